This is an optimization exercise on Yosys and OpenROAD, whose aim is small area, a short achievable clock period and few clock cycles per item, not a production implementation. RTL that was checked went through simulation tests only; none was proved equivalent to the original. Order is by start time. A run may have started before the one above it ended, and the first run may already hold edits. Some runs may be left out. An edit can pass the tests and still lose a function that they never use. Function not checked in runs 8, 9, 11 and 12: the RTL went through the layout flow alone. Power figures rest on the tool's default switching activity, not on a simulated workload.

**flow/config.mk**
```make
export PLATFORM = sky130hd
export DESIGN_NAME = fp_alu
export DESIGN_NICKNAME = fp_alu
export VERILOG_FILES = /design/flow/design.v
export SDC_FILE = /design/flow/constraint.sdc
export NUM_CORES = 4
export LEC_CHECK = 0
export CAP_MARGIN = 20
export CORE_MARGIN = 2
export CORE_UTILIZATION = 40
export SLEW_MARGIN = 20
```
**flow/constraint.sdc**
```tcl
create_clock -name core_clock -period 15.0 [get_ports {clk}]
set_input_delay 3.0000 -clock core_clock [delete_from_list [all_inputs] [get_ports {clk}]]
set_output_delay 3.0000 -clock core_clock [all_outputs]
set_load 0.01 [all_outputs]
```
**flow/design.v**
```verilog
`default_nettype none
package fp_pkg;
    localparam int EXP_W    = 8;
    localparam int MANT_W   = 23;
    localparam int WORD_W   = 1 + EXP_W + MANT_W;
    localparam int EXP_BIAS = 127;
    localparam int EXP_MAX  = (1 << EXP_W) - 1;   
    typedef logic [WORD_W-1:0] fp_word_t;
    typedef logic [EXP_W-1:0]  fp_exp_t;
    typedef logic [MANT_W-1:0] fp_mant_t;
    typedef logic [MANT_W:0]   fp_sig_t;    
    typedef struct packed {
        logic     sign;
        fp_exp_t  exp;
        fp_mant_t mant;
        logic     is_nan;
        logic     is_inf;
        logic     is_zero;    
    } fp_class_t;
    typedef struct packed {
        logic invalid;
        logic overflow;
        logic underflow;
    } fp_flags_t;
    typedef enum logic [1:0] {
        OP_ADD  = 2'd0,
        OP_SUB  = 2'd1,
        OP_MUL  = 2'd2,
        OP_RSVD = 2'd3
    } fp_op_t;
    localparam fp_word_t QNAN = {1'b0, {EXP_W{1'b1}}, 1'b1, {(MANT_W-1){1'b0}}};
endpackage
`default_nettype wire
`default_nettype none
module fp_unpack (
    input  fp_pkg::fp_word_t  word,
    output fp_pkg::fp_class_t cls
);
    logic     sign_f;
    fp_pkg::fp_exp_t  exp_f;
    fp_pkg::fp_mant_t mant_f;
    logic     exp_ones;
    logic     mant_nz;
    assign sign_f = word[fp_pkg::WORD_W-1];
    assign exp_f  = word[fp_pkg::WORD_W-2 -: fp_pkg::EXP_W];
    assign mant_f = word[fp_pkg::MANT_W-1:0];
    assign exp_ones = (exp_f == fp_pkg::fp_exp_t'(fp_pkg::EXP_MAX));
    assign mant_nz  = |mant_f;
    always_comb begin
        cls.sign    = sign_f;
        cls.exp     = exp_f;
        cls.mant    = mant_f;
        cls.is_nan  = exp_ones && mant_nz;
        cls.is_inf  = exp_ones && !mant_nz;
        cls.is_zero = (exp_f == '0);   
    end
endmodule
`default_nettype wire
`default_nettype none
module fp_add_sub (
    input  fp_pkg::fp_class_t a,
    input  fp_pkg::fp_class_t b,
    input  logic      subtract,
    output fp_pkg::fp_word_t  result,
    output fp_pkg::fp_flags_t flags
);
    logic        sign_b_eff;
    fp_pkg::fp_sig_t     sig_a;
    fp_pkg::fp_sig_t     sig_b;
    fp_pkg::fp_exp_t     exp_big;
    fp_pkg::fp_exp_t     exp_diff;
    logic [47:0] al_a;
    logic [47:0] al_b;
    logic [48:0] sum;
    logic        sign_res;
    logic [5:0]  lz;
    logic [8:0]  exp_inc;
    logic [47:0] norm;
    function automatic [5:0] lead_zeros(input logic [47:0] v);
        lead_zeros = 6'd48;
        for (int i = 0; i < 48; i++) begin
            if (v[i])
                lead_zeros = 6'(47 - i);   
        end
    endfunction
    assign sign_b_eff = b.sign ^ subtract;
    assign sig_a      = {1'b1, a.mant};
    assign sig_b      = {1'b1, b.mant};
    always_comb begin
        if (a.exp >= b.exp) begin
            exp_big  = a.exp;
            exp_diff = a.exp - b.exp;
            al_a     = {sig_a, 24'b0};
            al_b     = {sig_b, 24'b0} >> exp_diff;
        end else begin
            exp_big  = b.exp;
            exp_diff = b.exp - a.exp;
            al_a     = {sig_a, 24'b0} >> exp_diff;
            al_b     = {sig_b, 24'b0};
        end
        if (a.sign == sign_b_eff) begin
            sum      = {1'b0, al_a} + {1'b0, al_b};
            sign_res = a.sign;
        end else if (al_a >= al_b) begin
            sum      = {1'b0, al_a - al_b};
            sign_res = a.sign;
        end else begin
            sum      = {1'b0, al_b - al_a};
            sign_res = sign_b_eff;
        end
        lz      = lead_zeros(sum[47:0]);
        exp_inc = {1'b0, exp_big} + 9'd1;
        norm    = sum[47:0] << lz;
    end
    always_comb begin
        flags  = '0;
        result = '0;
        if (a.is_nan || b.is_nan) begin
            result        = fp_pkg::QNAN;
            flags.invalid = 1'b1;
        end else if (a.is_inf && b.is_inf && (a.sign != sign_b_eff)) begin
            result        = fp_pkg::QNAN;   
            flags.invalid = 1'b1;
        end else if (a.is_inf) begin
            result = {a.sign, {fp_pkg::EXP_W{1'b1}}, {fp_pkg::MANT_W{1'b0}}};
        end else if (b.is_inf) begin
            result = {sign_b_eff, {fp_pkg::EXP_W{1'b1}}, {fp_pkg::MANT_W{1'b0}}};
        end else if (a.is_zero && b.is_zero) begin
            result = {a.sign & sign_b_eff, {(fp_pkg::WORD_W-1){1'b0}}};
        end else if (a.is_zero) begin
            result = {sign_b_eff, b.exp, b.mant};
        end else if (b.is_zero) begin
            result = {a.sign, a.exp, a.mant};
        end else if (sum[48]) begin
            if (exp_inc >= 9'(fp_pkg::EXP_MAX)) begin
                result         = {sign_res, {fp_pkg::EXP_W{1'b1}}, {fp_pkg::MANT_W{1'b0}}};
                flags.overflow = 1'b1;
            end else begin
                result = {sign_res, exp_inc[fp_pkg::EXP_W-1:0], sum[47:25]};
            end
        end else if (sum[47]) begin
            result = {sign_res, exp_big, sum[46:24]};
        end else if (sum == '0) begin
            result = '0;
        end else if ({2'b00, lz} >= exp_big) begin
            result          = {sign_res, {(fp_pkg::WORD_W-1){1'b0}}};
            flags.underflow = 1'b1;
        end else begin
            result = {sign_res, exp_big - {2'b00, lz}, norm[46:24]};
        end
    end
endmodule
`default_nettype wire
`default_nettype none
module fp_mul (
    input  fp_pkg::fp_class_t a,
    input  fp_pkg::fp_class_t b,
    output fp_pkg::fp_word_t  result,
    output fp_pkg::fp_flags_t flags
);
    logic               sign_res;
    fp_pkg::fp_sig_t            sig_a;
    fp_pkg::fp_sig_t            sig_b;
    logic [47:0]        prod;
    logic signed [10:0] exp_wide;    
    fp_pkg::fp_mant_t           mant_res;
    assign sign_res = a.sign ^ b.sign;
    assign sig_a    = {1'b1, a.mant};
    assign sig_b    = {1'b1, b.mant};
    always_comb begin
        prod     = {24'b0, sig_a} * {24'b0, sig_b};
        exp_wide = 11'({3'b000, a.exp} + {3'b000, b.exp} - 11'(fp_pkg::EXP_BIAS)
                       + {10'b0, prod[47]});
        if (prod[47])
            mant_res = prod[46:24];
        else
            mant_res = prod[45:23];
    end
    always_comb begin
        flags  = '0;
        result = '0;
        if (a.is_nan || b.is_nan) begin
            result        = fp_pkg::QNAN;
            flags.invalid = 1'b1;
        end else if ((a.is_zero && b.is_inf) || (a.is_inf && b.is_zero)) begin
            result        = fp_pkg::QNAN;
            flags.invalid = 1'b1;
        end else if (a.is_inf || b.is_inf) begin
            result = {sign_res, {fp_pkg::EXP_W{1'b1}}, {fp_pkg::MANT_W{1'b0}}};
        end else if (a.is_zero || b.is_zero) begin
            result = {sign_res, {(fp_pkg::WORD_W-1){1'b0}}};
        end else if (exp_wide >= 11'(fp_pkg::EXP_MAX)) begin
            result         = {sign_res, {fp_pkg::EXP_W{1'b1}}, {fp_pkg::MANT_W{1'b0}}};
            flags.overflow = 1'b1;
        end else if (exp_wide <= 11'sd0) begin
            result          = {sign_res, {(fp_pkg::WORD_W-1){1'b0}}};
            flags.underflow = 1'b1;
        end else begin
            result = {sign_res, exp_wide[fp_pkg::EXP_W-1:0], mant_res};
        end
    end
endmodule
`default_nettype wire
`default_nettype none
module fp_alu (
    input  logic      clk,
    input  logic      rst,
    input  logic      start,
    input  fp_pkg::fp_word_t  op_a,
    input  fp_pkg::fp_word_t  op_b,
    input  fp_pkg::fp_op_t    op_code,
    output fp_pkg::fp_word_t  result,
    output fp_pkg::fp_flags_t flags,
    output logic      valid_out
);
    typedef enum logic {
        IDLE,
        COMPUTE
    } state_t;
    state_t    state;
    fp_pkg::fp_word_t  lat_a;
    fp_pkg::fp_word_t  lat_b;
    fp_pkg::fp_op_t    lat_op;
    fp_pkg::fp_class_t cls_a;
    fp_pkg::fp_class_t cls_b;
    fp_pkg::fp_word_t  add_result;
    fp_pkg::fp_flags_t add_flags;
    fp_pkg::fp_word_t  mul_result;
    fp_pkg::fp_flags_t mul_flags;
    fp_pkg::fp_word_t  sel_result;
    fp_pkg::fp_flags_t sel_flags;
    fp_unpack i_unpack_a (.word(lat_a), .cls(cls_a));
    fp_unpack i_unpack_b (.word(lat_b), .cls(cls_b));
    fp_add_sub i_add_sub (
        .a        (cls_a),
        .b        (cls_b),
        .subtract (lat_op == fp_pkg::OP_SUB),
        .result   (add_result),
        .flags    (add_flags)
    );
    fp_mul i_mul (
        .a      (cls_a),
        .b      (cls_b),
        .result (mul_result),
        .flags  (mul_flags)
    );
    always_comb begin
        sel_result = fp_pkg::QNAN;    
        sel_flags  = 3'b100;   
        case (lat_op)
            fp_pkg::OP_ADD, fp_pkg::OP_SUB: begin
                sel_result = add_result;
                sel_flags  = add_flags;
            end
            fp_pkg::OP_MUL: begin
                sel_result = mul_result;
                sel_flags  = mul_flags;
            end
            default: ;
        endcase
    end
    always_ff @(posedge clk) begin
        if (state == IDLE && start) begin
            lat_a  <= op_a;
            lat_b  <= op_b;
            lat_op <= op_code;
        end
    end
    always_ff @(posedge clk or posedge rst) begin
        if (rst) begin
            state     <= IDLE;
            result    <= '0;
            flags     <= '0;
            valid_out <= 1'b0;
        end else begin
            case (state)
                IDLE: begin
                    valid_out <= 1'b0;
                    if (start)
                        state <= COMPUTE;
                end
                COMPUTE: begin
                    result    <= sel_result;
                    flags     <= sel_flags;
                    valid_out <= 1'b1;
                    state     <= IDLE;
                end
                default: state <= IDLE;
            endcase
        end
    end
endmodule
`default_nettype wire
```
**flow/run.sh**
```bash
#!/bin/bash
# synth_recipe.tcl (not shown) runs the flow's synth.tcl, then flattens the netlist and writes it again
# the make line also repeats each setting of config.mk as NAME=value (left out here)
make -C /OpenROAD-flow-scripts/flow DESIGN_CONFIG=/design/flow/config.mk WORK_HOME=/design/flow/orfs CLKGATE_MAP_FILE= SYNTH_SCRIPT=/design/flow/synth_recipe.tcl finish
```
==> results of run 1 <==
[per-stage QoR]
| step | cells | TNS [ps] | hold slack, ps | area (um2) | util (%) |
|---|---|---|---|---|---|
| 2_1_floorplan | 5573 | 0 | 351.9 | 43020 | - |
| 3_3_place_gp | 6861 | -4992 | 494.8 | 45570 | 42.63 |
| 3_5_place_dp | 6862 | -331.6 | 483.7 | 45580 | 42.64 |
| 4_1_cts | 6878 | 0 | 506.9 | 45910 | 42.95 |
| 5_1_grt | 6880 | 0 | 528.6 | 45970 | 43.00 |
| 6_report | 6885 | 0 | 507.8 | 45980 | 43.01 |
[layer usage]
| layer | vias up | routed length [um] | track usage (%) |
|---|---|---|---|
| met5 | - | 0 | 0 |
| met4 | 0 | 9479 | 13.63 |
| met3 | 405 | 21100 | 7.304 |
| met2 | 2537 | 82960 | 52.52 |
| met1 | 21800 | 82580 | 49.28 |
| li1 | 18980 | - | - |
[worst max-delay path: cells and delay by family (launching register included)]
kind	cells	cell delay, ps
AO/OA/AOI/OAI	20	5250
multiplexers	1	220
adder cells (fa/ha/maj)	4	1370
AND/OR/NAND/NOR	18	5640
buffers and inverters	5	1280
flip-flops	1	540
[layout make-up]
class	count	area, um2
antenna	5	12.51
multi-input combinational	4371	36070
timing repair buffer	251	2145
sequential	103	2908
inverter	736	2763
clock buffer	9	225.2
tap	1403	1755
fill	11140	60920
clock inverter	7	98.84
[flip-flops by register name, summed over array words and instances, names as in the netlist]
signal,cells
flags,3
lat_a,32
lat_b,32
lat_op,2
result,32
state,1
valid_out,1
[cells in the mapped netlist (31+ instances only)]
cell type	instances
mux2i_1	168
a211oi_1	63
o31ai_1	49
a21oi_1	317
inv_1	729
nor2b_1	41
clkbuf_1	274
nand2_1	668
a22o_1	31
ha_1	324
and3_1	38
mux2_2	56
o21bai_1	45
nand4_1	40
nor3_1	146
and2_1	249
a21o_1	63
a31oi_1	44
fa_1	486
o211ai_1	69
edfxtp_1	66
dfrtp_1	37
nand2b_1	32
xnor2_1	72
buf_1	40
nand3_1	108
nor4_1	54
o21ai_0	236
nor2_1	370
[cells in the final DEF, fill, tap and decap left out, drive strengths merged, types with 57 or more instances in the layout]
cell and instances:
and2 250, o211ai 69, fa 486, a21o 64
ha 324, a211oi 68, nor2 373, nand2 670
edfxtp 66, clkdlybuf4s50 104, buf 147, mux2i 168
nor4 57, xnor2 75, mux2 58, inv 732
nand3 108, nor3 148, o21ai 252, a21oi 324
[final timing paths]
path | endpoint | cells after the start | slack, ps | startpoint
setup / recovery | result[19]$_DFFE_PP0P_ | 48 | 460 | lat_a[26]$_DFFE_PP_
hold / removal | result[21]$_DFFE_PP0P_ | 1 | 510 | result[21]$_DFFE_PP0P_
setup reg to reg | result[19]$_DFFE_PP0P_ | 48 | 460 | lat_a[26]$_DFFE_PP_
hold reg to reg | result[21]$_DFFE_PP0P_ | 1 | 510 | result[21]$_DFFE_PP0P_
max in group asynchronous | result[5]$_DFFE_PP0P_ | 3 | 11580 | rst
min in group asynchronous | result[6]$_DFFE_PP0P_ | 3 | 3030 | rst
[logic make-up after synthesis]
family | count (synthesis) | share of synthesized area, %
compound gates | 1321 | 21.23
fa+ha+maj | 810 | 32.04
simple gates | 1897 | 21.30
xor+xnor | 94 | 2.010
mux | 249 | 6.666
flops | 103 | 6.759
buf+inv | 1099 | 9.996
[repair_timing]
action                     in CTS  in global routing
cloned                          0                  0
setup endpoints to repair       6                 29
hold endpoints to repair        0                  0
gates resized for setup         2                  7
==> impl_metrics.py, run 1 <==
metrics = {
    "status": {
        "outcome": "no timing/DRC/antenna violations",
    },
    "place": {
        "dp_slack_ps": -140.7,
        "hpwl_um": 156900,
        "portBuffers": 104,
        "gp_congestion": 1.044,
    },
    "sta": {
        "final_max_slew_viol_count": 0,
        "fmax_mhz": 68.78,
        "setup_slack_ps": 460.2,
        "hold_viol_final": 0,
        "fin_crit_sh_pct": 96.93,
        "rsz0062_at_grt": "false",
        "relSlewSlack_pct": 14.38,
        "clock_skew_ps": 30.80,
        "finalSetupViolations": 0,
        "tightest_slew_ps": 1275,
        "fin_crit_ps": 14540,
    },
    "critical_path": {
        "required_ps": 15210,
        "cpMostUsedCell": "o21ai_0",
        "cp_slowest_cell": "or4_1",
        "critical_path_class": "flip-flop to flip-flop",
        "critPathArrivalTime_ps": 14750,
        "max_stage_delay_ps": 760,
        "start_kind": "flip-flop",
        "crit_path_end_kind": "flip-flop",
        "worst-path-max-fanout": 18,
    },
    "logic_synthesis": {
        "ys_types": 127,
        "seq_area_frac_synth_pct": 6.759,
        "syn-num-nets": 6452,
        "synth_area_leaders": "fa_1 (23%), ha_1 (9.4%), inv_1 (6.4%), nand2_1 (5.8%), edfxtp_1 (4.6%)",
        "synth.cell_area_um2": 43020,
        "yosys.area.top_type": "fa_1",
        "synthCells": 5573,
        "synth_enable_flop_cells": 66,
        "syn_area_per_cell_um2": 7.720,
        "synth-seq-cells": 103,
        "synthFlopType": "edfxtp_1",
        "synthArstFlopShare_pct": 35.92,
        "ys_warn_count": 4,
        "synth_top_area_share_pct": 22.62,
    },
    "cts": {
        "post_cts_buffers": 0,
        "numCtsBuffers": 9,
        "cts_sinks": 103,
        "cts.path.max_buffers": 2,
        "cts_root_buffer": "clkbuf_16",
        "clk_pin_slew_ps": 110,
        "cts_tree": "built",
        "cts_hold_buf": 0,
        "h-tree-depth": 3,
        "insertion_delay_ps": 420,
    },
    "routing": {
        "wl_per_cell_um": 28.48,
        "via_per_inst": 6.350,
        "vias": 43720,
        "postRouteAntennaNets": 0,
        "drtIter0Drc": 5646,
        "drtPass1Iterations": 6,
        "drc": 0,
        "finalWirelength_um": 196100,
    },
    "min_path": {
        "holdCritPathClass": "flip-flop to flip-flop",
    },
    "layout": {
        "drive_gt1_share_pct": 6.810,
        "nets": 6351,
        "area_delta_synth_final_pct": 6.881,
    },
    "floorplanning": {
        "num_rows": 120,
        "dieArea_um2": 110200,
        "start_util_pct": 40.24,
        "die_x_um": 332.0,
        "core-area_um2": 106900,
        "ioPinCount": 105,
        "die_h_um": 332.0,
    },
    "grt": {
        "grt_pass1_wl_um": 290200,
        "grt_max_degree": 68,
        "gr-total-overflow": 0,
        "grt.total_usage_pct": 35.06,
        "antenna_found_initial": 5,
        "grt_pass1_vias": 42400,
    },
    "job": {
        "drv_cap": 0,
    },
}
Testbench counts, summed over its fixed seeds: cycles 64,008, ops 32,000.
Power of run 1 is not shown: the default activity estimate is doubtful for this run.
==> run 2, diff against run 1 <==
==> flow/design.v (replaced) <==
`default_nettype none
package fp_pkg;
    localparam int EXP_W    = 8;
    localparam int MANT_W   = 23;
    localparam int WORD_W   = 1 + EXP_W + MANT_W;
    localparam int EXP_BIAS = 127;
    localparam int EXP_MAX  = (1 << EXP_W) - 1;   
    typedef logic [WORD_W-1:0] fp_word_t;
    typedef logic [EXP_W-1:0]  fp_exp_t;
    typedef logic [MANT_W-1:0] fp_mant_t;
    typedef logic [MANT_W:0]   fp_sig_t;    
    typedef struct packed {
        logic     sign;
        fp_exp_t  exp;
        fp_mant_t mant;
        logic     is_nan;
        logic     is_inf;
        logic     is_zero;    
    } fp_class_t;
    typedef struct packed {
        logic invalid;
        logic overflow;
        logic underflow;
    } fp_flags_t;
    typedef enum logic [1:0] {
        OP_ADD  = 2'd0,
        OP_SUB  = 2'd1,
        OP_MUL  = 2'd2,
        OP_RSVD = 2'd3
    } fp_op_t;
    localparam fp_word_t QNAN = {1'b0, {EXP_W{1'b1}}, 1'b1, {(MANT_W-1){1'b0}}};
endpackage
`default_nettype wire
`default_nettype none
module fp_unpack (
    input  fp_pkg::fp_word_t  word,
    output fp_pkg::fp_class_t cls
);
    logic     sign_f;
    fp_pkg::fp_exp_t  exp_f;
    fp_pkg::fp_mant_t mant_f;
    logic     exp_ones;
    logic     mant_nz;
    assign sign_f = word[fp_pkg::WORD_W-1];
    assign exp_f  = word[fp_pkg::WORD_W-2 -: fp_pkg::EXP_W];
    assign mant_f = word[fp_pkg::MANT_W-1:0];
    assign exp_ones = (exp_f == fp_pkg::fp_exp_t'(fp_pkg::EXP_MAX));
    assign mant_nz  = |mant_f;
    always_comb begin
        cls.sign    = sign_f;
        cls.exp     = exp_f;
        cls.mant    = mant_f;
        cls.is_nan  = exp_ones && mant_nz;
        cls.is_inf  = exp_ones && !mant_nz;
        cls.is_zero = (exp_f == '0);   
    end
endmodule
`default_nettype wire
`default_nettype none
module fp_add_sub (
    input  fp_pkg::fp_class_t a,
    input  fp_pkg::fp_class_t b,
    input  logic      subtract,
    output fp_pkg::fp_word_t  result,
    output fp_pkg::fp_flags_t flags
);
    logic        sign_b_eff;
    logic        eff_sub;
    logic        swap;
    logic        exp_lt;
    logic [8:0]  d_ab;
    logic [8:0]  d_ba;
    logic [7:0]  exp_diff;
    logic [7:0]  exp_x;
    logic        sign_x;
    logic [23:0] sig_x;
    logic [23:0] sig_y;
    logic [24:0] win_y;       
    logic        sticky;      
    logic [23:0] st_mask;
    logic [25:0] sum;         
    logic [4:0]  lz;
    logic [25:0] norm;
    logic [8:0]  exp_res;
    logic        ovf;
    logic        unf;
    logic        zero_res;
    assign sign_b_eff = b.sign ^ subtract;
    assign eff_sub    = a.sign ^ sign_b_eff;
    assign swap   = {a.exp, a.mant} < {b.exp, b.mant};
    assign d_ab   = {1'b0, a.exp} - {1'b0, b.exp};
    assign d_ba   = {1'b0, b.exp} - {1'b0, a.exp};
    assign exp_lt = d_ab[8];
    assign exp_diff = exp_lt ? d_ba[7:0] : d_ab[7:0];
    assign exp_x  = swap ? b.exp : a.exp;
    assign sign_x = swap ? sign_b_eff : a.sign;
    assign sig_x  = swap ? {1'b1, b.mant} : {1'b1, a.mant};
    assign sig_y  = swap ? {1'b1, a.mant} : {1'b1, b.mant};
    assign win_y = (exp_diff > 8'd24) ? 25'd0 : ({sig_y, 1'b0} >> exp_diff[4:0]);
    always_comb begin
        for (int i = 0; i < 24; i++)
            st_mask[i] = ({1'b0, exp_diff} >= 9'(i + 2)) && ({1'b0, exp_diff} <= 9'(i + 24));
    end
    assign sticky = |(sig_y & st_mask);
    assign sum = {1'b0, sig_x, 1'b0} + ({1'b0, win_y} ^ {26{eff_sub}}) + {25'd0, eff_sub & ~sticky};
    always_comb begin
        lz = 5'd25;
        for (int i = 0; i < 26; i++)
            if (sum[i]) lz = 5'(25 - i);
    end
    assign norm     = sum << lz;
    assign zero_res = (sum == 26'd0);
    assign exp_res  = {1'b0, exp_x} + 9'd1 - {4'd0, lz};
    assign ovf      = sum[25] && (exp_x == 8'd254);
    assign unf      = {4'd0, lz} > {1'b0, exp_x};
    always_comb begin
        flags  = '0;
        result = '0;
        if (a.is_nan || b.is_nan) begin
            result        = fp_pkg::QNAN;
            flags.invalid = 1'b1;
        end else if (a.is_inf && b.is_inf && eff_sub) begin
            result        = fp_pkg::QNAN;   
            flags.invalid = 1'b1;
        end else if (a.is_inf) begin
            result = {a.sign, {fp_pkg::EXP_W{1'b1}}, {fp_pkg::MANT_W{1'b0}}};
        end else if (b.is_inf) begin
            result = {sign_b_eff, {fp_pkg::EXP_W{1'b1}}, {fp_pkg::MANT_W{1'b0}}};
        end else if (a.is_zero && b.is_zero) begin
            result = {a.sign & sign_b_eff, {(fp_pkg::WORD_W-1){1'b0}}};
        end else if (a.is_zero) begin
            result = {sign_b_eff, b.exp, b.mant};
        end else if (b.is_zero) begin
            result = {a.sign, a.exp, a.mant};
        end else if (zero_res) begin
            result = '0;
        end else if (ovf) begin
            result         = {sign_x, {fp_pkg::EXP_W{1'b1}}, {fp_pkg::MANT_W{1'b0}}};
            flags.overflow = 1'b1;
        end else if (unf) begin
            result          = {sign_x, {(fp_pkg::WORD_W-1){1'b0}}};
            flags.underflow = 1'b1;
        end else begin
            result = {sign_x, exp_res[7:0], norm[24:2]};
        end
    end
endmodule
`default_nettype wire
`default_nettype none
module fp_sig_mul (
    input  logic [23:0] x,
    input  logic [23:0] y,
    output logic [47:0] p
);
    logic [12:0] b_one, b_two, b_neg;
    logic pp1;
    logic pp2;
    logic pp3;
    logic pp4;
    logic pp5;
    logic pp6;
    logic pp7;
    logic pp8;
    logic pp9;
    logic pp10;
    logic pp11;
    logic pp12;
    logic pp13;
    logic pp14;
    logic pp15;
    logic pp16;
    logic pp17;
    logic pp18;
    logic pp19;
    logic pp20;
    logic pp21;
    logic pp22;
    logic pp23;
    logic pp24;
    logic pp25;
    logic ns26;
    logic pp27;
    logic pp28;
    logic pp29;
    logic pp30;
    logic pp31;
    logic pp32;
    logic pp33;
    logic pp34;
    logic pp35;
    logic pp36;
    logic pp37;
    logic pp38;
    logic pp39;
    logic pp40;
    logic pp41;
    logic pp42;
    logic pp43;
    logic pp44;
    logic pp45;
    logic pp46;
    logic pp47;
    logic pp48;
    logic pp49;
    logic pp50;
    logic pp51;
    logic ns52;
    logic pp53;
    logic pp54;
    logic pp55;
    logic pp56;
    logic pp57;
    logic pp58;
    logic pp59;
    logic pp60;
    logic pp61;
    logic pp62;
    logic pp63;
    logic pp64;
    logic pp65;
    logic pp66;
    logic pp67;
    logic pp68;
    logic pp69;
    logic pp70;
    logic pp71;
    logic pp72;
    logic pp73;
    logic pp74;
    logic pp75;
    logic pp76;
    logic pp77;
    logic ns78;
    logic pp79;
    logic pp80;
    logic pp81;
    logic pp82;
    logic pp83;
    logic pp84;
    logic pp85;
    logic pp86;
    logic pp87;
    logic pp88;
    logic pp89;
    logic pp90;
    logic pp91;
    logic pp92;
    logic pp93;
    logic pp94;
    logic pp95;
    logic pp96;
    logic pp97;
    logic pp98;
    logic pp99;
    logic pp100;
    logic pp101;
    logic pp102;
    logic pp103;
    logic ns104;
    logic pp105;
    logic pp106;
    logic pp107;
    logic pp108;
    logic pp109;
    logic pp110;
    logic pp111;
    logic pp112;
    logic pp113;
    logic pp114;
    logic pp115;
    logic pp116;
    logic pp117;
    logic pp118;
    logic pp119;
    logic pp120;
    logic pp121;
    logic pp122;
    logic pp123;
    logic pp124;
    logic pp125;
    logic pp126;
    logic pp127;
    logic pp128;
    logic pp129;
    logic ns130;
    logic pp131;
    logic pp132;
    logic pp133;
    logic pp134;
    logic pp135;
    logic pp136;
    logic pp137;
    logic pp138;
    logic pp139;
    logic pp140;
    logic pp141;
    logic pp142;
    logic pp143;
    logic pp144;
    logic pp145;
    logic pp146;
    logic pp147;
    logic pp148;
    logic pp149;
    logic pp150;
    logic pp151;
    logic pp152;
    logic pp153;
    logic pp154;
    logic pp155;
    logic ns156;
    logic pp157;
    logic pp158;
    logic pp159;
    logic pp160;
    logic pp161;
    logic pp162;
    logic pp163;
    logic pp164;
    logic pp165;
    logic pp166;
    logic pp167;
    logic pp168;
    logic pp169;
    logic pp170;
    logic pp171;
    logic pp172;
    logic pp173;
    logic pp174;
    logic pp175;
    logic pp176;
    logic pp177;
    logic pp178;
    logic pp179;
    logic pp180;
    logic pp181;
    logic ns182;
    logic pp183;
    logic pp184;
    logic pp185;
    logic pp186;
    logic pp187;
    logic pp188;
    logic pp189;
    logic pp190;
    logic pp191;
    logic pp192;
    logic pp193;
    logic pp194;
    logic pp195;
    logic pp196;
    logic pp197;
    logic pp198;
    logic pp199;
    logic pp200;
    logic pp201;
    logic pp202;
    logic pp203;
    logic pp204;
    logic pp205;
    logic pp206;
    logic pp207;
    logic ns208;
    logic pp209;
    logic pp210;
    logic pp211;
    logic pp212;
    logic pp213;
    logic pp214;
    logic pp215;
    logic pp216;
    logic pp217;
    logic pp218;
    logic pp219;
    logic pp220;
    logic pp221;
    logic pp222;
    logic pp223;
    logic pp224;
    logic pp225;
    logic pp226;
    logic pp227;
    logic pp228;
    logic pp229;
    logic pp230;
    logic pp231;
    logic pp232;
    logic pp233;
    logic ns234;
    logic pp235;
    logic pp236;
    logic pp237;
    logic pp238;
    logic pp239;
    logic pp240;
    logic pp241;
    logic pp242;
    logic pp243;
    logic pp244;
    logic pp245;
    logic pp246;
    logic pp247;
    logic pp248;
    logic pp249;
    logic pp250;
    logic pp251;
    logic pp252;
    logic pp253;
    logic pp254;
    logic pp255;
    logic pp256;
    logic pp257;
    logic pp258;
    logic pp259;
    logic ns260;
    logic pp261;
    logic pp262;
    logic pp263;
    logic pp264;
    logic pp265;
    logic pp266;
    logic pp267;
    logic pp268;
    logic pp269;
    logic pp270;
    logic pp271;
    logic pp272;
    logic pp273;
    logic pp274;
    logic pp275;
    logic pp276;
    logic pp277;
    logic pp278;
    logic pp279;
    logic pp280;
    logic pp281;
    logic pp282;
    logic pp283;
    logic pp284;
    logic pp285;
    logic ns286;
    logic pp287;
    logic pp288;
    logic pp289;
    logic pp290;
    logic pp291;
    logic pp292;
    logic pp293;
    logic pp294;
    logic pp295;
    logic pp296;
    logic pp297;
    logic pp298;
    logic pp299;
    logic pp300;
    logic pp301;
    logic pp302;
    logic pp303;
    logic pp304;
    logic pp305;
    logic pp306;
    logic pp307;
    logic pp308;
    logic pp309;
    logic pp310;
    logic pp311;
    logic ns312;
    logic pp313;
    logic pp314;
    logic pp315;
    logic pp316;
    logic pp317;
    logic pp318;
    logic pp319;
    logic pp320;
    logic pp321;
    logic pp322;
    logic pp323;
    logic pp324;
    logic pp325;
    logic pp326;
    logic pp327;
    logic pp328;
    logic pp329;
    logic pp330;
    logic pp331;
    logic pp332;
    logic pp333;
    logic pp334;
    logic pp335;
    logic pp336;
    logic s337;
    logic c338;
    logic s339;
    logic c340;
    logic s341;
    logic c342;
    logic s343;
    logic c344;
    logic s345;
    logic c346;
    logic s347;
    logic c348;
    logic s349;
    logic c350;
    logic s351;
    logic c352;
    logic s353;
    logic c354;
    logic s355;
    logic c356;
    logic s357;
    logic c358;
    logic s359;
    logic c360;
    logic s361;
    logic c362;
    logic s363;
    logic c364;
    logic s365;
    logic c366;
    logic s367;
    logic c368;
    logic s369;
    logic c370;
    logic s371;
    logic c372;
    logic s373;
    logic c374;
    logic s375;
    logic c376;
    logic s377;
    logic c378;
    logic s379;
    logic c380;
    logic s381;
    logic c382;
    logic s383;
    logic c384;
    logic s385;
    logic c386;
    logic s387;
    logic c388;
    logic s389;
    logic c390;
    logic s391;
    logic c392;
    logic s393;
    logic c394;
    logic s395;
    logic c396;
    logic s397;
    logic c398;
    logic s399;
    logic c400;
    logic s401;
    logic c402;
    logic s403;
    logic c404;
    logic s405;
    logic c406;
    logic s407;
    logic c408;
    logic s409;
    logic c410;
    logic s411;
    logic c412;
    logic s413;
    logic c414;
    logic s415;
    logic c416;
    logic s417;
    logic c418;
    logic s419;
    logic c420;
    logic s421;
    logic c422;
    logic s423;
    logic c424;
    logic s425;
    logic c426;
    logic s427;
    logic c428;
    logic s429;
    logic c430;
    logic s431;
    logic c432;
    logic s433;
    logic c434;
    logic s435;
    logic c436;
    logic s437;
    logic c438;
    logic s439;
    logic c440;
    logic s441;
    logic c442;
    logic s443;
    logic c444;
    logic s445;
    logic c446;
    logic s447;
    logic c448;
    logic s449;
    logic c450;
    logic s451;
    logic c452;
    logic s453;
    logic c454;
    logic s455;
    logic c456;
    logic s457;
    logic c458;
    logic s459;
    logic c460;
    logic s461;
    logic c462;
    logic s463;
    logic c464;
    logic s465;
    logic c466;
    logic s467;
    logic c468;
    logic s469;
    logic c470;
    logic s471;
    logic c472;
    logic s473;
    logic c474;
    logic s475;
    logic c476;
    logic s477;
    logic c478;
    logic s479;
    logic c480;
    logic s481;
    logic c482;
    logic s483;
    logic c484;
    logic s485;
    logic c486;
    logic s487;
    logic c488;
    logic s489;
    logic c490;
    logic s491;
    logic c492;
    logic s493;
    logic c494;
    logic s495;
    logic c496;
    logic s497;
    logic c498;
    logic s499;
    logic c500;
    logic s501;
    logic c502;
    logic s503;
    logic c504;
    logic s505;
    logic c506;
    logic s507;
    logic c508;
    logic s509;
    logic c510;
    logic s511;
    logic c512;
    logic s513;
    logic c514;
    logic s515;
    logic c516;
    logic s517;
    logic c518;
    logic s519;
    logic c520;
    logic s521;
    logic c522;
    logic s523;
    logic c524;
    logic s525;
    logic c526;
    logic s527;
    logic c528;
    logic s529;
    logic c530;
    logic s531;
    logic c532;
    logic s533;
    logic c534;
    logic s535;
    logic c536;
    logic s537;
    logic c538;
    logic s539;
    logic c540;
    logic s541;
    logic c542;
    logic s543;
    logic c544;
    logic s545;
    logic c546;
    logic s547;
    logic c548;
    logic s549;
    logic c550;
    logic s551;
    logic c552;
    logic s553;
    logic c554;
    logic s555;
    logic c556;
    logic s557;
    logic c558;
    logic s559;
    logic c560;
    logic s561;
    logic c562;
    logic s563;
    logic c564;
    logic s565;
    logic c566;
    logic s567;
    logic c568;
    logic s569;
    logic c570;
    logic s571;
    logic c572;
    logic s573;
    logic c574;
    logic s575;
    logic c576;
    logic s577;
    logic c578;
    logic s579;
    logic c580;
    logic s581;
    logic c582;
    logic s583;
    logic c584;
    logic s585;
    logic c586;
    logic s587;
    logic c588;
    logic s589;
    logic c590;
    logic s591;
    logic c592;
    logic s593;
    logic c594;
    logic s595;
    logic c596;
    logic s597;
    logic c598;
    logic s599;
    logic c600;
    logic s601;
    logic c602;
    logic s603;
    logic c604;
    logic s605;
    logic c606;
    logic s607;
    logic c608;
    logic s609;
    logic c610;
    logic s611;
    logic c612;
    logic s613;
    logic c614;
    logic s615;
    logic c616;
    logic s617;
    logic c618;
    logic s619;
    logic c620;
    logic s621;
    logic c622;
    logic s623;
    logic c624;
    logic s625;
    logic c626;
    logic s627;
    logic c628;
    logic s629;
    logic c630;
    logic s631;
    logic c632;
    logic s633;
    logic c634;
    logic s635;
    logic c636;
    logic s637;
    logic c638;
    logic s639;
    logic c640;
    logic s641;
    logic c642;
    logic s643;
    logic c644;
    logic s645;
    logic c646;
    logic s647;
    logic c648;
    logic s649;
    logic c650;
    logic s651;
    logic c652;
    logic s653;
    logic c654;
    logic s655;
    logic c656;
    logic s657;
    logic c658;
    logic s659;
    logic c660;
    logic s661;
    logic c662;
    logic s663;
    logic c664;
    logic s665;
    logic c666;
    logic s667;
    logic c668;
    logic s669;
    logic c670;
    logic s671;
    logic c672;
    logic s673;
    logic c674;
    logic s675;
    logic c676;
    logic s677;
    logic c678;
    logic s679;
    logic c680;
    logic s681;
    logic c682;
    logic s683;
    logic c684;
    logic s685;
    logic c686;
    logic s687;
    logic c688;
    logic s689;
    logic c690;
    logic s691;
    logic c692;
    logic s693;
    logic c694;
    logic s695;
    logic c696;
    logic s697;
    logic c698;
    logic s699;
    logic c700;
    logic s701;
    logic c702;
    logic s703;
    logic c704;
    logic s705;
    logic c706;
    logic s707;
    logic c708;
    logic s709;
    logic c710;
    logic s711;
    logic c712;
    logic s713;
    logic c714;
    logic s715;
    logic c716;
    logic s717;
    logic c718;
    logic s719;
    logic c720;
    logic s721;
    logic c722;
    logic s723;
    logic c724;
    logic s725;
    logic c726;
    logic s727;
    logic c728;
    logic s729;
    logic c730;
    logic s731;
    logic c732;
    logic s733;
    logic c734;
    logic s735;
    logic c736;
    logic s737;
    logic c738;
    logic s739;
    logic c740;
    logic s741;
    logic c742;
    logic s743;
    logic c744;
    logic s745;
    logic c746;
    logic s747;
    logic c748;
    logic s749;
    logic c750;
    logic s751;
    logic c752;
    logic s753;
    logic c754;
    logic s755;
    logic c756;
    logic s757;
    logic c758;
    logic s759;
    logic c760;
    logic s761;
    logic c762;
    logic s763;
    logic c764;
    logic s765;
    logic c766;
    logic s767;
    logic c768;
    logic s769;
    logic c770;
    logic s771;
    logic c772;
    logic s773;
    logic c774;
    logic s775;
    logic c776;
    logic s777;
    logic c778;
    logic s779;
    logic c780;
    logic s781;
    logic c782;
    logic s783;
    logic c784;
    logic s785;
    logic c786;
    logic s787;
    logic c788;
    logic s789;
    logic c790;
    logic s791;
    logic c792;
    logic s793;
    logic c794;
    logic s795;
    logic c796;
    logic s797;
    logic c798;
    logic s799;
    logic c800;
    logic s801;
    logic c802;
    logic s803;
    logic c804;
    logic s805;
    logic c806;
    logic s807;
    logic c808;
    logic s809;
    logic c810;
    logic s811;
    logic c812;
    logic s813;
    logic c814;
    logic s815;
    logic c816;
    logic s817;
    logic c818;
    logic s819;
    logic c820;
    logic s821;
    logic c822;
    logic s823;
    logic c824;
    logic s825;
    logic c826;
    logic s827;
    logic c828;
    logic s829;
    logic c830;
    logic s831;
    logic c832;
    logic s833;
    logic c834;
    logic s835;
    logic c836;
    logic s837;
    logic c838;
    logic s839;
    logic c840;
    logic s841;
    logic c842;
    logic s843;
    logic c844;
    logic s845;
    logic c846;
    logic s847;
    logic c848;
    logic s849;
    logic c850;
    logic s851;
    logic c852;
    logic s853;
    logic c854;
    logic s855;
    logic c856;
    logic s857;
    logic c858;
    logic s859;
    logic c860;
    logic s861;
    logic c862;
    logic s863;
    logic c864;
    logic s865;
    logic c866;
    logic s867;
    logic c868;
    logic s869;
    logic c870;
    logic s871;
    logic c872;
    logic s873;
    logic c874;
    logic s875;
    logic c876;
    logic s877;
    logic c878;
    logic s879;
    logic c880;
    logic s881;
    logic c882;
    logic s883;
    logic c884;
    logic s885;
    logic c886;
    logic s887;
    logic c888;
    logic s889;
    logic c890;
    logic s891;
    logic c892;
    logic s893;
    logic c894;
    logic s895;
    logic c896;
    logic s897;
    logic c898;
    logic s899;
    logic c900;
    logic s901;
    logic c902;
    logic s903;
    logic c904;
    logic s905;
    logic c906;
    logic s907;
    logic c908;
    logic s909;
    logic c910;
    logic s911;
    logic c912;
    logic s913;
    logic c914;
    logic s915;
    logic c916;
    logic s917;
    logic c918;
    logic s919;
    logic c920;
    logic s921;
    logic c922;
    logic s923;
    logic c924;
    logic s925;
    logic c926;
    logic s927;
    logic c928;
    logic s929;
    logic c930;
    logic s931;
    logic c932;
    assign b_one[0] = y[0] ^ 1'b0;
    assign b_two[0] = (y[1] & ~y[0] & ~1'b0) | (~y[1] & y[0] & 1'b0);
    assign b_neg[0] = y[1];
    assign b_one[1] = y[2] ^ y[1];
    assign b_two[1] = (y[3] & ~y[2] & ~y[1]) | (~y[3] & y[2] & y[1]);
    assign b_neg[1] = y[3];
    assign b_one[2] = y[4] ^ y[3];
    assign b_two[2] = (y[5] & ~y[4] & ~y[3]) | (~y[5] & y[4] & y[3]);
    assign b_neg[2] = y[5];
    assign b_one[3] = y[6] ^ y[5];
    assign b_two[3] = (y[7] & ~y[6] & ~y[5]) | (~y[7] & y[6] & y[5]);
    assign b_neg[3] = y[7];
    assign b_one[4] = y[8] ^ y[7];
    assign b_two[4] = (y[9] & ~y[8] & ~y[7]) | (~y[9] & y[8] & y[7]);
    assign b_neg[4] = y[9];
    assign b_one[5] = y[10] ^ y[9];
    assign b_two[5] = (y[11] & ~y[10] & ~y[9]) | (~y[11] & y[10] & y[9]);
    assign b_neg[5] = y[11];
    assign b_one[6] = y[12] ^ y[11];
    assign b_two[6] = (y[13] & ~y[12] & ~y[11]) | (~y[13] & y[12] & y[11]);
    assign b_neg[6] = y[13];
    assign b_one[7] = y[14] ^ y[13];
    assign b_two[7] = (y[15] & ~y[14] & ~y[13]) | (~y[15] & y[14] & y[13]);
    assign b_neg[7] = y[15];
    assign b_one[8] = y[16] ^ y[15];
    assign b_two[8] = (y[17] & ~y[16] & ~y[15]) | (~y[17] & y[16] & y[15]);
    assign b_neg[8] = y[17];
    assign b_one[9] = y[18] ^ y[17];
    assign b_two[9] = (y[19] & ~y[18] & ~y[17]) | (~y[19] & y[18] & y[17]);
    assign b_neg[9] = y[19];
    assign b_one[10] = y[20] ^ y[19];
    assign b_two[10] = (y[21] & ~y[20] & ~y[19]) | (~y[21] & y[20] & y[19]);
    assign b_neg[10] = y[21];
    assign b_one[11] = y[22] ^ y[21];
    assign b_two[11] = (y[23] & ~y[22] & ~y[21]) | (~y[23] & y[22] & y[21]);
    assign b_neg[11] = y[23];
    assign b_one[12] = 1'b0 ^ y[23];
    assign b_two[12] = (1'b0 & ~1'b0 & ~y[23]) | (~1'b0 & 1'b0 & y[23]);
    assign b_neg[12] = 1'b0;
    assign pp1 = ((b_one[0] & x[0])) ^ b_neg[0];
    assign pp2 = ((b_one[0] & x[1]) | (b_two[0] & x[0])) ^ b_neg[0];
    assign pp3 = ((b_one[0] & x[2]) | (b_two[0] & x[1])) ^ b_neg[0];
    assign pp4 = ((b_one[0] & x[3]) | (b_two[0] & x[2])) ^ b_neg[0];
    assign pp5 = ((b_one[0] & x[4]) | (b_two[0] & x[3])) ^ b_neg[0];
    assign pp6 = ((b_one[0] & x[5]) | (b_two[0] & x[4])) ^ b_neg[0];
    assign pp7 = ((b_one[0] & x[6]) | (b_two[0] & x[5])) ^ b_neg[0];
    assign pp8 = ((b_one[0] & x[7]) | (b_two[0] & x[6])) ^ b_neg[0];
    assign pp9 = ((b_one[0] & x[8]) | (b_two[0] & x[7])) ^ b_neg[0];
    assign pp10 = ((b_one[0] & x[9]) | (b_two[0] & x[8])) ^ b_neg[0];
    assign pp11 = ((b_one[0] & x[10]) | (b_two[0] & x[9])) ^ b_neg[0];
    assign pp12 = ((b_one[0] & x[11]) | (b_two[0] & x[10])) ^ b_neg[0];
    assign pp13 = ((b_one[0] & x[12]) | (b_two[0] & x[11])) ^ b_neg[0];
    assign pp14 = ((b_one[0] & x[13]) | (b_two[0] & x[12])) ^ b_neg[0];
    assign pp15 = ((b_one[0] & x[14]) | (b_two[0] & x[13])) ^ b_neg[0];
    assign pp16 = ((b_one[0] & x[15]) | (b_two[0] & x[14])) ^ b_neg[0];
    assign pp17 = ((b_one[0] & x[16]) | (b_two[0] & x[15])) ^ b_neg[0];
    assign pp18 = ((b_one[0] & x[17]) | (b_two[0] & x[16])) ^ b_neg[0];
    assign pp19 = ((b_one[0] & x[18]) | (b_two[0] & x[17])) ^ b_neg[0];
    assign pp20 = ((b_one[0] & x[19]) | (b_two[0] & x[18])) ^ b_neg[0];
    assign pp21 = ((b_one[0] & x[20]) | (b_two[0] & x[19])) ^ b_neg[0];
    assign pp22 = ((b_one[0] & x[21]) | (b_two[0] & x[20])) ^ b_neg[0];
    assign pp23 = ((b_one[0] & x[22]) | (b_two[0] & x[21])) ^ b_neg[0];
    assign pp24 = ((b_one[0] & x[23]) | (b_two[0] & x[22])) ^ b_neg[0];
    assign pp25 = ((b_two[0] & x[23])) ^ b_neg[0];
    assign ns26 = ~b_neg[0];
    assign pp27 = ((b_one[1] & x[0])) ^ b_neg[1];
    assign pp28 = ((b_one[1] & x[1]) | (b_two[1] & x[0])) ^ b_neg[1];
    assign pp29 = ((b_one[1] & x[2]) | (b_two[1] & x[1])) ^ b_neg[1];
    assign pp30 = ((b_one[1] & x[3]) | (b_two[1] & x[2])) ^ b_neg[1];
    assign pp31 = ((b_one[1] & x[4]) | (b_two[1] & x[3])) ^ b_neg[1];
    assign pp32 = ((b_one[1] & x[5]) | (b_two[1] & x[4])) ^ b_neg[1];
    assign pp33 = ((b_one[1] & x[6]) | (b_two[1] & x[5])) ^ b_neg[1];
    assign pp34 = ((b_one[1] & x[7]) | (b_two[1] & x[6])) ^ b_neg[1];
    assign pp35 = ((b_one[1] & x[8]) | (b_two[1] & x[7])) ^ b_neg[1];
    assign pp36 = ((b_one[1] & x[9]) | (b_two[1] & x[8])) ^ b_neg[1];
    assign pp37 = ((b_one[1] & x[10]) | (b_two[1] & x[9])) ^ b_neg[1];
    assign pp38 = ((b_one[1] & x[11]) | (b_two[1] & x[10])) ^ b_neg[1];
    assign pp39 = ((b_one[1] & x[12]) | (b_two[1] & x[11])) ^ b_neg[1];
    assign pp40 = ((b_one[1] & x[13]) | (b_two[1] & x[12])) ^ b_neg[1];
    assign pp41 = ((b_one[1] & x[14]) | (b_two[1] & x[13])) ^ b_neg[1];
    assign pp42 = ((b_one[1] & x[15]) | (b_two[1] & x[14])) ^ b_neg[1];
    assign pp43 = ((b_one[1] & x[16]) | (b_two[1] & x[15])) ^ b_neg[1];
    assign pp44 = ((b_one[1] & x[17]) | (b_two[1] & x[16])) ^ b_neg[1];
    assign pp45 = ((b_one[1] & x[18]) | (b_two[1] & x[17])) ^ b_neg[1];
    assign pp46 = ((b_one[1] & x[19]) | (b_two[1] & x[18])) ^ b_neg[1];
    assign pp47 = ((b_one[1] & x[20]) | (b_two[1] & x[19])) ^ b_neg[1];
    assign pp48 = ((b_one[1] & x[21]) | (b_two[1] & x[20])) ^ b_neg[1];
    assign pp49 = ((b_one[1] & x[22]) | (b_two[1] & x[21])) ^ b_neg[1];
    assign pp50 = ((b_one[1] & x[23]) | (b_two[1] & x[22])) ^ b_neg[1];
    assign pp51 = ((b_two[1] & x[23])) ^ b_neg[1];
    assign ns52 = ~b_neg[1];
    assign pp53 = ((b_one[2] & x[0])) ^ b_neg[2];
    assign pp54 = ((b_one[2] & x[1]) | (b_two[2] & x[0])) ^ b_neg[2];
    assign pp55 = ((b_one[2] & x[2]) | (b_two[2] & x[1])) ^ b_neg[2];
    assign pp56 = ((b_one[2] & x[3]) | (b_two[2] & x[2])) ^ b_neg[2];
    assign pp57 = ((b_one[2] & x[4]) | (b_two[2] & x[3])) ^ b_neg[2];
    assign pp58 = ((b_one[2] & x[5]) | (b_two[2] & x[4])) ^ b_neg[2];
    assign pp59 = ((b_one[2] & x[6]) | (b_two[2] & x[5])) ^ b_neg[2];
    assign pp60 = ((b_one[2] & x[7]) | (b_two[2] & x[6])) ^ b_neg[2];
    assign pp61 = ((b_one[2] & x[8]) | (b_two[2] & x[7])) ^ b_neg[2];
    assign pp62 = ((b_one[2] & x[9]) | (b_two[2] & x[8])) ^ b_neg[2];
    assign pp63 = ((b_one[2] & x[10]) | (b_two[2] & x[9])) ^ b_neg[2];
    assign pp64 = ((b_one[2] & x[11]) | (b_two[2] & x[10])) ^ b_neg[2];
    assign pp65 = ((b_one[2] & x[12]) | (b_two[2] & x[11])) ^ b_neg[2];
    assign pp66 = ((b_one[2] & x[13]) | (b_two[2] & x[12])) ^ b_neg[2];
    assign pp67 = ((b_one[2] & x[14]) | (b_two[2] & x[13])) ^ b_neg[2];
    assign pp68 = ((b_one[2] & x[15]) | (b_two[2] & x[14])) ^ b_neg[2];
    assign pp69 = ((b_one[2] & x[16]) | (b_two[2] & x[15])) ^ b_neg[2];
    assign pp70 = ((b_one[2] & x[17]) | (b_two[2] & x[16])) ^ b_neg[2];
    assign pp71 = ((b_one[2] & x[18]) | (b_two[2] & x[17])) ^ b_neg[2];
    assign pp72 = ((b_one[2] & x[19]) | (b_two[2] & x[18])) ^ b_neg[2];
    assign pp73 = ((b_one[2] & x[20]) | (b_two[2] & x[19])) ^ b_neg[2];
    assign pp74 = ((b_one[2] & x[21]) | (b_two[2] & x[20])) ^ b_neg[2];
    assign pp75 = ((b_one[2] & x[22]) | (b_two[2] & x[21])) ^ b_neg[2];
    assign pp76 = ((b_one[2] & x[23]) | (b_two[2] & x[22])) ^ b_neg[2];
    assign pp77 = ((b_two[2] & x[23])) ^ b_neg[2];
    assign ns78 = ~b_neg[2];
    assign pp79 = ((b_one[3] & x[0])) ^ b_neg[3];
    assign pp80 = ((b_one[3] & x[1]) | (b_two[3] & x[0])) ^ b_neg[3];
    assign pp81 = ((b_one[3] & x[2]) | (b_two[3] & x[1])) ^ b_neg[3];
    assign pp82 = ((b_one[3] & x[3]) | (b_two[3] & x[2])) ^ b_neg[3];
    assign pp83 = ((b_one[3] & x[4]) | (b_two[3] & x[3])) ^ b_neg[3];
    assign pp84 = ((b_one[3] & x[5]) | (b_two[3] & x[4])) ^ b_neg[3];
    assign pp85 = ((b_one[3] & x[6]) | (b_two[3] & x[5])) ^ b_neg[3];
    assign pp86 = ((b_one[3] & x[7]) | (b_two[3] & x[6])) ^ b_neg[3];
    assign pp87 = ((b_one[3] & x[8]) | (b_two[3] & x[7])) ^ b_neg[3];
    assign pp88 = ((b_one[3] & x[9]) | (b_two[3] & x[8])) ^ b_neg[3];
    assign pp89 = ((b_one[3] & x[10]) | (b_two[3] & x[9])) ^ b_neg[3];
    assign pp90 = ((b_one[3] & x[11]) | (b_two[3] & x[10])) ^ b_neg[3];
    assign pp91 = ((b_one[3] & x[12]) | (b_two[3] & x[11])) ^ b_neg[3];
    assign pp92 = ((b_one[3] & x[13]) | (b_two[3] & x[12])) ^ b_neg[3];
    assign pp93 = ((b_one[3] & x[14]) | (b_two[3] & x[13])) ^ b_neg[3];
    assign pp94 = ((b_one[3] & x[15]) | (b_two[3] & x[14])) ^ b_neg[3];
    assign pp95 = ((b_one[3] & x[16]) | (b_two[3] & x[15])) ^ b_neg[3];
    assign pp96 = ((b_one[3] & x[17]) | (b_two[3] & x[16])) ^ b_neg[3];
    assign pp97 = ((b_one[3] & x[18]) | (b_two[3] & x[17])) ^ b_neg[3];
    assign pp98 = ((b_one[3] & x[19]) | (b_two[3] & x[18])) ^ b_neg[3];
    assign pp99 = ((b_one[3] & x[20]) | (b_two[3] & x[19])) ^ b_neg[3];
    assign pp100 = ((b_one[3] & x[21]) | (b_two[3] & x[20])) ^ b_neg[3];
    assign pp101 = ((b_one[3] & x[22]) | (b_two[3] & x[21])) ^ b_neg[3];
    assign pp102 = ((b_one[3] & x[23]) | (b_two[3] & x[22])) ^ b_neg[3];
    assign pp103 = ((b_two[3] & x[23])) ^ b_neg[3];
    assign ns104 = ~b_neg[3];
    assign pp105 = ((b_one[4] & x[0])) ^ b_neg[4];
    assign pp106 = ((b_one[4] & x[1]) | (b_two[4] & x[0])) ^ b_neg[4];
    assign pp107 = ((b_one[4] & x[2]) | (b_two[4] & x[1])) ^ b_neg[4];
    assign pp108 = ((b_one[4] & x[3]) | (b_two[4] & x[2])) ^ b_neg[4];
    assign pp109 = ((b_one[4] & x[4]) | (b_two[4] & x[3])) ^ b_neg[4];
    assign pp110 = ((b_one[4] & x[5]) | (b_two[4] & x[4])) ^ b_neg[4];
    assign pp111 = ((b_one[4] & x[6]) | (b_two[4] & x[5])) ^ b_neg[4];
    assign pp112 = ((b_one[4] & x[7]) | (b_two[4] & x[6])) ^ b_neg[4];
    assign pp113 = ((b_one[4] & x[8]) | (b_two[4] & x[7])) ^ b_neg[4];
    assign pp114 = ((b_one[4] & x[9]) | (b_two[4] & x[8])) ^ b_neg[4];
    assign pp115 = ((b_one[4] & x[10]) | (b_two[4] & x[9])) ^ b_neg[4];
    assign pp116 = ((b_one[4] & x[11]) | (b_two[4] & x[10])) ^ b_neg[4];
    assign pp117 = ((b_one[4] & x[12]) | (b_two[4] & x[11])) ^ b_neg[4];
    assign pp118 = ((b_one[4] & x[13]) | (b_two[4] & x[12])) ^ b_neg[4];
    assign pp119 = ((b_one[4] & x[14]) | (b_two[4] & x[13])) ^ b_neg[4];
    assign pp120 = ((b_one[4] & x[15]) | (b_two[4] & x[14])) ^ b_neg[4];
    assign pp121 = ((b_one[4] & x[16]) | (b_two[4] & x[15])) ^ b_neg[4];
    assign pp122 = ((b_one[4] & x[17]) | (b_two[4] & x[16])) ^ b_neg[4];
    assign pp123 = ((b_one[4] & x[18]) | (b_two[4] & x[17])) ^ b_neg[4];
    assign pp124 = ((b_one[4] & x[19]) | (b_two[4] & x[18])) ^ b_neg[4];
    assign pp125 = ((b_one[4] & x[20]) | (b_two[4] & x[19])) ^ b_neg[4];
    assign pp126 = ((b_one[4] & x[21]) | (b_two[4] & x[20])) ^ b_neg[4];
    assign pp127 = ((b_one[4] & x[22]) | (b_two[4] & x[21])) ^ b_neg[4];
    assign pp128 = ((b_one[4] & x[23]) | (b_two[4] & x[22])) ^ b_neg[4];
    assign pp129 = ((b_two[4] & x[23])) ^ b_neg[4];
    assign ns130 = ~b_neg[4];
    assign pp131 = ((b_one[5] & x[0])) ^ b_neg[5];
    assign pp132 = ((b_one[5] & x[1]) | (b_two[5] & x[0])) ^ b_neg[5];
    assign pp133 = ((b_one[5] & x[2]) | (b_two[5] & x[1])) ^ b_neg[5];
    assign pp134 = ((b_one[5] & x[3]) | (b_two[5] & x[2])) ^ b_neg[5];
    assign pp135 = ((b_one[5] & x[4]) | (b_two[5] & x[3])) ^ b_neg[5];
    assign pp136 = ((b_one[5] & x[5]) | (b_two[5] & x[4])) ^ b_neg[5];
    assign pp137 = ((b_one[5] & x[6]) | (b_two[5] & x[5])) ^ b_neg[5];
    assign pp138 = ((b_one[5] & x[7]) | (b_two[5] & x[6])) ^ b_neg[5];
    assign pp139 = ((b_one[5] & x[8]) | (b_two[5] & x[7])) ^ b_neg[5];
    assign pp140 = ((b_one[5] & x[9]) | (b_two[5] & x[8])) ^ b_neg[5];
    assign pp141 = ((b_one[5] & x[10]) | (b_two[5] & x[9])) ^ b_neg[5];
    assign pp142 = ((b_one[5] & x[11]) | (b_two[5] & x[10])) ^ b_neg[5];
    assign pp143 = ((b_one[5] & x[12]) | (b_two[5] & x[11])) ^ b_neg[5];
    assign pp144 = ((b_one[5] & x[13]) | (b_two[5] & x[12])) ^ b_neg[5];
    assign pp145 = ((b_one[5] & x[14]) | (b_two[5] & x[13])) ^ b_neg[5];
    assign pp146 = ((b_one[5] & x[15]) | (b_two[5] & x[14])) ^ b_neg[5];
    assign pp147 = ((b_one[5] & x[16]) | (b_two[5] & x[15])) ^ b_neg[5];
    assign pp148 = ((b_one[5] & x[17]) | (b_two[5] & x[16])) ^ b_neg[5];
    assign pp149 = ((b_one[5] & x[18]) | (b_two[5] & x[17])) ^ b_neg[5];
    assign pp150 = ((b_one[5] & x[19]) | (b_two[5] & x[18])) ^ b_neg[5];
    assign pp151 = ((b_one[5] & x[20]) | (b_two[5] & x[19])) ^ b_neg[5];
    assign pp152 = ((b_one[5] & x[21]) | (b_two[5] & x[20])) ^ b_neg[5];
    assign pp153 = ((b_one[5] & x[22]) | (b_two[5] & x[21])) ^ b_neg[5];
    assign pp154 = ((b_one[5] & x[23]) | (b_two[5] & x[22])) ^ b_neg[5];
    assign pp155 = ((b_two[5] & x[23])) ^ b_neg[5];
    assign ns156 = ~b_neg[5];
    assign pp157 = ((b_one[6] & x[0])) ^ b_neg[6];
    assign pp158 = ((b_one[6] & x[1]) | (b_two[6] & x[0])) ^ b_neg[6];
    assign pp159 = ((b_one[6] & x[2]) | (b_two[6] & x[1])) ^ b_neg[6];
    assign pp160 = ((b_one[6] & x[3]) | (b_two[6] & x[2])) ^ b_neg[6];
    assign pp161 = ((b_one[6] & x[4]) | (b_two[6] & x[3])) ^ b_neg[6];
    assign pp162 = ((b_one[6] & x[5]) | (b_two[6] & x[4])) ^ b_neg[6];
    assign pp163 = ((b_one[6] & x[6]) | (b_two[6] & x[5])) ^ b_neg[6];
    assign pp164 = ((b_one[6] & x[7]) | (b_two[6] & x[6])) ^ b_neg[6];
    assign pp165 = ((b_one[6] & x[8]) | (b_two[6] & x[7])) ^ b_neg[6];
    assign pp166 = ((b_one[6] & x[9]) | (b_two[6] & x[8])) ^ b_neg[6];
    assign pp167 = ((b_one[6] & x[10]) | (b_two[6] & x[9])) ^ b_neg[6];
    assign pp168 = ((b_one[6] & x[11]) | (b_two[6] & x[10])) ^ b_neg[6];
    assign pp169 = ((b_one[6] & x[12]) | (b_two[6] & x[11])) ^ b_neg[6];
    assign pp170 = ((b_one[6] & x[13]) | (b_two[6] & x[12])) ^ b_neg[6];
    assign pp171 = ((b_one[6] & x[14]) | (b_two[6] & x[13])) ^ b_neg[6];
    assign pp172 = ((b_one[6] & x[15]) | (b_two[6] & x[14])) ^ b_neg[6];
    assign pp173 = ((b_one[6] & x[16]) | (b_two[6] & x[15])) ^ b_neg[6];
    assign pp174 = ((b_one[6] & x[17]) | (b_two[6] & x[16])) ^ b_neg[6];
    assign pp175 = ((b_one[6] & x[18]) | (b_two[6] & x[17])) ^ b_neg[6];
    assign pp176 = ((b_one[6] & x[19]) | (b_two[6] & x[18])) ^ b_neg[6];
    assign pp177 = ((b_one[6] & x[20]) | (b_two[6] & x[19])) ^ b_neg[6];
    assign pp178 = ((b_one[6] & x[21]) | (b_two[6] & x[20])) ^ b_neg[6];
    assign pp179 = ((b_one[6] & x[22]) | (b_two[6] & x[21])) ^ b_neg[6];
    assign pp180 = ((b_one[6] & x[23]) | (b_two[6] & x[22])) ^ b_neg[6];
    assign pp181 = ((b_two[6] & x[23])) ^ b_neg[6];
    assign ns182 = ~b_neg[6];
    assign pp183 = ((b_one[7] & x[0])) ^ b_neg[7];
    assign pp184 = ((b_one[7] & x[1]) | (b_two[7] & x[0])) ^ b_neg[7];
    assign pp185 = ((b_one[7] & x[2]) | (b_two[7] & x[1])) ^ b_neg[7];
    assign pp186 = ((b_one[7] & x[3]) | (b_two[7] & x[2])) ^ b_neg[7];
    assign pp187 = ((b_one[7] & x[4]) | (b_two[7] & x[3])) ^ b_neg[7];
    assign pp188 = ((b_one[7] & x[5]) | (b_two[7] & x[4])) ^ b_neg[7];
    assign pp189 = ((b_one[7] & x[6]) | (b_two[7] & x[5])) ^ b_neg[7];
    assign pp190 = ((b_one[7] & x[7]) | (b_two[7] & x[6])) ^ b_neg[7];
    assign pp191 = ((b_one[7] & x[8]) | (b_two[7] & x[7])) ^ b_neg[7];
    assign pp192 = ((b_one[7] & x[9]) | (b_two[7] & x[8])) ^ b_neg[7];
    assign pp193 = ((b_one[7] & x[10]) | (b_two[7] & x[9])) ^ b_neg[7];
    assign pp194 = ((b_one[7] & x[11]) | (b_two[7] & x[10])) ^ b_neg[7];
    assign pp195 = ((b_one[7] & x[12]) | (b_two[7] & x[11])) ^ b_neg[7];
    assign pp196 = ((b_one[7] & x[13]) | (b_two[7] & x[12])) ^ b_neg[7];
    assign pp197 = ((b_one[7] & x[14]) | (b_two[7] & x[13])) ^ b_neg[7];
    assign pp198 = ((b_one[7] & x[15]) | (b_two[7] & x[14])) ^ b_neg[7];
    assign pp199 = ((b_one[7] & x[16]) | (b_two[7] & x[15])) ^ b_neg[7];
    assign pp200 = ((b_one[7] & x[17]) | (b_two[7] & x[16])) ^ b_neg[7];
    assign pp201 = ((b_one[7] & x[18]) | (b_two[7] & x[17])) ^ b_neg[7];
    assign pp202 = ((b_one[7] & x[19]) | (b_two[7] & x[18])) ^ b_neg[7];
    assign pp203 = ((b_one[7] & x[20]) | (b_two[7] & x[19])) ^ b_neg[7];
    assign pp204 = ((b_one[7] & x[21]) | (b_two[7] & x[20])) ^ b_neg[7];
    assign pp205 = ((b_one[7] & x[22]) | (b_two[7] & x[21])) ^ b_neg[7];
    assign pp206 = ((b_one[7] & x[23]) | (b_two[7] & x[22])) ^ b_neg[7];
    assign pp207 = ((b_two[7] & x[23])) ^ b_neg[7];
    assign ns208 = ~b_neg[7];
    assign pp209 = ((b_one[8] & x[0])) ^ b_neg[8];
    assign pp210 = ((b_one[8] & x[1]) | (b_two[8] & x[0])) ^ b_neg[8];
    assign pp211 = ((b_one[8] & x[2]) | (b_two[8] & x[1])) ^ b_neg[8];
    assign pp212 = ((b_one[8] & x[3]) | (b_two[8] & x[2])) ^ b_neg[8];
    assign pp213 = ((b_one[8] & x[4]) | (b_two[8] & x[3])) ^ b_neg[8];
    assign pp214 = ((b_one[8] & x[5]) | (b_two[8] & x[4])) ^ b_neg[8];
    assign pp215 = ((b_one[8] & x[6]) | (b_two[8] & x[5])) ^ b_neg[8];
    assign pp216 = ((b_one[8] & x[7]) | (b_two[8] & x[6])) ^ b_neg[8];
    assign pp217 = ((b_one[8] & x[8]) | (b_two[8] & x[7])) ^ b_neg[8];
    assign pp218 = ((b_one[8] & x[9]) | (b_two[8] & x[8])) ^ b_neg[8];
    assign pp219 = ((b_one[8] & x[10]) | (b_two[8] & x[9])) ^ b_neg[8];
    assign pp220 = ((b_one[8] & x[11]) | (b_two[8] & x[10])) ^ b_neg[8];
    assign pp221 = ((b_one[8] & x[12]) | (b_two[8] & x[11])) ^ b_neg[8];
    assign pp222 = ((b_one[8] & x[13]) | (b_two[8] & x[12])) ^ b_neg[8];
    assign pp223 = ((b_one[8] & x[14]) | (b_two[8] & x[13])) ^ b_neg[8];
    assign pp224 = ((b_one[8] & x[15]) | (b_two[8] & x[14])) ^ b_neg[8];
    assign pp225 = ((b_one[8] & x[16]) | (b_two[8] & x[15])) ^ b_neg[8];
    assign pp226 = ((b_one[8] & x[17]) | (b_two[8] & x[16])) ^ b_neg[8];
    assign pp227 = ((b_one[8] & x[18]) | (b_two[8] & x[17])) ^ b_neg[8];
    assign pp228 = ((b_one[8] & x[19]) | (b_two[8] & x[18])) ^ b_neg[8];
    assign pp229 = ((b_one[8] & x[20]) | (b_two[8] & x[19])) ^ b_neg[8];
    assign pp230 = ((b_one[8] & x[21]) | (b_two[8] & x[20])) ^ b_neg[8];
    assign pp231 = ((b_one[8] & x[22]) | (b_two[8] & x[21])) ^ b_neg[8];
    assign pp232 = ((b_one[8] & x[23]) | (b_two[8] & x[22])) ^ b_neg[8];
    assign pp233 = ((b_two[8] & x[23])) ^ b_neg[8];
    assign ns234 = ~b_neg[8];
    assign pp235 = ((b_one[9] & x[0])) ^ b_neg[9];
    assign pp236 = ((b_one[9] & x[1]) | (b_two[9] & x[0])) ^ b_neg[9];
    assign pp237 = ((b_one[9] & x[2]) | (b_two[9] & x[1])) ^ b_neg[9];
    assign pp238 = ((b_one[9] & x[3]) | (b_two[9] & x[2])) ^ b_neg[9];
    assign pp239 = ((b_one[9] & x[4]) | (b_two[9] & x[3])) ^ b_neg[9];
    assign pp240 = ((b_one[9] & x[5]) | (b_two[9] & x[4])) ^ b_neg[9];
    assign pp241 = ((b_one[9] & x[6]) | (b_two[9] & x[5])) ^ b_neg[9];
    assign pp242 = ((b_one[9] & x[7]) | (b_two[9] & x[6])) ^ b_neg[9];
    assign pp243 = ((b_one[9] & x[8]) | (b_two[9] & x[7])) ^ b_neg[9];
    assign pp244 = ((b_one[9] & x[9]) | (b_two[9] & x[8])) ^ b_neg[9];
    assign pp245 = ((b_one[9] & x[10]) | (b_two[9] & x[9])) ^ b_neg[9];
    assign pp246 = ((b_one[9] & x[11]) | (b_two[9] & x[10])) ^ b_neg[9];
    assign pp247 = ((b_one[9] & x[12]) | (b_two[9] & x[11])) ^ b_neg[9];
    assign pp248 = ((b_one[9] & x[13]) | (b_two[9] & x[12])) ^ b_neg[9];
    assign pp249 = ((b_one[9] & x[14]) | (b_two[9] & x[13])) ^ b_neg[9];
    assign pp250 = ((b_one[9] & x[15]) | (b_two[9] & x[14])) ^ b_neg[9];
    assign pp251 = ((b_one[9] & x[16]) | (b_two[9] & x[15])) ^ b_neg[9];
    assign pp252 = ((b_one[9] & x[17]) | (b_two[9] & x[16])) ^ b_neg[9];
    assign pp253 = ((b_one[9] & x[18]) | (b_two[9] & x[17])) ^ b_neg[9];
    assign pp254 = ((b_one[9] & x[19]) | (b_two[9] & x[18])) ^ b_neg[9];
    assign pp255 = ((b_one[9] & x[20]) | (b_two[9] & x[19])) ^ b_neg[9];
    assign pp256 = ((b_one[9] & x[21]) | (b_two[9] & x[20])) ^ b_neg[9];
    assign pp257 = ((b_one[9] & x[22]) | (b_two[9] & x[21])) ^ b_neg[9];
    assign pp258 = ((b_one[9] & x[23]) | (b_two[9] & x[22])) ^ b_neg[9];
    assign pp259 = ((b_two[9] & x[23])) ^ b_neg[9];
    assign ns260 = ~b_neg[9];
    assign pp261 = ((b_one[10] & x[0])) ^ b_neg[10];
    assign pp262 = ((b_one[10] & x[1]) | (b_two[10] & x[0])) ^ b_neg[10];
    assign pp263 = ((b_one[10] & x[2]) | (b_two[10] & x[1])) ^ b_neg[10];
    assign pp264 = ((b_one[10] & x[3]) | (b_two[10] & x[2])) ^ b_neg[10];
    assign pp265 = ((b_one[10] & x[4]) | (b_two[10] & x[3])) ^ b_neg[10];
    assign pp266 = ((b_one[10] & x[5]) | (b_two[10] & x[4])) ^ b_neg[10];
    assign pp267 = ((b_one[10] & x[6]) | (b_two[10] & x[5])) ^ b_neg[10];
    assign pp268 = ((b_one[10] & x[7]) | (b_two[10] & x[6])) ^ b_neg[10];
    assign pp269 = ((b_one[10] & x[8]) | (b_two[10] & x[7])) ^ b_neg[10];
    assign pp270 = ((b_one[10] & x[9]) | (b_two[10] & x[8])) ^ b_neg[10];
    assign pp271 = ((b_one[10] & x[10]) | (b_two[10] & x[9])) ^ b_neg[10];
    assign pp272 = ((b_one[10] & x[11]) | (b_two[10] & x[10])) ^ b_neg[10];
    assign pp273 = ((b_one[10] & x[12]) | (b_two[10] & x[11])) ^ b_neg[10];
    assign pp274 = ((b_one[10] & x[13]) | (b_two[10] & x[12])) ^ b_neg[10];
    assign pp275 = ((b_one[10] & x[14]) | (b_two[10] & x[13])) ^ b_neg[10];
    assign pp276 = ((b_one[10] & x[15]) | (b_two[10] & x[14])) ^ b_neg[10];
    assign pp277 = ((b_one[10] & x[16]) | (b_two[10] & x[15])) ^ b_neg[10];
    assign pp278 = ((b_one[10] & x[17]) | (b_two[10] & x[16])) ^ b_neg[10];
    assign pp279 = ((b_one[10] & x[18]) | (b_two[10] & x[17])) ^ b_neg[10];
    assign pp280 = ((b_one[10] & x[19]) | (b_two[10] & x[18])) ^ b_neg[10];
    assign pp281 = ((b_one[10] & x[20]) | (b_two[10] & x[19])) ^ b_neg[10];
    assign pp282 = ((b_one[10] & x[21]) | (b_two[10] & x[20])) ^ b_neg[10];
    assign pp283 = ((b_one[10] & x[22]) | (b_two[10] & x[21])) ^ b_neg[10];
    assign pp284 = ((b_one[10] & x[23]) | (b_two[10] & x[22])) ^ b_neg[10];
    assign pp285 = ((b_two[10] & x[23])) ^ b_neg[10];
    assign ns286 = ~b_neg[10];
    assign pp287 = ((b_one[11] & x[0])) ^ b_neg[11];
    assign pp288 = ((b_one[11] & x[1]) | (b_two[11] & x[0])) ^ b_neg[11];
    assign pp289 = ((b_one[11] & x[2]) | (b_two[11] & x[1])) ^ b_neg[11];
    assign pp290 = ((b_one[11] & x[3]) | (b_two[11] & x[2])) ^ b_neg[11];
    assign pp291 = ((b_one[11] & x[4]) | (b_two[11] & x[3])) ^ b_neg[11];
    assign pp292 = ((b_one[11] & x[5]) | (b_two[11] & x[4])) ^ b_neg[11];
    assign pp293 = ((b_one[11] & x[6]) | (b_two[11] & x[5])) ^ b_neg[11];
    assign pp294 = ((b_one[11] & x[7]) | (b_two[11] & x[6])) ^ b_neg[11];
    assign pp295 = ((b_one[11] & x[8]) | (b_two[11] & x[7])) ^ b_neg[11];
    assign pp296 = ((b_one[11] & x[9]) | (b_two[11] & x[8])) ^ b_neg[11];
    assign pp297 = ((b_one[11] & x[10]) | (b_two[11] & x[9])) ^ b_neg[11];
    assign pp298 = ((b_one[11] & x[11]) | (b_two[11] & x[10])) ^ b_neg[11];
    assign pp299 = ((b_one[11] & x[12]) | (b_two[11] & x[11])) ^ b_neg[11];
    assign pp300 = ((b_one[11] & x[13]) | (b_two[11] & x[12])) ^ b_neg[11];
    assign pp301 = ((b_one[11] & x[14]) | (b_two[11] & x[13])) ^ b_neg[11];
    assign pp302 = ((b_one[11] & x[15]) | (b_two[11] & x[14])) ^ b_neg[11];
    assign pp303 = ((b_one[11] & x[16]) | (b_two[11] & x[15])) ^ b_neg[11];
    assign pp304 = ((b_one[11] & x[17]) | (b_two[11] & x[16])) ^ b_neg[11];
    assign pp305 = ((b_one[11] & x[18]) | (b_two[11] & x[17])) ^ b_neg[11];
    assign pp306 = ((b_one[11] & x[19]) | (b_two[11] & x[18])) ^ b_neg[11];
    assign pp307 = ((b_one[11] & x[20]) | (b_two[11] & x[19])) ^ b_neg[11];
    assign pp308 = ((b_one[11] & x[21]) | (b_two[11] & x[20])) ^ b_neg[11];
    assign pp309 = ((b_one[11] & x[22]) | (b_two[11] & x[21])) ^ b_neg[11];
    assign pp310 = ((b_one[11] & x[23]) | (b_two[11] & x[22])) ^ b_neg[11];
    assign pp311 = ((b_two[11] & x[23])) ^ b_neg[11];
    assign ns312 = ~b_neg[11];
    assign pp313 = b_one[12] & x[0];
    assign pp314 = b_one[12] & x[1];
    assign pp315 = b_one[12] & x[2];
    assign pp316 = b_one[12] & x[3];
    assign pp317 = b_one[12] & x[4];
    assign pp318 = b_one[12] & x[5];
    assign pp319 = b_one[12] & x[6];
    assign pp320 = b_one[12] & x[7];
    assign pp321 = b_one[12] & x[8];
    assign pp322 = b_one[12] & x[9];
    assign pp323 = b_one[12] & x[10];
    assign pp324 = b_one[12] & x[11];
    assign pp325 = b_one[12] & x[12];
    assign pp326 = b_one[12] & x[13];
    assign pp327 = b_one[12] & x[14];
    assign pp328 = b_one[12] & x[15];
    assign pp329 = b_one[12] & x[16];
    assign pp330 = b_one[12] & x[17];
    assign pp331 = b_one[12] & x[18];
    assign pp332 = b_one[12] & x[19];
    assign pp333 = b_one[12] & x[20];
    assign pp334 = b_one[12] & x[21];
    assign pp335 = b_one[12] & x[22];
    assign pp336 = b_one[12] & x[23];
    assign s337 = 1'b1 ^ ns26;
    assign c338 = 1'b1 & ns26;
    assign s339 = 1'b1 ^ pp51;
    assign c340 = 1'b1 & pp51;
    assign s341 = b_neg[8] ^ pp17;
    assign c342 = b_neg[8] & pp17;
    assign s343 = pp18 ^ pp42;
    assign c344 = pp18 & pp42;
    assign s345 = b_neg[9] ^ pp19 ^ pp43;
    assign c346 = (b_neg[9] & pp19) | (b_neg[9] & pp43) | (pp19 & pp43);
    assign s347 = pp67 ^ pp91;
    assign c348 = pp67 & pp91;
    assign s349 = pp20 ^ pp44 ^ pp68;
    assign c350 = (pp20 & pp44) | (pp20 & pp68) | (pp44 & pp68);
    assign s351 = pp92 ^ pp116;
    assign c352 = pp92 & pp116;
    assign s353 = b_neg[10] ^ pp21 ^ pp45;
    assign c354 = (b_neg[10] & pp21) | (b_neg[10] & pp45) | (pp21 & pp45);
    assign s355 = pp69 ^ pp93 ^ pp117;
    assign c356 = (pp69 & pp93) | (pp69 & pp117) | (pp93 & pp117);
    assign s357 = pp141 ^ pp165;
    assign c358 = pp141 & pp165;
    assign s359 = pp22 ^ pp46 ^ pp70;
    assign c360 = (pp22 & pp46) | (pp22 & pp70) | (pp46 & pp70);
    assign s361 = pp94 ^ pp118 ^ pp142;
    assign c362 = (pp94 & pp118) | (pp94 & pp142) | (pp118 & pp142);
    assign s363 = pp166 ^ pp190;
    assign c364 = pp166 & pp190;
    assign s365 = b_neg[11] ^ pp23 ^ pp47;
    assign c366 = (b_neg[11] & pp23) | (b_neg[11] & pp47) | (pp23 & pp47);
    assign s367 = pp71 ^ pp95 ^ pp119;
    assign c368 = (pp71 & pp95) | (pp71 & pp119) | (pp95 & pp119);
    assign s369 = pp143 ^ pp167 ^ pp191;
    assign c370 = (pp143 & pp167) | (pp143 & pp191) | (pp167 & pp191);
    assign s371 = pp215 ^ pp239;
    assign c372 = pp215 & pp239;
    assign s373 = pp24 ^ pp48 ^ pp72;
    assign c374 = (pp24 & pp48) | (pp24 & pp72) | (pp48 & pp72);
    assign s375 = pp96 ^ pp120 ^ pp144;
    assign c376 = (pp96 & pp120) | (pp96 & pp144) | (pp120 & pp144);
    assign s377 = pp168 ^ pp192 ^ pp216;
    assign c378 = (pp168 & pp192) | (pp168 & pp216) | (pp192 & pp216);
    assign s379 = pp240 ^ pp264;
    assign c380 = pp240 & pp264;
    assign s381 = pp25 ^ pp49 ^ pp73;
    assign c382 = (pp25 & pp49) | (pp25 & pp73) | (pp49 & pp73);
    assign s383 = pp97 ^ pp121 ^ pp145;
    assign c384 = (pp97 & pp121) | (pp97 & pp145) | (pp121 & pp145);
    assign s385 = pp169 ^ pp193 ^ pp217;
    assign c386 = (pp169 & pp193) | (pp169 & pp217) | (pp193 & pp217);
    assign s387 = pp241 ^ pp265 ^ pp289;
    assign c388 = (pp241 & pp265) | (pp241 & pp289) | (pp265 & pp289);
    assign s389 = pp50 ^ pp74 ^ pp98;
    assign c390 = (pp50 & pp74) | (pp50 & pp98) | (pp74 & pp98);
    assign s391 = pp122 ^ pp146 ^ pp170;
    assign c392 = (pp122 & pp146) | (pp122 & pp170) | (pp146 & pp170);
    assign s393 = pp194 ^ pp218 ^ pp242;
    assign c394 = (pp194 & pp218) | (pp194 & pp242) | (pp218 & pp242);
    assign s395 = pp266 ^ pp290 ^ pp314;
    assign c396 = (pp266 & pp290) | (pp266 & pp314) | (pp290 & pp314);
    assign s397 = pp75 ^ pp99 ^ pp123;
    assign c398 = (pp75 & pp99) | (pp75 & pp123) | (pp99 & pp123);
    assign s399 = pp147 ^ pp171 ^ pp195;
    assign c400 = (pp147 & pp171) | (pp147 & pp195) | (pp171 & pp195);
    assign s401 = pp219 ^ pp243 ^ pp267;
    assign c402 = (pp219 & pp243) | (pp219 & pp267) | (pp243 & pp267);
    assign s403 = pp291 ^ pp315 ^ c338;
    assign c404 = (pp291 & pp315) | (pp291 & c338) | (pp315 & c338);
    assign s405 = ns52 ^ pp76 ^ pp100;
    assign c406 = (ns52 & pp76) | (ns52 & pp100) | (pp76 & pp100);
    assign s407 = pp124 ^ pp148 ^ pp172;
    assign c408 = (pp124 & pp148) | (pp124 & pp172) | (pp148 & pp172);
    assign s409 = pp196 ^ pp220 ^ pp244;
    assign c410 = (pp196 & pp220) | (pp196 & pp244) | (pp220 & pp244);
    assign s411 = pp268 ^ pp292 ^ pp316;
    assign c412 = (pp268 & pp292) | (pp268 & pp316) | (pp292 & pp316);
    assign s413 = 1'b1 ^ pp77 ^ pp101;
    assign c414 = (1'b1 & pp77) | (1'b1 & pp101) | (pp77 & pp101);
    assign s415 = pp125 ^ pp149 ^ pp173;
    assign c416 = (pp125 & pp149) | (pp125 & pp173) | (pp149 & pp173);
    assign s417 = pp197 ^ pp221 ^ pp245;
    assign c418 = (pp197 & pp221) | (pp197 & pp245) | (pp221 & pp245);
    assign s419 = pp269 ^ pp293;
    assign c420 = pp269 & pp293;
    assign s421 = ns78 ^ pp102 ^ pp126;
    assign c422 = (ns78 & pp102) | (ns78 & pp126) | (pp102 & pp126);
    assign s423 = pp150 ^ pp174 ^ pp198;
    assign c424 = (pp150 & pp174) | (pp150 & pp198) | (pp174 & pp198);
    assign s425 = pp222 ^ pp246 ^ pp270;
    assign c426 = (pp222 & pp246) | (pp222 & pp270) | (pp246 & pp270);
    assign s427 = 1'b1 ^ pp103 ^ pp127;
    assign c428 = (1'b1 & pp103) | (1'b1 & pp127) | (pp103 & pp127);
    assign s429 = pp151 ^ pp175 ^ pp199;
    assign c430 = (pp151 & pp175) | (pp151 & pp199) | (pp175 & pp199);
    assign s431 = pp223 ^ pp247;
    assign c432 = pp223 & pp247;
    assign s433 = ns104 ^ pp128 ^ pp152;
    assign c434 = (ns104 & pp128) | (ns104 & pp152) | (pp128 & pp152);
    assign s435 = pp176 ^ pp200 ^ pp224;
    assign c436 = (pp176 & pp200) | (pp176 & pp224) | (pp200 & pp224);
    assign s437 = 1'b1 ^ pp129 ^ pp153;
    assign c438 = (1'b1 & pp129) | (1'b1 & pp153) | (pp129 & pp153);
    assign s439 = pp177 ^ pp201;
    assign c440 = pp177 & pp201;
    assign s441 = ns130 ^ pp154 ^ pp178;
    assign c442 = (ns130 & pp154) | (ns130 & pp178) | (pp154 & pp178);
    assign s443 = 1'b1 ^ pp155;
    assign c444 = 1'b1 & pp155;
    assign s445 = b_neg[5] ^ pp11;
    assign c446 = b_neg[5] & pp11;
    assign s447 = pp12 ^ pp36;
    assign c448 = pp12 & pp36;
    assign s449 = b_neg[6] ^ pp13 ^ pp37;
    assign c450 = (b_neg[6] & pp13) | (b_neg[6] & pp37) | (pp13 & pp37);
    assign s451 = pp61 ^ pp85;
    assign c452 = pp61 & pp85;
    assign s453 = pp14 ^ pp38 ^ pp62;
    assign c454 = (pp14 & pp38) | (pp14 & pp62) | (pp38 & pp62);
    assign s455 = pp86 ^ pp110;
    assign c456 = pp86 & pp110;
    assign s457 = b_neg[7] ^ pp15 ^ pp39;
    assign c458 = (b_neg[7] & pp15) | (b_neg[7] & pp39) | (pp15 & pp39);
    assign s459 = pp63 ^ pp87 ^ pp111;
    assign c460 = (pp63 & pp87) | (pp63 & pp111) | (pp87 & pp111);
    assign s461 = pp135 ^ pp159;
    assign c462 = pp135 & pp159;
    assign s463 = pp16 ^ pp40 ^ pp64;
    assign c464 = (pp16 & pp40) | (pp16 & pp64) | (pp40 & pp64);
    assign s465 = pp88 ^ pp112 ^ pp136;
    assign c466 = (pp88 & pp112) | (pp88 & pp136) | (pp112 & pp136);
    assign s467 = pp160 ^ pp184;
    assign c468 = pp160 & pp184;
    assign s469 = pp41 ^ pp65 ^ pp89;
    assign c470 = (pp41 & pp65) | (pp41 & pp89) | (pp65 & pp89);
    assign s471 = pp113 ^ pp137 ^ pp161;
    assign c472 = (pp113 & pp137) | (pp113 & pp161) | (pp137 & pp161);
    assign s473 = pp185 ^ pp209 ^ s341;
    assign c474 = (pp185 & pp209) | (pp185 & s341) | (pp209 & s341);
    assign s475 = pp66 ^ pp90 ^ pp114;
    assign c476 = (pp66 & pp90) | (pp66 & pp114) | (pp90 & pp114);
    assign s477 = pp138 ^ pp162 ^ pp186;
    assign c478 = (pp138 & pp162) | (pp138 & pp186) | (pp162 & pp186);
    assign s479 = pp210 ^ s343 ^ c342;
    assign c480 = (pp210 & s343) | (pp210 & c342) | (s343 & c342);
    assign s481 = pp115 ^ pp139 ^ pp163;
    assign c482 = (pp115 & pp139) | (pp115 & pp163) | (pp139 & pp163);
    assign s483 = pp187 ^ pp211 ^ pp235;
    assign c484 = (pp187 & pp211) | (pp187 & pp235) | (pp211 & pp235);
    assign s485 = s347 ^ c344 ^ s345;
    assign c486 = (s347 & c344) | (s347 & s345) | (c344 & s345);
    assign s487 = pp140 ^ pp164 ^ pp188;
    assign c488 = (pp140 & pp164) | (pp140 & pp188) | (pp164 & pp188);
    assign s489 = pp212 ^ pp236 ^ s351;
    assign c490 = (pp212 & pp236) | (pp212 & s351) | (pp236 & s351);
    assign s491 = c348 ^ s349 ^ c346;
    assign c492 = (c348 & s349) | (c348 & c346) | (s349 & c346);
    assign s493 = pp189 ^ pp213 ^ pp237;
    assign c494 = (pp189 & pp213) | (pp189 & pp237) | (pp213 & pp237);
    assign s495 = pp261 ^ s357 ^ c352;
    assign c496 = (pp261 & s357) | (pp261 & c352) | (s357 & c352);
    assign s497 = s353 ^ s355 ^ c350;
    assign c498 = (s353 & s355) | (s353 & c350) | (s355 & c350);
    assign s499 = pp214 ^ pp238 ^ pp262;
    assign c500 = (pp214 & pp238) | (pp214 & pp262) | (pp238 & pp262);
    assign s501 = s363 ^ c358 ^ s359;
    assign c502 = (s363 & c358) | (s363 & s359) | (c358 & s359);
    assign s503 = s361 ^ c354 ^ c356;
    assign c504 = (s361 & c354) | (s361 & c356) | (c354 & c356);
    assign s505 = pp263 ^ pp287 ^ s371;
    assign c506 = (pp263 & pp287) | (pp263 & s371) | (pp287 & s371);
    assign s507 = c364 ^ s365 ^ s367;
    assign c508 = (c364 & s365) | (c364 & s367) | (s365 & s367);
    assign s509 = s369 ^ c360 ^ c362;
    assign c510 = (s369 & c360) | (s369 & c362) | (c360 & c362);
    assign s511 = pp288 ^ s379 ^ c372;
    assign c512 = (pp288 & s379) | (pp288 & c372) | (s379 & c372);
    assign s513 = s373 ^ s375 ^ s377;
    assign c514 = (s373 & s375) | (s373 & s377) | (s375 & s377);
    assign s515 = c366 ^ c368 ^ c370;
    assign c516 = (c366 & c368) | (c366 & c370) | (c368 & c370);
    assign s517 = pp313 ^ c380 ^ s381;
    assign c518 = (pp313 & c380) | (pp313 & s381) | (c380 & s381);
    assign s519 = s383 ^ s385 ^ s387;
    assign c520 = (s383 & s385) | (s383 & s387) | (s385 & s387);
    assign s521 = c374 ^ c376 ^ c378;
    assign c522 = (c374 & c376) | (c374 & c378) | (c376 & c378);
    assign s523 = s337 ^ s389 ^ s391;
    assign c524 = (s337 & s389) | (s337 & s391) | (s389 & s391);
    assign s525 = s393 ^ s395 ^ c382;
    assign c526 = (s393 & s395) | (s393 & c382) | (s395 & c382);
    assign s527 = c384 ^ c386 ^ c388;
    assign c528 = (c384 & c386) | (c384 & c388) | (c386 & c388);
    assign s529 = s339 ^ s397 ^ s399;
    assign c530 = (s339 & s397) | (s339 & s399) | (s397 & s399);
    assign s531 = s401 ^ s403 ^ c390;
    assign c532 = (s401 & s403) | (s401 & c390) | (s403 & c390);
    assign s533 = c392 ^ c394 ^ c396;
    assign c534 = (c392 & c394) | (c392 & c396) | (c394 & c396);
    assign s535 = c340 ^ s405 ^ s407;
    assign c536 = (c340 & s405) | (c340 & s407) | (s405 & s407);
    assign s537 = s409 ^ s411 ^ c398;
    assign c538 = (s409 & s411) | (s409 & c398) | (s411 & c398);
    assign s539 = c400 ^ c402 ^ c404;
    assign c540 = (c400 & c402) | (c400 & c404) | (c402 & c404);
    assign s541 = pp317 ^ s419 ^ s413;
    assign c542 = (pp317 & s419) | (pp317 & s413) | (s419 & s413);
    assign s543 = s415 ^ s417 ^ c406;
    assign c544 = (s415 & s417) | (s415 & c406) | (s417 & c406);
    assign s545 = c408 ^ c410 ^ c412;
    assign c546 = (c408 & c410) | (c408 & c412) | (c410 & c412);
    assign s547 = pp294 ^ pp318 ^ c420;
    assign c548 = (pp294 & pp318) | (pp294 & c420) | (pp318 & c420);
    assign s549 = s421 ^ s423 ^ s425;
    assign c550 = (s421 & s423) | (s421 & s425) | (s423 & s425);
    assign s551 = c414 ^ c416 ^ c418;
    assign c552 = (c414 & c416) | (c414 & c418) | (c416 & c418);
    assign s553 = pp271 ^ pp295 ^ pp319;
    assign c554 = (pp271 & pp295) | (pp271 & pp319) | (pp295 & pp319);
    assign s555 = s431 ^ s427 ^ s429;
    assign c556 = (s431 & s427) | (s431 & s429) | (s427 & s429);
    assign s557 = c422 ^ c424 ^ c426;
    assign c558 = (c422 & c424) | (c422 & c426) | (c424 & c426);
    assign s559 = pp248 ^ pp272 ^ pp296;
    assign c560 = (pp248 & pp272) | (pp248 & pp296) | (pp272 & pp296);
    assign s561 = pp320 ^ c432 ^ s433;
    assign c562 = (pp320 & c432) | (pp320 & s433) | (c432 & s433);
    assign s563 = s435 ^ c428 ^ c430;
    assign c564 = (s435 & c428) | (s435 & c430) | (c428 & c430);
    assign s565 = pp225 ^ pp249 ^ pp273;
    assign c566 = (pp225 & pp249) | (pp225 & pp273) | (pp249 & pp273);
    assign s567 = pp297 ^ pp321 ^ s439;
    assign c568 = (pp297 & pp321) | (pp297 & s439) | (pp321 & s439);
    assign s569 = s437 ^ c434 ^ c436;
    assign c570 = (s437 & c434) | (s437 & c436) | (c434 & c436);
    assign s571 = pp202 ^ pp226 ^ pp250;
    assign c572 = (pp202 & pp226) | (pp202 & pp250) | (pp226 & pp250);
    assign s573 = pp274 ^ pp298 ^ pp322;
    assign c574 = (pp274 & pp298) | (pp274 & pp322) | (pp298 & pp322);
    assign s575 = c440 ^ s441 ^ c438;
    assign c576 = (c440 & s441) | (c440 & c438) | (s441 & c438);
    assign s577 = pp179 ^ pp203 ^ pp227;
    assign c578 = (pp179 & pp203) | (pp179 & pp227) | (pp203 & pp227);
    assign s579 = pp251 ^ pp275 ^ pp299;
    assign c580 = (pp251 & pp275) | (pp251 & pp299) | (pp275 & pp299);
    assign s581 = pp323 ^ s443 ^ c442;
    assign c582 = (pp323 & s443) | (pp323 & c442) | (s443 & c442);
    assign s583 = ns156 ^ pp180 ^ pp204;
    assign c584 = (ns156 & pp180) | (ns156 & pp204) | (pp180 & pp204);
    assign s585 = pp228 ^ pp252 ^ pp276;
    assign c586 = (pp228 & pp252) | (pp228 & pp276) | (pp252 & pp276);
    assign s587 = pp300 ^ pp324 ^ c444;
    assign c588 = (pp300 & pp324) | (pp300 & c444) | (pp324 & c444);
    assign s589 = 1'b1 ^ pp181 ^ pp205;
    assign c590 = (1'b1 & pp181) | (1'b1 & pp205) | (pp181 & pp205);
    assign s591 = pp229 ^ pp253 ^ pp277;
    assign c592 = (pp229 & pp253) | (pp229 & pp277) | (pp253 & pp277);
    assign s593 = pp301 ^ pp325;
    assign c594 = pp301 & pp325;
    assign s595 = ns182 ^ pp206 ^ pp230;
    assign c596 = (ns182 & pp206) | (ns182 & pp230) | (pp206 & pp230);
    assign s597 = pp254 ^ pp278 ^ pp302;
    assign c598 = (pp254 & pp278) | (pp254 & pp302) | (pp278 & pp302);
    assign s599 = 1'b1 ^ pp207 ^ pp231;
    assign c600 = (1'b1 & pp207) | (1'b1 & pp231) | (pp207 & pp231);
    assign s601 = pp255 ^ pp279;
    assign c602 = pp255 & pp279;
    assign s603 = ns208 ^ pp232 ^ pp256;
    assign c604 = (ns208 & pp232) | (ns208 & pp256) | (pp232 & pp256);
    assign s605 = 1'b1 ^ pp233;
    assign c606 = 1'b1 & pp233;
    assign s607 = b_neg[3] ^ pp7;
    assign c608 = b_neg[3] & pp7;
    assign s609 = pp8 ^ pp32;
    assign c610 = pp8 & pp32;
    assign s611 = b_neg[4] ^ pp9 ^ pp33;
    assign c612 = (b_neg[4] & pp9) | (b_neg[4] & pp33) | (pp9 & pp33);
    assign s613 = pp57 ^ pp81;
    assign c614 = pp57 & pp81;
    assign s615 = pp10 ^ pp34 ^ pp58;
    assign c616 = (pp10 & pp34) | (pp10 & pp58) | (pp34 & pp58);
    assign s617 = pp82 ^ pp106;
    assign c618 = pp82 & pp106;
    assign s619 = pp35 ^ pp59 ^ pp83;
    assign c620 = (pp35 & pp59) | (pp35 & pp83) | (pp59 & pp83);
    assign s621 = pp107 ^ pp131 ^ s445;
    assign c622 = (pp107 & pp131) | (pp107 & s445) | (pp131 & s445);
    assign s623 = pp60 ^ pp84 ^ pp108;
    assign c624 = (pp60 & pp84) | (pp60 & pp108) | (pp84 & pp108);
    assign s625 = pp132 ^ s447 ^ c446;
    assign c626 = (pp132 & s447) | (pp132 & c446) | (s447 & c446);
    assign s627 = pp109 ^ pp133 ^ pp157;
    assign c628 = (pp109 & pp133) | (pp109 & pp157) | (pp133 & pp157);
    assign s629 = s451 ^ c448 ^ s449;
    assign c630 = (s451 & c448) | (s451 & s449) | (c448 & s449);
    assign s631 = pp134 ^ pp158 ^ s455;
    assign c632 = (pp134 & pp158) | (pp134 & s455) | (pp158 & s455);
    assign s633 = c452 ^ s453 ^ c450;
    assign c634 = (c452 & s453) | (c452 & c450) | (s453 & c450);
    assign s635 = pp183 ^ s461 ^ c456;
    assign c636 = (pp183 & s461) | (pp183 & c456) | (s461 & c456);
    assign s637 = s457 ^ s459 ^ c454;
    assign c638 = (s457 & s459) | (s457 & c454) | (s459 & c454);
    assign s639 = s467 ^ c462 ^ s463;
    assign c640 = (s467 & c462) | (s467 & s463) | (c462 & s463);
    assign s641 = s465 ^ c458 ^ c460;
    assign c642 = (s465 & c458) | (s465 & c460) | (c458 & c460);
    assign s643 = c468 ^ s469 ^ s471;
    assign c644 = (c468 & s469) | (c468 & s471) | (s469 & s471);
    assign s645 = c464 ^ c466 ^ s473;
    assign c646 = (c464 & c466) | (c464 & s473) | (c466 & s473);
    assign s647 = s475 ^ s477 ^ c470;
    assign c648 = (s475 & s477) | (s475 & c470) | (s477 & c470);
    assign s649 = c472 ^ s479 ^ c474;
    assign c650 = (c472 & s479) | (c472 & c474) | (s479 & c474);
    assign s651 = s481 ^ s483 ^ c476;
    assign c652 = (s481 & s483) | (s481 & c476) | (s483 & c476);
    assign s653 = c478 ^ c480 ^ s485;
    assign c654 = (c478 & c480) | (c478 & s485) | (c480 & s485);
    assign s655 = s487 ^ c482 ^ c484;
    assign c656 = (s487 & c482) | (s487 & c484) | (c482 & c484);
    assign s657 = s489 ^ s491 ^ c486;
    assign c658 = (s489 & s491) | (s489 & c486) | (s491 & c486);
    assign s659 = s493 ^ c488 ^ s495;
    assign c660 = (s493 & c488) | (s493 & s495) | (c488 & s495);
    assign s661 = c490 ^ s497 ^ c492;
    assign c662 = (c490 & s497) | (c490 & c492) | (s497 & c492);
    assign s663 = s499 ^ c494 ^ c496;
    assign c664 = (s499 & c494) | (s499 & c496) | (c494 & c496);
    assign s665 = s501 ^ s503 ^ c498;
    assign c666 = (s501 & s503) | (s501 & c498) | (s503 & c498);
    assign s667 = c500 ^ s505 ^ s507;
    assign c668 = (c500 & s505) | (c500 & s507) | (s505 & s507);
    assign s669 = s509 ^ c502 ^ c504;
    assign c670 = (s509 & c502) | (s509 & c504) | (c502 & c504);
    assign s671 = s511 ^ c506 ^ s513;
    assign c672 = (s511 & c506) | (s511 & s513) | (c506 & s513);
    assign s673 = s515 ^ c508 ^ c510;
    assign c674 = (s515 & c508) | (s515 & c510) | (c508 & c510);
    assign s675 = c512 ^ s517 ^ s519;
    assign c676 = (c512 & s517) | (c512 & s519) | (s517 & s519);
    assign s677 = s521 ^ c514 ^ c516;
    assign c678 = (s521 & c514) | (s521 & c516) | (c514 & c516);
    assign s679 = s523 ^ s525 ^ s527;
    assign c680 = (s523 & s525) | (s523 & s527) | (s525 & s527);
    assign s681 = c518 ^ c520 ^ c522;
    assign c682 = (c518 & c520) | (c518 & c522) | (c520 & c522);
    assign s683 = s529 ^ s531 ^ s533;
    assign c684 = (s529 & s531) | (s529 & s533) | (s531 & s533);
    assign s685 = c524 ^ c526 ^ c528;
    assign c686 = (c524 & c526) | (c524 & c528) | (c526 & c528);
    assign s687 = s535 ^ s537 ^ s539;
    assign c688 = (s535 & s537) | (s535 & s539) | (s537 & s539);
    assign s689 = c530 ^ c532 ^ c534;
    assign c690 = (c530 & c532) | (c530 & c534) | (c532 & c534);
    assign s691 = s541 ^ s543 ^ s545;
    assign c692 = (s541 & s543) | (s541 & s545) | (s543 & s545);
    assign s693 = c536 ^ c538 ^ c540;
    assign c694 = (c536 & c538) | (c536 & c540) | (c538 & c540);
    assign s695 = s547 ^ s549 ^ s551;
    assign c696 = (s547 & s549) | (s547 & s551) | (s549 & s551);
    assign s697 = c542 ^ c544 ^ c546;
    assign c698 = (c542 & c544) | (c542 & c546) | (c544 & c546);
    assign s699 = s553 ^ c548 ^ s555;
    assign c700 = (s553 & c548) | (s553 & s555) | (c548 & s555);
    assign s701 = s557 ^ c550 ^ c552;
    assign c702 = (s557 & c550) | (s557 & c552) | (c550 & c552);
    assign s703 = s559 ^ c554 ^ s561;
    assign c704 = (s559 & c554) | (s559 & s561) | (c554 & s561);
    assign s705 = s563 ^ c556 ^ c558;
    assign c706 = (s563 & c556) | (s563 & c558) | (c556 & c558);
    assign s707 = s565 ^ c560 ^ s567;
    assign c708 = (s565 & c560) | (s565 & s567) | (c560 & s567);
    assign s709 = s569 ^ c562 ^ c564;
    assign c710 = (s569 & c562) | (s569 & c564) | (c562 & c564);
    assign s711 = s571 ^ s573 ^ c566;
    assign c712 = (s571 & s573) | (s571 & c566) | (s573 & c566);
    assign s713 = c568 ^ s575 ^ c570;
    assign c714 = (c568 & s575) | (c568 & c570) | (s575 & c570);
    assign s715 = s577 ^ s579 ^ c572;
    assign c716 = (s577 & s579) | (s577 & c572) | (s579 & c572);
    assign s717 = c574 ^ s581 ^ c576;
    assign c718 = (c574 & s581) | (c574 & c576) | (s581 & c576);
    assign s719 = s583 ^ s585 ^ c578;
    assign c720 = (s583 & s585) | (s583 & c578) | (s585 & c578);
    assign s721 = c580 ^ s587 ^ c582;
    assign c722 = (c580 & s587) | (c580 & c582) | (s587 & c582);
    assign s723 = s593 ^ s589 ^ s591;
    assign c724 = (s593 & s589) | (s593 & s591) | (s589 & s591);
    assign s725 = c584 ^ c586 ^ c588;
    assign c726 = (c584 & c586) | (c584 & c588) | (c586 & c588);
    assign s727 = pp326 ^ c594 ^ s595;
    assign c728 = (pp326 & c594) | (pp326 & s595) | (c594 & s595);
    assign s729 = s597 ^ c590 ^ c592;
    assign c730 = (s597 & c590) | (s597 & c592) | (c590 & c592);
    assign s731 = pp303 ^ pp327 ^ s601;
    assign c732 = (pp303 & pp327) | (pp303 & s601) | (pp327 & s601);
    assign s733 = s599 ^ c596 ^ c598;
    assign c734 = (s599 & c596) | (s599 & c598) | (c596 & c598);
    assign s735 = pp280 ^ pp304 ^ pp328;
    assign c736 = (pp280 & pp304) | (pp280 & pp328) | (pp304 & pp328);
    assign s737 = c602 ^ s603 ^ c600;
    assign c738 = (c602 & s603) | (c602 & c600) | (s603 & c600);
    assign s739 = pp257 ^ pp281 ^ pp305;
    assign c740 = (pp257 & pp281) | (pp257 & pp305) | (pp281 & pp305);
    assign s741 = pp329 ^ s605 ^ c604;
    assign c742 = (pp329 & s605) | (pp329 & c604) | (s605 & c604);
    assign s743 = ns234 ^ pp258 ^ pp282;
    assign c744 = (ns234 & pp258) | (ns234 & pp282) | (pp258 & pp282);
    assign s745 = pp306 ^ pp330 ^ c606;
    assign c746 = (pp306 & pp330) | (pp306 & c606) | (pp330 & c606);
    assign s747 = 1'b1 ^ pp259 ^ pp283;
    assign c748 = (1'b1 & pp259) | (1'b1 & pp283) | (pp259 & pp283);
    assign s749 = pp307 ^ pp331;
    assign c750 = pp307 & pp331;
    assign s751 = ns260 ^ pp284 ^ pp308;
    assign c752 = (ns260 & pp284) | (ns260 & pp308) | (pp284 & pp308);
    assign s753 = 1'b1 ^ pp285;
    assign c754 = 1'b1 & pp285;
    assign s755 = b_neg[2] ^ pp5;
    assign c756 = b_neg[2] & pp5;
    assign s757 = pp6 ^ pp30;
    assign c758 = pp6 & pp30;
    assign s759 = pp31 ^ pp55 ^ pp79;
    assign c760 = (pp31 & pp55) | (pp31 & pp79) | (pp55 & pp79);
    assign s761 = pp56 ^ pp80 ^ s609;
    assign c762 = (pp56 & pp80) | (pp56 & s609) | (pp80 & s609);
    assign s763 = pp105 ^ s613 ^ c610;
    assign c764 = (pp105 & s613) | (pp105 & c610) | (s613 & c610);
    assign s765 = s617 ^ c614 ^ s615;
    assign c766 = (s617 & c614) | (s617 & s615) | (c614 & s615);
    assign s767 = c618 ^ s619 ^ c616;
    assign c768 = (c618 & s619) | (c618 & c616) | (s619 & c616);
    assign s769 = s623 ^ c620 ^ s625;
    assign c770 = (s623 & c620) | (s623 & s625) | (c620 & s625);
    assign s771 = s627 ^ c624 ^ c626;
    assign c772 = (s627 & c624) | (s627 & c626) | (c624 & c626);
    assign s773 = c628 ^ s631 ^ s633;
    assign c774 = (c628 & s631) | (c628 & s633) | (s631 & s633);
    assign s775 = s635 ^ c632 ^ s637;
    assign c776 = (s635 & c632) | (s635 & s637) | (c632 & s637);
    assign s777 = c636 ^ s639 ^ s641;
    assign c778 = (c636 & s639) | (c636 & s641) | (s639 & s641);
    assign s779 = s643 ^ c640 ^ c642;
    assign c780 = (s643 & c640) | (s643 & c642) | (c640 & c642);
    assign s781 = s647 ^ c644 ^ s649;
    assign c782 = (s647 & c644) | (s647 & s649) | (c644 & s649);
    assign s783 = s651 ^ c648 ^ c650;
    assign c784 = (s651 & c648) | (s651 & c650) | (c648 & c650);
    assign s785 = s655 ^ c652 ^ s657;
    assign c786 = (s655 & c652) | (s655 & s657) | (c652 & s657);
    assign s787 = c656 ^ s659 ^ s661;
    assign c788 = (c656 & s659) | (c656 & s661) | (s659 & s661);
    assign s789 = s663 ^ c660 ^ s665;
    assign c790 = (s663 & c660) | (s663 & s665) | (c660 & s665);
    assign s791 = c664 ^ s667 ^ s669;
    assign c792 = (c664 & s667) | (c664 & s669) | (s667 & s669);
    assign s793 = s671 ^ s673 ^ c668;
    assign c794 = (s671 & s673) | (s671 & c668) | (s673 & c668);
    assign s795 = s675 ^ s677 ^ c672;
    assign c796 = (s675 & s677) | (s675 & c672) | (s677 & c672);
    assign s797 = s679 ^ s681 ^ c676;
    assign c798 = (s679 & s681) | (s679 & c676) | (s681 & c676);
    assign s799 = s683 ^ s685 ^ c680;
    assign c800 = (s683 & s685) | (s683 & c680) | (s685 & c680);
    assign s801 = s687 ^ s689 ^ c684;
    assign c802 = (s687 & s689) | (s687 & c684) | (s689 & c684);
    assign s803 = s691 ^ s693 ^ c688;
    assign c804 = (s691 & s693) | (s691 & c688) | (s693 & c688);
    assign s805 = s695 ^ s697 ^ c692;
    assign c806 = (s695 & s697) | (s695 & c692) | (s697 & c692);
    assign s807 = s699 ^ s701 ^ c696;
    assign c808 = (s699 & s701) | (s699 & c696) | (s701 & c696);
    assign s809 = s703 ^ s705 ^ c700;
    assign c810 = (s703 & s705) | (s703 & c700) | (s705 & c700);
    assign s811 = s707 ^ s709 ^ c704;
    assign c812 = (s707 & s709) | (s707 & c704) | (s709 & c704);
    assign s813 = s711 ^ c708 ^ s713;
    assign c814 = (s711 & c708) | (s711 & s713) | (c708 & s713);
    assign s815 = s715 ^ c712 ^ s717;
    assign c816 = (s715 & c712) | (s715 & s717) | (c712 & s717);
    assign s817 = s719 ^ c716 ^ s721;
    assign c818 = (s719 & c716) | (s719 & s721) | (c716 & s721);
    assign s819 = s723 ^ c720 ^ s725;
    assign c820 = (s723 & c720) | (s723 & s725) | (c720 & s725);
    assign s821 = s727 ^ s729 ^ c724;
    assign c822 = (s727 & s729) | (s727 & c724) | (s729 & c724);
    assign s823 = s731 ^ s733 ^ c728;
    assign c824 = (s731 & s733) | (s731 & c728) | (s733 & c728);
    assign s825 = s735 ^ c732 ^ s737;
    assign c826 = (s735 & c732) | (s735 & s737) | (c732 & s737);
    assign s827 = s739 ^ c736 ^ s741;
    assign c828 = (s739 & c736) | (s739 & s741) | (c736 & s741);
    assign s829 = s743 ^ c740 ^ s745;
    assign c830 = (s743 & c740) | (s743 & s745) | (c740 & s745);
    assign s831 = s749 ^ s747 ^ c744;
    assign c832 = (s749 & s747) | (s749 & c744) | (s747 & c744);
    assign s833 = pp332 ^ c750 ^ s751;
    assign c834 = (pp332 & c750) | (pp332 & s751) | (c750 & s751);
    assign s835 = pp309 ^ pp333 ^ s753;
    assign c836 = (pp309 & pp333) | (pp309 & s753) | (pp333 & s753);
    assign s837 = ns286 ^ pp310 ^ pp334;
    assign c838 = (ns286 & pp310) | (ns286 & pp334) | (pp310 & pp334);
    assign s839 = 1'b1 ^ pp311;
    assign c840 = 1'b1 & pp311;
    assign s841 = b_neg[1] ^ pp3;
    assign c842 = b_neg[1] & pp3;
    assign s843 = pp4 ^ pp28;
    assign c844 = pp4 & pp28;
    assign s845 = pp29 ^ pp53 ^ s755;
    assign c846 = (pp29 & pp53) | (pp29 & s755) | (pp53 & s755);
    assign s847 = pp54 ^ s757 ^ c756;
    assign c848 = (pp54 & s757) | (pp54 & c756) | (s757 & c756);
    assign s849 = s607 ^ c758 ^ s759;
    assign c850 = (s607 & c758) | (s607 & s759) | (c758 & s759);
    assign s851 = c608 ^ c760 ^ s761;
    assign c852 = (c608 & c760) | (c608 & s761) | (c760 & s761);
    assign s853 = s611 ^ s763 ^ c762;
    assign c854 = (s611 & s763) | (s611 & c762) | (s763 & c762);
    assign s855 = c612 ^ c764 ^ s765;
    assign c856 = (c612 & c764) | (c612 & s765) | (c764 & s765);
    assign s857 = s621 ^ s767 ^ c766;
    assign c858 = (s621 & s767) | (s621 & c766) | (s767 & c766);
    assign s859 = c622 ^ c768 ^ s769;
    assign c860 = (c622 & c768) | (c622 & s769) | (c768 & s769);
    assign s861 = s629 ^ s771 ^ c770;
    assign c862 = (s629 & s771) | (s629 & c770) | (s771 & c770);
    assign s863 = c630 ^ c772 ^ s773;
    assign c864 = (c630 & c772) | (c630 & s773) | (c772 & s773);
    assign s865 = c634 ^ s775 ^ c774;
    assign c866 = (c634 & s775) | (c634 & c774) | (s775 & c774);
    assign s867 = c638 ^ s777 ^ c776;
    assign c868 = (c638 & s777) | (c638 & c776) | (s777 & c776);
    assign s869 = s645 ^ s779 ^ c778;
    assign c870 = (s645 & s779) | (s645 & c778) | (s779 & c778);
    assign s871 = c646 ^ c780 ^ s781;
    assign c872 = (c646 & c780) | (c646 & s781) | (c780 & s781);
    assign s873 = s653 ^ s783 ^ c782;
    assign c874 = (s653 & s783) | (s653 & c782) | (s783 & c782);
    assign s875 = c654 ^ c784 ^ s785;
    assign c876 = (c654 & c784) | (c654 & s785) | (c784 & s785);
    assign s877 = c658 ^ s787 ^ c786;
    assign c878 = (c658 & s787) | (c658 & c786) | (s787 & c786);
    assign s879 = c662 ^ s789 ^ c788;
    assign c880 = (c662 & s789) | (c662 & c788) | (s789 & c788);
    assign s881 = c666 ^ s791 ^ c790;
    assign c882 = (c666 & s791) | (c666 & c790) | (s791 & c790);
    assign s883 = c670 ^ s793 ^ c792;
    assign c884 = (c670 & s793) | (c670 & c792) | (s793 & c792);
    assign s885 = c674 ^ s795 ^ c794;
    assign c886 = (c674 & s795) | (c674 & c794) | (s795 & c794);
    assign s887 = c678 ^ s797 ^ c796;
    assign c888 = (c678 & s797) | (c678 & c796) | (s797 & c796);
    assign s889 = c682 ^ s799 ^ c798;
    assign c890 = (c682 & s799) | (c682 & c798) | (s799 & c798);
    assign s891 = c686 ^ s801 ^ c800;
    assign c892 = (c686 & s801) | (c686 & c800) | (s801 & c800);
    assign s893 = c690 ^ s803 ^ c802;
    assign c894 = (c690 & s803) | (c690 & c802) | (s803 & c802);
    assign s895 = c694 ^ s805 ^ c804;
    assign c896 = (c694 & s805) | (c694 & c804) | (s805 & c804);
    assign s897 = c698 ^ s807 ^ c806;
    assign c898 = (c698 & s807) | (c698 & c806) | (s807 & c806);
    assign s899 = c702 ^ s809 ^ c808;
    assign c900 = (c702 & s809) | (c702 & c808) | (s809 & c808);
    assign s901 = c706 ^ s811 ^ c810;
    assign c902 = (c706 & s811) | (c706 & c810) | (s811 & c810);
    assign s903 = c710 ^ s813 ^ c812;
    assign c904 = (c710 & s813) | (c710 & c812) | (s813 & c812);
    assign s905 = c714 ^ s815 ^ c814;
    assign c906 = (c714 & s815) | (c714 & c814) | (s815 & c814);
    assign s907 = c718 ^ s817 ^ c816;
    assign c908 = (c718 & s817) | (c718 & c816) | (s817 & c816);
    assign s909 = c722 ^ s819 ^ c818;
    assign c910 = (c722 & s819) | (c722 & c818) | (s819 & c818);
    assign s911 = c726 ^ s821 ^ c820;
    assign c912 = (c726 & s821) | (c726 & c820) | (s821 & c820);
    assign s913 = c730 ^ s823 ^ c822;
    assign c914 = (c730 & s823) | (c730 & c822) | (s823 & c822);
    assign s915 = c734 ^ s825 ^ c824;
    assign c916 = (c734 & s825) | (c734 & c824) | (s825 & c824);
    assign s917 = c738 ^ s827 ^ c826;
    assign c918 = (c738 & s827) | (c738 & c826) | (s827 & c826);
    assign s919 = c742 ^ s829 ^ c828;
    assign c920 = (c742 & s829) | (c742 & c828) | (s829 & c828);
    assign s921 = c746 ^ s831 ^ c830;
    assign c922 = (c746 & s831) | (c746 & c830) | (s831 & c830);
    assign s923 = c748 ^ s833 ^ c832;
    assign c924 = (c748 & s833) | (c748 & c832) | (s833 & c832);
    assign s925 = c752 ^ s835 ^ c834;
    assign c926 = (c752 & s835) | (c752 & c834) | (s835 & c834);
    assign s927 = c754 ^ s837 ^ c836;
    assign c928 = (c754 & s837) | (c754 & c836) | (s837 & c836);
    assign s929 = pp335 ^ s839 ^ c838;
    assign c930 = (pp335 & s839) | (pp335 & c838) | (s839 & c838);
    assign s931 = ns312 ^ pp336 ^ c840;
    assign c932 = (ns312 & pp336) | (ns312 & c840) | (pp336 & c840);
    logic [47:0] row0, row1;
    assign row0 = {s931, s929, s927, s925, s923, s921, s919, s917, s915, s913, s911, s909, s907, s905, s903, s901, s899, s897, s895, s893, s891, s889, s887, s885, s883, s881, s879, s877, s875, s873, s871, s869, s867, s865, s863, s861, s859, s857, s855, s853, s851, s849, s847, s845, s843, pp27, pp2, b_neg[0]};
    assign row1 = {c930, c928, c926, c924, c922, c920, c918, c916, c914, c912, c910, c908, c906, c904, c902, c900, c898, c896, c894, c892, c890, c888, c886, c884, c882, c880, c878, c876, c874, c872, c870, c868, c866, c864, c862, c860, c858, c856, c854, c852, c850, c848, c846, c844, c842, s841, 1'b0, pp1};
    assign p = row0 + row1;
endmodule
module fp_mul (
    input  fp_pkg::fp_class_t a,
    input  fp_pkg::fp_class_t b,
    output fp_pkg::fp_word_t  result,
    output fp_pkg::fp_flags_t flags
);
    logic               sign_res;
    logic [47:0]        prod;
    logic signed [10:0] exp_lo;      
    logic signed [10:0] exp_hi;      
    logic               ovf;
    logic               unf;
    fp_pkg::fp_mant_t   mant_res;
    assign sign_res = a.sign ^ b.sign;
    fp_sig_mul i_sig_mul (
        .x ({1'b1, a.mant}),
        .y ({1'b1, b.mant}),
        .p (prod)
    );
    assign exp_lo = 11'({3'b000, a.exp} + {3'b000, b.exp} - 11'(fp_pkg::EXP_BIAS));
    assign exp_hi = 11'({3'b000, a.exp} + {3'b000, b.exp} - 11'(fp_pkg::EXP_BIAS - 1));
    assign ovf      = prod[47] ? (exp_hi >= 11'sd255) : (exp_lo >= 11'sd255);
    assign unf      = prod[47] ? (exp_hi <= 11'sd0)   : (exp_lo <= 11'sd0);
    assign mant_res = prod[47] ? prod[46:24] : prod[45:23];
    always_comb begin
        flags  = '0;
        result = '0;
        if (a.is_nan || b.is_nan) begin
            result        = fp_pkg::QNAN;
            flags.invalid = 1'b1;
        end else if ((a.is_zero && b.is_inf) || (a.is_inf && b.is_zero)) begin
            result        = fp_pkg::QNAN;
            flags.invalid = 1'b1;
        end else if (a.is_inf || b.is_inf) begin
            result = {sign_res, {fp_pkg::EXP_W{1'b1}}, {fp_pkg::MANT_W{1'b0}}};
        end else if (a.is_zero || b.is_zero) begin
            result = {sign_res, {(fp_pkg::WORD_W-1){1'b0}}};
        end else if (ovf) begin
            result         = {sign_res, {fp_pkg::EXP_W{1'b1}}, {fp_pkg::MANT_W{1'b0}}};
            flags.overflow = 1'b1;
        end else if (unf) begin
            result          = {sign_res, {(fp_pkg::WORD_W-1){1'b0}}};
            flags.underflow = 1'b1;
        end else begin
            result = {sign_res, (prod[47] ? exp_hi[7:0] : exp_lo[7:0]), mant_res};
        end
    end
endmodule
`default_nettype wire
`default_nettype none
module fp_alu (
    input  logic      clk,
    input  logic      rst,
    input  logic      start,
    input  fp_pkg::fp_word_t  op_a,
    input  fp_pkg::fp_word_t  op_b,
    input  fp_pkg::fp_op_t    op_code,
    output fp_pkg::fp_word_t  result,
    output fp_pkg::fp_flags_t flags,
    output logic      valid_out
);
    fp_pkg::fp_class_t cls_a;
    fp_pkg::fp_class_t cls_b;
    fp_pkg::fp_word_t  add_result;
    fp_pkg::fp_flags_t add_flags;
    fp_pkg::fp_word_t  mul_result;
    fp_pkg::fp_flags_t mul_flags;
    fp_pkg::fp_word_t  sel_result;
    fp_pkg::fp_flags_t sel_flags;
    fp_unpack i_unpack_a (.word(op_a), .cls(cls_a));
    fp_unpack i_unpack_b (.word(op_b), .cls(cls_b));
    fp_add_sub i_add_sub (
        .a        (cls_a),
        .b        (cls_b),
        .subtract (op_code == fp_pkg::OP_SUB),
        .result   (add_result),
        .flags    (add_flags)
    );
    fp_mul i_mul (
        .a      (cls_a),
        .b      (cls_b),
        .result (mul_result),
        .flags  (mul_flags)
    );
    always_comb begin
        sel_result = fp_pkg::QNAN;
        sel_flags  = 3'b100;
        case (op_code)
            fp_pkg::OP_ADD, fp_pkg::OP_SUB: begin
                sel_result = add_result;
                sel_flags  = add_flags;
            end
            fp_pkg::OP_MUL: begin
                sel_result = mul_result;
                sel_flags  = mul_flags;
            end
            default: ;
        endcase
    end
    always_ff @(posedge clk) begin
        result <= sel_result;
        flags  <= sel_flags;
    end
    always_ff @(posedge clk or posedge rst) begin
        if (rst)
            valid_out <= 1'b0;
        else
            valid_out <= start;
    end
endmodule
`default_nettype wire
==> run 2 against run 1 <==
Synthesized cell count shrank 24%; first-iteration DRC count decreased by 22%; highest routed layer is now met5; largest cell class unchanged; sequential share of layout area shrank 4.0 points; critical endpoint is now result[30]$_DFF_P_; hold slack improved by 2300 ps.
==> impl_metrics.py, run 2 <==
metrics = {
    "status": {
        "outcome": "no timing/DRC/antenna violations",
    },
    "cts": {
        "cts_root_buffer": "clkbuf_16",
        "numCtsBuffers": 5,
        "ctsResizeCount": 0,
        "h-tree-depth": 2,
        "clk_pin_slew_ps": 70,
        "post_cts_buffers": 0,
        "cts.path.max_buffers": 2,
        "cts_sinks": 36,
        "cts_hold_buf": 0,
        "cts_tree": "built",
    },
    "layout": {
        "top_register": "result",
        "layout_commonest_cell": "a21oi_1",
        "final_cell_mix": "a21oi_1 (407), nor2_1 (368), inv_1 (358)",
        "antenna_cells": 0,
        "drive_gt1_share_pct": 6.582,
        "nets": 4531,
        "area_delta_synth_final_pct": 5.781,
        "largest_reg_flops": 32,
        "reg_top3": "result: 32 flops, flags: 3 flops, valid_out: 1 flops",
    },
    "critical_path": {
        "critical_path_class": "primary input to flip-flop",
        "start_kind": "primary input",
        "required_ps": 15160,
        "worst-path-max-fanout": 13,
        "critPathArrivalTime_ps": 14190,
        "crit_path_end_kind": "flip-flop",
        "cp_slowest_cell": "o311ai_0",
        "max_stage_delay_ps": 710,
        "worstSetupStartpoint": "op_a[26]",
    },
    "logic_synthesis": {
        "synth.cell_area_um2": 29020,
        "synth_enable_flop_cells": 0,
        "ys_warn_count": 4,
        "synth_area_leaders": "fa_1 (18%), ha_1 (7.6%), a21oi_1 (7.0%), o21ai_0 (6.0%), nor2_1 (4.9%)",
        "synthArstFlopShare_pct": 2.778,
        "syn-num-nets": 4714,
        "synthFlopType": "dfxtp_1",
        "syn_area_per_cell_um2": 6.897,
        "synth_common_cells": "a21oi_1 (408), nor2_1 (376), inv_1 (358)",
        "ys_types": 107,
        "synthCells": 4208,
        "yosysMostFrequentCell": "a21oi_1",
        "synth_top_area_share_pct": 18.00,
        "yosys.area.top_type": "fa_1",
        "seq_area_frac_synth_pct": 2.501,
        "synth-seq-cells": 36,
    },
    "min_path": {
        "holdCritPathClass": "primary input to async pin",
    },
    "sta": {
        "fmax_mhz": 71.29,
        "finalSetupViolations": 0,
        "rsz0062_at_grt": "false",
        "fin_crit_ps": 14030,
        "hold_viol_final": 0,
        "final_max_slew_viol_count": 0,
        "relSlewSlack_pct": 26.02,
        "fin_crit_sh_pct": 93.51,
        "setup-tns-final_ps": 0,
        "tightest_slew_ps": 1107,
        "whs_ps": 2836,
    },
    "floorplanning": {
        "start_util_pct": 40.53,
        "dieArea_um2": 74730,
        "die_h_um": 273.4,
        "die_x_um": 273.4,
        "num_rows": 98,
        "ioPinCount": 105,
        "core-area_um2": 71610,
    },
    "grt": {
        "grt_pass1_wl_um": 199400,
        "grt_pass1_vias": 30550,
        "grt.total_usage_pct": 34.78,
        "gr-total-overflow": 0,
        "antenna_found_initial": 2,
        "grt_max_degree": 86,
    },
    "routing": {
        "wl_per_cell_um": 26.92,
        "vias": 33120,
        "finalWirelength_um": 133900,
        "drtPass1Iterations": 6,
        "postRouteAntennaNets": 0,
        "drtIter0Drc": 4391,
        "via_per_inst": 6.656,
        "drc": 0,
    },
    "place": {
        "hpwl_um": 99040,
        "gp_congestion": 1.020,
        "portBuffers": 104,
    },
    "job": {
        "drv_cap": 0,
    },
}
run 2: layout make-up:
type,instances,area (um2)
fill,7665,40910
multi-input combinational,3362,25300
timing repair buffer,242,1892
inverter,378,1419
tap,950,1189
sequential,36,725.7
clock buffer,5,125.1
clock inverter,3,46.29
run 2: logic make-up (layout without fill, tap and decap cells):
group	count (synthesis)	after routing	share of synthesized area (%)
simple gates	1071	1071	16.76
fa+ha+maj	471	471	26.76
buf+inv	810	628	10.66
flops	36	36	2.501
xor+xnor	108	108	3.311
compound gates	1582	1582	35.49
mux	130	130	4.514
run 2: final timing paths:
path	end	slack [ps]	cells after the start
min in group core_clock	valid_out$_DFF_PP0_	3140	1
hold / removal	valid_out$_DFF_PP0_	2840	2
max in group asynchronous	valid_out$_DFF_PP0_	12080	2
setup / recovery	result[30]$_DFF_P_	970	43
run 2: metal layers:
| layer | track usage [%] | up-vias | part of all wire [%] |
|---|---|---|---|
| met5 | 0 | - | 0.013 |
| met4 | 17.43 | 4 | 5.9 |
| met3 | 6.895 | 394 | 11 |
| met2 | 51.38 | 2091 | 41 |
| met1 | 47.99 | 15930 | 41 |
| li1 | - | 14700 | - |
run 2: critical path: cells and delay by family:
| kind | cells | cell delay [ps] |
|---|---|---|
| AOI/OAI and AO/OA | 20 | 4580 |
| and+or+nand+nor | 11 | 3270 |
| adders and majority gates | 6 | 2260 |
| buffers and inverters | 5 | 900 |
| xor gates and xnor gates | 1 | 130 |
run 2: through the flow:
step	setup slack, ps	cells	instance area (um2)	utilization (%)
2_1_floorplan	2956	4208	29020	-
3_3_place_gp	941.9	4968	30510	42.61
6_report	973.1	4976	30700	42.87
4_1_cts	1147	4976	30690	42.85
5_1_grt	280.5	4976	30700	42.87
3_5_place_dp	879.0	4968	30510	42.61
Testbench counts for the RTL of run 2, summed over its fixed seeds: cycles 32,008, ops 32,000.
Power of run 2 is not shown: the default activity estimate is doubtful for this run.
==> run 3, diff against run 2 <==
--- a/flow/config.mk
+++ b/flow/config.mk
@@ -5,7 +5,9 @@
 export SDC_FILE = /design/flow/constraint.sdc
 export NUM_CORES = 4
 export LEC_CHECK = 0
+export ABC_AREA = 1
 export CAP_MARGIN = 20
 export CORE_MARGIN = 2
 export CORE_UTILIZATION = 40
+export SETUP_SLACK_MARGIN = 4
 export SLEW_MARGIN = 20
==> run 3 against run 2 <==
Die area is 17% lower; via count down 20%; hold slack worse by 4.4 ps; non-clock buffer count up 56.
==> impl_metrics.py, run 3 <==
metrics = {
    "status": {
        "outcome": "no timing/DRC/antenna violations",
    },
    "logic_synthesis": {
        "synth_area_leaders": "fa_1 (22%), xor2_1 (12%), nand2_1 (11%), ha_1 (9.2%), inv_1 (8.7%)",
        "yosys.area.top_type": "fa_1",
        "ys_warn_count": 4,
        "synth-seq-cells": 36,
        "synth.cell_area_um2": 23890,
        "synthArstFlopShare_pct": 2.778,
        "syn-num-nets": 4065,
        "ys_types": 66,
        "syn_area_per_cell_um2": 6.712,
        "synth_common_cells": "nand2_1 (677), inv_1 (553), xor2_1 (316)",
        "yosysMostFrequentCell": "nand2_1",
        "synth_top_area_share_pct": 21.87,
        "synthCells": 3559,
        "synthFlopType": "dfxtp_1",
        "seq_area_frac_synth_pct": 3.038,
        "synth_enable_flop_cells": 0,
    },
    "floorplanning": {
        "die_x_um": 248.4,
        "num_rows": 89,
        "ioPinCount": 105,
        "dieArea_um2": 61690,
        "core-area_um2": 59020,
        "die_h_um": 248.4,
        "start_util_pct": 40.48,
    },
    "layout": {
        "area_delta_synth_final_pct": 17.70,
        "largest_reg_flops": 32,
        "layout_commonest_cell": "nand2_1",
        "reg_top3": "result: 32 flops, flags: 3 flops, valid_out: 1 flops",
        "nets": 4176,
        "top_register": "result",
        "final_cell_mix": "nand2_1 (635), inv_1 (533), xor2_1 (316)",
        "utilization_pct": 47.64,
        "stdcell_area_um2": 28120,
        "drive_gt1_share_pct": 13.81,
        "fillers": 6132,
    },
    "grt": {
        "antenna_found_initial": 2,
        "grt_pass1_vias": 24630,
        "grt.total_usage_pct": 32.85,
        "grt_pass1_wl_um": 153600,
        "grt_max_degree": 55,
        "gr-total-overflow": 0,
    },
    "cts": {
        "h-tree-depth": 2,
        "cts_sinks": 36,
        "cts_root_buffer": "clkbuf_16",
        "numCtsBuffers": 5,
        "cts_tree": "built",
        "clk_pin_slew_ps": 60,
        "cts.path.max_buffers": 2,
    },
    "critical_path": {
        "crit_path_end_kind": "flip-flop",
        "critPathTopFamily": "simple AND/OR/NAND/NOR gates",
        "critical_path_class": "primary input to flip-flop",
        "start_kind": "primary input",
        "required_ps": 15170,
        "cp.buffers_inverters": 7,
        "cpMostUsedCell": "nand2_2",
        "cp_slowest_cell": "fa_2",
        "worst-path-max-fanout": 14,
        "max_stage_delay_ps": 370,
        "critPathArrivalTime_ps": 10830,
    },
    "routing": {
        "vias": 26380,
        "route.met3.wl_um": 11410,
        "drtPass1Iterations": 6,
        "postRouteAntennaNets": 0,
        "via_per_inst": 5.934,
        "drtIter0Drc": 2880,
        "drc": 0,
        "wl_met1_um": 43250,
        "highest_layer": "met5",
        "met2WireLength_um": 44410,
        "finalWirelength_um": 104200,
        "wl_per_cell_um": 23.45,
    },
    "sta": {
        "setup_slack_ps": 4339,
        "rsz0062_at_grt": "false",
        "fin_crit_sh_pct": 71.07,
        "finalSetupViolations": 0,
        "tightest_slew_ps": 982.1,
        "fmax_mhz": 93.80,
        "final_max_slew_viol_count": 0,
        "fin_crit_ps": 10660,
        "relSlewSlack_pct": 34.37,
        "setup-tns-final_ps": 0,
        "hold_viol_final": 0,
    },
    "job": {
        "drv_cap": 0,
    },
    "place": {
        "dpl_cell_area_um2": 25580,
        "portBuffers": 104,
        "hpwl_um": 76460,
        "gp_congestion": 1.035,
        "dp_slack_ps": 1450,
    },
    "min_path": {
        "holdCritPathClass": "primary input to async pin",
    },
}
-- run 3: cells by family (layout without fill, tap and decap cells) --
kind of cell               Yosys count  in the layout  synth area share (%)
other                                0              2                     0
DFF                                 36             36                 3.038
AOI/OAI and AO/OA                  860            860                 21.14
xor gates and xnor gates           339            339                 12.60
buffers and inverters              801            904                 12.96
and+or+nand+nor                   1080           1089                 18.92
muxes                                6              6                0.2514
adders and majority gates          437            437                 31.09
-- run 3: stage by stage --
stage                     hold WS, ps  instances
final                            2831       4446
after CTS                        2838       4369
after floorplan                  2729       3559
after detailed placement         3152       4301
after global placement           3141       4301
after global routing             2840       4444
-- run 3: path summary, 6_finish.rpt --
path,startpoint,end,slack [ps],cells past startpoint
hold / removal,rst,valid_out$_DFF_PP0_,2830,2
min in group core_clock,start,valid_out$_DFF_PP0_,3140,1
max in group asynchronous,rst,valid_out$_DFF_PP0_,12080,2
setup / recovery,op_b[2],result[29]$_DFF_P_,4340,60
-- run 3: timing repair --
item | in CTS | in global routing
setup buffers | 51 | 71
pin swaps | 36 | 69
gates cloned | 9 | 4
hold buffers | 0 | 0
resized for setup | 263 | 281
setup endpoints to repair | 34 | 32
-- run 3: final cells by class --
class / instances / area (um2) / share of cell area (%)
repair inverters: 2 / 10.01 / 0.03560
flip-flops and latches: 36 / 725.7 / 2.581
inverters: 596 / 2392 / 8.508
well taps: 773 / 967.2 / 3.440
clock buffers: 6 / 128.9 / 0.4583
repair buffers: 298 / 2649 / 9.421
clock inverters: 2 / 35.03 / 0.1246
diodes: 2 / 5.005 / 0.01780
multi-input cells: 2731 / 21200 / 75.41
-- run 3: metal layers --
metal,track usage (%),vias up
met5,0,-
met4,13.22,2
met3,6.733,313
met2,49.30,1587
met1,45.88,12580
li1,-,11900
Power of run 3 is not shown: default switching activity piles up to over one toggle a cycle in this logic, so the estimate is an artifact.
==> run 4, diff against run 3 <==
--- a/flow/config.mk
+++ b/flow/config.mk
@@ -9,5 +9,4 @@
 export CAP_MARGIN = 20
 export CORE_MARGIN = 2
 export CORE_UTILIZATION = 40
-export SETUP_SLACK_MARGIN = 4
 export SLEW_MARGIN = 20
==> run 4 against run 3 <==
Still clean on timing, DRC and antenna; hold slack better by 2.9 ps; sequential share of layout area up 0.24 points; count of clock-buffer cells in the layout down 1; fmax is 21% lower; synthesized area is the same; cell area shrank 8.4%; largest cell class unchanged.
==> impl_metrics.py, run 4 <==
metrics = {
    "critical_path": {
        "cpMostUsedCell": "nand2_1",
        "worstSetupStartpoint": "op_a[23]",
        "required_ps": 15150,
        "crit_path_end_kind": "flip-flop",
        "max_stage_delay_ps": 690,
        "cp.buffers_inverters": 10,
        "critical_path_class": "primary input to flip-flop",
        "critPathArrivalTime_ps": 13680,
        "critPathTopFamily": "simple AND/OR/NAND/NOR gates",
        "crit_end": "result[30]$_DFF_P_",
        "start_kind": "primary input",
        "cp_slowest_cell": "o21ai_4",
        "worst-path-max-fanout": 34,
        "crit_cells": 63,
    },
    "logic_synthesis": {
        "synth_enable_flop_cells": 0,
        "synth_common_cells": "nand2_1 (677), inv_1 (553), xor2_1 (316)",
        "ys_types": 66,
        "synthArstFlopShare_pct": 2.778,
        "synthCells": 3559,
        "synth.cell_area_um2": 23890,
        "syn-num-nets": 4065,
        "synth-seq-cells": 36,
        "seq_area_frac_synth_pct": 3.038,
        "syn_area_per_cell_um2": 6.712,
        "synth_area_leaders": "fa_1 (22%), xor2_1 (12%), nand2_1 (11%), ha_1 (9.2%), inv_1 (8.7%)",
        "synth_top_area_share_pct": 21.87,
        "yosysMostFrequentCell": "nand2_1",
        "ys_warn_count": 4,
        "yosys.area.top_type": "fa_1",
        "synthFlopType": "dfxtp_1",
    },
    "grt": {
        "grt_pass1_wl_um": 152300,
        "grt_max_degree": 91,
        "antenna_found_initial": 2,
        "gr-total-overflow": 0,
        "grt.total_usage_pct": 32.86,
        "grt_pass1_vias": 24450,
    },
    "sta": {
        "hold_viol_final": 0,
        "tightest_slew_ps": 1127,
        "finalSetupViolations": 0,
        "fin_crit_sh_pct": 90.23,
        "fin_crit_ps": 13530,
        "whs_ps": 2834,
        "fmax_mhz": 73.88,
        "setup-tns-final_ps": 0,
        "final_max_slew_viol_count": 0,
        "rsz0062_at_grt": "false",
        "relSlewSlack_pct": 24.77,
    },
    "status": {
        "outcome": "no timing/DRC/antenna violations",
    },
    "routing": {
        "drtIter0Drc": 2790,
        "finalWirelength_um": 102200,
        "via_per_inst": 5.894,
        "wl_per_cell_um": 23.71,
        "vias": 25400,
        "drtPass1Iterations": 6,
        "drc": 0,
        "postRouteAntennaNets": 0,
    },
    "layout": {
        "final_cell_mix": "nand2_1 (676), inv_1 (553), xor2_1 (316)",
        "antenna_cells": 0,
        "layout_commonest_cell": "nand2_1",
        "area_delta_synth_final_pct": 7.856,
        "drive_gt1_share_pct": 4.213,
        "utilization_pct": 43.66,
        "top_register": "result",
        "nets": 4042,
        "multi_input_area_um2": 20090,
        "largest_reg_flops": 32,
        "fillers": 6334,
        "regArea_um2": 725.7,
        "reg_top3": "result: 32 flops, flags: 3 flops, valid_out: 1 flops",
    },
    "cts": {
        "cts_sinks": 36,
        "clk_pin_slew_ps": 60,
        "cts_hold_buf": 0,
        "cts_root_buffer": "clkbuf_16",
        "post_cts_buffers": 0,
        "numCtsBuffers": 5,
        "cts_tree": "built",
        "cts.path.max_buffers": 2,
        "ctsResizeCount": 0,
        "h-tree-depth": 2,
    },
    "floorplanning": {
        "core-area_um2": 59020,
        "dieArea_um2": 61690,
        "die_x_um": 248.4,
        "num_rows": 89,
        "start_util_pct": 40.48,
        "die_h_um": 248.4,
        "ioPinCount": 105,
    },
    "job": {
        "drv_cap": 0,
    },
    "min_path": {
        "holdCritPathClass": "primary input to async pin",
    },
    "place": {
        "hpwl_um": 78270,
        "gp_congestion": 1.080,
        "portBuffers": 104,
    },
}
run 4: kinds of logic after synthesis:
group / Yosys count / share of synthesized area, %
muxes: 6 / 0.2514
and+or+nand+nor: 1080 / 18.92
adders and majority gates: 437 / 31.09
AOI/OAI and AO/OA: 860 / 21.14
DFF: 36 / 3.038
buffers and inverters: 801 / 12.96
xor gates and xnor gates: 339 / 12.60
run 4: per-stage QoR:
step                      std cells  setup slack [ps]  cell area (um2)
after floorplan                3559              3675            23890
after global placement         4302              1429            25600
after detailed placement       4302              1311            25600
after CTS                      4310              1624            25770
after global routing           4310             371.1            25770
final                          4310              1465            25770
run 4: final cells by class:
type,instances,share of cell area [%]
Multi-Input combinational cell,2722,77.97
Inverter,596,8.702
Timing Repair Buffer,175,6.109
Tap cell,773,3.754
Sequential cell,36,2.816
Clock buffer,5,0.4856
Clock inverter,3,0.1651
run 4: how the worst min path moves through the flow:
| stage | startpoint | to | slack [ps] |
|---|---|---|---|
| 2_1_floorplan | rst | valid_out$_DFF_PP0_ | 2730 |
| 3_3_place_gp | rst | valid_out$_DFF_PP0_ | 3140 |
| 3_5_place_dp | rst | valid_out$_DFF_PP0_ | 3140 |
| 4_1_cts | rst | valid_out$_DFF_PP0_ | 2830 |
| 5_1_grt | rst | valid_out$_DFF_PP0_ | 2860 |
| 6_report | rst | valid_out$_DFF_PP0_ | 2830 |
run 4: layer usage:
| metal | up-vias | wire length [um] | global-route usage, % |
|---|---|---|---|
| met5 | - | 26 | 0 |
| met4 | 4 | 4478 | 12.96 |
| met3 | 246 | 12090 | 8.587 |
| met2 | 1444 | 42680 | 48.29 |
| met1 | 12130 | 42920 | 45.68 |
| li1 | 11580 | - | - |
Power of run 4 is left out for the same reason.
==> run 5, diff against run 4 <==
--- a/flow/config.mk
+++ b/flow/config.mk
@@ -9,4 +9,5 @@
 export CAP_MARGIN = 20
 export CORE_MARGIN = 2
 export CORE_UTILIZATION = 40
+export SETUP_SLACK_MARGIN = 5
 export SLEW_MARGIN = 20
==> run 5 against run 4 <==
First-iteration DRC count grew 22%; sequential cell count is the same; synthesized cell count is the same; via count grew 6.7%; die area is the same; sequential share of layout area shrank 0.41 points; cell area grew 17%; wire length grew 5.3%; worst setup slack gained 3000 ps; critical path depth shrank 2; fmax grew 29%; non-clock buffer count grew 211; critical path type unchanged; critical endpoint is now result[29]$_DFF_P_; highest routed layer is now met4.
==> impl_metrics.py, run 5 <==
metrics = {
    "cts": {
        "cts_sinks": 36,
        "cts_tree": "built",
        "clk_pin_slew_ps": 60,
        "cts.path.max_buffers": 2,
        "h-tree-depth": 2,
        "numCtsBuffers": 5,
        "cts_root_buffer": "clkbuf_16",
    },
    "critical_path": {
        "critical_path_class": "primary input to flip-flop",
        "start_kind": "primary input",
        "crit_path_end_kind": "flip-flop",
        "max_stage_delay_ps": 340,
        "crit_cells": 61,
        "cp_slowest_cell": "fa_2",
        "worst-path-max-fanout": 5,
        "critPathTopFamily": "simple AND/OR/NAND/NOR gates",
        "required_ps": 15160,
        "critPathArrivalTime_ps": 10660,
        "cp.buffers_inverters": 9,
        "cpMostUsedCell": "nand2_2",
    },
    "layout": {
        "final_cell_mix": "nand2_1 (609), inv_1 (503), xor2_1 (313)",
        "fillers": 5890,
        "reg_top3": "result: 32 flops, flags: 3 flops, valid_out: 1 flops",
        "drive_gt1_share_pct": 20.48,
        "top_register": "result",
        "layout_commonest_cell": "nand2_1",
        "multi_input_area_um2": 22110,
        "area_delta_synth_final_pct": 26.09,
        "stdcell_area_um2": 30120,
        "nets": 4269,
        "largest_reg_flops": 32,
        "regArea_um2": 725.7,
    },
    "logic_synthesis": {
        "syn-num-nets": 4065,
        "synth_enable_flop_cells": 0,
        "syn_area_per_cell_um2": 6.712,
        "synthArstFlopShare_pct": 2.778,
        "synthFlopType": "dfxtp_1",
        "synth.cell_area_um2": 23890,
        "ys_types": 66,
        "synth_top_area_share_pct": 21.87,
        "yosys.area.top_type": "fa_1",
        "synth-seq-cells": 36,
        "seq_area_frac_synth_pct": 3.038,
        "synthCells": 3559,
        "ys_warn_count": 4,
        "synth_common_cells": "nand2_1 (677), inv_1 (553), xor2_1 (316)",
        "yosysMostFrequentCell": "nand2_1",
        "synth_area_leaders": "fa_1 (22%), xor2_1 (12%), nand2_1 (11%), ha_1 (9.2%), inv_1 (8.7%)",
    },
    "place": {
        "gp_congestion": 1.032,
        "hpwl_um": 75960,
        "portBuffers": 104,
        "dpl_cell_area_um2": 25880,
    },
    "routing": {
        "vias": 27120,
        "drtPass1Iterations": 6,
        "via_per_inst": 5.971,
        "drtIter0Drc": 3409,
        "finalWirelength_um": 107600,
        "wl_per_cell_um": 23.70,
        "postRouteAntennaNets": 0,
        "drc": 0,
    },
    "grt": {
        "grt_pass1_vias": 25380,
        "antenna_found_initial": 7,
        "grt_max_degree": 55,
        "gr-total-overflow": 0,
        "grt_pass1_wl_um": 159100,
        "grt.total_usage_pct": 34.24,
    },
    "floorplanning": {
        "core-area_um2": 59020,
        "die_x_um": 248.4,
        "ioPinCount": 105,
        "start_util_pct": 40.48,
        "num_rows": 89,
        "dieArea_um2": 61690,
        "die_h_um": 248.4,
    },
    "sta": {
        "final_max_slew_viol_count": 0,
        "fin_crit_ps": 10500,
        "rsz0062_at_grt": "true",
        "finalSetupViolations": 0,
        "fmax_mhz": 95.25,
        "hold_viol_final": 0,
        "fin_crit_sh_pct": 69.99,
        "tightest_slew_ps": 970.3,
        "setup-tns-final_ps": 0,
        "relSlewSlack_pct": 34.63,
    },
    "min_path": {
        "holdCritPathClass": "primary input to async pin",
    },
    "status": {
        "outcome": "no timing/DRC/antenna violations",
    },
    "job": {
        "drv_cap": 0,
    },
}
-- run 5: changes by cell type in the layout (fill, tap and decap cells not counted), moves of 24 or more --
| cell | change |
|---|---|
| buf_4 | +143 |
| o21ai_0 | -89 |
| nand2_1 | -67 |
| clkdlybuf4s50_1 | -60 |
| inv_1 | -50 |
| nand2_2 | +49 |
| o21ai_2 | +47 |
| buf_6 | +43 |
| ha_1 | -35 |
| nor2_1 | -29 |
| buf_12 | +27 |
| a21oi_1 | -26 |
| ha_4 | +26 |
| o21ai_4 | +24 |
-- run 5: cell type report --
class / instances / share of cell area, %
inverters: 596 / 8.237
multi-input cells: 2733 / 73.40
diodes: 4 / 0.03323
repair inverters: 5 / 0.09553
clock buffers: 5 / 0.4154
flip-flops and latches: 36 / 2.409
well taps: 773 / 3.211
clock inverters: 3 / 0.1537
repair buffers: 386 / 12.05
-- run 5: kinds of logic after synthesis --
family | Yosys count | share of synthesized area, %
DFF | 36 | 3.038
muxes | 6 | 0.2514
and+or+nand+nor | 1080 | 18.92
AOI/OAI and AO/OA | 860 | 21.14
buffers and inverters | 801 | 12.96
xor gates and xnor gates | 339 | 12.60
adders and majority gates | 437 | 31.09
-- run 5: worst max-delay path by stage --
stage	startpoint	endpoint	slack [ps]
2_1_floorplan	op_a[25]	result[29]$_DFF_P_	4780
3_3_place_gp	op_a[27]	result[29]$_DFF_P_	1410
3_5_place_dp	op_a[27]	result[29]$_DFF_P_	1310
4_1_cts	op_b[1]	result[29]$_DFF_P_	4730
5_1_grt	op_a[23]	result[29]$_DFF_P_	4120
6_report	op_a[23]	result[29]$_DFF_P_	4500
-- run 5: stage by stage --
stage	hold slack, ps	util, %	worst slack, ps	instances
floorplan	2729	-	4783	3559
global placement	3143	43.85	1410	4297
detailed placement	3148	43.85	1313	4297
CTS	2830	49.74	4726	4496
global route	2853	51.03	4115	4540
finish	2838	51.04	4501	4541
-- run 5: timing repair --
| action | 4_1_cts | 5_1_grt |
|---|---|---|
| endpoints found under the setup margin | 34 | 34 |
| resized for setup | 720 | 122 |
| setup buffers | 167 | 41 |
| pin swaps | 126 | 74 |
| hold buffers | 0 | 0 |
| gates cloned | 24 | 0 |
-- run 5: metal layers --
metal | vias up | share of wire, % | track usage, %
met5 | - | 0 | 0
met4 | 0 | 6.1 | 16.47
met3 | 386 | 12 | 8.371
met2 | 1748 | 42 | 51.63
met1 | 12850 | 39 | 45.75
li1 | 12130 | - | -
Power of run 5 is left out for the same reason.
==> run 6, diff against run 5 <==
--- a/flow/config.mk
+++ b/flow/config.mk
@@ -5,9 +5,8 @@
 export SDC_FILE = /design/flow/constraint.sdc
 export NUM_CORES = 4
 export LEC_CHECK = 0
-export ABC_AREA = 1
 export CAP_MARGIN = 20
 export CORE_MARGIN = 2
 export CORE_UTILIZATION = 40
-export SETUP_SLACK_MARGIN = 5
+export SETUP_SLACK_MARGIN = 4
 export SLEW_MARGIN = 20
==> run 6 against run 5 <==
Via count increased by 26%; die area up 21%; synthesized area increased by 21%; hold slack got worse by 10 ps; first-iteration DRC count increased by 40%; cell count up 14%; fmax decreased by 7.0%; count of clock-buffer cells in the layout grew 1; sequential cell count did not move; cell area increased by 15%; sequential share of layout area shrank 0.32 points; utilization shrank 2.6 points; critical path type unchanged; critical endpoint is now result[30]$_DFF_P_.
==> impl_metrics.py, run 6 <==
metrics = {
    "logic_synthesis": {
        "ys_warn_count": 4,
        "yosysMostFrequentCell": "a21oi_1",
        "synth_enable_flop_cells": 0,
        "synth.cell_area_um2": 29020,
        "synthFlopType": "dfxtp_1",
        "synth_top_area_share_pct": 18.00,
        "syn-num-nets": 4714,
        "yosys.area.top_type": "fa_1",
        "seq_area_frac_synth_pct": 2.501,
        "ys_types": 107,
        "synth_common_cells": "a21oi_1 (408), nor2_1 (376), inv_1 (358)",
        "synth_area_leaders": "fa_1 (18%), ha_1 (7.6%), a21oi_1 (7.0%), o21ai_0 (6.0%), nor2_1 (4.9%)",
        "synthCells": 4208,
        "synthArstFlopShare_pct": 2.778,
        "syn_area_per_cell_um2": 6.897,
        "synth-seq-cells": 36,
    },
    "floorplanning": {
        "die_x_um": 273.4,
        "ioPinCount": 105,
        "num_rows": 98,
        "start_util_pct": 40.53,
        "dieArea_um2": 74730,
        "core-area_um2": 71610,
        "die_h_um": 273.4,
    },
    "layout": {
        "fillers": 7209,
        "regArea_um2": 725.7,
        "nets": 4734,
        "multi_input_area_um2": 27180,
        "top_register": "result",
        "layout_commonest_cell": "a21oi_1",
        "drive_gt1_share_pct": 18.04,
        "area_delta_synth_final_pct": 19.51,
        "final_cell_mix": "a21oi_1 (388), nor2_1 (348), inv_1 (337)",
        "reg_top3": "result: 32 flops, flags: 3 flops, valid_out: 1 flops",
        "largest_reg_flops": 32,
        "antenna_cells": 0,
    },
    "routing": {
        "via_per_inst": 6.615,
        "drtIter0Drc": 4769,
        "postRouteAntennaNets": 0,
        "drc": 0,
        "drtPass1Iterations": 10,
        "wl_per_cell_um": 26.52,
        "finalWirelength_um": 137400,
        "vias": 34260,
    },
    "cts": {
        "h-tree-depth": 2,
        "cts_tree": "built",
        "clk_pin_slew_ps": 60,
        "cts_root_buffer": "clkbuf_16",
        "cts_sinks": 36,
        "numCtsBuffers": 5,
        "cts.path.max_buffers": 2,
    },
    "grt": {
        "grt.total_usage_pct": 35.17,
        "gr-total-overflow": 0,
        "antenna_found_initial": 3,
        "grt_pass1_wl_um": 202300,
        "grt_max_degree": 87,
        "grt_pass1_vias": 31420,
    },
    "critical_path": {
        "critical_path_class": "primary input to flip-flop",
        "cpMostUsedCell": "a21o_1",
        "critPathArrivalTime_ps": 11450,
        "start_kind": "primary input",
        "worst-path-max-fanout": 10,
        "crit_path_end_kind": "flip-flop",
        "cp_slowest_cell": "or3_4",
        "worstSetupStartpoint": "op_b[8]",
        "max_stage_delay_ps": 370,
        "required_ps": 15160,
    },
    "sta": {
        "final_max_slew_viol_count": 0,
        "fin_crit_sh_pct": 75.30,
        "fmax_mhz": 88.54,
        "finalSetupViolations": 0,
        "fin_crit_ps": 11290,
        "relSlewSlack_pct": 23.19,
        "setup-tns-final_ps": 0,
        "rsz0062_at_grt": "true",
        "tightest_slew_ps": 1134,
        "hold_viol_final": 0,
    },
    "place": {
        "portBuffers": 104,
        "hpwl_um": 96380,
        "gp_congestion": 1.024,
    },
    "job": {
        "drv_cap": 0,
    },
    "min_path": {
        "holdCritPathClass": "primary input to async pin",
    },
    "status": {
        "outcome": "no timing/DRC/antenna violations",
    },
}
run 6: final cells by class:
class,count,share of cell area (%)
Timing Repair inverter,1,0.02525
Inverter,378,4.361
Timing Repair Buffer,443,11.25
Clock inverter,2,0.1010
Clock buffer,6,0.3716
Multi-Input combinational cell,3363,78.37
Sequential cell,36,2.092
Tap cell,950,3.427
run 6: repair_timing:
item	CTS	global route
gates cloned	4	2
pin swaps	99	93
endpoints found under the hold margin	0	0
hold buffers	0	0
resized for setup	399	227
endpoints found under the setup margin	34	33
setup buffers	137	62
run 6: final timing paths:
kind                                  endpoint  slack [ps]  depth (start not counted)
worst min-delay path       valid_out$_DFF_PP0_        2830                          2
max in group asynchronous  valid_out$_DFF_PP0_       12080                          2
worst max-delay path        result[30]$_DFF_P_        3710                         43
min in group core_clock    valid_out$_DFF_PP0_        3140                          1
run 6: layer usage:
| metal | vias to the layer above | wire [um] | GRT usage (%) | share of wire (%) |
|---|---|---|---|---|
| met5 | - | 21 | 0 | 0.015 |
| met4 | 6 | 8134 | 16.49 | 5.9 |
| met3 | 479 | 17060 | 8.640 | 12 |
| met2 | 2376 | 57490 | 52.29 | 42 |
| met1 | 16270 | 54660 | 47.65 | 40 |
| li1 | 15130 | - | - | - |
run 6: cell families after synthesis:
logic type / share of synthesized area (%)
AO/OA/AOI/OAI: 35.49
AND/OR/NAND/NOR: 16.76
buffers and inverters: 10.66
adder cells (fa/ha/maj): 26.76
multiplexers: 4.514
XOR/XNOR: 3.311
flip-flops: 2.501
run 6: critical path: cells and delay by family:
family                   cells  cell delay, ps
AO/OA/AOI/OAI               20            4290
XOR/XNOR                     2             270
adder cells (fa/ha/maj)      5            1230
buffers and inverters        7             960
multiplexers                 4             890
AND/OR/NAND/NOR              5             780
run 6: through the flow:
stage	utilization, %	hold slack (ps)	cell area, um2	std cells	worst slack, ps
after global placement	42.80	3143	30650	4965	1380
after CTS	46.48	2832	33280	5114	3912
after detailed placement	42.80	3145	30650	4965	1213
final	48.43	2828	34680	5179	3706
after floorplan	-	2729	29260	4208	3919
after global routing	48.43	2859	34680	5179	3350
Power of run 6 is not shown: the default activity estimate is doubtful for this run.
==> run 7, diff against run 6 <==
--- a/flow/config.mk
+++ b/flow/config.mk
@@ -5,8 +5,9 @@
 export SDC_FILE = /design/flow/constraint.sdc
 export NUM_CORES = 4
 export LEC_CHECK = 0
+export ABC_AREA = 1
 export CAP_MARGIN = 20
 export CORE_MARGIN = 2
 export CORE_UTILIZATION = 40
-export SETUP_SLACK_MARGIN = 4
+export SETUP_SLACK_MARGIN = 3
 export SLEW_MARGIN = 20
==> run 7 against run 6 <==
Cell area shrank 22%; critical path type unchanged; still clean on timing, DRC and antenna; sequential cell count unchanged; cell count down 16%.
==> impl_metrics.py, run 7 <==
metrics = {
    "status": {
        "outcome": "no timing/DRC/antenna violations",
    },
    "logic_synthesis": {
        "synthMuxAreaShare_pct": 0.2514,
        "yosysMostFrequentCell": "nand2_1",
        "ys_warn_count": 4,
        "syn-num-nets": 4065,
        "yosys.area_share.xor_xnor_pct": 12.60,
        "synth.cell_area_um2": 23890,
        "seq_area_frac_synth_pct": 3.038,
        "synth_top_area_share_pct": 21.87,
        "synth_enable_flop_cells": 0,
        "synth-seq-cells": 36,
        "syn_area_per_cell_um2": 6.712,
        "synth_compound_area_share_pct": 21.14,
        "synthCells": 3559,
        "synth_common_cells": "nand2_1 (677), inv_1 (553), xor2_1 (316)",
        "yosys.area.top_type": "fa_1",
        "synth-simple-area-share_pct": 18.92,
        "synthFlopType": "dfxtp_1",
        "synth_area_leaders": "fa_1 (22%), xor2_1 (12%), nand2_1 (11%), ha_1 (9.2%), inv_1 (8.7%)",
        "synthAdderAreaFrac_pct": 31.09,
        "synthArstFlopShare_pct": 2.778,
        "ys_types": 66,
        "synth_comb_area_leader": "adder cells",
    },
    "layout": {
        "top_register": "result",
        "area_delta_synth_final_pct": 12.81,
        "layout_commonest_cell": "nand2_1",
        "drive_gt1_share_pct": 8.671,
        "largest_reg_flops": 32,
        "stdcell_count": 4371,
        "reg_top3": "result: 32 flops, flags: 3 flops, valid_out: 1 flops",
        "utilization_pct": 45.66,
        "final_cell_mix": "nand2_1 (668), inv_1 (542), xor2_1 (316)",
        "nets": 4103,
        "antenna_cells": 0,
    },
    "grt": {
        "grt_pass1_wl_um": 153500,
        "grt.total_usage_pct": 33.09,
        "grt_max_degree": 46,
        "met2_usage_pct": 48.75,
        "use_met3_pct": 8.651,
        "grt_pass1_vias": 24610,
        "met1_usage_pct": 45.93,
        "gr-total-overflow": 0,
        "antenna_found_initial": 2,
        "gr-max-usage-layer": "met2",
    },
    "critical_path": {
        "max_stage_delay_ps": 640,
        "crit_path_end_kind": "flip-flop",
        "required_ps": 15230,
        "critical_path_class": "primary input to flip-flop",
        "worst-path-max-fanout": 33,
        "worstSetupStartpoint": "op_b[9]",
        "critPathArrivalTime_ps": 11930,
        "cpMostUsedCell": "inv_1",
        "cp_slowest_cell": "clkdlybuf4s50_1",
        "start_kind": "primary input",
    },
    "cts": {
        "clk_pin_slew_ps": 70,
        "h-tree-depth": 2,
        "cts_root_buffer": "clkbuf_16",
        "cts_hold_buf": 0,
        "cts.path.max_buffers": 2,
        "numCtsBuffers": 5,
        "cts_sinks": 36,
        "cts_tree": "built",
    },
    "sta": {
        "fin_crit_ps": 11690,
        "setup-tns-final_ps": 0,
        "tightest_slew_ps": 1115,
        "hold_viol_final": 0,
        "setup_slack_ps": 3306,
        "fin_crit_sh_pct": 77.96,
        "rsz0062_at_grt": "true",
        "relSlewSlack_pct": 25.56,
        "final_max_slew_viol_count": 0,
        "finalSetupViolations": 0,
        "fmax_mhz": 85.51,
    },
    "routing": {
        "drtPass1Iterations": 6,
        "finalWirelength_um": 104400,
        "drc": 0,
        "postRouteAntennaNets": 0,
        "via_per_inst": 5.895,
        "drtIter0Drc": 2868,
        "wl_per_cell_um": 23.89,
        "vias": 25770,
    },
    "floorplanning": {
        "core-area_um2": 59020,
        "dieArea_um2": 61690,
        "die_h_um": 248.4,
        "num_rows": 89,
        "die_x_um": 248.4,
        "ioPinCount": 105,
        "start_util_pct": 40.48,
    },
    "place": {
        "hpwl_um": 78270,
        "placedCellCount": 4302,
        "dp_slack_ps": 1311,
        "gp_congestion": 1.080,
        "portBuffers": 104,
    },
    "job": {
        "drv_cap": 0,
    },
    "min_path": {
        "holdCritPathClass": "primary input to async pin",
    },
}
run 7: cell types whose count changed in the layout (fill, tap and decap cells not counted), moves of 168 or more:
cell	before	now
a21oi_1	388	192
buf_4	281	113
inv_1	337	542
nand2_1	307	668
nor2_1	348	150
xor2_1	26	316
run 7: worst max-delay path, delay by kind of cell:
family,cells,cell delay [ps]
AOI/OAI and AO/OA,9,2150
xor gates and xnor gates,1,190
adders and majority gates,6,2930
buffers and inverters,10,2250
and+or+nand+nor,6,1350
run 7: kinds of logic (layout without fill, tap and decap cells):
family                     Yosys count  after routing
muxes                                6              6
buffers and inverters              801            832
xor gates and xnor gates           339            339
adders and majority gates          437            437
DFF                                 36             36
and+or+nand+nor                   1080           1087
AOI/OAI and AO/OA                  860            861
run 7: routing by layer:
layer	routed length, um	up-vias
li1	-	11740
met1	43440	12270
met2	44170	1509
met3	12530	252
met4	4246	4
met5	26	-
run 7: cell type report:
class	count	area, um2
Timing Repair Buffer	226	2019
Clock buffer	5	125.1
Multi-Input combinational cell	2730	20750
Timing Repair inverter	2	10.01
Sequential cell	36	725.7
Clock inverter	3	42.54
Inverter	596	2308
Fill cell	6265	32070
Tap cell	773	967.2
run 7: through the flow:
stage / area, um2 / hold WS (ps)
CTS: 26030 / 2831
detailed placement: 25600 / 3143
global route: 26950 / 2856
global placement: 25600 / 3143
finish: 26950 / 2828
floorplan: 23890 / 2729
run 7: timing repair:
action	CTS	global route
setup buffers	13	38
endpoints found under the setup margin	32	32
pin swaps	7	23
gates cloned	3	7
resized for setup	58	222
run 7: worst paths after layout:
check                                       to
worst max-delay path         result[0]$_DFF_P_
max in group asynchronous  valid_out$_DFF_PP0_
min in group core_clock    valid_out$_DFF_PP0_
worst min-delay path       valid_out$_DFF_PP0_
Power of run 7 is left out: the tool's default activity adds up to more than one toggle a clock period on the data nets, which glitch-free logic cannot reach.
==> run 8, diff against run 7 <==
--- a/flow/design.v
+++ b/flow/design.v
@@ -66,53 +66,82 @@
 );
     logic        sign_b_eff;
     logic        eff_sub;
-    logic        swap;
-    logic        exp_lt;
     logic [8:0]  d_ab;
     logic [8:0]  d_ba;
+    logic        exp_lt;
     logic [7:0]  exp_diff;
-    logic [7:0]  exp_x;
-    logic        sign_x;
-    logic [23:0] sig_x;
-    logic [23:0] sig_y;
-    logic [24:0] win_y;       
-    logic        sticky;      
+    logic        near;
+    logic [7:0]  f_exp;
+    logic        f_sign;
+    logic [23:0] f_sig_x;
+    logic [23:0] f_sig_y;
+    logic [24:0] f_win;        
     logic [23:0] st_mask;
-    logic [25:0] sum;         
-    logic [4:0]  lz;
-    logic [25:0] norm;
-    logic [8:0]  exp_res;
-    logic        ovf;
-    logic        unf;
-    logic        zero_res;
+    logic        sticky;       
+    logic [25:0] f_sum;        
+    logic [22:0] f_mant;
+    logic [7:0]  f_exp_res;
+    logic        f_ovf;
+    logic        f_unf;
+    logic        swap;
+    logic [7:0]  n_exp;
+    logic        n_sign;
+    logic [23:0] n_sig_x;
+    logic [23:0] n_sig_y;
+    logic [24:0] n_dif;        
+    logic [4:0]  n_lz;
+    logic [24:0] n_norm;
+    logic [7:0]  n_exp_res;
+    logic        n_unf;
+    logic        n_zero;
     assign sign_b_eff = b.sign ^ subtract;
     assign eff_sub    = a.sign ^ sign_b_eff;
-    assign swap   = {a.exp, a.mant} < {b.exp, b.mant};
-    assign d_ab   = {1'b0, a.exp} - {1'b0, b.exp};
-    assign d_ba   = {1'b0, b.exp} - {1'b0, a.exp};
-    assign exp_lt = d_ab[8];
+    assign d_ab     = {1'b0, a.exp} - {1'b0, b.exp};
+    assign d_ba     = {1'b0, b.exp} - {1'b0, a.exp};
+    assign exp_lt   = d_ab[8];
     assign exp_diff = exp_lt ? d_ba[7:0] : d_ab[7:0];
-    assign exp_x  = swap ? b.exp : a.exp;
-    assign sign_x = swap ? sign_b_eff : a.sign;
-    assign sig_x  = swap ? {1'b1, b.mant} : {1'b1, a.mant};
-    assign sig_y  = swap ? {1'b1, a.mant} : {1'b1, b.mant};
-    assign win_y = (exp_diff > 8'd24) ? 25'd0 : ({sig_y, 1'b0} >> exp_diff[4:0]);
+    assign near     = eff_sub && (exp_diff[7:1] == 7'd0);
+    assign f_exp   = exp_lt ? b.exp : a.exp;
+    assign f_sign  = exp_lt ? sign_b_eff : a.sign;
+    assign f_sig_x = exp_lt ? {1'b1, b.mant} : {1'b1, a.mant};
+    assign f_sig_y = exp_lt ? {1'b1, a.mant} : {1'b1, b.mant};
+    assign f_win = (exp_diff > 8'd24) ? 25'd0 : ({f_sig_y, 1'b0} >> exp_diff[4:0]);
     always_comb begin
         for (int i = 0; i < 24; i++)
             st_mask[i] = ({1'b0, exp_diff} >= 9'(i + 2)) && ({1'b0, exp_diff} <= 9'(i + 24));
     end
-    assign sticky = |(sig_y & st_mask);
-    assign sum = {1'b0, sig_x, 1'b0} + ({1'b0, win_y} ^ {26{eff_sub}}) + {25'd0, eff_sub & ~sticky};
+    assign sticky = |(f_sig_y & st_mask);
+    assign f_sum = {1'b0, f_sig_x, 1'b0} + ({1'b0, f_win} ^ {26{eff_sub}})
+                   + {25'd0, eff_sub & ~sticky};
+    always_comb begin
+        if (f_sum[25]) begin
+            f_mant    = f_sum[24:2];
+            f_exp_res = f_exp + 8'd1;
+        end else if (f_sum[24]) begin
+            f_mant    = f_sum[23:1];
+            f_exp_res = f_exp;
+        end else begin
+            f_mant    = f_sum[22:0];
+            f_exp_res = f_exp - 8'd1;
+        end
+    end
+    assign f_ovf = f_sum[25] && (f_exp == 8'd254);
+    assign f_unf = !f_sum[25] && !f_sum[24] && (f_exp == 8'd1);
+    assign swap    = {a.exp, a.mant} < {b.exp, b.mant};
+    assign n_exp   = swap ? b.exp : a.exp;
+    assign n_sign  = swap ? sign_b_eff : a.sign;
+    assign n_sig_x = swap ? {1'b1, b.mant} : {1'b1, a.mant};
+    assign n_sig_y = swap ? {1'b1, a.mant} : {1'b1, b.mant};
+    assign n_dif = {n_sig_x, 1'b0} - ((a.exp[0] ^ b.exp[0]) ? {1'b0, n_sig_y} : {n_sig_y, 1'b0});
     always_comb begin
-        lz = 5'd25;
-        for (int i = 0; i < 26; i++)
-            if (sum[i]) lz = 5'(25 - i);
+        n_lz = 5'd24;
+        for (int i = 0; i < 25; i++)
+            if (n_dif[i]) n_lz = 5'(24 - i);
     end
-    assign norm     = sum << lz;
-    assign zero_res = (sum == 26'd0);
-    assign exp_res  = {1'b0, exp_x} + 9'd1 - {4'd0, lz};
-    assign ovf      = sum[25] && (exp_x == 8'd254);
-    assign unf      = {4'd0, lz} > {1'b0, exp_x};
+    assign n_norm    = n_dif << n_lz;
+    assign n_zero    = (n_dif == 25'd0);
+    assign n_exp_res = n_exp - {3'd0, n_lz};
+    assign n_unf     = {3'd0, n_lz} >= n_exp;
     always_comb begin
         flags  = '0;
         result = '0;
@@ -132,16 +161,23 @@
             result = {sign_b_eff, b.exp, b.mant};
         end else if (b.is_zero) begin
             result = {a.sign, a.exp, a.mant};
-        end else if (zero_res) begin
-            result = '0;
-        end else if (ovf) begin
-            result         = {sign_x, {fp_pkg::EXP_W{1'b1}}, {fp_pkg::MANT_W{1'b0}}};
+        end else if (near) begin
+            if (n_zero) begin
+                result = '0;
+            end else if (n_unf) begin
+                result          = {n_sign, {(fp_pkg::WORD_W-1){1'b0}}};
+                flags.underflow = 1'b1;
+            end else begin
+                result = {n_sign, n_exp_res, n_norm[23:1]};
+            end
+        end else if (f_ovf) begin
+            result         = {f_sign, {fp_pkg::EXP_W{1'b1}}, {fp_pkg::MANT_W{1'b0}}};
             flags.overflow = 1'b1;
-        end else if (unf) begin
-            result          = {sign_x, {(fp_pkg::WORD_W-1){1'b0}}};
+        end else if (f_unf) begin
+            result          = {f_sign, {(fp_pkg::WORD_W-1){1'b0}}};
             flags.underflow = 1'b1;
         end else begin
-            result = {sign_x, exp_res[7:0], norm[24:2]};
+            result = {f_sign, f_exp_res, f_mant};
         end
     end
 endmodule
--- a/flow/config.mk
+++ b/flow/config.mk
@@ -9,5 +9,5 @@
 export CAP_MARGIN = 20
 export CORE_MARGIN = 2
 export CORE_UTILIZATION = 40
-export SETUP_SLACK_MARGIN = 3
+export SETUP_SLACK_MARGIN = 4
 export SLEW_MARGIN = 20
==> run 8 against run 7 <==
Synthesized area grew 9.0%; global-route usage grew 0.49 points; via count grew 13%; critical path depth shrank 3; synthesized cell count grew 11%; cell area grew 12%; critical path type unchanged; largest cell class unchanged.
==> impl_metrics.py, run 8 <==
metrics = {
    "status": {
        "outcome": "no timing/DRC/antenna violations",
    },
    "layout": {
        "reg_top3": "result: 32 flops, flags: 3 flops, valid_out: 1 flops",
        "top_register": "result",
        "final_cell_mix": "nand2_1 (767), inv_1 (542), xor2_1 (333)",
        "fillers": 6636,
        "layout_commonest_cell": "nand2_1",
        "area_delta_synth_final_pct": 16.47,
        "regArea_um2": 725.7,
        "multi_input_area_um2": 23020,
        "largest_reg_flops": 32,
        "drive_gt1_share_pct": 12.09,
        "nets": 4564,
    },
    "routing": {
        "drtIter0Drc": 3614,
        "wl_per_cell_um": 24.14,
        "drc": 0,
        "postRouteAntennaNets": 0,
        "vias": 29100,
        "drtPass1Iterations": 6,
        "finalWirelength_um": 118300,
        "via_per_inst": 5.941,
    },
    "logic_synthesis": {
        "synth_enable_flop_cells": 0,
        "synthMuxAreaShare_pct": 1.077,
        "synthCells": 3942,
        "syn-num-nets": 4464,
        "synthAdderAreaFrac_pct": 29.30,
        "synthArstFlopShare_pct": 2.778,
        "synth_comb_area_leader": "adder cells",
        "seq_area_frac_synth_pct": 2.788,
        "syn_area_per_cell_um2": 6.603,
        "synth_common_cells": "nand2_1 (784), inv_1 (566), xor2_1 (346)",
        "synth_top_area_share_pct": 20.07,
        "synth_area_leaders": "fa_1 (20%), xor2_1 (12%), nand2_1 (11%), ha_1 (9.2%), inv_1 (8.2%)",
        "yosysMostFrequentCell": "nand2_1",
        "synth.cell_area_um2": 26030,
        "ys_warn_count": 4,
        "synth-simple-area-share_pct": 20.33,
        "yosys.area.top_type": "fa_1",
        "synth-seq-cells": 36,
        "ys_types": 67,
        "synthFlopType": "dfxtp_1",
        "synth_compound_area_share_pct": 21.12,
        "yosys.area_share.xor_xnor_pct": 12.96,
    },
    "cts": {
        "h-tree-depth": 2,
        "numCtsBuffers": 5,
        "cts.path.max_buffers": 2,
        "clk_pin_slew_ps": 60,
        "cts_tree": "built",
        "cts_sinks": 36,
        "cts_root_buffer": "clkbuf_16",
    },
    "sta": {
        "final_max_slew_viol_count": 0,
        "relSlewSlack_pct": 25.90,
        "setup-tns-final_ps": 0,
        "finalSetupViolations": 0,
        "rsz0062_at_grt": "true",
        "hold_viol_final": 0,
        "fin_crit_ps": 10770,
        "fin_crit_sh_pct": 71.79,
        "fmax_mhz": 92.86,
        "tightest_slew_ps": 1110,
    },
    "critical_path": {
        "critPathTopFamily": "adder cells",
        "start_kind": "primary input",
        "cp_slowest_cell": "fa_1",
        "crit_path_end_kind": "flip-flop",
        "critical_path_class": "primary input to flip-flop",
        "worst-path-max-fanout": 16,
        "cp.buffers_inverters": 7,
        "max_stage_delay_ps": 550,
        "required_ps": 15130,
        "critPathArrivalTime_ps": 10900,
    },
    "floorplanning": {
        "num_rows": 93,
        "die_h_um": 259.1,
        "core-area_um2": 64350,
        "ioPinCount": 105,
        "die_x_um": 259.1,
        "dieArea_um2": 67130,
        "start_util_pct": 40.45,
    },
    "place": {
        "hpwl_um": 88310,
        "portBuffers": 104,
        "gp_congestion": 1.009,
    },
    "job": {
        "drv_cap": 0,
    },
    "grt": {
        "antenna_found_initial": 4,
        "grt_max_degree": 54,
        "grt.total_usage_pct": 33.58,
        "grt_pass1_wl_um": 171400,
        "grt_pass1_vias": 26750,
        "gr-total-overflow": 0,
    },
    "min_path": {
        "holdCritPathClass": "primary input to async pin",
    },
}
[run 8: cell types whose count changed after synthesis, moves of 22 or more]
cell | previous run | this run
xor2_1 | 316 | 346
mux2i_1 | 6 | 28
o21ai_1 | 39 | 68
o21ai_0 | 221 | 284
nand2_1 | 677 | 784
nand3_1 | 138 | 176
clkbuf_1 | 152 | 177
a21oi_1 | 194 | 169
[run 8: path summary, 6_finish.rpt]
check	start	to	slack, ps	depth (start not counted)
max	op_a[22]	result[22]$_DFF_P_	4230	29
min	rst	valid_out$_DFF_PP0_	2860	2
max in group asynchronous	rst	valid_out$_DFF_PP0_	12060	2
min in group core_clock	start	valid_out$_DFF_PP0_	3160	1
[run 8: kinds of logic (layout without fill, tap and decap cells)]
logic type      Yosys count  after routing
buf+inv                 848            940
simple gates           1251           1260
flops                    36             36
mux                      28             28
other cells               0              1
fa+ha+maj               453            453
xor+xnor                380            380
compound gates          946            946
[run 8: cell type report]
| class | count | area share, % |
|---|---|---|
| clock inverters | 3 | 0.2972 |
| inverters | 613 | 7.974 |
| multi-input cells | 3067 | 75.95 |
| repair inverters | 7 | 0.1197 |
| diodes | 1 | 0.008255 |
| repair buffers | 312 | 9.319 |
| flip-flops and latches | 36 | 2.394 |
| clock buffers | 5 | 0.4127 |
| well taps | 855 | 3.529 |
[run 8: repair_timing]
action / CTS / global route
pin swaps: 23 / 46
resized for setup: 187 / 206
setup buffers: 55 / 74
gates cloned: 12 / 7
hold buffers: 0 / 0
setup endpoints to repair: 33 / 33
endpoints found under the hold margin: 0 / 0
[run 8: metrics by stage]
step	cells	util [%]	instance area, um2	hold slack (ps)	setup slack [ps]
after global routing	4899	47.11	30320	2860	3843
after CTS	4817	45.17	29070	2855	4010
after global placement	4742	43.19	27790	3146	1615
final	4899	47.11	30320	2855	4231
after floorplan	3942	-	26030	2729	4208
after detailed placement	4742	43.19	27790	3143	1728
[run 8: routing by layer]
metal / share of wire (%) / up-vias / routed length (um) / track usage [%]
li1: - / 13160 / - / -
met1: 41 / 13770 / 48020 / 46.18
met2: 42 / 1825 / 49940 / 50.53
met3: 12 / 342 / 14280 / 7.889
met4: 5.1 / 4 / 6011 / 13.46
met5: 0.019 / - / 23 / 0
Power of run 8 is left out for the same reason.
==> run 9, diff against run 8 <==
--- a/flow/design.v
+++ b/flow/design.v
@@ -57,6 +57,42 @@
 endmodule
 `default_nettype wire
 `default_nettype none
+module fp_prefix_add #(
+    parameter int W = 8
+) (
+    input  logic [W-1:0] a,
+    input  logic [W-1:0] b,
+    input  logic         cin,
+    output logic [W-1:0] sum,
+    output logic         cout
+);
+    localparam int L = $clog2(W);
+    logic [W-1:0] p;
+    logic [W-1:0] g;
+    logic [W-1:0] pg_p [0:L];
+    logic [W-1:0] pg_g [0:L];
+    assign p = a ^ b;
+    assign g = a & b;
+    always_comb begin
+        pg_p[0]    = p;
+        pg_g[0]    = g;
+        pg_g[0][0] = g[0] | (p[0] & cin);
+        for (int l = 0; l < L; l++) begin
+            pg_p[l+1] = pg_p[l];
+            pg_g[l+1] = pg_g[l];
+            for (int j = 0; j < W; j++) begin
+                if ((j >> l) & 1) begin
+                    pg_g[l+1][j] = pg_g[l][j] | (pg_p[l][j] & pg_g[l][((j >> l) << l) - 1]);
+                    pg_p[l+1][j] = pg_p[l][j] & pg_p[l][((j >> l) << l) - 1];
+                end
+            end
+        end
+    end
+    assign sum  = p ^ {pg_g[L][W-2:0], cin};
+    assign cout = pg_g[L][W-1];
+endmodule
+`default_nettype wire
+`default_nettype none
 module fp_add_sub (
     input  fp_pkg::fp_class_t a,
     input  fp_pkg::fp_class_t b,
@@ -66,82 +102,65 @@
 );
     logic        sign_b_eff;
     logic        eff_sub;
+    logic        swap;
+    logic        exp_lt;
     logic [8:0]  d_ab;
     logic [8:0]  d_ba;
-    logic        exp_lt;
     logic [7:0]  exp_diff;
-    logic        near;
-    logic [7:0]  f_exp;
-    logic        f_sign;
-    logic [23:0] f_sig_x;
-    logic [23:0] f_sig_y;
-    logic [24:0] f_win;        
+    logic [7:0]  exp_x;
+    logic        sign_x;
+    logic [23:0] sig_x;
+    logic [23:0] sig_y;
+    logic [24:0] win_y;       
+    logic        sticky;      
     logic [23:0] st_mask;
-    logic        sticky;       
-    logic [25:0] f_sum;        
-    logic [22:0] f_mant;
-    logic [7:0]  f_exp_res;
-    logic        f_ovf;
-    logic        f_unf;
-    logic        swap;
-    logic [7:0]  n_exp;
-    logic        n_sign;
-    logic [23:0] n_sig_x;
-    logic [23:0] n_sig_y;
-    logic [24:0] n_dif;        
-    logic [4:0]  n_lz;
-    logic [24:0] n_norm;
-    logic [7:0]  n_exp_res;
-    logic        n_unf;
-    logic        n_zero;
+    logic [25:0] sum;         
+    logic [4:0]  lz;
+    logic [25:0] norm;
+    logic [8:0]  exp_res;
+    logic        ovf;
+    logic        unf;
+    logic        zero_res;
     assign sign_b_eff = b.sign ^ subtract;
     assign eff_sub    = a.sign ^ sign_b_eff;
-    assign d_ab     = {1'b0, a.exp} - {1'b0, b.exp};
-    assign d_ba     = {1'b0, b.exp} - {1'b0, a.exp};
-    assign exp_lt   = d_ab[8];
+    assign swap   = {a.exp, a.mant} < {b.exp, b.mant};
+    logic        c_ab;
+    logic        c_ba;
+    fp_prefix_add #(.W(9)) i_d_ab (.a({1'b0, a.exp}), .b(~{1'b0, b.exp}), .cin(1'b1), .sum(d_ab), .cout(c_ab));
+    fp_prefix_add #(.W(9)) i_d_ba (.a({1'b0, b.exp}), .b(~{1'b0, a.exp}), .cin(1'b1), .sum(d_ba), .cout(c_ba));
+    assign exp_lt = d_ab[8];
     assign exp_diff = exp_lt ? d_ba[7:0] : d_ab[7:0];
-    assign near     = eff_sub && (exp_diff[7:1] == 7'd0);
-    assign f_exp   = exp_lt ? b.exp : a.exp;
-    assign f_sign  = exp_lt ? sign_b_eff : a.sign;
-    assign f_sig_x = exp_lt ? {1'b1, b.mant} : {1'b1, a.mant};
-    assign f_sig_y = exp_lt ? {1'b1, a.mant} : {1'b1, b.mant};
-    assign f_win = (exp_diff > 8'd24) ? 25'd0 : ({f_sig_y, 1'b0} >> exp_diff[4:0]);
+    assign exp_x  = swap ? b.exp : a.exp;
+    assign sign_x = swap ? sign_b_eff : a.sign;
+    assign sig_x  = swap ? {1'b1, b.mant} : {1'b1, a.mant};
+    assign sig_y  = swap ? {1'b1, a.mant} : {1'b1, b.mant};
+    assign win_y = (exp_diff > 8'd24) ? 25'd0 : ({sig_y, 1'b0} >> exp_diff[4:0]);
     always_comb begin
         for (int i = 0; i < 24; i++)
             st_mask[i] = ({1'b0, exp_diff} >= 9'(i + 2)) && ({1'b0, exp_diff} <= 9'(i + 24));
     end
-    assign sticky = |(f_sig_y & st_mask);
-    assign f_sum = {1'b0, f_sig_x, 1'b0} + ({1'b0, f_win} ^ {26{eff_sub}})
-                   + {25'd0, eff_sub & ~sticky};
-    always_comb begin
-        if (f_sum[25]) begin
-            f_mant    = f_sum[24:2];
-            f_exp_res = f_exp + 8'd1;
-        end else if (f_sum[24]) begin
-            f_mant    = f_sum[23:1];
-            f_exp_res = f_exp;
-        end else begin
-            f_mant    = f_sum[22:0];
-            f_exp_res = f_exp - 8'd1;
-        end
-    end
-    assign f_ovf = f_sum[25] && (f_exp == 8'd254);
-    assign f_unf = !f_sum[25] && !f_sum[24] && (f_exp == 8'd1);
-    assign swap    = {a.exp, a.mant} < {b.exp, b.mant};
-    assign n_exp   = swap ? b.exp : a.exp;
-    assign n_sign  = swap ? sign_b_eff : a.sign;
-    assign n_sig_x = swap ? {1'b1, b.mant} : {1'b1, a.mant};
-    assign n_sig_y = swap ? {1'b1, a.mant} : {1'b1, b.mant};
-    assign n_dif = {n_sig_x, 1'b0} - ((a.exp[0] ^ b.exp[0]) ? {1'b0, n_sig_y} : {n_sig_y, 1'b0});
+    assign sticky = |(sig_y & st_mask);
+    logic c_sum;
+    fp_prefix_add #(.W(26)) i_sum (
+        .a    ({1'b0, sig_x, 1'b0}),
+        .b    ({1'b0, win_y} ^ {26{eff_sub}}),
+        .cin  (eff_sub & ~sticky),
+        .sum  (sum),
+        .cout (c_sum)
+    );
     always_comb begin
-        n_lz = 5'd24;
-        for (int i = 0; i < 25; i++)
-            if (n_dif[i]) n_lz = 5'(24 - i);
+        lz = 5'd25;
+        for (int i = 0; i < 26; i++)
+            if (sum[i]) lz = 5'(25 - i);
     end
-    assign n_norm    = n_dif << n_lz;
-    assign n_zero    = (n_dif == 25'd0);
-    assign n_exp_res = n_exp - {3'd0, n_lz};
-    assign n_unf     = {3'd0, n_lz} >= n_exp;
+    assign norm     = sum << lz;
+    assign zero_res = (sum == 26'd0);
+    logic [8:0] exp_x1;
+    logic       c_exp;
+    assign exp_x1 = {1'b0, exp_x} + 9'd1;
+    fp_prefix_add #(.W(9)) i_exp (.a(exp_x1), .b(~{4'd0, lz}), .cin(1'b1), .sum(exp_res), .cout(c_exp));
+    assign ovf      = sum[25] && (exp_x == 8'd254);
+    assign unf      = {4'd0, lz} > {1'b0, exp_x};
     always_comb begin
         flags  = '0;
         result = '0;
@@ -161,23 +180,16 @@
             result = {sign_b_eff, b.exp, b.mant};
         end else if (b.is_zero) begin
             result = {a.sign, a.exp, a.mant};
-        end else if (near) begin
-            if (n_zero) begin
-                result = '0;
-            end else if (n_unf) begin
-                result          = {n_sign, {(fp_pkg::WORD_W-1){1'b0}}};
-                flags.underflow = 1'b1;
-            end else begin
-                result = {n_sign, n_exp_res, n_norm[23:1]};
-            end
-        end else if (f_ovf) begin
-            result         = {f_sign, {fp_pkg::EXP_W{1'b1}}, {fp_pkg::MANT_W{1'b0}}};
+        end else if (zero_res) begin
+            result = '0;
+        end else if (ovf) begin
+            result         = {sign_x, {fp_pkg::EXP_W{1'b1}}, {fp_pkg::MANT_W{1'b0}}};
             flags.overflow = 1'b1;
-        end else if (f_unf) begin
-            result          = {f_sign, {(fp_pkg::WORD_W-1){1'b0}}};
+        end else if (unf) begin
+            result          = {sign_x, {(fp_pkg::WORD_W-1){1'b0}}};
             flags.underflow = 1'b1;
         end else begin
-            result = {f_sign, f_exp_res, f_mant};
+            result = {sign_x, exp_res[7:0], norm[24:2]};
         end
     end
 endmodule
@@ -2095,7 +2107,8 @@
     logic [47:0] row0, row1;
     assign row0 = {s931, s929, s927, s925, s923, s921, s919, s917, s915, s913, s911, s909, s907, s905, s903, s901, s899, s897, s895, s893, s891, s889, s887, s885, s883, s881, s879, s877, s875, s873, s871, s869, s867, s865, s863, s861, s859, s857, s855, s853, s851, s849, s847, s845, s843, pp27, pp2, b_neg[0]};
     assign row1 = {c930, c928, c926, c924, c922, c920, c918, c916, c914, c912, c910, c908, c906, c904, c902, c900, c898, c896, c894, c892, c890, c888, c886, c884, c882, c880, c878, c876, c874, c872, c870, c868, c866, c864, c862, c860, c858, c856, c854, c852, c850, c848, c846, c844, c842, s841, 1'b0, pp1};
-    assign p = row0 + row1;
+    logic cout;
+    fp_prefix_add #(.W(48)) i_cpa (.a(row0), .b(row1), .cin(1'b0), .sum(p), .cout(cout));
 endmodule
 module fp_mul (
     input  fp_pkg::fp_class_t a,
==> run 9 against run 8 <==
Still clean on timing, DRC and antenna; cell count is 12% lower; cell area is 7.6% lower; synthesized area is 11% lower; critical path type unchanged; largest cell class unchanged.
==> impl_metrics.py, run 9 <==
metrics = {
    "status": {
        "outcome": "no timing/DRC/antenna violations",
    },
    "critical_path": {
        "max_stage_delay_ps": 390,
        "crit_cells": 57,
        "critical_path_class": "primary input to flip-flop",
        "cp_slowest_cell": "fa_2",
        "required_ps": 15160,
        "start_kind": "primary input",
        "crit_path_end_kind": "flip-flop",
        "critPathTopFamily": "simple AND/OR/NAND/NOR gates",
        "worstSetupStartpoint": "op_a[29]",
        "worst-path-max-fanout": 25,
        "critPathArrivalTime_ps": 10890,
        "cpMostUsedCell": "nand2_2",
        "cp.buffers_inverters": 11,
    },
    "logic_synthesis": {
        "syn-num-nets": 3892,
        "syn_area_per_cell_um2": 6.834,
        "synth_area_leaders": "fa_1 (23%), xor2_1 (12%), nand2_1 (11%), ha_1 (9.1%), inv_1 (8.5%)",
        "synth_enable_flop_cells": 0,
        "seq_area_frac_synth_pct": 3.137,
        "ys_warn_count": 13,
        "synth-seq-cells": 36,
        "ys_types": 63,
        "yosys.area.top_type": "fa_1",
        "synth.cell_area_um2": 23130,
        "synthArstFlopShare_pct": 2.778,
        "synthCells": 3385,
        "synthFlopType": "dfxtp_1",
        "yosysMostFrequentCell": "nand2_1",
        "synth_top_area_share_pct": 23.37,
        "synth_common_cells": "nand2_1 (652), inv_1 (523), xor2_1 (326)",
    },
    "grt": {
        "antenna_found_initial": 1,
        "grt.total_usage_pct": 32.27,
        "grt_max_degree": 50,
        "gr-total-overflow": 0,
        "grt_pass1_vias": 23930,
        "grt_pass1_wl_um": 147500,
    },
    "place": {
        "gp_congestion": 1.017,
        "hpwl_um": 72400,
        "portBuffers": 104,
        "dpl_cell_area_um2": 24920,
        "placedCellCount": 4132,
    },
    "cts": {
        "cts_root_buffer": "clkbuf_16",
        "clk_pin_slew_ps": 60,
        "cts_sinks": 36,
        "cts_tree": "built",
        "h-tree-depth": 2,
        "cts.path.max_buffers": 2,
        "numCtsBuffers": 5,
    },
    "floorplanning": {
        "dieArea_um2": 59770,
        "core-area_um2": 57480,
        "die_h_um": 244.5,
        "die_x_um": 244.5,
        "ioPinCount": 105,
        "num_rows": 88,
        "start_util_pct": 40.25,
    },
    "sta": {
        "relSlewSlack_pct": 28.20,
        "fin_crit_sh_pct": 71.53,
        "fmax_mhz": 93.20,
        "setup-tns-final_ps": 0,
        "whs_ps": 2857,
        "rsz0062_at_grt": "false",
        "tightest_slew_ps": 1076,
        "final_max_slew_viol_count": 0,
        "finalSetupViolations": 0,
        "hold_viol_final": 0,
        "fin_crit_ps": 10730,
    },
    "routing": {
        "drtPass1Iterations": 9,
        "drtIter0Drc": 2964,
        "postRouteAntennaNets": 0,
        "wl_per_cell_um": 23.29,
        "finalWirelength_um": 100100,
        "via_per_inst": 5.872,
        "drc": 0,
        "vias": 25250,
    },
    "layout": {
        "multi_input_area_um2": 20960,
        "top_register": "result",
        "layout_commonest_cell": "nand2_1",
        "final_cell_mix": "nand2_1 (603), inv_1 (487), xor2_1 (319)",
        "antenna_cells": 0,
        "area_delta_synth_final_pct": 21.15,
        "stdcell_count": 4300,
        "drive_gt1_share_pct": 16.97,
        "nets": 4041,
        "regArea_um2": 725.7,
        "largest_reg_flops": 32,
        "reg_top3": "result: 32 flops, flags: 3 flops, valid_out: 1 flops",
        "fillers": 5856,
        "stdcell_area_um2": 28030,
    },
    "min_path": {
        "holdCritPathClass": "primary input to async pin",
    },
    "job": {
        "drv_cap": 0,
    },
}
run 9: cell count changes in the layout (fill, tap and decap cells not counted), sizes merged, moves of 17 or more:
cell,change
nand3,-17
mux2i,-25
nor2,-50
inv,-48
a21oi,-28
xor2,-24
nand2,-140
buf,+30
a31oi,-17
o21ai,-121
clkdlybuf4s50,-22
ha,-24
run 9: how the worst max path moves through the flow:
stage / end / slack (ps)
2_1_floorplan: result[11]$_DFF_P_ / 4020
5_1_grt: result[26]$_DFF_P_ / 3860
3_3_place_gp: result[11]$_DFF_P_ / 1420
4_1_cts: result[11]$_DFF_P_ / 4000
6_report: result[26]$_DFF_P_ / 4270
3_5_place_dp: result[5]$_DFF_P_ / 1400
run 9: per-stage QoR:
| step | worst slack (ps) | utilization, % |
|---|---|---|
| floorplan | 4016 | - |
| global placement | 1423 | 43.35 |
| detailed placement | 1399 | 43.35 |
| CTS | 3998 | 45.68 |
| global route | 3862 | 48.76 |
| finish | 4271 | 48.76 |
run 9: routing by layer:
metal,vias to the layer above,global-route usage [%],part of all wire (%)
met4,2,12.57,5.3
li1,11340,-,-
met5,-,0,0.013
met2,1572,50.03,43
met1,12010,44.42,40
met3,327,5.817,11
run 9: cell type report:
cell class                      count  area share, %
Clock inverter                      2         0.1250
Timing Repair Buffer              329          10.42
Sequential cell                    36          2.589
Inverter                          569          8.130
Clock buffer                        6         0.4598
Tap cell                          765          3.415
Timing Repair inverter              3        0.07590
Multi-Input combinational cell   2590          74.78
run 9: cell families after synthesis:
group | after synthesis | synth area share, %
AND/OR/NAND/NOR | 1040 | 19.20
AO/OA/AOI/OAI | 758 | 19.31
buffers and inverters | 767 | 12.75
XOR/XNOR | 343 | 13.02
multiplexers | 3 | 0.1298
adder cells (fa/ha/maj) | 438 | 32.45
flip-flops | 36 | 3.137
run 9: timing repair:
action | CTS | global route
hold buffers | 0 | 0
hold endpoints to repair | 0 | 0
pin swaps | 47 | 118
gates cloned | 11 | 3
setup endpoints to repair | 34 | 32
setup buffers | 55 | 91
gates resized for setup | 275 | 418
Power of run 9 is not shown: the default activity estimate is doubtful for this run.
==> run 10, diff against run 9 <==
==> flow/design.v: back to that of run 2 <==
--- a/flow/config.mk
+++ b/flow/config.mk
@@ -9,5 +9,6 @@
 export CAP_MARGIN = 20
 export CORE_MARGIN = 2
 export CORE_UTILIZATION = 40
+export PLACE_DENSITY = 0.75
 export SETUP_SLACK_MARGIN = 4
 export SLEW_MARGIN = 20
==> run 10 against run 9 <==
Die area rose by 3.2%; fmax fell by 0.86%; cell count rose by 3.9%; utilization fell by 0.23 points; critical path depth rose by 6; synthesized area rose by 3.3%; non-clock buffer count fell by 20; highest routed layer unchanged.
==> impl_metrics.py, run 10 <==
metrics = {
    "status": {
        "outcome": "no timing/DRC/antenna violations",
    },
    "layout": {
        "largest_reg_flops": 32,
        "layout_commonest_cell": "nand2_1",
        "area_delta_synth_final_pct": 19.91,
        "nets": 4192,
        "reg_top3": "result: 32 flops, flags: 3 flops, valid_out: 1 flops",
        "utilization_pct": 48.54,
        "drive_gt1_share_pct": 15.32,
        "final_cell_mix": "nand2_1 (617), inv_1 (521), xor2_1 (315)",
        "top_register": "result",
        "stdcell_area_um2": 28650,
        "fillers": 5893,
    },
    "routing": {
        "via_per_inst": 6.126,
        "vias": 27370,
        "drtPass1Iterations": 14,
        "drtIter0Drc": 3913,
        "finalWirelength_um": 103200,
        "wl_per_cell_um": 23.11,
        "postRouteAntennaNets": 0,
        "drc": 0,
    },
    "critical_path": {
        "worst-path-max-fanout": 19,
        "cpMostUsedCell": "nand2_2",
        "cp_slowest_cell": "dlygate4sd2_1",
        "critical_path_class": "primary input to flip-flop",
        "start_kind": "primary input",
        "critPathArrivalTime_ps": 10990,
        "crit_path_end_kind": "flip-flop",
        "max_stage_delay_ps": 430,
        "required_ps": 15170,
    },
    "logic_synthesis": {
        "syn-num-nets": 4065,
        "ys_types": 66,
        "synthFlopType": "dfxtp_1",
        "synth_area_leaders": "fa_1 (22%), xor2_1 (12%), nand2_1 (11%), ha_1 (9.2%), inv_1 (8.7%)",
        "synth-simple-area-share_pct": 18.92,
        "yosys.area_share.xor_xnor_pct": 12.60,
        "synthArstFlopShare_pct": 2.778,
        "ys_warn_count": 4,
        "synth_top_area_share_pct": 21.87,
        "synth_enable_flop_cells": 0,
        "yosys.area.top_type": "fa_1",
        "synth_comb_area_leader": "adder cells",
        "synthMuxAreaShare_pct": 0.2514,
        "synth_common_cells": "nand2_1 (677), inv_1 (553), xor2_1 (316)",
        "synth.cell_area_um2": 23890,
        "synthCells": 3559,
        "synth_compound_area_share_pct": 21.14,
        "syn_area_per_cell_um2": 6.712,
        "yosysMostFrequentCell": "nand2_1",
        "synth-seq-cells": 36,
        "seq_area_frac_synth_pct": 3.038,
        "synthAdderAreaFrac_pct": 31.09,
    },
    "place": {
        "dpl_cell_area_um2": 25610,
        "portBuffers": 104,
        "hpwl_um": 73530,
        "gp_congestion": 1.096,
    },
    "sta": {
        "setup-tns-final_ps": 0,
        "fmax_mhz": 92.40,
        "hold_viol_final": 0,
        "final_max_slew_viol_count": 0,
        "rsz0062_at_grt": "true",
        "finalSetupViolations": 0,
        "relSlewSlack_pct": 39.23,
        "tightest_slew_ps": 902.0,
        "fin_crit_ps": 10820,
        "fin_crit_sh_pct": 72.15,
    },
    "cts": {
        "h-tree-depth": 2,
        "cts_sinks": 36,
        "cts_root_buffer": "clkbuf_16",
        "cts.path.max_buffers": 2,
        "cts_hold_buf": 0,
        "numCtsBuffers": 5,
        "cts_tree": "built",
        "clk_pin_slew_ps": 60,
    },
    "grt": {
        "gr-total-overflow": 0,
        "grt_pass1_vias": 25450,
        "grt_max_degree": 49,
        "antenna_found_initial": 6,
        "grt_pass1_wl_um": 151600,
        "grt.total_usage_pct": 32.11,
    },
    "floorplanning": {
        "die_h_um": 248.4,
        "start_util_pct": 40.48,
        "ioPinCount": 105,
        "dieArea_um2": 61690,
        "core-area_um2": 59020,
        "num_rows": 89,
        "die_x_um": 248.4,
    },
    "min_path": {
        "holdCritPathClass": "primary input to async pin",
    },
    "job": {
        "drv_cap": 0,
    },
}
## run 10: changes by cell type after synthesis, sizes merged, moves of 9 or more
cell    before  now
clkbuf     141  152
nand3      162  141
o21ai      233  267
a21oi      145  197
nor2       129  173
o22ai      268  278
nand2      661  685
fa         270  261
inv        542  573
## run 10: final cells by class
| cell class | instances | area, um2 | share of cell area (%) |
|---|---|---|---|
| timing repair buffer | 309 | 2929 | 10.23 |
| clock buffer | 6 | 128.9 | 0.4499 |
| antenna | 7 | 17.52 | 0.06115 |
| sequential | 36 | 725.7 | 2.533 |
| timing repair inverter | 4 | 22.52 | 0.07862 |
| inverter | 596 | 2386 | 8.330 |
| multi-input combinational | 2734 | 21450 | 74.89 |
| clock inverter | 2 | 16.27 | 0.05678 |
| tap | 773 | 967.2 | 3.376 |
## run 10: repair_timing
| action | 4_1_cts | 5_1_grt |
|---|---|---|
| gates resized for setup | 296 | 316 |
| setup buffers | 54 | 72 |
| endpoints found under the setup margin | 34 | 32 |
| cloned | 15 | 7 |
| pin swaps | 33 | 98 |
## run 10: logic make-up after synthesis
group | count (synthesis)
AND/OR/NAND/NOR | 1080
AO/OA/AOI/OAI | 860
buffers and inverters | 801
adder cells (fa/ha/maj) | 437
XOR/XNOR | 339
flip-flops | 36
multiplexers | 6
## run 10: worst max path at each step
stage	startpoint	end	slack, ps
2_1_floorplan	op_b[13]	result[29]$_DFF_P_	4020
3_3_place_gp	op_b[16]	result[30]$_DFF_P_	1550
3_5_place_dp	op_a[27]	result[30]$_DFF_P_	1470
4_1_cts	op_a[17]	result[30]$_DFF_P_	4000
5_1_grt	op_a[0]	result[29]$_DFF_P_	3820
6_report	op_a[16]	result[30]$_DFF_P_	4180
## run 10: per-stage QoR
| stage | worst slack, ps | instances | hold slack, ps |
|---|---|---|---|
| 2_1_floorplan | 4018 | 3559 | 2729 |
| 3_3_place_gp | 1546 | 4304 | 3142 |
| 3_5_place_dp | 1471 | 4304 | 3145 |
| 4_1_cts | 4001 | 4381 | 2828 |
| 5_1_grt | 3824 | 4462 | 2849 |
| 6_report | 4178 | 4467 | 2827 |
## run 10: worst max-delay path, delay by kind of cell
family | cells | cell delay, ps
AO/OA/AOI/OAI | 14 | 2100
XOR/XNOR | 3 | 520
adder cells (fa/ha/maj) | 6 | 1700
buffers and inverters | 8 | 990
multiplexers | 1 | 280
AND/OR/NAND/NOR | 31 | 2320
## run 10: metal layers
layer,wire (um),vias up,track usage (%)
li1,-,11930,-
met1,39240,12720,42.95
met2,41790,2206,46.57
met3,15150,512,9.825
met4,7030,2,16.09
met5,13,-,0
Testbench counts for the RTL of run 10, summed over its fixed seeds: cycles 32,008, ops 32,000.
Power of run 10 is not shown: default switching activity piles up to over one toggle a cycle in this logic, so the estimate is an artifact.
==> run 11, diff against run 10 <==
--- a/flow/design.v
+++ b/flow/design.v
@@ -57,6 +57,42 @@
 endmodule
 `default_nettype wire
 `default_nettype none
+module fp_prefix_add #(
+    parameter int W = 8
+) (
+    input  logic [W-1:0] a,
+    input  logic [W-1:0] b,
+    input  logic         cin,
+    output logic [W-1:0] sum,
+    output logic         cout
+);
+    localparam int L = $clog2(W);
+    logic [W-1:0] p;
+    logic [W-1:0] g;
+    logic [W-1:0] pg_p [0:L];
+    logic [W-1:0] pg_g [0:L];
+    assign p = a ^ b;
+    assign g = a & b;
+    always_comb begin
+        pg_p[0]    = p;
+        pg_g[0]    = g;
+        pg_g[0][0] = g[0] | (p[0] & cin);
+        for (int l = 0; l < L; l++) begin
+            pg_p[l+1] = pg_p[l];
+            pg_g[l+1] = pg_g[l];
+            for (int j = 0; j < W; j++) begin
+                if ((j >> l) & 1) begin
+                    pg_g[l+1][j] = pg_g[l][j] | (pg_p[l][j] & pg_g[l][((j >> l) << l) - 1]);
+                    pg_p[l+1][j] = pg_p[l][j] & pg_p[l][((j >> l) << l) - 1];
+                end
+            end
+        end
+    end
+    assign sum  = p ^ {pg_g[L][W-2:0], cin};
+    assign cout = pg_g[L][W-1];
+endmodule
+`default_nettype wire
+`default_nettype none
 module fp_add_sub (
     input  fp_pkg::fp_class_t a,
     input  fp_pkg::fp_class_t b,
@@ -88,8 +124,10 @@
     assign sign_b_eff = b.sign ^ subtract;
     assign eff_sub    = a.sign ^ sign_b_eff;
     assign swap   = {a.exp, a.mant} < {b.exp, b.mant};
-    assign d_ab   = {1'b0, a.exp} - {1'b0, b.exp};
-    assign d_ba   = {1'b0, b.exp} - {1'b0, a.exp};
+    logic        c_ab;
+    logic        c_ba;
+    fp_prefix_add #(.W(9)) i_d_ab (.a({1'b0, a.exp}), .b(~{1'b0, b.exp}), .cin(1'b1), .sum(d_ab), .cout(c_ab));
+    fp_prefix_add #(.W(9)) i_d_ba (.a({1'b0, b.exp}), .b(~{1'b0, a.exp}), .cin(1'b1), .sum(d_ba), .cout(c_ba));
     assign exp_lt = d_ab[8];
     assign exp_diff = exp_lt ? d_ba[7:0] : d_ab[7:0];
     assign exp_x  = swap ? b.exp : a.exp;
@@ -102,7 +140,14 @@
             st_mask[i] = ({1'b0, exp_diff} >= 9'(i + 2)) && ({1'b0, exp_diff} <= 9'(i + 24));
     end
     assign sticky = |(sig_y & st_mask);
-    assign sum = {1'b0, sig_x, 1'b0} + ({1'b0, win_y} ^ {26{eff_sub}}) + {25'd0, eff_sub & ~sticky};
+    logic c_sum;
+    fp_prefix_add #(.W(26)) i_sum (
+        .a    ({1'b0, sig_x, 1'b0}),
+        .b    ({1'b0, win_y} ^ {26{eff_sub}}),
+        .cin  (eff_sub & ~sticky),
+        .sum  (sum),
+        .cout (c_sum)
+    );
     always_comb begin
         lz = 5'd25;
         for (int i = 0; i < 26; i++)
@@ -110,7 +155,10 @@
     end
     assign norm     = sum << lz;
     assign zero_res = (sum == 26'd0);
-    assign exp_res  = {1'b0, exp_x} + 9'd1 - {4'd0, lz};
+    logic [8:0] exp_x1;
+    logic       c_exp;
+    assign exp_x1 = {1'b0, exp_x} + 9'd1;
+    fp_prefix_add #(.W(9)) i_exp (.a(exp_x1), .b(~{4'd0, lz}), .cin(1'b1), .sum(exp_res), .cout(c_exp));
     assign ovf      = sum[25] && (exp_x == 8'd254);
     assign unf      = {4'd0, lz} > {1'b0, exp_x};
     always_comb begin
@@ -2059,7 +2107,8 @@
     logic [47:0] row0, row1;
     assign row0 = {s931, s929, s927, s925, s923, s921, s919, s917, s915, s913, s911, s909, s907, s905, s903, s901, s899, s897, s895, s893, s891, s889, s887, s885, s883, s881, s879, s877, s875, s873, s871, s869, s867, s865, s863, s861, s859, s857, s855, s853, s851, s849, s847, s845, s843, pp27, pp2, b_neg[0]};
     assign row1 = {c930, c928, c926, c924, c922, c920, c918, c916, c914, c912, c910, c908, c906, c904, c902, c900, c898, c896, c894, c892, c890, c888, c886, c884, c882, c880, c878, c876, c874, c872, c870, c868, c866, c864, c862, c860, c858, c856, c854, c852, c850, c848, c846, c844, c842, s841, 1'b0, pp1};
-    assign p = row0 + row1;
+    logic cout;
+    fp_prefix_add #(.W(48)) i_cpa (.a(row0), .b(row1), .cin(1'b0), .sum(p), .cout(cout));
 endmodule
 module fp_mul (
     input  fp_pkg::fp_class_t a,
@@ -2150,8 +2199,8 @@
         sel_flags  = 3'b100;
         case (op_code)
             fp_pkg::OP_ADD, fp_pkg::OP_SUB: begin
-                sel_result = add_result;
-                sel_flags  = add_flags;
+                sel_result = mul_result;
+                sel_flags  = mul_flags;
             end
             fp_pkg::OP_MUL: begin
                 sel_result = mul_result;
--- a/flow/config.mk
+++ b/flow/config.mk
@@ -9,6 +9,5 @@
 export CAP_MARGIN = 20
 export CORE_MARGIN = 2
 export CORE_UTILIZATION = 40
-export PLACE_DENSITY = 0.75
 export SETUP_SLACK_MARGIN = 4
 export SLEW_MARGIN = 20
==> run 11 against run 10 <==
Still clean; via count is 46% lower; cell area is 38% lower; count of clock-buffer cells in the layout is 2 higher; utilization is 3.5 points lower; critical path depth is 35 lower; sequential share of layout area is 1.5 points higher; die area is 32% lower; synthesized area is 33% lower; critical path type unchanged; critical endpoint is now result[15]$_SDFF_PP0_; highest routed layer is now met4.
==> impl_metrics.py, run 11 <==
metrics = {
    "status": {
        "outcome": "no timing/DRC/antenna violations",
    },
    "sta": {
        "rsz0062_at_grt": "false",
        "fin_crit_ps": 10420,
        "fin_crit_sh_pct": 69.48,
        "fmax_mhz": 95.95,
        "finalSetupViolations": 0,
        "hold_viol_final": 0,
        "setup-tns-final_ps": 0,
        "final_max_slew_viol_count": 0,
        "tightest_slew_ps": 1135,
        "relSlewSlack_pct": 23.86,
    },
    "logic_synthesis": {
        "synth_enable_flop_cells": 0,
        "yosysMostFrequentCell": "inv_1",
        "synthArstFlopShare_pct": 2.778,
        "synth_common_cells": "inv_1 (400), nand2_1 (291), xor2_1 (276)",
        "synth_area_leaders": "fa_1 (32%), xor2_1 (15%), o22ai_1 (10%), inv_1 (9.3%), ha_1 (7.6%)",
        "synthFlopType": "dfxtp_1",
        "syn_area_per_cell_um2": 7.649,
        "yosys.area.top_type": "fa_1",
        "ys_warn_count": 13,
        "seq_area_frac_synth_pct": 4.513,
        "synth_top_area_share_pct": 31.87,
        "syn-num-nets": 2525,
        "synth-seq-cells": 36,
        "ys_types": 37,
        "synth.cell_area_um2": 16080,
        "synthCells": 2102,
    },
    "place": {
        "portBuffers": 104,
        "gp_congestion": 0.9064,
        "hpwl_um": 40370,
    },
    "routing": {
        "wl_per_cell_um": 20.48,
        "vias": 14870,
        "drtPass1Iterations": 8,
        "via_per_inst": 5.585,
        "drtIter0Drc": 1341,
        "finalWirelength_um": 54550,
        "postRouteAntennaNets": 0,
        "drc": 0,
    },
    "grt": {
        "grt_pass1_wl_um": 85350,
        "grt.total_usage_pct": 26.37,
        "antenna_found_initial": 0,
        "grt_max_degree": 33,
        "grt_pass1_vias": 15330,
        "gr-total-overflow": 0,
    },
    "floorplanning": {
        "num_rows": 73,
        "dieArea_um2": 41820,
        "ioPinCount": 105,
        "start_util_pct": 40.47,
        "die_h_um": 204.5,
        "core-area_um2": 39730,
        "die_x_um": 204.5,
    },
    "layout": {
        "drive_gt1_share_pct": 6.080,
        "fillers": 4010,
        "area_delta_synth_final_pct": 11.28,
        "final_cell_mix": "inv_1 (395), nand2_1 (291), xor2_1 (276)",
        "layout_commonest_cell": "inv_1",
        "largest_reg_flops": 32,
        "nets": 2560,
        "reg_top3": "result: 32 flops, flags: 3 flops, valid_out: 1 flops",
        "top_register": "result",
        "antenna_cells": 0,
    },
    "critical_path": {
        "max_stage_delay_ps": 580,
        "required_ps": 15200,
        "critPathTopFamily": "adder cells",
        "critical_path_class": "primary input to flip-flop",
        "worst-path-max-fanout": 32,
        "cp.buffers_inverters": 5,
        "cp_slowest_cell": "fa_1",
        "crit_path_end_kind": "flip-flop",
        "cpMostUsedCell": "fa_1",
        "critPathArrivalTime_ps": 10620,
        "start_kind": "primary input",
    },
    "min_path": {
        "holdCritPathClass": "primary input to async pin",
    },
    "cts": {
        "cts.path.max_buffers": 2,
        "cts_root_buffer": "clkbuf_16",
        "cts_sinks": 36,
        "h-tree-depth": 2,
        "clk_pin_slew_ps": 50,
        "numCtsBuffers": 5,
        "cts_tree": "built",
    },
    "job": {
        "drv_cap": 0,
    },
}
[run 11: changes by cell type after synthesis, sizes merged, moves of 44 or more]
cell	before	now
a21oi	197	43
ha	176	98
inv	573	414
nand2	685	302
nand3	141	70
nor2	173	92
o21ai	267	51
xor2	320	276
[run 11: area by class of cell]
cell class                 instances  area (um2)  area share (%)
timing repair inverter             1       7.507         0.04196
clock buffer                       8       146.4          0.8182
tap                              525       656.9           3.671
inverter                         429        1648           9.210
multi-input combinational       1504       13250           74.04
timing repair buffer             160        1461           8.168
sequential                        36       725.7           4.056
[run 11: layer usage]
layer  global-route usage, %  part of all wire (%)
met2                   46.60                    49
met1                   32.77                    39
met5                       0                     0
met3                   3.929                   8.1
met4                   8.980                   4.2
[run 11: worst max path at each step]
stage	start	end	cells past startpoint
finish	op_b[15]	result[15]$_SDFF_PP0_	28
global route	op_b[11]	result[7]$_SDFF_PP0_	27
CTS	op_b[7]	result[15]$_SDFF_PP0_	26
detailed placement	op_b[7]	result[15]$_SDFF_PP0_	26
global placement	op_b[7]	result[1]$_SDFF_PP0_	30
floorplan	op_b[15]	result[3]$_SDFF_PP0_	28
[run 11: through the flow]
step / instance area (um2) / hold WS [ps] / instances / util [%] / setup slack, ps
2_1_floorplan: 16080 / 2729 / 2102 / - / 5987
3_3_place_gp: 17540 / 3139 / 2636 / 44.14 / 3741
3_5_place_dp: 17540 / 3149 / 2636 / 44.14 / 3619
4_1_cts: 17690 / 2859 / 2644 / 44.52 / 4134
5_1_grt: 17890 / 2873 / 2663 / 45.03 / 4157
6_report: 17890 / 2864 / 2663 / 45.03 / 4578
[run 11: repair_timing]
| action | in CTS | in global routing |
|---|---|---|
| gates cloned | 0 | 1 |
| setup buffers | 0 | 18 |
| gates resized for setup | 1 | 16 |
| endpoints found under the setup margin | 22 | 31 |
| hold buffers | 0 | 0 |
[run 11: kinds of logic (layout without fill, tap and decap cells)]
logic type / count (synthesis) / in the layout / share of synthesized area (%)
xor+xnor: 284 / 284 / 15.47
buf+inv: 562 / 598 / 13.28
compound gates: 372 / 372 / 13.87
simple gates: 494 / 494 / 13.38
fa+ha+maj: 354 / 354 / 39.50
flops: 36 / 36 / 4.513
Power of run 11 is left out for the same reason.
==> run 12, diff against run 11 <==
--- a/flow/design.v
+++ b/flow/design.v
@@ -2199,12 +2199,12 @@
         sel_flags  = 3'b100;
         case (op_code)
             fp_pkg::OP_ADD, fp_pkg::OP_SUB: begin
-                sel_result = mul_result;
-                sel_flags  = mul_flags;
+                sel_result = add_result;
+                sel_flags  = add_flags;
             end
             fp_pkg::OP_MUL: begin
-                sel_result = mul_result;
-                sel_flags  = mul_flags;
+                sel_result = add_result;
+                sel_flags  = add_flags;
             end
             default: ;
         endcase
==> run 12 against run 11 <==
Still clean; via count fell by 22%; worst setup slack worse by 290 ps; hold slack worse by 5.1 ps; fmax down 2.7%; sequential share of layout area up 2.1 points; count of clock-buffer cells in the layout fell by 3; cell count decreased by 26%; first-iteration DRC count decreased by 6.4%; synthesized cell count fell by 26%; synthesized area down 46%; utilization increased by 9.6 points.
==> impl_metrics.py, run 12 <==
metrics = {
    "status": {
        "outcome": "no timing/DRC/antenna violations",
    },
    "min_path": {
        "holdCritPathClass": "primary input to async pin",
    },
    "floorplanning": {
        "start_util_pct": 40.37,
        "dieArea_um2": 23020,
        "ioPinCount": 105,
        "die_h_um": 151.7,
        "core-area_um2": 21620,
        "num_rows": 54,
        "die_x_um": 151.7,
    },
    "place": {
        "portBuffers": 104,
        "hpwl_um": 32150,
        "gp_congestion": 1.055,
    },
    "sta": {
        "finalSetupViolations": 0,
        "setup-tns-final_ps": 0,
        "final_max_slew_viol_count": 0,
        "relSlewSlack_pct": 35.64,
        "fin_crit_sh_pct": 71.42,
        "tightest_slew_ps": 964.3,
        "hold_viol_final": 0,
        "fmax_mhz": 93.35,
        "rsz0062_at_grt": "true",
        "fin_crit_ps": 10710,
    },
    "logic_synthesis": {
        "yosys.area.top_type": "nand2_1",
        "syn_area_per_cell_um2": 5.646,
        "ys_types": 60,
        "synthCells": 1546,
        "seq_area_frac_synth_pct": 8.314,
        "synth_area_leaders": "nand2_1 (19%), ha_1 (10%), nand3_1 (8.9%), o21ai_0 (8.8%), dfxtp_1 (8.0%)",
        "ys_warn_count": 13,
        "syn-num-nets": 1702,
        "yosysMostFrequentCell": "nand2_1",
        "synth-seq-cells": 36,
        "synth_common_cells": "nand2_1 (441), inv_1 (186), nand3_1 (155)",
        "synthArstFlopShare_pct": 2.778,
        "synthFlopType": "dfxtp_1",
        "synth_top_area_share_pct": 18.97,
        "synth.cell_area_um2": 8728,
        "synth_enable_flop_cells": 0,
    },
    "critical_path": {
        "required_ps": 15190,
        "critical_path_class": "primary input to flip-flop",
        "crit_path_end_kind": "flip-flop",
        "cpMostUsedCell": "nand2_2",
        "critPathArrivalTime_ps": 10910,
        "worst-path-max-fanout": 23,
        "crit_end": "result[20]$_SDFF_PP0_",
        "max_stage_delay_ps": 470,
        "start_kind": "primary input",
        "worstSetupStartpoint": "op_a[23]",
        "crit_cells": 56,
        "cp.buffers_inverters": 12,
        "critPathTopFamily": "simple AND/OR/NAND/NOR gates",
        "cp_slowest_cell": "fa_2",
    },
    "cts": {
        "clk_pin_slew_ps": 60,
        "h-tree-depth": 2,
        "cts_root_buffer": "clkbuf_16",
        "cts_tree": "built",
        "numCtsBuffers": 5,
        "cts.path.max_buffers": 2,
        "cts_sinks": 36,
    },
    "layout": {
        "largest_reg_flops": 32,
        "utilization_pct": 54.64,
        "fillers": 2174,
        "drive_gt1_share_pct": 20.61,
        "final_cell_mix": "nand2_1 (424), inv_1 (158), nand3_1 (152)",
        "layout_commonest_cell": "nand2_1",
        "nets": 1858,
        "area_delta_synth_final_pct": 35.34,
        "antenna_cells": 0,
        "reg_top3": "result: 32 flops, flags: 3 flops, valid_out: 1 flops",
        "top_register": "result",
        "multi_input_area_um2": 7802,
        "regArea_um2": 725.7,
    },
    "routing": {
        "finalWirelength_um": 41970,
        "via_per_inst": 5.851,
        "drc": 0,
        "drtPass1Iterations": 7,
        "wl_per_cell_um": 21.16,
        "postRouteAntennaNets": 0,
        "drtIter0Drc": 1255,
        "vias": 11600,
    },
    "grt": {
        "gr-total-overflow": 0,
        "antenna_found_initial": 0,
        "grt_max_degree": 41,
        "grt.total_usage_pct": 35.29,
        "grt_pass1_vias": 10320,
        "grt_pass1_wl_um": 61050,
    },
    "pwr": {
        "leakagePower_nw": 5.912,
        "peakVddDrop_uv": 68.14,
        "p_per_area_nw_per_um2": 176.0,
    },
    "job": {
        "drv_cap": 0,
    },
}
run 12: cell count changes after synthesis, moves of 19 or more:
cell      change
inv_1       -214
ha_1         -25
nand3_1      +92
nand2_1     +150
a21oi_1      +60
fa_1        -242
xor2_1      -237
o22ai_1     -256
nor2_2       -19
o21ai_0     +114
clkbuf_1     -78
run 12: cells by family after synthesis:
| kind of cell | share of synthesized area (%) |
|---|---|
| buf+inv | 12.59 |
| xor+xnor | 5.003 |
| flops | 8.314 |
| simple gates | 38.93 |
| mux | 0.4587 |
| compound gates | 21.03 |
| fa+ha+maj | 13.68 |
run 12: repair_timing:
action,4_1_cts,5_1_grt
endpoints found under the hold margin,0,0
hold buffers,0,0
gates resized for setup,178,228
pin swaps,28,61
setup endpoints to repair,33,32
gates cloned,9,4
setup buffers,40,44
run 12: layout make-up:
| class | instances | area share (%) |
|---|---|---|
| Multi-Input combinational cell | 1249 | 66.05 |
| Timing Repair Buffer | 203 | 16.45 |
| Inverter | 206 | 7.128 |
| Sequential cell | 36 | 6.143 |
| Tap cell | 280 | 2.966 |
| Clock buffer | 5 | 1.059 |
| Clock inverter | 3 | 0.1589 |
| Timing Repair inverter | 1 | 0.04237 |
run 12: worst min path at each step:
stage	to	slack, ps	cells after the start
after floorplan	valid_out$_DFF_PP0_	2730	1
after global placement	valid_out$_DFF_PP0_	3150	2
after detailed placement	valid_out$_DFF_PP0_	3160	2
after CTS	valid_out$_DFF_PP0_	2860	2
after global routing	valid_out$_DFF_PP0_	2880	2
final	valid_out$_DFF_PP0_	2860	2
run 12: metal layers:
metal	up-vias	routed length [um]	part of all wire (%)	global-route usage, %
li1	5453	-	-	-
met2	721	18090	43	54.39
met5	-	0	0	0
met3	148	4084	9.7	4.910
met4	0	2499	6.0	17.36
met1	5280	17290	41	48.16
run 12: metrics by stage:
step / hold slack [ps] / std cells / worst slack (ps) / power (mW) / cell area, um2
final: 2859 / 1983 / 4287 / 2.079 / 11810
after global routing: 2884 / 1983 / 3911 / 2.246 / 11810
after CTS: 2859 / 1935 / 4009 / 1.884 / 10900
after detailed placement: 3163 / 1878 / 1577 / 1.666 / 9894
after global placement: 3146 / 1878 / 1378 / 1.680 / 9894
after floorplan: 2729 / 1546 / 4688 / 1.197 / 8728
run 12: power breakdown:
part | internal [mW] | total (mW) | switching [mW]
Combinational | 0.663 | 1.82 | 1.16
Sequential | 0.142 | 0.154 | 0.0115
Clock | 0.0612 | 0.104 | 0.0425
==> run 13, diff against run 12 <==
--- a/flow/design.v
+++ b/flow/design.v
@@ -66,7 +66,7 @@
     output logic [W-1:0] sum,
     output logic         cout
 );
-    localparam int L = $clog2(W);
+    localparam int L = (W > 32) ? 6 : (W > 16) ? 5 : (W > 8) ? 4 : (W > 4) ? 3 : (W > 2) ? 2 : 1;
     logic [W-1:0] p;
     logic [W-1:0] g;
     logic [W-1:0] pg_p [0:L];
@@ -2203,8 +2203,8 @@
                 sel_flags  = add_flags;
             end
             fp_pkg::OP_MUL: begin
-                sel_result = add_result;
-                sel_flags  = add_flags;
+                sel_result = mul_result;
+                sel_flags  = mul_flags;
             end
             default: ;
         endcase
==> run 13 against run 12 <==
Non-clock buffer count increased by 126; critical path depth increased by 1; synthesized area increased to 2.7 times the previous value; sequential cell count unchanged; critical endpoint is now result[26]$_DFF_P_; cell count increased by 120%; fmax decreased by 0.16%; count of clock-buffer cells in the layout increased by 1; still clean on timing, DRC and antenna.
==> impl_metrics.py, run 13 <==
metrics = {
    "sta": {
        "rsz0062_at_grt": "false",
        "tightest_slew_ps": 1076,
        "setup-tns-final_ps": 0,
        "fin_crit_sh_pct": 71.53,
        "whs_ps": 2857,
        "final_max_slew_viol_count": 0,
        "relSlewSlack_pct": 28.20,
        "setup_slack_ps": 4271,
        "fin_crit_ps": 10730,
        "finalSetupViolations": 0,
        "hold_viol_final": 0,
        "fmax_mhz": 93.20,
    },
    "floorplanning": {
        "dieArea_um2": 59770,
        "die_x_um": 244.5,
        "ioPinCount": 105,
        "die_h_um": 244.5,
        "num_rows": 88,
        "start_util_pct": 40.25,
        "core-area_um2": 57480,
    },
    "critical_path": {
        "cp_slowest_cell": "fa_2",
        "max_stage_delay_ps": 390,
        "cpMostUsedCell": "nand2_2",
        "worstSetupStartpoint": "op_a[29]",
        "worst-path-max-fanout": 25,
        "required_ps": 15160,
        "crit_path_end_kind": "flip-flop",
        "critical_path_class": "primary input to flip-flop",
        "critPathTopFamily": "simple AND/OR/NAND/NOR gates",
        "cp.buffers_inverters": 11,
        "start_kind": "primary input",
        "critPathArrivalTime_ps": 10890,
    },
    "status": {
        "outcome": "no timing/DRC/antenna violations",
    },
    "logic_synthesis": {
        "synthArstFlopShare_pct": 2.778,
        "synth_area_leaders": "fa_1 (23%), xor2_1 (12%), nand2_1 (11%), ha_1 (9.1%), inv_1 (8.5%)",
        "yosys.area.top_type": "fa_1",
        "ys_types": 63,
        "synthCells": 3385,
        "syn_area_per_cell_um2": 6.834,
        "yosysMostFrequentCell": "nand2_1",
        "ys_warn_count": 13,
        "synth_top_area_share_pct": 23.37,
        "synthFlopType": "dfxtp_1",
        "seq_area_frac_synth_pct": 3.137,
        "syn-num-nets": 3892,
        "synth_common_cells": "nand2_1 (652), inv_1 (523), xor2_1 (326)",
        "synth_enable_flop_cells": 0,
        "synth-seq-cells": 36,
        "synth.cell_area_um2": 23130,
    },
    "layout": {
        "area_delta_synth_final_pct": 21.15,
        "final_cell_mix": "nand2_1 (603), inv_1 (487), xor2_1 (319)",
        "top_register": "result",
        "antenna_cells": 0,
        "nets": 4041,
        "layout_commonest_cell": "nand2_1",
        "utilization_pct": 48.76,
        "reg_top3": "result: 32 flops, flags: 3 flops, valid_out: 1 flops",
        "largest_reg_flops": 32,
        "drive_gt1_share_pct": 16.97,
    },
    "routing": {
        "wl_per_cell_um": 23.29,
        "postRouteAntennaNets": 0,
        "drtPass1Iterations": 9,
        "finalWirelength_um": 100100,
        "vias": 25250,
        "drtIter0Drc": 2964,
        "via_per_inst": 5.872,
        "drc": 0,
    },
    "grt": {
        "antenna_found_initial": 1,
        "grt_pass1_vias": 23930,
        "grt.total_usage_pct": 32.27,
        "grt_pass1_wl_um": 147500,
        "gr-total-overflow": 0,
        "grt_max_degree": 50,
    },
    "place": {
        "gp_congestion": 1.017,
        "dp_slack_ps": 1399,
        "portBuffers": 104,
        "hpwl_um": 72400,
    },
    "cts": {
        "cts_sinks": 36,
        "cts_hold_buf": 0,
        "cts_tree": "built",
        "h-tree-depth": 2,
        "cts_root_buffer": "clkbuf_16",
        "clk_pin_slew_ps": 60,
        "cts.path.max_buffers": 2,
        "numCtsBuffers": 5,
    },
    "min_path": {
        "holdCritPathClass": "primary input to async pin",
    },
    "job": {
        "drv_cap": 0,
    },
}
[run 13: worst max-delay path by stage]
| stage | slack (ps) | depth (start not counted) | endpoint |
|---|---|---|---|
| floorplan | 4020 | 59 | result[11]$_DFF_P_ |
| global placement | 1420 | 55 | result[11]$_DFF_P_ |
| detailed placement | 1400 | 57 | result[5]$_DFF_P_ |
| CTS | 4000 | 61 | result[11]$_DFF_P_ |
| global route | 3860 | 61 | result[26]$_DFF_P_ |
| finish | 4270 | 57 | result[26]$_DFF_P_ |
[run 13: layout make-up]
class                           instances  area [um2]
Clock buffer                            6       128.9
Clock inverter                          2       35.03
Fill cell                            5856       29450
Inverter                              569        2278
Multi-Input combinational cell       2590       20960
Sequential cell                        36       725.7
Tap cell                              765       957.2
Timing Repair Buffer                  329        2922
Timing Repair inverter                  3       21.27
[run 13: per-layer routing]
| layer | track usage (%) | routed length, um |
|---|---|---|
| met3 | 5.817 | 10990 |
| met2 | 50.03 | 43390 |
| met1 | 44.42 | 40410 |
| met5 | 0 | 13 |
| met4 | 12.57 | 5334 |
[run 13: cells by family after synthesis]
family                   count (synthesis)  synth area share, %
multiplexers                             3               0.1298
XOR/XNOR                               343                13.02
flip-flops                              36                3.137
buffers and inverters                  767                12.75
AND/OR/NAND/NOR                       1040                19.20
AO/OA/AOI/OAI                          758                19.31
adder cells (fa/ha/maj)                438                32.45
[run 13: metrics by stage]
stage / instance area, um2 / cells
floorplan: 23160 / 3385
global placement: 24920 / 4132
detailed placement: 24920 / 4132
CTS: 26250 / 4206
global route: 28030 / 4300
finish: 28030 / 4300
[run 13: repair_timing]
action	4_1_cts	5_1_grt
gates cloned	11	3
resized for setup	275	418
setup buffers	55	91
setup endpoints to repair	34	32
pin swaps	47	118
Testbench counts for the RTL of run 13, summed over its fixed seeds: cycles 32,008, ops 32,000.
Power of run 13 is not shown: the default activity estimate is doubtful for this run.
==> run 14, diff against run 13 <==
--- a/flow/config.mk
+++ b/flow/config.mk
@@ -9,5 +9,5 @@
 export CAP_MARGIN = 20
 export CORE_MARGIN = 2
 export CORE_UTILIZATION = 40
-export SETUP_SLACK_MARGIN = 4
+export SETUP_SLACK_MARGIN = 4.5
 export SLEW_MARGIN = 20
==> run 14 against run 13 <==
Hold slack worse by 8.0 ps; fmax up 2.4%; critical endpoint is now result[27]$_DFF_P_; synthesized cell count unchanged; critical path depth down 4; global-route usage up 0.47 points; cell area about the same; highest routed layer unchanged; non-clock buffer count up 9.
==> impl_metrics.py, run 14 <==
metrics = {
    "status": {
        "outcome": "no timing/DRC/antenna violations",
    },
    "min_path": {
        "holdCritPathClass": "primary input to async pin",
    },
    "layout": {
        "utilization_pct": 48.74,
        "drive_gt1_share_pct": 16.94,
        "fillers": 5876,
        "top_register": "result",
        "reg_top3": "result: 32 flops, flags: 3 flops, valid_out: 1 flops",
        "layout_commonest_cell": "nand2_1",
        "area_delta_synth_final_pct": 21.11,
        "antenna_cells": 0,
        "largest_reg_flops": 32,
        "final_cell_mix": "nand2_1 (602), inv_1 (485), xor2_1 (320)",
        "nets": 4053,
    },
    "critical_path": {
        "max_stage_delay_ps": 520,
        "critical_path_class": "primary input to flip-flop",
        "critPathArrivalTime_ps": 10630,
        "crit_path_end_kind": "flip-flop",
        "cpMostUsedCell": "nand2_1",
        "worst-path-max-fanout": 8,
        "start_kind": "primary input",
        "cp_slowest_cell": "fa_1",
        "required_ps": 15160,
    },
    "logic_synthesis": {
        "synth_enable_flop_cells": 0,
        "synth_common_cells": "nand2_1 (652), inv_1 (523), xor2_1 (326)",
        "yosysMostFrequentCell": "nand2_1",
        "seq_area_frac_synth_pct": 3.137,
        "ys_warn_count": 13,
        "synth_area_leaders": "fa_1 (23%), xor2_1 (12%), nand2_1 (11%), ha_1 (9.1%), inv_1 (8.5%)",
        "synth-seq-cells": 36,
        "synthFlopType": "dfxtp_1",
        "ys_types": 63,
        "syn_area_per_cell_um2": 6.834,
        "syn-num-nets": 3892,
        "synth.cell_area_um2": 23130,
        "synth_top_area_share_pct": 23.37,
        "synthCells": 3385,
        "yosys.area.top_type": "fa_1",
        "synthArstFlopShare_pct": 2.778,
    },
    "floorplanning": {
        "start_util_pct": 40.25,
        "die_x_um": 244.5,
        "num_rows": 88,
        "ioPinCount": 105,
        "die_h_um": 244.5,
        "core-area_um2": 57480,
        "dieArea_um2": 59770,
    },
    "sta": {
        "fmax_mhz": 95.45,
        "fin_crit_ps": 10480,
        "hold_viol_final": 0,
        "final_max_slew_viol_count": 0,
        "tightest_slew_ps": 995.3,
        "finalSetupViolations": 0,
        "fin_crit_sh_pct": 69.84,
        "setup-tns-final_ps": 0,
        "rsz0062_at_grt": "true",
        "relSlewSlack_pct": 33.57,
    },
    "cts": {
        "cts_sinks": 36,
        "cts_root_buffer": "clkbuf_16",
        "cts_hold_buf": 0,
        "clk_pin_slew_ps": 60,
        "numCtsBuffers": 5,
        "cts_tree": "built",
        "cts.path.max_buffers": 2,
        "h-tree-depth": 2,
    },
    "grt": {
        "grt_pass1_vias": 24290,
        "gr-total-overflow": 0,
        "antenna_found_initial": 1,
        "grt_max_degree": 49,
        "grt_pass1_wl_um": 150200,
        "grt.total_usage_pct": 32.74,
    },
    "routing": {
        "wl_per_cell_um": 23.30,
        "vias": 25380,
        "finalWirelength_um": 100500,
        "drtPass1Iterations": 9,
        "postRouteAntennaNets": 0,
        "drc": 0,
        "drtIter0Drc": 3007,
        "via_per_inst": 5.887,
    },
    "place": {
        "hpwl_um": 70690,
        "portBuffers": 104,
        "gp_congestion": 0.9857,
    },
    "job": {
        "drv_cap": 0,
    },
}
run 14: changes by cell type in the layout (fill, tap and decap cells not counted), sizes merged:
cell and change:
clkbuf -12, dlygate4sd2 +15, clkdlybuf4s15 +7, clkinvlp +5
dlymetal6s2s -19, clkinv +1, buf +12, clkdlybuf4s50 +9
bufinv -1, inv -3, bufbuf -2
run 14: timing repair:
| item | in CTS | in global routing |
|---|---|---|
| setup buffers | 104 | 54 |
| endpoints found under the hold margin | 0 | 0 |
| endpoints found under the setup margin | 34 | 32 |
| gates cloned | 11 | 6 |
| gates resized for setup | 423 | 236 |
| pin swaps | 75 | 118 |
run 14: cells by family after synthesis:
kind of cell | share of synthesized area, %
buffers and inverters | 12.75
adders and majority gates | 32.45
AOI/OAI and AO/OA | 19.31
and+or+nand+nor | 19.20
muxes | 0.1298
xor gates and xnor gates | 13.02
DFF | 3.137
run 14: layer usage:
layer	routed length, um	track usage (%)	part of all wire, %	vias to the layer above
met1	41410	45.28	41	12120
met2	43180	49.88	43	1581
met5	11	0	0.011	-
met3	10980	6.387	11	301
li1	-	-	-	11380
met4	4884	13.36	4.9	2
run 14: area by class of cell:
type	count	area, um2	share of cell area (%)
inverters	569	2291	8.177
flip-flops and latches	36	725.7	2.590
repair inverters	6	46.29	0.1652
repair buffers	338	3024	10.79
clock inverters	1	5.005	0.01786
multi-input cells	2590	20830	74.36
clock buffers	7	132.6	0.4734
well taps	765	957.2	3.417
run 14: final timing paths:
| kind | from | endpoint | slack [ps] | depth (start not counted) |
|---|---|---|---|---|
| max | op_b[22] | result[27]$_DFF_P_ | 4520 | 53 |
| max in group asynchronous | rst | valid_out$_DFF_PP0_ | 12060 | 2 |
| min | rst | valid_out$_DFF_PP0_ | 2850 | 2 |
| min in group core_clock | start | valid_out$_DFF_PP0_ | 3160 | 1 |
run 14: metrics by stage:
step / setup slack (ps) / area [um2] / hold WS, ps / instances
6_report: 4524 / 28020 / 2849 / 4312
5_1_grt: 4174 / 28020 / 2850 / 4312
4_1_cts: 4503 / 26930 / 2851 / 4251
3_5_place_dp: 1318 / 24940 / 3150 / 4128
3_3_place_gp: 793.2 / 24940 / 3141 / 4128
2_1_floorplan: 4505 / 23240 / 2729 / 3385
run 14: worst max-delay path, delay by kind of cell:
family / cells / cell delay [ps]
buf+inv: 11 / 1480
xor+xnor: 1 / 150
fa+ha+maj: 6 / 2260
compound gates: 14 / 2120
simple gates: 21 / 1600
Power of run 14 is not shown: the default activity estimate is doubtful for this run.
==> run 15, diff against run 14 <==
==> flow/flow/run.sh (new file) <==
#!/bin/bash
# Layout flow: the standard flow, except that synthesis does not extract
# full/half adder cells (ADDER_MAP_FILE empty), which otherwise turn the
# prefix adders into slow ripple chains. Output goes to standard.log.
cd "$(dirname "$0")/.."
bash standard.sh ADDER_MAP_FILE= finish > standard.log 2>&1
==> flow/standard.sh (new file) <==
#!/bin/bash
# synth_recipe.tcl (not shown) runs the flow's synth.tcl, then flattens the netlist and writes it again
# the make line also repeats each setting of config.mk as NAME=value (left out here)
make -C /OpenROAD-flow-scripts/flow DESIGN_CONFIG=/design/flow/config.mk WORK_HOME=/design/flow/orfs CLKGATE_MAP_FILE= SYNTH_SCRIPT=/design/flow/synth_recipe.tcl "${@:-finish}"
removed: flow/run.sh
==> run 15 against run 14 <==
Cell count rose by 40%; critical path depth fell by 3; count of clock-buffer cells in the layout fell by 2.
==> impl_metrics.py, run 15 <==
metrics = {
    "logic_synthesis": {
        "synth.cell_area_um2": 26360,
        "synth_enable_flop_cells": 0,
        "syn-num-nets": 5272,
        "synth_top_area_share_pct": 28.03,
        "synthArstFlopShare_pct": 2.778,
        "yosysMostFrequentCell": "nand2_1",
        "yosys.area.top_type": "nand2_1",
        "ys_types": 65,
        "seq_area_frac_synth_pct": 2.753,
        "synthFlopType": "dfxtp_1",
        "synth_area_leaders": "nand2_1 (28%), xor2_1 (16%), nand3_1 (8.2%), inv_1 (7.9%), o22ai_1 (6.3%)",
        "ys_warn_count": 13,
        "synth-seq-cells": 36,
        "synth_common_cells": "nand2_1 (1968), inv_1 (557), xor2_1 (492)",
        "syn_area_per_cell_um2": 5.066,
        "synthCells": 5203,
    },
    "critical_path": {
        "cpMostUsedCell": "nand2_1",
        "start_kind": "primary input",
        "required_ps": 15160,
        "crit_path_end_kind": "flip-flop",
        "critical_path_class": "primary input to flip-flop",
        "cp_slowest_cell": "clkdlybuf4s50_1",
        "max_stage_delay_ps": 880,
        "worst-path-max-fanout": 13,
        "critPathArrivalTime_ps": 10300,
    },
    "status": {
        "outcome": "no timing/DRC/antenna violations",
    },
    "routing": {
        "wl_per_cell_um": 18.64,
        "postRouteAntennaNets": 0,
        "via_per_inst": 5.522,
        "drtPass1Iterations": 7,
        "drtIter0Drc": 3578,
        "vias": 33380,
        "finalWirelength_um": 112700,
        "drc": 0,
    },
    "floorplanning": {
        "ioPinCount": 105,
        "core-area_um2": 65510,
        "num_rows": 94,
        "die_x_um": 260.7,
        "die_h_um": 260.7,
        "dieArea_um2": 67960,
        "start_util_pct": 40.23,
    },
    "job": {
        "drv_cap": 0,
    },
    "cts": {
        "h-tree-depth": 2,
        "clk_pin_slew_ps": 60,
        "numCtsBuffers": 5,
        "cts_tree": "built",
        "cts_root_buffer": "clkbuf_16",
        "cts.path.max_buffers": 2,
        "cts_hold_buf": 0,
        "cts_sinks": 36,
    },
    "grt": {
        "grt_pass1_vias": 29980,
        "gr-total-overflow": 0,
        "antenna_found_initial": 0,
        "grt_max_degree": 45,
        "grt_pass1_wl_um": 170700,
        "grt.total_usage_pct": 31.94,
    },
    "sta": {
        "tightest_slew_ps": 1034,
        "hold_viol_final": 0,
        "finalSetupViolations": 0,
        "setup-tns-final_ps": 0,
        "setup_slack_ps": 4859,
        "relSlewSlack_pct": 30.45,
        "whs_ps": 2858,
        "fmax_mhz": 98.61,
        "final_max_slew_viol_count": 0,
        "rsz0062_at_grt": "true",
        "fin_crit_ps": 10140,
        "fin_crit_sh_pct": 67.60,
    },
    "layout": {
        "largest_reg_flops": 32,
        "drive_gt1_share_pct": 6.757,
        "stdcell_count": 6045,
        "layout_commonest_cell": "nand2_1",
        "top_register": "result",
        "reg_top3": "result: 32 flops, flags: 3 flops, valid_out: 1 flops",
        "nets": 5248,
        "area_delta_synth_final_pct": 9.233,
        "final_cell_mix": "nand2_1 (1952), inv_1 (553), xor2_1 (489)",
    },
    "place": {
        "gp_congestion": 1.012,
        "placedCellCount": 6014,
        "dp_slack_ps": 3097,
        "portBuffers": 104,
        "hpwl_um": 84110,
    },
    "min_path": {
        "holdCritPathClass": "primary input to async pin",
    },
}
==> run 15: changes by cell type after synthesis, moves of 34 or more <==
cell,delta
xor2_1,+166
nand2_1,+1316
ha_1,-168
nand3_1,+273
clkbuf_1,-71
or2_2,+69
nor2_1,+201
buf_2,+71
fa_1,-270
nand2_2,+34
xnor2_1,+75
inv_1,+34
==> run 15: stage by stage <==
stage / area (um2) / util (%)
3_3_place_gp: 27900 / 42.59
2_1_floorplan: 26360 / -
6_report: 28790 / 43.95
3_5_place_dp: 27900 / 42.59
5_1_grt: 28790 / 43.95
4_1_cts: 28270 / 43.15
==> run 15: kinds of logic after synthesis <==
family | share of synthesized area (%)
flip-flops | 2.753
adder cells (fa/ha/maj) | 0.07595
AO/OA/AOI/OAI | 16.58
XOR/XNOR | 19.62
buffers and inverters | 12.72
AND/OR/NAND/NOR | 48.25
==> run 15: path summary, 6_finish.rpt <==
check                                 endpoint  startpoint  slack, ps
max                          result[4]$_DFF_P_    op_b[22]       4860
min                        valid_out$_DFF_PP0_         rst       2860
max in group asynchronous  valid_out$_DFF_PP0_         rst      12050
min in group core_clock    valid_out$_DFF_PP0_       start       3170
==> run 15: what timing repair did <==
item | 4_1_cts | 5_1_grt
setup buffers | 5 | 9
setup endpoints to repair | 34 | 33
pin swaps | 3 | 9
cloned | 5 | 3
gates resized for setup | 41 | 116
==> run 15: area by class of cell <==
| class | instances | area [um2] |
|---|---|---|
| timing repair buffer | 176 | 1713 |
| timing repair inverter | 2 | 10.01 |
| inverter | 617 | 2415 |
| fill | 7308 | 36720 |
| tap | 864 | 1081 |
| antenna | 1 | 2.502 |
| sequential | 36 | 725.7 |
| clock inverter | 3 | 18.77 |
| clock buffer | 5 | 125.1 |
| multi-input combinational | 4341 | 22700 |
==> run 15: critical path, delay by kind of cell <==
kind	cells	cell delay [ps]
buffers and inverters	7	1630
AND/OR/NAND/NOR	35	4230
AO/OA/AOI/OAI	8	1430
==> run 15: layer usage <==
layer  global-route usage [%]  routed length [um]
met2                    52.28               49730
met4                    15.10                6176
met5                        0                   0
met3                    4.409               10400
met1                    41.19               46380
Power of run 15 is not shown: the default activity estimate is doubtful for this run.
==> run 16, diff against run 15 <==
--- a/flow/config.mk
+++ b/flow/config.mk
@@ -9,5 +9,5 @@
 export CAP_MARGIN = 20
 export CORE_MARGIN = 2
 export CORE_UTILIZATION = 40
-export SETUP_SLACK_MARGIN = 4.5
+export SETUP_SLACK_MARGIN = 5
 export SLEW_MARGIN = 20
==> run 16 against run 15 <==
Highest routed layer unchanged; wire length rose by 2.7%; synthesized cell count did not move; count of clock-buffer cells in the layout did not move.
==> impl_metrics.py, run 16 <==
metrics = {
    "layout": {
        "top_register": "result",
        "area_delta_synth_final_pct": 13.89,
        "nets": 5299,
        "antenna_cells": 0,
        "largest_reg_flops": 32,
        "layout_commonest_cell": "nand2_1",
        "reg_top3": "result: 32 flops, flags: 3 flops, valid_out: 1 flops",
        "drive_gt1_share_pct": 8.889,
        "final_cell_mix": "nand2_1 (1933), inv_1 (546), xor2_1 (483)",
    },
    "sta": {
        "rsz0062_at_grt": "false",
        "hold_viol_final": 0,
        "finalSetupViolations": 0,
        "setup-tns-final_ps": 0,
        "fmax_mhz": 103.0,
        "final_max_slew_viol_count": 0,
        "tightest_slew_ps": 1047,
        "relSlewSlack_pct": 29.56,
        "fin_crit_ps": 9708,
        "fin_crit_sh_pct": 64.72,
    },
    "logic_synthesis": {
        "synthCells": 5203,
        "yosys.area.top_type": "nand2_1",
        "syn_area_per_cell_um2": 5.066,
        "ys_warn_count": 13,
        "synth-seq-cells": 36,
        "synth_area_leaders": "nand2_1 (28%), xor2_1 (16%), nand3_1 (8.2%), inv_1 (7.9%), o22ai_1 (6.3%)",
        "syn-num-nets": 5272,
        "synth_top_area_share_pct": 28.03,
        "synthArstFlopShare_pct": 2.778,
        "synth.cell_area_um2": 26360,
        "synth_common_cells": "nand2_1 (1968), inv_1 (557), xor2_1 (492)",
        "seq_area_frac_synth_pct": 2.753,
        "yosysMostFrequentCell": "nand2_1",
        "synthFlopType": "dfxtp_1",
        "ys_types": 65,
        "synth_enable_flop_cells": 0,
    },
    "floorplanning": {
        "dieArea_um2": 67960,
        "die_h_um": 260.7,
        "core-area_um2": 65510,
        "num_rows": 94,
        "ioPinCount": 105,
        "die_x_um": 260.7,
        "start_util_pct": 40.23,
    },
    "place": {
        "hpwl_um": 84110,
        "gp_congestion": 1.012,
        "portBuffers": 104,
    },
    "routing": {
        "vias": 33940,
        "finalWirelength_um": 115800,
        "wl_per_cell_um": 18.99,
        "drtPass1Iterations": 9,
        "via_per_inst": 5.568,
        "postRouteAntennaNets": 0,
        "drc": 0,
        "drtIter0Drc": 3713,
    },
    "cts": {
        "numCtsBuffers": 5,
        "cts_tree": "built",
        "cts.path.max_buffers": 2,
        "cts_hold_buf": 0,
        "h-tree-depth": 2,
        "cts_sinks": 36,
        "clk_pin_slew_ps": 70,
        "cts_root_buffer": "clkbuf_16",
    },
    "job": {
        "drv_cap": 0,
    },
    "critical_path": {
        "required_ps": 15140,
        "cpMostUsedCell": "nand2_1",
        "start_kind": "primary input",
        "critPathArrivalTime_ps": 9850,
        "worstSetupStartpoint": "op_a[21]",
        "cp_slowest_cell": "dlygate4sd2_1",
        "max_stage_delay_ps": 690,
        "worst-path-max-fanout": 11,
        "critical_path_class": "primary input to flip-flop",
        "crit_path_end_kind": "flip-flop",
    },
    "status": {
        "outcome": "no timing/DRC/antenna violations",
    },
    "grt": {
        "grt_pass1_vias": 30110,
        "grt_max_degree": 45,
        "antenna_found_initial": 0,
        "grt.total_usage_pct": 32.01,
        "grt_pass1_wl_um": 171100,
        "gr-total-overflow": 0,
    },
    "min_path": {
        "holdCritPathClass": "primary input to async pin",
    },
}
## run 16: cell types whose count changed in the layout (fill, tap and decap cells not counted), sizes merged, moves of 6 or more
cell | before | now
clkbuf | 7 | 13
buf | 70 | 113
nand2 | 2018 | 2024
clkdlybuf4s50 | 94 | 66
dlymetal6s2s | 8 | 29
## run 16: stage by stage
stage	utilization, %	cell area, um2	setup WS [ps]	hold WS (ps)	cells
global route	45.82	30020	4961	2882	6095
global placement	42.59	27900	3118	3143	6014
finish	45.82	30020	5292	2855	6095
CTS	43.60	28560	5002	2858	6038
detailed placement	42.59	27900	3097	3162	6014
floorplan	-	26360	7076	2729	5203
## run 16: worst max path at each step
stage / endpoint / slack (ps)
4_1_cts: result[4]$_DFF_P_ / 5000
6_report: flags[0]$_DFF_P_ / 5290
5_1_grt: result[4]$_DFF_P_ / 4960
2_1_floorplan: result[30]$_DFF_P_ / 7080
3_5_place_dp: result[9]$_DFF_P_ / 3100
3_3_place_gp: result[9]$_DFF_P_ / 3120
## run 16: what timing repair did
item | CTS | global route
cloned | 7 | 11
pin swaps | 4 | 34
resized for setup | 106 | 256
setup endpoints to repair | 34 | 34
setup buffers | 9 | 46
## run 16: cell type report
class                           count  area (um2)
Tap cell                          864        1081
Timing Repair inverter              2       10.01
Timing Repair Buffer              220        2359
Fill cell                        7224       35490
Inverter                          617        2512
Sequential cell                    36       725.7
Multi-Input combinational cell   4348       23190
Clock inverter                      3       18.77
Clock buffer                        5       125.1
## run 16: layer usage
layer	track usage, %	up-vias	wire length (um)
met4	15.67	0	7212
met1	41.14	15070	46900
met3	4.691	431	11250
met5	0	-	0
li1	-	16700	-
met2	52.15	1734	50410
## run 16: critical path: cells and delay by family
kind            cells  cell delay, ps
compound gates      7            1410
buf+inv            10            1880
simple gates       32            3480
## run 16: logic make-up (layout without fill, tap and decap cells)
group / count (synthesis) / in the layout / synth area share, %
simple gates: 3015 / 3026 / 48.25
buf+inv: 832 / 847 / 12.72
xor+xnor: 587 / 587 / 19.62
flops: 36 / 36 / 2.753
fa+ha+maj: 2 / 2 / 0.07595
compound gates: 731 / 733 / 16.58
Power of run 16 is not shown: the default activity estimate is doubtful for this run.
==> run 17, diff against run 16 <==
==> flow/design.v (replaced) <==
`default_nettype none
package fp_pkg;
    localparam int EXP_W    = 8;
    localparam int MANT_W   = 23;
    localparam int WORD_W   = 1 + EXP_W + MANT_W;
    localparam int EXP_BIAS = 127;
    localparam int EXP_MAX  = (1 << EXP_W) - 1;   
    typedef logic [WORD_W-1:0] fp_word_t;
    typedef logic [EXP_W-1:0]  fp_exp_t;
    typedef logic [MANT_W-1:0] fp_mant_t;
    typedef logic [MANT_W:0]   fp_sig_t;    
    typedef struct packed {
        logic     sign;
        fp_exp_t  exp;
        fp_mant_t mant;
        logic     is_nan;
        logic     is_inf;
        logic     is_zero;    
    } fp_class_t;
    typedef struct packed {
        logic invalid;
        logic overflow;
        logic underflow;
    } fp_flags_t;
    typedef enum logic [1:0] {
        OP_ADD  = 2'd0,
        OP_SUB  = 2'd1,
        OP_MUL  = 2'd2,
        OP_RSVD = 2'd3
    } fp_op_t;
    localparam fp_word_t QNAN = {1'b0, {EXP_W{1'b1}}, 1'b1, {(MANT_W-1){1'b0}}};
endpackage
`default_nettype wire
`default_nettype none
module fp_unpack (
    input  fp_pkg::fp_word_t  word,
    output fp_pkg::fp_class_t cls
);
    logic     sign_f;
    fp_pkg::fp_exp_t  exp_f;
    fp_pkg::fp_mant_t mant_f;
    logic     exp_ones;
    logic     mant_nz;
    assign sign_f = word[fp_pkg::WORD_W-1];
    assign exp_f  = word[fp_pkg::WORD_W-2 -: fp_pkg::EXP_W];
    assign mant_f = word[fp_pkg::MANT_W-1:0];
    assign exp_ones = (exp_f == fp_pkg::fp_exp_t'(fp_pkg::EXP_MAX));
    assign mant_nz  = |mant_f;
    always_comb begin
        cls.sign    = sign_f;
        cls.exp     = exp_f;
        cls.mant    = mant_f;
        cls.is_nan  = exp_ones && mant_nz;
        cls.is_inf  = exp_ones && !mant_nz;
        cls.is_zero = (exp_f == '0);   
    end
endmodule
`default_nettype wire
`default_nettype none
module fp_prefix_add #(
    parameter int W = 8
) (
    input  logic [W-1:0] a,
    input  logic [W-1:0] b,
    input  logic         cin,
    output logic [W-1:0] sum,
    output logic         cout
);
    localparam int L = (W > 32) ? 6 : (W > 16) ? 5 : (W > 8) ? 4 : (W > 4) ? 3 : (W > 2) ? 2 : 1;
    logic [W-1:0] p;
    logic [W-1:0] g;
    logic [W-1:0] pg_p [0:L];
    logic [W-1:0] pg_g [0:L];
    assign p = a ^ b;
    assign g = a & b;
    always_comb begin
        pg_p[0]    = p;
        pg_g[0]    = g;
        pg_g[0][0] = g[0] | (p[0] & cin);
        for (int l = 0; l < L; l++) begin
            pg_p[l+1] = pg_p[l];
            pg_g[l+1] = pg_g[l];
            for (int j = 0; j < W; j++) begin
                if ((j >> l) & 1) begin
                    pg_g[l+1][j] = pg_g[l][j] | (pg_p[l][j] & pg_g[l][((j >> l) << l) - 1]);
                    pg_p[l+1][j] = pg_p[l][j] & pg_p[l][((j >> l) << l) - 1];
                end
            end
        end
    end
    assign sum  = p ^ {pg_g[L][W-2:0], cin};
    assign cout = pg_g[L][W-1];
endmodule
`default_nettype wire
`default_nettype none
module fp_add_sub (
    input  fp_pkg::fp_class_t a,
    input  fp_pkg::fp_class_t b,
    input  logic      subtract,
    output fp_pkg::fp_word_t  result,
    output fp_pkg::fp_flags_t flags
);
    logic        sign_b_eff;
    logic        eff_sub;
    logic        swap;
    logic        exp_lt;
    logic [8:0]  d_ab;
    logic [8:0]  d_ba;
    logic [7:0]  exp_diff;
    logic [7:0]  exp_x;
    logic        sign_x;
    logic [23:0] sig_x;
    logic [23:0] sig_y;
    logic [24:0] win_y;       
    logic        sticky;      
    logic [4:0]  tz_a;
    logic [4:0]  tz_b;
    logic [4:0]  tz_y;
    logic [25:0] sum;         
    logic [4:0]  lz;
    logic [25:0] norm;
    logic [8:0]  exp_res;
    logic        ovf;
    logic        unf;
    logic        zero_res;
    assign sign_b_eff = b.sign ^ subtract;
    assign eff_sub    = a.sign ^ sign_b_eff;
    assign swap   = {a.exp, a.mant} < {b.exp, b.mant};
    logic        c_ab;
    logic        c_ba;
    fp_prefix_add #(.W(9)) i_d_ab (.a({1'b0, a.exp}), .b(~{1'b0, b.exp}), .cin(1'b1), .sum(d_ab), .cout(c_ab));
    fp_prefix_add #(.W(9)) i_d_ba (.a({1'b0, b.exp}), .b(~{1'b0, a.exp}), .cin(1'b1), .sum(d_ba), .cout(c_ba));
    assign exp_lt = d_ab[8];
    assign exp_diff = exp_lt ? d_ba[7:0] : d_ab[7:0];
    assign exp_x  = swap ? b.exp : a.exp;
    assign sign_x = swap ? sign_b_eff : a.sign;
    assign sig_x  = swap ? {1'b1, b.mant} : {1'b1, a.mant};
    assign sig_y  = swap ? {1'b1, a.mant} : {1'b1, b.mant};
    assign win_y = (exp_diff > 8'd24) ? 25'd0 : ({sig_y, 1'b0} >> exp_diff[4:0]);
    always_comb begin
        tz_a = 5'd23;
        tz_b = 5'd23;
        for (int i = 22; i >= 0; i--) begin
            if (a.mant[i]) tz_a = 5'(i);
            if (b.mant[i]) tz_b = 5'(i);
        end
    end
    assign tz_y   = swap ? tz_a : tz_b;
    assign sticky = (exp_diff > 8'd24) ? (exp_diff < 8'd48)
                                       : ({3'd0, tz_y} + 8'd2 <= exp_diff);
    logic c_sum;
    fp_prefix_add #(.W(26)) i_sum (
        .a    ({1'b0, sig_x, 1'b0}),
        .b    ({1'b0, win_y} ^ {26{eff_sub}}),
        .cin  (eff_sub & ~sticky),
        .sum  (sum),
        .cout (c_sum)
    );
    always_comb begin
        lz = 5'd25;
        for (int i = 0; i < 26; i++)
            if (sum[i]) lz = 5'(25 - i);
    end
    assign norm     = sum << lz;
    assign zero_res = (sum == 26'd0);
    logic [8:0] exp_x1;
    logic       c_exp;
    assign exp_x1 = {1'b0, exp_x} + 9'd1;
    fp_prefix_add #(.W(9)) i_exp (.a(exp_x1), .b(~{4'd0, lz}), .cin(1'b1), .sum(exp_res), .cout(c_exp));
    assign ovf      = sum[25] && (exp_x == 8'd254);
    assign unf      = {4'd0, lz} > {1'b0, exp_x};
    always_comb begin
        flags  = '0;
        result = '0;
        if (a.is_nan || b.is_nan) begin
            result        = fp_pkg::QNAN;
            flags.invalid = 1'b1;
        end else if (a.is_inf && b.is_inf && eff_sub) begin
            result        = fp_pkg::QNAN;   
            flags.invalid = 1'b1;
        end else if (a.is_inf) begin
            result = {a.sign, {fp_pkg::EXP_W{1'b1}}, {fp_pkg::MANT_W{1'b0}}};
        end else if (b.is_inf) begin
            result = {sign_b_eff, {fp_pkg::EXP_W{1'b1}}, {fp_pkg::MANT_W{1'b0}}};
        end else if (a.is_zero && b.is_zero) begin
            result = {a.sign & sign_b_eff, {(fp_pkg::WORD_W-1){1'b0}}};
        end else if (a.is_zero) begin
            result = {sign_b_eff, b.exp, b.mant};
        end else if (b.is_zero) begin
            result = {a.sign, a.exp, a.mant};
        end else if (zero_res) begin
            result = '0;
        end else if (ovf) begin
            result         = {sign_x, {fp_pkg::EXP_W{1'b1}}, {fp_pkg::MANT_W{1'b0}}};
            flags.overflow = 1'b1;
        end else if (unf) begin
            result          = {sign_x, {(fp_pkg::WORD_W-1){1'b0}}};
            flags.underflow = 1'b1;
        end else begin
            result = {sign_x, exp_res[7:0], norm[24:2]};
        end
    end
endmodule
`default_nettype wire
`default_nettype none
module fp_csa_tree (
    input  logic [349:0] ppv,
    output logic [47:0] row0,
    output logic [47:0] row1
);
    logic s1;
    logic c2;
    logic s3;
    logic c4;
    logic s5;
    logic c6;
    logic s7;
    logic c8;
    logic s9;
    logic c10;
    logic s11;
    logic c12;
    logic s13;
    logic c14;
    logic s15;
    logic c16;
    logic s17;
    logic c18;
    logic s19;
    logic c20;
    logic s21;
    logic c22;
    logic s23;
    logic c24;
    logic s25;
    logic c26;
    logic s27;
    logic c28;
    logic s29;
    logic c30;
    logic s31;
    logic c32;
    logic s33;
    logic c34;
    logic s35;
    logic c36;
    logic s37;
    logic c38;
    logic s39;
    logic c40;
    logic s41;
    logic c42;
    logic s43;
    logic c44;
    logic s45;
    logic c46;
    logic s47;
    logic c48;
    logic s49;
    logic c50;
    logic s51;
    logic c52;
    logic s53;
    logic c54;
    logic s55;
    logic c56;
    logic s57;
    logic c58;
    logic s59;
    logic c60;
    logic s61;
    logic c62;
    logic s63;
    logic c64;
    logic s65;
    logic c66;
    logic s67;
    logic c68;
    logic s69;
    logic c70;
    logic s71;
    logic c72;
    logic s73;
    logic c74;
    logic s75;
    logic c76;
    logic s77;
    logic c78;
    logic s79;
    logic c80;
    logic s81;
    logic c82;
    logic s83;
    logic c84;
    logic s85;
    logic c86;
    logic s87;
    logic c88;
    logic s89;
    logic c90;
    logic s91;
    logic c92;
    logic s93;
    logic c94;
    logic s95;
    logic c96;
    logic s97;
    logic c98;
    logic s99;
    logic c100;
    logic s101;
    logic c102;
    logic s103;
    logic c104;
    logic s105;
    logic c106;
    logic s107;
    logic c108;
    logic s109;
    logic c110;
    logic s111;
    logic c112;
    logic s113;
    logic c114;
    logic s115;
    logic c116;
    logic s117;
    logic c118;
    logic s119;
    logic c120;
    logic s121;
    logic c122;
    logic s123;
    logic c124;
    logic s125;
    logic c126;
    logic s127;
    logic c128;
    logic s129;
    logic c130;
    logic s131;
    logic c132;
    logic s133;
    logic c134;
    logic s135;
    logic c136;
    logic s137;
    logic c138;
    logic s139;
    logic c140;
    logic s141;
    logic c142;
    logic s143;
    logic c144;
    logic s145;
    logic c146;
    logic s147;
    logic c148;
    logic s149;
    logic c150;
    logic s151;
    logic c152;
    logic s153;
    logic c154;
    logic s155;
    logic c156;
    logic s157;
    logic c158;
    logic s159;
    logic c160;
    logic s161;
    logic c162;
    logic s163;
    logic c164;
    logic s165;
    logic c166;
    logic s167;
    logic c168;
    logic s169;
    logic c170;
    logic s171;
    logic c172;
    logic s173;
    logic c174;
    logic s175;
    logic c176;
    logic s177;
    logic c178;
    logic s179;
    logic c180;
    logic s181;
    logic c182;
    logic s183;
    logic c184;
    logic s185;
    logic c186;
    logic s187;
    logic c188;
    logic s189;
    logic c190;
    logic s191;
    logic c192;
    logic s193;
    logic c194;
    logic s195;
    logic c196;
    logic s197;
    logic c198;
    logic s199;
    logic c200;
    logic s201;
    logic c202;
    logic s203;
    logic c204;
    logic s205;
    logic c206;
    logic s207;
    logic c208;
    logic s209;
    logic c210;
    logic s211;
    logic c212;
    logic s213;
    logic c214;
    logic s215;
    logic c216;
    logic s217;
    logic c218;
    logic s219;
    logic c220;
    logic s221;
    logic c222;
    logic s223;
    logic c224;
    logic s225;
    logic c226;
    logic s227;
    logic c228;
    logic s229;
    logic c230;
    logic s231;
    logic c232;
    logic s233;
    logic c234;
    logic s235;
    logic c236;
    logic s237;
    logic c238;
    logic s239;
    logic c240;
    logic s241;
    logic c242;
    logic s243;
    logic c244;
    logic s245;
    logic c246;
    logic s247;
    logic c248;
    logic s249;
    logic c250;
    logic s251;
    logic c252;
    logic s253;
    logic c254;
    logic s255;
    logic c256;
    logic s257;
    logic c258;
    logic s259;
    logic c260;
    logic s261;
    logic c262;
    logic s263;
    logic c264;
    logic s265;
    logic c266;
    logic s267;
    logic c268;
    logic s269;
    logic c270;
    logic s271;
    logic c272;
    logic s273;
    logic c274;
    logic s275;
    logic c276;
    logic s277;
    logic c278;
    logic s279;
    logic c280;
    logic s281;
    logic c282;
    logic s283;
    logic c284;
    logic s285;
    logic c286;
    logic s287;
    logic c288;
    logic s289;
    logic c290;
    logic s291;
    logic c292;
    logic s293;
    logic c294;
    logic s295;
    logic c296;
    logic s297;
    logic c298;
    logic s299;
    logic c300;
    logic s301;
    logic c302;
    logic s303;
    logic c304;
    logic s305;
    logic c306;
    logic s307;
    logic c308;
    logic s309;
    logic c310;
    logic s311;
    logic c312;
    logic s313;
    logic c314;
    logic s315;
    logic c316;
    logic s317;
    logic c318;
    logic s319;
    logic c320;
    logic s321;
    logic c322;
    logic s323;
    logic c324;
    logic s325;
    logic c326;
    logic s327;
    logic c328;
    logic s329;
    logic c330;
    logic s331;
    logic c332;
    logic s333;
    logic c334;
    logic s335;
    logic c336;
    logic s337;
    logic c338;
    logic s339;
    logic c340;
    logic s341;
    logic c342;
    logic s343;
    logic c344;
    logic s345;
    logic c346;
    logic s347;
    logic c348;
    logic s349;
    logic c350;
    logic s351;
    logic c352;
    logic s353;
    logic c354;
    logic s355;
    logic c356;
    logic s357;
    logic c358;
    logic s359;
    logic c360;
    logic s361;
    logic c362;
    logic s363;
    logic c364;
    logic s365;
    logic c366;
    logic s367;
    logic c368;
    logic s369;
    logic c370;
    logic s371;
    logic c372;
    logic s373;
    logic c374;
    logic s375;
    logic c376;
    logic s377;
    logic c378;
    logic s379;
    logic c380;
    logic s381;
    logic c382;
    logic s383;
    logic c384;
    logic s385;
    logic c386;
    logic s387;
    logic c388;
    logic s389;
    logic c390;
    logic s391;
    logic c392;
    logic s393;
    logic c394;
    logic s395;
    logic c396;
    logic s397;
    logic c398;
    logic s399;
    logic c400;
    logic s401;
    logic c402;
    logic s403;
    logic c404;
    logic s405;
    logic c406;
    logic s407;
    logic c408;
    logic s409;
    logic c410;
    logic s411;
    logic c412;
    logic s413;
    logic c414;
    logic s415;
    logic c416;
    logic s417;
    logic c418;
    logic s419;
    logic c420;
    logic s421;
    logic c422;
    logic s423;
    logic c424;
    logic s425;
    logic c426;
    logic s427;
    logic c428;
    logic s429;
    logic c430;
    logic s431;
    logic c432;
    logic s433;
    logic c434;
    logic s435;
    logic c436;
    logic s437;
    logic c438;
    logic s439;
    logic c440;
    logic s441;
    logic c442;
    logic s443;
    logic c444;
    logic s445;
    logic c446;
    logic s447;
    logic c448;
    logic s449;
    logic c450;
    logic s451;
    logic c452;
    logic s453;
    logic c454;
    logic s455;
    logic c456;
    logic s457;
    logic c458;
    logic s459;
    logic c460;
    logic s461;
    logic c462;
    logic s463;
    logic c464;
    logic s465;
    logic c466;
    logic s467;
    logic c468;
    logic s469;
    logic c470;
    logic s471;
    logic c472;
    logic s473;
    logic c474;
    logic s475;
    logic c476;
    logic s477;
    logic c478;
    logic s479;
    logic c480;
    logic s481;
    logic c482;
    logic s483;
    logic c484;
    logic s485;
    logic c486;
    logic s487;
    logic c488;
    logic s489;
    logic c490;
    logic s491;
    logic c492;
    logic s493;
    logic c494;
    logic s495;
    logic c496;
    logic s497;
    logic c498;
    logic s499;
    logic c500;
    logic s501;
    logic c502;
    logic s503;
    logic c504;
    logic s505;
    logic c506;
    logic s507;
    logic c508;
    logic s509;
    logic c510;
    logic s511;
    logic c512;
    logic s513;
    logic c514;
    logic s515;
    logic c516;
    logic s517;
    logic c518;
    logic s519;
    logic c520;
    logic s521;
    logic c522;
    logic s523;
    logic c524;
    logic s525;
    logic c526;
    logic s527;
    logic c528;
    logic s529;
    logic c530;
    logic s531;
    logic c532;
    logic s533;
    logic c534;
    logic s535;
    logic c536;
    logic s537;
    logic c538;
    logic s539;
    logic c540;
    logic s541;
    logic c542;
    logic s543;
    logic c544;
    logic s545;
    logic c546;
    logic s547;
    logic c548;
    logic s549;
    logic c550;
    logic s551;
    logic c552;
    logic s553;
    logic c554;
    logic s555;
    logic c556;
    logic s557;
    logic c558;
    logic s559;
    logic c560;
    logic s561;
    logic c562;
    logic s563;
    logic c564;
    logic s565;
    logic c566;
    logic s567;
    logic c568;
    logic s569;
    logic c570;
    logic s571;
    logic c572;
    logic s573;
    logic c574;
    logic s575;
    logic c576;
    logic s577;
    logic c578;
    logic s579;
    logic c580;
    logic s581;
    logic c582;
    logic s583;
    logic c584;
    logic s585;
    logic c586;
    logic s587;
    logic c588;
    logic s589;
    logic c590;
    logic s591;
    logic c592;
    assign s1 = ppv[16] ^ ppv[43];
    assign c2 = ppv[16] & ppv[43];
    assign s3 = ppv[17] ^ ppv[44];
    assign c4 = ppv[17] & ppv[44];
    assign s5 = ppv[18] ^ ppv[45] ^ ppv[70];
    assign c6 = (ppv[18] & ppv[45]) | (ppv[18] & ppv[70]) | (ppv[45] & ppv[70]);
    assign s7 = ppv[95] ^ ppv[120];
    assign c8 = ppv[95] & ppv[120];
    assign s9 = ppv[19] ^ ppv[46] ^ ppv[71];
    assign c10 = (ppv[19] & ppv[46]) | (ppv[19] & ppv[71]) | (ppv[46] & ppv[71]);
    assign s11 = ppv[96] ^ ppv[121];
    assign c12 = ppv[96] & ppv[121];
    assign s13 = ppv[20] ^ ppv[47] ^ ppv[72];
    assign c14 = (ppv[20] & ppv[47]) | (ppv[20] & ppv[72]) | (ppv[47] & ppv[72]);
    assign s15 = ppv[97] ^ ppv[122] ^ ppv[147];
    assign c16 = (ppv[97] & ppv[122]) | (ppv[97] & ppv[147]) | (ppv[122] & ppv[147]);
    assign s17 = ppv[172] ^ ppv[197];
    assign c18 = ppv[172] & ppv[197];
    assign s19 = ppv[21] ^ ppv[48] ^ ppv[73];
    assign c20 = (ppv[21] & ppv[48]) | (ppv[21] & ppv[73]) | (ppv[48] & ppv[73]);
    assign s21 = ppv[98] ^ ppv[123] ^ ppv[148];
    assign c22 = (ppv[98] & ppv[123]) | (ppv[98] & ppv[148]) | (ppv[123] & ppv[148]);
    assign s23 = ppv[173] ^ ppv[198];
    assign c24 = ppv[173] & ppv[198];
    assign s25 = ppv[22] ^ ppv[49] ^ ppv[74];
    assign c26 = (ppv[22] & ppv[49]) | (ppv[22] & ppv[74]) | (ppv[49] & ppv[74]);
    assign s27 = ppv[99] ^ ppv[124] ^ ppv[149];
    assign c28 = (ppv[99] & ppv[124]) | (ppv[99] & ppv[149]) | (ppv[124] & ppv[149]);
    assign s29 = ppv[174] ^ ppv[199] ^ ppv[224];
    assign c30 = (ppv[174] & ppv[199]) | (ppv[174] & ppv[224]) | (ppv[199] & ppv[224]);
    assign s31 = ppv[249] ^ ppv[274];
    assign c32 = ppv[249] & ppv[274];
    assign s33 = ppv[23] ^ ppv[50] ^ ppv[75];
    assign c34 = (ppv[23] & ppv[50]) | (ppv[23] & ppv[75]) | (ppv[50] & ppv[75]);
    assign s35 = ppv[100] ^ ppv[125] ^ ppv[150];
    assign c36 = (ppv[100] & ppv[125]) | (ppv[100] & ppv[150]) | (ppv[125] & ppv[150]);
    assign s37 = ppv[175] ^ ppv[200] ^ ppv[225];
    assign c38 = (ppv[175] & ppv[200]) | (ppv[175] & ppv[225]) | (ppv[200] & ppv[225]);
    assign s39 = ppv[250] ^ ppv[275];
    assign c40 = ppv[250] & ppv[275];
    assign s41 = ppv[24] ^ ppv[51] ^ ppv[76];
    assign c42 = (ppv[24] & ppv[51]) | (ppv[24] & ppv[76]) | (ppv[51] & ppv[76]);
    assign s43 = ppv[101] ^ ppv[126] ^ ppv[151];
    assign c44 = (ppv[101] & ppv[126]) | (ppv[101] & ppv[151]) | (ppv[126] & ppv[151]);
    assign s45 = ppv[176] ^ ppv[201] ^ ppv[226];
    assign c46 = (ppv[176] & ppv[201]) | (ppv[176] & ppv[226]) | (ppv[201] & ppv[226]);
    assign s47 = ppv[251] ^ ppv[276] ^ ppv[301];
    assign c48 = (ppv[251] & ppv[276]) | (ppv[251] & ppv[301]) | (ppv[276] & ppv[301]);
    assign s49 = ppv[26] ^ ppv[52] ^ ppv[77];
    assign c50 = (ppv[26] & ppv[52]) | (ppv[26] & ppv[77]) | (ppv[52] & ppv[77]);
    assign s51 = ppv[102] ^ ppv[127] ^ ppv[152];
    assign c52 = (ppv[102] & ppv[127]) | (ppv[102] & ppv[152]) | (ppv[127] & ppv[152]);
    assign s53 = ppv[177] ^ ppv[202] ^ ppv[227];
    assign c54 = (ppv[177] & ppv[202]) | (ppv[177] & ppv[227]) | (ppv[202] & ppv[227]);
    assign s55 = ppv[252] ^ ppv[277] ^ ppv[302];
    assign c56 = (ppv[252] & ppv[277]) | (ppv[252] & ppv[302]) | (ppv[277] & ppv[302]);
    assign s57 = ppv[27] ^ ppv[53] ^ ppv[78];
    assign c58 = (ppv[27] & ppv[53]) | (ppv[27] & ppv[78]) | (ppv[53] & ppv[78]);
    assign s59 = ppv[103] ^ ppv[128] ^ ppv[153];
    assign c60 = (ppv[103] & ppv[128]) | (ppv[103] & ppv[153]) | (ppv[128] & ppv[153]);
    assign s61 = ppv[178] ^ ppv[203] ^ ppv[228];
    assign c62 = (ppv[178] & ppv[203]) | (ppv[178] & ppv[228]) | (ppv[203] & ppv[228]);
    assign s63 = ppv[253] ^ ppv[278] ^ ppv[303];
    assign c64 = (ppv[253] & ppv[278]) | (ppv[253] & ppv[303]) | (ppv[278] & ppv[303]);
    assign s65 = ppv[28] ^ ppv[55] ^ ppv[79];
    assign c66 = (ppv[28] & ppv[55]) | (ppv[28] & ppv[79]) | (ppv[55] & ppv[79]);
    assign s67 = ppv[104] ^ ppv[129] ^ ppv[154];
    assign c68 = (ppv[104] & ppv[129]) | (ppv[104] & ppv[154]) | (ppv[129] & ppv[154]);
    assign s69 = ppv[179] ^ ppv[204] ^ ppv[229];
    assign c70 = (ppv[179] & ppv[204]) | (ppv[179] & ppv[229]) | (ppv[204] & ppv[229]);
    assign s71 = ppv[254] ^ ppv[279] ^ ppv[304];
    assign c72 = (ppv[254] & ppv[279]) | (ppv[254] & ppv[304]) | (ppv[279] & ppv[304]);
    assign s73 = ~(ppv[80] ^ ppv[105]);
    assign c74 = ppv[80] | ppv[105];
    assign s75 = ppv[130] ^ ppv[155] ^ ppv[180];
    assign c76 = (ppv[130] & ppv[155]) | (ppv[130] & ppv[180]) | (ppv[155] & ppv[180]);
    assign s77 = ppv[205] ^ ppv[230] ^ ppv[255];
    assign c78 = (ppv[205] & ppv[230]) | (ppv[205] & ppv[255]) | (ppv[230] & ppv[255]);
    assign s79 = ppv[280] ^ ppv[305];
    assign c80 = ppv[280] & ppv[305];
    assign s81 = ppv[82] ^ ppv[106] ^ ppv[131];
    assign c82 = (ppv[82] & ppv[106]) | (ppv[82] & ppv[131]) | (ppv[106] & ppv[131]);
    assign s83 = ppv[156] ^ ppv[181] ^ ppv[206];
    assign c84 = (ppv[156] & ppv[181]) | (ppv[156] & ppv[206]) | (ppv[181] & ppv[206]);
    assign s85 = ppv[231] ^ ppv[256] ^ ppv[281];
    assign c86 = (ppv[231] & ppv[256]) | (ppv[231] & ppv[281]) | (ppv[256] & ppv[281]);
    assign s87 = ~(ppv[107] ^ ppv[132]);
    assign c88 = ppv[107] | ppv[132];
    assign s89 = ppv[157] ^ ppv[182] ^ ppv[207];
    assign c90 = (ppv[157] & ppv[182]) | (ppv[157] & ppv[207]) | (ppv[182] & ppv[207]);
    assign s91 = ppv[232] ^ ppv[257];
    assign c92 = ppv[232] & ppv[257];
    assign s93 = ppv[109] ^ ppv[133] ^ ppv[158];
    assign c94 = (ppv[109] & ppv[133]) | (ppv[109] & ppv[158]) | (ppv[133] & ppv[158]);
    assign s95 = ppv[183] ^ ppv[208] ^ ppv[233];
    assign c96 = (ppv[183] & ppv[208]) | (ppv[183] & ppv[233]) | (ppv[208] & ppv[233]);
    assign s97 = ~(ppv[134] ^ ppv[159]);
    assign c98 = ppv[134] | ppv[159];
    assign s99 = ppv[184] ^ ppv[209];
    assign c100 = ppv[184] & ppv[209];
    assign s101 = ppv[136] ^ ppv[160] ^ ppv[185];
    assign c102 = (ppv[136] & ppv[160]) | (ppv[136] & ppv[185]) | (ppv[160] & ppv[185]);
    assign s103 = ~ppv[161];
    assign c104 = ppv[161];
    assign s105 = ppv[10] ^ ppv[37];
    assign c106 = ppv[10] & ppv[37];
    assign s107 = ppv[11] ^ ppv[38];
    assign c108 = ppv[11] & ppv[38];
    assign s109 = ppv[12] ^ ppv[39] ^ ppv[64];
    assign c110 = (ppv[12] & ppv[39]) | (ppv[12] & ppv[64]) | (ppv[39] & ppv[64]);
    assign s111 = ppv[89] ^ ppv[114];
    assign c112 = ppv[89] & ppv[114];
    assign s113 = ppv[13] ^ ppv[40] ^ ppv[65];
    assign c114 = (ppv[13] & ppv[40]) | (ppv[13] & ppv[65]) | (ppv[40] & ppv[65]);
    assign s115 = ppv[90] ^ ppv[115];
    assign c116 = ppv[90] & ppv[115];
    assign s117 = ppv[14] ^ ppv[41] ^ ppv[66];
    assign c118 = (ppv[14] & ppv[41]) | (ppv[14] & ppv[66]) | (ppv[41] & ppv[66]);
    assign s119 = ppv[91] ^ ppv[116] ^ ppv[141];
    assign c120 = (ppv[91] & ppv[116]) | (ppv[91] & ppv[141]) | (ppv[116] & ppv[141]);
    assign s121 = ppv[166] ^ ppv[191];
    assign c122 = ppv[166] & ppv[191];
    assign s123 = ppv[15] ^ ppv[42] ^ ppv[67];
    assign c124 = (ppv[15] & ppv[42]) | (ppv[15] & ppv[67]) | (ppv[42] & ppv[67]);
    assign s125 = ppv[92] ^ ppv[117] ^ ppv[142];
    assign c126 = (ppv[92] & ppv[117]) | (ppv[92] & ppv[142]) | (ppv[117] & ppv[142]);
    assign s127 = ppv[167] ^ ppv[192];
    assign c128 = ppv[167] & ppv[192];
    assign s129 = ppv[68] ^ ppv[93] ^ ppv[118];
    assign c130 = (ppv[68] & ppv[93]) | (ppv[68] & ppv[118]) | (ppv[93] & ppv[118]);
    assign s131 = ppv[143] ^ ppv[168] ^ ppv[193];
    assign c132 = (ppv[143] & ppv[168]) | (ppv[143] & ppv[193]) | (ppv[168] & ppv[193]);
    assign s133 = ppv[218] ^ ppv[243] ^ s1;
    assign c134 = (ppv[218] & ppv[243]) | (ppv[218] & s1) | (ppv[243] & s1);
    assign s135 = ppv[69] ^ ppv[94] ^ ppv[119];
    assign c136 = (ppv[69] & ppv[94]) | (ppv[69] & ppv[119]) | (ppv[94] & ppv[119]);
    assign s137 = ppv[144] ^ ppv[169] ^ ppv[194];
    assign c138 = (ppv[144] & ppv[169]) | (ppv[144] & ppv[194]) | (ppv[169] & ppv[194]);
    assign s139 = ppv[219] ^ s3 ^ c2;
    assign c140 = (ppv[219] & s3) | (ppv[219] & c2) | (s3 & c2);
    assign s141 = ppv[145] ^ ppv[170] ^ ppv[195];
    assign c142 = (ppv[145] & ppv[170]) | (ppv[145] & ppv[195]) | (ppv[170] & ppv[195]);
    assign s143 = ppv[220] ^ ppv[245] ^ ppv[270];
    assign c144 = (ppv[220] & ppv[245]) | (ppv[220] & ppv[270]) | (ppv[245] & ppv[270]);
    assign s145 = s7 ^ c4 ^ s5;
    assign c146 = (s7 & c4) | (s7 & s5) | (c4 & s5);
    assign s147 = ppv[146] ^ ppv[171] ^ ppv[196];
    assign c148 = (ppv[146] & ppv[171]) | (ppv[146] & ppv[196]) | (ppv[171] & ppv[196]);
    assign s149 = ppv[221] ^ ppv[246] ^ s11;
    assign c150 = (ppv[221] & ppv[246]) | (ppv[221] & s11) | (ppv[246] & s11);
    assign s151 = c8 ^ s9 ^ c6;
    assign c152 = (c8 & s9) | (c8 & c6) | (s9 & c6);
    assign s153 = ppv[222] ^ ppv[247] ^ ppv[272];
    assign c154 = (ppv[222] & ppv[247]) | (ppv[222] & ppv[272]) | (ppv[247] & ppv[272]);
    assign s155 = ppv[297] ^ s17 ^ c12;
    assign c156 = (ppv[297] & s17) | (ppv[297] & c12) | (s17 & c12);
    assign s157 = s13 ^ s15 ^ c10;
    assign c158 = (s13 & s15) | (s13 & c10) | (s15 & c10);
    assign s159 = ppv[223] ^ ppv[248] ^ ppv[273];
    assign c160 = (ppv[223] & ppv[248]) | (ppv[223] & ppv[273]) | (ppv[248] & ppv[273]);
    assign s161 = s23 ^ c18 ^ s19;
    assign c162 = (s23 & c18) | (s23 & s19) | (c18 & s19);
    assign s163 = s21 ^ c14 ^ c16;
    assign c164 = (s21 & c14) | (s21 & c16) | (c14 & c16);
    assign s165 = ppv[299] ^ ppv[324] ^ s31;
    assign c166 = (ppv[299] & ppv[324]) | (ppv[299] & s31) | (ppv[324] & s31);
    assign s167 = c24 ^ s25 ^ s27;
    assign c168 = (c24 & s25) | (c24 & s27) | (s25 & s27);
    assign s169 = s29 ^ c20 ^ c22;
    assign c170 = (s29 & c20) | (s29 & c22) | (c20 & c22);
    assign s171 = ppv[300] ^ s39 ^ c32;
    assign c172 = (ppv[300] & s39) | (ppv[300] & c32) | (s39 & c32);
    assign s173 = s33 ^ s35 ^ s37;
    assign c174 = (s33 & s35) | (s33 & s37) | (s35 & s37);
    assign s175 = c26 ^ c28 ^ c30;
    assign c176 = (c26 & c28) | (c26 & c30) | (c28 & c30);
    assign s177 = ppv[326] ^ c40 ^ s41;
    assign c178 = (ppv[326] & c40) | (ppv[326] & s41) | (c40 & s41);
    assign s179 = s43 ^ s45 ^ s47;
    assign c180 = (s43 & s45) | (s43 & s47) | (s45 & s47);
    assign s181 = c34 ^ c36 ^ c38;
    assign c182 = (c34 & c36) | (c34 & c38) | (c36 & c38);
    assign s183 = ppv[327] ^ s49 ^ s51;
    assign c184 = (ppv[327] & s49) | (ppv[327] & s51) | (s49 & s51);
    assign s185 = s53 ^ s55 ^ c42;
    assign c186 = (s53 & s55) | (s53 & c42) | (s55 & c42);
    assign s187 = c44 ^ c46 ^ c48;
    assign c188 = (c44 & c46) | (c44 & c48) | (c46 & c48);
    assign s189 = ppv[328] ^ s57 ^ s59;
    assign c190 = (ppv[328] & s57) | (ppv[328] & s59) | (s57 & s59);
    assign s191 = s61 ^ s63 ^ c50;
    assign c192 = (s61 & s63) | (s61 & c50) | (s63 & c50);
    assign s193 = c52 ^ c54 ^ c56;
    assign c194 = (c52 & c54) | (c52 & c56) | (c54 & c56);
    assign s195 = ppv[329] ^ s65 ^ s67;
    assign c196 = (ppv[329] & s65) | (ppv[329] & s67) | (s65 & s67);
    assign s197 = s69 ^ s71 ^ c58;
    assign c198 = (s69 & s71) | (s69 & c58) | (s71 & c58);
    assign s199 = c60 ^ c62 ^ c64;
    assign c200 = (c60 & c62) | (c60 & c64) | (c62 & c64);
    assign s201 = ppv[330] ^ s79 ^ s73;
    assign c202 = (ppv[330] & s79) | (ppv[330] & s73) | (s79 & s73);
    assign s203 = s75 ^ s77 ^ c66;
    assign c204 = (s75 & s77) | (s75 & c66) | (s77 & c66);
    assign s205 = c68 ^ c70 ^ c72;
    assign c206 = (c68 & c70) | (c68 & c72) | (c70 & c72);
    assign s207 = ppv[306] ^ ppv[331] ^ c80;
    assign c208 = (ppv[306] & ppv[331]) | (ppv[306] & c80) | (ppv[331] & c80);
    assign s209 = s81 ^ s83 ^ s85;
    assign c210 = (s81 & s83) | (s81 & s85) | (s83 & s85);
    assign s211 = c74 ^ c76 ^ c78;
    assign c212 = (c74 & c76) | (c74 & c78) | (c76 & c78);
    assign s213 = ppv[282] ^ ppv[307] ^ ppv[332];
    assign c214 = (ppv[282] & ppv[307]) | (ppv[282] & ppv[332]) | (ppv[307] & ppv[332]);
    assign s215 = s91 ^ s87 ^ s89;
    assign c216 = (s91 & s87) | (s91 & s89) | (s87 & s89);
    assign s217 = c82 ^ c84 ^ c86;
    assign c218 = (c82 & c84) | (c82 & c86) | (c84 & c86);
    assign s219 = ppv[258] ^ ppv[283] ^ ppv[308];
    assign c220 = (ppv[258] & ppv[283]) | (ppv[258] & ppv[308]) | (ppv[283] & ppv[308]);
    assign s221 = ppv[333] ^ c92 ^ s93;
    assign c222 = (ppv[333] & c92) | (ppv[333] & s93) | (c92 & s93);
    assign s223 = s95 ^ c88 ^ c90;
    assign c224 = (s95 & c88) | (s95 & c90) | (c88 & c90);
    assign s225 = ppv[234] ^ ppv[259] ^ ppv[284];
    assign c226 = (ppv[234] & ppv[259]) | (ppv[234] & ppv[284]) | (ppv[259] & ppv[284]);
    assign s227 = ppv[309] ^ ppv[334] ^ s99;
    assign c228 = (ppv[309] & ppv[334]) | (ppv[309] & s99) | (ppv[334] & s99);
    assign s229 = s97 ^ c94 ^ c96;
    assign c230 = (s97 & c94) | (s97 & c96) | (c94 & c96);
    assign s231 = ppv[210] ^ ppv[235] ^ ppv[260];
    assign c232 = (ppv[210] & ppv[235]) | (ppv[210] & ppv[260]) | (ppv[235] & ppv[260]);
    assign s233 = ppv[285] ^ ppv[310] ^ ppv[335];
    assign c234 = (ppv[285] & ppv[310]) | (ppv[285] & ppv[335]) | (ppv[310] & ppv[335]);
    assign s235 = c100 ^ s101 ^ c98;
    assign c236 = (c100 & s101) | (c100 & c98) | (s101 & c98);
    assign s237 = ppv[186] ^ ppv[211] ^ ppv[236];
    assign c238 = (ppv[186] & ppv[211]) | (ppv[186] & ppv[236]) | (ppv[211] & ppv[236]);
    assign s239 = ppv[261] ^ ppv[286] ^ ppv[311];
    assign c240 = (ppv[261] & ppv[286]) | (ppv[261] & ppv[311]) | (ppv[286] & ppv[311]);
    assign s241 = ppv[336] ^ s103 ^ c102;
    assign c242 = (ppv[336] & s103) | (ppv[336] & c102) | (s103 & c102);
    assign s243 = ppv[163] ^ ppv[187] ^ ppv[212];
    assign c244 = (ppv[163] & ppv[187]) | (ppv[163] & ppv[212]) | (ppv[187] & ppv[212]);
    assign s245 = ppv[237] ^ ppv[262] ^ ppv[287];
    assign c246 = (ppv[237] & ppv[262]) | (ppv[237] & ppv[287]) | (ppv[262] & ppv[287]);
    assign s247 = ppv[312] ^ ppv[337] ^ c104;
    assign c248 = (ppv[312] & ppv[337]) | (ppv[312] & c104) | (ppv[337] & c104);
    assign s249 = ~(ppv[188] ^ ppv[213]);
    assign c250 = ppv[188] | ppv[213];
    assign s251 = ppv[238] ^ ppv[263] ^ ppv[288];
    assign c252 = (ppv[238] & ppv[263]) | (ppv[238] & ppv[288]) | (ppv[263] & ppv[288]);
    assign s253 = ppv[313] ^ ppv[338];
    assign c254 = ppv[313] & ppv[338];
    assign s255 = ppv[190] ^ ppv[214] ^ ppv[239];
    assign c256 = (ppv[190] & ppv[214]) | (ppv[190] & ppv[239]) | (ppv[214] & ppv[239]);
    assign s257 = ppv[264] ^ ppv[289] ^ ppv[314];
    assign c258 = (ppv[264] & ppv[289]) | (ppv[264] & ppv[314]) | (ppv[289] & ppv[314]);
    assign s259 = ~(ppv[215] ^ ppv[240]);
    assign c260 = ppv[215] | ppv[240];
    assign s261 = ppv[265] ^ ppv[290];
    assign c262 = ppv[265] & ppv[290];
    assign s263 = ppv[217] ^ ppv[241] ^ ppv[266];
    assign c264 = (ppv[217] & ppv[241]) | (ppv[217] & ppv[266]) | (ppv[241] & ppv[266]);
    assign s265 = ~ppv[242];
    assign c266 = ppv[242];
    assign s267 = ppv[6] ^ ppv[33];
    assign c268 = ppv[6] & ppv[33];
    assign s269 = ppv[7] ^ ppv[34];
    assign c270 = ppv[7] & ppv[34];
    assign s271 = ppv[8] ^ ppv[35] ^ ppv[60];
    assign c272 = (ppv[8] & ppv[35]) | (ppv[8] & ppv[60]) | (ppv[35] & ppv[60]);
    assign s273 = ppv[85] ^ ppv[110];
    assign c274 = ppv[85] & ppv[110];
    assign s275 = ppv[9] ^ ppv[36] ^ ppv[61];
    assign c276 = (ppv[9] & ppv[36]) | (ppv[9] & ppv[61]) | (ppv[36] & ppv[61]);
    assign s277 = ppv[86] ^ ppv[111];
    assign c278 = ppv[86] & ppv[111];
    assign s279 = ppv[62] ^ ppv[87] ^ ppv[112];
    assign c280 = (ppv[62] & ppv[87]) | (ppv[62] & ppv[112]) | (ppv[87] & ppv[112]);
    assign s281 = ppv[137] ^ ppv[162] ^ s105;
    assign c282 = (ppv[137] & ppv[162]) | (ppv[137] & s105) | (ppv[162] & s105);
    assign s283 = ppv[63] ^ ppv[88] ^ ppv[113];
    assign c284 = (ppv[63] & ppv[88]) | (ppv[63] & ppv[113]) | (ppv[88] & ppv[113]);
    assign s285 = ppv[138] ^ s107 ^ c106;
    assign c286 = (ppv[138] & s107) | (ppv[138] & c106) | (s107 & c106);
    assign s287 = ppv[139] ^ ppv[164] ^ ppv[189];
    assign c288 = (ppv[139] & ppv[164]) | (ppv[139] & ppv[189]) | (ppv[164] & ppv[189]);
    assign s289 = s111 ^ c108 ^ s109;
    assign c290 = (s111 & c108) | (s111 & s109) | (c108 & s109);
    assign s291 = ppv[140] ^ ppv[165] ^ s115;
    assign c292 = (ppv[140] & ppv[165]) | (ppv[140] & s115) | (ppv[165] & s115);
    assign s293 = c112 ^ s113 ^ c110;
    assign c294 = (c112 & s113) | (c112 & c110) | (s113 & c110);
    assign s295 = ppv[216] ^ s121 ^ c116;
    assign c296 = (ppv[216] & s121) | (ppv[216] & c116) | (s121 & c116);
    assign s297 = s117 ^ s119 ^ c114;
    assign c298 = (s117 & s119) | (s117 & c114) | (s119 & c114);
    assign s299 = s127 ^ c122 ^ s123;
    assign c300 = (s127 & c122) | (s127 & s123) | (c122 & s123);
    assign s301 = s125 ^ c118 ^ c120;
    assign c302 = (s125 & c118) | (s125 & c120) | (c118 & c120);
    assign s303 = c128 ^ s129 ^ s131;
    assign c304 = (c128 & s129) | (c128 & s131) | (s129 & s131);
    assign s305 = c124 ^ c126 ^ s133;
    assign c306 = (c124 & c126) | (c124 & s133) | (c126 & s133);
    assign s307 = s135 ^ s137 ^ c130;
    assign c308 = (s135 & s137) | (s135 & c130) | (s137 & c130);
    assign s309 = c132 ^ s139 ^ c134;
    assign c310 = (c132 & s139) | (c132 & c134) | (s139 & c134);
    assign s311 = s141 ^ s143 ^ c136;
    assign c312 = (s141 & s143) | (s141 & c136) | (s143 & c136);
    assign s313 = c138 ^ c140 ^ s145;
    assign c314 = (c138 & c140) | (c138 & s145) | (c140 & s145);
    assign s315 = s147 ^ c142 ^ c144;
    assign c316 = (s147 & c142) | (s147 & c144) | (c142 & c144);
    assign s317 = s149 ^ s151 ^ c146;
    assign c318 = (s149 & s151) | (s149 & c146) | (s151 & c146);
    assign s319 = s153 ^ c148 ^ s155;
    assign c320 = (s153 & c148) | (s153 & s155) | (c148 & s155);
    assign s321 = c150 ^ s157 ^ c152;
    assign c322 = (c150 & s157) | (c150 & c152) | (s157 & c152);
    assign s323 = s159 ^ c154 ^ c156;
    assign c324 = (s159 & c154) | (s159 & c156) | (c154 & c156);
    assign s325 = s161 ^ s163 ^ c158;
    assign c326 = (s161 & s163) | (s161 & c158) | (s163 & c158);
    assign s327 = c160 ^ s165 ^ s167;
    assign c328 = (c160 & s165) | (c160 & s167) | (s165 & s167);
    assign s329 = s169 ^ c162 ^ c164;
    assign c330 = (s169 & c162) | (s169 & c164) | (c162 & c164);
    assign s331 = s171 ^ c166 ^ s173;
    assign c332 = (s171 & c166) | (s171 & s173) | (c166 & s173);
    assign s333 = s175 ^ c168 ^ c170;
    assign c334 = (s175 & c168) | (s175 & c170) | (c168 & c170);
    assign s335 = c172 ^ s177 ^ s179;
    assign c336 = (c172 & s177) | (c172 & s179) | (s177 & s179);
    assign s337 = s181 ^ c174 ^ c176;
    assign c338 = (s181 & c174) | (s181 & c176) | (c174 & c176);
    assign s339 = s183 ^ s185 ^ s187;
    assign c340 = (s183 & s185) | (s183 & s187) | (s185 & s187);
    assign s341 = c178 ^ c180 ^ c182;
    assign c342 = (c178 & c180) | (c178 & c182) | (c180 & c182);
    assign s343 = s189 ^ s191 ^ s193;
    assign c344 = (s189 & s191) | (s189 & s193) | (s191 & s193);
    assign s345 = c184 ^ c186 ^ c188;
    assign c346 = (c184 & c186) | (c184 & c188) | (c186 & c188);
    assign s347 = s195 ^ s197 ^ s199;
    assign c348 = (s195 & s197) | (s195 & s199) | (s197 & s199);
    assign s349 = c190 ^ c192 ^ c194;
    assign c350 = (c190 & c192) | (c190 & c194) | (c192 & c194);
    assign s351 = s201 ^ s203 ^ s205;
    assign c352 = (s201 & s203) | (s201 & s205) | (s203 & s205);
    assign s353 = c196 ^ c198 ^ c200;
    assign c354 = (c196 & c198) | (c196 & c200) | (c198 & c200);
    assign s355 = s207 ^ s209 ^ s211;
    assign c356 = (s207 & s209) | (s207 & s211) | (s209 & s211);
    assign s357 = c202 ^ c204 ^ c206;
    assign c358 = (c202 & c204) | (c202 & c206) | (c204 & c206);
    assign s359 = s213 ^ c208 ^ s215;
    assign c360 = (s213 & c208) | (s213 & s215) | (c208 & s215);
    assign s361 = s217 ^ c210 ^ c212;
    assign c362 = (s217 & c210) | (s217 & c212) | (c210 & c212);
    assign s363 = s219 ^ c214 ^ s221;
    assign c364 = (s219 & c214) | (s219 & s221) | (c214 & s221);
    assign s365 = s223 ^ c216 ^ c218;
    assign c366 = (s223 & c216) | (s223 & c218) | (c216 & c218);
    assign s367 = s225 ^ c220 ^ s227;
    assign c368 = (s225 & c220) | (s225 & s227) | (c220 & s227);
    assign s369 = s229 ^ c222 ^ c224;
    assign c370 = (s229 & c222) | (s229 & c224) | (c222 & c224);
    assign s371 = s231 ^ s233 ^ c226;
    assign c372 = (s231 & s233) | (s231 & c226) | (s233 & c226);
    assign s373 = c228 ^ s235 ^ c230;
    assign c374 = (c228 & s235) | (c228 & c230) | (s235 & c230);
    assign s375 = s237 ^ s239 ^ c232;
    assign c376 = (s237 & s239) | (s237 & c232) | (s239 & c232);
    assign s377 = c234 ^ s241 ^ c236;
    assign c378 = (c234 & s241) | (c234 & c236) | (s241 & c236);
    assign s379 = s243 ^ s245 ^ c238;
    assign c380 = (s243 & s245) | (s243 & c238) | (s245 & c238);
    assign s381 = c240 ^ s247 ^ c242;
    assign c382 = (c240 & s247) | (c240 & c242) | (s247 & c242);
    assign s383 = s253 ^ s249 ^ s251;
    assign c384 = (s253 & s249) | (s253 & s251) | (s249 & s251);
    assign s385 = c244 ^ c246 ^ c248;
    assign c386 = (c244 & c246) | (c244 & c248) | (c246 & c248);
    assign s387 = ppv[339] ^ c254 ^ s255;
    assign c388 = (ppv[339] & c254) | (ppv[339] & s255) | (c254 & s255);
    assign s389 = s257 ^ c250 ^ c252;
    assign c390 = (s257 & c250) | (s257 & c252) | (c250 & c252);
    assign s391 = ppv[315] ^ ppv[340] ^ s261;
    assign c392 = (ppv[315] & ppv[340]) | (ppv[315] & s261) | (ppv[340] & s261);
    assign s393 = s259 ^ c256 ^ c258;
    assign c394 = (s259 & c256) | (s259 & c258) | (c256 & c258);
    assign s395 = ppv[291] ^ ppv[316] ^ ppv[341];
    assign c396 = (ppv[291] & ppv[316]) | (ppv[291] & ppv[341]) | (ppv[316] & ppv[341]);
    assign s397 = c262 ^ s263 ^ c260;
    assign c398 = (c262 & s263) | (c262 & c260) | (s263 & c260);
    assign s399 = ppv[267] ^ ppv[292] ^ ppv[317];
    assign c400 = (ppv[267] & ppv[292]) | (ppv[267] & ppv[317]) | (ppv[292] & ppv[317]);
    assign s401 = ppv[342] ^ s265 ^ c264;
    assign c402 = (ppv[342] & s265) | (ppv[342] & c264) | (s265 & c264);
    assign s403 = ppv[244] ^ ppv[268] ^ ppv[293];
    assign c404 = (ppv[244] & ppv[268]) | (ppv[244] & ppv[293]) | (ppv[268] & ppv[293]);
    assign s405 = ppv[318] ^ ppv[343] ^ c266;
    assign c406 = (ppv[318] & ppv[343]) | (ppv[318] & c266) | (ppv[343] & c266);
    assign s407 = ~(ppv[269] ^ ppv[294]);
    assign c408 = ppv[269] | ppv[294];
    assign s409 = ppv[319] ^ ppv[344];
    assign c410 = ppv[319] & ppv[344];
    assign s411 = ppv[271] ^ ppv[295] ^ ppv[320];
    assign c412 = (ppv[271] & ppv[295]) | (ppv[271] & ppv[320]) | (ppv[295] & ppv[320]);
    assign s413 = ~ppv[296];
    assign c414 = ppv[296];
    assign s415 = ppv[4] ^ ppv[31];
    assign c416 = ppv[4] & ppv[31];
    assign s417 = ppv[5] ^ ppv[32];
    assign c418 = ppv[5] & ppv[32];
    assign s419 = ppv[58] ^ ppv[83] ^ ppv[108];
    assign c420 = (ppv[58] & ppv[83]) | (ppv[58] & ppv[108]) | (ppv[83] & ppv[108]);
    assign s421 = ppv[59] ^ ppv[84] ^ s269;
    assign c422 = (ppv[59] & ppv[84]) | (ppv[59] & s269) | (ppv[84] & s269);
    assign s423 = ppv[135] ^ s273 ^ c270;
    assign c424 = (ppv[135] & s273) | (ppv[135] & c270) | (s273 & c270);
    assign s425 = s277 ^ c274 ^ s275;
    assign c426 = (s277 & c274) | (s277 & s275) | (c274 & s275);
    assign s427 = c278 ^ s279 ^ c276;
    assign c428 = (c278 & s279) | (c278 & c276) | (s279 & c276);
    assign s429 = s283 ^ c280 ^ s285;
    assign c430 = (s283 & c280) | (s283 & s285) | (c280 & s285);
    assign s431 = s287 ^ c284 ^ c286;
    assign c432 = (s287 & c284) | (s287 & c286) | (c284 & c286);
    assign s433 = c288 ^ s291 ^ s293;
    assign c434 = (c288 & s291) | (c288 & s293) | (s291 & s293);
    assign s435 = s295 ^ c292 ^ s297;
    assign c436 = (s295 & c292) | (s295 & s297) | (c292 & s297);
    assign s437 = c296 ^ s299 ^ s301;
    assign c438 = (c296 & s299) | (c296 & s301) | (s299 & s301);
    assign s439 = s303 ^ c300 ^ c302;
    assign c440 = (s303 & c300) | (s303 & c302) | (c300 & c302);
    assign s441 = s307 ^ c304 ^ s309;
    assign c442 = (s307 & c304) | (s307 & s309) | (c304 & s309);
    assign s443 = s311 ^ c308 ^ c310;
    assign c444 = (s311 & c308) | (s311 & c310) | (c308 & c310);
    assign s445 = s315 ^ c312 ^ s317;
    assign c446 = (s315 & c312) | (s315 & s317) | (c312 & s317);
    assign s447 = c316 ^ s319 ^ s321;
    assign c448 = (c316 & s319) | (c316 & s321) | (s319 & s321);
    assign s449 = s323 ^ c320 ^ s325;
    assign c450 = (s323 & c320) | (s323 & s325) | (c320 & s325);
    assign s451 = c324 ^ s327 ^ s329;
    assign c452 = (c324 & s327) | (c324 & s329) | (s327 & s329);
    assign s453 = s331 ^ s333 ^ c328;
    assign c454 = (s331 & s333) | (s331 & c328) | (s333 & c328);
    assign s455 = s335 ^ s337 ^ c332;
    assign c456 = (s335 & s337) | (s335 & c332) | (s337 & c332);
    assign s457 = s339 ^ s341 ^ c336;
    assign c458 = (s339 & s341) | (s339 & c336) | (s341 & c336);
    assign s459 = s343 ^ s345 ^ c340;
    assign c460 = (s343 & s345) | (s343 & c340) | (s345 & c340);
    assign s461 = s347 ^ s349 ^ c344;
    assign c462 = (s347 & s349) | (s347 & c344) | (s349 & c344);
    assign s463 = s351 ^ s353 ^ c348;
    assign c464 = (s351 & s353) | (s351 & c348) | (s353 & c348);
    assign s465 = s355 ^ s357 ^ c352;
    assign c466 = (s355 & s357) | (s355 & c352) | (s357 & c352);
    assign s467 = s359 ^ s361 ^ c356;
    assign c468 = (s359 & s361) | (s359 & c356) | (s361 & c356);
    assign s469 = s363 ^ s365 ^ c360;
    assign c470 = (s363 & s365) | (s363 & c360) | (s365 & c360);
    assign s471 = s367 ^ s369 ^ c364;
    assign c472 = (s367 & s369) | (s367 & c364) | (s369 & c364);
    assign s473 = s371 ^ c368 ^ s373;
    assign c474 = (s371 & c368) | (s371 & s373) | (c368 & s373);
    assign s475 = s375 ^ c372 ^ s377;
    assign c476 = (s375 & c372) | (s375 & s377) | (c372 & s377);
    assign s477 = s379 ^ c376 ^ s381;
    assign c478 = (s379 & c376) | (s379 & s381) | (c376 & s381);
    assign s479 = s383 ^ c380 ^ s385;
    assign c480 = (s383 & c380) | (s383 & s385) | (c380 & s385);
    assign s481 = s387 ^ s389 ^ c384;
    assign c482 = (s387 & s389) | (s387 & c384) | (s389 & c384);
    assign s483 = s391 ^ s393 ^ c388;
    assign c484 = (s391 & s393) | (s391 & c388) | (s393 & c388);
    assign s485 = s395 ^ c392 ^ s397;
    assign c486 = (s395 & c392) | (s395 & s397) | (c392 & s397);
    assign s487 = s399 ^ c396 ^ s401;
    assign c488 = (s399 & c396) | (s399 & s401) | (c396 & s401);
    assign s489 = s403 ^ c400 ^ s405;
    assign c490 = (s403 & c400) | (s403 & s405) | (c400 & s405);
    assign s491 = s409 ^ s407 ^ c404;
    assign c492 = (s409 & s407) | (s409 & c404) | (s407 & c404);
    assign s493 = ppv[345] ^ c410 ^ s411;
    assign c494 = (ppv[345] & c410) | (ppv[345] & s411) | (c410 & s411);
    assign s495 = ppv[321] ^ ppv[346] ^ s413;
    assign c496 = (ppv[321] & ppv[346]) | (ppv[321] & s413) | (ppv[346] & s413);
    assign s497 = ppv[298] ^ ppv[322] ^ ppv[347];
    assign c498 = (ppv[298] & ppv[322]) | (ppv[298] & ppv[347]) | (ppv[322] & ppv[347]);
    assign s499 = ~ppv[323];
    assign c500 = ppv[323];
    assign s501 = ppv[2] ^ ppv[29];
    assign c502 = ppv[2] & ppv[29];
    assign s503 = ppv[3] ^ ppv[30];
    assign c504 = ppv[3] & ppv[30];
    assign s505 = ppv[56] ^ ppv[81] ^ s415;
    assign c506 = (ppv[56] & ppv[81]) | (ppv[56] & s415) | (ppv[81] & s415);
    assign s507 = ppv[57] ^ s417 ^ c416;
    assign c508 = (ppv[57] & s417) | (ppv[57] & c416) | (s417 & c416);
    assign s509 = s267 ^ c418 ^ s419;
    assign c510 = (s267 & c418) | (s267 & s419) | (c418 & s419);
    assign s511 = c268 ^ c420 ^ s421;
    assign c512 = (c268 & c420) | (c268 & s421) | (c420 & s421);
    assign s513 = s271 ^ s423 ^ c422;
    assign c514 = (s271 & s423) | (s271 & c422) | (s423 & c422);
    assign s515 = c272 ^ c424 ^ s425;
    assign c516 = (c272 & c424) | (c272 & s425) | (c424 & s425);
    assign s517 = s281 ^ s427 ^ c426;
    assign c518 = (s281 & s427) | (s281 & c426) | (s427 & c426);
    assign s519 = c282 ^ c428 ^ s429;
    assign c520 = (c282 & c428) | (c282 & s429) | (c428 & s429);
    assign s521 = s289 ^ s431 ^ c430;
    assign c522 = (s289 & s431) | (s289 & c430) | (s431 & c430);
    assign s523 = c290 ^ c432 ^ s433;
    assign c524 = (c290 & c432) | (c290 & s433) | (c432 & s433);
    assign s525 = c294 ^ s435 ^ c434;
    assign c526 = (c294 & s435) | (c294 & c434) | (s435 & c434);
    assign s527 = c298 ^ s437 ^ c436;
    assign c528 = (c298 & s437) | (c298 & c436) | (s437 & c436);
    assign s529 = s305 ^ s439 ^ c438;
    assign c530 = (s305 & s439) | (s305 & c438) | (s439 & c438);
    assign s531 = c306 ^ c440 ^ s441;
    assign c532 = (c306 & c440) | (c306 & s441) | (c440 & s441);
    assign s533 = s313 ^ s443 ^ c442;
    assign c534 = (s313 & s443) | (s313 & c442) | (s443 & c442);
    assign s535 = c314 ^ c444 ^ s445;
    assign c536 = (c314 & c444) | (c314 & s445) | (c444 & s445);
    assign s537 = c318 ^ s447 ^ c446;
    assign c538 = (c318 & s447) | (c318 & c446) | (s447 & c446);
    assign s539 = c322 ^ s449 ^ c448;
    assign c540 = (c322 & s449) | (c322 & c448) | (s449 & c448);
    assign s541 = c326 ^ s451 ^ c450;
    assign c542 = (c326 & s451) | (c326 & c450) | (s451 & c450);
    assign s543 = c330 ^ s453 ^ c452;
    assign c544 = (c330 & s453) | (c330 & c452) | (s453 & c452);
    assign s545 = c334 ^ s455 ^ c454;
    assign c546 = (c334 & s455) | (c334 & c454) | (s455 & c454);
    assign s547 = c338 ^ s457 ^ c456;
    assign c548 = (c338 & s457) | (c338 & c456) | (s457 & c456);
    assign s549 = c342 ^ s459 ^ c458;
    assign c550 = (c342 & s459) | (c342 & c458) | (s459 & c458);
    assign s551 = c346 ^ s461 ^ c460;
    assign c552 = (c346 & s461) | (c346 & c460) | (s461 & c460);
    assign s553 = c350 ^ s463 ^ c462;
    assign c554 = (c350 & s463) | (c350 & c462) | (s463 & c462);
    assign s555 = c354 ^ s465 ^ c464;
    assign c556 = (c354 & s465) | (c354 & c464) | (s465 & c464);
    assign s557 = c358 ^ s467 ^ c466;
    assign c558 = (c358 & s467) | (c358 & c466) | (s467 & c466);
    assign s559 = c362 ^ s469 ^ c468;
    assign c560 = (c362 & s469) | (c362 & c468) | (s469 & c468);
    assign s561 = c366 ^ s471 ^ c470;
    assign c562 = (c366 & s471) | (c366 & c470) | (s471 & c470);
    assign s563 = c370 ^ s473 ^ c472;
    assign c564 = (c370 & s473) | (c370 & c472) | (s473 & c472);
    assign s565 = c374 ^ s475 ^ c474;
    assign c566 = (c374 & s475) | (c374 & c474) | (s475 & c474);
    assign s567 = c378 ^ s477 ^ c476;
    assign c568 = (c378 & s477) | (c378 & c476) | (s477 & c476);
    assign s569 = c382 ^ s479 ^ c478;
    assign c570 = (c382 & s479) | (c382 & c478) | (s479 & c478);
    assign s571 = c386 ^ s481 ^ c480;
    assign c572 = (c386 & s481) | (c386 & c480) | (s481 & c480);
    assign s573 = c390 ^ s483 ^ c482;
    assign c574 = (c390 & s483) | (c390 & c482) | (s483 & c482);
    assign s575 = c394 ^ s485 ^ c484;
    assign c576 = (c394 & s485) | (c394 & c484) | (s485 & c484);
    assign s577 = c398 ^ s487 ^ c486;
    assign c578 = (c398 & s487) | (c398 & c486) | (s487 & c486);
    assign s579 = c402 ^ s489 ^ c488;
    assign c580 = (c402 & s489) | (c402 & c488) | (s489 & c488);
    assign s581 = c406 ^ s491 ^ c490;
    assign c582 = (c406 & s491) | (c406 & c490) | (s491 & c490);
    assign s583 = c408 ^ s493 ^ c492;
    assign c584 = (c408 & s493) | (c408 & c492) | (s493 & c492);
    assign s585 = c412 ^ s495 ^ c494;
    assign c586 = (c412 & s495) | (c412 & c494) | (s495 & c494);
    assign s587 = c414 ^ s497 ^ c496;
    assign c588 = (c414 & s497) | (c414 & c496) | (s497 & c496);
    assign s589 = ppv[348] ^ s499 ^ c498;
    assign c590 = (ppv[348] & s499) | (ppv[348] & c498) | (s499 & c498);
    assign s591 = ppv[325] ^ ppv[349] ^ c500;
    assign c592 = (ppv[325] & ppv[349]) | (ppv[325] & c500) | (ppv[349] & c500);
    assign row0 = {s591, s589, s587, s585, s583, s581, s579, s577, s575, s573, s571, s569, s567, s565, s563, s561, s559, s557, s555, s553, s551, s549, s547, s545, s543, s541, s539, s537, s535, s533, s531, s529, s527, s525, s523, s521, s519, s517, s515, s513, s511, s509, s507, s505, s503, ppv[54], ppv[1], ppv[0]};
    assign row1 = {c590, c588, c586, c584, c582, c580, c578, c576, c574, c572, c570, c568, c566, c564, c562, c560, c558, c556, c554, c552, c550, c548, c546, c544, c542, c540, c538, c536, c534, c532, c530, c528, c526, c524, c522, c520, c518, c516, c514, c512, c510, c508, c506, c504, c502, s501, 1'b0, ppv[25]};
endmodule
module fp_sig_mul (
    input  logic [23:0] x,
    input  logic [23:0] y,
    output logic [47:0] p
);
    logic [12:0] b_one, b_two, b_neg;
    logic [349:0] ppv;
    assign b_one[0] = y[0] ^ 1'b0;
    assign b_two[0] = (y[1] & ~y[0] & ~1'b0) | (~y[1] & y[0] & 1'b0);
    assign b_neg[0] = y[1];
    assign b_one[1] = y[2] ^ y[1];
    assign b_two[1] = (y[3] & ~y[2] & ~y[1]) | (~y[3] & y[2] & y[1]);
    assign b_neg[1] = y[3];
    assign b_one[2] = y[4] ^ y[3];
    assign b_two[2] = (y[5] & ~y[4] & ~y[3]) | (~y[5] & y[4] & y[3]);
    assign b_neg[2] = y[5];
    assign b_one[3] = y[6] ^ y[5];
    assign b_two[3] = (y[7] & ~y[6] & ~y[5]) | (~y[7] & y[6] & y[5]);
    assign b_neg[3] = y[7];
    assign b_one[4] = y[8] ^ y[7];
    assign b_two[4] = (y[9] & ~y[8] & ~y[7]) | (~y[9] & y[8] & y[7]);
    assign b_neg[4] = y[9];
    assign b_one[5] = y[10] ^ y[9];
    assign b_two[5] = (y[11] & ~y[10] & ~y[9]) | (~y[11] & y[10] & y[9]);
    assign b_neg[5] = y[11];
    assign b_one[6] = y[12] ^ y[11];
    assign b_two[6] = (y[13] & ~y[12] & ~y[11]) | (~y[13] & y[12] & y[11]);
    assign b_neg[6] = y[13];
    assign b_one[7] = y[14] ^ y[13];
    assign b_two[7] = (y[15] & ~y[14] & ~y[13]) | (~y[15] & y[14] & y[13]);
    assign b_neg[7] = y[15];
    assign b_one[8] = y[16] ^ y[15];
    assign b_two[8] = (y[17] & ~y[16] & ~y[15]) | (~y[17] & y[16] & y[15]);
    assign b_neg[8] = y[17];
    assign b_one[9] = y[18] ^ y[17];
    assign b_two[9] = (y[19] & ~y[18] & ~y[17]) | (~y[19] & y[18] & y[17]);
    assign b_neg[9] = y[19];
    assign b_one[10] = y[20] ^ y[19];
    assign b_two[10] = (y[21] & ~y[20] & ~y[19]) | (~y[21] & y[20] & y[19]);
    assign b_neg[10] = y[21];
    assign b_one[11] = y[22] ^ y[21];
    assign b_two[11] = (y[23] & ~y[22] & ~y[21]) | (~y[23] & y[22] & y[21]);
    assign b_neg[11] = y[23];
    assign b_one[12] = 1'b0 ^ y[23];
    assign b_two[12] = (1'b0 & ~1'b0 & ~y[23]) | (~1'b0 & 1'b0 & y[23]);
    assign b_neg[12] = 1'b0;
    assign ppv[0] = ((b_one[0] & x[0])) ^ b_neg[0];
    assign ppv[1] = ((b_one[0] & x[1]) | (b_two[0] & x[0])) ^ b_neg[0];
    assign ppv[2] = ((b_one[0] & x[2]) | (b_two[0] & x[1])) ^ b_neg[0];
    assign ppv[3] = ((b_one[0] & x[3]) | (b_two[0] & x[2])) ^ b_neg[0];
    assign ppv[4] = ((b_one[0] & x[4]) | (b_two[0] & x[3])) ^ b_neg[0];
    assign ppv[5] = ((b_one[0] & x[5]) | (b_two[0] & x[4])) ^ b_neg[0];
    assign ppv[6] = ((b_one[0] & x[6]) | (b_two[0] & x[5])) ^ b_neg[0];
    assign ppv[7] = ((b_one[0] & x[7]) | (b_two[0] & x[6])) ^ b_neg[0];
    assign ppv[8] = ((b_one[0] & x[8]) | (b_two[0] & x[7])) ^ b_neg[0];
    assign ppv[9] = ((b_one[0] & x[9]) | (b_two[0] & x[8])) ^ b_neg[0];
    assign ppv[10] = ((b_one[0] & x[10]) | (b_two[0] & x[9])) ^ b_neg[0];
    assign ppv[11] = ((b_one[0] & x[11]) | (b_two[0] & x[10])) ^ b_neg[0];
    assign ppv[12] = ((b_one[0] & x[12]) | (b_two[0] & x[11])) ^ b_neg[0];
    assign ppv[13] = ((b_one[0] & x[13]) | (b_two[0] & x[12])) ^ b_neg[0];
    assign ppv[14] = ((b_one[0] & x[14]) | (b_two[0] & x[13])) ^ b_neg[0];
    assign ppv[15] = ((b_one[0] & x[15]) | (b_two[0] & x[14])) ^ b_neg[0];
    assign ppv[16] = ((b_one[0] & x[16]) | (b_two[0] & x[15])) ^ b_neg[0];
    assign ppv[17] = ((b_one[0] & x[17]) | (b_two[0] & x[16])) ^ b_neg[0];
    assign ppv[18] = ((b_one[0] & x[18]) | (b_two[0] & x[17])) ^ b_neg[0];
    assign ppv[19] = ((b_one[0] & x[19]) | (b_two[0] & x[18])) ^ b_neg[0];
    assign ppv[20] = ((b_one[0] & x[20]) | (b_two[0] & x[19])) ^ b_neg[0];
    assign ppv[21] = ((b_one[0] & x[21]) | (b_two[0] & x[20])) ^ b_neg[0];
    assign ppv[22] = ((b_one[0] & x[22]) | (b_two[0] & x[21])) ^ b_neg[0];
    assign ppv[23] = ((b_one[0] & x[23]) | (b_two[0] & x[22])) ^ b_neg[0];
    assign ppv[24] = ((b_two[0] & x[23])) ^ b_neg[0];
    assign ppv[25] = b_neg[0];
    assign ppv[26] = b_neg[0];
    assign ppv[27] = b_neg[0];
    assign ppv[28] = ~b_neg[0];
    assign ppv[29] = ((b_one[1] & x[0])) ^ b_neg[1];
    assign ppv[30] = ((b_one[1] & x[1]) | (b_two[1] & x[0])) ^ b_neg[1];
    assign ppv[31] = ((b_one[1] & x[2]) | (b_two[1] & x[1])) ^ b_neg[1];
    assign ppv[32] = ((b_one[1] & x[3]) | (b_two[1] & x[2])) ^ b_neg[1];
    assign ppv[33] = ((b_one[1] & x[4]) | (b_two[1] & x[3])) ^ b_neg[1];
    assign ppv[34] = ((b_one[1] & x[5]) | (b_two[1] & x[4])) ^ b_neg[1];
    assign ppv[35] = ((b_one[1] & x[6]) | (b_two[1] & x[5])) ^ b_neg[1];
    assign ppv[36] = ((b_one[1] & x[7]) | (b_two[1] & x[6])) ^ b_neg[1];
    assign ppv[37] = ((b_one[1] & x[8]) | (b_two[1] & x[7])) ^ b_neg[1];
    assign ppv[38] = ((b_one[1] & x[9]) | (b_two[1] & x[8])) ^ b_neg[1];
    assign ppv[39] = ((b_one[1] & x[10]) | (b_two[1] & x[9])) ^ b_neg[1];
    assign ppv[40] = ((b_one[1] & x[11]) | (b_two[1] & x[10])) ^ b_neg[1];
    assign ppv[41] = ((b_one[1] & x[12]) | (b_two[1] & x[11])) ^ b_neg[1];
    assign ppv[42] = ((b_one[1] & x[13]) | (b_two[1] & x[12])) ^ b_neg[1];
    assign ppv[43] = ((b_one[1] & x[14]) | (b_two[1] & x[13])) ^ b_neg[1];
    assign ppv[44] = ((b_one[1] & x[15]) | (b_two[1] & x[14])) ^ b_neg[1];
    assign ppv[45] = ((b_one[1] & x[16]) | (b_two[1] & x[15])) ^ b_neg[1];
    assign ppv[46] = ((b_one[1] & x[17]) | (b_two[1] & x[16])) ^ b_neg[1];
    assign ppv[47] = ((b_one[1] & x[18]) | (b_two[1] & x[17])) ^ b_neg[1];
    assign ppv[48] = ((b_one[1] & x[19]) | (b_two[1] & x[18])) ^ b_neg[1];
    assign ppv[49] = ((b_one[1] & x[20]) | (b_two[1] & x[19])) ^ b_neg[1];
    assign ppv[50] = ((b_one[1] & x[21]) | (b_two[1] & x[20])) ^ b_neg[1];
    assign ppv[51] = ((b_one[1] & x[22]) | (b_two[1] & x[21])) ^ b_neg[1];
    assign ppv[52] = ((b_one[1] & x[23]) | (b_two[1] & x[22])) ^ b_neg[1];
    assign ppv[53] = ((b_two[1] & x[23])) ^ b_neg[1];
    assign ppv[54] = b_neg[1];
    assign ppv[55] = ~b_neg[1];
    assign ppv[56] = ((b_one[2] & x[0])) ^ b_neg[2];
    assign ppv[57] = ((b_one[2] & x[1]) | (b_two[2] & x[0])) ^ b_neg[2];
    assign ppv[58] = ((b_one[2] & x[2]) | (b_two[2] & x[1])) ^ b_neg[2];
    assign ppv[59] = ((b_one[2] & x[3]) | (b_two[2] & x[2])) ^ b_neg[2];
    assign ppv[60] = ((b_one[2] & x[4]) | (b_two[2] & x[3])) ^ b_neg[2];
    assign ppv[61] = ((b_one[2] & x[5]) | (b_two[2] & x[4])) ^ b_neg[2];
    assign ppv[62] = ((b_one[2] & x[6]) | (b_two[2] & x[5])) ^ b_neg[2];
    assign ppv[63] = ((b_one[2] & x[7]) | (b_two[2] & x[6])) ^ b_neg[2];
    assign ppv[64] = ((b_one[2] & x[8]) | (b_two[2] & x[7])) ^ b_neg[2];
    assign ppv[65] = ((b_one[2] & x[9]) | (b_two[2] & x[8])) ^ b_neg[2];
    assign ppv[66] = ((b_one[2] & x[10]) | (b_two[2] & x[9])) ^ b_neg[2];
    assign ppv[67] = ((b_one[2] & x[11]) | (b_two[2] & x[10])) ^ b_neg[2];
    assign ppv[68] = ((b_one[2] & x[12]) | (b_two[2] & x[11])) ^ b_neg[2];
    assign ppv[69] = ((b_one[2] & x[13]) | (b_two[2] & x[12])) ^ b_neg[2];
    assign ppv[70] = ((b_one[2] & x[14]) | (b_two[2] & x[13])) ^ b_neg[2];
    assign ppv[71] = ((b_one[2] & x[15]) | (b_two[2] & x[14])) ^ b_neg[2];
    assign ppv[72] = ((b_one[2] & x[16]) | (b_two[2] & x[15])) ^ b_neg[2];
    assign ppv[73] = ((b_one[2] & x[17]) | (b_two[2] & x[16])) ^ b_neg[2];
    assign ppv[74] = ((b_one[2] & x[18]) | (b_two[2] & x[17])) ^ b_neg[2];
    assign ppv[75] = ((b_one[2] & x[19]) | (b_two[2] & x[18])) ^ b_neg[2];
    assign ppv[76] = ((b_one[2] & x[20]) | (b_two[2] & x[19])) ^ b_neg[2];
    assign ppv[77] = ((b_one[2] & x[21]) | (b_two[2] & x[20])) ^ b_neg[2];
    assign ppv[78] = ((b_one[2] & x[22]) | (b_two[2] & x[21])) ^ b_neg[2];
    assign ppv[79] = ((b_one[2] & x[23]) | (b_two[2] & x[22])) ^ b_neg[2];
    assign ppv[80] = ((b_two[2] & x[23])) ^ b_neg[2];
    assign ppv[81] = b_neg[2];
    assign ppv[82] = ~b_neg[2];
    assign ppv[83] = ((b_one[3] & x[0])) ^ b_neg[3];
    assign ppv[84] = ((b_one[3] & x[1]) | (b_two[3] & x[0])) ^ b_neg[3];
    assign ppv[85] = ((b_one[3] & x[2]) | (b_two[3] & x[1])) ^ b_neg[3];
    assign ppv[86] = ((b_one[3] & x[3]) | (b_two[3] & x[2])) ^ b_neg[3];
    assign ppv[87] = ((b_one[3] & x[4]) | (b_two[3] & x[3])) ^ b_neg[3];
    assign ppv[88] = ((b_one[3] & x[5]) | (b_two[3] & x[4])) ^ b_neg[3];
    assign ppv[89] = ((b_one[3] & x[6]) | (b_two[3] & x[5])) ^ b_neg[3];
    assign ppv[90] = ((b_one[3] & x[7]) | (b_two[3] & x[6])) ^ b_neg[3];
    assign ppv[91] = ((b_one[3] & x[8]) | (b_two[3] & x[7])) ^ b_neg[3];
    assign ppv[92] = ((b_one[3] & x[9]) | (b_two[3] & x[8])) ^ b_neg[3];
    assign ppv[93] = ((b_one[3] & x[10]) | (b_two[3] & x[9])) ^ b_neg[3];
    assign ppv[94] = ((b_one[3] & x[11]) | (b_two[3] & x[10])) ^ b_neg[3];
    assign ppv[95] = ((b_one[3] & x[12]) | (b_two[3] & x[11])) ^ b_neg[3];
    assign ppv[96] = ((b_one[3] & x[13]) | (b_two[3] & x[12])) ^ b_neg[3];
    assign ppv[97] = ((b_one[3] & x[14]) | (b_two[3] & x[13])) ^ b_neg[3];
    assign ppv[98] = ((b_one[3] & x[15]) | (b_two[3] & x[14])) ^ b_neg[3];
    assign ppv[99] = ((b_one[3] & x[16]) | (b_two[3] & x[15])) ^ b_neg[3];
    assign ppv[100] = ((b_one[3] & x[17]) | (b_two[3] & x[16])) ^ b_neg[3];
    assign ppv[101] = ((b_one[3] & x[18]) | (b_two[3] & x[17])) ^ b_neg[3];
    assign ppv[102] = ((b_one[3] & x[19]) | (b_two[3] & x[18])) ^ b_neg[3];
    assign ppv[103] = ((b_one[3] & x[20]) | (b_two[3] & x[19])) ^ b_neg[3];
    assign ppv[104] = ((b_one[3] & x[21]) | (b_two[3] & x[20])) ^ b_neg[3];
    assign ppv[105] = ((b_one[3] & x[22]) | (b_two[3] & x[21])) ^ b_neg[3];
    assign ppv[106] = ((b_one[3] & x[23]) | (b_two[3] & x[22])) ^ b_neg[3];
    assign ppv[107] = ((b_two[3] & x[23])) ^ b_neg[3];
    assign ppv[108] = b_neg[3];
    assign ppv[109] = ~b_neg[3];
    assign ppv[110] = ((b_one[4] & x[0])) ^ b_neg[4];
    assign ppv[111] = ((b_one[4] & x[1]) | (b_two[4] & x[0])) ^ b_neg[4];
    assign ppv[112] = ((b_one[4] & x[2]) | (b_two[4] & x[1])) ^ b_neg[4];
    assign ppv[113] = ((b_one[4] & x[3]) | (b_two[4] & x[2])) ^ b_neg[4];
    assign ppv[114] = ((b_one[4] & x[4]) | (b_two[4] & x[3])) ^ b_neg[4];
    assign ppv[115] = ((b_one[4] & x[5]) | (b_two[4] & x[4])) ^ b_neg[4];
    assign ppv[116] = ((b_one[4] & x[6]) | (b_two[4] & x[5])) ^ b_neg[4];
    assign ppv[117] = ((b_one[4] & x[7]) | (b_two[4] & x[6])) ^ b_neg[4];
    assign ppv[118] = ((b_one[4] & x[8]) | (b_two[4] & x[7])) ^ b_neg[4];
    assign ppv[119] = ((b_one[4] & x[9]) | (b_two[4] & x[8])) ^ b_neg[4];
    assign ppv[120] = ((b_one[4] & x[10]) | (b_two[4] & x[9])) ^ b_neg[4];
    assign ppv[121] = ((b_one[4] & x[11]) | (b_two[4] & x[10])) ^ b_neg[4];
    assign ppv[122] = ((b_one[4] & x[12]) | (b_two[4] & x[11])) ^ b_neg[4];
    assign ppv[123] = ((b_one[4] & x[13]) | (b_two[4] & x[12])) ^ b_neg[4];
    assign ppv[124] = ((b_one[4] & x[14]) | (b_two[4] & x[13])) ^ b_neg[4];
    assign ppv[125] = ((b_one[4] & x[15]) | (b_two[4] & x[14])) ^ b_neg[4];
    assign ppv[126] = ((b_one[4] & x[16]) | (b_two[4] & x[15])) ^ b_neg[4];
    assign ppv[127] = ((b_one[4] & x[17]) | (b_two[4] & x[16])) ^ b_neg[4];
    assign ppv[128] = ((b_one[4] & x[18]) | (b_two[4] & x[17])) ^ b_neg[4];
    assign ppv[129] = ((b_one[4] & x[19]) | (b_two[4] & x[18])) ^ b_neg[4];
    assign ppv[130] = ((b_one[4] & x[20]) | (b_two[4] & x[19])) ^ b_neg[4];
    assign ppv[131] = ((b_one[4] & x[21]) | (b_two[4] & x[20])) ^ b_neg[4];
    assign ppv[132] = ((b_one[4] & x[22]) | (b_two[4] & x[21])) ^ b_neg[4];
    assign ppv[133] = ((b_one[4] & x[23]) | (b_two[4] & x[22])) ^ b_neg[4];
    assign ppv[134] = ((b_two[4] & x[23])) ^ b_neg[4];
    assign ppv[135] = b_neg[4];
    assign ppv[136] = ~b_neg[4];
    assign ppv[137] = ((b_one[5] & x[0])) ^ b_neg[5];
    assign ppv[138] = ((b_one[5] & x[1]) | (b_two[5] & x[0])) ^ b_neg[5];
    assign ppv[139] = ((b_one[5] & x[2]) | (b_two[5] & x[1])) ^ b_neg[5];
    assign ppv[140] = ((b_one[5] & x[3]) | (b_two[5] & x[2])) ^ b_neg[5];
    assign ppv[141] = ((b_one[5] & x[4]) | (b_two[5] & x[3])) ^ b_neg[5];
    assign ppv[142] = ((b_one[5] & x[5]) | (b_two[5] & x[4])) ^ b_neg[5];
    assign ppv[143] = ((b_one[5] & x[6]) | (b_two[5] & x[5])) ^ b_neg[5];
    assign ppv[144] = ((b_one[5] & x[7]) | (b_two[5] & x[6])) ^ b_neg[5];
    assign ppv[145] = ((b_one[5] & x[8]) | (b_two[5] & x[7])) ^ b_neg[5];
    assign ppv[146] = ((b_one[5] & x[9]) | (b_two[5] & x[8])) ^ b_neg[5];
    assign ppv[147] = ((b_one[5] & x[10]) | (b_two[5] & x[9])) ^ b_neg[5];
    assign ppv[148] = ((b_one[5] & x[11]) | (b_two[5] & x[10])) ^ b_neg[5];
    assign ppv[149] = ((b_one[5] & x[12]) | (b_two[5] & x[11])) ^ b_neg[5];
    assign ppv[150] = ((b_one[5] & x[13]) | (b_two[5] & x[12])) ^ b_neg[5];
    assign ppv[151] = ((b_one[5] & x[14]) | (b_two[5] & x[13])) ^ b_neg[5];
    assign ppv[152] = ((b_one[5] & x[15]) | (b_two[5] & x[14])) ^ b_neg[5];
    assign ppv[153] = ((b_one[5] & x[16]) | (b_two[5] & x[15])) ^ b_neg[5];
    assign ppv[154] = ((b_one[5] & x[17]) | (b_two[5] & x[16])) ^ b_neg[5];
    assign ppv[155] = ((b_one[5] & x[18]) | (b_two[5] & x[17])) ^ b_neg[5];
    assign ppv[156] = ((b_one[5] & x[19]) | (b_two[5] & x[18])) ^ b_neg[5];
    assign ppv[157] = ((b_one[5] & x[20]) | (b_two[5] & x[19])) ^ b_neg[5];
    assign ppv[158] = ((b_one[5] & x[21]) | (b_two[5] & x[20])) ^ b_neg[5];
    assign ppv[159] = ((b_one[5] & x[22]) | (b_two[5] & x[21])) ^ b_neg[5];
    assign ppv[160] = ((b_one[5] & x[23]) | (b_two[5] & x[22])) ^ b_neg[5];
    assign ppv[161] = ((b_two[5] & x[23])) ^ b_neg[5];
    assign ppv[162] = b_neg[5];
    assign ppv[163] = ~b_neg[5];
    assign ppv[164] = ((b_one[6] & x[0])) ^ b_neg[6];
    assign ppv[165] = ((b_one[6] & x[1]) | (b_two[6] & x[0])) ^ b_neg[6];
    assign ppv[166] = ((b_one[6] & x[2]) | (b_two[6] & x[1])) ^ b_neg[6];
    assign ppv[167] = ((b_one[6] & x[3]) | (b_two[6] & x[2])) ^ b_neg[6];
    assign ppv[168] = ((b_one[6] & x[4]) | (b_two[6] & x[3])) ^ b_neg[6];
    assign ppv[169] = ((b_one[6] & x[5]) | (b_two[6] & x[4])) ^ b_neg[6];
    assign ppv[170] = ((b_one[6] & x[6]) | (b_two[6] & x[5])) ^ b_neg[6];
    assign ppv[171] = ((b_one[6] & x[7]) | (b_two[6] & x[6])) ^ b_neg[6];
    assign ppv[172] = ((b_one[6] & x[8]) | (b_two[6] & x[7])) ^ b_neg[6];
    assign ppv[173] = ((b_one[6] & x[9]) | (b_two[6] & x[8])) ^ b_neg[6];
    assign ppv[174] = ((b_one[6] & x[10]) | (b_two[6] & x[9])) ^ b_neg[6];
    assign ppv[175] = ((b_one[6] & x[11]) | (b_two[6] & x[10])) ^ b_neg[6];
    assign ppv[176] = ((b_one[6] & x[12]) | (b_two[6] & x[11])) ^ b_neg[6];
    assign ppv[177] = ((b_one[6] & x[13]) | (b_two[6] & x[12])) ^ b_neg[6];
    assign ppv[178] = ((b_one[6] & x[14]) | (b_two[6] & x[13])) ^ b_neg[6];
    assign ppv[179] = ((b_one[6] & x[15]) | (b_two[6] & x[14])) ^ b_neg[6];
    assign ppv[180] = ((b_one[6] & x[16]) | (b_two[6] & x[15])) ^ b_neg[6];
    assign ppv[181] = ((b_one[6] & x[17]) | (b_two[6] & x[16])) ^ b_neg[6];
    assign ppv[182] = ((b_one[6] & x[18]) | (b_two[6] & x[17])) ^ b_neg[6];
    assign ppv[183] = ((b_one[6] & x[19]) | (b_two[6] & x[18])) ^ b_neg[6];
    assign ppv[184] = ((b_one[6] & x[20]) | (b_two[6] & x[19])) ^ b_neg[6];
    assign ppv[185] = ((b_one[6] & x[21]) | (b_two[6] & x[20])) ^ b_neg[6];
    assign ppv[186] = ((b_one[6] & x[22]) | (b_two[6] & x[21])) ^ b_neg[6];
    assign ppv[187] = ((b_one[6] & x[23]) | (b_two[6] & x[22])) ^ b_neg[6];
    assign ppv[188] = ((b_two[6] & x[23])) ^ b_neg[6];
    assign ppv[189] = b_neg[6];
    assign ppv[190] = ~b_neg[6];
    assign ppv[191] = ((b_one[7] & x[0])) ^ b_neg[7];
    assign ppv[192] = ((b_one[7] & x[1]) | (b_two[7] & x[0])) ^ b_neg[7];
    assign ppv[193] = ((b_one[7] & x[2]) | (b_two[7] & x[1])) ^ b_neg[7];
    assign ppv[194] = ((b_one[7] & x[3]) | (b_two[7] & x[2])) ^ b_neg[7];
    assign ppv[195] = ((b_one[7] & x[4]) | (b_two[7] & x[3])) ^ b_neg[7];
    assign ppv[196] = ((b_one[7] & x[5]) | (b_two[7] & x[4])) ^ b_neg[7];
    assign ppv[197] = ((b_one[7] & x[6]) | (b_two[7] & x[5])) ^ b_neg[7];
    assign ppv[198] = ((b_one[7] & x[7]) | (b_two[7] & x[6])) ^ b_neg[7];
    assign ppv[199] = ((b_one[7] & x[8]) | (b_two[7] & x[7])) ^ b_neg[7];
    assign ppv[200] = ((b_one[7] & x[9]) | (b_two[7] & x[8])) ^ b_neg[7];
    assign ppv[201] = ((b_one[7] & x[10]) | (b_two[7] & x[9])) ^ b_neg[7];
    assign ppv[202] = ((b_one[7] & x[11]) | (b_two[7] & x[10])) ^ b_neg[7];
    assign ppv[203] = ((b_one[7] & x[12]) | (b_two[7] & x[11])) ^ b_neg[7];
    assign ppv[204] = ((b_one[7] & x[13]) | (b_two[7] & x[12])) ^ b_neg[7];
    assign ppv[205] = ((b_one[7] & x[14]) | (b_two[7] & x[13])) ^ b_neg[7];
    assign ppv[206] = ((b_one[7] & x[15]) | (b_two[7] & x[14])) ^ b_neg[7];
    assign ppv[207] = ((b_one[7] & x[16]) | (b_two[7] & x[15])) ^ b_neg[7];
    assign ppv[208] = ((b_one[7] & x[17]) | (b_two[7] & x[16])) ^ b_neg[7];
    assign ppv[209] = ((b_one[7] & x[18]) | (b_two[7] & x[17])) ^ b_neg[7];
    assign ppv[210] = ((b_one[7] & x[19]) | (b_two[7] & x[18])) ^ b_neg[7];
    assign ppv[211] = ((b_one[7] & x[20]) | (b_two[7] & x[19])) ^ b_neg[7];
    assign ppv[212] = ((b_one[7] & x[21]) | (b_two[7] & x[20])) ^ b_neg[7];
    assign ppv[213] = ((b_one[7] & x[22]) | (b_two[7] & x[21])) ^ b_neg[7];
    assign ppv[214] = ((b_one[7] & x[23]) | (b_two[7] & x[22])) ^ b_neg[7];
    assign ppv[215] = ((b_two[7] & x[23])) ^ b_neg[7];
    assign ppv[216] = b_neg[7];
    assign ppv[217] = ~b_neg[7];
    assign ppv[218] = ((b_one[8] & x[0])) ^ b_neg[8];
    assign ppv[219] = ((b_one[8] & x[1]) | (b_two[8] & x[0])) ^ b_neg[8];
    assign ppv[220] = ((b_one[8] & x[2]) | (b_two[8] & x[1])) ^ b_neg[8];
    assign ppv[221] = ((b_one[8] & x[3]) | (b_two[8] & x[2])) ^ b_neg[8];
    assign ppv[222] = ((b_one[8] & x[4]) | (b_two[8] & x[3])) ^ b_neg[8];
    assign ppv[223] = ((b_one[8] & x[5]) | (b_two[8] & x[4])) ^ b_neg[8];
    assign ppv[224] = ((b_one[8] & x[6]) | (b_two[8] & x[5])) ^ b_neg[8];
    assign ppv[225] = ((b_one[8] & x[7]) | (b_two[8] & x[6])) ^ b_neg[8];
    assign ppv[226] = ((b_one[8] & x[8]) | (b_two[8] & x[7])) ^ b_neg[8];
    assign ppv[227] = ((b_one[8] & x[9]) | (b_two[8] & x[8])) ^ b_neg[8];
    assign ppv[228] = ((b_one[8] & x[10]) | (b_two[8] & x[9])) ^ b_neg[8];
    assign ppv[229] = ((b_one[8] & x[11]) | (b_two[8] & x[10])) ^ b_neg[8];
    assign ppv[230] = ((b_one[8] & x[12]) | (b_two[8] & x[11])) ^ b_neg[8];
    assign ppv[231] = ((b_one[8] & x[13]) | (b_two[8] & x[12])) ^ b_neg[8];
    assign ppv[232] = ((b_one[8] & x[14]) | (b_two[8] & x[13])) ^ b_neg[8];
    assign ppv[233] = ((b_one[8] & x[15]) | (b_two[8] & x[14])) ^ b_neg[8];
    assign ppv[234] = ((b_one[8] & x[16]) | (b_two[8] & x[15])) ^ b_neg[8];
    assign ppv[235] = ((b_one[8] & x[17]) | (b_two[8] & x[16])) ^ b_neg[8];
    assign ppv[236] = ((b_one[8] & x[18]) | (b_two[8] & x[17])) ^ b_neg[8];
    assign ppv[237] = ((b_one[8] & x[19]) | (b_two[8] & x[18])) ^ b_neg[8];
    assign ppv[238] = ((b_one[8] & x[20]) | (b_two[8] & x[19])) ^ b_neg[8];
    assign ppv[239] = ((b_one[8] & x[21]) | (b_two[8] & x[20])) ^ b_neg[8];
    assign ppv[240] = ((b_one[8] & x[22]) | (b_two[8] & x[21])) ^ b_neg[8];
    assign ppv[241] = ((b_one[8] & x[23]) | (b_two[8] & x[22])) ^ b_neg[8];
    assign ppv[242] = ((b_two[8] & x[23])) ^ b_neg[8];
    assign ppv[243] = b_neg[8];
    assign ppv[244] = ~b_neg[8];
    assign ppv[245] = ((b_one[9] & x[0])) ^ b_neg[9];
    assign ppv[246] = ((b_one[9] & x[1]) | (b_two[9] & x[0])) ^ b_neg[9];
    assign ppv[247] = ((b_one[9] & x[2]) | (b_two[9] & x[1])) ^ b_neg[9];
    assign ppv[248] = ((b_one[9] & x[3]) | (b_two[9] & x[2])) ^ b_neg[9];
    assign ppv[249] = ((b_one[9] & x[4]) | (b_two[9] & x[3])) ^ b_neg[9];
    assign ppv[250] = ((b_one[9] & x[5]) | (b_two[9] & x[4])) ^ b_neg[9];
    assign ppv[251] = ((b_one[9] & x[6]) | (b_two[9] & x[5])) ^ b_neg[9];
    assign ppv[252] = ((b_one[9] & x[7]) | (b_two[9] & x[6])) ^ b_neg[9];
    assign ppv[253] = ((b_one[9] & x[8]) | (b_two[9] & x[7])) ^ b_neg[9];
    assign ppv[254] = ((b_one[9] & x[9]) | (b_two[9] & x[8])) ^ b_neg[9];
    assign ppv[255] = ((b_one[9] & x[10]) | (b_two[9] & x[9])) ^ b_neg[9];
    assign ppv[256] = ((b_one[9] & x[11]) | (b_two[9] & x[10])) ^ b_neg[9];
    assign ppv[257] = ((b_one[9] & x[12]) | (b_two[9] & x[11])) ^ b_neg[9];
    assign ppv[258] = ((b_one[9] & x[13]) | (b_two[9] & x[12])) ^ b_neg[9];
    assign ppv[259] = ((b_one[9] & x[14]) | (b_two[9] & x[13])) ^ b_neg[9];
    assign ppv[260] = ((b_one[9] & x[15]) | (b_two[9] & x[14])) ^ b_neg[9];
    assign ppv[261] = ((b_one[9] & x[16]) | (b_two[9] & x[15])) ^ b_neg[9];
    assign ppv[262] = ((b_one[9] & x[17]) | (b_two[9] & x[16])) ^ b_neg[9];
    assign ppv[263] = ((b_one[9] & x[18]) | (b_two[9] & x[17])) ^ b_neg[9];
    assign ppv[264] = ((b_one[9] & x[19]) | (b_two[9] & x[18])) ^ b_neg[9];
    assign ppv[265] = ((b_one[9] & x[20]) | (b_two[9] & x[19])) ^ b_neg[9];
    assign ppv[266] = ((b_one[9] & x[21]) | (b_two[9] & x[20])) ^ b_neg[9];
    assign ppv[267] = ((b_one[9] & x[22]) | (b_two[9] & x[21])) ^ b_neg[9];
    assign ppv[268] = ((b_one[9] & x[23]) | (b_two[9] & x[22])) ^ b_neg[9];
    assign ppv[269] = ((b_two[9] & x[23])) ^ b_neg[9];
    assign ppv[270] = b_neg[9];
    assign ppv[271] = ~b_neg[9];
    assign ppv[272] = ((b_one[10] & x[0])) ^ b_neg[10];
    assign ppv[273] = ((b_one[10] & x[1]) | (b_two[10] & x[0])) ^ b_neg[10];
    assign ppv[274] = ((b_one[10] & x[2]) | (b_two[10] & x[1])) ^ b_neg[10];
    assign ppv[275] = ((b_one[10] & x[3]) | (b_two[10] & x[2])) ^ b_neg[10];
    assign ppv[276] = ((b_one[10] & x[4]) | (b_two[10] & x[3])) ^ b_neg[10];
    assign ppv[277] = ((b_one[10] & x[5]) | (b_two[10] & x[4])) ^ b_neg[10];
    assign ppv[278] = ((b_one[10] & x[6]) | (b_two[10] & x[5])) ^ b_neg[10];
    assign ppv[279] = ((b_one[10] & x[7]) | (b_two[10] & x[6])) ^ b_neg[10];
    assign ppv[280] = ((b_one[10] & x[8]) | (b_two[10] & x[7])) ^ b_neg[10];
    assign ppv[281] = ((b_one[10] & x[9]) | (b_two[10] & x[8])) ^ b_neg[10];
    assign ppv[282] = ((b_one[10] & x[10]) | (b_two[10] & x[9])) ^ b_neg[10];
    assign ppv[283] = ((b_one[10] & x[11]) | (b_two[10] & x[10])) ^ b_neg[10];
    assign ppv[284] = ((b_one[10] & x[12]) | (b_two[10] & x[11])) ^ b_neg[10];
    assign ppv[285] = ((b_one[10] & x[13]) | (b_two[10] & x[12])) ^ b_neg[10];
    assign ppv[286] = ((b_one[10] & x[14]) | (b_two[10] & x[13])) ^ b_neg[10];
    assign ppv[287] = ((b_one[10] & x[15]) | (b_two[10] & x[14])) ^ b_neg[10];
    assign ppv[288] = ((b_one[10] & x[16]) | (b_two[10] & x[15])) ^ b_neg[10];
    assign ppv[289] = ((b_one[10] & x[17]) | (b_two[10] & x[16])) ^ b_neg[10];
    assign ppv[290] = ((b_one[10] & x[18]) | (b_two[10] & x[17])) ^ b_neg[10];
    assign ppv[291] = ((b_one[10] & x[19]) | (b_two[10] & x[18])) ^ b_neg[10];
    assign ppv[292] = ((b_one[10] & x[20]) | (b_two[10] & x[19])) ^ b_neg[10];
    assign ppv[293] = ((b_one[10] & x[21]) | (b_two[10] & x[20])) ^ b_neg[10];
    assign ppv[294] = ((b_one[10] & x[22]) | (b_two[10] & x[21])) ^ b_neg[10];
    assign ppv[295] = ((b_one[10] & x[23]) | (b_two[10] & x[22])) ^ b_neg[10];
    assign ppv[296] = ((b_two[10] & x[23])) ^ b_neg[10];
    assign ppv[297] = b_neg[10];
    assign ppv[298] = ~b_neg[10];
    assign ppv[299] = ((b_one[11] & x[0])) ^ b_neg[11];
    assign ppv[300] = ((b_one[11] & x[1]) | (b_two[11] & x[0])) ^ b_neg[11];
    assign ppv[301] = ((b_one[11] & x[2]) | (b_two[11] & x[1])) ^ b_neg[11];
    assign ppv[302] = ((b_one[11] & x[3]) | (b_two[11] & x[2])) ^ b_neg[11];
    assign ppv[303] = ((b_one[11] & x[4]) | (b_two[11] & x[3])) ^ b_neg[11];
    assign ppv[304] = ((b_one[11] & x[5]) | (b_two[11] & x[4])) ^ b_neg[11];
    assign ppv[305] = ((b_one[11] & x[6]) | (b_two[11] & x[5])) ^ b_neg[11];
    assign ppv[306] = ((b_one[11] & x[7]) | (b_two[11] & x[6])) ^ b_neg[11];
    assign ppv[307] = ((b_one[11] & x[8]) | (b_two[11] & x[7])) ^ b_neg[11];
    assign ppv[308] = ((b_one[11] & x[9]) | (b_two[11] & x[8])) ^ b_neg[11];
    assign ppv[309] = ((b_one[11] & x[10]) | (b_two[11] & x[9])) ^ b_neg[11];
    assign ppv[310] = ((b_one[11] & x[11]) | (b_two[11] & x[10])) ^ b_neg[11];
    assign ppv[311] = ((b_one[11] & x[12]) | (b_two[11] & x[11])) ^ b_neg[11];
    assign ppv[312] = ((b_one[11] & x[13]) | (b_two[11] & x[12])) ^ b_neg[11];
    assign ppv[313] = ((b_one[11] & x[14]) | (b_two[11] & x[13])) ^ b_neg[11];
    assign ppv[314] = ((b_one[11] & x[15]) | (b_two[11] & x[14])) ^ b_neg[11];
    assign ppv[315] = ((b_one[11] & x[16]) | (b_two[11] & x[15])) ^ b_neg[11];
    assign ppv[316] = ((b_one[11] & x[17]) | (b_two[11] & x[16])) ^ b_neg[11];
    assign ppv[317] = ((b_one[11] & x[18]) | (b_two[11] & x[17])) ^ b_neg[11];
    assign ppv[318] = ((b_one[11] & x[19]) | (b_two[11] & x[18])) ^ b_neg[11];
    assign ppv[319] = ((b_one[11] & x[20]) | (b_two[11] & x[19])) ^ b_neg[11];
    assign ppv[320] = ((b_one[11] & x[21]) | (b_two[11] & x[20])) ^ b_neg[11];
    assign ppv[321] = ((b_one[11] & x[22]) | (b_two[11] & x[21])) ^ b_neg[11];
    assign ppv[322] = ((b_one[11] & x[23]) | (b_two[11] & x[22])) ^ b_neg[11];
    assign ppv[323] = ((b_two[11] & x[23])) ^ b_neg[11];
    assign ppv[324] = b_neg[11];
    assign ppv[325] = ~b_neg[11];
    assign ppv[326] = b_one[12] & x[0];
    assign ppv[327] = b_one[12] & x[1];
    assign ppv[328] = b_one[12] & x[2];
    assign ppv[329] = b_one[12] & x[3];
    assign ppv[330] = b_one[12] & x[4];
    assign ppv[331] = b_one[12] & x[5];
    assign ppv[332] = b_one[12] & x[6];
    assign ppv[333] = b_one[12] & x[7];
    assign ppv[334] = b_one[12] & x[8];
    assign ppv[335] = b_one[12] & x[9];
    assign ppv[336] = b_one[12] & x[10];
    assign ppv[337] = b_one[12] & x[11];
    assign ppv[338] = b_one[12] & x[12];
    assign ppv[339] = b_one[12] & x[13];
    assign ppv[340] = b_one[12] & x[14];
    assign ppv[341] = b_one[12] & x[15];
    assign ppv[342] = b_one[12] & x[16];
    assign ppv[343] = b_one[12] & x[17];
    assign ppv[344] = b_one[12] & x[18];
    assign ppv[345] = b_one[12] & x[19];
    assign ppv[346] = b_one[12] & x[20];
    assign ppv[347] = b_one[12] & x[21];
    assign ppv[348] = b_one[12] & x[22];
    assign ppv[349] = b_one[12] & x[23];
    logic [47:0] row0;
    logic [47:0] row1;
    logic        cout;
    fp_csa_tree i_csa_tree (.ppv(ppv), .row0(row0), .row1(row1));
    fp_prefix_add #(.W(48)) i_cpa (.a(row0), .b(row1), .cin(1'b0), .sum(p), .cout(cout));
endmodule
module fp_mul (
    input  fp_pkg::fp_class_t a,
    input  fp_pkg::fp_class_t b,
    output fp_pkg::fp_word_t  result,
    output fp_pkg::fp_flags_t flags
);
    logic               sign_res;
    logic [47:0]        prod;
    logic signed [10:0] exp_lo;      
    logic signed [10:0] exp_hi;      
    logic               ovf;
    logic               unf;
    fp_pkg::fp_mant_t   mant_res;
    assign sign_res = a.sign ^ b.sign;
    fp_sig_mul i_sig_mul (
        .x ({1'b1, a.mant}),
        .y ({1'b1, b.mant}),
        .p (prod)
    );
    assign exp_lo = 11'({3'b000, a.exp} + {3'b000, b.exp} - 11'(fp_pkg::EXP_BIAS));
    assign exp_hi = 11'({3'b000, a.exp} + {3'b000, b.exp} - 11'(fp_pkg::EXP_BIAS - 1));
    assign ovf      = prod[47] ? (exp_hi >= 11'sd255) : (exp_lo >= 11'sd255);
    assign unf      = prod[47] ? (exp_hi <= 11'sd0)   : (exp_lo <= 11'sd0);
    assign mant_res = prod[47] ? prod[46:24] : prod[45:23];
    always_comb begin
        flags  = '0;
        result = '0;
        if (a.is_nan || b.is_nan) begin
            result        = fp_pkg::QNAN;
            flags.invalid = 1'b1;
        end else if ((a.is_zero && b.is_inf) || (a.is_inf && b.is_zero)) begin
            result        = fp_pkg::QNAN;
            flags.invalid = 1'b1;
        end else if (a.is_inf || b.is_inf) begin
            result = {sign_res, {fp_pkg::EXP_W{1'b1}}, {fp_pkg::MANT_W{1'b0}}};
        end else if (a.is_zero || b.is_zero) begin
            result = {sign_res, {(fp_pkg::WORD_W-1){1'b0}}};
        end else if (ovf) begin
            result         = {sign_res, {fp_pkg::EXP_W{1'b1}}, {fp_pkg::MANT_W{1'b0}}};
            flags.overflow = 1'b1;
        end else if (unf) begin
            result          = {sign_res, {(fp_pkg::WORD_W-1){1'b0}}};
            flags.underflow = 1'b1;
        end else begin
            result = {sign_res, (prod[47] ? exp_hi[7:0] : exp_lo[7:0]), mant_res};
        end
    end
endmodule
`default_nettype wire
`default_nettype none
module fp_alu (
    input  logic      clk,
    input  logic      rst,
    input  logic      start,
    input  fp_pkg::fp_word_t  op_a,
    input  fp_pkg::fp_word_t  op_b,
    input  fp_pkg::fp_op_t    op_code,
    output fp_pkg::fp_word_t  result,
    output fp_pkg::fp_flags_t flags,
    output logic      valid_out
);
    fp_pkg::fp_class_t cls_a;
    fp_pkg::fp_class_t cls_b;
    fp_pkg::fp_word_t  add_result;
    fp_pkg::fp_flags_t add_flags;
    fp_pkg::fp_word_t  mul_result;
    fp_pkg::fp_flags_t mul_flags;
    fp_pkg::fp_word_t  sel_result;
    fp_pkg::fp_flags_t sel_flags;
    fp_unpack i_unpack_a (.word(op_a), .cls(cls_a));
    fp_unpack i_unpack_b (.word(op_b), .cls(cls_b));
    fp_add_sub i_add_sub (
        .a        (cls_a),
        .b        (cls_b),
        .subtract (op_code == fp_pkg::OP_SUB),
        .result   (add_result),
        .flags    (add_flags)
    );
    fp_mul i_mul (
        .a      (cls_a),
        .b      (cls_b),
        .result (mul_result),
        .flags  (mul_flags)
    );
    always_comb begin
        sel_result = fp_pkg::QNAN;
        sel_flags  = 3'b100;
        case (op_code)
            fp_pkg::OP_ADD, fp_pkg::OP_SUB: begin
                sel_result = add_result;
                sel_flags  = add_flags;
            end
            fp_pkg::OP_MUL: begin
                sel_result = mul_result;
                sel_flags  = mul_flags;
            end
            default: ;
        endcase
    end
    always_ff @(posedge clk) begin
        result <= sel_result;
        flags  <= sel_flags;
    end
    always_ff @(posedge clk or posedge rst) begin
        if (rst)
            valid_out <= 1'b0;
        else
            valid_out <= start;
    end
endmodule
`default_nettype wire
==> run 17 against run 16 <==
Sequential cell count is the same; synthesized cell count fell by 5.3%; cell area shrank 3.3%; global-route usage down 2.8 points; non-clock buffer count is 13 higher; fmax rose by 0.56%; cell count fell by 4.7%; critical path type unchanged; critical endpoint is now result[7]$_DFF_P_; highest routed layer is now met5.
==> impl_metrics.py, run 17 <==
metrics = {
    "place": {
        "hpwl_um": 77040,
        "placedCellCount": 5706,
        "gp_congestion": 0.9773,
        "portBuffers": 104,
    },
    "cts": {
        "clk_pin_slew_ps": 60,
        "cts_sinks": 36,
        "numCtsBuffers": 5,
        "cts_tree": "built",
        "cts.path.max_buffers": 2,
        "cts_root_buffer": "clkbuf_16",
        "h-tree-depth": 2,
    },
    "critical_path": {
        "critPathArrivalTime_ps": 9840,
        "cp.buffers_inverters": 8,
        "cpMostUsedCell": "nand2_1",
        "critPathTopFamily": "simple AND/OR/NAND/NOR gates",
        "crit_path_end_kind": "flip-flop",
        "worst-path-max-fanout": 13,
        "cp_slowest_cell": "clkdlybuf4s50_1",
        "critical_path_class": "primary input to flip-flop",
        "start_kind": "primary input",
        "max_stage_delay_ps": 570,
        "required_ps": 15180,
    },
    "sta": {
        "relSlewSlack_pct": 26.47,
        "rsz0062_at_grt": "false",
        "fin_crit_sh_pct": 64.36,
        "finalSetupViolations": 0,
        "fin_crit_ps": 9654,
        "fmax_mhz": 103.6,
        "final_max_slew_viol_count": 0,
        "tightest_slew_ps": 1099,
        "hold_viol_final": 0,
        "setup-tns-final_ps": 0,
    },
    "floorplanning": {
        "core-area_um2": 63200,
        "start_util_pct": 40.53,
        "dieArea_um2": 66080,
        "ioPinCount": 105,
        "die_h_um": 257.1,
        "die_x_um": 257.1,
        "num_rows": 92,
    },
    "logic_synthesis": {
        "synth_top_area_share_pct": 24.65,
        "synth-seq-cells": 36,
        "synthArstFlopShare_pct": 2.778,
        "synth_area_leaders": "nand2_1 (25%), xor2_1 (17%), inv_1 (7.9%), o22ai_1 (6.5%), nand3_1 (6.3%)",
        "synth_enable_flop_cells": 0,
        "syn_area_per_cell_um2": 5.199,
        "ys_warn_count": 13,
        "seq_area_frac_synth_pct": 2.833,
        "synth_common_cells": "nand2_1 (1682), inv_1 (538), xor2_1 (484)",
        "synth.cell_area_um2": 25610,
        "synthFlopType": "dfxtp_1",
        "ys_types": 76,
        "yosys.area.top_type": "nand2_1",
        "syn-num-nets": 4996,
        "yosysMostFrequentCell": "nand2_1",
        "synthCells": 4927,
    },
    "routing": {
        "drtIter0Drc": 3294,
        "highest_layer": "met5",
        "finalWirelength_um": 103300,
        "drtPass1Iterations": 9,
        "postRouteAntennaNets": 0,
        "via_per_inst": 5.456,
        "route.met3.wl_um": 10500,
        "drc": 0,
        "vias": 31710,
        "wl_met1_um": 44000,
        "wl_per_cell_um": 17.77,
        "met2WireLength_um": 44050,
    },
    "grt": {
        "gr-total-overflow": 0,
        "grt.total_usage_pct": 29.18,
        "grt_max_degree": 49,
        "antenna_found_initial": 4,
        "grt_pass1_wl_um": 154800,
        "grt_pass1_vias": 27300,
    },
    "layout": {
        "layout_commonest_cell": "nand2_1",
        "final_cell_mix": "nand2_1 (1641), inv_1 (523), xor2_1 (473)",
        "largest_reg_flops": 32,
        "stdcell_count": 5811,
        "nets": 5032,
        "reg_top3": "result: 32 flops, flags: 3 flops, valid_out: 1 flops",
        "drive_gt1_share_pct": 10.52,
        "fillers": 7023,
        "top_register": "result",
        "area_delta_synth_final_pct": 13.34,
    },
    "min_path": {
        "holdCritPathClass": "primary input to async pin",
    },
    "job": {
        "drv_cap": 0,
    },
    "status": {
        "outcome": "no timing/DRC/antenna violations",
    },
}
-- run 17: cell count changes in the layout (fill, tap and decap cells not counted), moves of 19 or more --
cell and delta:
nand2_1 -292, inv_1 -23, nand3_1 -104, or2_2 +29
a21oi_1 +44, nor2_1 +37, buf_4 +19, o21ai_1 +20
-- run 17: logic make-up after synthesis --
kind of cell,synth area share [%]
compound gates,18.49
mux,0.07816
flops,2.833
buf+inv,13.32
fa+ha+maj,0.1172
simple gates,44.53
xor+xnor,20.63
-- run 17: how the worst max path moves through the flow --
stage               cells past startpoint      from            endpoint  slack (ps)
floorplan                              47  op_a[29]   result[7]$_DFF_P_        6920
global placement                       55  op_b[23]  result[20]$_DFF_P_        2340
detailed placement                     49  op_b[17]  result[20]$_DFF_P_        2220
CTS                                    51  op_b[23]  result[22]$_DFF_P_        5000
global route                           47  op_a[25]   result[7]$_DFF_P_        4930
finish                                 43  op_a[29]   result[7]$_DFF_P_        5350
-- run 17: cell type report --
cell class              count  area (um2)  share of cell area [%]
multi-input cells        4088       22310                   76.83
inverters                 595        2419                   8.330
repair buffers            233        2327                   8.016
well taps                 846        1059                   3.646
flip-flops and latches     36       725.7                   2.500
clock buffers               5       125.1                  0.4310
clock inverters             3       42.54                  0.1465
repair inverters            4       26.28                 0.09050
diodes                      1       2.502                0.008619
-- run 17: stage by stage --
stage / util [%] / setup WS (ps) / hold WS [ps] / area [um2]
floorplan: - / 6919 / 2729 / 25610
global placement: 42.61 / 2338 / 3141 / 26930
detailed placement: 42.61 / 2224 / 3144 / 26930
CTS: 43.88 / 4998 / 2840 / 27730
global route: 45.94 / 4926 / 2861 / 29030
finish: 45.94 / 5346 / 2834 / 29030
-- run 17: repair_timing --
item | in CTS | in global routing
resized for setup | 120 | 253
endpoints found under the setup margin | 34 | 34
gates cloned | 9 | 8
hold buffers | 0 | 0
pin swaps | 12 | 36
setup buffers | 19 | 60
-- run 17: routing by layer --
| metal | track usage [%] | vias up |
|---|---|---|
| met5 | 0 | - |
| met4 | 10.42 | 6 |
| met3 | 4.413 | 282 |
| met2 | 46.36 | 1540 |
| met1 | 39.80 | 14010 |
| li1 | - | 15860 |
Testbench counts for the RTL of run 17, summed over its fixed seeds: cycles 32,008, ops 32,000.
Power of run 17 is not shown: the default activity estimate is doubtful for this run.

static timing again, ports no longer ideal:
How much do the figures lean on ideal ports? The routed layouts below were timed once more, with nothing changed but the port constraints.
Step 1 sets driving cells, clkbuf_16 on the clock port and buf_2 on the other inputs (assumed; they add their load-dependent delay and slew).
Step 2 moves the port delays by t, midway between the first and last clock arrival at a register: inputs arrive t later, outputs are due t later. That takes back most of the time a late clock gives input paths.
Slacks: ideal / step 1 / step 2; pairs: ideal / step 1.
run | t, ns | setup slack, ns | hold slack, ns | worst data-port slew with drivers (ns)
run 1 | 0.474 | 0.460 / 0.460 / 0.460 | 0.508 / 0.508 / 0.508 | 0.05
run 2 | 0.343 | 0.973 / 0.992 / 0.649 | 2.836 / 2.815 / 3.158 | 0.07
run 3 | 0.340 | 4.339 / 4.355 / 4.015 | 2.831 / 2.826 / 3.166 | 0.09
run 4 | 0.339 | 1.465 / 1.487 / 1.149 | 2.834 / 2.837 / 3.175 | 0.10
run 5 | 0.342 | 4.501 / 4.482 / 4.140 | 2.838 / 2.825 / 3.167 | 0.10
run 6 | 0.338 | 3.706 / 3.706 / 3.369 | 2.828 / 2.804 / 3.141 | 0.07
run 7 | 0.345 | 3.306 / 3.318 / 2.973 | 2.828 / 2.826 / 3.171 | 0.10
run 8 | 0.314 | 4.231 / 4.238 / 3.924 | 2.855 / 2.846 / 3.160 | 0.08
run 9 | 0.321 | 4.271 / 4.268 / 3.947 | 2.857 / 2.841 / 3.162 | 0.07
run 10 | 0.343 | 4.178 / 4.200 / 3.857 | 2.827 / 2.810 / 3.153 | 0.10
run 11 | 0.300 | 4.578 / 4.587 / 4.287 | 2.864 / 2.853 / 3.154 | 0.06
run 12 | 0.322 | 4.287 / 4.293 / 3.972 | 2.859 / 2.853 / 3.175 | 0.05
run 13 | 0.321 | 4.271 / 4.268 / 3.947 | 2.857 / 2.841 / 3.162 | 0.07
run 14 | 0.308 | 4.524 / 4.535 / 4.227 | 2.849 / 2.844 / 3.152 | 0.07
run 15 | 0.317 | 4.859 / 4.866 / 4.550 | 2.858 / 2.849 / 3.165 | 0.07
run 16 | 0.318 | 5.292 / 5.307 / 4.989 | 2.855 / 2.846 / 3.164 | 0.07
run 17 | 0.327 | 5.346 / 5.339 / 5.012 | 2.834 / 2.822 / 3.149 | 0.06
After both steps setup and hold are still met in every run listed. The setup slack of run 5, which loses most, moves by -0.019 ns with the drivers and by -0.361 ns with both steps.
